This is an optimization exercise on Yosys and OpenROAD, whose aim is small area, a short achievable clock period and few clock cycles per item, not a production implementation.
Where RTL was checked, it was by simulation tests only, not by an equivalence proof against the original.
Runs are listed by start time; runs that overlapped did not see each other's results, and the first one shown may already differ from the original design.
Some runs may be left out. An edit can pass the tests and still lose a function that they never use.
Function not checked in runs 1 to 3: the RTL went through the layout flow alone.

==> design/flow/design.v <==
module asin_iter (
    input  logic        clk,
    input  logic        rst,
    input  logic        start,
    input  logic [31:0] x,
    output logic        busy,
    output logic        done,
    output logic [31:0] asin,
    output logic        sat
);
    localparam int ITERS = 11;   
    typedef enum logic [1:0] {IDLE, TAB, PA, PB} state_t;
    state_t             state;
    logic [3:0]         it;
    logic               sat_r;
    logic [31:0]        xr;
    logic signed [17:0] lo, hi, m;
    logic [16:0]        am;       
    logic               mneg;     
    logic [19:0]        sin;      
    logic [17:0]        p3r;      
    localparam logic signed [17:0] T1 = 18'sd0;
    function automatic logic signed [17:0] t2(input logic [0:0] i);
        case (i)
            1'd0: t2 = -18'sd46342;
            1'd1: t2 = 18'sd46342;
            default: t2 = '0;
        endcase
    endfunction
    function automatic logic signed [17:0] t3(input logic [1:0] i);
        case (i)
            2'd0: t3 = -18'sd60548;
            2'd1: t3 = -18'sd25080;
            2'd2: t3 = 18'sd25080;
            2'd3: t3 = 18'sd60548;
            default: t3 = '0;
        endcase
    endfunction
    function automatic logic signed [17:0] t4(input logic [2:0] i);
        case (i)
            3'd0: t4 = -18'sd64277;
            3'd1: t4 = -18'sd54492;
            3'd2: t4 = -18'sd36410;
            3'd3: t4 = -18'sd12786;
            3'd4: t4 = 18'sd12786;
            3'd5: t4 = 18'sd36410;
            3'd6: t4 = 18'sd54492;
            3'd7: t4 = 18'sd64277;
            default: t4 = '0;
        endcase
    endfunction
    function automatic logic signed [17:0] t5(input logic [3:0] i);
        case (i)
            4'd0: t5 = -18'sd65220;
            4'd1: t5 = -18'sd62714;
            4'd2: t5 = -18'sd57798;
            4'd3: t5 = -18'sd50661;
            4'd4: t5 = -18'sd41576;
            4'd5: t5 = -18'sd30893;
            4'd6: t5 = -18'sd19024;
            4'd7: t5 = -18'sd6424;
            4'd8: t5 = 18'sd6424;
            4'd9: t5 = 18'sd19024;
            4'd10: t5 = 18'sd30894;
            4'd11: t5 = 18'sd41576;
            4'd12: t5 = 18'sd50661;
            4'd13: t5 = 18'sd57798;
            4'd14: t5 = 18'sd62714;
            4'd15: t5 = 18'sd65220;
            default: t5 = '0;
        endcase
    endfunction
    function automatic logic signed [17:0] t6(input logic [4:0] i);
        case (i)
            5'd0: t6 = -18'sd65457;
            5'd1: t6 = -18'sd64826;
            5'd2: t6 = -18'sd63572;
            5'd3: t6 = -18'sd61706;
            5'd4: t6 = -18'sd59243;
            5'd5: t6 = -18'sd56212;
            5'd6: t6 = -18'sd52640;
            5'd7: t6 = -18'sd48560;
            5'd8: t6 = -18'sd44012;
            5'd9: t6 = -18'sd39040;
            5'd10: t6 = -18'sd33693;
            5'd11: t6 = -18'sd28021;
            5'd12: t6 = -18'sd22078;
            5'd13: t6 = -18'sd15924;
            5'd14: t6 = -18'sd9616;
            5'd15: t6 = -18'sd3216;
            5'd16: t6 = 18'sd3216;
            5'd17: t6 = 18'sd9617;
            5'd18: t6 = 18'sd15924;
            5'd19: t6 = 18'sd22078;
            5'd20: t6 = 18'sd28021;
            5'd21: t6 = 18'sd33693;
            5'd22: t6 = 18'sd39040;
            5'd23: t6 = 18'sd44012;
            5'd24: t6 = 18'sd48559;
            5'd25: t6 = 18'sd52640;
            5'd26: t6 = 18'sd56212;
            5'd27: t6 = 18'sd59244;
            5'd28: t6 = 18'sd61706;
            5'd29: t6 = 18'sd63572;
            5'd30: t6 = 18'sd64826;
            5'd31: t6 = 18'sd65458;
            default: t6 = '0;
        endcase
    endfunction
    function automatic logic signed [17:0] t7(input logic [5:0] i);
        case (i)
            6'd0: t7 = -18'sd65517;
            6'd1: t7 = -18'sd65358;
            6'd2: t7 = -18'sd65044;
            6'd3: t7 = -18'sd64571;
            6'd4: t7 = -18'sd63944;
            6'd5: t7 = -18'sd63163;
            6'd6: t7 = -18'sd62229;
            6'd7: t7 = -18'sd61145;
            6'd8: t7 = -18'sd59913;
            6'd9: t7 = -18'sd58538;
            6'd10: t7 = -18'sd57023;
            6'd11: t7 = -18'sd55369;
            6'd12: t7 = -18'sd53582;
            6'd13: t7 = -18'sd51666;
            6'd14: t7 = -18'sd49625;
            6'd15: t7 = -18'sd47466;
            6'd16: t7 = -18'sd45191;
            6'd17: t7 = -18'sd42807;
            6'd18: t7 = -18'sd40321;
            6'd19: t7 = -18'sd37737;
            6'd20: t7 = -18'sd35062;
            6'd21: t7 = -18'sd32303;
            6'd22: t7 = -18'sd29467;
            6'd23: t7 = -18'sd26558;
            6'd24: t7 = -18'sd23586;
            6'd25: t7 = -18'sd20558;
            6'd26: t7 = -18'sd17479;
            6'd27: t7 = -18'sd14360;
            6'd28: t7 = -18'sd11205;
            6'd29: t7 = -18'sd8023;
            6'd30: t7 = -18'sd4822;
            6'd31: t7 = -18'sd1609;
            6'd32: t7 = 18'sd1608;
            6'd33: t7 = 18'sd4821;
            6'd34: t7 = 18'sd8022;
            6'd35: t7 = 18'sd11204;
            6'd36: t7 = 18'sd14359;
            6'd37: t7 = 18'sd17479;
            6'd38: t7 = 18'sd20557;
            6'd39: t7 = 18'sd23586;
            6'd40: t7 = 18'sd26557;
            6'd41: t7 = 18'sd29466;
            6'd42: t7 = 18'sd32302;
            6'd43: t7 = 18'sd35062;
            6'd44: t7 = 18'sd37736;
            6'd45: t7 = 18'sd40320;
            6'd46: t7 = 18'sd42806;
            6'd47: t7 = 18'sd45191;
            6'd48: t7 = 18'sd47465;
            6'd49: t7 = 18'sd49625;
            6'd50: t7 = 18'sd51666;
            6'd51: t7 = 18'sd53581;
            6'd52: t7 = 18'sd55369;
            6'd53: t7 = 18'sd57023;
            6'd54: t7 = 18'sd58538;
            6'd55: t7 = 18'sd59913;
            6'd56: t7 = 18'sd61143;
            6'd57: t7 = 18'sd62229;
            6'd58: t7 = 18'sd63162;
            6'd59: t7 = 18'sd63943;
            6'd60: t7 = 18'sd64571;
            6'd61: t7 = 18'sd65044;
            6'd62: t7 = 18'sd65358;
            6'd63: t7 = 18'sd65517;
            default: t7 = '0;
        endcase
    endfunction
    logic signed [17:0] xs;
    logic [0:7-1]     b;
    logic [17:0]        tsum;
    logic signed [17:0] t_lo, t_hi, t_m;
    logic [16:0]        t_am;
    logic               sat_p, sat_n;
    assign xs    = xr[17:0];
    assign sat_p = $signed(xr) >= 32'sd65536;
    assign sat_n = $signed(xr) <= -32'sd65536;
    assign b[0] = T1 < xs;
    assign b[1] = t2(b[0]) < xs;
    assign b[2] = t3(b[0:1]) < xs;
    assign b[3] = t4(b[0:2]) < xs;
    assign b[4] = t5(b[0:3]) < xs;
    assign b[5] = t6(b[0:4]) < xs;
    assign b[6] = t7(b[0:5]) < xs;
    assign tsum = (b[1] ? 18'd51472 : 18'd0) + (b[2] ? 18'd25736 : 18'd0) + (b[3] ? 18'd12868 : 18'd0) + (b[4] ? 18'd6434 : 18'd0) + (b[5] ? 18'd3217 : 18'd0) + (b[6] ? 18'd1608 : 18'd0);
    assign t_lo = b[0] ? $signed(tsum) : $signed(tsum) - 18'sd102944;
    assign t_hi = t_lo + (b[6] ? 18'sd1609 : 18'sd1608);
    assign t_m  = t_lo + 18'sd804;
    assign t_am = b[0] ? 17'(tsum + 18'd804) : 17'(18'd102140 - tsum);
    logic [19:0] s1;
    logic [20:0] s2;
    logic [21:0] s3, s4;
    wire ma_1 = (sin[0] & am[0]);
    wire ma_2 = (sin[0] & am[1]);
    wire ma_3 = (sin[1] & am[0]);
    wire ma_4 = (sin[0] & am[2]);
    wire ma_5 = (sin[1] & am[1]);
    wire ma_6 = (sin[2] & am[0]);
    wire ma_7 = (sin[0] & am[3]);
    wire ma_8 = (sin[1] & am[2]);
    wire ma_9 = (sin[2] & am[1]);
    wire ma_10 = (sin[3] & am[0]);
    wire ma_11 = (sin[0] & am[4]);
    wire ma_12 = (sin[1] & am[3]);
    wire ma_13 = (sin[2] & am[2]);
    wire ma_14 = (sin[3] & am[1]);
    wire ma_15 = (sin[4] & am[0]);
    wire ma_16 = (sin[0] & am[5]);
    wire ma_17 = (sin[1] & am[4]);
    wire ma_18 = (sin[2] & am[3]);
    wire ma_19 = (sin[3] & am[2]);
    wire ma_20 = (sin[4] & am[1]);
    wire ma_21 = (sin[5] & am[0]);
    wire ma_22 = (sin[0] & am[6]);
    wire ma_23 = (sin[1] & am[5]);
    wire ma_24 = (sin[2] & am[4]);
    wire ma_25 = (sin[3] & am[3]);
    wire ma_26 = (sin[4] & am[2]);
    wire ma_27 = (sin[5] & am[1]);
    wire ma_28 = (sin[6] & am[0]);
    wire ma_29 = (sin[0] & am[7]);
    wire ma_30 = (sin[1] & am[6]);
    wire ma_31 = (sin[2] & am[5]);
    wire ma_32 = (sin[3] & am[4]);
    wire ma_33 = (sin[4] & am[3]);
    wire ma_34 = (sin[5] & am[2]);
    wire ma_35 = (sin[6] & am[1]);
    wire ma_36 = (sin[7] & am[0]);
    wire ma_37 = (sin[0] & am[8]);
    wire ma_38 = (sin[1] & am[7]);
    wire ma_39 = (sin[2] & am[6]);
    wire ma_40 = (sin[3] & am[5]);
    wire ma_41 = (sin[4] & am[4]);
    wire ma_42 = (sin[5] & am[3]);
    wire ma_43 = (sin[6] & am[2]);
    wire ma_44 = (sin[7] & am[1]);
    wire ma_45 = (sin[8] & am[0]);
    wire ma_46 = (sin[0] & am[9]);
    wire ma_47 = (sin[1] & am[8]);
    wire ma_48 = (sin[2] & am[7]);
    wire ma_49 = (sin[3] & am[6]);
    wire ma_50 = (sin[4] & am[5]);
    wire ma_51 = (sin[5] & am[4]);
    wire ma_52 = (sin[6] & am[3]);
    wire ma_53 = (sin[7] & am[2]);
    wire ma_54 = (sin[8] & am[1]);
    wire ma_55 = (sin[9] & am[0]);
    wire ma_56 = (sin[0] & am[10]);
    wire ma_57 = (sin[1] & am[9]);
    wire ma_58 = (sin[2] & am[8]);
    wire ma_59 = (sin[3] & am[7]);
    wire ma_60 = (sin[4] & am[6]);
    wire ma_61 = (sin[5] & am[5]);
    wire ma_62 = (sin[6] & am[4]);
    wire ma_63 = (sin[7] & am[3]);
    wire ma_64 = (sin[8] & am[2]);
    wire ma_65 = (sin[9] & am[1]);
    wire ma_66 = (sin[10] & am[0]);
    wire ma_67 = (sin[0] & am[11]);
    wire ma_68 = (sin[1] & am[10]);
    wire ma_69 = (sin[2] & am[9]);
    wire ma_70 = (sin[3] & am[8]);
    wire ma_71 = (sin[4] & am[7]);
    wire ma_72 = (sin[5] & am[6]);
    wire ma_73 = (sin[6] & am[5]);
    wire ma_74 = (sin[7] & am[4]);
    wire ma_75 = (sin[8] & am[3]);
    wire ma_76 = (sin[9] & am[2]);
    wire ma_77 = (sin[10] & am[1]);
    wire ma_78 = (sin[11] & am[0]);
    wire ma_79 = (sin[0] & am[12]);
    wire ma_80 = (sin[1] & am[11]);
    wire ma_81 = (sin[2] & am[10]);
    wire ma_82 = (sin[3] & am[9]);
    wire ma_83 = (sin[4] & am[8]);
    wire ma_84 = (sin[5] & am[7]);
    wire ma_85 = (sin[6] & am[6]);
    wire ma_86 = (sin[7] & am[5]);
    wire ma_87 = (sin[8] & am[4]);
    wire ma_88 = (sin[9] & am[3]);
    wire ma_89 = (sin[10] & am[2]);
    wire ma_90 = (sin[11] & am[1]);
    wire ma_91 = (sin[12] & am[0]);
    wire ma_92 = (sin[0] & am[13]);
    wire ma_93 = (sin[1] & am[12]);
    wire ma_94 = (sin[2] & am[11]);
    wire ma_95 = (sin[3] & am[10]);
    wire ma_96 = (sin[4] & am[9]);
    wire ma_97 = (sin[5] & am[8]);
    wire ma_98 = (sin[6] & am[7]);
    wire ma_99 = (sin[7] & am[6]);
    wire ma_100 = (sin[8] & am[5]);
    wire ma_101 = (sin[9] & am[4]);
    wire ma_102 = (sin[10] & am[3]);
    wire ma_103 = (sin[11] & am[2]);
    wire ma_104 = (sin[12] & am[1]);
    wire ma_105 = (sin[13] & am[0]);
    wire ma_106 = (sin[0] & am[14]);
    wire ma_107 = (sin[1] & am[13]);
    wire ma_108 = (sin[2] & am[12]);
    wire ma_109 = (sin[3] & am[11]);
    wire ma_110 = (sin[4] & am[10]);
    wire ma_111 = (sin[5] & am[9]);
    wire ma_112 = (sin[6] & am[8]);
    wire ma_113 = (sin[7] & am[7]);
    wire ma_114 = (sin[8] & am[6]);
    wire ma_115 = (sin[9] & am[5]);
    wire ma_116 = (sin[10] & am[4]);
    wire ma_117 = (sin[11] & am[3]);
    wire ma_118 = (sin[12] & am[2]);
    wire ma_119 = (sin[13] & am[1]);
    wire ma_120 = (sin[14] & am[0]);
    wire ma_121 = (sin[0] & am[15]);
    wire ma_122 = (sin[1] & am[14]);
    wire ma_123 = (sin[2] & am[13]);
    wire ma_124 = (sin[3] & am[12]);
    wire ma_125 = (sin[4] & am[11]);
    wire ma_126 = (sin[5] & am[10]);
    wire ma_127 = (sin[6] & am[9]);
    wire ma_128 = (sin[7] & am[8]);
    wire ma_129 = (sin[8] & am[7]);
    wire ma_130 = (sin[9] & am[6]);
    wire ma_131 = (sin[10] & am[5]);
    wire ma_132 = (sin[11] & am[4]);
    wire ma_133 = (sin[12] & am[3]);
    wire ma_134 = (sin[13] & am[2]);
    wire ma_135 = (sin[14] & am[1]);
    wire ma_136 = (sin[15] & am[0]);
    wire ma_137 = (sin[0] & am[16]);
    wire ma_138 = (sin[1] & am[15]);
    wire ma_139 = (sin[2] & am[14]);
    wire ma_140 = (sin[3] & am[13]);
    wire ma_141 = (sin[4] & am[12]);
    wire ma_142 = (sin[5] & am[11]);
    wire ma_143 = (sin[6] & am[10]);
    wire ma_144 = (sin[7] & am[9]);
    wire ma_145 = (sin[8] & am[8]);
    wire ma_146 = (sin[9] & am[7]);
    wire ma_147 = (sin[10] & am[6]);
    wire ma_148 = (sin[11] & am[5]);
    wire ma_149 = (sin[12] & am[4]);
    wire ma_150 = (sin[13] & am[3]);
    wire ma_151 = (sin[14] & am[2]);
    wire ma_152 = (sin[15] & am[1]);
    wire ma_153 = (sin[16] & am[0]);
    wire ma_154 = (sin[1] & am[16]);
    wire ma_155 = (sin[2] & am[15]);
    wire ma_156 = (sin[3] & am[14]);
    wire ma_157 = (sin[4] & am[13]);
    wire ma_158 = (sin[5] & am[12]);
    wire ma_159 = (sin[6] & am[11]);
    wire ma_160 = (sin[7] & am[10]);
    wire ma_161 = (sin[8] & am[9]);
    wire ma_162 = (sin[9] & am[8]);
    wire ma_163 = (sin[10] & am[7]);
    wire ma_164 = (sin[11] & am[6]);
    wire ma_165 = (sin[12] & am[5]);
    wire ma_166 = (sin[13] & am[4]);
    wire ma_167 = (sin[14] & am[3]);
    wire ma_168 = (sin[15] & am[2]);
    wire ma_169 = (sin[16] & am[1]);
    wire ma_170 = (sin[17] & am[0]);
    wire ma_171 = (sin[2] & am[16]);
    wire ma_172 = (sin[3] & am[15]);
    wire ma_173 = (sin[4] & am[14]);
    wire ma_174 = (sin[5] & am[13]);
    wire ma_175 = (sin[6] & am[12]);
    wire ma_176 = (sin[7] & am[11]);
    wire ma_177 = (sin[8] & am[10]);
    wire ma_178 = (sin[9] & am[9]);
    wire ma_179 = (sin[10] & am[8]);
    wire ma_180 = (sin[11] & am[7]);
    wire ma_181 = (sin[12] & am[6]);
    wire ma_182 = (sin[13] & am[5]);
    wire ma_183 = (sin[14] & am[4]);
    wire ma_184 = (sin[15] & am[3]);
    wire ma_185 = (sin[16] & am[2]);
    wire ma_186 = (sin[17] & am[1]);
    wire ma_187 = (sin[18] & am[0]);
    wire ma_188 = (sin[3] & am[16]);
    wire ma_189 = (sin[4] & am[15]);
    wire ma_190 = (sin[5] & am[14]);
    wire ma_191 = (sin[6] & am[13]);
    wire ma_192 = (sin[7] & am[12]);
    wire ma_193 = (sin[8] & am[11]);
    wire ma_194 = (sin[9] & am[10]);
    wire ma_195 = (sin[10] & am[9]);
    wire ma_196 = (sin[11] & am[8]);
    wire ma_197 = (sin[12] & am[7]);
    wire ma_198 = (sin[13] & am[6]);
    wire ma_199 = (sin[14] & am[5]);
    wire ma_200 = (sin[15] & am[4]);
    wire ma_201 = (sin[16] & am[3]);
    wire ma_202 = (sin[17] & am[2]);
    wire ma_203 = (sin[18] & am[1]);
    wire ma_204 = (sin[19] & am[0]);
    wire ma_205 = (sin[4] & am[16]);
    wire ma_206 = (sin[5] & am[15]);
    wire ma_207 = (sin[6] & am[14]);
    wire ma_208 = (sin[7] & am[13]);
    wire ma_209 = (sin[8] & am[12]);
    wire ma_210 = (sin[9] & am[11]);
    wire ma_211 = (sin[10] & am[10]);
    wire ma_212 = (sin[11] & am[9]);
    wire ma_213 = (sin[12] & am[8]);
    wire ma_214 = (sin[13] & am[7]);
    wire ma_215 = (sin[14] & am[6]);
    wire ma_216 = (sin[15] & am[5]);
    wire ma_217 = (sin[16] & am[4]);
    wire ma_218 = (sin[17] & am[3]);
    wire ma_219 = (sin[18] & am[2]);
    wire ma_220 = (sin[19] & am[1]);
    wire ma_221 = (sin[5] & am[16]);
    wire ma_222 = (sin[6] & am[15]);
    wire ma_223 = (sin[7] & am[14]);
    wire ma_224 = (sin[8] & am[13]);
    wire ma_225 = (sin[9] & am[12]);
    wire ma_226 = (sin[10] & am[11]);
    wire ma_227 = (sin[11] & am[10]);
    wire ma_228 = (sin[12] & am[9]);
    wire ma_229 = (sin[13] & am[8]);
    wire ma_230 = (sin[14] & am[7]);
    wire ma_231 = (sin[15] & am[6]);
    wire ma_232 = (sin[16] & am[5]);
    wire ma_233 = (sin[17] & am[4]);
    wire ma_234 = (sin[18] & am[3]);
    wire ma_235 = (sin[19] & am[2]);
    wire ma_236 = (sin[6] & am[16]);
    wire ma_237 = (sin[7] & am[15]);
    wire ma_238 = (sin[8] & am[14]);
    wire ma_239 = (sin[9] & am[13]);
    wire ma_240 = (sin[10] & am[12]);
    wire ma_241 = (sin[11] & am[11]);
    wire ma_242 = (sin[12] & am[10]);
    wire ma_243 = (sin[13] & am[9]);
    wire ma_244 = (sin[14] & am[8]);
    wire ma_245 = (sin[15] & am[7]);
    wire ma_246 = (sin[16] & am[6]);
    wire ma_247 = (sin[17] & am[5]);
    wire ma_248 = (sin[18] & am[4]);
    wire ma_249 = (sin[19] & am[3]);
    wire ma_250 = (sin[7] & am[16]);
    wire ma_251 = (sin[8] & am[15]);
    wire ma_252 = (sin[9] & am[14]);
    wire ma_253 = (sin[10] & am[13]);
    wire ma_254 = (sin[11] & am[12]);
    wire ma_255 = (sin[12] & am[11]);
    wire ma_256 = (sin[13] & am[10]);
    wire ma_257 = (sin[14] & am[9]);
    wire ma_258 = (sin[15] & am[8]);
    wire ma_259 = (sin[16] & am[7]);
    wire ma_260 = (sin[17] & am[6]);
    wire ma_261 = (sin[18] & am[5]);
    wire ma_262 = (sin[19] & am[4]);
    wire ma_263 = (sin[8] & am[16]);
    wire ma_264 = (sin[9] & am[15]);
    wire ma_265 = (sin[10] & am[14]);
    wire ma_266 = (sin[11] & am[13]);
    wire ma_267 = (sin[12] & am[12]);
    wire ma_268 = (sin[13] & am[11]);
    wire ma_269 = (sin[14] & am[10]);
    wire ma_270 = (sin[15] & am[9]);
    wire ma_271 = (sin[16] & am[8]);
    wire ma_272 = (sin[17] & am[7]);
    wire ma_273 = (sin[18] & am[6]);
    wire ma_274 = (sin[19] & am[5]);
    wire ma_275 = (sin[9] & am[16]);
    wire ma_276 = (sin[10] & am[15]);
    wire ma_277 = (sin[11] & am[14]);
    wire ma_278 = (sin[12] & am[13]);
    wire ma_279 = (sin[13] & am[12]);
    wire ma_280 = (sin[14] & am[11]);
    wire ma_281 = (sin[15] & am[10]);
    wire ma_282 = (sin[16] & am[9]);
    wire ma_283 = (sin[17] & am[8]);
    wire ma_284 = (sin[18] & am[7]);
    wire ma_285 = (sin[19] & am[6]);
    wire ma_286 = (sin[10] & am[16]);
    wire ma_287 = (sin[11] & am[15]);
    wire ma_288 = (sin[12] & am[14]);
    wire ma_289 = (sin[13] & am[13]);
    wire ma_290 = (sin[14] & am[12]);
    wire ma_291 = (sin[15] & am[11]);
    wire ma_292 = (sin[16] & am[10]);
    wire ma_293 = (sin[17] & am[9]);
    wire ma_294 = (sin[18] & am[8]);
    wire ma_295 = (sin[19] & am[7]);
    wire ma_296 = (sin[11] & am[16]);
    wire ma_297 = (sin[12] & am[15]);
    wire ma_298 = (sin[13] & am[14]);
    wire ma_299 = (sin[14] & am[13]);
    wire ma_300 = (sin[15] & am[12]);
    wire ma_301 = (sin[16] & am[11]);
    wire ma_302 = (sin[17] & am[10]);
    wire ma_303 = (sin[18] & am[9]);
    wire ma_304 = (sin[19] & am[8]);
    wire ma_305 = (sin[12] & am[16]);
    wire ma_306 = (sin[13] & am[15]);
    wire ma_307 = (sin[14] & am[14]);
    wire ma_308 = (sin[15] & am[13]);
    wire ma_309 = (sin[16] & am[12]);
    wire ma_310 = (sin[17] & am[11]);
    wire ma_311 = (sin[18] & am[10]);
    wire ma_312 = (sin[19] & am[9]);
    wire ma_313 = (sin[13] & am[16]);
    wire ma_314 = (sin[14] & am[15]);
    wire ma_315 = (sin[15] & am[14]);
    wire ma_316 = (sin[16] & am[13]);
    wire ma_317 = (sin[17] & am[12]);
    wire ma_318 = (sin[18] & am[11]);
    wire ma_319 = (sin[19] & am[10]);
    wire ma_320 = (sin[14] & am[16]);
    wire ma_321 = (sin[15] & am[15]);
    wire ma_322 = (sin[16] & am[14]);
    wire ma_323 = (sin[17] & am[13]);
    wire ma_324 = (sin[18] & am[12]);
    wire ma_325 = (sin[19] & am[11]);
    wire ma_326 = (sin[15] & am[16]);
    wire ma_327 = (sin[16] & am[15]);
    wire ma_328 = (sin[17] & am[14]);
    wire ma_329 = (sin[18] & am[13]);
    wire ma_330 = (sin[19] & am[12]);
    wire ma_331 = (sin[16] & am[16]);
    wire ma_332 = (sin[17] & am[15]);
    wire ma_333 = (sin[18] & am[14]);
    wire ma_334 = (sin[19] & am[13]);
    wire ma_335 = (sin[17] & am[16]);
    wire ma_336 = (sin[18] & am[15]);
    wire ma_337 = (sin[19] & am[14]);
    wire ma_338 = (sin[18] & am[16]);
    wire ma_339 = (sin[19] & am[15]);
    wire ma_340 = (sin[19] & am[16]);
    wire ma_341 = ma_92 ^ ma_93;
    wire ma_342 = ma_92 & ma_93;
    wire ma_343 = ma_106 ^ ma_107 ^ ma_108;
    wire ma_344 = (ma_106 & ma_107) | (ma_106 & ma_108) | (ma_107 & ma_108);
    wire ma_345 = ma_109 ^ ma_110;
    wire ma_346 = ma_109 & ma_110;
    wire ma_347 = ma_121 ^ ma_122 ^ ma_123;
    wire ma_348 = (ma_121 & ma_122) | (ma_121 & ma_123) | (ma_122 & ma_123);
    wire ma_349 = ma_124 ^ ma_125 ^ ma_126;
    wire ma_350 = (ma_124 & ma_125) | (ma_124 & ma_126) | (ma_125 & ma_126);
    wire ma_351 = ma_127 ^ ma_128;
    wire ma_352 = ma_127 & ma_128;
    wire ma_353 = ma_137 ^ ma_138 ^ ma_139;
    wire ma_354 = (ma_137 & ma_138) | (ma_137 & ma_139) | (ma_138 & ma_139);
    wire ma_355 = ma_140 ^ ma_141 ^ ma_142;
    wire ma_356 = (ma_140 & ma_141) | (ma_140 & ma_142) | (ma_141 & ma_142);
    wire ma_357 = ma_143 ^ ma_144 ^ ma_145;
    wire ma_358 = (ma_143 & ma_144) | (ma_143 & ma_145) | (ma_144 & ma_145);
    wire ma_359 = ma_146 ^ ma_147;
    wire ma_360 = ma_146 & ma_147;
    wire ma_361 = ma_154 ^ ma_155 ^ ma_156;
    wire ma_362 = (ma_154 & ma_155) | (ma_154 & ma_156) | (ma_155 & ma_156);
    wire ma_363 = ma_157 ^ ma_158 ^ ma_159;
    wire ma_364 = (ma_157 & ma_158) | (ma_157 & ma_159) | (ma_158 & ma_159);
    wire ma_365 = ma_160 ^ ma_161 ^ ma_162;
    wire ma_366 = (ma_160 & ma_161) | (ma_160 & ma_162) | (ma_161 & ma_162);
    wire ma_367 = ma_163 ^ ma_164 ^ ma_165;
    wire ma_368 = (ma_163 & ma_164) | (ma_163 & ma_165) | (ma_164 & ma_165);
    wire ma_369 = ma_171 ^ ma_172 ^ ma_173;
    wire ma_370 = (ma_171 & ma_172) | (ma_171 & ma_173) | (ma_172 & ma_173);
    wire ma_371 = ma_174 ^ ma_175 ^ ma_176;
    wire ma_372 = (ma_174 & ma_175) | (ma_174 & ma_176) | (ma_175 & ma_176);
    wire ma_373 = ma_177 ^ ma_178 ^ ma_179;
    wire ma_374 = (ma_177 & ma_178) | (ma_177 & ma_179) | (ma_178 & ma_179);
    wire ma_375 = ma_180 ^ ma_181 ^ ma_182;
    wire ma_376 = (ma_180 & ma_181) | (ma_180 & ma_182) | (ma_181 & ma_182);
    wire ma_377 = ma_188 ^ ma_189 ^ ma_190;
    wire ma_378 = (ma_188 & ma_189) | (ma_188 & ma_190) | (ma_189 & ma_190);
    wire ma_379 = ma_191 ^ ma_192 ^ ma_193;
    wire ma_380 = (ma_191 & ma_192) | (ma_191 & ma_193) | (ma_192 & ma_193);
    wire ma_381 = ma_194 ^ ma_195 ^ ma_196;
    wire ma_382 = (ma_194 & ma_195) | (ma_194 & ma_196) | (ma_195 & ma_196);
    wire ma_383 = ma_197 ^ ma_198 ^ ma_199;
    wire ma_384 = (ma_197 & ma_198) | (ma_197 & ma_199) | (ma_198 & ma_199);
    wire ma_385 = ma_205 ^ ma_206 ^ ma_207;
    wire ma_386 = (ma_205 & ma_206) | (ma_205 & ma_207) | (ma_206 & ma_207);
    wire ma_387 = ma_208 ^ ma_209 ^ ma_210;
    wire ma_388 = (ma_208 & ma_209) | (ma_208 & ma_210) | (ma_209 & ma_210);
    wire ma_389 = ma_211 ^ ma_212 ^ ma_213;
    wire ma_390 = (ma_211 & ma_212) | (ma_211 & ma_213) | (ma_212 & ma_213);
    wire ma_391 = ma_214 ^ ma_215;
    wire ma_392 = ma_214 & ma_215;
    wire ma_393 = ma_221 ^ ma_222 ^ ma_223;
    wire ma_394 = (ma_221 & ma_222) | (ma_221 & ma_223) | (ma_222 & ma_223);
    wire ma_395 = ma_224 ^ ma_225 ^ ma_226;
    wire ma_396 = (ma_224 & ma_225) | (ma_224 & ma_226) | (ma_225 & ma_226);
    wire ma_397 = ma_227 ^ ma_228 ^ ma_229;
    wire ma_398 = (ma_227 & ma_228) | (ma_227 & ma_229) | (ma_228 & ma_229);
    wire ma_399 = ma_236 ^ ma_237 ^ ma_238;
    wire ma_400 = (ma_236 & ma_237) | (ma_236 & ma_238) | (ma_237 & ma_238);
    wire ma_401 = ma_239 ^ ma_240 ^ ma_241;
    wire ma_402 = (ma_239 & ma_240) | (ma_239 & ma_241) | (ma_240 & ma_241);
    wire ma_403 = ma_250 ^ ma_251 ^ ma_252;
    wire ma_404 = (ma_250 & ma_251) | (ma_250 & ma_252) | (ma_251 & ma_252);
    wire ma_405 = ma_46 ^ ma_47;
    wire ma_406 = ma_46 & ma_47;
    wire ma_407 = ma_56 ^ ma_57 ^ ma_58;
    wire ma_408 = (ma_56 & ma_57) | (ma_56 & ma_58) | (ma_57 & ma_58);
    wire ma_409 = ma_59 ^ ma_60;
    wire ma_410 = ma_59 & ma_60;
    wire ma_411 = ma_67 ^ ma_68 ^ ma_69;
    wire ma_412 = (ma_67 & ma_68) | (ma_67 & ma_69) | (ma_68 & ma_69);
    wire ma_413 = ma_70 ^ ma_71 ^ ma_72;
    wire ma_414 = (ma_70 & ma_71) | (ma_70 & ma_72) | (ma_71 & ma_72);
    wire ma_415 = ma_73 ^ ma_74;
    wire ma_416 = ma_73 & ma_74;
    wire ma_417 = ma_79 ^ ma_80 ^ ma_81;
    wire ma_418 = (ma_79 & ma_80) | (ma_79 & ma_81) | (ma_80 & ma_81);
    wire ma_419 = ma_82 ^ ma_83 ^ ma_84;
    wire ma_420 = (ma_82 & ma_83) | (ma_82 & ma_84) | (ma_83 & ma_84);
    wire ma_421 = ma_85 ^ ma_86 ^ ma_87;
    wire ma_422 = (ma_85 & ma_86) | (ma_85 & ma_87) | (ma_86 & ma_87);
    wire ma_423 = ma_88 ^ ma_89;
    wire ma_424 = ma_88 & ma_89;
    wire ma_425 = ma_341 ^ ma_94 ^ ma_95;
    wire ma_426 = (ma_341 & ma_94) | (ma_341 & ma_95) | (ma_94 & ma_95);
    wire ma_427 = ma_96 ^ ma_97 ^ ma_98;
    wire ma_428 = (ma_96 & ma_97) | (ma_96 & ma_98) | (ma_97 & ma_98);
    wire ma_429 = ma_99 ^ ma_100 ^ ma_101;
    wire ma_430 = (ma_99 & ma_100) | (ma_99 & ma_101) | (ma_100 & ma_101);
    wire ma_431 = ma_102 ^ ma_103 ^ ma_104;
    wire ma_432 = (ma_102 & ma_103) | (ma_102 & ma_104) | (ma_103 & ma_104);
    wire ma_433 = ma_342 ^ ma_343 ^ ma_345;
    wire ma_434 = (ma_342 & ma_343) | (ma_342 & ma_345) | (ma_343 & ma_345);
    wire ma_435 = ma_111 ^ ma_112 ^ ma_113;
    wire ma_436 = (ma_111 & ma_112) | (ma_111 & ma_113) | (ma_112 & ma_113);
    wire ma_437 = ma_114 ^ ma_115 ^ ma_116;
    wire ma_438 = (ma_114 & ma_115) | (ma_114 & ma_116) | (ma_115 & ma_116);
    wire ma_439 = ma_117 ^ ma_118 ^ ma_119;
    wire ma_440 = (ma_117 & ma_118) | (ma_117 & ma_119) | (ma_118 & ma_119);
    wire ma_441 = ma_344 ^ ma_346 ^ ma_347;
    wire ma_442 = (ma_344 & ma_346) | (ma_344 & ma_347) | (ma_346 & ma_347);
    wire ma_443 = ma_349 ^ ma_351 ^ ma_129;
    wire ma_444 = (ma_349 & ma_351) | (ma_349 & ma_129) | (ma_351 & ma_129);
    wire ma_445 = ma_130 ^ ma_131 ^ ma_132;
    wire ma_446 = (ma_130 & ma_131) | (ma_130 & ma_132) | (ma_131 & ma_132);
    wire ma_447 = ma_133 ^ ma_134 ^ ma_135;
    wire ma_448 = (ma_133 & ma_134) | (ma_133 & ma_135) | (ma_134 & ma_135);
    wire ma_449 = ma_348 ^ ma_350 ^ ma_352;
    wire ma_450 = (ma_348 & ma_350) | (ma_348 & ma_352) | (ma_350 & ma_352);
    wire ma_451 = ma_353 ^ ma_355 ^ ma_357;
    wire ma_452 = (ma_353 & ma_355) | (ma_353 & ma_357) | (ma_355 & ma_357);
    wire ma_453 = ma_359 ^ ma_148 ^ ma_149;
    wire ma_454 = (ma_359 & ma_148) | (ma_359 & ma_149) | (ma_148 & ma_149);
    wire ma_455 = ma_150 ^ ma_151 ^ ma_152;
    wire ma_456 = (ma_150 & ma_151) | (ma_150 & ma_152) | (ma_151 & ma_152);
    wire ma_457 = ma_354 ^ ma_356 ^ ma_358;
    wire ma_458 = (ma_354 & ma_356) | (ma_354 & ma_358) | (ma_356 & ma_358);
    wire ma_459 = ma_360 ^ ma_361 ^ ma_363;
    wire ma_460 = (ma_360 & ma_361) | (ma_360 & ma_363) | (ma_361 & ma_363);
    wire ma_461 = ma_365 ^ ma_367 ^ ma_166;
    wire ma_462 = (ma_365 & ma_367) | (ma_365 & ma_166) | (ma_367 & ma_166);
    wire ma_463 = ma_167 ^ ma_168 ^ ma_169;
    wire ma_464 = (ma_167 & ma_168) | (ma_167 & ma_169) | (ma_168 & ma_169);
    wire ma_465 = ma_362 ^ ma_364 ^ ma_366;
    wire ma_466 = (ma_362 & ma_364) | (ma_362 & ma_366) | (ma_364 & ma_366);
    wire ma_467 = ma_368 ^ ma_369 ^ ma_371;
    wire ma_468 = (ma_368 & ma_369) | (ma_368 & ma_371) | (ma_369 & ma_371);
    wire ma_469 = ma_373 ^ ma_375 ^ ma_183;
    wire ma_470 = (ma_373 & ma_375) | (ma_373 & ma_183) | (ma_375 & ma_183);
    wire ma_471 = ma_184 ^ ma_185 ^ ma_186;
    wire ma_472 = (ma_184 & ma_185) | (ma_184 & ma_186) | (ma_185 & ma_186);
    wire ma_473 = ma_370 ^ ma_372 ^ ma_374;
    wire ma_474 = (ma_370 & ma_372) | (ma_370 & ma_374) | (ma_372 & ma_374);
    wire ma_475 = ma_376 ^ ma_377 ^ ma_379;
    wire ma_476 = (ma_376 & ma_377) | (ma_376 & ma_379) | (ma_377 & ma_379);
    wire ma_477 = ma_381 ^ ma_383 ^ ma_200;
    wire ma_478 = (ma_381 & ma_383) | (ma_381 & ma_200) | (ma_383 & ma_200);
    wire ma_479 = ma_201 ^ ma_202 ^ ma_203;
    wire ma_480 = (ma_201 & ma_202) | (ma_201 & ma_203) | (ma_202 & ma_203);
    wire ma_481 = ma_378 ^ ma_380 ^ ma_382;
    wire ma_482 = (ma_378 & ma_380) | (ma_378 & ma_382) | (ma_380 & ma_382);
    wire ma_483 = ma_384 ^ ma_385 ^ ma_387;
    wire ma_484 = (ma_384 & ma_385) | (ma_384 & ma_387) | (ma_385 & ma_387);
    wire ma_485 = ma_389 ^ ma_391 ^ ma_216;
    wire ma_486 = (ma_389 & ma_391) | (ma_389 & ma_216) | (ma_391 & ma_216);
    wire ma_487 = ma_217 ^ ma_218 ^ ma_219;
    wire ma_488 = (ma_217 & ma_218) | (ma_217 & ma_219) | (ma_218 & ma_219);
    wire ma_489 = ma_386 ^ ma_388 ^ ma_390;
    wire ma_490 = (ma_386 & ma_388) | (ma_386 & ma_390) | (ma_388 & ma_390);
    wire ma_491 = ma_392 ^ ma_393 ^ ma_395;
    wire ma_492 = (ma_392 & ma_393) | (ma_392 & ma_395) | (ma_393 & ma_395);
    wire ma_493 = ma_397 ^ ma_230 ^ ma_231;
    wire ma_494 = (ma_397 & ma_230) | (ma_397 & ma_231) | (ma_230 & ma_231);
    wire ma_495 = ma_232 ^ ma_233 ^ ma_234;
    wire ma_496 = (ma_232 & ma_233) | (ma_232 & ma_234) | (ma_233 & ma_234);
    wire ma_497 = ma_394 ^ ma_396 ^ ma_398;
    wire ma_498 = (ma_394 & ma_396) | (ma_394 & ma_398) | (ma_396 & ma_398);
    wire ma_499 = ma_399 ^ ma_401 ^ ma_242;
    wire ma_500 = (ma_399 & ma_401) | (ma_399 & ma_242) | (ma_401 & ma_242);
    wire ma_501 = ma_243 ^ ma_244 ^ ma_245;
    wire ma_502 = (ma_243 & ma_244) | (ma_243 & ma_245) | (ma_244 & ma_245);
    wire ma_503 = ma_246 ^ ma_247 ^ ma_248;
    wire ma_504 = (ma_246 & ma_247) | (ma_246 & ma_248) | (ma_247 & ma_248);
    wire ma_505 = ma_400 ^ ma_402 ^ ma_403;
    wire ma_506 = (ma_400 & ma_402) | (ma_400 & ma_403) | (ma_402 & ma_403);
    wire ma_507 = ma_253 ^ ma_254 ^ ma_255;
    wire ma_508 = (ma_253 & ma_254) | (ma_253 & ma_255) | (ma_254 & ma_255);
    wire ma_509 = ma_256 ^ ma_257 ^ ma_258;
    wire ma_510 = (ma_256 & ma_257) | (ma_256 & ma_258) | (ma_257 & ma_258);
    wire ma_511 = ma_259 ^ ma_260 ^ ma_261;
    wire ma_512 = (ma_259 & ma_260) | (ma_259 & ma_261) | (ma_260 & ma_261);
    wire ma_513 = ma_404 ^ ma_263 ^ ma_264;
    wire ma_514 = (ma_404 & ma_263) | (ma_404 & ma_264) | (ma_263 & ma_264);
    wire ma_515 = ma_265 ^ ma_266 ^ ma_267;
    wire ma_516 = (ma_265 & ma_266) | (ma_265 & ma_267) | (ma_266 & ma_267);
    wire ma_517 = ma_268 ^ ma_269 ^ ma_270;
    wire ma_518 = (ma_268 & ma_269) | (ma_268 & ma_270) | (ma_269 & ma_270);
    wire ma_519 = ma_271 ^ ma_272 ^ ma_273;
    wire ma_520 = (ma_271 & ma_272) | (ma_271 & ma_273) | (ma_272 & ma_273);
    wire ma_521 = ma_275 ^ ma_276 ^ ma_277;
    wire ma_522 = (ma_275 & ma_276) | (ma_275 & ma_277) | (ma_276 & ma_277);
    wire ma_523 = ma_278 ^ ma_279 ^ ma_280;
    wire ma_524 = (ma_278 & ma_279) | (ma_278 & ma_280) | (ma_279 & ma_280);
    wire ma_525 = ma_281 ^ ma_282 ^ ma_283;
    wire ma_526 = (ma_281 & ma_282) | (ma_281 & ma_283) | (ma_282 & ma_283);
    wire ma_527 = ma_286 ^ ma_287 ^ ma_288;
    wire ma_528 = (ma_286 & ma_287) | (ma_286 & ma_288) | (ma_287 & ma_288);
    wire ma_529 = ma_289 ^ ma_290 ^ ma_291;
    wire ma_530 = (ma_289 & ma_290) | (ma_289 & ma_291) | (ma_290 & ma_291);
    wire ma_531 = ma_296 ^ ma_297 ^ ma_298;
    wire ma_532 = (ma_296 & ma_297) | (ma_296 & ma_298) | (ma_297 & ma_298);
    wire ma_533 = ma_22 ^ ma_23;
    wire ma_534 = ma_22 & ma_23;
    wire ma_535 = ma_29 ^ ma_30 ^ ma_31;
    wire ma_536 = (ma_29 & ma_30) | (ma_29 & ma_31) | (ma_30 & ma_31);
    wire ma_537 = ma_32 ^ ma_33;
    wire ma_538 = ma_32 & ma_33;
    wire ma_539 = ma_37 ^ ma_38 ^ ma_39;
    wire ma_540 = (ma_37 & ma_38) | (ma_37 & ma_39) | (ma_38 & ma_39);
    wire ma_541 = ma_40 ^ ma_41 ^ ma_42;
    wire ma_542 = (ma_40 & ma_41) | (ma_40 & ma_42) | (ma_41 & ma_42);
    wire ma_543 = ma_43 ^ ma_44;
    wire ma_544 = ma_43 & ma_44;
    wire ma_545 = ma_405 ^ ma_48 ^ ma_49;
    wire ma_546 = (ma_405 & ma_48) | (ma_405 & ma_49) | (ma_48 & ma_49);
    wire ma_547 = ma_50 ^ ma_51 ^ ma_52;
    wire ma_548 = (ma_50 & ma_51) | (ma_50 & ma_52) | (ma_51 & ma_52);
    wire ma_549 = ma_53 ^ ma_54 ^ ma_55;
    wire ma_550 = (ma_53 & ma_54) | (ma_53 & ma_55) | (ma_54 & ma_55);
    wire ma_551 = ma_406 ^ ma_407 ^ ma_409;
    wire ma_552 = (ma_406 & ma_407) | (ma_406 & ma_409) | (ma_407 & ma_409);
    wire ma_553 = ma_61 ^ ma_62 ^ ma_63;
    wire ma_554 = (ma_61 & ma_62) | (ma_61 & ma_63) | (ma_62 & ma_63);
    wire ma_555 = ma_64 ^ ma_65 ^ ma_66;
    wire ma_556 = (ma_64 & ma_65) | (ma_64 & ma_66) | (ma_65 & ma_66);
    wire ma_557 = ma_408 ^ ma_410 ^ ma_411;
    wire ma_558 = (ma_408 & ma_410) | (ma_408 & ma_411) | (ma_410 & ma_411);
    wire ma_559 = ma_413 ^ ma_415 ^ ma_75;
    wire ma_560 = (ma_413 & ma_415) | (ma_413 & ma_75) | (ma_415 & ma_75);
    wire ma_561 = ma_76 ^ ma_77 ^ ma_78;
    wire ma_562 = (ma_76 & ma_77) | (ma_76 & ma_78) | (ma_77 & ma_78);
    wire ma_563 = ma_412 ^ ma_414 ^ ma_416;
    wire ma_564 = (ma_412 & ma_414) | (ma_412 & ma_416) | (ma_414 & ma_416);
    wire ma_565 = ma_417 ^ ma_419 ^ ma_421;
    wire ma_566 = (ma_417 & ma_419) | (ma_417 & ma_421) | (ma_419 & ma_421);
    wire ma_567 = ma_423 ^ ma_90 ^ ma_91;
    wire ma_568 = (ma_423 & ma_90) | (ma_423 & ma_91) | (ma_90 & ma_91);
    wire ma_569 = ma_418 ^ ma_420 ^ ma_422;
    wire ma_570 = (ma_418 & ma_420) | (ma_418 & ma_422) | (ma_420 & ma_422);
    wire ma_571 = ma_424 ^ ma_425 ^ ma_427;
    wire ma_572 = (ma_424 & ma_425) | (ma_424 & ma_427) | (ma_425 & ma_427);
    wire ma_573 = ma_429 ^ ma_431 ^ ma_105;
    wire ma_574 = (ma_429 & ma_431) | (ma_429 & ma_105) | (ma_431 & ma_105);
    wire ma_575 = ma_426 ^ ma_428 ^ ma_430;
    wire ma_576 = (ma_426 & ma_428) | (ma_426 & ma_430) | (ma_428 & ma_430);
    wire ma_577 = ma_432 ^ ma_433 ^ ma_435;
    wire ma_578 = (ma_432 & ma_433) | (ma_432 & ma_435) | (ma_433 & ma_435);
    wire ma_579 = ma_437 ^ ma_439 ^ ma_120;
    wire ma_580 = (ma_437 & ma_439) | (ma_437 & ma_120) | (ma_439 & ma_120);
    wire ma_581 = ma_434 ^ ma_436 ^ ma_438;
    wire ma_582 = (ma_434 & ma_436) | (ma_434 & ma_438) | (ma_436 & ma_438);
    wire ma_583 = ma_440 ^ ma_441 ^ ma_443;
    wire ma_584 = (ma_440 & ma_441) | (ma_440 & ma_443) | (ma_441 & ma_443);
    wire ma_585 = ma_445 ^ ma_447 ^ ma_136;
    wire ma_586 = (ma_445 & ma_447) | (ma_445 & ma_136) | (ma_447 & ma_136);
    wire ma_587 = ma_442 ^ ma_444 ^ ma_446;
    wire ma_588 = (ma_442 & ma_444) | (ma_442 & ma_446) | (ma_444 & ma_446);
    wire ma_589 = ma_448 ^ ma_449 ^ ma_451;
    wire ma_590 = (ma_448 & ma_449) | (ma_448 & ma_451) | (ma_449 & ma_451);
    wire ma_591 = ma_453 ^ ma_455 ^ ma_153;
    wire ma_592 = (ma_453 & ma_455) | (ma_453 & ma_153) | (ma_455 & ma_153);
    wire ma_593 = ma_450 ^ ma_452 ^ ma_454;
    wire ma_594 = (ma_450 & ma_452) | (ma_450 & ma_454) | (ma_452 & ma_454);
    wire ma_595 = ma_456 ^ ma_457 ^ ma_459;
    wire ma_596 = (ma_456 & ma_457) | (ma_456 & ma_459) | (ma_457 & ma_459);
    wire ma_597 = ma_461 ^ ma_463 ^ ma_170;
    wire ma_598 = (ma_461 & ma_463) | (ma_461 & ma_170) | (ma_463 & ma_170);
    wire ma_599 = ma_458 ^ ma_460 ^ ma_462;
    wire ma_600 = (ma_458 & ma_460) | (ma_458 & ma_462) | (ma_460 & ma_462);
    wire ma_601 = ma_464 ^ ma_465 ^ ma_467;
    wire ma_602 = (ma_464 & ma_465) | (ma_464 & ma_467) | (ma_465 & ma_467);
    wire ma_603 = ma_469 ^ ma_471 ^ ma_187;
    wire ma_604 = (ma_469 & ma_471) | (ma_469 & ma_187) | (ma_471 & ma_187);
    wire ma_605 = ma_466 ^ ma_468 ^ ma_470;
    wire ma_606 = (ma_466 & ma_468) | (ma_466 & ma_470) | (ma_468 & ma_470);
    wire ma_607 = ma_472 ^ ma_473 ^ ma_475;
    wire ma_608 = (ma_472 & ma_473) | (ma_472 & ma_475) | (ma_473 & ma_475);
    wire ma_609 = ma_477 ^ ma_479 ^ ma_204;
    wire ma_610 = (ma_477 & ma_479) | (ma_477 & ma_204) | (ma_479 & ma_204);
    wire ma_611 = ma_474 ^ ma_476 ^ ma_478;
    wire ma_612 = (ma_474 & ma_476) | (ma_474 & ma_478) | (ma_476 & ma_478);
    wire ma_613 = ma_480 ^ ma_481 ^ ma_483;
    wire ma_614 = (ma_480 & ma_481) | (ma_480 & ma_483) | (ma_481 & ma_483);
    wire ma_615 = ma_485 ^ ma_487 ^ ma_220;
    wire ma_616 = (ma_485 & ma_487) | (ma_485 & ma_220) | (ma_487 & ma_220);
    wire ma_617 = ma_482 ^ ma_484 ^ ma_486;
    wire ma_618 = (ma_482 & ma_484) | (ma_482 & ma_486) | (ma_484 & ma_486);
    wire ma_619 = ma_488 ^ ma_489 ^ ma_491;
    wire ma_620 = (ma_488 & ma_489) | (ma_488 & ma_491) | (ma_489 & ma_491);
    wire ma_621 = ma_493 ^ ma_495 ^ ma_235;
    wire ma_622 = (ma_493 & ma_495) | (ma_493 & ma_235) | (ma_495 & ma_235);
    wire ma_623 = ma_490 ^ ma_492 ^ ma_494;
    wire ma_624 = (ma_490 & ma_492) | (ma_490 & ma_494) | (ma_492 & ma_494);
    wire ma_625 = ma_496 ^ ma_497 ^ ma_499;
    wire ma_626 = (ma_496 & ma_497) | (ma_496 & ma_499) | (ma_497 & ma_499);
    wire ma_627 = ma_501 ^ ma_503 ^ ma_249;
    wire ma_628 = (ma_501 & ma_503) | (ma_501 & ma_249) | (ma_503 & ma_249);
    wire ma_629 = ma_498 ^ ma_500 ^ ma_502;
    wire ma_630 = (ma_498 & ma_500) | (ma_498 & ma_502) | (ma_500 & ma_502);
    wire ma_631 = ma_504 ^ ma_505 ^ ma_507;
    wire ma_632 = (ma_504 & ma_505) | (ma_504 & ma_507) | (ma_505 & ma_507);
    wire ma_633 = ma_509 ^ ma_511 ^ ma_262;
    wire ma_634 = (ma_509 & ma_511) | (ma_509 & ma_262) | (ma_511 & ma_262);
    wire ma_635 = ma_506 ^ ma_508 ^ ma_510;
    wire ma_636 = (ma_506 & ma_508) | (ma_506 & ma_510) | (ma_508 & ma_510);
    wire ma_637 = ma_512 ^ ma_513 ^ ma_515;
    wire ma_638 = (ma_512 & ma_513) | (ma_512 & ma_515) | (ma_513 & ma_515);
    wire ma_639 = ma_517 ^ ma_519 ^ ma_274;
    wire ma_640 = (ma_517 & ma_519) | (ma_517 & ma_274) | (ma_519 & ma_274);
    wire ma_641 = ma_514 ^ ma_516 ^ ma_518;
    wire ma_642 = (ma_514 & ma_516) | (ma_514 & ma_518) | (ma_516 & ma_518);
    wire ma_643 = ma_520 ^ ma_521 ^ ma_523;
    wire ma_644 = (ma_520 & ma_521) | (ma_520 & ma_523) | (ma_521 & ma_523);
    wire ma_645 = ma_525 ^ ma_284 ^ ma_285;
    wire ma_646 = (ma_525 & ma_284) | (ma_525 & ma_285) | (ma_284 & ma_285);
    wire ma_647 = ma_522 ^ ma_524 ^ ma_526;
    wire ma_648 = (ma_522 & ma_524) | (ma_522 & ma_526) | (ma_524 & ma_526);
    wire ma_649 = ma_527 ^ ma_529 ^ ma_292;
    wire ma_650 = (ma_527 & ma_529) | (ma_527 & ma_292) | (ma_529 & ma_292);
    wire ma_651 = ma_293 ^ ma_294 ^ ma_295;
    wire ma_652 = (ma_293 & ma_294) | (ma_293 & ma_295) | (ma_294 & ma_295);
    wire ma_653 = ma_528 ^ ma_530 ^ ma_531;
    wire ma_654 = (ma_528 & ma_530) | (ma_528 & ma_531) | (ma_530 & ma_531);
    wire ma_655 = ma_299 ^ ma_300 ^ ma_301;
    wire ma_656 = (ma_299 & ma_300) | (ma_299 & ma_301) | (ma_300 & ma_301);
    wire ma_657 = ma_302 ^ ma_303 ^ ma_304;
    wire ma_658 = (ma_302 & ma_303) | (ma_302 & ma_304) | (ma_303 & ma_304);
    wire ma_659 = ma_532 ^ ma_305 ^ ma_306;
    wire ma_660 = (ma_532 & ma_305) | (ma_532 & ma_306) | (ma_305 & ma_306);
    wire ma_661 = ma_307 ^ ma_308 ^ ma_309;
    wire ma_662 = (ma_307 & ma_308) | (ma_307 & ma_309) | (ma_308 & ma_309);
    wire ma_663 = ma_310 ^ ma_311 ^ ma_312;
    wire ma_664 = (ma_310 & ma_311) | (ma_310 & ma_312) | (ma_311 & ma_312);
    wire ma_665 = ma_313 ^ ma_314 ^ ma_315;
    wire ma_666 = (ma_313 & ma_314) | (ma_313 & ma_315) | (ma_314 & ma_315);
    wire ma_667 = ma_316 ^ ma_317 ^ ma_318;
    wire ma_668 = (ma_316 & ma_317) | (ma_316 & ma_318) | (ma_317 & ma_318);
    wire ma_669 = ma_320 ^ ma_321 ^ ma_322;
    wire ma_670 = (ma_320 & ma_321) | (ma_320 & ma_322) | (ma_321 & ma_322);
    wire ma_671 = ma_11 ^ ma_12;
    wire ma_672 = ma_11 & ma_12;
    wire ma_673 = ma_16 ^ ma_17 ^ ma_18;
    wire ma_674 = (ma_16 & ma_17) | (ma_16 & ma_18) | (ma_17 & ma_18);
    wire ma_675 = ma_19 ^ ma_20;
    wire ma_676 = ma_19 & ma_20;
    wire ma_677 = ma_533 ^ ma_24 ^ ma_25;
    wire ma_678 = (ma_533 & ma_24) | (ma_533 & ma_25) | (ma_24 & ma_25);
    wire ma_679 = ma_26 ^ ma_27 ^ ma_28;
    wire ma_680 = (ma_26 & ma_27) | (ma_26 & ma_28) | (ma_27 & ma_28);
    wire ma_681 = ma_534 ^ ma_535 ^ ma_537;
    wire ma_682 = (ma_534 & ma_535) | (ma_534 & ma_537) | (ma_535 & ma_537);
    wire ma_683 = ma_34 ^ ma_35 ^ ma_36;
    wire ma_684 = (ma_34 & ma_35) | (ma_34 & ma_36) | (ma_35 & ma_36);
    wire ma_685 = ma_536 ^ ma_538 ^ ma_539;
    wire ma_686 = (ma_536 & ma_538) | (ma_536 & ma_539) | (ma_538 & ma_539);
    wire ma_687 = ma_541 ^ ma_543 ^ ma_45;
    wire ma_688 = (ma_541 & ma_543) | (ma_541 & ma_45) | (ma_543 & ma_45);
    wire ma_689 = ma_540 ^ ma_542 ^ ma_544;
    wire ma_690 = (ma_540 & ma_542) | (ma_540 & ma_544) | (ma_542 & ma_544);
    wire ma_691 = ma_545 ^ ma_547 ^ ma_549;
    wire ma_692 = (ma_545 & ma_547) | (ma_545 & ma_549) | (ma_547 & ma_549);
    wire ma_693 = ma_546 ^ ma_548 ^ ma_550;
    wire ma_694 = (ma_546 & ma_548) | (ma_546 & ma_550) | (ma_548 & ma_550);
    wire ma_695 = ma_551 ^ ma_553 ^ ma_555;
    wire ma_696 = (ma_551 & ma_553) | (ma_551 & ma_555) | (ma_553 & ma_555);
    wire ma_697 = ma_552 ^ ma_554 ^ ma_556;
    wire ma_698 = (ma_552 & ma_554) | (ma_552 & ma_556) | (ma_554 & ma_556);
    wire ma_699 = ma_557 ^ ma_559 ^ ma_561;
    wire ma_700 = (ma_557 & ma_559) | (ma_557 & ma_561) | (ma_559 & ma_561);
    wire ma_701 = ma_558 ^ ma_560 ^ ma_562;
    wire ma_702 = (ma_558 & ma_560) | (ma_558 & ma_562) | (ma_560 & ma_562);
    wire ma_703 = ma_563 ^ ma_565 ^ ma_567;
    wire ma_704 = (ma_563 & ma_565) | (ma_563 & ma_567) | (ma_565 & ma_567);
    wire ma_705 = ma_564 ^ ma_566 ^ ma_568;
    wire ma_706 = (ma_564 & ma_566) | (ma_564 & ma_568) | (ma_566 & ma_568);
    wire ma_707 = ma_569 ^ ma_571 ^ ma_573;
    wire ma_708 = (ma_569 & ma_571) | (ma_569 & ma_573) | (ma_571 & ma_573);
    wire ma_709 = ma_570 ^ ma_572 ^ ma_574;
    wire ma_710 = (ma_570 & ma_572) | (ma_570 & ma_574) | (ma_572 & ma_574);
    wire ma_711 = ma_575 ^ ma_577 ^ ma_579;
    wire ma_712 = (ma_575 & ma_577) | (ma_575 & ma_579) | (ma_577 & ma_579);
    wire ma_713 = ma_576 ^ ma_578 ^ ma_580;
    wire ma_714 = (ma_576 & ma_578) | (ma_576 & ma_580) | (ma_578 & ma_580);
    wire ma_715 = ma_581 ^ ma_583 ^ ma_585;
    wire ma_716 = (ma_581 & ma_583) | (ma_581 & ma_585) | (ma_583 & ma_585);
    wire ma_717 = ma_582 ^ ma_584 ^ ma_586;
    wire ma_718 = (ma_582 & ma_584) | (ma_582 & ma_586) | (ma_584 & ma_586);
    wire ma_719 = ma_587 ^ ma_589 ^ ma_591;
    wire ma_720 = (ma_587 & ma_589) | (ma_587 & ma_591) | (ma_589 & ma_591);
    wire ma_721 = ma_588 ^ ma_590 ^ ma_592;
    wire ma_722 = (ma_588 & ma_590) | (ma_588 & ma_592) | (ma_590 & ma_592);
    wire ma_723 = ma_593 ^ ma_595 ^ ma_597;
    wire ma_724 = (ma_593 & ma_595) | (ma_593 & ma_597) | (ma_595 & ma_597);
    wire ma_725 = ma_594 ^ ma_596 ^ ma_598;
    wire ma_726 = (ma_594 & ma_596) | (ma_594 & ma_598) | (ma_596 & ma_598);
    wire ma_727 = ma_599 ^ ma_601 ^ ma_603;
    wire ma_728 = (ma_599 & ma_601) | (ma_599 & ma_603) | (ma_601 & ma_603);
    wire ma_729 = ma_600 ^ ma_602 ^ ma_604;
    wire ma_730 = (ma_600 & ma_602) | (ma_600 & ma_604) | (ma_602 & ma_604);
    wire ma_731 = ma_605 ^ ma_607 ^ ma_609;
    wire ma_732 = (ma_605 & ma_607) | (ma_605 & ma_609) | (ma_607 & ma_609);
    wire ma_733 = ma_606 ^ ma_608 ^ ma_610;
    wire ma_734 = (ma_606 & ma_608) | (ma_606 & ma_610) | (ma_608 & ma_610);
    wire ma_735 = ma_611 ^ ma_613 ^ ma_615;
    wire ma_736 = (ma_611 & ma_613) | (ma_611 & ma_615) | (ma_613 & ma_615);
    wire ma_737 = ma_612 ^ ma_614 ^ ma_616;
    wire ma_738 = (ma_612 & ma_614) | (ma_612 & ma_616) | (ma_614 & ma_616);
    wire ma_739 = ma_617 ^ ma_619 ^ ma_621;
    wire ma_740 = (ma_617 & ma_619) | (ma_617 & ma_621) | (ma_619 & ma_621);
    wire ma_741 = ma_618 ^ ma_620 ^ ma_622;
    wire ma_742 = (ma_618 & ma_620) | (ma_618 & ma_622) | (ma_620 & ma_622);
    wire ma_743 = ma_623 ^ ma_625 ^ ma_627;
    wire ma_744 = (ma_623 & ma_625) | (ma_623 & ma_627) | (ma_625 & ma_627);
    wire ma_745 = ma_624 ^ ma_626 ^ ma_628;
    wire ma_746 = (ma_624 & ma_626) | (ma_624 & ma_628) | (ma_626 & ma_628);
    wire ma_747 = ma_629 ^ ma_631 ^ ma_633;
    wire ma_748 = (ma_629 & ma_631) | (ma_629 & ma_633) | (ma_631 & ma_633);
    wire ma_749 = ma_630 ^ ma_632 ^ ma_634;
    wire ma_750 = (ma_630 & ma_632) | (ma_630 & ma_634) | (ma_632 & ma_634);
    wire ma_751 = ma_635 ^ ma_637 ^ ma_639;
    wire ma_752 = (ma_635 & ma_637) | (ma_635 & ma_639) | (ma_637 & ma_639);
    wire ma_753 = ma_636 ^ ma_638 ^ ma_640;
    wire ma_754 = (ma_636 & ma_638) | (ma_636 & ma_640) | (ma_638 & ma_640);
    wire ma_755 = ma_641 ^ ma_643 ^ ma_645;
    wire ma_756 = (ma_641 & ma_643) | (ma_641 & ma_645) | (ma_643 & ma_645);
    wire ma_757 = ma_642 ^ ma_644 ^ ma_646;
    wire ma_758 = (ma_642 & ma_644) | (ma_642 & ma_646) | (ma_644 & ma_646);
    wire ma_759 = ma_647 ^ ma_649 ^ ma_651;
    wire ma_760 = (ma_647 & ma_649) | (ma_647 & ma_651) | (ma_649 & ma_651);
    wire ma_761 = ma_648 ^ ma_650 ^ ma_652;
    wire ma_762 = (ma_648 & ma_650) | (ma_648 & ma_652) | (ma_650 & ma_652);
    wire ma_763 = ma_653 ^ ma_655 ^ ma_657;
    wire ma_764 = (ma_653 & ma_655) | (ma_653 & ma_657) | (ma_655 & ma_657);
    wire ma_765 = ma_654 ^ ma_656 ^ ma_658;
    wire ma_766 = (ma_654 & ma_656) | (ma_654 & ma_658) | (ma_656 & ma_658);
    wire ma_767 = ma_659 ^ ma_661 ^ ma_663;
    wire ma_768 = (ma_659 & ma_661) | (ma_659 & ma_663) | (ma_661 & ma_663);
    wire ma_769 = ma_660 ^ ma_662 ^ ma_664;
    wire ma_770 = (ma_660 & ma_662) | (ma_660 & ma_664) | (ma_662 & ma_664);
    wire ma_771 = ma_665 ^ ma_667 ^ ma_319;
    wire ma_772 = (ma_665 & ma_667) | (ma_665 & ma_319) | (ma_667 & ma_319);
    wire ma_773 = ma_666 ^ ma_668 ^ ma_669;
    wire ma_774 = (ma_666 & ma_668) | (ma_666 & ma_669) | (ma_668 & ma_669);
    wire ma_775 = ma_323 ^ ma_324 ^ ma_325;
    wire ma_776 = (ma_323 & ma_324) | (ma_323 & ma_325) | (ma_324 & ma_325);
    wire ma_777 = ma_670 ^ ma_326 ^ ma_327;
    wire ma_778 = (ma_670 & ma_326) | (ma_670 & ma_327) | (ma_326 & ma_327);
    wire ma_779 = ma_328 ^ ma_329 ^ ma_330;
    wire ma_780 = (ma_328 & ma_329) | (ma_328 & ma_330) | (ma_329 & ma_330);
    wire ma_781 = ma_331 ^ ma_332 ^ ma_333;
    wire ma_782 = (ma_331 & ma_332) | (ma_331 & ma_333) | (ma_332 & ma_333);
    wire ma_783 = ma_7 ^ ma_8;
    wire ma_784 = ma_7 & ma_8;
    wire ma_785 = ma_671 ^ ma_13 ^ ma_14;
    wire ma_786 = (ma_671 & ma_13) | (ma_671 & ma_14) | (ma_13 & ma_14);
    wire ma_787 = ma_672 ^ ma_673 ^ ma_675;
    wire ma_788 = (ma_672 & ma_673) | (ma_672 & ma_675) | (ma_673 & ma_675);
    wire ma_789 = ma_674 ^ ma_676 ^ ma_677;
    wire ma_790 = (ma_674 & ma_676) | (ma_674 & ma_677) | (ma_676 & ma_677);
    wire ma_791 = ma_678 ^ ma_680 ^ ma_681;
    wire ma_792 = (ma_678 & ma_680) | (ma_678 & ma_681) | (ma_680 & ma_681);
    wire ma_793 = ma_682 ^ ma_684 ^ ma_685;
    wire ma_794 = (ma_682 & ma_684) | (ma_682 & ma_685) | (ma_684 & ma_685);
    wire ma_795 = ma_686 ^ ma_688 ^ ma_689;
    wire ma_796 = (ma_686 & ma_688) | (ma_686 & ma_689) | (ma_688 & ma_689);
    wire ma_797 = ma_690 ^ ma_692 ^ ma_693;
    wire ma_798 = (ma_690 & ma_692) | (ma_690 & ma_693) | (ma_692 & ma_693);
    wire ma_799 = ma_694 ^ ma_696 ^ ma_697;
    wire ma_800 = (ma_694 & ma_696) | (ma_694 & ma_697) | (ma_696 & ma_697);
    wire ma_801 = ma_698 ^ ma_700 ^ ma_701;
    wire ma_802 = (ma_698 & ma_700) | (ma_698 & ma_701) | (ma_700 & ma_701);
    wire ma_803 = ma_702 ^ ma_704 ^ ma_705;
    wire ma_804 = (ma_702 & ma_704) | (ma_702 & ma_705) | (ma_704 & ma_705);
    wire ma_805 = ma_706 ^ ma_708 ^ ma_709;
    wire ma_806 = (ma_706 & ma_708) | (ma_706 & ma_709) | (ma_708 & ma_709);
    wire ma_807 = ma_710 ^ ma_712 ^ ma_713;
    wire ma_808 = (ma_710 & ma_712) | (ma_710 & ma_713) | (ma_712 & ma_713);
    wire ma_809 = ma_714 ^ ma_716 ^ ma_717;
    wire ma_810 = (ma_714 & ma_716) | (ma_714 & ma_717) | (ma_716 & ma_717);
    wire ma_811 = ma_718 ^ ma_720 ^ ma_721;
    wire ma_812 = (ma_718 & ma_720) | (ma_718 & ma_721) | (ma_720 & ma_721);
    wire ma_813 = ma_722 ^ ma_724 ^ ma_725;
    wire ma_814 = (ma_722 & ma_724) | (ma_722 & ma_725) | (ma_724 & ma_725);
    wire ma_815 = ma_726 ^ ma_728 ^ ma_729;
    wire ma_816 = (ma_726 & ma_728) | (ma_726 & ma_729) | (ma_728 & ma_729);
    wire ma_817 = ma_730 ^ ma_732 ^ ma_733;
    wire ma_818 = (ma_730 & ma_732) | (ma_730 & ma_733) | (ma_732 & ma_733);
    wire ma_819 = ma_734 ^ ma_736 ^ ma_737;
    wire ma_820 = (ma_734 & ma_736) | (ma_734 & ma_737) | (ma_736 & ma_737);
    wire ma_821 = ma_738 ^ ma_740 ^ ma_741;
    wire ma_822 = (ma_738 & ma_740) | (ma_738 & ma_741) | (ma_740 & ma_741);
    wire ma_823 = ma_742 ^ ma_744 ^ ma_745;
    wire ma_824 = (ma_742 & ma_744) | (ma_742 & ma_745) | (ma_744 & ma_745);
    wire ma_825 = ma_746 ^ ma_748 ^ ma_749;
    wire ma_826 = (ma_746 & ma_748) | (ma_746 & ma_749) | (ma_748 & ma_749);
    wire ma_827 = ma_750 ^ ma_752 ^ ma_753;
    wire ma_828 = (ma_750 & ma_752) | (ma_750 & ma_753) | (ma_752 & ma_753);
    wire ma_829 = ma_754 ^ ma_756 ^ ma_757;
    wire ma_830 = (ma_754 & ma_756) | (ma_754 & ma_757) | (ma_756 & ma_757);
    wire ma_831 = ma_758 ^ ma_760 ^ ma_761;
    wire ma_832 = (ma_758 & ma_760) | (ma_758 & ma_761) | (ma_760 & ma_761);
    wire ma_833 = ma_762 ^ ma_764 ^ ma_765;
    wire ma_834 = (ma_762 & ma_764) | (ma_762 & ma_765) | (ma_764 & ma_765);
    wire ma_835 = ma_766 ^ ma_768 ^ ma_769;
    wire ma_836 = (ma_766 & ma_768) | (ma_766 & ma_769) | (ma_768 & ma_769);
    wire ma_837 = ma_770 ^ ma_772 ^ ma_773;
    wire ma_838 = (ma_770 & ma_772) | (ma_770 & ma_773) | (ma_772 & ma_773);
    wire ma_839 = ma_774 ^ ma_776 ^ ma_777;
    wire ma_840 = (ma_774 & ma_776) | (ma_774 & ma_777) | (ma_776 & ma_777);
    wire ma_841 = ma_778 ^ ma_780 ^ ma_781;
    wire ma_842 = (ma_778 & ma_780) | (ma_778 & ma_781) | (ma_780 & ma_781);
    wire ma_843 = ma_782 ^ ma_335 ^ ma_336;
    wire ma_844 = (ma_782 & ma_335) | (ma_782 & ma_336) | (ma_335 & ma_336);
    wire ma_845 = ma_4 ^ ma_5;
    wire ma_846 = ma_4 & ma_5;
    wire ma_847 = ma_783 ^ ma_9 ^ ma_10;
    wire ma_848 = (ma_783 & ma_9) | (ma_783 & ma_10) | (ma_9 & ma_10);
    wire ma_849 = ma_784 ^ ma_785 ^ ma_15;
    wire ma_850 = (ma_784 & ma_785) | (ma_784 & ma_15) | (ma_785 & ma_15);
    wire ma_851 = ma_786 ^ ma_787 ^ ma_21;
    wire ma_852 = (ma_786 & ma_787) | (ma_786 & ma_21) | (ma_787 & ma_21);
    wire ma_853 = ma_788 ^ ma_789 ^ ma_679;
    wire ma_854 = (ma_788 & ma_789) | (ma_788 & ma_679) | (ma_789 & ma_679);
    wire ma_855 = ma_790 ^ ma_791 ^ ma_683;
    wire ma_856 = (ma_790 & ma_791) | (ma_790 & ma_683) | (ma_791 & ma_683);
    wire ma_857 = ma_792 ^ ma_793 ^ ma_687;
    wire ma_858 = (ma_792 & ma_793) | (ma_792 & ma_687) | (ma_793 & ma_687);
    wire ma_859 = ma_794 ^ ma_795 ^ ma_691;
    wire ma_860 = (ma_794 & ma_795) | (ma_794 & ma_691) | (ma_795 & ma_691);
    wire ma_861 = ma_796 ^ ma_797 ^ ma_695;
    wire ma_862 = (ma_796 & ma_797) | (ma_796 & ma_695) | (ma_797 & ma_695);
    wire ma_863 = ma_798 ^ ma_799 ^ ma_699;
    wire ma_864 = (ma_798 & ma_799) | (ma_798 & ma_699) | (ma_799 & ma_699);
    wire ma_865 = ma_800 ^ ma_801 ^ ma_703;
    wire ma_866 = (ma_800 & ma_801) | (ma_800 & ma_703) | (ma_801 & ma_703);
    wire ma_867 = ma_802 ^ ma_803 ^ ma_707;
    wire ma_868 = (ma_802 & ma_803) | (ma_802 & ma_707) | (ma_803 & ma_707);
    wire ma_869 = ma_804 ^ ma_805 ^ ma_711;
    wire ma_870 = (ma_804 & ma_805) | (ma_804 & ma_711) | (ma_805 & ma_711);
    wire ma_871 = ma_806 ^ ma_807 ^ ma_715;
    wire ma_872 = (ma_806 & ma_807) | (ma_806 & ma_715) | (ma_807 & ma_715);
    wire ma_873 = ma_808 ^ ma_809 ^ ma_719;
    wire ma_874 = (ma_808 & ma_809) | (ma_808 & ma_719) | (ma_809 & ma_719);
    wire ma_875 = ma_810 ^ ma_811 ^ ma_723;
    wire ma_876 = (ma_810 & ma_811) | (ma_810 & ma_723) | (ma_811 & ma_723);
    wire ma_877 = ma_812 ^ ma_813 ^ ma_727;
    wire ma_878 = (ma_812 & ma_813) | (ma_812 & ma_727) | (ma_813 & ma_727);
    wire ma_879 = ma_814 ^ ma_815 ^ ma_731;
    wire ma_880 = (ma_814 & ma_815) | (ma_814 & ma_731) | (ma_815 & ma_731);
    wire ma_881 = ma_816 ^ ma_817 ^ ma_735;
    wire ma_882 = (ma_816 & ma_817) | (ma_816 & ma_735) | (ma_817 & ma_735);
    wire ma_883 = ma_818 ^ ma_819 ^ ma_739;
    wire ma_884 = (ma_818 & ma_819) | (ma_818 & ma_739) | (ma_819 & ma_739);
    wire ma_885 = ma_820 ^ ma_821 ^ ma_743;
    wire ma_886 = (ma_820 & ma_821) | (ma_820 & ma_743) | (ma_821 & ma_743);
    wire ma_887 = ma_822 ^ ma_823 ^ ma_747;
    wire ma_888 = (ma_822 & ma_823) | (ma_822 & ma_747) | (ma_823 & ma_747);
    wire ma_889 = ma_824 ^ ma_825 ^ ma_751;
    wire ma_890 = (ma_824 & ma_825) | (ma_824 & ma_751) | (ma_825 & ma_751);
    wire ma_891 = ma_826 ^ ma_827 ^ ma_755;
    wire ma_892 = (ma_826 & ma_827) | (ma_826 & ma_755) | (ma_827 & ma_755);
    wire ma_893 = ma_828 ^ ma_829 ^ ma_759;
    wire ma_894 = (ma_828 & ma_829) | (ma_828 & ma_759) | (ma_829 & ma_759);
    wire ma_895 = ma_830 ^ ma_831 ^ ma_763;
    wire ma_896 = (ma_830 & ma_831) | (ma_830 & ma_763) | (ma_831 & ma_763);
    wire ma_897 = ma_832 ^ ma_833 ^ ma_767;
    wire ma_898 = (ma_832 & ma_833) | (ma_832 & ma_767) | (ma_833 & ma_767);
    wire ma_899 = ma_834 ^ ma_835 ^ ma_771;
    wire ma_900 = (ma_834 & ma_835) | (ma_834 & ma_771) | (ma_835 & ma_771);
    wire ma_901 = ma_836 ^ ma_837 ^ ma_775;
    wire ma_902 = (ma_836 & ma_837) | (ma_836 & ma_775) | (ma_837 & ma_775);
    wire ma_903 = ma_838 ^ ma_839 ^ ma_779;
    wire ma_904 = (ma_838 & ma_839) | (ma_838 & ma_779) | (ma_839 & ma_779);
    wire ma_905 = ma_840 ^ ma_841 ^ ma_334;
    wire ma_906 = (ma_840 & ma_841) | (ma_840 & ma_334) | (ma_841 & ma_334);
    wire ma_907 = ma_842 ^ ma_843 ^ ma_337;
    wire ma_908 = (ma_842 & ma_843) | (ma_842 & ma_337) | (ma_843 & ma_337);
    wire ma_909 = ma_844 ^ ma_338 ^ ma_339;
    wire ma_910 = (ma_844 & ma_338) | (ma_844 & ma_339) | (ma_338 & ma_339);
    wire [35:0] ma_r0 = {ma_910, ma_908, ma_906, ma_904, ma_902, ma_900, ma_898, ma_896, ma_894, ma_892, ma_890, ma_888, ma_886, ma_884, ma_882, ma_880, ma_878, ma_876, ma_874, ma_872, ma_870, ma_868, ma_866, ma_864, ma_862, ma_860, ma_858, ma_856, ma_854, ma_852, ma_850, ma_848, ma_846, ma_845, ma_2, ma_1};
    wire [35:0] ma_r1 = {ma_340, ma_909, ma_907, ma_905, ma_903, ma_901, ma_899, ma_897, ma_895, ma_893, ma_891, ma_889, ma_887, ma_885, ma_883, ma_881, ma_879, ma_877, ma_875, ma_873, ma_871, ma_869, ma_867, ma_865, ma_863, ma_861, ma_859, ma_857, ma_855, ma_853, ma_851, ma_849, ma_847, ma_6, ma_3, 1'b0};
    wire [35:0] ma_sum = ma_r0 + ma_r1;
    assign s1 = ma_sum[35:16];
    wire mb_1 = (s1[0] & am[0]);
    wire mb_2 = mneg;
    wire mb_3 = (s1[0] & am[1]);
    wire mb_4 = (s1[1] & am[0]);
    wire mb_5 = mneg;
    wire mb_6 = (s1[0] & am[2]);
    wire mb_7 = (s1[1] & am[1]);
    wire mb_8 = (s1[2] & am[0]);
    wire mb_9 = mneg;
    wire mb_10 = (s1[0] & am[3]);
    wire mb_11 = (s1[1] & am[2]);
    wire mb_12 = (s1[2] & am[1]);
    wire mb_13 = (s1[3] & am[0]);
    wire mb_14 = mneg;
    wire mb_15 = (s1[0] & am[4]);
    wire mb_16 = (s1[1] & am[3]);
    wire mb_17 = (s1[2] & am[2]);
    wire mb_18 = (s1[3] & am[1]);
    wire mb_19 = (s1[4] & am[0]);
    wire mb_20 = mneg;
    wire mb_21 = (s1[0] & am[5]);
    wire mb_22 = (s1[1] & am[4]);
    wire mb_23 = (s1[2] & am[3]);
    wire mb_24 = (s1[3] & am[2]);
    wire mb_25 = (s1[4] & am[1]);
    wire mb_26 = (s1[5] & am[0]);
    wire mb_27 = mneg;
    wire mb_28 = (s1[0] & am[6]);
    wire mb_29 = (s1[1] & am[5]);
    wire mb_30 = (s1[2] & am[4]);
    wire mb_31 = (s1[3] & am[3]);
    wire mb_32 = (s1[4] & am[2]);
    wire mb_33 = (s1[5] & am[1]);
    wire mb_34 = (s1[6] & am[0]);
    wire mb_35 = mneg;
    wire mb_36 = (s1[0] & am[7]);
    wire mb_37 = (s1[1] & am[6]);
    wire mb_38 = (s1[2] & am[5]);
    wire mb_39 = (s1[3] & am[4]);
    wire mb_40 = (s1[4] & am[3]);
    wire mb_41 = (s1[5] & am[2]);
    wire mb_42 = (s1[6] & am[1]);
    wire mb_43 = (s1[7] & am[0]);
    wire mb_44 = mneg;
    wire mb_45 = (s1[0] & am[8]);
    wire mb_46 = (s1[1] & am[7]);
    wire mb_47 = (s1[2] & am[6]);
    wire mb_48 = (s1[3] & am[5]);
    wire mb_49 = (s1[4] & am[4]);
    wire mb_50 = (s1[5] & am[3]);
    wire mb_51 = (s1[6] & am[2]);
    wire mb_52 = (s1[7] & am[1]);
    wire mb_53 = (s1[8] & am[0]);
    wire mb_54 = mneg;
    wire mb_55 = (s1[0] & am[9]);
    wire mb_56 = (s1[1] & am[8]);
    wire mb_57 = (s1[2] & am[7]);
    wire mb_58 = (s1[3] & am[6]);
    wire mb_59 = (s1[4] & am[5]);
    wire mb_60 = (s1[5] & am[4]);
    wire mb_61 = (s1[6] & am[3]);
    wire mb_62 = (s1[7] & am[2]);
    wire mb_63 = (s1[8] & am[1]);
    wire mb_64 = (s1[9] & am[0]);
    wire mb_65 = mneg;
    wire mb_66 = (s1[0] & am[10]);
    wire mb_67 = (s1[1] & am[9]);
    wire mb_68 = (s1[2] & am[8]);
    wire mb_69 = (s1[3] & am[7]);
    wire mb_70 = (s1[4] & am[6]);
    wire mb_71 = (s1[5] & am[5]);
    wire mb_72 = (s1[6] & am[4]);
    wire mb_73 = (s1[7] & am[3]);
    wire mb_74 = (s1[8] & am[2]);
    wire mb_75 = (s1[9] & am[1]);
    wire mb_76 = (s1[10] & am[0]);
    wire mb_77 = mneg;
    wire mb_78 = (s1[0] & am[11]);
    wire mb_79 = (s1[1] & am[10]);
    wire mb_80 = (s1[2] & am[9]);
    wire mb_81 = (s1[3] & am[8]);
    wire mb_82 = (s1[4] & am[7]);
    wire mb_83 = (s1[5] & am[6]);
    wire mb_84 = (s1[6] & am[5]);
    wire mb_85 = (s1[7] & am[4]);
    wire mb_86 = (s1[8] & am[3]);
    wire mb_87 = (s1[9] & am[2]);
    wire mb_88 = (s1[10] & am[1]);
    wire mb_89 = (s1[11] & am[0]);
    wire mb_90 = mneg;
    wire mb_91 = (s1[0] & am[12]);
    wire mb_92 = (s1[1] & am[11]);
    wire mb_93 = (s1[2] & am[10]);
    wire mb_94 = (s1[3] & am[9]);
    wire mb_95 = (s1[4] & am[8]);
    wire mb_96 = (s1[5] & am[7]);
    wire mb_97 = (s1[6] & am[6]);
    wire mb_98 = (s1[7] & am[5]);
    wire mb_99 = (s1[8] & am[4]);
    wire mb_100 = (s1[9] & am[3]);
    wire mb_101 = (s1[10] & am[2]);
    wire mb_102 = (s1[11] & am[1]);
    wire mb_103 = (s1[12] & am[0]);
    wire mb_104 = mneg;
    wire mb_105 = (s1[0] & am[13]);
    wire mb_106 = (s1[1] & am[12]);
    wire mb_107 = (s1[2] & am[11]);
    wire mb_108 = (s1[3] & am[10]);
    wire mb_109 = (s1[4] & am[9]);
    wire mb_110 = (s1[5] & am[8]);
    wire mb_111 = (s1[6] & am[7]);
    wire mb_112 = (s1[7] & am[6]);
    wire mb_113 = (s1[8] & am[5]);
    wire mb_114 = (s1[9] & am[4]);
    wire mb_115 = (s1[10] & am[3]);
    wire mb_116 = (s1[11] & am[2]);
    wire mb_117 = (s1[12] & am[1]);
    wire mb_118 = (s1[13] & am[0]);
    wire mb_119 = mneg;
    wire mb_120 = (s1[0] & am[14]);
    wire mb_121 = (s1[1] & am[13]);
    wire mb_122 = (s1[2] & am[12]);
    wire mb_123 = (s1[3] & am[11]);
    wire mb_124 = (s1[4] & am[10]);
    wire mb_125 = (s1[5] & am[9]);
    wire mb_126 = (s1[6] & am[8]);
    wire mb_127 = (s1[7] & am[7]);
    wire mb_128 = (s1[8] & am[6]);
    wire mb_129 = (s1[9] & am[5]);
    wire mb_130 = (s1[10] & am[4]);
    wire mb_131 = (s1[11] & am[3]);
    wire mb_132 = (s1[12] & am[2]);
    wire mb_133 = (s1[13] & am[1]);
    wire mb_134 = (s1[14] & am[0]);
    wire mb_135 = mneg;
    wire mb_136 = (s1[0] & am[15]);
    wire mb_137 = (s1[1] & am[14]);
    wire mb_138 = (s1[2] & am[13]);
    wire mb_139 = (s1[3] & am[12]);
    wire mb_140 = (s1[4] & am[11]);
    wire mb_141 = (s1[5] & am[10]);
    wire mb_142 = (s1[6] & am[9]);
    wire mb_143 = (s1[7] & am[8]);
    wire mb_144 = (s1[8] & am[7]);
    wire mb_145 = (s1[9] & am[6]);
    wire mb_146 = (s1[10] & am[5]);
    wire mb_147 = (s1[11] & am[4]);
    wire mb_148 = (s1[12] & am[3]);
    wire mb_149 = (s1[13] & am[2]);
    wire mb_150 = (s1[14] & am[1]);
    wire mb_151 = (s1[15] & am[0]);
    wire mb_152 = mneg;
    wire mb_153 = (s1[0] & am[16]);
    wire mb_154 = (s1[1] & am[15]);
    wire mb_155 = (s1[2] & am[14]);
    wire mb_156 = (s1[3] & am[13]);
    wire mb_157 = (s1[4] & am[12]);
    wire mb_158 = (s1[5] & am[11]);
    wire mb_159 = (s1[6] & am[10]);
    wire mb_160 = (s1[7] & am[9]);
    wire mb_161 = (s1[8] & am[8]);
    wire mb_162 = (s1[9] & am[7]);
    wire mb_163 = (s1[10] & am[6]);
    wire mb_164 = (s1[11] & am[5]);
    wire mb_165 = (s1[12] & am[4]);
    wire mb_166 = (s1[13] & am[3]);
    wire mb_167 = (s1[14] & am[2]);
    wire mb_168 = (s1[15] & am[1]);
    wire mb_169 = (s1[16] & am[0]);
    wire mb_170 = (s1[1] & am[16]);
    wire mb_171 = (s1[2] & am[15]);
    wire mb_172 = (s1[3] & am[14]);
    wire mb_173 = (s1[4] & am[13]);
    wire mb_174 = (s1[5] & am[12]);
    wire mb_175 = (s1[6] & am[11]);
    wire mb_176 = (s1[7] & am[10]);
    wire mb_177 = (s1[8] & am[9]);
    wire mb_178 = (s1[9] & am[8]);
    wire mb_179 = (s1[10] & am[7]);
    wire mb_180 = (s1[11] & am[6]);
    wire mb_181 = (s1[12] & am[5]);
    wire mb_182 = (s1[13] & am[4]);
    wire mb_183 = (s1[14] & am[3]);
    wire mb_184 = (s1[15] & am[2]);
    wire mb_185 = (s1[16] & am[1]);
    wire mb_186 = (s1[17] & am[0]);
    wire mb_187 = (s1[2] & am[16]);
    wire mb_188 = (s1[3] & am[15]);
    wire mb_189 = (s1[4] & am[14]);
    wire mb_190 = (s1[5] & am[13]);
    wire mb_191 = (s1[6] & am[12]);
    wire mb_192 = (s1[7] & am[11]);
    wire mb_193 = (s1[8] & am[10]);
    wire mb_194 = (s1[9] & am[9]);
    wire mb_195 = (s1[10] & am[8]);
    wire mb_196 = (s1[11] & am[7]);
    wire mb_197 = (s1[12] & am[6]);
    wire mb_198 = (s1[13] & am[5]);
    wire mb_199 = (s1[14] & am[4]);
    wire mb_200 = (s1[15] & am[3]);
    wire mb_201 = (s1[16] & am[2]);
    wire mb_202 = (s1[17] & am[1]);
    wire mb_203 = (s1[18] & am[0]);
    wire mb_204 = (s1[3] & am[16]);
    wire mb_205 = (s1[4] & am[15]);
    wire mb_206 = (s1[5] & am[14]);
    wire mb_207 = (s1[6] & am[13]);
    wire mb_208 = (s1[7] & am[12]);
    wire mb_209 = (s1[8] & am[11]);
    wire mb_210 = (s1[9] & am[10]);
    wire mb_211 = (s1[10] & am[9]);
    wire mb_212 = (s1[11] & am[8]);
    wire mb_213 = (s1[12] & am[7]);
    wire mb_214 = (s1[13] & am[6]);
    wire mb_215 = (s1[14] & am[5]);
    wire mb_216 = (s1[15] & am[4]);
    wire mb_217 = (s1[16] & am[3]);
    wire mb_218 = (s1[17] & am[2]);
    wire mb_219 = (s1[18] & am[1]);
    wire mb_220 = (s1[19] & am[0]);
    wire mb_221 = (s1[4] & am[16]);
    wire mb_222 = (s1[5] & am[15]);
    wire mb_223 = (s1[6] & am[14]);
    wire mb_224 = (s1[7] & am[13]);
    wire mb_225 = (s1[8] & am[12]);
    wire mb_226 = (s1[9] & am[11]);
    wire mb_227 = (s1[10] & am[10]);
    wire mb_228 = (s1[11] & am[9]);
    wire mb_229 = (s1[12] & am[8]);
    wire mb_230 = (s1[13] & am[7]);
    wire mb_231 = (s1[14] & am[6]);
    wire mb_232 = (s1[15] & am[5]);
    wire mb_233 = (s1[16] & am[4]);
    wire mb_234 = (s1[17] & am[3]);
    wire mb_235 = (s1[18] & am[2]);
    wire mb_236 = (s1[19] & am[1]);
    wire mb_237 = (s1[5] & am[16]);
    wire mb_238 = (s1[6] & am[15]);
    wire mb_239 = (s1[7] & am[14]);
    wire mb_240 = (s1[8] & am[13]);
    wire mb_241 = (s1[9] & am[12]);
    wire mb_242 = (s1[10] & am[11]);
    wire mb_243 = (s1[11] & am[10]);
    wire mb_244 = (s1[12] & am[9]);
    wire mb_245 = (s1[13] & am[8]);
    wire mb_246 = (s1[14] & am[7]);
    wire mb_247 = (s1[15] & am[6]);
    wire mb_248 = (s1[16] & am[5]);
    wire mb_249 = (s1[17] & am[4]);
    wire mb_250 = (s1[18] & am[3]);
    wire mb_251 = (s1[19] & am[2]);
    wire mb_252 = (s1[6] & am[16]);
    wire mb_253 = (s1[7] & am[15]);
    wire mb_254 = (s1[8] & am[14]);
    wire mb_255 = (s1[9] & am[13]);
    wire mb_256 = (s1[10] & am[12]);
    wire mb_257 = (s1[11] & am[11]);
    wire mb_258 = (s1[12] & am[10]);
    wire mb_259 = (s1[13] & am[9]);
    wire mb_260 = (s1[14] & am[8]);
    wire mb_261 = (s1[15] & am[7]);
    wire mb_262 = (s1[16] & am[6]);
    wire mb_263 = (s1[17] & am[5]);
    wire mb_264 = (s1[18] & am[4]);
    wire mb_265 = (s1[19] & am[3]);
    wire mb_266 = (s1[7] & am[16]);
    wire mb_267 = (s1[8] & am[15]);
    wire mb_268 = (s1[9] & am[14]);
    wire mb_269 = (s1[10] & am[13]);
    wire mb_270 = (s1[11] & am[12]);
    wire mb_271 = (s1[12] & am[11]);
    wire mb_272 = (s1[13] & am[10]);
    wire mb_273 = (s1[14] & am[9]);
    wire mb_274 = (s1[15] & am[8]);
    wire mb_275 = (s1[16] & am[7]);
    wire mb_276 = (s1[17] & am[6]);
    wire mb_277 = (s1[18] & am[5]);
    wire mb_278 = (s1[19] & am[4]);
    wire mb_279 = (s1[8] & am[16]);
    wire mb_280 = (s1[9] & am[15]);
    wire mb_281 = (s1[10] & am[14]);
    wire mb_282 = (s1[11] & am[13]);
    wire mb_283 = (s1[12] & am[12]);
    wire mb_284 = (s1[13] & am[11]);
    wire mb_285 = (s1[14] & am[10]);
    wire mb_286 = (s1[15] & am[9]);
    wire mb_287 = (s1[16] & am[8]);
    wire mb_288 = (s1[17] & am[7]);
    wire mb_289 = (s1[18] & am[6]);
    wire mb_290 = (s1[19] & am[5]);
    wire mb_291 = (s1[9] & am[16]);
    wire mb_292 = (s1[10] & am[15]);
    wire mb_293 = (s1[11] & am[14]);
    wire mb_294 = (s1[12] & am[13]);
    wire mb_295 = (s1[13] & am[12]);
    wire mb_296 = (s1[14] & am[11]);
    wire mb_297 = (s1[15] & am[10]);
    wire mb_298 = (s1[16] & am[9]);
    wire mb_299 = (s1[17] & am[8]);
    wire mb_300 = (s1[18] & am[7]);
    wire mb_301 = (s1[19] & am[6]);
    wire mb_302 = (s1[10] & am[16]);
    wire mb_303 = (s1[11] & am[15]);
    wire mb_304 = (s1[12] & am[14]);
    wire mb_305 = (s1[13] & am[13]);
    wire mb_306 = (s1[14] & am[12]);
    wire mb_307 = (s1[15] & am[11]);
    wire mb_308 = (s1[16] & am[10]);
    wire mb_309 = (s1[17] & am[9]);
    wire mb_310 = (s1[18] & am[8]);
    wire mb_311 = (s1[19] & am[7]);
    wire mb_312 = (s1[11] & am[16]);
    wire mb_313 = (s1[12] & am[15]);
    wire mb_314 = (s1[13] & am[14]);
    wire mb_315 = (s1[14] & am[13]);
    wire mb_316 = (s1[15] & am[12]);
    wire mb_317 = (s1[16] & am[11]);
    wire mb_318 = (s1[17] & am[10]);
    wire mb_319 = (s1[18] & am[9]);
    wire mb_320 = (s1[19] & am[8]);
    wire mb_321 = (s1[12] & am[16]);
    wire mb_322 = (s1[13] & am[15]);
    wire mb_323 = (s1[14] & am[14]);
    wire mb_324 = (s1[15] & am[13]);
    wire mb_325 = (s1[16] & am[12]);
    wire mb_326 = (s1[17] & am[11]);
    wire mb_327 = (s1[18] & am[10]);
    wire mb_328 = (s1[19] & am[9]);
    wire mb_329 = (s1[13] & am[16]);
    wire mb_330 = (s1[14] & am[15]);
    wire mb_331 = (s1[15] & am[14]);
    wire mb_332 = (s1[16] & am[13]);
    wire mb_333 = (s1[17] & am[12]);
    wire mb_334 = (s1[18] & am[11]);
    wire mb_335 = (s1[19] & am[10]);
    wire mb_336 = (s1[14] & am[16]);
    wire mb_337 = (s1[15] & am[15]);
    wire mb_338 = (s1[16] & am[14]);
    wire mb_339 = (s1[17] & am[13]);
    wire mb_340 = (s1[18] & am[12]);
    wire mb_341 = (s1[19] & am[11]);
    wire mb_342 = (s1[15] & am[16]);
    wire mb_343 = (s1[16] & am[15]);
    wire mb_344 = (s1[17] & am[14]);
    wire mb_345 = (s1[18] & am[13]);
    wire mb_346 = (s1[19] & am[12]);
    wire mb_347 = (s1[16] & am[16]);
    wire mb_348 = (s1[17] & am[15]);
    wire mb_349 = (s1[18] & am[14]);
    wire mb_350 = (s1[19] & am[13]);
    wire mb_351 = (s1[17] & am[16]);
    wire mb_352 = (s1[18] & am[15]);
    wire mb_353 = (s1[19] & am[14]);
    wire mb_354 = (s1[18] & am[16]);
    wire mb_355 = (s1[19] & am[15]);
    wire mb_356 = (s1[19] & am[16]);
    wire mb_357 = mb_91 ^ mb_92;
    wire mb_358 = mb_91 & mb_92;
    wire mb_359 = mb_105 ^ mb_106 ^ mb_107;
    wire mb_360 = (mb_105 & mb_106) | (mb_105 & mb_107) | (mb_106 & mb_107);
    wire mb_361 = mb_108 ^ mb_109;
    wire mb_362 = mb_108 & mb_109;
    wire mb_363 = mb_120 ^ mb_121 ^ mb_122;
    wire mb_364 = (mb_120 & mb_121) | (mb_120 & mb_122) | (mb_121 & mb_122);
    wire mb_365 = mb_123 ^ mb_124 ^ mb_125;
    wire mb_366 = (mb_123 & mb_124) | (mb_123 & mb_125) | (mb_124 & mb_125);
    wire mb_367 = mb_126 ^ mb_127;
    wire mb_368 = mb_126 & mb_127;
    wire mb_369 = mb_136 ^ mb_137 ^ mb_138;
    wire mb_370 = (mb_136 & mb_137) | (mb_136 & mb_138) | (mb_137 & mb_138);
    wire mb_371 = mb_139 ^ mb_140 ^ mb_141;
    wire mb_372 = (mb_139 & mb_140) | (mb_139 & mb_141) | (mb_140 & mb_141);
    wire mb_373 = mb_142 ^ mb_143 ^ mb_144;
    wire mb_374 = (mb_142 & mb_143) | (mb_142 & mb_144) | (mb_143 & mb_144);
    wire mb_375 = mb_145 ^ mb_146;
    wire mb_376 = mb_145 & mb_146;
    wire mb_377 = mb_153 ^ mb_154 ^ mb_155;
    wire mb_378 = (mb_153 & mb_154) | (mb_153 & mb_155) | (mb_154 & mb_155);
    wire mb_379 = mb_156 ^ mb_157 ^ mb_158;
    wire mb_380 = (mb_156 & mb_157) | (mb_156 & mb_158) | (mb_157 & mb_158);
    wire mb_381 = mb_159 ^ mb_160 ^ mb_161;
    wire mb_382 = (mb_159 & mb_160) | (mb_159 & mb_161) | (mb_160 & mb_161);
    wire mb_383 = mb_162 ^ mb_163 ^ mb_164;
    wire mb_384 = (mb_162 & mb_163) | (mb_162 & mb_164) | (mb_163 & mb_164);
    wire mb_385 = mb_170 ^ mb_171 ^ mb_172;
    wire mb_386 = (mb_170 & mb_171) | (mb_170 & mb_172) | (mb_171 & mb_172);
    wire mb_387 = mb_173 ^ mb_174 ^ mb_175;
    wire mb_388 = (mb_173 & mb_174) | (mb_173 & mb_175) | (mb_174 & mb_175);
    wire mb_389 = mb_176 ^ mb_177 ^ mb_178;
    wire mb_390 = (mb_176 & mb_177) | (mb_176 & mb_178) | (mb_177 & mb_178);
    wire mb_391 = mb_179 ^ mb_180 ^ mb_181;
    wire mb_392 = (mb_179 & mb_180) | (mb_179 & mb_181) | (mb_180 & mb_181);
    wire mb_393 = mb_187 ^ mb_188 ^ mb_189;
    wire mb_394 = (mb_187 & mb_188) | (mb_187 & mb_189) | (mb_188 & mb_189);
    wire mb_395 = mb_190 ^ mb_191 ^ mb_192;
    wire mb_396 = (mb_190 & mb_191) | (mb_190 & mb_192) | (mb_191 & mb_192);
    wire mb_397 = mb_193 ^ mb_194 ^ mb_195;
    wire mb_398 = (mb_193 & mb_194) | (mb_193 & mb_195) | (mb_194 & mb_195);
    wire mb_399 = mb_196 ^ mb_197 ^ mb_198;
    wire mb_400 = (mb_196 & mb_197) | (mb_196 & mb_198) | (mb_197 & mb_198);
    wire mb_401 = mb_204 ^ mb_205 ^ mb_206;
    wire mb_402 = (mb_204 & mb_205) | (mb_204 & mb_206) | (mb_205 & mb_206);
    wire mb_403 = mb_207 ^ mb_208 ^ mb_209;
    wire mb_404 = (mb_207 & mb_208) | (mb_207 & mb_209) | (mb_208 & mb_209);
    wire mb_405 = mb_210 ^ mb_211 ^ mb_212;
    wire mb_406 = (mb_210 & mb_211) | (mb_210 & mb_212) | (mb_211 & mb_212);
    wire mb_407 = mb_213 ^ mb_214 ^ mb_215;
    wire mb_408 = (mb_213 & mb_214) | (mb_213 & mb_215) | (mb_214 & mb_215);
    wire mb_409 = mb_221 ^ mb_222 ^ mb_223;
    wire mb_410 = (mb_221 & mb_222) | (mb_221 & mb_223) | (mb_222 & mb_223);
    wire mb_411 = mb_224 ^ mb_225 ^ mb_226;
    wire mb_412 = (mb_224 & mb_225) | (mb_224 & mb_226) | (mb_225 & mb_226);
    wire mb_413 = mb_227 ^ mb_228 ^ mb_229;
    wire mb_414 = (mb_227 & mb_228) | (mb_227 & mb_229) | (mb_228 & mb_229);
    wire mb_415 = mb_230 ^ mb_231;
    wire mb_416 = mb_230 & mb_231;
    wire mb_417 = mb_237 ^ mb_238 ^ mb_239;
    wire mb_418 = (mb_237 & mb_238) | (mb_237 & mb_239) | (mb_238 & mb_239);
    wire mb_419 = mb_240 ^ mb_241 ^ mb_242;
    wire mb_420 = (mb_240 & mb_241) | (mb_240 & mb_242) | (mb_241 & mb_242);
    wire mb_421 = mb_243 ^ mb_244 ^ mb_245;
    wire mb_422 = (mb_243 & mb_244) | (mb_243 & mb_245) | (mb_244 & mb_245);
    wire mb_423 = mb_252 ^ mb_253 ^ mb_254;
    wire mb_424 = (mb_252 & mb_253) | (mb_252 & mb_254) | (mb_253 & mb_254);
    wire mb_425 = mb_255 ^ mb_256 ^ mb_257;
    wire mb_426 = (mb_255 & mb_256) | (mb_255 & mb_257) | (mb_256 & mb_257);
    wire mb_427 = mb_266 ^ mb_267 ^ mb_268;
    wire mb_428 = (mb_266 & mb_267) | (mb_266 & mb_268) | (mb_267 & mb_268);
    wire mb_429 = mb_45 ^ mb_46;
    wire mb_430 = mb_45 & mb_46;
    wire mb_431 = mb_55 ^ mb_56 ^ mb_57;
    wire mb_432 = (mb_55 & mb_56) | (mb_55 & mb_57) | (mb_56 & mb_57);
    wire mb_433 = mb_58 ^ mb_59;
    wire mb_434 = mb_58 & mb_59;
    wire mb_435 = mb_66 ^ mb_67 ^ mb_68;
    wire mb_436 = (mb_66 & mb_67) | (mb_66 & mb_68) | (mb_67 & mb_68);
    wire mb_437 = mb_69 ^ mb_70 ^ mb_71;
    wire mb_438 = (mb_69 & mb_70) | (mb_69 & mb_71) | (mb_70 & mb_71);
    wire mb_439 = mb_72 ^ mb_73;
    wire mb_440 = mb_72 & mb_73;
    wire mb_441 = mb_78 ^ mb_79 ^ mb_80;
    wire mb_442 = (mb_78 & mb_79) | (mb_78 & mb_80) | (mb_79 & mb_80);
    wire mb_443 = mb_81 ^ mb_82 ^ mb_83;
    wire mb_444 = (mb_81 & mb_82) | (mb_81 & mb_83) | (mb_82 & mb_83);
    wire mb_445 = mb_84 ^ mb_85 ^ mb_86;
    wire mb_446 = (mb_84 & mb_85) | (mb_84 & mb_86) | (mb_85 & mb_86);
    wire mb_447 = mb_87 ^ mb_88;
    wire mb_448 = mb_87 & mb_88;
    wire mb_449 = mb_357 ^ mb_93 ^ mb_94;
    wire mb_450 = (mb_357 & mb_93) | (mb_357 & mb_94) | (mb_93 & mb_94);
    wire mb_451 = mb_95 ^ mb_96 ^ mb_97;
    wire mb_452 = (mb_95 & mb_96) | (mb_95 & mb_97) | (mb_96 & mb_97);
    wire mb_453 = mb_98 ^ mb_99 ^ mb_100;
    wire mb_454 = (mb_98 & mb_99) | (mb_98 & mb_100) | (mb_99 & mb_100);
    wire mb_455 = mb_101 ^ mb_102 ^ mb_103;
    wire mb_456 = (mb_101 & mb_102) | (mb_101 & mb_103) | (mb_102 & mb_103);
    wire mb_457 = mb_358 ^ mb_359 ^ mb_361;
    wire mb_458 = (mb_358 & mb_359) | (mb_358 & mb_361) | (mb_359 & mb_361);
    wire mb_459 = mb_110 ^ mb_111 ^ mb_112;
    wire mb_460 = (mb_110 & mb_111) | (mb_110 & mb_112) | (mb_111 & mb_112);
    wire mb_461 = mb_113 ^ mb_114 ^ mb_115;
    wire mb_462 = (mb_113 & mb_114) | (mb_113 & mb_115) | (mb_114 & mb_115);
    wire mb_463 = mb_116 ^ mb_117 ^ mb_118;
    wire mb_464 = (mb_116 & mb_117) | (mb_116 & mb_118) | (mb_117 & mb_118);
    wire mb_465 = mb_360 ^ mb_362 ^ mb_363;
    wire mb_466 = (mb_360 & mb_362) | (mb_360 & mb_363) | (mb_362 & mb_363);
    wire mb_467 = mb_365 ^ mb_367 ^ mb_128;
    wire mb_468 = (mb_365 & mb_367) | (mb_365 & mb_128) | (mb_367 & mb_128);
    wire mb_469 = mb_129 ^ mb_130 ^ mb_131;
    wire mb_470 = (mb_129 & mb_130) | (mb_129 & mb_131) | (mb_130 & mb_131);
    wire mb_471 = mb_132 ^ mb_133 ^ mb_134;
    wire mb_472 = (mb_132 & mb_133) | (mb_132 & mb_134) | (mb_133 & mb_134);
    wire mb_473 = mb_364 ^ mb_366 ^ mb_368;
    wire mb_474 = (mb_364 & mb_366) | (mb_364 & mb_368) | (mb_366 & mb_368);
    wire mb_475 = mb_369 ^ mb_371 ^ mb_373;
    wire mb_476 = (mb_369 & mb_371) | (mb_369 & mb_373) | (mb_371 & mb_373);
    wire mb_477 = mb_375 ^ mb_147 ^ mb_148;
    wire mb_478 = (mb_375 & mb_147) | (mb_375 & mb_148) | (mb_147 & mb_148);
    wire mb_479 = mb_149 ^ mb_150 ^ mb_151;
    wire mb_480 = (mb_149 & mb_150) | (mb_149 & mb_151) | (mb_150 & mb_151);
    wire mb_481 = mb_370 ^ mb_372 ^ mb_374;
    wire mb_482 = (mb_370 & mb_372) | (mb_370 & mb_374) | (mb_372 & mb_374);
    wire mb_483 = mb_376 ^ mb_377 ^ mb_379;
    wire mb_484 = (mb_376 & mb_377) | (mb_376 & mb_379) | (mb_377 & mb_379);
    wire mb_485 = mb_381 ^ mb_383 ^ mb_165;
    wire mb_486 = (mb_381 & mb_383) | (mb_381 & mb_165) | (mb_383 & mb_165);
    wire mb_487 = mb_166 ^ mb_167 ^ mb_168;
    wire mb_488 = (mb_166 & mb_167) | (mb_166 & mb_168) | (mb_167 & mb_168);
    wire mb_489 = mb_378 ^ mb_380 ^ mb_382;
    wire mb_490 = (mb_378 & mb_380) | (mb_378 & mb_382) | (mb_380 & mb_382);
    wire mb_491 = mb_384 ^ mb_385 ^ mb_387;
    wire mb_492 = (mb_384 & mb_385) | (mb_384 & mb_387) | (mb_385 & mb_387);
    wire mb_493 = mb_389 ^ mb_391 ^ mb_182;
    wire mb_494 = (mb_389 & mb_391) | (mb_389 & mb_182) | (mb_391 & mb_182);
    wire mb_495 = mb_183 ^ mb_184 ^ mb_185;
    wire mb_496 = (mb_183 & mb_184) | (mb_183 & mb_185) | (mb_184 & mb_185);
    wire mb_497 = mb_386 ^ mb_388 ^ mb_390;
    wire mb_498 = (mb_386 & mb_388) | (mb_386 & mb_390) | (mb_388 & mb_390);
    wire mb_499 = mb_392 ^ mb_393 ^ mb_395;
    wire mb_500 = (mb_392 & mb_393) | (mb_392 & mb_395) | (mb_393 & mb_395);
    wire mb_501 = mb_397 ^ mb_399 ^ mb_199;
    wire mb_502 = (mb_397 & mb_399) | (mb_397 & mb_199) | (mb_399 & mb_199);
    wire mb_503 = mb_200 ^ mb_201 ^ mb_202;
    wire mb_504 = (mb_200 & mb_201) | (mb_200 & mb_202) | (mb_201 & mb_202);
    wire mb_505 = mb_394 ^ mb_396 ^ mb_398;
    wire mb_506 = (mb_394 & mb_396) | (mb_394 & mb_398) | (mb_396 & mb_398);
    wire mb_507 = mb_400 ^ mb_401 ^ mb_403;
    wire mb_508 = (mb_400 & mb_401) | (mb_400 & mb_403) | (mb_401 & mb_403);
    wire mb_509 = mb_405 ^ mb_407 ^ mb_216;
    wire mb_510 = (mb_405 & mb_407) | (mb_405 & mb_216) | (mb_407 & mb_216);
    wire mb_511 = mb_217 ^ mb_218 ^ mb_219;
    wire mb_512 = (mb_217 & mb_218) | (mb_217 & mb_219) | (mb_218 & mb_219);
    wire mb_513 = mb_402 ^ mb_404 ^ mb_406;
    wire mb_514 = (mb_402 & mb_404) | (mb_402 & mb_406) | (mb_404 & mb_406);
    wire mb_515 = mb_408 ^ mb_409 ^ mb_411;
    wire mb_516 = (mb_408 & mb_409) | (mb_408 & mb_411) | (mb_409 & mb_411);
    wire mb_517 = mb_413 ^ mb_415 ^ mb_232;
    wire mb_518 = (mb_413 & mb_415) | (mb_413 & mb_232) | (mb_415 & mb_232);
    wire mb_519 = mb_233 ^ mb_234 ^ mb_235;
    wire mb_520 = (mb_233 & mb_234) | (mb_233 & mb_235) | (mb_234 & mb_235);
    wire mb_521 = mb_410 ^ mb_412 ^ mb_414;
    wire mb_522 = (mb_410 & mb_412) | (mb_410 & mb_414) | (mb_412 & mb_414);
    wire mb_523 = mb_416 ^ mb_417 ^ mb_419;
    wire mb_524 = (mb_416 & mb_417) | (mb_416 & mb_419) | (mb_417 & mb_419);
    wire mb_525 = mb_421 ^ mb_246 ^ mb_247;
    wire mb_526 = (mb_421 & mb_246) | (mb_421 & mb_247) | (mb_246 & mb_247);
    wire mb_527 = mb_248 ^ mb_249 ^ mb_250;
    wire mb_528 = (mb_248 & mb_249) | (mb_248 & mb_250) | (mb_249 & mb_250);
    wire mb_529 = mb_418 ^ mb_420 ^ mb_422;
    wire mb_530 = (mb_418 & mb_420) | (mb_418 & mb_422) | (mb_420 & mb_422);
    wire mb_531 = mb_423 ^ mb_425 ^ mb_258;
    wire mb_532 = (mb_423 & mb_425) | (mb_423 & mb_258) | (mb_425 & mb_258);
    wire mb_533 = mb_259 ^ mb_260 ^ mb_261;
    wire mb_534 = (mb_259 & mb_260) | (mb_259 & mb_261) | (mb_260 & mb_261);
    wire mb_535 = mb_262 ^ mb_263 ^ mb_264;
    wire mb_536 = (mb_262 & mb_263) | (mb_262 & mb_264) | (mb_263 & mb_264);
    wire mb_537 = mb_424 ^ mb_426 ^ mb_427;
    wire mb_538 = (mb_424 & mb_426) | (mb_424 & mb_427) | (mb_426 & mb_427);
    wire mb_539 = mb_269 ^ mb_270 ^ mb_271;
    wire mb_540 = (mb_269 & mb_270) | (mb_269 & mb_271) | (mb_270 & mb_271);
    wire mb_541 = mb_272 ^ mb_273 ^ mb_274;
    wire mb_542 = (mb_272 & mb_273) | (mb_272 & mb_274) | (mb_273 & mb_274);
    wire mb_543 = mb_275 ^ mb_276 ^ mb_277;
    wire mb_544 = (mb_275 & mb_276) | (mb_275 & mb_277) | (mb_276 & mb_277);
    wire mb_545 = mb_428 ^ mb_279 ^ mb_280;
    wire mb_546 = (mb_428 & mb_279) | (mb_428 & mb_280) | (mb_279 & mb_280);
    wire mb_547 = mb_281 ^ mb_282 ^ mb_283;
    wire mb_548 = (mb_281 & mb_282) | (mb_281 & mb_283) | (mb_282 & mb_283);
    wire mb_549 = mb_284 ^ mb_285 ^ mb_286;
    wire mb_550 = (mb_284 & mb_285) | (mb_284 & mb_286) | (mb_285 & mb_286);
    wire mb_551 = mb_287 ^ mb_288 ^ mb_289;
    wire mb_552 = (mb_287 & mb_288) | (mb_287 & mb_289) | (mb_288 & mb_289);
    wire mb_553 = mb_291 ^ mb_292 ^ mb_293;
    wire mb_554 = (mb_291 & mb_292) | (mb_291 & mb_293) | (mb_292 & mb_293);
    wire mb_555 = mb_294 ^ mb_295 ^ mb_296;
    wire mb_556 = (mb_294 & mb_295) | (mb_294 & mb_296) | (mb_295 & mb_296);
    wire mb_557 = mb_297 ^ mb_298 ^ mb_299;
    wire mb_558 = (mb_297 & mb_298) | (mb_297 & mb_299) | (mb_298 & mb_299);
    wire mb_559 = mb_302 ^ mb_303 ^ mb_304;
    wire mb_560 = (mb_302 & mb_303) | (mb_302 & mb_304) | (mb_303 & mb_304);
    wire mb_561 = mb_305 ^ mb_306 ^ mb_307;
    wire mb_562 = (mb_305 & mb_306) | (mb_305 & mb_307) | (mb_306 & mb_307);
    wire mb_563 = mb_312 ^ mb_313 ^ mb_314;
    wire mb_564 = (mb_312 & mb_313) | (mb_312 & mb_314) | (mb_313 & mb_314);
    wire mb_565 = mb_21 ^ mb_22;
    wire mb_566 = mb_21 & mb_22;
    wire mb_567 = mb_28 ^ mb_29 ^ mb_30;
    wire mb_568 = (mb_28 & mb_29) | (mb_28 & mb_30) | (mb_29 & mb_30);
    wire mb_569 = mb_31 ^ mb_32;
    wire mb_570 = mb_31 & mb_32;
    wire mb_571 = mb_36 ^ mb_37 ^ mb_38;
    wire mb_572 = (mb_36 & mb_37) | (mb_36 & mb_38) | (mb_37 & mb_38);
    wire mb_573 = mb_39 ^ mb_40 ^ mb_41;
    wire mb_574 = (mb_39 & mb_40) | (mb_39 & mb_41) | (mb_40 & mb_41);
    wire mb_575 = mb_42 ^ mb_43;
    wire mb_576 = mb_42 & mb_43;
    wire mb_577 = mb_429 ^ mb_47 ^ mb_48;
    wire mb_578 = (mb_429 & mb_47) | (mb_429 & mb_48) | (mb_47 & mb_48);
    wire mb_579 = mb_49 ^ mb_50 ^ mb_51;
    wire mb_580 = (mb_49 & mb_50) | (mb_49 & mb_51) | (mb_50 & mb_51);
    wire mb_581 = mb_52 ^ mb_53 ^ mb_54;
    wire mb_582 = (mb_52 & mb_53) | (mb_52 & mb_54) | (mb_53 & mb_54);
    wire mb_583 = mb_430 ^ mb_431 ^ mb_433;
    wire mb_584 = (mb_430 & mb_431) | (mb_430 & mb_433) | (mb_431 & mb_433);
    wire mb_585 = mb_60 ^ mb_61 ^ mb_62;
    wire mb_586 = (mb_60 & mb_61) | (mb_60 & mb_62) | (mb_61 & mb_62);
    wire mb_587 = mb_63 ^ mb_64 ^ mb_65;
    wire mb_588 = (mb_63 & mb_64) | (mb_63 & mb_65) | (mb_64 & mb_65);
    wire mb_589 = mb_432 ^ mb_434 ^ mb_435;
    wire mb_590 = (mb_432 & mb_434) | (mb_432 & mb_435) | (mb_434 & mb_435);
    wire mb_591 = mb_437 ^ mb_439 ^ mb_74;
    wire mb_592 = (mb_437 & mb_439) | (mb_437 & mb_74) | (mb_439 & mb_74);
    wire mb_593 = mb_75 ^ mb_76 ^ mb_77;
    wire mb_594 = (mb_75 & mb_76) | (mb_75 & mb_77) | (mb_76 & mb_77);
    wire mb_595 = mb_436 ^ mb_438 ^ mb_440;
    wire mb_596 = (mb_436 & mb_438) | (mb_436 & mb_440) | (mb_438 & mb_440);
    wire mb_597 = mb_441 ^ mb_443 ^ mb_445;
    wire mb_598 = (mb_441 & mb_443) | (mb_441 & mb_445) | (mb_443 & mb_445);
    wire mb_599 = mb_447 ^ mb_89 ^ mb_90;
    wire mb_600 = (mb_447 & mb_89) | (mb_447 & mb_90) | (mb_89 & mb_90);
    wire mb_601 = mb_442 ^ mb_444 ^ mb_446;
    wire mb_602 = (mb_442 & mb_444) | (mb_442 & mb_446) | (mb_444 & mb_446);
    wire mb_603 = mb_448 ^ mb_449 ^ mb_451;
    wire mb_604 = (mb_448 & mb_449) | (mb_448 & mb_451) | (mb_449 & mb_451);
    wire mb_605 = mb_453 ^ mb_455 ^ mb_104;
    wire mb_606 = (mb_453 & mb_455) | (mb_453 & mb_104) | (mb_455 & mb_104);
    wire mb_607 = mb_450 ^ mb_452 ^ mb_454;
    wire mb_608 = (mb_450 & mb_452) | (mb_450 & mb_454) | (mb_452 & mb_454);
    wire mb_609 = mb_456 ^ mb_457 ^ mb_459;
    wire mb_610 = (mb_456 & mb_457) | (mb_456 & mb_459) | (mb_457 & mb_459);
    wire mb_611 = mb_461 ^ mb_463 ^ mb_119;
    wire mb_612 = (mb_461 & mb_463) | (mb_461 & mb_119) | (mb_463 & mb_119);
    wire mb_613 = mb_458 ^ mb_460 ^ mb_462;
    wire mb_614 = (mb_458 & mb_460) | (mb_458 & mb_462) | (mb_460 & mb_462);
    wire mb_615 = mb_464 ^ mb_465 ^ mb_467;
    wire mb_616 = (mb_464 & mb_465) | (mb_464 & mb_467) | (mb_465 & mb_467);
    wire mb_617 = mb_469 ^ mb_471 ^ mb_135;
    wire mb_618 = (mb_469 & mb_471) | (mb_469 & mb_135) | (mb_471 & mb_135);
    wire mb_619 = mb_466 ^ mb_468 ^ mb_470;
    wire mb_620 = (mb_466 & mb_468) | (mb_466 & mb_470) | (mb_468 & mb_470);
    wire mb_621 = mb_472 ^ mb_473 ^ mb_475;
    wire mb_622 = (mb_472 & mb_473) | (mb_472 & mb_475) | (mb_473 & mb_475);
    wire mb_623 = mb_477 ^ mb_479 ^ mb_152;
    wire mb_624 = (mb_477 & mb_479) | (mb_477 & mb_152) | (mb_479 & mb_152);
    wire mb_625 = mb_474 ^ mb_476 ^ mb_478;
    wire mb_626 = (mb_474 & mb_476) | (mb_474 & mb_478) | (mb_476 & mb_478);
    wire mb_627 = mb_480 ^ mb_481 ^ mb_483;
    wire mb_628 = (mb_480 & mb_481) | (mb_480 & mb_483) | (mb_481 & mb_483);
    wire mb_629 = mb_485 ^ mb_487 ^ mb_169;
    wire mb_630 = (mb_485 & mb_487) | (mb_485 & mb_169) | (mb_487 & mb_169);
    wire mb_631 = mb_482 ^ mb_484 ^ mb_486;
    wire mb_632 = (mb_482 & mb_484) | (mb_482 & mb_486) | (mb_484 & mb_486);
    wire mb_633 = mb_488 ^ mb_489 ^ mb_491;
    wire mb_634 = (mb_488 & mb_489) | (mb_488 & mb_491) | (mb_489 & mb_491);
    wire mb_635 = mb_493 ^ mb_495 ^ mb_186;
    wire mb_636 = (mb_493 & mb_495) | (mb_493 & mb_186) | (mb_495 & mb_186);
    wire mb_637 = mb_490 ^ mb_492 ^ mb_494;
    wire mb_638 = (mb_490 & mb_492) | (mb_490 & mb_494) | (mb_492 & mb_494);
    wire mb_639 = mb_496 ^ mb_497 ^ mb_499;
    wire mb_640 = (mb_496 & mb_497) | (mb_496 & mb_499) | (mb_497 & mb_499);
    wire mb_641 = mb_501 ^ mb_503 ^ mb_203;
    wire mb_642 = (mb_501 & mb_503) | (mb_501 & mb_203) | (mb_503 & mb_203);
    wire mb_643 = mb_498 ^ mb_500 ^ mb_502;
    wire mb_644 = (mb_498 & mb_500) | (mb_498 & mb_502) | (mb_500 & mb_502);
    wire mb_645 = mb_504 ^ mb_505 ^ mb_507;
    wire mb_646 = (mb_504 & mb_505) | (mb_504 & mb_507) | (mb_505 & mb_507);
    wire mb_647 = mb_509 ^ mb_511 ^ mb_220;
    wire mb_648 = (mb_509 & mb_511) | (mb_509 & mb_220) | (mb_511 & mb_220);
    wire mb_649 = mb_506 ^ mb_508 ^ mb_510;
    wire mb_650 = (mb_506 & mb_508) | (mb_506 & mb_510) | (mb_508 & mb_510);
    wire mb_651 = mb_512 ^ mb_513 ^ mb_515;
    wire mb_652 = (mb_512 & mb_513) | (mb_512 & mb_515) | (mb_513 & mb_515);
    wire mb_653 = mb_517 ^ mb_519 ^ mb_236;
    wire mb_654 = (mb_517 & mb_519) | (mb_517 & mb_236) | (mb_519 & mb_236);
    wire mb_655 = mb_514 ^ mb_516 ^ mb_518;
    wire mb_656 = (mb_514 & mb_516) | (mb_514 & mb_518) | (mb_516 & mb_518);
    wire mb_657 = mb_520 ^ mb_521 ^ mb_523;
    wire mb_658 = (mb_520 & mb_521) | (mb_520 & mb_523) | (mb_521 & mb_523);
    wire mb_659 = mb_525 ^ mb_527 ^ mb_251;
    wire mb_660 = (mb_525 & mb_527) | (mb_525 & mb_251) | (mb_527 & mb_251);
    wire mb_661 = mb_522 ^ mb_524 ^ mb_526;
    wire mb_662 = (mb_522 & mb_524) | (mb_522 & mb_526) | (mb_524 & mb_526);
    wire mb_663 = mb_528 ^ mb_529 ^ mb_531;
    wire mb_664 = (mb_528 & mb_529) | (mb_528 & mb_531) | (mb_529 & mb_531);
    wire mb_665 = mb_533 ^ mb_535 ^ mb_265;
    wire mb_666 = (mb_533 & mb_535) | (mb_533 & mb_265) | (mb_535 & mb_265);
    wire mb_667 = mb_530 ^ mb_532 ^ mb_534;
    wire mb_668 = (mb_530 & mb_532) | (mb_530 & mb_534) | (mb_532 & mb_534);
    wire mb_669 = mb_536 ^ mb_537 ^ mb_539;
    wire mb_670 = (mb_536 & mb_537) | (mb_536 & mb_539) | (mb_537 & mb_539);
    wire mb_671 = mb_541 ^ mb_543 ^ mb_278;
    wire mb_672 = (mb_541 & mb_543) | (mb_541 & mb_278) | (mb_543 & mb_278);
    wire mb_673 = mb_538 ^ mb_540 ^ mb_542;
    wire mb_674 = (mb_538 & mb_540) | (mb_538 & mb_542) | (mb_540 & mb_542);
    wire mb_675 = mb_544 ^ mb_545 ^ mb_547;
    wire mb_676 = (mb_544 & mb_545) | (mb_544 & mb_547) | (mb_545 & mb_547);
    wire mb_677 = mb_549 ^ mb_551 ^ mb_290;
    wire mb_678 = (mb_549 & mb_551) | (mb_549 & mb_290) | (mb_551 & mb_290);
    wire mb_679 = mb_546 ^ mb_548 ^ mb_550;
    wire mb_680 = (mb_546 & mb_548) | (mb_546 & mb_550) | (mb_548 & mb_550);
    wire mb_681 = mb_552 ^ mb_553 ^ mb_555;
    wire mb_682 = (mb_552 & mb_553) | (mb_552 & mb_555) | (mb_553 & mb_555);
    wire mb_683 = mb_557 ^ mb_300 ^ mb_301;
    wire mb_684 = (mb_557 & mb_300) | (mb_557 & mb_301) | (mb_300 & mb_301);
    wire mb_685 = mb_554 ^ mb_556 ^ mb_558;
    wire mb_686 = (mb_554 & mb_556) | (mb_554 & mb_558) | (mb_556 & mb_558);
    wire mb_687 = mb_559 ^ mb_561 ^ mb_308;
    wire mb_688 = (mb_559 & mb_561) | (mb_559 & mb_308) | (mb_561 & mb_308);
    wire mb_689 = mb_309 ^ mb_310 ^ mb_311;
    wire mb_690 = (mb_309 & mb_310) | (mb_309 & mb_311) | (mb_310 & mb_311);
    wire mb_691 = mb_560 ^ mb_562 ^ mb_563;
    wire mb_692 = (mb_560 & mb_562) | (mb_560 & mb_563) | (mb_562 & mb_563);
    wire mb_693 = mb_315 ^ mb_316 ^ mb_317;
    wire mb_694 = (mb_315 & mb_316) | (mb_315 & mb_317) | (mb_316 & mb_317);
    wire mb_695 = mb_318 ^ mb_319 ^ mb_320;
    wire mb_696 = (mb_318 & mb_319) | (mb_318 & mb_320) | (mb_319 & mb_320);
    wire mb_697 = mb_564 ^ mb_321 ^ mb_322;
    wire mb_698 = (mb_564 & mb_321) | (mb_564 & mb_322) | (mb_321 & mb_322);
    wire mb_699 = mb_323 ^ mb_324 ^ mb_325;
    wire mb_700 = (mb_323 & mb_324) | (mb_323 & mb_325) | (mb_324 & mb_325);
    wire mb_701 = mb_326 ^ mb_327 ^ mb_328;
    wire mb_702 = (mb_326 & mb_327) | (mb_326 & mb_328) | (mb_327 & mb_328);
    wire mb_703 = mb_329 ^ mb_330 ^ mb_331;
    wire mb_704 = (mb_329 & mb_330) | (mb_329 & mb_331) | (mb_330 & mb_331);
    wire mb_705 = mb_332 ^ mb_333 ^ mb_334;
    wire mb_706 = (mb_332 & mb_333) | (mb_332 & mb_334) | (mb_333 & mb_334);
    wire mb_707 = mb_336 ^ mb_337 ^ mb_338;
    wire mb_708 = (mb_336 & mb_337) | (mb_336 & mb_338) | (mb_337 & mb_338);
    wire mb_709 = mb_10 ^ mb_11;
    wire mb_710 = mb_10 & mb_11;
    wire mb_711 = mb_15 ^ mb_16 ^ mb_17;
    wire mb_712 = (mb_15 & mb_16) | (mb_15 & mb_17) | (mb_16 & mb_17);
    wire mb_713 = mb_18 ^ mb_19;
    wire mb_714 = mb_18 & mb_19;
    wire mb_715 = mb_565 ^ mb_23 ^ mb_24;
    wire mb_716 = (mb_565 & mb_23) | (mb_565 & mb_24) | (mb_23 & mb_24);
    wire mb_717 = mb_25 ^ mb_26 ^ mb_27;
    wire mb_718 = (mb_25 & mb_26) | (mb_25 & mb_27) | (mb_26 & mb_27);
    wire mb_719 = mb_566 ^ mb_567 ^ mb_569;
    wire mb_720 = (mb_566 & mb_567) | (mb_566 & mb_569) | (mb_567 & mb_569);
    wire mb_721 = mb_33 ^ mb_34 ^ mb_35;
    wire mb_722 = (mb_33 & mb_34) | (mb_33 & mb_35) | (mb_34 & mb_35);
    wire mb_723 = mb_568 ^ mb_570 ^ mb_571;
    wire mb_724 = (mb_568 & mb_570) | (mb_568 & mb_571) | (mb_570 & mb_571);
    wire mb_725 = mb_573 ^ mb_575 ^ mb_44;
    wire mb_726 = (mb_573 & mb_575) | (mb_573 & mb_44) | (mb_575 & mb_44);
    wire mb_727 = mb_572 ^ mb_574 ^ mb_576;
    wire mb_728 = (mb_572 & mb_574) | (mb_572 & mb_576) | (mb_574 & mb_576);
    wire mb_729 = mb_577 ^ mb_579 ^ mb_581;
    wire mb_730 = (mb_577 & mb_579) | (mb_577 & mb_581) | (mb_579 & mb_581);
    wire mb_731 = mb_578 ^ mb_580 ^ mb_582;
    wire mb_732 = (mb_578 & mb_580) | (mb_578 & mb_582) | (mb_580 & mb_582);
    wire mb_733 = mb_583 ^ mb_585 ^ mb_587;
    wire mb_734 = (mb_583 & mb_585) | (mb_583 & mb_587) | (mb_585 & mb_587);
    wire mb_735 = mb_584 ^ mb_586 ^ mb_588;
    wire mb_736 = (mb_584 & mb_586) | (mb_584 & mb_588) | (mb_586 & mb_588);
    wire mb_737 = mb_589 ^ mb_591 ^ mb_593;
    wire mb_738 = (mb_589 & mb_591) | (mb_589 & mb_593) | (mb_591 & mb_593);
    wire mb_739 = mb_590 ^ mb_592 ^ mb_594;
    wire mb_740 = (mb_590 & mb_592) | (mb_590 & mb_594) | (mb_592 & mb_594);
    wire mb_741 = mb_595 ^ mb_597 ^ mb_599;
    wire mb_742 = (mb_595 & mb_597) | (mb_595 & mb_599) | (mb_597 & mb_599);
    wire mb_743 = mb_596 ^ mb_598 ^ mb_600;
    wire mb_744 = (mb_596 & mb_598) | (mb_596 & mb_600) | (mb_598 & mb_600);
    wire mb_745 = mb_601 ^ mb_603 ^ mb_605;
    wire mb_746 = (mb_601 & mb_603) | (mb_601 & mb_605) | (mb_603 & mb_605);
    wire mb_747 = mb_602 ^ mb_604 ^ mb_606;
    wire mb_748 = (mb_602 & mb_604) | (mb_602 & mb_606) | (mb_604 & mb_606);
    wire mb_749 = mb_607 ^ mb_609 ^ mb_611;
    wire mb_750 = (mb_607 & mb_609) | (mb_607 & mb_611) | (mb_609 & mb_611);
    wire mb_751 = mb_608 ^ mb_610 ^ mb_612;
    wire mb_752 = (mb_608 & mb_610) | (mb_608 & mb_612) | (mb_610 & mb_612);
    wire mb_753 = mb_613 ^ mb_615 ^ mb_617;
    wire mb_754 = (mb_613 & mb_615) | (mb_613 & mb_617) | (mb_615 & mb_617);
    wire mb_755 = mb_614 ^ mb_616 ^ mb_618;
    wire mb_756 = (mb_614 & mb_616) | (mb_614 & mb_618) | (mb_616 & mb_618);
    wire mb_757 = mb_619 ^ mb_621 ^ mb_623;
    wire mb_758 = (mb_619 & mb_621) | (mb_619 & mb_623) | (mb_621 & mb_623);
    wire mb_759 = mb_620 ^ mb_622 ^ mb_624;
    wire mb_760 = (mb_620 & mb_622) | (mb_620 & mb_624) | (mb_622 & mb_624);
    wire mb_761 = mb_625 ^ mb_627 ^ mb_629;
    wire mb_762 = (mb_625 & mb_627) | (mb_625 & mb_629) | (mb_627 & mb_629);
    wire mb_763 = mb_626 ^ mb_628 ^ mb_630;
    wire mb_764 = (mb_626 & mb_628) | (mb_626 & mb_630) | (mb_628 & mb_630);
    wire mb_765 = mb_631 ^ mb_633 ^ mb_635;
    wire mb_766 = (mb_631 & mb_633) | (mb_631 & mb_635) | (mb_633 & mb_635);
    wire mb_767 = mb_632 ^ mb_634 ^ mb_636;
    wire mb_768 = (mb_632 & mb_634) | (mb_632 & mb_636) | (mb_634 & mb_636);
    wire mb_769 = mb_637 ^ mb_639 ^ mb_641;
    wire mb_770 = (mb_637 & mb_639) | (mb_637 & mb_641) | (mb_639 & mb_641);
    wire mb_771 = mb_638 ^ mb_640 ^ mb_642;
    wire mb_772 = (mb_638 & mb_640) | (mb_638 & mb_642) | (mb_640 & mb_642);
    wire mb_773 = mb_643 ^ mb_645 ^ mb_647;
    wire mb_774 = (mb_643 & mb_645) | (mb_643 & mb_647) | (mb_645 & mb_647);
    wire mb_775 = mb_644 ^ mb_646 ^ mb_648;
    wire mb_776 = (mb_644 & mb_646) | (mb_644 & mb_648) | (mb_646 & mb_648);
    wire mb_777 = mb_649 ^ mb_651 ^ mb_653;
    wire mb_778 = (mb_649 & mb_651) | (mb_649 & mb_653) | (mb_651 & mb_653);
    wire mb_779 = mb_650 ^ mb_652 ^ mb_654;
    wire mb_780 = (mb_650 & mb_652) | (mb_650 & mb_654) | (mb_652 & mb_654);
    wire mb_781 = mb_655 ^ mb_657 ^ mb_659;
    wire mb_782 = (mb_655 & mb_657) | (mb_655 & mb_659) | (mb_657 & mb_659);
    wire mb_783 = mb_656 ^ mb_658 ^ mb_660;
    wire mb_784 = (mb_656 & mb_658) | (mb_656 & mb_660) | (mb_658 & mb_660);
    wire mb_785 = mb_661 ^ mb_663 ^ mb_665;
    wire mb_786 = (mb_661 & mb_663) | (mb_661 & mb_665) | (mb_663 & mb_665);
    wire mb_787 = mb_662 ^ mb_664 ^ mb_666;
    wire mb_788 = (mb_662 & mb_664) | (mb_662 & mb_666) | (mb_664 & mb_666);
    wire mb_789 = mb_667 ^ mb_669 ^ mb_671;
    wire mb_790 = (mb_667 & mb_669) | (mb_667 & mb_671) | (mb_669 & mb_671);
    wire mb_791 = mb_668 ^ mb_670 ^ mb_672;
    wire mb_792 = (mb_668 & mb_670) | (mb_668 & mb_672) | (mb_670 & mb_672);
    wire mb_793 = mb_673 ^ mb_675 ^ mb_677;
    wire mb_794 = (mb_673 & mb_675) | (mb_673 & mb_677) | (mb_675 & mb_677);
    wire mb_795 = mb_674 ^ mb_676 ^ mb_678;
    wire mb_796 = (mb_674 & mb_676) | (mb_674 & mb_678) | (mb_676 & mb_678);
    wire mb_797 = mb_679 ^ mb_681 ^ mb_683;
    wire mb_798 = (mb_679 & mb_681) | (mb_679 & mb_683) | (mb_681 & mb_683);
    wire mb_799 = mb_680 ^ mb_682 ^ mb_684;
    wire mb_800 = (mb_680 & mb_682) | (mb_680 & mb_684) | (mb_682 & mb_684);
    wire mb_801 = mb_685 ^ mb_687 ^ mb_689;
    wire mb_802 = (mb_685 & mb_687) | (mb_685 & mb_689) | (mb_687 & mb_689);
    wire mb_803 = mb_686 ^ mb_688 ^ mb_690;
    wire mb_804 = (mb_686 & mb_688) | (mb_686 & mb_690) | (mb_688 & mb_690);
    wire mb_805 = mb_691 ^ mb_693 ^ mb_695;
    wire mb_806 = (mb_691 & mb_693) | (mb_691 & mb_695) | (mb_693 & mb_695);
    wire mb_807 = mb_692 ^ mb_694 ^ mb_696;
    wire mb_808 = (mb_692 & mb_694) | (mb_692 & mb_696) | (mb_694 & mb_696);
    wire mb_809 = mb_697 ^ mb_699 ^ mb_701;
    wire mb_810 = (mb_697 & mb_699) | (mb_697 & mb_701) | (mb_699 & mb_701);
    wire mb_811 = mb_698 ^ mb_700 ^ mb_702;
    wire mb_812 = (mb_698 & mb_700) | (mb_698 & mb_702) | (mb_700 & mb_702);
    wire mb_813 = mb_703 ^ mb_705 ^ mb_335;
    wire mb_814 = (mb_703 & mb_705) | (mb_703 & mb_335) | (mb_705 & mb_335);
    wire mb_815 = mb_704 ^ mb_706 ^ mb_707;
    wire mb_816 = (mb_704 & mb_706) | (mb_704 & mb_707) | (mb_706 & mb_707);
    wire mb_817 = mb_339 ^ mb_340 ^ mb_341;
    wire mb_818 = (mb_339 & mb_340) | (mb_339 & mb_341) | (mb_340 & mb_341);
    wire mb_819 = mb_708 ^ mb_342 ^ mb_343;
    wire mb_820 = (mb_708 & mb_342) | (mb_708 & mb_343) | (mb_342 & mb_343);
    wire mb_821 = mb_344 ^ mb_345 ^ mb_346;
    wire mb_822 = (mb_344 & mb_345) | (mb_344 & mb_346) | (mb_345 & mb_346);
    wire mb_823 = mb_347 ^ mb_348 ^ mb_349;
    wire mb_824 = (mb_347 & mb_348) | (mb_347 & mb_349) | (mb_348 & mb_349);
    wire mb_825 = mb_6 ^ mb_7;
    wire mb_826 = mb_6 & mb_7;
    wire mb_827 = mb_709 ^ mb_12 ^ mb_13;
    wire mb_828 = (mb_709 & mb_12) | (mb_709 & mb_13) | (mb_12 & mb_13);
    wire mb_829 = mb_710 ^ mb_711 ^ mb_713;
    wire mb_830 = (mb_710 & mb_711) | (mb_710 & mb_713) | (mb_711 & mb_713);
    wire mb_831 = mb_712 ^ mb_714 ^ mb_715;
    wire mb_832 = (mb_712 & mb_714) | (mb_712 & mb_715) | (mb_714 & mb_715);
    wire mb_833 = mb_716 ^ mb_718 ^ mb_719;
    wire mb_834 = (mb_716 & mb_718) | (mb_716 & mb_719) | (mb_718 & mb_719);
    wire mb_835 = mb_720 ^ mb_722 ^ mb_723;
    wire mb_836 = (mb_720 & mb_722) | (mb_720 & mb_723) | (mb_722 & mb_723);
    wire mb_837 = mb_724 ^ mb_726 ^ mb_727;
    wire mb_838 = (mb_724 & mb_726) | (mb_724 & mb_727) | (mb_726 & mb_727);
    wire mb_839 = mb_728 ^ mb_730 ^ mb_731;
    wire mb_840 = (mb_728 & mb_730) | (mb_728 & mb_731) | (mb_730 & mb_731);
    wire mb_841 = mb_732 ^ mb_734 ^ mb_735;
    wire mb_842 = (mb_732 & mb_734) | (mb_732 & mb_735) | (mb_734 & mb_735);
    wire mb_843 = mb_736 ^ mb_738 ^ mb_739;
    wire mb_844 = (mb_736 & mb_738) | (mb_736 & mb_739) | (mb_738 & mb_739);
    wire mb_845 = mb_740 ^ mb_742 ^ mb_743;
    wire mb_846 = (mb_740 & mb_742) | (mb_740 & mb_743) | (mb_742 & mb_743);
    wire mb_847 = mb_744 ^ mb_746 ^ mb_747;
    wire mb_848 = (mb_744 & mb_746) | (mb_744 & mb_747) | (mb_746 & mb_747);
    wire mb_849 = mb_748 ^ mb_750 ^ mb_751;
    wire mb_850 = (mb_748 & mb_750) | (mb_748 & mb_751) | (mb_750 & mb_751);
    wire mb_851 = mb_752 ^ mb_754 ^ mb_755;
    wire mb_852 = (mb_752 & mb_754) | (mb_752 & mb_755) | (mb_754 & mb_755);
    wire mb_853 = mb_756 ^ mb_758 ^ mb_759;
    wire mb_854 = (mb_756 & mb_758) | (mb_756 & mb_759) | (mb_758 & mb_759);
    wire mb_855 = mb_760 ^ mb_762 ^ mb_763;
    wire mb_856 = (mb_760 & mb_762) | (mb_760 & mb_763) | (mb_762 & mb_763);
    wire mb_857 = mb_764 ^ mb_766 ^ mb_767;
    wire mb_858 = (mb_764 & mb_766) | (mb_764 & mb_767) | (mb_766 & mb_767);
    wire mb_859 = mb_768 ^ mb_770 ^ mb_771;
    wire mb_860 = (mb_768 & mb_770) | (mb_768 & mb_771) | (mb_770 & mb_771);
    wire mb_861 = mb_772 ^ mb_774 ^ mb_775;
    wire mb_862 = (mb_772 & mb_774) | (mb_772 & mb_775) | (mb_774 & mb_775);
    wire mb_863 = mb_776 ^ mb_778 ^ mb_779;
    wire mb_864 = (mb_776 & mb_778) | (mb_776 & mb_779) | (mb_778 & mb_779);
    wire mb_865 = mb_780 ^ mb_782 ^ mb_783;
    wire mb_866 = (mb_780 & mb_782) | (mb_780 & mb_783) | (mb_782 & mb_783);
    wire mb_867 = mb_784 ^ mb_786 ^ mb_787;
    wire mb_868 = (mb_784 & mb_786) | (mb_784 & mb_787) | (mb_786 & mb_787);
    wire mb_869 = mb_788 ^ mb_790 ^ mb_791;
    wire mb_870 = (mb_788 & mb_790) | (mb_788 & mb_791) | (mb_790 & mb_791);
    wire mb_871 = mb_792 ^ mb_794 ^ mb_795;
    wire mb_872 = (mb_792 & mb_794) | (mb_792 & mb_795) | (mb_794 & mb_795);
    wire mb_873 = mb_796 ^ mb_798 ^ mb_799;
    wire mb_874 = (mb_796 & mb_798) | (mb_796 & mb_799) | (mb_798 & mb_799);
    wire mb_875 = mb_800 ^ mb_802 ^ mb_803;
    wire mb_876 = (mb_800 & mb_802) | (mb_800 & mb_803) | (mb_802 & mb_803);
    wire mb_877 = mb_804 ^ mb_806 ^ mb_807;
    wire mb_878 = (mb_804 & mb_806) | (mb_804 & mb_807) | (mb_806 & mb_807);
    wire mb_879 = mb_808 ^ mb_810 ^ mb_811;
    wire mb_880 = (mb_808 & mb_810) | (mb_808 & mb_811) | (mb_810 & mb_811);
    wire mb_881 = mb_812 ^ mb_814 ^ mb_815;
    wire mb_882 = (mb_812 & mb_814) | (mb_812 & mb_815) | (mb_814 & mb_815);
    wire mb_883 = mb_816 ^ mb_818 ^ mb_819;
    wire mb_884 = (mb_816 & mb_818) | (mb_816 & mb_819) | (mb_818 & mb_819);
    wire mb_885 = mb_820 ^ mb_822 ^ mb_823;
    wire mb_886 = (mb_820 & mb_822) | (mb_820 & mb_823) | (mb_822 & mb_823);
    wire mb_887 = mb_824 ^ mb_351 ^ mb_352;
    wire mb_888 = (mb_824 & mb_351) | (mb_824 & mb_352) | (mb_351 & mb_352);
    wire mb_889 = mb_3 ^ mb_4;
    wire mb_890 = mb_3 & mb_4;
    wire mb_891 = mb_825 ^ mb_8 ^ mb_9;
    wire mb_892 = (mb_825 & mb_8) | (mb_825 & mb_9) | (mb_8 & mb_9);
    wire mb_893 = mb_826 ^ mb_827 ^ mb_14;
    wire mb_894 = (mb_826 & mb_827) | (mb_826 & mb_14) | (mb_827 & mb_14);
    wire mb_895 = mb_828 ^ mb_829 ^ mb_20;
    wire mb_896 = (mb_828 & mb_829) | (mb_828 & mb_20) | (mb_829 & mb_20);
    wire mb_897 = mb_830 ^ mb_831 ^ mb_717;
    wire mb_898 = (mb_830 & mb_831) | (mb_830 & mb_717) | (mb_831 & mb_717);
    wire mb_899 = mb_832 ^ mb_833 ^ mb_721;
    wire mb_900 = (mb_832 & mb_833) | (mb_832 & mb_721) | (mb_833 & mb_721);
    wire mb_901 = mb_834 ^ mb_835 ^ mb_725;
    wire mb_902 = (mb_834 & mb_835) | (mb_834 & mb_725) | (mb_835 & mb_725);
    wire mb_903 = mb_836 ^ mb_837 ^ mb_729;
    wire mb_904 = (mb_836 & mb_837) | (mb_836 & mb_729) | (mb_837 & mb_729);
    wire mb_905 = mb_838 ^ mb_839 ^ mb_733;
    wire mb_906 = (mb_838 & mb_839) | (mb_838 & mb_733) | (mb_839 & mb_733);
    wire mb_907 = mb_840 ^ mb_841 ^ mb_737;
    wire mb_908 = (mb_840 & mb_841) | (mb_840 & mb_737) | (mb_841 & mb_737);
    wire mb_909 = mb_842 ^ mb_843 ^ mb_741;
    wire mb_910 = (mb_842 & mb_843) | (mb_842 & mb_741) | (mb_843 & mb_741);
    wire mb_911 = mb_844 ^ mb_845 ^ mb_745;
    wire mb_912 = (mb_844 & mb_845) | (mb_844 & mb_745) | (mb_845 & mb_745);
    wire mb_913 = mb_846 ^ mb_847 ^ mb_749;
    wire mb_914 = (mb_846 & mb_847) | (mb_846 & mb_749) | (mb_847 & mb_749);
    wire mb_915 = mb_848 ^ mb_849 ^ mb_753;
    wire mb_916 = (mb_848 & mb_849) | (mb_848 & mb_753) | (mb_849 & mb_753);
    wire mb_917 = mb_850 ^ mb_851 ^ mb_757;
    wire mb_918 = (mb_850 & mb_851) | (mb_850 & mb_757) | (mb_851 & mb_757);
    wire mb_919 = mb_852 ^ mb_853 ^ mb_761;
    wire mb_920 = (mb_852 & mb_853) | (mb_852 & mb_761) | (mb_853 & mb_761);
    wire mb_921 = mb_854 ^ mb_855 ^ mb_765;
    wire mb_922 = (mb_854 & mb_855) | (mb_854 & mb_765) | (mb_855 & mb_765);
    wire mb_923 = mb_856 ^ mb_857 ^ mb_769;
    wire mb_924 = (mb_856 & mb_857) | (mb_856 & mb_769) | (mb_857 & mb_769);
    wire mb_925 = mb_858 ^ mb_859 ^ mb_773;
    wire mb_926 = (mb_858 & mb_859) | (mb_858 & mb_773) | (mb_859 & mb_773);
    wire mb_927 = mb_860 ^ mb_861 ^ mb_777;
    wire mb_928 = (mb_860 & mb_861) | (mb_860 & mb_777) | (mb_861 & mb_777);
    wire mb_929 = mb_862 ^ mb_863 ^ mb_781;
    wire mb_930 = (mb_862 & mb_863) | (mb_862 & mb_781) | (mb_863 & mb_781);
    wire mb_931 = mb_864 ^ mb_865 ^ mb_785;
    wire mb_932 = (mb_864 & mb_865) | (mb_864 & mb_785) | (mb_865 & mb_785);
    wire mb_933 = mb_866 ^ mb_867 ^ mb_789;
    wire mb_934 = (mb_866 & mb_867) | (mb_866 & mb_789) | (mb_867 & mb_789);
    wire mb_935 = mb_868 ^ mb_869 ^ mb_793;
    wire mb_936 = (mb_868 & mb_869) | (mb_868 & mb_793) | (mb_869 & mb_793);
    wire mb_937 = mb_870 ^ mb_871 ^ mb_797;
    wire mb_938 = (mb_870 & mb_871) | (mb_870 & mb_797) | (mb_871 & mb_797);
    wire mb_939 = mb_872 ^ mb_873 ^ mb_801;
    wire mb_940 = (mb_872 & mb_873) | (mb_872 & mb_801) | (mb_873 & mb_801);
    wire mb_941 = mb_874 ^ mb_875 ^ mb_805;
    wire mb_942 = (mb_874 & mb_875) | (mb_874 & mb_805) | (mb_875 & mb_805);
    wire mb_943 = mb_876 ^ mb_877 ^ mb_809;
    wire mb_944 = (mb_876 & mb_877) | (mb_876 & mb_809) | (mb_877 & mb_809);
    wire mb_945 = mb_878 ^ mb_879 ^ mb_813;
    wire mb_946 = (mb_878 & mb_879) | (mb_878 & mb_813) | (mb_879 & mb_813);
    wire mb_947 = mb_880 ^ mb_881 ^ mb_817;
    wire mb_948 = (mb_880 & mb_881) | (mb_880 & mb_817) | (mb_881 & mb_817);
    wire mb_949 = mb_882 ^ mb_883 ^ mb_821;
    wire mb_950 = (mb_882 & mb_883) | (mb_882 & mb_821) | (mb_883 & mb_821);
    wire mb_951 = mb_884 ^ mb_885 ^ mb_350;
    wire mb_952 = (mb_884 & mb_885) | (mb_884 & mb_350) | (mb_885 & mb_350);
    wire mb_953 = mb_886 ^ mb_887 ^ mb_353;
    wire mb_954 = (mb_886 & mb_887) | (mb_886 & mb_353) | (mb_887 & mb_353);
    wire mb_955 = mb_888 ^ mb_354 ^ mb_355;
    wire mb_956 = (mb_888 & mb_354) | (mb_888 & mb_355) | (mb_354 & mb_355);
    wire [36:0] mb_r0 = {1'b0, mb_956, mb_954, mb_952, mb_950, mb_948, mb_946, mb_944, mb_942, mb_940, mb_938, mb_936, mb_934, mb_932, mb_930, mb_928, mb_926, mb_924, mb_922, mb_920, mb_918, mb_916, mb_914, mb_912, mb_910, mb_908, mb_906, mb_904, mb_902, mb_900, mb_898, mb_896, mb_894, mb_892, mb_890, mb_889, mb_1};
    wire [36:0] mb_r1 = {1'b0, mb_356, mb_955, mb_953, mb_951, mb_949, mb_947, mb_945, mb_943, mb_941, mb_939, mb_937, mb_935, mb_933, mb_931, mb_929, mb_927, mb_925, mb_923, mb_921, mb_919, mb_917, mb_915, mb_913, mb_911, mb_909, mb_907, mb_905, mb_903, mb_901, mb_899, mb_897, mb_895, mb_893, mb_891, mb_5, mb_2};
    wire [36:0] mb_sum = mb_r0 + mb_r1;
    assign s2 = mb_sum[36:16];
    wire mc_1 = (s2[0] & am[0]);
    wire mc_2 = (s2[0] & am[1]);
    wire mc_3 = (s2[1] & am[0]);
    wire mc_4 = (s2[0] & am[2]);
    wire mc_5 = (s2[1] & am[1]);
    wire mc_6 = (s2[2] & am[0]);
    wire mc_7 = (s2[0] & am[3]);
    wire mc_8 = (s2[1] & am[2]);
    wire mc_9 = (s2[2] & am[1]);
    wire mc_10 = (s2[3] & am[0]);
    wire mc_11 = (s2[0] & am[4]);
    wire mc_12 = (s2[1] & am[3]);
    wire mc_13 = (s2[2] & am[2]);
    wire mc_14 = (s2[3] & am[1]);
    wire mc_15 = (s2[4] & am[0]);
    wire mc_16 = (s2[0] & am[5]);
    wire mc_17 = (s2[1] & am[4]);
    wire mc_18 = (s2[2] & am[3]);
    wire mc_19 = (s2[3] & am[2]);
    wire mc_20 = (s2[4] & am[1]);
    wire mc_21 = (s2[5] & am[0]);
    wire mc_22 = (s2[0] & am[6]);
    wire mc_23 = (s2[1] & am[5]);
    wire mc_24 = (s2[2] & am[4]);
    wire mc_25 = (s2[3] & am[3]);
    wire mc_26 = (s2[4] & am[2]);
    wire mc_27 = (s2[5] & am[1]);
    wire mc_28 = (s2[6] & am[0]);
    wire mc_29 = (s2[0] & am[7]);
    wire mc_30 = (s2[1] & am[6]);
    wire mc_31 = (s2[2] & am[5]);
    wire mc_32 = (s2[3] & am[4]);
    wire mc_33 = (s2[4] & am[3]);
    wire mc_34 = (s2[5] & am[2]);
    wire mc_35 = (s2[6] & am[1]);
    wire mc_36 = (s2[7] & am[0]);
    wire mc_37 = (s2[0] & am[8]);
    wire mc_38 = (s2[1] & am[7]);
    wire mc_39 = (s2[2] & am[6]);
    wire mc_40 = (s2[3] & am[5]);
    wire mc_41 = (s2[4] & am[4]);
    wire mc_42 = (s2[5] & am[3]);
    wire mc_43 = (s2[6] & am[2]);
    wire mc_44 = (s2[7] & am[1]);
    wire mc_45 = (s2[8] & am[0]);
    wire mc_46 = (s2[0] & am[9]);
    wire mc_47 = (s2[1] & am[8]);
    wire mc_48 = (s2[2] & am[7]);
    wire mc_49 = (s2[3] & am[6]);
    wire mc_50 = (s2[4] & am[5]);
    wire mc_51 = (s2[5] & am[4]);
    wire mc_52 = (s2[6] & am[3]);
    wire mc_53 = (s2[7] & am[2]);
    wire mc_54 = (s2[8] & am[1]);
    wire mc_55 = (s2[9] & am[0]);
    wire mc_56 = (s2[0] & am[10]);
    wire mc_57 = (s2[1] & am[9]);
    wire mc_58 = (s2[2] & am[8]);
    wire mc_59 = (s2[3] & am[7]);
    wire mc_60 = (s2[4] & am[6]);
    wire mc_61 = (s2[5] & am[5]);
    wire mc_62 = (s2[6] & am[4]);
    wire mc_63 = (s2[7] & am[3]);
    wire mc_64 = (s2[8] & am[2]);
    wire mc_65 = (s2[9] & am[1]);
    wire mc_66 = (s2[10] & am[0]);
    wire mc_67 = (s2[0] & am[11]);
    wire mc_68 = (s2[1] & am[10]);
    wire mc_69 = (s2[2] & am[9]);
    wire mc_70 = (s2[3] & am[8]);
    wire mc_71 = (s2[4] & am[7]);
    wire mc_72 = (s2[5] & am[6]);
    wire mc_73 = (s2[6] & am[5]);
    wire mc_74 = (s2[7] & am[4]);
    wire mc_75 = (s2[8] & am[3]);
    wire mc_76 = (s2[9] & am[2]);
    wire mc_77 = (s2[10] & am[1]);
    wire mc_78 = (s2[11] & am[0]);
    wire mc_79 = (s2[0] & am[12]);
    wire mc_80 = (s2[1] & am[11]);
    wire mc_81 = (s2[2] & am[10]);
    wire mc_82 = (s2[3] & am[9]);
    wire mc_83 = (s2[4] & am[8]);
    wire mc_84 = (s2[5] & am[7]);
    wire mc_85 = (s2[6] & am[6]);
    wire mc_86 = (s2[7] & am[5]);
    wire mc_87 = (s2[8] & am[4]);
    wire mc_88 = (s2[9] & am[3]);
    wire mc_89 = (s2[10] & am[2]);
    wire mc_90 = (s2[11] & am[1]);
    wire mc_91 = (s2[12] & am[0]);
    wire mc_92 = (s2[0] & am[13]);
    wire mc_93 = (s2[1] & am[12]);
    wire mc_94 = (s2[2] & am[11]);
    wire mc_95 = (s2[3] & am[10]);
    wire mc_96 = (s2[4] & am[9]);
    wire mc_97 = (s2[5] & am[8]);
    wire mc_98 = (s2[6] & am[7]);
    wire mc_99 = (s2[7] & am[6]);
    wire mc_100 = (s2[8] & am[5]);
    wire mc_101 = (s2[9] & am[4]);
    wire mc_102 = (s2[10] & am[3]);
    wire mc_103 = (s2[11] & am[2]);
    wire mc_104 = (s2[12] & am[1]);
    wire mc_105 = (s2[13] & am[0]);
    wire mc_106 = (s2[0] & am[14]);
    wire mc_107 = (s2[1] & am[13]);
    wire mc_108 = (s2[2] & am[12]);
    wire mc_109 = (s2[3] & am[11]);
    wire mc_110 = (s2[4] & am[10]);
    wire mc_111 = (s2[5] & am[9]);
    wire mc_112 = (s2[6] & am[8]);
    wire mc_113 = (s2[7] & am[7]);
    wire mc_114 = (s2[8] & am[6]);
    wire mc_115 = (s2[9] & am[5]);
    wire mc_116 = (s2[10] & am[4]);
    wire mc_117 = (s2[11] & am[3]);
    wire mc_118 = (s2[12] & am[2]);
    wire mc_119 = (s2[13] & am[1]);
    wire mc_120 = (s2[14] & am[0]);
    wire mc_121 = (s2[0] & am[15]);
    wire mc_122 = (s2[1] & am[14]);
    wire mc_123 = (s2[2] & am[13]);
    wire mc_124 = (s2[3] & am[12]);
    wire mc_125 = (s2[4] & am[11]);
    wire mc_126 = (s2[5] & am[10]);
    wire mc_127 = (s2[6] & am[9]);
    wire mc_128 = (s2[7] & am[8]);
    wire mc_129 = (s2[8] & am[7]);
    wire mc_130 = (s2[9] & am[6]);
    wire mc_131 = (s2[10] & am[5]);
    wire mc_132 = (s2[11] & am[4]);
    wire mc_133 = (s2[12] & am[3]);
    wire mc_134 = (s2[13] & am[2]);
    wire mc_135 = (s2[14] & am[1]);
    wire mc_136 = (s2[15] & am[0]);
    wire mc_137 = (s2[0] & am[16]);
    wire mc_138 = (s2[1] & am[15]);
    wire mc_139 = (s2[2] & am[14]);
    wire mc_140 = (s2[3] & am[13]);
    wire mc_141 = (s2[4] & am[12]);
    wire mc_142 = (s2[5] & am[11]);
    wire mc_143 = (s2[6] & am[10]);
    wire mc_144 = (s2[7] & am[9]);
    wire mc_145 = (s2[8] & am[8]);
    wire mc_146 = (s2[9] & am[7]);
    wire mc_147 = (s2[10] & am[6]);
    wire mc_148 = (s2[11] & am[5]);
    wire mc_149 = (s2[12] & am[4]);
    wire mc_150 = (s2[13] & am[3]);
    wire mc_151 = (s2[14] & am[2]);
    wire mc_152 = (s2[15] & am[1]);
    wire mc_153 = (s2[16] & am[0]);
    wire mc_154 = (s2[1] & am[16]);
    wire mc_155 = (s2[2] & am[15]);
    wire mc_156 = (s2[3] & am[14]);
    wire mc_157 = (s2[4] & am[13]);
    wire mc_158 = (s2[5] & am[12]);
    wire mc_159 = (s2[6] & am[11]);
    wire mc_160 = (s2[7] & am[10]);
    wire mc_161 = (s2[8] & am[9]);
    wire mc_162 = (s2[9] & am[8]);
    wire mc_163 = (s2[10] & am[7]);
    wire mc_164 = (s2[11] & am[6]);
    wire mc_165 = (s2[12] & am[5]);
    wire mc_166 = (s2[13] & am[4]);
    wire mc_167 = (s2[14] & am[3]);
    wire mc_168 = (s2[15] & am[2]);
    wire mc_169 = (s2[16] & am[1]);
    wire mc_170 = (s2[17] & am[0]);
    wire mc_171 = (s2[2] & am[16]);
    wire mc_172 = (s2[3] & am[15]);
    wire mc_173 = (s2[4] & am[14]);
    wire mc_174 = (s2[5] & am[13]);
    wire mc_175 = (s2[6] & am[12]);
    wire mc_176 = (s2[7] & am[11]);
    wire mc_177 = (s2[8] & am[10]);
    wire mc_178 = (s2[9] & am[9]);
    wire mc_179 = (s2[10] & am[8]);
    wire mc_180 = (s2[11] & am[7]);
    wire mc_181 = (s2[12] & am[6]);
    wire mc_182 = (s2[13] & am[5]);
    wire mc_183 = (s2[14] & am[4]);
    wire mc_184 = (s2[15] & am[3]);
    wire mc_185 = (s2[16] & am[2]);
    wire mc_186 = (s2[17] & am[1]);
    wire mc_187 = (s2[18] & am[0]);
    wire mc_188 = (s2[3] & am[16]);
    wire mc_189 = (s2[4] & am[15]);
    wire mc_190 = (s2[5] & am[14]);
    wire mc_191 = (s2[6] & am[13]);
    wire mc_192 = (s2[7] & am[12]);
    wire mc_193 = (s2[8] & am[11]);
    wire mc_194 = (s2[9] & am[10]);
    wire mc_195 = (s2[10] & am[9]);
    wire mc_196 = (s2[11] & am[8]);
    wire mc_197 = (s2[12] & am[7]);
    wire mc_198 = (s2[13] & am[6]);
    wire mc_199 = (s2[14] & am[5]);
    wire mc_200 = (s2[15] & am[4]);
    wire mc_201 = (s2[16] & am[3]);
    wire mc_202 = (s2[17] & am[2]);
    wire mc_203 = (s2[18] & am[1]);
    wire mc_204 = (s2[19] & am[0]);
    wire mc_205 = (s2[4] & am[16]);
    wire mc_206 = (s2[5] & am[15]);
    wire mc_207 = (s2[6] & am[14]);
    wire mc_208 = (s2[7] & am[13]);
    wire mc_209 = (s2[8] & am[12]);
    wire mc_210 = (s2[9] & am[11]);
    wire mc_211 = (s2[10] & am[10]);
    wire mc_212 = (s2[11] & am[9]);
    wire mc_213 = (s2[12] & am[8]);
    wire mc_214 = (s2[13] & am[7]);
    wire mc_215 = (s2[14] & am[6]);
    wire mc_216 = (s2[15] & am[5]);
    wire mc_217 = (s2[16] & am[4]);
    wire mc_218 = (s2[17] & am[3]);
    wire mc_219 = (s2[18] & am[2]);
    wire mc_220 = (s2[19] & am[1]);
    wire mc_221 = (s2[20] & am[0]);
    wire mc_222 = (s2[5] & am[16]);
    wire mc_223 = (s2[6] & am[15]);
    wire mc_224 = (s2[7] & am[14]);
    wire mc_225 = (s2[8] & am[13]);
    wire mc_226 = (s2[9] & am[12]);
    wire mc_227 = (s2[10] & am[11]);
    wire mc_228 = (s2[11] & am[10]);
    wire mc_229 = (s2[12] & am[9]);
    wire mc_230 = (s2[13] & am[8]);
    wire mc_231 = (s2[14] & am[7]);
    wire mc_232 = (s2[15] & am[6]);
    wire mc_233 = (s2[16] & am[5]);
    wire mc_234 = (s2[17] & am[4]);
    wire mc_235 = (s2[18] & am[3]);
    wire mc_236 = (s2[19] & am[2]);
    wire mc_237 = (s2[20] & am[1]);
    wire mc_238 = (s2[6] & am[16]);
    wire mc_239 = (s2[7] & am[15]);
    wire mc_240 = (s2[8] & am[14]);
    wire mc_241 = (s2[9] & am[13]);
    wire mc_242 = (s2[10] & am[12]);
    wire mc_243 = (s2[11] & am[11]);
    wire mc_244 = (s2[12] & am[10]);
    wire mc_245 = (s2[13] & am[9]);
    wire mc_246 = (s2[14] & am[8]);
    wire mc_247 = (s2[15] & am[7]);
    wire mc_248 = (s2[16] & am[6]);
    wire mc_249 = (s2[17] & am[5]);
    wire mc_250 = (s2[18] & am[4]);
    wire mc_251 = (s2[19] & am[3]);
    wire mc_252 = (s2[20] & am[2]);
    wire mc_253 = (s2[7] & am[16]);
    wire mc_254 = (s2[8] & am[15]);
    wire mc_255 = (s2[9] & am[14]);
    wire mc_256 = (s2[10] & am[13]);
    wire mc_257 = (s2[11] & am[12]);
    wire mc_258 = (s2[12] & am[11]);
    wire mc_259 = (s2[13] & am[10]);
    wire mc_260 = (s2[14] & am[9]);
    wire mc_261 = (s2[15] & am[8]);
    wire mc_262 = (s2[16] & am[7]);
    wire mc_263 = (s2[17] & am[6]);
    wire mc_264 = (s2[18] & am[5]);
    wire mc_265 = (s2[19] & am[4]);
    wire mc_266 = (s2[20] & am[3]);
    wire mc_267 = (s2[8] & am[16]);
    wire mc_268 = (s2[9] & am[15]);
    wire mc_269 = (s2[10] & am[14]);
    wire mc_270 = (s2[11] & am[13]);
    wire mc_271 = (s2[12] & am[12]);
    wire mc_272 = (s2[13] & am[11]);
    wire mc_273 = (s2[14] & am[10]);
    wire mc_274 = (s2[15] & am[9]);
    wire mc_275 = (s2[16] & am[8]);
    wire mc_276 = (s2[17] & am[7]);
    wire mc_277 = (s2[18] & am[6]);
    wire mc_278 = (s2[19] & am[5]);
    wire mc_279 = (s2[20] & am[4]);
    wire mc_280 = (s2[9] & am[16]);
    wire mc_281 = (s2[10] & am[15]);
    wire mc_282 = (s2[11] & am[14]);
    wire mc_283 = (s2[12] & am[13]);
    wire mc_284 = (s2[13] & am[12]);
    wire mc_285 = (s2[14] & am[11]);
    wire mc_286 = (s2[15] & am[10]);
    wire mc_287 = (s2[16] & am[9]);
    wire mc_288 = (s2[17] & am[8]);
    wire mc_289 = (s2[18] & am[7]);
    wire mc_290 = (s2[19] & am[6]);
    wire mc_291 = (s2[20] & am[5]);
    wire mc_292 = (s2[10] & am[16]);
    wire mc_293 = (s2[11] & am[15]);
    wire mc_294 = (s2[12] & am[14]);
    wire mc_295 = (s2[13] & am[13]);
    wire mc_296 = (s2[14] & am[12]);
    wire mc_297 = (s2[15] & am[11]);
    wire mc_298 = (s2[16] & am[10]);
    wire mc_299 = (s2[17] & am[9]);
    wire mc_300 = (s2[18] & am[8]);
    wire mc_301 = (s2[19] & am[7]);
    wire mc_302 = (s2[20] & am[6]);
    wire mc_303 = (s2[11] & am[16]);
    wire mc_304 = (s2[12] & am[15]);
    wire mc_305 = (s2[13] & am[14]);
    wire mc_306 = (s2[14] & am[13]);
    wire mc_307 = (s2[15] & am[12]);
    wire mc_308 = (s2[16] & am[11]);
    wire mc_309 = (s2[17] & am[10]);
    wire mc_310 = (s2[18] & am[9]);
    wire mc_311 = (s2[19] & am[8]);
    wire mc_312 = (s2[20] & am[7]);
    wire mc_313 = (s2[12] & am[16]);
    wire mc_314 = (s2[13] & am[15]);
    wire mc_315 = (s2[14] & am[14]);
    wire mc_316 = (s2[15] & am[13]);
    wire mc_317 = (s2[16] & am[12]);
    wire mc_318 = (s2[17] & am[11]);
    wire mc_319 = (s2[18] & am[10]);
    wire mc_320 = (s2[19] & am[9]);
    wire mc_321 = (s2[20] & am[8]);
    wire mc_322 = (s2[13] & am[16]);
    wire mc_323 = (s2[14] & am[15]);
    wire mc_324 = (s2[15] & am[14]);
    wire mc_325 = (s2[16] & am[13]);
    wire mc_326 = (s2[17] & am[12]);
    wire mc_327 = (s2[18] & am[11]);
    wire mc_328 = (s2[19] & am[10]);
    wire mc_329 = (s2[20] & am[9]);
    wire mc_330 = (s2[14] & am[16]);
    wire mc_331 = (s2[15] & am[15]);
    wire mc_332 = (s2[16] & am[14]);
    wire mc_333 = (s2[17] & am[13]);
    wire mc_334 = (s2[18] & am[12]);
    wire mc_335 = (s2[19] & am[11]);
    wire mc_336 = (s2[20] & am[10]);
    wire mc_337 = (s2[15] & am[16]);
    wire mc_338 = (s2[16] & am[15]);
    wire mc_339 = (s2[17] & am[14]);
    wire mc_340 = (s2[18] & am[13]);
    wire mc_341 = (s2[19] & am[12]);
    wire mc_342 = (s2[20] & am[11]);
    wire mc_343 = (s2[16] & am[16]);
    wire mc_344 = (s2[17] & am[15]);
    wire mc_345 = (s2[18] & am[14]);
    wire mc_346 = (s2[19] & am[13]);
    wire mc_347 = (s2[20] & am[12]);
    wire mc_348 = (s2[17] & am[16]);
    wire mc_349 = (s2[18] & am[15]);
    wire mc_350 = (s2[19] & am[14]);
    wire mc_351 = (s2[20] & am[13]);
    wire mc_352 = (s2[18] & am[16]);
    wire mc_353 = (s2[19] & am[15]);
    wire mc_354 = (s2[20] & am[14]);
    wire mc_355 = (s2[19] & am[16]);
    wire mc_356 = (s2[20] & am[15]);
    wire mc_357 = (s2[20] & am[16]);
    wire mc_358 = mc_92 ^ mc_93;
    wire mc_359 = mc_92 & mc_93;
    wire mc_360 = mc_106 ^ mc_107 ^ mc_108;
    wire mc_361 = (mc_106 & mc_107) | (mc_106 & mc_108) | (mc_107 & mc_108);
    wire mc_362 = mc_109 ^ mc_110;
    wire mc_363 = mc_109 & mc_110;
    wire mc_364 = mc_121 ^ mc_122 ^ mc_123;
    wire mc_365 = (mc_121 & mc_122) | (mc_121 & mc_123) | (mc_122 & mc_123);
    wire mc_366 = mc_124 ^ mc_125 ^ mc_126;
    wire mc_367 = (mc_124 & mc_125) | (mc_124 & mc_126) | (mc_125 & mc_126);
    wire mc_368 = mc_127 ^ mc_128;
    wire mc_369 = mc_127 & mc_128;
    wire mc_370 = mc_137 ^ mc_138 ^ mc_139;
    wire mc_371 = (mc_137 & mc_138) | (mc_137 & mc_139) | (mc_138 & mc_139);
    wire mc_372 = mc_140 ^ mc_141 ^ mc_142;
    wire mc_373 = (mc_140 & mc_141) | (mc_140 & mc_142) | (mc_141 & mc_142);
    wire mc_374 = mc_143 ^ mc_144 ^ mc_145;
    wire mc_375 = (mc_143 & mc_144) | (mc_143 & mc_145) | (mc_144 & mc_145);
    wire mc_376 = mc_146 ^ mc_147;
    wire mc_377 = mc_146 & mc_147;
    wire mc_378 = mc_154 ^ mc_155 ^ mc_156;
    wire mc_379 = (mc_154 & mc_155) | (mc_154 & mc_156) | (mc_155 & mc_156);
    wire mc_380 = mc_157 ^ mc_158 ^ mc_159;
    wire mc_381 = (mc_157 & mc_158) | (mc_157 & mc_159) | (mc_158 & mc_159);
    wire mc_382 = mc_160 ^ mc_161 ^ mc_162;
    wire mc_383 = (mc_160 & mc_161) | (mc_160 & mc_162) | (mc_161 & mc_162);
    wire mc_384 = mc_163 ^ mc_164 ^ mc_165;
    wire mc_385 = (mc_163 & mc_164) | (mc_163 & mc_165) | (mc_164 & mc_165);
    wire mc_386 = mc_171 ^ mc_172 ^ mc_173;
    wire mc_387 = (mc_171 & mc_172) | (mc_171 & mc_173) | (mc_172 & mc_173);
    wire mc_388 = mc_174 ^ mc_175 ^ mc_176;
    wire mc_389 = (mc_174 & mc_175) | (mc_174 & mc_176) | (mc_175 & mc_176);
    wire mc_390 = mc_177 ^ mc_178 ^ mc_179;
    wire mc_391 = (mc_177 & mc_178) | (mc_177 & mc_179) | (mc_178 & mc_179);
    wire mc_392 = mc_180 ^ mc_181 ^ mc_182;
    wire mc_393 = (mc_180 & mc_181) | (mc_180 & mc_182) | (mc_181 & mc_182);
    wire mc_394 = mc_188 ^ mc_189 ^ mc_190;
    wire mc_395 = (mc_188 & mc_189) | (mc_188 & mc_190) | (mc_189 & mc_190);
    wire mc_396 = mc_191 ^ mc_192 ^ mc_193;
    wire mc_397 = (mc_191 & mc_192) | (mc_191 & mc_193) | (mc_192 & mc_193);
    wire mc_398 = mc_194 ^ mc_195 ^ mc_196;
    wire mc_399 = (mc_194 & mc_195) | (mc_194 & mc_196) | (mc_195 & mc_196);
    wire mc_400 = mc_197 ^ mc_198 ^ mc_199;
    wire mc_401 = (mc_197 & mc_198) | (mc_197 & mc_199) | (mc_198 & mc_199);
    wire mc_402 = mc_205 ^ mc_206 ^ mc_207;
    wire mc_403 = (mc_205 & mc_206) | (mc_205 & mc_207) | (mc_206 & mc_207);
    wire mc_404 = mc_208 ^ mc_209 ^ mc_210;
    wire mc_405 = (mc_208 & mc_209) | (mc_208 & mc_210) | (mc_209 & mc_210);
    wire mc_406 = mc_211 ^ mc_212 ^ mc_213;
    wire mc_407 = (mc_211 & mc_212) | (mc_211 & mc_213) | (mc_212 & mc_213);
    wire mc_408 = mc_214 ^ mc_215 ^ mc_216;
    wire mc_409 = (mc_214 & mc_215) | (mc_214 & mc_216) | (mc_215 & mc_216);
    wire mc_410 = mc_222 ^ mc_223 ^ mc_224;
    wire mc_411 = (mc_222 & mc_223) | (mc_222 & mc_224) | (mc_223 & mc_224);
    wire mc_412 = mc_225 ^ mc_226 ^ mc_227;
    wire mc_413 = (mc_225 & mc_226) | (mc_225 & mc_227) | (mc_226 & mc_227);
    wire mc_414 = mc_228 ^ mc_229 ^ mc_230;
    wire mc_415 = (mc_228 & mc_229) | (mc_228 & mc_230) | (mc_229 & mc_230);
    wire mc_416 = mc_231 ^ mc_232;
    wire mc_417 = mc_231 & mc_232;
    wire mc_418 = mc_238 ^ mc_239 ^ mc_240;
    wire mc_419 = (mc_238 & mc_239) | (mc_238 & mc_240) | (mc_239 & mc_240);
    wire mc_420 = mc_241 ^ mc_242 ^ mc_243;
    wire mc_421 = (mc_241 & mc_242) | (mc_241 & mc_243) | (mc_242 & mc_243);
    wire mc_422 = mc_244 ^ mc_245 ^ mc_246;
    wire mc_423 = (mc_244 & mc_245) | (mc_244 & mc_246) | (mc_245 & mc_246);
    wire mc_424 = mc_253 ^ mc_254 ^ mc_255;
    wire mc_425 = (mc_253 & mc_254) | (mc_253 & mc_255) | (mc_254 & mc_255);
    wire mc_426 = mc_256 ^ mc_257 ^ mc_258;
    wire mc_427 = (mc_256 & mc_257) | (mc_256 & mc_258) | (mc_257 & mc_258);
    wire mc_428 = mc_267 ^ mc_268 ^ mc_269;
    wire mc_429 = (mc_267 & mc_268) | (mc_267 & mc_269) | (mc_268 & mc_269);
    wire mc_430 = mc_46 ^ mc_47;
    wire mc_431 = mc_46 & mc_47;
    wire mc_432 = mc_56 ^ mc_57 ^ mc_58;
    wire mc_433 = (mc_56 & mc_57) | (mc_56 & mc_58) | (mc_57 & mc_58);
    wire mc_434 = mc_59 ^ mc_60;
    wire mc_435 = mc_59 & mc_60;
    wire mc_436 = mc_67 ^ mc_68 ^ mc_69;
    wire mc_437 = (mc_67 & mc_68) | (mc_67 & mc_69) | (mc_68 & mc_69);
    wire mc_438 = mc_70 ^ mc_71 ^ mc_72;
    wire mc_439 = (mc_70 & mc_71) | (mc_70 & mc_72) | (mc_71 & mc_72);
    wire mc_440 = mc_73 ^ mc_74;
    wire mc_441 = mc_73 & mc_74;
    wire mc_442 = mc_79 ^ mc_80 ^ mc_81;
    wire mc_443 = (mc_79 & mc_80) | (mc_79 & mc_81) | (mc_80 & mc_81);
    wire mc_444 = mc_82 ^ mc_83 ^ mc_84;
    wire mc_445 = (mc_82 & mc_83) | (mc_82 & mc_84) | (mc_83 & mc_84);
    wire mc_446 = mc_85 ^ mc_86 ^ mc_87;
    wire mc_447 = (mc_85 & mc_86) | (mc_85 & mc_87) | (mc_86 & mc_87);
    wire mc_448 = mc_88 ^ mc_89;
    wire mc_449 = mc_88 & mc_89;
    wire mc_450 = mc_358 ^ mc_94 ^ mc_95;
    wire mc_451 = (mc_358 & mc_94) | (mc_358 & mc_95) | (mc_94 & mc_95);
    wire mc_452 = mc_96 ^ mc_97 ^ mc_98;
    wire mc_453 = (mc_96 & mc_97) | (mc_96 & mc_98) | (mc_97 & mc_98);
    wire mc_454 = mc_99 ^ mc_100 ^ mc_101;
    wire mc_455 = (mc_99 & mc_100) | (mc_99 & mc_101) | (mc_100 & mc_101);
    wire mc_456 = mc_102 ^ mc_103 ^ mc_104;
    wire mc_457 = (mc_102 & mc_103) | (mc_102 & mc_104) | (mc_103 & mc_104);
    wire mc_458 = mc_359 ^ mc_360 ^ mc_362;
    wire mc_459 = (mc_359 & mc_360) | (mc_359 & mc_362) | (mc_360 & mc_362);
    wire mc_460 = mc_111 ^ mc_112 ^ mc_113;
    wire mc_461 = (mc_111 & mc_112) | (mc_111 & mc_113) | (mc_112 & mc_113);
    wire mc_462 = mc_114 ^ mc_115 ^ mc_116;
    wire mc_463 = (mc_114 & mc_115) | (mc_114 & mc_116) | (mc_115 & mc_116);
    wire mc_464 = mc_117 ^ mc_118 ^ mc_119;
    wire mc_465 = (mc_117 & mc_118) | (mc_117 & mc_119) | (mc_118 & mc_119);
    wire mc_466 = mc_361 ^ mc_363 ^ mc_364;
    wire mc_467 = (mc_361 & mc_363) | (mc_361 & mc_364) | (mc_363 & mc_364);
    wire mc_468 = mc_366 ^ mc_368 ^ mc_129;
    wire mc_469 = (mc_366 & mc_368) | (mc_366 & mc_129) | (mc_368 & mc_129);
    wire mc_470 = mc_130 ^ mc_131 ^ mc_132;
    wire mc_471 = (mc_130 & mc_131) | (mc_130 & mc_132) | (mc_131 & mc_132);
    wire mc_472 = mc_133 ^ mc_134 ^ mc_135;
    wire mc_473 = (mc_133 & mc_134) | (mc_133 & mc_135) | (mc_134 & mc_135);
    wire mc_474 = mc_365 ^ mc_367 ^ mc_369;
    wire mc_475 = (mc_365 & mc_367) | (mc_365 & mc_369) | (mc_367 & mc_369);
    wire mc_476 = mc_370 ^ mc_372 ^ mc_374;
    wire mc_477 = (mc_370 & mc_372) | (mc_370 & mc_374) | (mc_372 & mc_374);
    wire mc_478 = mc_376 ^ mc_148 ^ mc_149;
    wire mc_479 = (mc_376 & mc_148) | (mc_376 & mc_149) | (mc_148 & mc_149);
    wire mc_480 = mc_150 ^ mc_151 ^ mc_152;
    wire mc_481 = (mc_150 & mc_151) | (mc_150 & mc_152) | (mc_151 & mc_152);
    wire mc_482 = mc_371 ^ mc_373 ^ mc_375;
    wire mc_483 = (mc_371 & mc_373) | (mc_371 & mc_375) | (mc_373 & mc_375);
    wire mc_484 = mc_377 ^ mc_378 ^ mc_380;
    wire mc_485 = (mc_377 & mc_378) | (mc_377 & mc_380) | (mc_378 & mc_380);
    wire mc_486 = mc_382 ^ mc_384 ^ mc_166;
    wire mc_487 = (mc_382 & mc_384) | (mc_382 & mc_166) | (mc_384 & mc_166);
    wire mc_488 = mc_167 ^ mc_168 ^ mc_169;
    wire mc_489 = (mc_167 & mc_168) | (mc_167 & mc_169) | (mc_168 & mc_169);
    wire mc_490 = mc_379 ^ mc_381 ^ mc_383;
    wire mc_491 = (mc_379 & mc_381) | (mc_379 & mc_383) | (mc_381 & mc_383);
    wire mc_492 = mc_385 ^ mc_386 ^ mc_388;
    wire mc_493 = (mc_385 & mc_386) | (mc_385 & mc_388) | (mc_386 & mc_388);
    wire mc_494 = mc_390 ^ mc_392 ^ mc_183;
    wire mc_495 = (mc_390 & mc_392) | (mc_390 & mc_183) | (mc_392 & mc_183);
    wire mc_496 = mc_184 ^ mc_185 ^ mc_186;
    wire mc_497 = (mc_184 & mc_185) | (mc_184 & mc_186) | (mc_185 & mc_186);
    wire mc_498 = mc_387 ^ mc_389 ^ mc_391;
    wire mc_499 = (mc_387 & mc_389) | (mc_387 & mc_391) | (mc_389 & mc_391);
    wire mc_500 = mc_393 ^ mc_394 ^ mc_396;
    wire mc_501 = (mc_393 & mc_394) | (mc_393 & mc_396) | (mc_394 & mc_396);
    wire mc_502 = mc_398 ^ mc_400 ^ mc_200;
    wire mc_503 = (mc_398 & mc_400) | (mc_398 & mc_200) | (mc_400 & mc_200);
    wire mc_504 = mc_201 ^ mc_202 ^ mc_203;
    wire mc_505 = (mc_201 & mc_202) | (mc_201 & mc_203) | (mc_202 & mc_203);
    wire mc_506 = mc_395 ^ mc_397 ^ mc_399;
    wire mc_507 = (mc_395 & mc_397) | (mc_395 & mc_399) | (mc_397 & mc_399);
    wire mc_508 = mc_401 ^ mc_402 ^ mc_404;
    wire mc_509 = (mc_401 & mc_402) | (mc_401 & mc_404) | (mc_402 & mc_404);
    wire mc_510 = mc_406 ^ mc_408 ^ mc_217;
    wire mc_511 = (mc_406 & mc_408) | (mc_406 & mc_217) | (mc_408 & mc_217);
    wire mc_512 = mc_218 ^ mc_219 ^ mc_220;
    wire mc_513 = (mc_218 & mc_219) | (mc_218 & mc_220) | (mc_219 & mc_220);
    wire mc_514 = mc_403 ^ mc_405 ^ mc_407;
    wire mc_515 = (mc_403 & mc_405) | (mc_403 & mc_407) | (mc_405 & mc_407);
    wire mc_516 = mc_409 ^ mc_410 ^ mc_412;
    wire mc_517 = (mc_409 & mc_410) | (mc_409 & mc_412) | (mc_410 & mc_412);
    wire mc_518 = mc_414 ^ mc_416 ^ mc_233;
    wire mc_519 = (mc_414 & mc_416) | (mc_414 & mc_233) | (mc_416 & mc_233);
    wire mc_520 = mc_234 ^ mc_235 ^ mc_236;
    wire mc_521 = (mc_234 & mc_235) | (mc_234 & mc_236) | (mc_235 & mc_236);
    wire mc_522 = mc_411 ^ mc_413 ^ mc_415;
    wire mc_523 = (mc_411 & mc_413) | (mc_411 & mc_415) | (mc_413 & mc_415);
    wire mc_524 = mc_417 ^ mc_418 ^ mc_420;
    wire mc_525 = (mc_417 & mc_418) | (mc_417 & mc_420) | (mc_418 & mc_420);
    wire mc_526 = mc_422 ^ mc_247 ^ mc_248;
    wire mc_527 = (mc_422 & mc_247) | (mc_422 & mc_248) | (mc_247 & mc_248);
    wire mc_528 = mc_249 ^ mc_250 ^ mc_251;
    wire mc_529 = (mc_249 & mc_250) | (mc_249 & mc_251) | (mc_250 & mc_251);
    wire mc_530 = mc_419 ^ mc_421 ^ mc_423;
    wire mc_531 = (mc_419 & mc_421) | (mc_419 & mc_423) | (mc_421 & mc_423);
    wire mc_532 = mc_424 ^ mc_426 ^ mc_259;
    wire mc_533 = (mc_424 & mc_426) | (mc_424 & mc_259) | (mc_426 & mc_259);
    wire mc_534 = mc_260 ^ mc_261 ^ mc_262;
    wire mc_535 = (mc_260 & mc_261) | (mc_260 & mc_262) | (mc_261 & mc_262);
    wire mc_536 = mc_263 ^ mc_264 ^ mc_265;
    wire mc_537 = (mc_263 & mc_264) | (mc_263 & mc_265) | (mc_264 & mc_265);
    wire mc_538 = mc_425 ^ mc_427 ^ mc_428;
    wire mc_539 = (mc_425 & mc_427) | (mc_425 & mc_428) | (mc_427 & mc_428);
    wire mc_540 = mc_270 ^ mc_271 ^ mc_272;
    wire mc_541 = (mc_270 & mc_271) | (mc_270 & mc_272) | (mc_271 & mc_272);
    wire mc_542 = mc_273 ^ mc_274 ^ mc_275;
    wire mc_543 = (mc_273 & mc_274) | (mc_273 & mc_275) | (mc_274 & mc_275);
    wire mc_544 = mc_276 ^ mc_277 ^ mc_278;
    wire mc_545 = (mc_276 & mc_277) | (mc_276 & mc_278) | (mc_277 & mc_278);
    wire mc_546 = mc_429 ^ mc_280 ^ mc_281;
    wire mc_547 = (mc_429 & mc_280) | (mc_429 & mc_281) | (mc_280 & mc_281);
    wire mc_548 = mc_282 ^ mc_283 ^ mc_284;
    wire mc_549 = (mc_282 & mc_283) | (mc_282 & mc_284) | (mc_283 & mc_284);
    wire mc_550 = mc_285 ^ mc_286 ^ mc_287;
    wire mc_551 = (mc_285 & mc_286) | (mc_285 & mc_287) | (mc_286 & mc_287);
    wire mc_552 = mc_288 ^ mc_289 ^ mc_290;
    wire mc_553 = (mc_288 & mc_289) | (mc_288 & mc_290) | (mc_289 & mc_290);
    wire mc_554 = mc_292 ^ mc_293 ^ mc_294;
    wire mc_555 = (mc_292 & mc_293) | (mc_292 & mc_294) | (mc_293 & mc_294);
    wire mc_556 = mc_295 ^ mc_296 ^ mc_297;
    wire mc_557 = (mc_295 & mc_296) | (mc_295 & mc_297) | (mc_296 & mc_297);
    wire mc_558 = mc_298 ^ mc_299 ^ mc_300;
    wire mc_559 = (mc_298 & mc_299) | (mc_298 & mc_300) | (mc_299 & mc_300);
    wire mc_560 = mc_303 ^ mc_304 ^ mc_305;
    wire mc_561 = (mc_303 & mc_304) | (mc_303 & mc_305) | (mc_304 & mc_305);
    wire mc_562 = mc_306 ^ mc_307 ^ mc_308;
    wire mc_563 = (mc_306 & mc_307) | (mc_306 & mc_308) | (mc_307 & mc_308);
    wire mc_564 = mc_313 ^ mc_314 ^ mc_315;
    wire mc_565 = (mc_313 & mc_314) | (mc_313 & mc_315) | (mc_314 & mc_315);
    wire mc_566 = mc_22 ^ mc_23;
    wire mc_567 = mc_22 & mc_23;
    wire mc_568 = mc_29 ^ mc_30 ^ mc_31;
    wire mc_569 = (mc_29 & mc_30) | (mc_29 & mc_31) | (mc_30 & mc_31);
    wire mc_570 = mc_32 ^ mc_33;
    wire mc_571 = mc_32 & mc_33;
    wire mc_572 = mc_37 ^ mc_38 ^ mc_39;
    wire mc_573 = (mc_37 & mc_38) | (mc_37 & mc_39) | (mc_38 & mc_39);
    wire mc_574 = mc_40 ^ mc_41 ^ mc_42;
    wire mc_575 = (mc_40 & mc_41) | (mc_40 & mc_42) | (mc_41 & mc_42);
    wire mc_576 = mc_43 ^ mc_44;
    wire mc_577 = mc_43 & mc_44;
    wire mc_578 = mc_430 ^ mc_48 ^ mc_49;
    wire mc_579 = (mc_430 & mc_48) | (mc_430 & mc_49) | (mc_48 & mc_49);
    wire mc_580 = mc_50 ^ mc_51 ^ mc_52;
    wire mc_581 = (mc_50 & mc_51) | (mc_50 & mc_52) | (mc_51 & mc_52);
    wire mc_582 = mc_53 ^ mc_54 ^ mc_55;
    wire mc_583 = (mc_53 & mc_54) | (mc_53 & mc_55) | (mc_54 & mc_55);
    wire mc_584 = mc_431 ^ mc_432 ^ mc_434;
    wire mc_585 = (mc_431 & mc_432) | (mc_431 & mc_434) | (mc_432 & mc_434);
    wire mc_586 = mc_61 ^ mc_62 ^ mc_63;
    wire mc_587 = (mc_61 & mc_62) | (mc_61 & mc_63) | (mc_62 & mc_63);
    wire mc_588 = mc_64 ^ mc_65 ^ mc_66;
    wire mc_589 = (mc_64 & mc_65) | (mc_64 & mc_66) | (mc_65 & mc_66);
    wire mc_590 = mc_433 ^ mc_435 ^ mc_436;
    wire mc_591 = (mc_433 & mc_435) | (mc_433 & mc_436) | (mc_435 & mc_436);
    wire mc_592 = mc_438 ^ mc_440 ^ mc_75;
    wire mc_593 = (mc_438 & mc_440) | (mc_438 & mc_75) | (mc_440 & mc_75);
    wire mc_594 = mc_76 ^ mc_77 ^ mc_78;
    wire mc_595 = (mc_76 & mc_77) | (mc_76 & mc_78) | (mc_77 & mc_78);
    wire mc_596 = mc_437 ^ mc_439 ^ mc_441;
    wire mc_597 = (mc_437 & mc_439) | (mc_437 & mc_441) | (mc_439 & mc_441);
    wire mc_598 = mc_442 ^ mc_444 ^ mc_446;
    wire mc_599 = (mc_442 & mc_444) | (mc_442 & mc_446) | (mc_444 & mc_446);
    wire mc_600 = mc_448 ^ mc_90 ^ mc_91;
    wire mc_601 = (mc_448 & mc_90) | (mc_448 & mc_91) | (mc_90 & mc_91);
    wire mc_602 = mc_443 ^ mc_445 ^ mc_447;
    wire mc_603 = (mc_443 & mc_445) | (mc_443 & mc_447) | (mc_445 & mc_447);
    wire mc_604 = mc_449 ^ mc_450 ^ mc_452;
    wire mc_605 = (mc_449 & mc_450) | (mc_449 & mc_452) | (mc_450 & mc_452);
    wire mc_606 = mc_454 ^ mc_456 ^ mc_105;
    wire mc_607 = (mc_454 & mc_456) | (mc_454 & mc_105) | (mc_456 & mc_105);
    wire mc_608 = mc_451 ^ mc_453 ^ mc_455;
    wire mc_609 = (mc_451 & mc_453) | (mc_451 & mc_455) | (mc_453 & mc_455);
    wire mc_610 = mc_457 ^ mc_458 ^ mc_460;
    wire mc_611 = (mc_457 & mc_458) | (mc_457 & mc_460) | (mc_458 & mc_460);
    wire mc_612 = mc_462 ^ mc_464 ^ mc_120;
    wire mc_613 = (mc_462 & mc_464) | (mc_462 & mc_120) | (mc_464 & mc_120);
    wire mc_614 = mc_459 ^ mc_461 ^ mc_463;
    wire mc_615 = (mc_459 & mc_461) | (mc_459 & mc_463) | (mc_461 & mc_463);
    wire mc_616 = mc_465 ^ mc_466 ^ mc_468;
    wire mc_617 = (mc_465 & mc_466) | (mc_465 & mc_468) | (mc_466 & mc_468);
    wire mc_618 = mc_470 ^ mc_472 ^ mc_136;
    wire mc_619 = (mc_470 & mc_472) | (mc_470 & mc_136) | (mc_472 & mc_136);
    wire mc_620 = mc_467 ^ mc_469 ^ mc_471;
    wire mc_621 = (mc_467 & mc_469) | (mc_467 & mc_471) | (mc_469 & mc_471);
    wire mc_622 = mc_473 ^ mc_474 ^ mc_476;
    wire mc_623 = (mc_473 & mc_474) | (mc_473 & mc_476) | (mc_474 & mc_476);
    wire mc_624 = mc_478 ^ mc_480 ^ mc_153;
    wire mc_625 = (mc_478 & mc_480) | (mc_478 & mc_153) | (mc_480 & mc_153);
    wire mc_626 = mc_475 ^ mc_477 ^ mc_479;
    wire mc_627 = (mc_475 & mc_477) | (mc_475 & mc_479) | (mc_477 & mc_479);
    wire mc_628 = mc_481 ^ mc_482 ^ mc_484;
    wire mc_629 = (mc_481 & mc_482) | (mc_481 & mc_484) | (mc_482 & mc_484);
    wire mc_630 = mc_486 ^ mc_488 ^ mc_170;
    wire mc_631 = (mc_486 & mc_488) | (mc_486 & mc_170) | (mc_488 & mc_170);
    wire mc_632 = mc_483 ^ mc_485 ^ mc_487;
    wire mc_633 = (mc_483 & mc_485) | (mc_483 & mc_487) | (mc_485 & mc_487);
    wire mc_634 = mc_489 ^ mc_490 ^ mc_492;
    wire mc_635 = (mc_489 & mc_490) | (mc_489 & mc_492) | (mc_490 & mc_492);
    wire mc_636 = mc_494 ^ mc_496 ^ mc_187;
    wire mc_637 = (mc_494 & mc_496) | (mc_494 & mc_187) | (mc_496 & mc_187);
    wire mc_638 = mc_491 ^ mc_493 ^ mc_495;
    wire mc_639 = (mc_491 & mc_493) | (mc_491 & mc_495) | (mc_493 & mc_495);
    wire mc_640 = mc_497 ^ mc_498 ^ mc_500;
    wire mc_641 = (mc_497 & mc_498) | (mc_497 & mc_500) | (mc_498 & mc_500);
    wire mc_642 = mc_502 ^ mc_504 ^ mc_204;
    wire mc_643 = (mc_502 & mc_504) | (mc_502 & mc_204) | (mc_504 & mc_204);
    wire mc_644 = mc_499 ^ mc_501 ^ mc_503;
    wire mc_645 = (mc_499 & mc_501) | (mc_499 & mc_503) | (mc_501 & mc_503);
    wire mc_646 = mc_505 ^ mc_506 ^ mc_508;
    wire mc_647 = (mc_505 & mc_506) | (mc_505 & mc_508) | (mc_506 & mc_508);
    wire mc_648 = mc_510 ^ mc_512 ^ mc_221;
    wire mc_649 = (mc_510 & mc_512) | (mc_510 & mc_221) | (mc_512 & mc_221);
    wire mc_650 = mc_507 ^ mc_509 ^ mc_511;
    wire mc_651 = (mc_507 & mc_509) | (mc_507 & mc_511) | (mc_509 & mc_511);
    wire mc_652 = mc_513 ^ mc_514 ^ mc_516;
    wire mc_653 = (mc_513 & mc_514) | (mc_513 & mc_516) | (mc_514 & mc_516);
    wire mc_654 = mc_518 ^ mc_520 ^ mc_237;
    wire mc_655 = (mc_518 & mc_520) | (mc_518 & mc_237) | (mc_520 & mc_237);
    wire mc_656 = mc_515 ^ mc_517 ^ mc_519;
    wire mc_657 = (mc_515 & mc_517) | (mc_515 & mc_519) | (mc_517 & mc_519);
    wire mc_658 = mc_521 ^ mc_522 ^ mc_524;
    wire mc_659 = (mc_521 & mc_522) | (mc_521 & mc_524) | (mc_522 & mc_524);
    wire mc_660 = mc_526 ^ mc_528 ^ mc_252;
    wire mc_661 = (mc_526 & mc_528) | (mc_526 & mc_252) | (mc_528 & mc_252);
    wire mc_662 = mc_523 ^ mc_525 ^ mc_527;
    wire mc_663 = (mc_523 & mc_525) | (mc_523 & mc_527) | (mc_525 & mc_527);
    wire mc_664 = mc_529 ^ mc_530 ^ mc_532;
    wire mc_665 = (mc_529 & mc_530) | (mc_529 & mc_532) | (mc_530 & mc_532);
    wire mc_666 = mc_534 ^ mc_536 ^ mc_266;
    wire mc_667 = (mc_534 & mc_536) | (mc_534 & mc_266) | (mc_536 & mc_266);
    wire mc_668 = mc_531 ^ mc_533 ^ mc_535;
    wire mc_669 = (mc_531 & mc_533) | (mc_531 & mc_535) | (mc_533 & mc_535);
    wire mc_670 = mc_537 ^ mc_538 ^ mc_540;
    wire mc_671 = (mc_537 & mc_538) | (mc_537 & mc_540) | (mc_538 & mc_540);
    wire mc_672 = mc_542 ^ mc_544 ^ mc_279;
    wire mc_673 = (mc_542 & mc_544) | (mc_542 & mc_279) | (mc_544 & mc_279);
    wire mc_674 = mc_539 ^ mc_541 ^ mc_543;
    wire mc_675 = (mc_539 & mc_541) | (mc_539 & mc_543) | (mc_541 & mc_543);
    wire mc_676 = mc_545 ^ mc_546 ^ mc_548;
    wire mc_677 = (mc_545 & mc_546) | (mc_545 & mc_548) | (mc_546 & mc_548);
    wire mc_678 = mc_550 ^ mc_552 ^ mc_291;
    wire mc_679 = (mc_550 & mc_552) | (mc_550 & mc_291) | (mc_552 & mc_291);
    wire mc_680 = mc_547 ^ mc_549 ^ mc_551;
    wire mc_681 = (mc_547 & mc_549) | (mc_547 & mc_551) | (mc_549 & mc_551);
    wire mc_682 = mc_553 ^ mc_554 ^ mc_556;
    wire mc_683 = (mc_553 & mc_554) | (mc_553 & mc_556) | (mc_554 & mc_556);
    wire mc_684 = mc_558 ^ mc_301 ^ mc_302;
    wire mc_685 = (mc_558 & mc_301) | (mc_558 & mc_302) | (mc_301 & mc_302);
    wire mc_686 = mc_555 ^ mc_557 ^ mc_559;
    wire mc_687 = (mc_555 & mc_557) | (mc_555 & mc_559) | (mc_557 & mc_559);
    wire mc_688 = mc_560 ^ mc_562 ^ mc_309;
    wire mc_689 = (mc_560 & mc_562) | (mc_560 & mc_309) | (mc_562 & mc_309);
    wire mc_690 = mc_310 ^ mc_311 ^ mc_312;
    wire mc_691 = (mc_310 & mc_311) | (mc_310 & mc_312) | (mc_311 & mc_312);
    wire mc_692 = mc_561 ^ mc_563 ^ mc_564;
    wire mc_693 = (mc_561 & mc_563) | (mc_561 & mc_564) | (mc_563 & mc_564);
    wire mc_694 = mc_316 ^ mc_317 ^ mc_318;
    wire mc_695 = (mc_316 & mc_317) | (mc_316 & mc_318) | (mc_317 & mc_318);
    wire mc_696 = mc_319 ^ mc_320 ^ mc_321;
    wire mc_697 = (mc_319 & mc_320) | (mc_319 & mc_321) | (mc_320 & mc_321);
    wire mc_698 = mc_565 ^ mc_322 ^ mc_323;
    wire mc_699 = (mc_565 & mc_322) | (mc_565 & mc_323) | (mc_322 & mc_323);
    wire mc_700 = mc_324 ^ mc_325 ^ mc_326;
    wire mc_701 = (mc_324 & mc_325) | (mc_324 & mc_326) | (mc_325 & mc_326);
    wire mc_702 = mc_327 ^ mc_328 ^ mc_329;
    wire mc_703 = (mc_327 & mc_328) | (mc_327 & mc_329) | (mc_328 & mc_329);
    wire mc_704 = mc_330 ^ mc_331 ^ mc_332;
    wire mc_705 = (mc_330 & mc_331) | (mc_330 & mc_332) | (mc_331 & mc_332);
    wire mc_706 = mc_333 ^ mc_334 ^ mc_335;
    wire mc_707 = (mc_333 & mc_334) | (mc_333 & mc_335) | (mc_334 & mc_335);
    wire mc_708 = mc_337 ^ mc_338 ^ mc_339;
    wire mc_709 = (mc_337 & mc_338) | (mc_337 & mc_339) | (mc_338 & mc_339);
    wire mc_710 = mc_11 ^ mc_12;
    wire mc_711 = mc_11 & mc_12;
    wire mc_712 = mc_16 ^ mc_17 ^ mc_18;
    wire mc_713 = (mc_16 & mc_17) | (mc_16 & mc_18) | (mc_17 & mc_18);
    wire mc_714 = mc_19 ^ mc_20;
    wire mc_715 = mc_19 & mc_20;
    wire mc_716 = mc_566 ^ mc_24 ^ mc_25;
    wire mc_717 = (mc_566 & mc_24) | (mc_566 & mc_25) | (mc_24 & mc_25);
    wire mc_718 = mc_26 ^ mc_27 ^ mc_28;
    wire mc_719 = (mc_26 & mc_27) | (mc_26 & mc_28) | (mc_27 & mc_28);
    wire mc_720 = mc_567 ^ mc_568 ^ mc_570;
    wire mc_721 = (mc_567 & mc_568) | (mc_567 & mc_570) | (mc_568 & mc_570);
    wire mc_722 = mc_34 ^ mc_35 ^ mc_36;
    wire mc_723 = (mc_34 & mc_35) | (mc_34 & mc_36) | (mc_35 & mc_36);
    wire mc_724 = mc_569 ^ mc_571 ^ mc_572;
    wire mc_725 = (mc_569 & mc_571) | (mc_569 & mc_572) | (mc_571 & mc_572);
    wire mc_726 = mc_574 ^ mc_576 ^ mc_45;
    wire mc_727 = (mc_574 & mc_576) | (mc_574 & mc_45) | (mc_576 & mc_45);
    wire mc_728 = mc_573 ^ mc_575 ^ mc_577;
    wire mc_729 = (mc_573 & mc_575) | (mc_573 & mc_577) | (mc_575 & mc_577);
    wire mc_730 = mc_578 ^ mc_580 ^ mc_582;
    wire mc_731 = (mc_578 & mc_580) | (mc_578 & mc_582) | (mc_580 & mc_582);
    wire mc_732 = mc_579 ^ mc_581 ^ mc_583;
    wire mc_733 = (mc_579 & mc_581) | (mc_579 & mc_583) | (mc_581 & mc_583);
    wire mc_734 = mc_584 ^ mc_586 ^ mc_588;
    wire mc_735 = (mc_584 & mc_586) | (mc_584 & mc_588) | (mc_586 & mc_588);
    wire mc_736 = mc_585 ^ mc_587 ^ mc_589;
    wire mc_737 = (mc_585 & mc_587) | (mc_585 & mc_589) | (mc_587 & mc_589);
    wire mc_738 = mc_590 ^ mc_592 ^ mc_594;
    wire mc_739 = (mc_590 & mc_592) | (mc_590 & mc_594) | (mc_592 & mc_594);
    wire mc_740 = mc_591 ^ mc_593 ^ mc_595;
    wire mc_741 = (mc_591 & mc_593) | (mc_591 & mc_595) | (mc_593 & mc_595);
    wire mc_742 = mc_596 ^ mc_598 ^ mc_600;
    wire mc_743 = (mc_596 & mc_598) | (mc_596 & mc_600) | (mc_598 & mc_600);
    wire mc_744 = mc_597 ^ mc_599 ^ mc_601;
    wire mc_745 = (mc_597 & mc_599) | (mc_597 & mc_601) | (mc_599 & mc_601);
    wire mc_746 = mc_602 ^ mc_604 ^ mc_606;
    wire mc_747 = (mc_602 & mc_604) | (mc_602 & mc_606) | (mc_604 & mc_606);
    wire mc_748 = mc_603 ^ mc_605 ^ mc_607;
    wire mc_749 = (mc_603 & mc_605) | (mc_603 & mc_607) | (mc_605 & mc_607);
    wire mc_750 = mc_608 ^ mc_610 ^ mc_612;
    wire mc_751 = (mc_608 & mc_610) | (mc_608 & mc_612) | (mc_610 & mc_612);
    wire mc_752 = mc_609 ^ mc_611 ^ mc_613;
    wire mc_753 = (mc_609 & mc_611) | (mc_609 & mc_613) | (mc_611 & mc_613);
    wire mc_754 = mc_614 ^ mc_616 ^ mc_618;
    wire mc_755 = (mc_614 & mc_616) | (mc_614 & mc_618) | (mc_616 & mc_618);
    wire mc_756 = mc_615 ^ mc_617 ^ mc_619;
    wire mc_757 = (mc_615 & mc_617) | (mc_615 & mc_619) | (mc_617 & mc_619);
    wire mc_758 = mc_620 ^ mc_622 ^ mc_624;
    wire mc_759 = (mc_620 & mc_622) | (mc_620 & mc_624) | (mc_622 & mc_624);
    wire mc_760 = mc_621 ^ mc_623 ^ mc_625;
    wire mc_761 = (mc_621 & mc_623) | (mc_621 & mc_625) | (mc_623 & mc_625);
    wire mc_762 = mc_626 ^ mc_628 ^ mc_630;
    wire mc_763 = (mc_626 & mc_628) | (mc_626 & mc_630) | (mc_628 & mc_630);
    wire mc_764 = mc_627 ^ mc_629 ^ mc_631;
    wire mc_765 = (mc_627 & mc_629) | (mc_627 & mc_631) | (mc_629 & mc_631);
    wire mc_766 = mc_632 ^ mc_634 ^ mc_636;
    wire mc_767 = (mc_632 & mc_634) | (mc_632 & mc_636) | (mc_634 & mc_636);
    wire mc_768 = mc_633 ^ mc_635 ^ mc_637;
    wire mc_769 = (mc_633 & mc_635) | (mc_633 & mc_637) | (mc_635 & mc_637);
    wire mc_770 = mc_638 ^ mc_640 ^ mc_642;
    wire mc_771 = (mc_638 & mc_640) | (mc_638 & mc_642) | (mc_640 & mc_642);
    wire mc_772 = mc_639 ^ mc_641 ^ mc_643;
    wire mc_773 = (mc_639 & mc_641) | (mc_639 & mc_643) | (mc_641 & mc_643);
    wire mc_774 = mc_644 ^ mc_646 ^ mc_648;
    wire mc_775 = (mc_644 & mc_646) | (mc_644 & mc_648) | (mc_646 & mc_648);
    wire mc_776 = mc_645 ^ mc_647 ^ mc_649;
    wire mc_777 = (mc_645 & mc_647) | (mc_645 & mc_649) | (mc_647 & mc_649);
    wire mc_778 = mc_650 ^ mc_652 ^ mc_654;
    wire mc_779 = (mc_650 & mc_652) | (mc_650 & mc_654) | (mc_652 & mc_654);
    wire mc_780 = mc_651 ^ mc_653 ^ mc_655;
    wire mc_781 = (mc_651 & mc_653) | (mc_651 & mc_655) | (mc_653 & mc_655);
    wire mc_782 = mc_656 ^ mc_658 ^ mc_660;
    wire mc_783 = (mc_656 & mc_658) | (mc_656 & mc_660) | (mc_658 & mc_660);
    wire mc_784 = mc_657 ^ mc_659 ^ mc_661;
    wire mc_785 = (mc_657 & mc_659) | (mc_657 & mc_661) | (mc_659 & mc_661);
    wire mc_786 = mc_662 ^ mc_664 ^ mc_666;
    wire mc_787 = (mc_662 & mc_664) | (mc_662 & mc_666) | (mc_664 & mc_666);
    wire mc_788 = mc_663 ^ mc_665 ^ mc_667;
    wire mc_789 = (mc_663 & mc_665) | (mc_663 & mc_667) | (mc_665 & mc_667);
    wire mc_790 = mc_668 ^ mc_670 ^ mc_672;
    wire mc_791 = (mc_668 & mc_670) | (mc_668 & mc_672) | (mc_670 & mc_672);
    wire mc_792 = mc_669 ^ mc_671 ^ mc_673;
    wire mc_793 = (mc_669 & mc_671) | (mc_669 & mc_673) | (mc_671 & mc_673);
    wire mc_794 = mc_674 ^ mc_676 ^ mc_678;
    wire mc_795 = (mc_674 & mc_676) | (mc_674 & mc_678) | (mc_676 & mc_678);
    wire mc_796 = mc_675 ^ mc_677 ^ mc_679;
    wire mc_797 = (mc_675 & mc_677) | (mc_675 & mc_679) | (mc_677 & mc_679);
    wire mc_798 = mc_680 ^ mc_682 ^ mc_684;
    wire mc_799 = (mc_680 & mc_682) | (mc_680 & mc_684) | (mc_682 & mc_684);
    wire mc_800 = mc_681 ^ mc_683 ^ mc_685;
    wire mc_801 = (mc_681 & mc_683) | (mc_681 & mc_685) | (mc_683 & mc_685);
    wire mc_802 = mc_686 ^ mc_688 ^ mc_690;
    wire mc_803 = (mc_686 & mc_688) | (mc_686 & mc_690) | (mc_688 & mc_690);
    wire mc_804 = mc_687 ^ mc_689 ^ mc_691;
    wire mc_805 = (mc_687 & mc_689) | (mc_687 & mc_691) | (mc_689 & mc_691);
    wire mc_806 = mc_692 ^ mc_694 ^ mc_696;
    wire mc_807 = (mc_692 & mc_694) | (mc_692 & mc_696) | (mc_694 & mc_696);
    wire mc_808 = mc_693 ^ mc_695 ^ mc_697;
    wire mc_809 = (mc_693 & mc_695) | (mc_693 & mc_697) | (mc_695 & mc_697);
    wire mc_810 = mc_698 ^ mc_700 ^ mc_702;
    wire mc_811 = (mc_698 & mc_700) | (mc_698 & mc_702) | (mc_700 & mc_702);
    wire mc_812 = mc_699 ^ mc_701 ^ mc_703;
    wire mc_813 = (mc_699 & mc_701) | (mc_699 & mc_703) | (mc_701 & mc_703);
    wire mc_814 = mc_704 ^ mc_706 ^ mc_336;
    wire mc_815 = (mc_704 & mc_706) | (mc_704 & mc_336) | (mc_706 & mc_336);
    wire mc_816 = mc_705 ^ mc_707 ^ mc_708;
    wire mc_817 = (mc_705 & mc_707) | (mc_705 & mc_708) | (mc_707 & mc_708);
    wire mc_818 = mc_340 ^ mc_341 ^ mc_342;
    wire mc_819 = (mc_340 & mc_341) | (mc_340 & mc_342) | (mc_341 & mc_342);
    wire mc_820 = mc_709 ^ mc_343 ^ mc_344;
    wire mc_821 = (mc_709 & mc_343) | (mc_709 & mc_344) | (mc_343 & mc_344);
    wire mc_822 = mc_345 ^ mc_346 ^ mc_347;
    wire mc_823 = (mc_345 & mc_346) | (mc_345 & mc_347) | (mc_346 & mc_347);
    wire mc_824 = mc_348 ^ mc_349 ^ mc_350;
    wire mc_825 = (mc_348 & mc_349) | (mc_348 & mc_350) | (mc_349 & mc_350);
    wire mc_826 = mc_7 ^ mc_8;
    wire mc_827 = mc_7 & mc_8;
    wire mc_828 = mc_710 ^ mc_13 ^ mc_14;
    wire mc_829 = (mc_710 & mc_13) | (mc_710 & mc_14) | (mc_13 & mc_14);
    wire mc_830 = mc_711 ^ mc_712 ^ mc_714;
    wire mc_831 = (mc_711 & mc_712) | (mc_711 & mc_714) | (mc_712 & mc_714);
    wire mc_832 = mc_713 ^ mc_715 ^ mc_716;
    wire mc_833 = (mc_713 & mc_715) | (mc_713 & mc_716) | (mc_715 & mc_716);
    wire mc_834 = mc_717 ^ mc_719 ^ mc_720;
    wire mc_835 = (mc_717 & mc_719) | (mc_717 & mc_720) | (mc_719 & mc_720);
    wire mc_836 = mc_721 ^ mc_723 ^ mc_724;
    wire mc_837 = (mc_721 & mc_723) | (mc_721 & mc_724) | (mc_723 & mc_724);
    wire mc_838 = mc_725 ^ mc_727 ^ mc_728;
    wire mc_839 = (mc_725 & mc_727) | (mc_725 & mc_728) | (mc_727 & mc_728);
    wire mc_840 = mc_729 ^ mc_731 ^ mc_732;
    wire mc_841 = (mc_729 & mc_731) | (mc_729 & mc_732) | (mc_731 & mc_732);
    wire mc_842 = mc_733 ^ mc_735 ^ mc_736;
    wire mc_843 = (mc_733 & mc_735) | (mc_733 & mc_736) | (mc_735 & mc_736);
    wire mc_844 = mc_737 ^ mc_739 ^ mc_740;
    wire mc_845 = (mc_737 & mc_739) | (mc_737 & mc_740) | (mc_739 & mc_740);
    wire mc_846 = mc_741 ^ mc_743 ^ mc_744;
    wire mc_847 = (mc_741 & mc_743) | (mc_741 & mc_744) | (mc_743 & mc_744);
    wire mc_848 = mc_745 ^ mc_747 ^ mc_748;
    wire mc_849 = (mc_745 & mc_747) | (mc_745 & mc_748) | (mc_747 & mc_748);
    wire mc_850 = mc_749 ^ mc_751 ^ mc_752;
    wire mc_851 = (mc_749 & mc_751) | (mc_749 & mc_752) | (mc_751 & mc_752);
    wire mc_852 = mc_753 ^ mc_755 ^ mc_756;
    wire mc_853 = (mc_753 & mc_755) | (mc_753 & mc_756) | (mc_755 & mc_756);
    wire mc_854 = mc_757 ^ mc_759 ^ mc_760;
    wire mc_855 = (mc_757 & mc_759) | (mc_757 & mc_760) | (mc_759 & mc_760);
    wire mc_856 = mc_761 ^ mc_763 ^ mc_764;
    wire mc_857 = (mc_761 & mc_763) | (mc_761 & mc_764) | (mc_763 & mc_764);
    wire mc_858 = mc_765 ^ mc_767 ^ mc_768;
    wire mc_859 = (mc_765 & mc_767) | (mc_765 & mc_768) | (mc_767 & mc_768);
    wire mc_860 = mc_769 ^ mc_771 ^ mc_772;
    wire mc_861 = (mc_769 & mc_771) | (mc_769 & mc_772) | (mc_771 & mc_772);
    wire mc_862 = mc_773 ^ mc_775 ^ mc_776;
    wire mc_863 = (mc_773 & mc_775) | (mc_773 & mc_776) | (mc_775 & mc_776);
    wire mc_864 = mc_777 ^ mc_779 ^ mc_780;
    wire mc_865 = (mc_777 & mc_779) | (mc_777 & mc_780) | (mc_779 & mc_780);
    wire mc_866 = mc_781 ^ mc_783 ^ mc_784;
    wire mc_867 = (mc_781 & mc_783) | (mc_781 & mc_784) | (mc_783 & mc_784);
    wire mc_868 = mc_785 ^ mc_787 ^ mc_788;
    wire mc_869 = (mc_785 & mc_787) | (mc_785 & mc_788) | (mc_787 & mc_788);
    wire mc_870 = mc_789 ^ mc_791 ^ mc_792;
    wire mc_871 = (mc_789 & mc_791) | (mc_789 & mc_792) | (mc_791 & mc_792);
    wire mc_872 = mc_793 ^ mc_795 ^ mc_796;
    wire mc_873 = (mc_793 & mc_795) | (mc_793 & mc_796) | (mc_795 & mc_796);
    wire mc_874 = mc_797 ^ mc_799 ^ mc_800;
    wire mc_875 = (mc_797 & mc_799) | (mc_797 & mc_800) | (mc_799 & mc_800);
    wire mc_876 = mc_801 ^ mc_803 ^ mc_804;
    wire mc_877 = (mc_801 & mc_803) | (mc_801 & mc_804) | (mc_803 & mc_804);
    wire mc_878 = mc_805 ^ mc_807 ^ mc_808;
    wire mc_879 = (mc_805 & mc_807) | (mc_805 & mc_808) | (mc_807 & mc_808);
    wire mc_880 = mc_809 ^ mc_811 ^ mc_812;
    wire mc_881 = (mc_809 & mc_811) | (mc_809 & mc_812) | (mc_811 & mc_812);
    wire mc_882 = mc_813 ^ mc_815 ^ mc_816;
    wire mc_883 = (mc_813 & mc_815) | (mc_813 & mc_816) | (mc_815 & mc_816);
    wire mc_884 = mc_817 ^ mc_819 ^ mc_820;
    wire mc_885 = (mc_817 & mc_819) | (mc_817 & mc_820) | (mc_819 & mc_820);
    wire mc_886 = mc_821 ^ mc_823 ^ mc_824;
    wire mc_887 = (mc_821 & mc_823) | (mc_821 & mc_824) | (mc_823 & mc_824);
    wire mc_888 = mc_825 ^ mc_352 ^ mc_353;
    wire mc_889 = (mc_825 & mc_352) | (mc_825 & mc_353) | (mc_352 & mc_353);
    wire mc_890 = mc_4 ^ mc_5;
    wire mc_891 = mc_4 & mc_5;
    wire mc_892 = mc_826 ^ mc_9 ^ mc_10;
    wire mc_893 = (mc_826 & mc_9) | (mc_826 & mc_10) | (mc_9 & mc_10);
    wire mc_894 = mc_827 ^ mc_828 ^ mc_15;
    wire mc_895 = (mc_827 & mc_828) | (mc_827 & mc_15) | (mc_828 & mc_15);
    wire mc_896 = mc_829 ^ mc_830 ^ mc_21;
    wire mc_897 = (mc_829 & mc_830) | (mc_829 & mc_21) | (mc_830 & mc_21);
    wire mc_898 = mc_831 ^ mc_832 ^ mc_718;
    wire mc_899 = (mc_831 & mc_832) | (mc_831 & mc_718) | (mc_832 & mc_718);
    wire mc_900 = mc_833 ^ mc_834 ^ mc_722;
    wire mc_901 = (mc_833 & mc_834) | (mc_833 & mc_722) | (mc_834 & mc_722);
    wire mc_902 = mc_835 ^ mc_836 ^ mc_726;
    wire mc_903 = (mc_835 & mc_836) | (mc_835 & mc_726) | (mc_836 & mc_726);
    wire mc_904 = mc_837 ^ mc_838 ^ mc_730;
    wire mc_905 = (mc_837 & mc_838) | (mc_837 & mc_730) | (mc_838 & mc_730);
    wire mc_906 = mc_839 ^ mc_840 ^ mc_734;
    wire mc_907 = (mc_839 & mc_840) | (mc_839 & mc_734) | (mc_840 & mc_734);
    wire mc_908 = mc_841 ^ mc_842 ^ mc_738;
    wire mc_909 = (mc_841 & mc_842) | (mc_841 & mc_738) | (mc_842 & mc_738);
    wire mc_910 = mc_843 ^ mc_844 ^ mc_742;
    wire mc_911 = (mc_843 & mc_844) | (mc_843 & mc_742) | (mc_844 & mc_742);
    wire mc_912 = mc_845 ^ mc_846 ^ mc_746;
    wire mc_913 = (mc_845 & mc_846) | (mc_845 & mc_746) | (mc_846 & mc_746);
    wire mc_914 = mc_847 ^ mc_848 ^ mc_750;
    wire mc_915 = (mc_847 & mc_848) | (mc_847 & mc_750) | (mc_848 & mc_750);
    wire mc_916 = mc_849 ^ mc_850 ^ mc_754;
    wire mc_917 = (mc_849 & mc_850) | (mc_849 & mc_754) | (mc_850 & mc_754);
    wire mc_918 = mc_851 ^ mc_852 ^ mc_758;
    wire mc_919 = (mc_851 & mc_852) | (mc_851 & mc_758) | (mc_852 & mc_758);
    wire mc_920 = mc_853 ^ mc_854 ^ mc_762;
    wire mc_921 = (mc_853 & mc_854) | (mc_853 & mc_762) | (mc_854 & mc_762);
    wire mc_922 = mc_855 ^ mc_856 ^ mc_766;
    wire mc_923 = (mc_855 & mc_856) | (mc_855 & mc_766) | (mc_856 & mc_766);
    wire mc_924 = mc_857 ^ mc_858 ^ mc_770;
    wire mc_925 = (mc_857 & mc_858) | (mc_857 & mc_770) | (mc_858 & mc_770);
    wire mc_926 = mc_859 ^ mc_860 ^ mc_774;
    wire mc_927 = (mc_859 & mc_860) | (mc_859 & mc_774) | (mc_860 & mc_774);
    wire mc_928 = mc_861 ^ mc_862 ^ mc_778;
    wire mc_929 = (mc_861 & mc_862) | (mc_861 & mc_778) | (mc_862 & mc_778);
    wire mc_930 = mc_863 ^ mc_864 ^ mc_782;
    wire mc_931 = (mc_863 & mc_864) | (mc_863 & mc_782) | (mc_864 & mc_782);
    wire mc_932 = mc_865 ^ mc_866 ^ mc_786;
    wire mc_933 = (mc_865 & mc_866) | (mc_865 & mc_786) | (mc_866 & mc_786);
    wire mc_934 = mc_867 ^ mc_868 ^ mc_790;
    wire mc_935 = (mc_867 & mc_868) | (mc_867 & mc_790) | (mc_868 & mc_790);
    wire mc_936 = mc_869 ^ mc_870 ^ mc_794;
    wire mc_937 = (mc_869 & mc_870) | (mc_869 & mc_794) | (mc_870 & mc_794);
    wire mc_938 = mc_871 ^ mc_872 ^ mc_798;
    wire mc_939 = (mc_871 & mc_872) | (mc_871 & mc_798) | (mc_872 & mc_798);
    wire mc_940 = mc_873 ^ mc_874 ^ mc_802;
    wire mc_941 = (mc_873 & mc_874) | (mc_873 & mc_802) | (mc_874 & mc_802);
    wire mc_942 = mc_875 ^ mc_876 ^ mc_806;
    wire mc_943 = (mc_875 & mc_876) | (mc_875 & mc_806) | (mc_876 & mc_806);
    wire mc_944 = mc_877 ^ mc_878 ^ mc_810;
    wire mc_945 = (mc_877 & mc_878) | (mc_877 & mc_810) | (mc_878 & mc_810);
    wire mc_946 = mc_879 ^ mc_880 ^ mc_814;
    wire mc_947 = (mc_879 & mc_880) | (mc_879 & mc_814) | (mc_880 & mc_814);
    wire mc_948 = mc_881 ^ mc_882 ^ mc_818;
    wire mc_949 = (mc_881 & mc_882) | (mc_881 & mc_818) | (mc_882 & mc_818);
    wire mc_950 = mc_883 ^ mc_884 ^ mc_822;
    wire mc_951 = (mc_883 & mc_884) | (mc_883 & mc_822) | (mc_884 & mc_822);
    wire mc_952 = mc_885 ^ mc_886 ^ mc_351;
    wire mc_953 = (mc_885 & mc_886) | (mc_885 & mc_351) | (mc_886 & mc_351);
    wire mc_954 = mc_887 ^ mc_888 ^ mc_354;
    wire mc_955 = (mc_887 & mc_888) | (mc_887 & mc_354) | (mc_888 & mc_354);
    wire mc_956 = mc_889 ^ mc_355 ^ mc_356;
    wire mc_957 = (mc_889 & mc_355) | (mc_889 & mc_356) | (mc_355 & mc_356);
    wire [37:0] mc_r0 = {1'b0, mc_957, mc_955, mc_953, mc_951, mc_949, mc_947, mc_945, mc_943, mc_941, mc_939, mc_937, mc_935, mc_933, mc_931, mc_929, mc_927, mc_925, mc_923, mc_921, mc_919, mc_917, mc_915, mc_913, mc_911, mc_909, mc_907, mc_905, mc_903, mc_901, mc_899, mc_897, mc_895, mc_893, mc_891, mc_890, mc_2, mc_1};
    wire [37:0] mc_r1 = {1'b0, mc_357, mc_956, mc_954, mc_952, mc_950, mc_948, mc_946, mc_944, mc_942, mc_940, mc_938, mc_936, mc_934, mc_932, mc_930, mc_928, mc_926, mc_924, mc_922, mc_920, mc_918, mc_916, mc_914, mc_912, mc_910, mc_908, mc_906, mc_904, mc_902, mc_900, mc_898, mc_896, mc_894, mc_892, mc_6, mc_3, 1'b0};
    wire [37:0] mc_sum = mc_r0 + mc_r1;
    assign s3 = mc_sum[37:16];
    wire md_1 = (s3[0] & am[0]);
    wire md_2 = mneg;
    wire md_3 = (s3[0] & am[1]);
    wire md_4 = (s3[1] & am[0]);
    wire md_5 = mneg;
    wire md_6 = (s3[0] & am[2]);
    wire md_7 = (s3[1] & am[1]);
    wire md_8 = (s3[2] & am[0]);
    wire md_9 = mneg;
    wire md_10 = (s3[0] & am[3]);
    wire md_11 = (s3[1] & am[2]);
    wire md_12 = (s3[2] & am[1]);
    wire md_13 = (s3[3] & am[0]);
    wire md_14 = mneg;
    wire md_15 = (s3[0] & am[4]);
    wire md_16 = (s3[1] & am[3]);
    wire md_17 = (s3[2] & am[2]);
    wire md_18 = (s3[3] & am[1]);
    wire md_19 = (s3[4] & am[0]);
    wire md_20 = mneg;
    wire md_21 = (s3[0] & am[5]);
    wire md_22 = (s3[1] & am[4]);
    wire md_23 = (s3[2] & am[3]);
    wire md_24 = (s3[3] & am[2]);
    wire md_25 = (s3[4] & am[1]);
    wire md_26 = (s3[5] & am[0]);
    wire md_27 = mneg;
    wire md_28 = (s3[0] & am[6]);
    wire md_29 = (s3[1] & am[5]);
    wire md_30 = (s3[2] & am[4]);
    wire md_31 = (s3[3] & am[3]);
    wire md_32 = (s3[4] & am[2]);
    wire md_33 = (s3[5] & am[1]);
    wire md_34 = (s3[6] & am[0]);
    wire md_35 = mneg;
    wire md_36 = (s3[0] & am[7]);
    wire md_37 = (s3[1] & am[6]);
    wire md_38 = (s3[2] & am[5]);
    wire md_39 = (s3[3] & am[4]);
    wire md_40 = (s3[4] & am[3]);
    wire md_41 = (s3[5] & am[2]);
    wire md_42 = (s3[6] & am[1]);
    wire md_43 = (s3[7] & am[0]);
    wire md_44 = mneg;
    wire md_45 = (s3[0] & am[8]);
    wire md_46 = (s3[1] & am[7]);
    wire md_47 = (s3[2] & am[6]);
    wire md_48 = (s3[3] & am[5]);
    wire md_49 = (s3[4] & am[4]);
    wire md_50 = (s3[5] & am[3]);
    wire md_51 = (s3[6] & am[2]);
    wire md_52 = (s3[7] & am[1]);
    wire md_53 = (s3[8] & am[0]);
    wire md_54 = mneg;
    wire md_55 = (s3[0] & am[9]);
    wire md_56 = (s3[1] & am[8]);
    wire md_57 = (s3[2] & am[7]);
    wire md_58 = (s3[3] & am[6]);
    wire md_59 = (s3[4] & am[5]);
    wire md_60 = (s3[5] & am[4]);
    wire md_61 = (s3[6] & am[3]);
    wire md_62 = (s3[7] & am[2]);
    wire md_63 = (s3[8] & am[1]);
    wire md_64 = (s3[9] & am[0]);
    wire md_65 = mneg;
    wire md_66 = (s3[0] & am[10]);
    wire md_67 = (s3[1] & am[9]);
    wire md_68 = (s3[2] & am[8]);
    wire md_69 = (s3[3] & am[7]);
    wire md_70 = (s3[4] & am[6]);
    wire md_71 = (s3[5] & am[5]);
    wire md_72 = (s3[6] & am[4]);
    wire md_73 = (s3[7] & am[3]);
    wire md_74 = (s3[8] & am[2]);
    wire md_75 = (s3[9] & am[1]);
    wire md_76 = (s3[10] & am[0]);
    wire md_77 = mneg;
    wire md_78 = (s3[0] & am[11]);
    wire md_79 = (s3[1] & am[10]);
    wire md_80 = (s3[2] & am[9]);
    wire md_81 = (s3[3] & am[8]);
    wire md_82 = (s3[4] & am[7]);
    wire md_83 = (s3[5] & am[6]);
    wire md_84 = (s3[6] & am[5]);
    wire md_85 = (s3[7] & am[4]);
    wire md_86 = (s3[8] & am[3]);
    wire md_87 = (s3[9] & am[2]);
    wire md_88 = (s3[10] & am[1]);
    wire md_89 = (s3[11] & am[0]);
    wire md_90 = mneg;
    wire md_91 = (s3[0] & am[12]);
    wire md_92 = (s3[1] & am[11]);
    wire md_93 = (s3[2] & am[10]);
    wire md_94 = (s3[3] & am[9]);
    wire md_95 = (s3[4] & am[8]);
    wire md_96 = (s3[5] & am[7]);
    wire md_97 = (s3[6] & am[6]);
    wire md_98 = (s3[7] & am[5]);
    wire md_99 = (s3[8] & am[4]);
    wire md_100 = (s3[9] & am[3]);
    wire md_101 = (s3[10] & am[2]);
    wire md_102 = (s3[11] & am[1]);
    wire md_103 = (s3[12] & am[0]);
    wire md_104 = mneg;
    wire md_105 = (s3[0] & am[13]);
    wire md_106 = (s3[1] & am[12]);
    wire md_107 = (s3[2] & am[11]);
    wire md_108 = (s3[3] & am[10]);
    wire md_109 = (s3[4] & am[9]);
    wire md_110 = (s3[5] & am[8]);
    wire md_111 = (s3[6] & am[7]);
    wire md_112 = (s3[7] & am[6]);
    wire md_113 = (s3[8] & am[5]);
    wire md_114 = (s3[9] & am[4]);
    wire md_115 = (s3[10] & am[3]);
    wire md_116 = (s3[11] & am[2]);
    wire md_117 = (s3[12] & am[1]);
    wire md_118 = (s3[13] & am[0]);
    wire md_119 = mneg;
    wire md_120 = (s3[0] & am[14]);
    wire md_121 = (s3[1] & am[13]);
    wire md_122 = (s3[2] & am[12]);
    wire md_123 = (s3[3] & am[11]);
    wire md_124 = (s3[4] & am[10]);
    wire md_125 = (s3[5] & am[9]);
    wire md_126 = (s3[6] & am[8]);
    wire md_127 = (s3[7] & am[7]);
    wire md_128 = (s3[8] & am[6]);
    wire md_129 = (s3[9] & am[5]);
    wire md_130 = (s3[10] & am[4]);
    wire md_131 = (s3[11] & am[3]);
    wire md_132 = (s3[12] & am[2]);
    wire md_133 = (s3[13] & am[1]);
    wire md_134 = (s3[14] & am[0]);
    wire md_135 = mneg;
    wire md_136 = (s3[0] & am[15]);
    wire md_137 = (s3[1] & am[14]);
    wire md_138 = (s3[2] & am[13]);
    wire md_139 = (s3[3] & am[12]);
    wire md_140 = (s3[4] & am[11]);
    wire md_141 = (s3[5] & am[10]);
    wire md_142 = (s3[6] & am[9]);
    wire md_143 = (s3[7] & am[8]);
    wire md_144 = (s3[8] & am[7]);
    wire md_145 = (s3[9] & am[6]);
    wire md_146 = (s3[10] & am[5]);
    wire md_147 = (s3[11] & am[4]);
    wire md_148 = (s3[12] & am[3]);
    wire md_149 = (s3[13] & am[2]);
    wire md_150 = (s3[14] & am[1]);
    wire md_151 = (s3[15] & am[0]);
    wire md_152 = mneg;
    wire md_153 = (s3[0] & am[16]);
    wire md_154 = (s3[1] & am[15]);
    wire md_155 = (s3[2] & am[14]);
    wire md_156 = (s3[3] & am[13]);
    wire md_157 = (s3[4] & am[12]);
    wire md_158 = (s3[5] & am[11]);
    wire md_159 = (s3[6] & am[10]);
    wire md_160 = (s3[7] & am[9]);
    wire md_161 = (s3[8] & am[8]);
    wire md_162 = (s3[9] & am[7]);
    wire md_163 = (s3[10] & am[6]);
    wire md_164 = (s3[11] & am[5]);
    wire md_165 = (s3[12] & am[4]);
    wire md_166 = (s3[13] & am[3]);
    wire md_167 = (s3[14] & am[2]);
    wire md_168 = (s3[15] & am[1]);
    wire md_169 = (s3[16] & am[0]);
    wire md_170 = (s3[1] & am[16]);
    wire md_171 = (s3[2] & am[15]);
    wire md_172 = (s3[3] & am[14]);
    wire md_173 = (s3[4] & am[13]);
    wire md_174 = (s3[5] & am[12]);
    wire md_175 = (s3[6] & am[11]);
    wire md_176 = (s3[7] & am[10]);
    wire md_177 = (s3[8] & am[9]);
    wire md_178 = (s3[9] & am[8]);
    wire md_179 = (s3[10] & am[7]);
    wire md_180 = (s3[11] & am[6]);
    wire md_181 = (s3[12] & am[5]);
    wire md_182 = (s3[13] & am[4]);
    wire md_183 = (s3[14] & am[3]);
    wire md_184 = (s3[15] & am[2]);
    wire md_185 = (s3[16] & am[1]);
    wire md_186 = (s3[17] & am[0]);
    wire md_187 = (s3[2] & am[16]);
    wire md_188 = (s3[3] & am[15]);
    wire md_189 = (s3[4] & am[14]);
    wire md_190 = (s3[5] & am[13]);
    wire md_191 = (s3[6] & am[12]);
    wire md_192 = (s3[7] & am[11]);
    wire md_193 = (s3[8] & am[10]);
    wire md_194 = (s3[9] & am[9]);
    wire md_195 = (s3[10] & am[8]);
    wire md_196 = (s3[11] & am[7]);
    wire md_197 = (s3[12] & am[6]);
    wire md_198 = (s3[13] & am[5]);
    wire md_199 = (s3[14] & am[4]);
    wire md_200 = (s3[15] & am[3]);
    wire md_201 = (s3[16] & am[2]);
    wire md_202 = (s3[17] & am[1]);
    wire md_203 = (s3[18] & am[0]);
    wire md_204 = (s3[3] & am[16]);
    wire md_205 = (s3[4] & am[15]);
    wire md_206 = (s3[5] & am[14]);
    wire md_207 = (s3[6] & am[13]);
    wire md_208 = (s3[7] & am[12]);
    wire md_209 = (s3[8] & am[11]);
    wire md_210 = (s3[9] & am[10]);
    wire md_211 = (s3[10] & am[9]);
    wire md_212 = (s3[11] & am[8]);
    wire md_213 = (s3[12] & am[7]);
    wire md_214 = (s3[13] & am[6]);
    wire md_215 = (s3[14] & am[5]);
    wire md_216 = (s3[15] & am[4]);
    wire md_217 = (s3[16] & am[3]);
    wire md_218 = (s3[17] & am[2]);
    wire md_219 = (s3[18] & am[1]);
    wire md_220 = (s3[19] & am[0]);
    wire md_221 = (s3[4] & am[16]);
    wire md_222 = (s3[5] & am[15]);
    wire md_223 = (s3[6] & am[14]);
    wire md_224 = (s3[7] & am[13]);
    wire md_225 = (s3[8] & am[12]);
    wire md_226 = (s3[9] & am[11]);
    wire md_227 = (s3[10] & am[10]);
    wire md_228 = (s3[11] & am[9]);
    wire md_229 = (s3[12] & am[8]);
    wire md_230 = (s3[13] & am[7]);
    wire md_231 = (s3[14] & am[6]);
    wire md_232 = (s3[15] & am[5]);
    wire md_233 = (s3[16] & am[4]);
    wire md_234 = (s3[17] & am[3]);
    wire md_235 = (s3[18] & am[2]);
    wire md_236 = (s3[19] & am[1]);
    wire md_237 = (s3[20] & am[0]);
    wire md_238 = (s3[5] & am[16]);
    wire md_239 = (s3[6] & am[15]);
    wire md_240 = (s3[7] & am[14]);
    wire md_241 = (s3[8] & am[13]);
    wire md_242 = (s3[9] & am[12]);
    wire md_243 = (s3[10] & am[11]);
    wire md_244 = (s3[11] & am[10]);
    wire md_245 = (s3[12] & am[9]);
    wire md_246 = (s3[13] & am[8]);
    wire md_247 = (s3[14] & am[7]);
    wire md_248 = (s3[15] & am[6]);
    wire md_249 = (s3[16] & am[5]);
    wire md_250 = (s3[17] & am[4]);
    wire md_251 = (s3[18] & am[3]);
    wire md_252 = (s3[19] & am[2]);
    wire md_253 = (s3[20] & am[1]);
    wire md_254 = (s3[21] & am[0]);
    wire md_255 = (s3[6] & am[16]);
    wire md_256 = (s3[7] & am[15]);
    wire md_257 = (s3[8] & am[14]);
    wire md_258 = (s3[9] & am[13]);
    wire md_259 = (s3[10] & am[12]);
    wire md_260 = (s3[11] & am[11]);
    wire md_261 = (s3[12] & am[10]);
    wire md_262 = (s3[13] & am[9]);
    wire md_263 = (s3[14] & am[8]);
    wire md_264 = (s3[15] & am[7]);
    wire md_265 = (s3[16] & am[6]);
    wire md_266 = (s3[17] & am[5]);
    wire md_267 = (s3[18] & am[4]);
    wire md_268 = (s3[19] & am[3]);
    wire md_269 = (s3[20] & am[2]);
    wire md_270 = (s3[21] & am[1]);
    wire md_271 = (s3[7] & am[16]);
    wire md_272 = (s3[8] & am[15]);
    wire md_273 = (s3[9] & am[14]);
    wire md_274 = (s3[10] & am[13]);
    wire md_275 = (s3[11] & am[12]);
    wire md_276 = (s3[12] & am[11]);
    wire md_277 = (s3[13] & am[10]);
    wire md_278 = (s3[14] & am[9]);
    wire md_279 = (s3[15] & am[8]);
    wire md_280 = (s3[16] & am[7]);
    wire md_281 = (s3[17] & am[6]);
    wire md_282 = (s3[18] & am[5]);
    wire md_283 = (s3[19] & am[4]);
    wire md_284 = (s3[20] & am[3]);
    wire md_285 = (s3[21] & am[2]);
    wire md_286 = (s3[8] & am[16]);
    wire md_287 = (s3[9] & am[15]);
    wire md_288 = (s3[10] & am[14]);
    wire md_289 = (s3[11] & am[13]);
    wire md_290 = (s3[12] & am[12]);
    wire md_291 = (s3[13] & am[11]);
    wire md_292 = (s3[14] & am[10]);
    wire md_293 = (s3[15] & am[9]);
    wire md_294 = (s3[16] & am[8]);
    wire md_295 = (s3[17] & am[7]);
    wire md_296 = (s3[18] & am[6]);
    wire md_297 = (s3[19] & am[5]);
    wire md_298 = (s3[20] & am[4]);
    wire md_299 = (s3[21] & am[3]);
    wire md_300 = (s3[9] & am[16]);
    wire md_301 = (s3[10] & am[15]);
    wire md_302 = (s3[11] & am[14]);
    wire md_303 = (s3[12] & am[13]);
    wire md_304 = (s3[13] & am[12]);
    wire md_305 = (s3[14] & am[11]);
    wire md_306 = (s3[15] & am[10]);
    wire md_307 = (s3[16] & am[9]);
    wire md_308 = (s3[17] & am[8]);
    wire md_309 = (s3[18] & am[7]);
    wire md_310 = (s3[19] & am[6]);
    wire md_311 = (s3[20] & am[5]);
    wire md_312 = (s3[21] & am[4]);
    wire md_313 = (s3[10] & am[16]);
    wire md_314 = (s3[11] & am[15]);
    wire md_315 = (s3[12] & am[14]);
    wire md_316 = (s3[13] & am[13]);
    wire md_317 = (s3[14] & am[12]);
    wire md_318 = (s3[15] & am[11]);
    wire md_319 = (s3[16] & am[10]);
    wire md_320 = (s3[17] & am[9]);
    wire md_321 = (s3[18] & am[8]);
    wire md_322 = (s3[19] & am[7]);
    wire md_323 = (s3[20] & am[6]);
    wire md_324 = (s3[21] & am[5]);
    wire md_325 = (s3[11] & am[16]);
    wire md_326 = (s3[12] & am[15]);
    wire md_327 = (s3[13] & am[14]);
    wire md_328 = (s3[14] & am[13]);
    wire md_329 = (s3[15] & am[12]);
    wire md_330 = (s3[16] & am[11]);
    wire md_331 = (s3[17] & am[10]);
    wire md_332 = (s3[18] & am[9]);
    wire md_333 = (s3[19] & am[8]);
    wire md_334 = (s3[20] & am[7]);
    wire md_335 = (s3[21] & am[6]);
    wire md_336 = (s3[12] & am[16]);
    wire md_337 = (s3[13] & am[15]);
    wire md_338 = (s3[14] & am[14]);
    wire md_339 = (s3[15] & am[13]);
    wire md_340 = (s3[16] & am[12]);
    wire md_341 = (s3[17] & am[11]);
    wire md_342 = (s3[18] & am[10]);
    wire md_343 = (s3[19] & am[9]);
    wire md_344 = (s3[20] & am[8]);
    wire md_345 = (s3[21] & am[7]);
    wire md_346 = (s3[13] & am[16]);
    wire md_347 = (s3[14] & am[15]);
    wire md_348 = (s3[15] & am[14]);
    wire md_349 = (s3[16] & am[13]);
    wire md_350 = (s3[17] & am[12]);
    wire md_351 = (s3[18] & am[11]);
    wire md_352 = (s3[19] & am[10]);
    wire md_353 = (s3[20] & am[9]);
    wire md_354 = (s3[21] & am[8]);
    wire md_355 = (s3[14] & am[16]);
    wire md_356 = (s3[15] & am[15]);
    wire md_357 = (s3[16] & am[14]);
    wire md_358 = (s3[17] & am[13]);
    wire md_359 = (s3[18] & am[12]);
    wire md_360 = (s3[19] & am[11]);
    wire md_361 = (s3[20] & am[10]);
    wire md_362 = (s3[21] & am[9]);
    wire md_363 = (s3[15] & am[16]);
    wire md_364 = (s3[16] & am[15]);
    wire md_365 = (s3[17] & am[14]);
    wire md_366 = (s3[18] & am[13]);
    wire md_367 = (s3[19] & am[12]);
    wire md_368 = (s3[20] & am[11]);
    wire md_369 = (s3[21] & am[10]);
    wire md_370 = (s3[16] & am[16]);
    wire md_371 = (s3[17] & am[15]);
    wire md_372 = (s3[18] & am[14]);
    wire md_373 = (s3[19] & am[13]);
    wire md_374 = (s3[20] & am[12]);
    wire md_375 = (s3[21] & am[11]);
    wire md_376 = (s3[17] & am[16]);
    wire md_377 = (s3[18] & am[15]);
    wire md_378 = (s3[19] & am[14]);
    wire md_379 = (s3[20] & am[13]);
    wire md_380 = (s3[21] & am[12]);
    wire md_381 = (s3[18] & am[16]);
    wire md_382 = (s3[19] & am[15]);
    wire md_383 = (s3[20] & am[14]);
    wire md_384 = (s3[21] & am[13]);
    wire md_385 = (s3[19] & am[16]);
    wire md_386 = (s3[20] & am[15]);
    wire md_387 = (s3[21] & am[14]);
    wire md_388 = (s3[20] & am[16]);
    wire md_389 = (s3[21] & am[15]);
    wire md_390 = (s3[21] & am[16]);
    wire md_391 = md_91 ^ md_92;
    wire md_392 = md_91 & md_92;
    wire md_393 = md_105 ^ md_106 ^ md_107;
    wire md_394 = (md_105 & md_106) | (md_105 & md_107) | (md_106 & md_107);
    wire md_395 = md_108 ^ md_109;
    wire md_396 = md_108 & md_109;
    wire md_397 = md_120 ^ md_121 ^ md_122;
    wire md_398 = (md_120 & md_121) | (md_120 & md_122) | (md_121 & md_122);
    wire md_399 = md_123 ^ md_124 ^ md_125;
    wire md_400 = (md_123 & md_124) | (md_123 & md_125) | (md_124 & md_125);
    wire md_401 = md_126 ^ md_127;
    wire md_402 = md_126 & md_127;
    wire md_403 = md_136 ^ md_137 ^ md_138;
    wire md_404 = (md_136 & md_137) | (md_136 & md_138) | (md_137 & md_138);
    wire md_405 = md_139 ^ md_140 ^ md_141;
    wire md_406 = (md_139 & md_140) | (md_139 & md_141) | (md_140 & md_141);
    wire md_407 = md_142 ^ md_143 ^ md_144;
    wire md_408 = (md_142 & md_143) | (md_142 & md_144) | (md_143 & md_144);
    wire md_409 = md_145 ^ md_146;
    wire md_410 = md_145 & md_146;
    wire md_411 = md_153 ^ md_154 ^ md_155;
    wire md_412 = (md_153 & md_154) | (md_153 & md_155) | (md_154 & md_155);
    wire md_413 = md_156 ^ md_157 ^ md_158;
    wire md_414 = (md_156 & md_157) | (md_156 & md_158) | (md_157 & md_158);
    wire md_415 = md_159 ^ md_160 ^ md_161;
    wire md_416 = (md_159 & md_160) | (md_159 & md_161) | (md_160 & md_161);
    wire md_417 = md_162 ^ md_163 ^ md_164;
    wire md_418 = (md_162 & md_163) | (md_162 & md_164) | (md_163 & md_164);
    wire md_419 = md_170 ^ md_171 ^ md_172;
    wire md_420 = (md_170 & md_171) | (md_170 & md_172) | (md_171 & md_172);
    wire md_421 = md_173 ^ md_174 ^ md_175;
    wire md_422 = (md_173 & md_174) | (md_173 & md_175) | (md_174 & md_175);
    wire md_423 = md_176 ^ md_177 ^ md_178;
    wire md_424 = (md_176 & md_177) | (md_176 & md_178) | (md_177 & md_178);
    wire md_425 = md_179 ^ md_180 ^ md_181;
    wire md_426 = (md_179 & md_180) | (md_179 & md_181) | (md_180 & md_181);
    wire md_427 = md_187 ^ md_188 ^ md_189;
    wire md_428 = (md_187 & md_188) | (md_187 & md_189) | (md_188 & md_189);
    wire md_429 = md_190 ^ md_191 ^ md_192;
    wire md_430 = (md_190 & md_191) | (md_190 & md_192) | (md_191 & md_192);
    wire md_431 = md_193 ^ md_194 ^ md_195;
    wire md_432 = (md_193 & md_194) | (md_193 & md_195) | (md_194 & md_195);
    wire md_433 = md_196 ^ md_197 ^ md_198;
    wire md_434 = (md_196 & md_197) | (md_196 & md_198) | (md_197 & md_198);
    wire md_435 = md_204 ^ md_205 ^ md_206;
    wire md_436 = (md_204 & md_205) | (md_204 & md_206) | (md_205 & md_206);
    wire md_437 = md_207 ^ md_208 ^ md_209;
    wire md_438 = (md_207 & md_208) | (md_207 & md_209) | (md_208 & md_209);
    wire md_439 = md_210 ^ md_211 ^ md_212;
    wire md_440 = (md_210 & md_211) | (md_210 & md_212) | (md_211 & md_212);
    wire md_441 = md_213 ^ md_214 ^ md_215;
    wire md_442 = (md_213 & md_214) | (md_213 & md_215) | (md_214 & md_215);
    wire md_443 = md_221 ^ md_222 ^ md_223;
    wire md_444 = (md_221 & md_222) | (md_221 & md_223) | (md_222 & md_223);
    wire md_445 = md_224 ^ md_225 ^ md_226;
    wire md_446 = (md_224 & md_225) | (md_224 & md_226) | (md_225 & md_226);
    wire md_447 = md_227 ^ md_228 ^ md_229;
    wire md_448 = (md_227 & md_228) | (md_227 & md_229) | (md_228 & md_229);
    wire md_449 = md_230 ^ md_231 ^ md_232;
    wire md_450 = (md_230 & md_231) | (md_230 & md_232) | (md_231 & md_232);
    wire md_451 = md_238 ^ md_239 ^ md_240;
    wire md_452 = (md_238 & md_239) | (md_238 & md_240) | (md_239 & md_240);
    wire md_453 = md_241 ^ md_242 ^ md_243;
    wire md_454 = (md_241 & md_242) | (md_241 & md_243) | (md_242 & md_243);
    wire md_455 = md_244 ^ md_245 ^ md_246;
    wire md_456 = (md_244 & md_245) | (md_244 & md_246) | (md_245 & md_246);
    wire md_457 = md_247 ^ md_248 ^ md_249;
    wire md_458 = (md_247 & md_248) | (md_247 & md_249) | (md_248 & md_249);
    wire md_459 = md_255 ^ md_256 ^ md_257;
    wire md_460 = (md_255 & md_256) | (md_255 & md_257) | (md_256 & md_257);
    wire md_461 = md_258 ^ md_259 ^ md_260;
    wire md_462 = (md_258 & md_259) | (md_258 & md_260) | (md_259 & md_260);
    wire md_463 = md_261 ^ md_262 ^ md_263;
    wire md_464 = (md_261 & md_262) | (md_261 & md_263) | (md_262 & md_263);
    wire md_465 = md_264 ^ md_265;
    wire md_466 = md_264 & md_265;
    wire md_467 = md_271 ^ md_272 ^ md_273;
    wire md_468 = (md_271 & md_272) | (md_271 & md_273) | (md_272 & md_273);
    wire md_469 = md_274 ^ md_275 ^ md_276;
    wire md_470 = (md_274 & md_275) | (md_274 & md_276) | (md_275 & md_276);
    wire md_471 = md_277 ^ md_278 ^ md_279;
    wire md_472 = (md_277 & md_278) | (md_277 & md_279) | (md_278 & md_279);
    wire md_473 = md_286 ^ md_287 ^ md_288;
    wire md_474 = (md_286 & md_287) | (md_286 & md_288) | (md_287 & md_288);
    wire md_475 = md_289 ^ md_290 ^ md_291;
    wire md_476 = (md_289 & md_290) | (md_289 & md_291) | (md_290 & md_291);
    wire md_477 = md_300 ^ md_301 ^ md_302;
    wire md_478 = (md_300 & md_301) | (md_300 & md_302) | (md_301 & md_302);
    wire md_479 = md_45 ^ md_46;
    wire md_480 = md_45 & md_46;
    wire md_481 = md_55 ^ md_56 ^ md_57;
    wire md_482 = (md_55 & md_56) | (md_55 & md_57) | (md_56 & md_57);
    wire md_483 = md_58 ^ md_59;
    wire md_484 = md_58 & md_59;
    wire md_485 = md_66 ^ md_67 ^ md_68;
    wire md_486 = (md_66 & md_67) | (md_66 & md_68) | (md_67 & md_68);
    wire md_487 = md_69 ^ md_70 ^ md_71;
    wire md_488 = (md_69 & md_70) | (md_69 & md_71) | (md_70 & md_71);
    wire md_489 = md_72 ^ md_73;
    wire md_490 = md_72 & md_73;
    wire md_491 = md_78 ^ md_79 ^ md_80;
    wire md_492 = (md_78 & md_79) | (md_78 & md_80) | (md_79 & md_80);
    wire md_493 = md_81 ^ md_82 ^ md_83;
    wire md_494 = (md_81 & md_82) | (md_81 & md_83) | (md_82 & md_83);
    wire md_495 = md_84 ^ md_85 ^ md_86;
    wire md_496 = (md_84 & md_85) | (md_84 & md_86) | (md_85 & md_86);
    wire md_497 = md_87 ^ md_88;
    wire md_498 = md_87 & md_88;
    wire md_499 = md_391 ^ md_93 ^ md_94;
    wire md_500 = (md_391 & md_93) | (md_391 & md_94) | (md_93 & md_94);
    wire md_501 = md_95 ^ md_96 ^ md_97;
    wire md_502 = (md_95 & md_96) | (md_95 & md_97) | (md_96 & md_97);
    wire md_503 = md_98 ^ md_99 ^ md_100;
    wire md_504 = (md_98 & md_99) | (md_98 & md_100) | (md_99 & md_100);
    wire md_505 = md_101 ^ md_102 ^ md_103;
    wire md_506 = (md_101 & md_102) | (md_101 & md_103) | (md_102 & md_103);
    wire md_507 = md_392 ^ md_393 ^ md_395;
    wire md_508 = (md_392 & md_393) | (md_392 & md_395) | (md_393 & md_395);
    wire md_509 = md_110 ^ md_111 ^ md_112;
    wire md_510 = (md_110 & md_111) | (md_110 & md_112) | (md_111 & md_112);
    wire md_511 = md_113 ^ md_114 ^ md_115;
    wire md_512 = (md_113 & md_114) | (md_113 & md_115) | (md_114 & md_115);
    wire md_513 = md_116 ^ md_117 ^ md_118;
    wire md_514 = (md_116 & md_117) | (md_116 & md_118) | (md_117 & md_118);
    wire md_515 = md_394 ^ md_396 ^ md_397;
    wire md_516 = (md_394 & md_396) | (md_394 & md_397) | (md_396 & md_397);
    wire md_517 = md_399 ^ md_401 ^ md_128;
    wire md_518 = (md_399 & md_401) | (md_399 & md_128) | (md_401 & md_128);
    wire md_519 = md_129 ^ md_130 ^ md_131;
    wire md_520 = (md_129 & md_130) | (md_129 & md_131) | (md_130 & md_131);
    wire md_521 = md_132 ^ md_133 ^ md_134;
    wire md_522 = (md_132 & md_133) | (md_132 & md_134) | (md_133 & md_134);
    wire md_523 = md_398 ^ md_400 ^ md_402;
    wire md_524 = (md_398 & md_400) | (md_398 & md_402) | (md_400 & md_402);
    wire md_525 = md_403 ^ md_405 ^ md_407;
    wire md_526 = (md_403 & md_405) | (md_403 & md_407) | (md_405 & md_407);
    wire md_527 = md_409 ^ md_147 ^ md_148;
    wire md_528 = (md_409 & md_147) | (md_409 & md_148) | (md_147 & md_148);
    wire md_529 = md_149 ^ md_150 ^ md_151;
    wire md_530 = (md_149 & md_150) | (md_149 & md_151) | (md_150 & md_151);
    wire md_531 = md_404 ^ md_406 ^ md_408;
    wire md_532 = (md_404 & md_406) | (md_404 & md_408) | (md_406 & md_408);
    wire md_533 = md_410 ^ md_411 ^ md_413;
    wire md_534 = (md_410 & md_411) | (md_410 & md_413) | (md_411 & md_413);
    wire md_535 = md_415 ^ md_417 ^ md_165;
    wire md_536 = (md_415 & md_417) | (md_415 & md_165) | (md_417 & md_165);
    wire md_537 = md_166 ^ md_167 ^ md_168;
    wire md_538 = (md_166 & md_167) | (md_166 & md_168) | (md_167 & md_168);
    wire md_539 = md_412 ^ md_414 ^ md_416;
    wire md_540 = (md_412 & md_414) | (md_412 & md_416) | (md_414 & md_416);
    wire md_541 = md_418 ^ md_419 ^ md_421;
    wire md_542 = (md_418 & md_419) | (md_418 & md_421) | (md_419 & md_421);
    wire md_543 = md_423 ^ md_425 ^ md_182;
    wire md_544 = (md_423 & md_425) | (md_423 & md_182) | (md_425 & md_182);
    wire md_545 = md_183 ^ md_184 ^ md_185;
    wire md_546 = (md_183 & md_184) | (md_183 & md_185) | (md_184 & md_185);
    wire md_547 = md_420 ^ md_422 ^ md_424;
    wire md_548 = (md_420 & md_422) | (md_420 & md_424) | (md_422 & md_424);
    wire md_549 = md_426 ^ md_427 ^ md_429;
    wire md_550 = (md_426 & md_427) | (md_426 & md_429) | (md_427 & md_429);
    wire md_551 = md_431 ^ md_433 ^ md_199;
    wire md_552 = (md_431 & md_433) | (md_431 & md_199) | (md_433 & md_199);
    wire md_553 = md_200 ^ md_201 ^ md_202;
    wire md_554 = (md_200 & md_201) | (md_200 & md_202) | (md_201 & md_202);
    wire md_555 = md_428 ^ md_430 ^ md_432;
    wire md_556 = (md_428 & md_430) | (md_428 & md_432) | (md_430 & md_432);
    wire md_557 = md_434 ^ md_435 ^ md_437;
    wire md_558 = (md_434 & md_435) | (md_434 & md_437) | (md_435 & md_437);
    wire md_559 = md_439 ^ md_441 ^ md_216;
    wire md_560 = (md_439 & md_441) | (md_439 & md_216) | (md_441 & md_216);
    wire md_561 = md_217 ^ md_218 ^ md_219;
    wire md_562 = (md_217 & md_218) | (md_217 & md_219) | (md_218 & md_219);
    wire md_563 = md_436 ^ md_438 ^ md_440;
    wire md_564 = (md_436 & md_438) | (md_436 & md_440) | (md_438 & md_440);
    wire md_565 = md_442 ^ md_443 ^ md_445;
    wire md_566 = (md_442 & md_443) | (md_442 & md_445) | (md_443 & md_445);
    wire md_567 = md_447 ^ md_449 ^ md_233;
    wire md_568 = (md_447 & md_449) | (md_447 & md_233) | (md_449 & md_233);
    wire md_569 = md_234 ^ md_235 ^ md_236;
    wire md_570 = (md_234 & md_235) | (md_234 & md_236) | (md_235 & md_236);
    wire md_571 = md_444 ^ md_446 ^ md_448;
    wire md_572 = (md_444 & md_446) | (md_444 & md_448) | (md_446 & md_448);
    wire md_573 = md_450 ^ md_451 ^ md_453;
    wire md_574 = (md_450 & md_451) | (md_450 & md_453) | (md_451 & md_453);
    wire md_575 = md_455 ^ md_457 ^ md_250;
    wire md_576 = (md_455 & md_457) | (md_455 & md_250) | (md_457 & md_250);
    wire md_577 = md_251 ^ md_252 ^ md_253;
    wire md_578 = (md_251 & md_252) | (md_251 & md_253) | (md_252 & md_253);
    wire md_579 = md_452 ^ md_454 ^ md_456;
    wire md_580 = (md_452 & md_454) | (md_452 & md_456) | (md_454 & md_456);
    wire md_581 = md_458 ^ md_459 ^ md_461;
    wire md_582 = (md_458 & md_459) | (md_458 & md_461) | (md_459 & md_461);
    wire md_583 = md_463 ^ md_465 ^ md_266;
    wire md_584 = (md_463 & md_465) | (md_463 & md_266) | (md_465 & md_266);
    wire md_585 = md_267 ^ md_268 ^ md_269;
    wire md_586 = (md_267 & md_268) | (md_267 & md_269) | (md_268 & md_269);
    wire md_587 = md_460 ^ md_462 ^ md_464;
    wire md_588 = (md_460 & md_462) | (md_460 & md_464) | (md_462 & md_464);
    wire md_589 = md_466 ^ md_467 ^ md_469;
    wire md_590 = (md_466 & md_467) | (md_466 & md_469) | (md_467 & md_469);
    wire md_591 = md_471 ^ md_280 ^ md_281;
    wire md_592 = (md_471 & md_280) | (md_471 & md_281) | (md_280 & md_281);
    wire md_593 = md_282 ^ md_283 ^ md_284;
    wire md_594 = (md_282 & md_283) | (md_282 & md_284) | (md_283 & md_284);
    wire md_595 = md_468 ^ md_470 ^ md_472;
    wire md_596 = (md_468 & md_470) | (md_468 & md_472) | (md_470 & md_472);
    wire md_597 = md_473 ^ md_475 ^ md_292;
    wire md_598 = (md_473 & md_475) | (md_473 & md_292) | (md_475 & md_292);
    wire md_599 = md_293 ^ md_294 ^ md_295;
    wire md_600 = (md_293 & md_294) | (md_293 & md_295) | (md_294 & md_295);
    wire md_601 = md_296 ^ md_297 ^ md_298;
    wire md_602 = (md_296 & md_297) | (md_296 & md_298) | (md_297 & md_298);
    wire md_603 = md_474 ^ md_476 ^ md_477;
    wire md_604 = (md_474 & md_476) | (md_474 & md_477) | (md_476 & md_477);
    wire md_605 = md_303 ^ md_304 ^ md_305;
    wire md_606 = (md_303 & md_304) | (md_303 & md_305) | (md_304 & md_305);
    wire md_607 = md_306 ^ md_307 ^ md_308;
    wire md_608 = (md_306 & md_307) | (md_306 & md_308) | (md_307 & md_308);
    wire md_609 = md_309 ^ md_310 ^ md_311;
    wire md_610 = (md_309 & md_310) | (md_309 & md_311) | (md_310 & md_311);
    wire md_611 = md_478 ^ md_313 ^ md_314;
    wire md_612 = (md_478 & md_313) | (md_478 & md_314) | (md_313 & md_314);
    wire md_613 = md_315 ^ md_316 ^ md_317;
    wire md_614 = (md_315 & md_316) | (md_315 & md_317) | (md_316 & md_317);
    wire md_615 = md_318 ^ md_319 ^ md_320;
    wire md_616 = (md_318 & md_319) | (md_318 & md_320) | (md_319 & md_320);
    wire md_617 = md_321 ^ md_322 ^ md_323;
    wire md_618 = (md_321 & md_322) | (md_321 & md_323) | (md_322 & md_323);
    wire md_619 = md_325 ^ md_326 ^ md_327;
    wire md_620 = (md_325 & md_326) | (md_325 & md_327) | (md_326 & md_327);
    wire md_621 = md_328 ^ md_329 ^ md_330;
    wire md_622 = (md_328 & md_329) | (md_328 & md_330) | (md_329 & md_330);
    wire md_623 = md_331 ^ md_332 ^ md_333;
    wire md_624 = (md_331 & md_332) | (md_331 & md_333) | (md_332 & md_333);
    wire md_625 = md_336 ^ md_337 ^ md_338;
    wire md_626 = (md_336 & md_337) | (md_336 & md_338) | (md_337 & md_338);
    wire md_627 = md_339 ^ md_340 ^ md_341;
    wire md_628 = (md_339 & md_340) | (md_339 & md_341) | (md_340 & md_341);
    wire md_629 = md_346 ^ md_347 ^ md_348;
    wire md_630 = (md_346 & md_347) | (md_346 & md_348) | (md_347 & md_348);
    wire md_631 = md_21 ^ md_22;
    wire md_632 = md_21 & md_22;
    wire md_633 = md_28 ^ md_29 ^ md_30;
    wire md_634 = (md_28 & md_29) | (md_28 & md_30) | (md_29 & md_30);
    wire md_635 = md_31 ^ md_32;
    wire md_636 = md_31 & md_32;
    wire md_637 = md_36 ^ md_37 ^ md_38;
    wire md_638 = (md_36 & md_37) | (md_36 & md_38) | (md_37 & md_38);
    wire md_639 = md_39 ^ md_40 ^ md_41;
    wire md_640 = (md_39 & md_40) | (md_39 & md_41) | (md_40 & md_41);
    wire md_641 = md_42 ^ md_43;
    wire md_642 = md_42 & md_43;
    wire md_643 = md_479 ^ md_47 ^ md_48;
    wire md_644 = (md_479 & md_47) | (md_479 & md_48) | (md_47 & md_48);
    wire md_645 = md_49 ^ md_50 ^ md_51;
    wire md_646 = (md_49 & md_50) | (md_49 & md_51) | (md_50 & md_51);
    wire md_647 = md_52 ^ md_53 ^ md_54;
    wire md_648 = (md_52 & md_53) | (md_52 & md_54) | (md_53 & md_54);
    wire md_649 = md_480 ^ md_481 ^ md_483;
    wire md_650 = (md_480 & md_481) | (md_480 & md_483) | (md_481 & md_483);
    wire md_651 = md_60 ^ md_61 ^ md_62;
    wire md_652 = (md_60 & md_61) | (md_60 & md_62) | (md_61 & md_62);
    wire md_653 = md_63 ^ md_64 ^ md_65;
    wire md_654 = (md_63 & md_64) | (md_63 & md_65) | (md_64 & md_65);
    wire md_655 = md_482 ^ md_484 ^ md_485;
    wire md_656 = (md_482 & md_484) | (md_482 & md_485) | (md_484 & md_485);
    wire md_657 = md_487 ^ md_489 ^ md_74;
    wire md_658 = (md_487 & md_489) | (md_487 & md_74) | (md_489 & md_74);
    wire md_659 = md_75 ^ md_76 ^ md_77;
    wire md_660 = (md_75 & md_76) | (md_75 & md_77) | (md_76 & md_77);
    wire md_661 = md_486 ^ md_488 ^ md_490;
    wire md_662 = (md_486 & md_488) | (md_486 & md_490) | (md_488 & md_490);
    wire md_663 = md_491 ^ md_493 ^ md_495;
    wire md_664 = (md_491 & md_493) | (md_491 & md_495) | (md_493 & md_495);
    wire md_665 = md_497 ^ md_89 ^ md_90;
    wire md_666 = (md_497 & md_89) | (md_497 & md_90) | (md_89 & md_90);
    wire md_667 = md_492 ^ md_494 ^ md_496;
    wire md_668 = (md_492 & md_494) | (md_492 & md_496) | (md_494 & md_496);
    wire md_669 = md_498 ^ md_499 ^ md_501;
    wire md_670 = (md_498 & md_499) | (md_498 & md_501) | (md_499 & md_501);
    wire md_671 = md_503 ^ md_505 ^ md_104;
    wire md_672 = (md_503 & md_505) | (md_503 & md_104) | (md_505 & md_104);
    wire md_673 = md_500 ^ md_502 ^ md_504;
    wire md_674 = (md_500 & md_502) | (md_500 & md_504) | (md_502 & md_504);
    wire md_675 = md_506 ^ md_507 ^ md_509;
    wire md_676 = (md_506 & md_507) | (md_506 & md_509) | (md_507 & md_509);
    wire md_677 = md_511 ^ md_513 ^ md_119;
    wire md_678 = (md_511 & md_513) | (md_511 & md_119) | (md_513 & md_119);
    wire md_679 = md_508 ^ md_510 ^ md_512;
    wire md_680 = (md_508 & md_510) | (md_508 & md_512) | (md_510 & md_512);
    wire md_681 = md_514 ^ md_515 ^ md_517;
    wire md_682 = (md_514 & md_515) | (md_514 & md_517) | (md_515 & md_517);
    wire md_683 = md_519 ^ md_521 ^ md_135;
    wire md_684 = (md_519 & md_521) | (md_519 & md_135) | (md_521 & md_135);
    wire md_685 = md_516 ^ md_518 ^ md_520;
    wire md_686 = (md_516 & md_518) | (md_516 & md_520) | (md_518 & md_520);
    wire md_687 = md_522 ^ md_523 ^ md_525;
    wire md_688 = (md_522 & md_523) | (md_522 & md_525) | (md_523 & md_525);
    wire md_689 = md_527 ^ md_529 ^ md_152;
    wire md_690 = (md_527 & md_529) | (md_527 & md_152) | (md_529 & md_152);
    wire md_691 = md_524 ^ md_526 ^ md_528;
    wire md_692 = (md_524 & md_526) | (md_524 & md_528) | (md_526 & md_528);
    wire md_693 = md_530 ^ md_531 ^ md_533;
    wire md_694 = (md_530 & md_531) | (md_530 & md_533) | (md_531 & md_533);
    wire md_695 = md_535 ^ md_537 ^ md_169;
    wire md_696 = (md_535 & md_537) | (md_535 & md_169) | (md_537 & md_169);
    wire md_697 = md_532 ^ md_534 ^ md_536;
    wire md_698 = (md_532 & md_534) | (md_532 & md_536) | (md_534 & md_536);
    wire md_699 = md_538 ^ md_539 ^ md_541;
    wire md_700 = (md_538 & md_539) | (md_538 & md_541) | (md_539 & md_541);
    wire md_701 = md_543 ^ md_545 ^ md_186;
    wire md_702 = (md_543 & md_545) | (md_543 & md_186) | (md_545 & md_186);
    wire md_703 = md_540 ^ md_542 ^ md_544;
    wire md_704 = (md_540 & md_542) | (md_540 & md_544) | (md_542 & md_544);
    wire md_705 = md_546 ^ md_547 ^ md_549;
    wire md_706 = (md_546 & md_547) | (md_546 & md_549) | (md_547 & md_549);
    wire md_707 = md_551 ^ md_553 ^ md_203;
    wire md_708 = (md_551 & md_553) | (md_551 & md_203) | (md_553 & md_203);
    wire md_709 = md_548 ^ md_550 ^ md_552;
    wire md_710 = (md_548 & md_550) | (md_548 & md_552) | (md_550 & md_552);
    wire md_711 = md_554 ^ md_555 ^ md_557;
    wire md_712 = (md_554 & md_555) | (md_554 & md_557) | (md_555 & md_557);
    wire md_713 = md_559 ^ md_561 ^ md_220;
    wire md_714 = (md_559 & md_561) | (md_559 & md_220) | (md_561 & md_220);
    wire md_715 = md_556 ^ md_558 ^ md_560;
    wire md_716 = (md_556 & md_558) | (md_556 & md_560) | (md_558 & md_560);
    wire md_717 = md_562 ^ md_563 ^ md_565;
    wire md_718 = (md_562 & md_563) | (md_562 & md_565) | (md_563 & md_565);
    wire md_719 = md_567 ^ md_569 ^ md_237;
    wire md_720 = (md_567 & md_569) | (md_567 & md_237) | (md_569 & md_237);
    wire md_721 = md_564 ^ md_566 ^ md_568;
    wire md_722 = (md_564 & md_566) | (md_564 & md_568) | (md_566 & md_568);
    wire md_723 = md_570 ^ md_571 ^ md_573;
    wire md_724 = (md_570 & md_571) | (md_570 & md_573) | (md_571 & md_573);
    wire md_725 = md_575 ^ md_577 ^ md_254;
    wire md_726 = (md_575 & md_577) | (md_575 & md_254) | (md_577 & md_254);
    wire md_727 = md_572 ^ md_574 ^ md_576;
    wire md_728 = (md_572 & md_574) | (md_572 & md_576) | (md_574 & md_576);
    wire md_729 = md_578 ^ md_579 ^ md_581;
    wire md_730 = (md_578 & md_579) | (md_578 & md_581) | (md_579 & md_581);
    wire md_731 = md_583 ^ md_585 ^ md_270;
    wire md_732 = (md_583 & md_585) | (md_583 & md_270) | (md_585 & md_270);
    wire md_733 = md_580 ^ md_582 ^ md_584;
    wire md_734 = (md_580 & md_582) | (md_580 & md_584) | (md_582 & md_584);
    wire md_735 = md_586 ^ md_587 ^ md_589;
    wire md_736 = (md_586 & md_587) | (md_586 & md_589) | (md_587 & md_589);
    wire md_737 = md_591 ^ md_593 ^ md_285;
    wire md_738 = (md_591 & md_593) | (md_591 & md_285) | (md_593 & md_285);
    wire md_739 = md_588 ^ md_590 ^ md_592;
    wire md_740 = (md_588 & md_590) | (md_588 & md_592) | (md_590 & md_592);
    wire md_741 = md_594 ^ md_595 ^ md_597;
    wire md_742 = (md_594 & md_595) | (md_594 & md_597) | (md_595 & md_597);
    wire md_743 = md_599 ^ md_601 ^ md_299;
    wire md_744 = (md_599 & md_601) | (md_599 & md_299) | (md_601 & md_299);
    wire md_745 = md_596 ^ md_598 ^ md_600;
    wire md_746 = (md_596 & md_598) | (md_596 & md_600) | (md_598 & md_600);
    wire md_747 = md_602 ^ md_603 ^ md_605;
    wire md_748 = (md_602 & md_603) | (md_602 & md_605) | (md_603 & md_605);
    wire md_749 = md_607 ^ md_609 ^ md_312;
    wire md_750 = (md_607 & md_609) | (md_607 & md_312) | (md_609 & md_312);
    wire md_751 = md_604 ^ md_606 ^ md_608;
    wire md_752 = (md_604 & md_606) | (md_604 & md_608) | (md_606 & md_608);
    wire md_753 = md_610 ^ md_611 ^ md_613;
    wire md_754 = (md_610 & md_611) | (md_610 & md_613) | (md_611 & md_613);
    wire md_755 = md_615 ^ md_617 ^ md_324;
    wire md_756 = (md_615 & md_617) | (md_615 & md_324) | (md_617 & md_324);
    wire md_757 = md_612 ^ md_614 ^ md_616;
    wire md_758 = (md_612 & md_614) | (md_612 & md_616) | (md_614 & md_616);
    wire md_759 = md_618 ^ md_619 ^ md_621;
    wire md_760 = (md_618 & md_619) | (md_618 & md_621) | (md_619 & md_621);
    wire md_761 = md_623 ^ md_334 ^ md_335;
    wire md_762 = (md_623 & md_334) | (md_623 & md_335) | (md_334 & md_335);
    wire md_763 = md_620 ^ md_622 ^ md_624;
    wire md_764 = (md_620 & md_622) | (md_620 & md_624) | (md_622 & md_624);
    wire md_765 = md_625 ^ md_627 ^ md_342;
    wire md_766 = (md_625 & md_627) | (md_625 & md_342) | (md_627 & md_342);
    wire md_767 = md_343 ^ md_344 ^ md_345;
    wire md_768 = (md_343 & md_344) | (md_343 & md_345) | (md_344 & md_345);
    wire md_769 = md_626 ^ md_628 ^ md_629;
    wire md_770 = (md_626 & md_628) | (md_626 & md_629) | (md_628 & md_629);
    wire md_771 = md_349 ^ md_350 ^ md_351;
    wire md_772 = (md_349 & md_350) | (md_349 & md_351) | (md_350 & md_351);
    wire md_773 = md_352 ^ md_353 ^ md_354;
    wire md_774 = (md_352 & md_353) | (md_352 & md_354) | (md_353 & md_354);
    wire md_775 = md_630 ^ md_355 ^ md_356;
    wire md_776 = (md_630 & md_355) | (md_630 & md_356) | (md_355 & md_356);
    wire md_777 = md_357 ^ md_358 ^ md_359;
    wire md_778 = (md_357 & md_358) | (md_357 & md_359) | (md_358 & md_359);
    wire md_779 = md_360 ^ md_361 ^ md_362;
    wire md_780 = (md_360 & md_361) | (md_360 & md_362) | (md_361 & md_362);
    wire md_781 = md_363 ^ md_364 ^ md_365;
    wire md_782 = (md_363 & md_364) | (md_363 & md_365) | (md_364 & md_365);
    wire md_783 = md_366 ^ md_367 ^ md_368;
    wire md_784 = (md_366 & md_367) | (md_366 & md_368) | (md_367 & md_368);
    wire md_785 = md_370 ^ md_371 ^ md_372;
    wire md_786 = (md_370 & md_371) | (md_370 & md_372) | (md_371 & md_372);
    wire md_787 = md_10 ^ md_11;
    wire md_788 = md_10 & md_11;
    wire md_789 = md_15 ^ md_16 ^ md_17;
    wire md_790 = (md_15 & md_16) | (md_15 & md_17) | (md_16 & md_17);
    wire md_791 = md_18 ^ md_19;
    wire md_792 = md_18 & md_19;
    wire md_793 = md_631 ^ md_23 ^ md_24;
    wire md_794 = (md_631 & md_23) | (md_631 & md_24) | (md_23 & md_24);
    wire md_795 = md_25 ^ md_26 ^ md_27;
    wire md_796 = (md_25 & md_26) | (md_25 & md_27) | (md_26 & md_27);
    wire md_797 = md_632 ^ md_633 ^ md_635;
    wire md_798 = (md_632 & md_633) | (md_632 & md_635) | (md_633 & md_635);
    wire md_799 = md_33 ^ md_34 ^ md_35;
    wire md_800 = (md_33 & md_34) | (md_33 & md_35) | (md_34 & md_35);
    wire md_801 = md_634 ^ md_636 ^ md_637;
    wire md_802 = (md_634 & md_636) | (md_634 & md_637) | (md_636 & md_637);
    wire md_803 = md_639 ^ md_641 ^ md_44;
    wire md_804 = (md_639 & md_641) | (md_639 & md_44) | (md_641 & md_44);
    wire md_805 = md_638 ^ md_640 ^ md_642;
    wire md_806 = (md_638 & md_640) | (md_638 & md_642) | (md_640 & md_642);
    wire md_807 = md_643 ^ md_645 ^ md_647;
    wire md_808 = (md_643 & md_645) | (md_643 & md_647) | (md_645 & md_647);
    wire md_809 = md_644 ^ md_646 ^ md_648;
    wire md_810 = (md_644 & md_646) | (md_644 & md_648) | (md_646 & md_648);
    wire md_811 = md_649 ^ md_651 ^ md_653;
    wire md_812 = (md_649 & md_651) | (md_649 & md_653) | (md_651 & md_653);
    wire md_813 = md_650 ^ md_652 ^ md_654;
    wire md_814 = (md_650 & md_652) | (md_650 & md_654) | (md_652 & md_654);
    wire md_815 = md_655 ^ md_657 ^ md_659;
    wire md_816 = (md_655 & md_657) | (md_655 & md_659) | (md_657 & md_659);
    wire md_817 = md_656 ^ md_658 ^ md_660;
    wire md_818 = (md_656 & md_658) | (md_656 & md_660) | (md_658 & md_660);
    wire md_819 = md_661 ^ md_663 ^ md_665;
    wire md_820 = (md_661 & md_663) | (md_661 & md_665) | (md_663 & md_665);
    wire md_821 = md_662 ^ md_664 ^ md_666;
    wire md_822 = (md_662 & md_664) | (md_662 & md_666) | (md_664 & md_666);
    wire md_823 = md_667 ^ md_669 ^ md_671;
    wire md_824 = (md_667 & md_669) | (md_667 & md_671) | (md_669 & md_671);
    wire md_825 = md_668 ^ md_670 ^ md_672;
    wire md_826 = (md_668 & md_670) | (md_668 & md_672) | (md_670 & md_672);
    wire md_827 = md_673 ^ md_675 ^ md_677;
    wire md_828 = (md_673 & md_675) | (md_673 & md_677) | (md_675 & md_677);
    wire md_829 = md_674 ^ md_676 ^ md_678;
    wire md_830 = (md_674 & md_676) | (md_674 & md_678) | (md_676 & md_678);
    wire md_831 = md_679 ^ md_681 ^ md_683;
    wire md_832 = (md_679 & md_681) | (md_679 & md_683) | (md_681 & md_683);
    wire md_833 = md_680 ^ md_682 ^ md_684;
    wire md_834 = (md_680 & md_682) | (md_680 & md_684) | (md_682 & md_684);
    wire md_835 = md_685 ^ md_687 ^ md_689;
    wire md_836 = (md_685 & md_687) | (md_685 & md_689) | (md_687 & md_689);
    wire md_837 = md_686 ^ md_688 ^ md_690;
    wire md_838 = (md_686 & md_688) | (md_686 & md_690) | (md_688 & md_690);
    wire md_839 = md_691 ^ md_693 ^ md_695;
    wire md_840 = (md_691 & md_693) | (md_691 & md_695) | (md_693 & md_695);
    wire md_841 = md_692 ^ md_694 ^ md_696;
    wire md_842 = (md_692 & md_694) | (md_692 & md_696) | (md_694 & md_696);
    wire md_843 = md_697 ^ md_699 ^ md_701;
    wire md_844 = (md_697 & md_699) | (md_697 & md_701) | (md_699 & md_701);
    wire md_845 = md_698 ^ md_700 ^ md_702;
    wire md_846 = (md_698 & md_700) | (md_698 & md_702) | (md_700 & md_702);
    wire md_847 = md_703 ^ md_705 ^ md_707;
    wire md_848 = (md_703 & md_705) | (md_703 & md_707) | (md_705 & md_707);
    wire md_849 = md_704 ^ md_706 ^ md_708;
    wire md_850 = (md_704 & md_706) | (md_704 & md_708) | (md_706 & md_708);
    wire md_851 = md_709 ^ md_711 ^ md_713;
    wire md_852 = (md_709 & md_711) | (md_709 & md_713) | (md_711 & md_713);
    wire md_853 = md_710 ^ md_712 ^ md_714;
    wire md_854 = (md_710 & md_712) | (md_710 & md_714) | (md_712 & md_714);
    wire md_855 = md_715 ^ md_717 ^ md_719;
    wire md_856 = (md_715 & md_717) | (md_715 & md_719) | (md_717 & md_719);
    wire md_857 = md_716 ^ md_718 ^ md_720;
    wire md_858 = (md_716 & md_718) | (md_716 & md_720) | (md_718 & md_720);
    wire md_859 = md_721 ^ md_723 ^ md_725;
    wire md_860 = (md_721 & md_723) | (md_721 & md_725) | (md_723 & md_725);
    wire md_861 = md_722 ^ md_724 ^ md_726;
    wire md_862 = (md_722 & md_724) | (md_722 & md_726) | (md_724 & md_726);
    wire md_863 = md_727 ^ md_729 ^ md_731;
    wire md_864 = (md_727 & md_729) | (md_727 & md_731) | (md_729 & md_731);
    wire md_865 = md_728 ^ md_730 ^ md_732;
    wire md_866 = (md_728 & md_730) | (md_728 & md_732) | (md_730 & md_732);
    wire md_867 = md_733 ^ md_735 ^ md_737;
    wire md_868 = (md_733 & md_735) | (md_733 & md_737) | (md_735 & md_737);
    wire md_869 = md_734 ^ md_736 ^ md_738;
    wire md_870 = (md_734 & md_736) | (md_734 & md_738) | (md_736 & md_738);
    wire md_871 = md_739 ^ md_741 ^ md_743;
    wire md_872 = (md_739 & md_741) | (md_739 & md_743) | (md_741 & md_743);
    wire md_873 = md_740 ^ md_742 ^ md_744;
    wire md_874 = (md_740 & md_742) | (md_740 & md_744) | (md_742 & md_744);
    wire md_875 = md_745 ^ md_747 ^ md_749;
    wire md_876 = (md_745 & md_747) | (md_745 & md_749) | (md_747 & md_749);
    wire md_877 = md_746 ^ md_748 ^ md_750;
    wire md_878 = (md_746 & md_748) | (md_746 & md_750) | (md_748 & md_750);
    wire md_879 = md_751 ^ md_753 ^ md_755;
    wire md_880 = (md_751 & md_753) | (md_751 & md_755) | (md_753 & md_755);
    wire md_881 = md_752 ^ md_754 ^ md_756;
    wire md_882 = (md_752 & md_754) | (md_752 & md_756) | (md_754 & md_756);
    wire md_883 = md_757 ^ md_759 ^ md_761;
    wire md_884 = (md_757 & md_759) | (md_757 & md_761) | (md_759 & md_761);
    wire md_885 = md_758 ^ md_760 ^ md_762;
    wire md_886 = (md_758 & md_760) | (md_758 & md_762) | (md_760 & md_762);
    wire md_887 = md_763 ^ md_765 ^ md_767;
    wire md_888 = (md_763 & md_765) | (md_763 & md_767) | (md_765 & md_767);
    wire md_889 = md_764 ^ md_766 ^ md_768;
    wire md_890 = (md_764 & md_766) | (md_764 & md_768) | (md_766 & md_768);
    wire md_891 = md_769 ^ md_771 ^ md_773;
    wire md_892 = (md_769 & md_771) | (md_769 & md_773) | (md_771 & md_773);
    wire md_893 = md_770 ^ md_772 ^ md_774;
    wire md_894 = (md_770 & md_772) | (md_770 & md_774) | (md_772 & md_774);
    wire md_895 = md_775 ^ md_777 ^ md_779;
    wire md_896 = (md_775 & md_777) | (md_775 & md_779) | (md_777 & md_779);
    wire md_897 = md_776 ^ md_778 ^ md_780;
    wire md_898 = (md_776 & md_778) | (md_776 & md_780) | (md_778 & md_780);
    wire md_899 = md_781 ^ md_783 ^ md_369;
    wire md_900 = (md_781 & md_783) | (md_781 & md_369) | (md_783 & md_369);
    wire md_901 = md_782 ^ md_784 ^ md_785;
    wire md_902 = (md_782 & md_784) | (md_782 & md_785) | (md_784 & md_785);
    wire md_903 = md_373 ^ md_374 ^ md_375;
    wire md_904 = (md_373 & md_374) | (md_373 & md_375) | (md_374 & md_375);
    wire md_905 = md_786 ^ md_376 ^ md_377;
    wire md_906 = (md_786 & md_376) | (md_786 & md_377) | (md_376 & md_377);
    wire md_907 = md_378 ^ md_379 ^ md_380;
    wire md_908 = (md_378 & md_379) | (md_378 & md_380) | (md_379 & md_380);
    wire md_909 = md_381 ^ md_382 ^ md_383;
    wire md_910 = (md_381 & md_382) | (md_381 & md_383) | (md_382 & md_383);
    wire md_911 = md_6 ^ md_7;
    wire md_912 = md_6 & md_7;
    wire md_913 = md_787 ^ md_12 ^ md_13;
    wire md_914 = (md_787 & md_12) | (md_787 & md_13) | (md_12 & md_13);
    wire md_915 = md_788 ^ md_789 ^ md_791;
    wire md_916 = (md_788 & md_789) | (md_788 & md_791) | (md_789 & md_791);
    wire md_917 = md_790 ^ md_792 ^ md_793;
    wire md_918 = (md_790 & md_792) | (md_790 & md_793) | (md_792 & md_793);
    wire md_919 = md_794 ^ md_796 ^ md_797;
    wire md_920 = (md_794 & md_796) | (md_794 & md_797) | (md_796 & md_797);
    wire md_921 = md_798 ^ md_800 ^ md_801;
    wire md_922 = (md_798 & md_800) | (md_798 & md_801) | (md_800 & md_801);
    wire md_923 = md_802 ^ md_804 ^ md_805;
    wire md_924 = (md_802 & md_804) | (md_802 & md_805) | (md_804 & md_805);
    wire md_925 = md_806 ^ md_808 ^ md_809;
    wire md_926 = (md_806 & md_808) | (md_806 & md_809) | (md_808 & md_809);
    wire md_927 = md_810 ^ md_812 ^ md_813;
    wire md_928 = (md_810 & md_812) | (md_810 & md_813) | (md_812 & md_813);
    wire md_929 = md_814 ^ md_816 ^ md_817;
    wire md_930 = (md_814 & md_816) | (md_814 & md_817) | (md_816 & md_817);
    wire md_931 = md_818 ^ md_820 ^ md_821;
    wire md_932 = (md_818 & md_820) | (md_818 & md_821) | (md_820 & md_821);
    wire md_933 = md_822 ^ md_824 ^ md_825;
    wire md_934 = (md_822 & md_824) | (md_822 & md_825) | (md_824 & md_825);
    wire md_935 = md_826 ^ md_828 ^ md_829;
    wire md_936 = (md_826 & md_828) | (md_826 & md_829) | (md_828 & md_829);
    wire md_937 = md_830 ^ md_832 ^ md_833;
    wire md_938 = (md_830 & md_832) | (md_830 & md_833) | (md_832 & md_833);
    wire md_939 = md_834 ^ md_836 ^ md_837;
    wire md_940 = (md_834 & md_836) | (md_834 & md_837) | (md_836 & md_837);
    wire md_941 = md_838 ^ md_840 ^ md_841;
    wire md_942 = (md_838 & md_840) | (md_838 & md_841) | (md_840 & md_841);
    wire md_943 = md_842 ^ md_844 ^ md_845;
    wire md_944 = (md_842 & md_844) | (md_842 & md_845) | (md_844 & md_845);
    wire md_945 = md_846 ^ md_848 ^ md_849;
    wire md_946 = (md_846 & md_848) | (md_846 & md_849) | (md_848 & md_849);
    wire md_947 = md_850 ^ md_852 ^ md_853;
    wire md_948 = (md_850 & md_852) | (md_850 & md_853) | (md_852 & md_853);
    wire md_949 = md_854 ^ md_856 ^ md_857;
    wire md_950 = (md_854 & md_856) | (md_854 & md_857) | (md_856 & md_857);
    wire md_951 = md_858 ^ md_860 ^ md_861;
    wire md_952 = (md_858 & md_860) | (md_858 & md_861) | (md_860 & md_861);
    wire md_953 = md_862 ^ md_864 ^ md_865;
    wire md_954 = (md_862 & md_864) | (md_862 & md_865) | (md_864 & md_865);
    wire md_955 = md_866 ^ md_868 ^ md_869;
    wire md_956 = (md_866 & md_868) | (md_866 & md_869) | (md_868 & md_869);
    wire md_957 = md_870 ^ md_872 ^ md_873;
    wire md_958 = (md_870 & md_872) | (md_870 & md_873) | (md_872 & md_873);
    wire md_959 = md_874 ^ md_876 ^ md_877;
    wire md_960 = (md_874 & md_876) | (md_874 & md_877) | (md_876 & md_877);
    wire md_961 = md_878 ^ md_880 ^ md_881;
    wire md_962 = (md_878 & md_880) | (md_878 & md_881) | (md_880 & md_881);
    wire md_963 = md_882 ^ md_884 ^ md_885;
    wire md_964 = (md_882 & md_884) | (md_882 & md_885) | (md_884 & md_885);
    wire md_965 = md_886 ^ md_888 ^ md_889;
    wire md_966 = (md_886 & md_888) | (md_886 & md_889) | (md_888 & md_889);
    wire md_967 = md_890 ^ md_892 ^ md_893;
    wire md_968 = (md_890 & md_892) | (md_890 & md_893) | (md_892 & md_893);
    wire md_969 = md_894 ^ md_896 ^ md_897;
    wire md_970 = (md_894 & md_896) | (md_894 & md_897) | (md_896 & md_897);
    wire md_971 = md_898 ^ md_900 ^ md_901;
    wire md_972 = (md_898 & md_900) | (md_898 & md_901) | (md_900 & md_901);
    wire md_973 = md_902 ^ md_904 ^ md_905;
    wire md_974 = (md_902 & md_904) | (md_902 & md_905) | (md_904 & md_905);
    wire md_975 = md_906 ^ md_908 ^ md_909;
    wire md_976 = (md_906 & md_908) | (md_906 & md_909) | (md_908 & md_909);
    wire md_977 = md_910 ^ md_385 ^ md_386;
    wire md_978 = (md_910 & md_385) | (md_910 & md_386) | (md_385 & md_386);
    wire md_979 = md_3 ^ md_4;
    wire md_980 = md_3 & md_4;
    wire md_981 = md_911 ^ md_8 ^ md_9;
    wire md_982 = (md_911 & md_8) | (md_911 & md_9) | (md_8 & md_9);
    wire md_983 = md_912 ^ md_913 ^ md_14;
    wire md_984 = (md_912 & md_913) | (md_912 & md_14) | (md_913 & md_14);
    wire md_985 = md_914 ^ md_915 ^ md_20;
    wire md_986 = (md_914 & md_915) | (md_914 & md_20) | (md_915 & md_20);
    wire md_987 = md_916 ^ md_917 ^ md_795;
    wire md_988 = (md_916 & md_917) | (md_916 & md_795) | (md_917 & md_795);
    wire md_989 = md_918 ^ md_919 ^ md_799;
    wire md_990 = (md_918 & md_919) | (md_918 & md_799) | (md_919 & md_799);
    wire md_991 = md_920 ^ md_921 ^ md_803;
    wire md_992 = (md_920 & md_921) | (md_920 & md_803) | (md_921 & md_803);
    wire md_993 = md_922 ^ md_923 ^ md_807;
    wire md_994 = (md_922 & md_923) | (md_922 & md_807) | (md_923 & md_807);
    wire md_995 = md_924 ^ md_925 ^ md_811;
    wire md_996 = (md_924 & md_925) | (md_924 & md_811) | (md_925 & md_811);
    wire md_997 = md_926 ^ md_927 ^ md_815;
    wire md_998 = (md_926 & md_927) | (md_926 & md_815) | (md_927 & md_815);
    wire md_999 = md_928 ^ md_929 ^ md_819;
    wire md_1000 = (md_928 & md_929) | (md_928 & md_819) | (md_929 & md_819);
    wire md_1001 = md_930 ^ md_931 ^ md_823;
    wire md_1002 = (md_930 & md_931) | (md_930 & md_823) | (md_931 & md_823);
    wire md_1003 = md_932 ^ md_933 ^ md_827;
    wire md_1004 = (md_932 & md_933) | (md_932 & md_827) | (md_933 & md_827);
    wire md_1005 = md_934 ^ md_935 ^ md_831;
    wire md_1006 = (md_934 & md_935) | (md_934 & md_831) | (md_935 & md_831);
    wire md_1007 = md_936 ^ md_937 ^ md_835;
    wire md_1008 = (md_936 & md_937) | (md_936 & md_835) | (md_937 & md_835);
    wire md_1009 = md_938 ^ md_939 ^ md_839;
    wire md_1010 = (md_938 & md_939) | (md_938 & md_839) | (md_939 & md_839);
    wire md_1011 = md_940 ^ md_941 ^ md_843;
    wire md_1012 = (md_940 & md_941) | (md_940 & md_843) | (md_941 & md_843);
    wire md_1013 = md_942 ^ md_943 ^ md_847;
    wire md_1014 = (md_942 & md_943) | (md_942 & md_847) | (md_943 & md_847);
    wire md_1015 = md_944 ^ md_945 ^ md_851;
    wire md_1016 = (md_944 & md_945) | (md_944 & md_851) | (md_945 & md_851);
    wire md_1017 = md_946 ^ md_947 ^ md_855;
    wire md_1018 = (md_946 & md_947) | (md_946 & md_855) | (md_947 & md_855);
    wire md_1019 = md_948 ^ md_949 ^ md_859;
    wire md_1020 = (md_948 & md_949) | (md_948 & md_859) | (md_949 & md_859);
    wire md_1021 = md_950 ^ md_951 ^ md_863;
    wire md_1022 = (md_950 & md_951) | (md_950 & md_863) | (md_951 & md_863);
    wire md_1023 = md_952 ^ md_953 ^ md_867;
    wire md_1024 = (md_952 & md_953) | (md_952 & md_867) | (md_953 & md_867);
    wire md_1025 = md_954 ^ md_955 ^ md_871;
    wire md_1026 = (md_954 & md_955) | (md_954 & md_871) | (md_955 & md_871);
    wire md_1027 = md_956 ^ md_957 ^ md_875;
    wire md_1028 = (md_956 & md_957) | (md_956 & md_875) | (md_957 & md_875);
    wire md_1029 = md_958 ^ md_959 ^ md_879;
    wire md_1030 = (md_958 & md_959) | (md_958 & md_879) | (md_959 & md_879);
    wire md_1031 = md_960 ^ md_961 ^ md_883;
    wire md_1032 = (md_960 & md_961) | (md_960 & md_883) | (md_961 & md_883);
    wire md_1033 = md_962 ^ md_963 ^ md_887;
    wire md_1034 = (md_962 & md_963) | (md_962 & md_887) | (md_963 & md_887);
    wire md_1035 = md_964 ^ md_965 ^ md_891;
    wire md_1036 = (md_964 & md_965) | (md_964 & md_891) | (md_965 & md_891);
    wire md_1037 = md_966 ^ md_967 ^ md_895;
    wire md_1038 = (md_966 & md_967) | (md_966 & md_895) | (md_967 & md_895);
    wire md_1039 = md_968 ^ md_969 ^ md_899;
    wire md_1040 = (md_968 & md_969) | (md_968 & md_899) | (md_969 & md_899);
    wire md_1041 = md_970 ^ md_971 ^ md_903;
    wire md_1042 = (md_970 & md_971) | (md_970 & md_903) | (md_971 & md_903);
    wire md_1043 = md_972 ^ md_973 ^ md_907;
    wire md_1044 = (md_972 & md_973) | (md_972 & md_907) | (md_973 & md_907);
    wire md_1045 = md_974 ^ md_975 ^ md_384;
    wire md_1046 = (md_974 & md_975) | (md_974 & md_384) | (md_975 & md_384);
    wire md_1047 = md_976 ^ md_977 ^ md_387;
    wire md_1048 = (md_976 & md_977) | (md_976 & md_387) | (md_977 & md_387);
    wire md_1049 = md_978 ^ md_388 ^ md_389;
    wire md_1050 = (md_978 & md_388) | (md_978 & md_389) | (md_388 & md_389);
    wire [37:0] md_r0 = {md_1050, md_1048, md_1046, md_1044, md_1042, md_1040, md_1038, md_1036, md_1034, md_1032, md_1030, md_1028, md_1026, md_1024, md_1022, md_1020, md_1018, md_1016, md_1014, md_1012, md_1010, md_1008, md_1006, md_1004, md_1002, md_1000, md_998, md_996, md_994, md_992, md_990, md_988, md_986, md_984, md_982, md_980, md_979, md_1};
    wire [37:0] md_r1 = {md_390, md_1049, md_1047, md_1045, md_1043, md_1041, md_1039, md_1037, md_1035, md_1033, md_1031, md_1029, md_1027, md_1025, md_1023, md_1021, md_1019, md_1017, md_1015, md_1013, md_1011, md_1009, md_1007, md_1005, md_1003, md_1001, md_999, md_997, md_995, md_993, md_991, md_989, md_987, md_985, md_983, md_981, md_5, md_2};
    wire [37:0] md_sum = md_r0 + md_r1;
    assign s4 = md_sum[37:16];
    function automatic logic [15:0] div3(input logic [16:0] n);
        logic [1:0] r;
        logic [2:0] t;
        r = {1'b0, n[16]};
        for (int i = 15; i >= 0; i--) begin
            t = {r, n[i]};
            div3[i] = t >= 3'd3;
            r = div3[i] ? 2'(t - 3'd3) : t[1:0];
        end
    endfunction
    function automatic logic [13:0] div15(input logic [16:0] n);
        logic [3:0] r;
        logic [4:0] t;
        r = n[16:14];
        for (int i = 13; i >= 0; i--) begin
            t = {r, n[i]};
            div15[i] = t >= 5'd15;
            r = div15[i] ? 4'(t - 5'd15) : t[3:0];
        end
    endfunction
    function automatic logic [8:0] div315(input logic [16:0] n);
        logic [8:0]  r;
        logic [9:0]  t;
        r = n[16:9];
        for (int i = 8; i >= 0; i--) begin
            t = {r, n[i]};
            div315[i] = t >= 10'd315;
            r = div315[i] ? 9'(t - 10'd315) : t[8:0];
        end
    endfunction
    logic [15:0] q1;
    logic [13:0] q2;
    logic [8:0]  q3;
    assign q1 = div3(p3r[17:1]);          
    assign q2 = div15(sin[19:3]);         
    logic [16:0] n7;
    logic [42:0] r7;
    assign n7 = s2[20:4];
    assign r7 = {n7, 17'd0} + {1'b0, n7, 16'd0} + {3'b0, n7, 14'd0} + {12'b0, n7, 5'd0}
              + {13'b0, n7, 4'd0} + {15'b0, n7, 2'd0} + {17'b0, n7};
    assign q3 = r7[34:26];
    logic signed [19:0] d;
    logic [21:0]        th;
    logic               lt, dec;
    assign d = (mneg ? 20'sd1 - 20'(xs) : 20'(xs)) + $signed({4'b0, q1}) + $signed({11'b0, q3})
             - $signed({3'b0, am}) - $signed({6'b0, q2});
    always_comb begin
        case (d[3:0])
            4'd1:    th = 22'd362880;
            4'd2:    th = 22'd725760;
            4'd3:    th = 22'd1088640;
            4'd4:    th = 22'd1451520;
            4'd5:    th = 22'd1814400;
            4'd6:    th = 22'd2177280;
            4'd7:    th = 22'd2540160;
            4'd8:    th = 22'd2903040;
            4'd9:    th = 22'd3265920;
            4'd10:   th = 22'd3628800;
            4'd11:   th = 22'd3991680;
            default: th = 22'd0;
        endcase
    end
    assign lt  = (d > 20'sd11) || (d > 20'sd0 && s4 < th);
    assign dec = mneg ? !lt : lt;
    logic signed [18:0] sl, sh;
    logic signed [17:0] ml, mh, mn;
    assign sl = 19'(lo) + 19'(m);
    assign sh = 19'(m) + 19'(hi);
    assign ml = sl[18:1];
    assign mh = sh[18:1];
    assign mn = dec ? mh : ml;
    logic [16:0] aml, amh, amn;
    assign aml = ml[17] ? 17'(-ml) : 17'(ml);
    assign amh = mh[17] ? 17'(-mh) : 17'(mh);
    assign amn = dec ? amh : aml;
    always_ff @(posedge clk or posedge rst) begin
        if (rst) begin
            state <= IDLE;
            busy  <= 1'b0;
            done  <= 1'b0;
        end else begin
            done <= 1'b0;
            case (state)
                IDLE: if (start) begin
                    busy  <= 1'b1;
                    state <= TAB;
                end
                TAB: if (sat_p || sat_n) begin
                    done  <= 1'b1;
                    busy  <= 1'b0;
                    state <= IDLE;
                end else begin
                    state <= PA;
                end
                PA: state <= PB;
                PB: if (it == 4'(ITERS - 1)) begin
                    done  <= 1'b1;
                    busy  <= 1'b0;
                    state <= IDLE;
                end else begin
                    state <= PA;
                end
                default: state <= IDLE;
            endcase
        end
    end
    always_ff @(posedge clk) begin
        case (state)
            IDLE: xr <= x;
            TAB: begin
                sat_r <= sat_p || sat_n;
                it    <= '0;
                if (sat_p)      hi <= 18'sd102944;
                else if (sat_n) hi <= -18'sd102944;
                else begin
                    lo   <= t_lo;
                    hi   <= t_hi;
                    m    <= t_m;
                    am   <= t_am;
                    sin  <= {3'd0, t_am};
                    mneg <= !b[0];
                end
            end
            PA: begin
                sin <= s4[19:0];
                p3r <= s2[17:0];
            end
            PB: begin
                it <= it + 4'd1;
                if (dec) lo <= m;
                else     hi <= m;
                m    <= mn;
                am   <= amn;
                sin  <= {3'd0, amn};
                mneg <= mn[17];
            end
            default: ;
        endcase
    end
    assign asin = {{14{hi[17]}}, hi};
    assign sat  = sat_r;
endmodule
==> design/flow/run.sh <==
#!/bin/bash
# synth_recipe.tcl (not shown) runs the flow's synth.tcl, then flattens the netlist and writes it again
# the make line also repeats each setting of config.mk as NAME=value (left out here)
make -C /OpenROAD-flow-scripts/flow DESIGN_CONFIG=/design/flow/config.mk WORK_HOME=/design/flow/orfs CLKGATE_MAP_FILE= SYNTH_SCRIPT=/design/flow/synth_recipe.tcl finish
==> design/flow/config.mk <==
export PLATFORM = sky130hd
export DESIGN_NAME = asin_iter
export DESIGN_NICKNAME = asin_iter
export VERILOG_FILES = /design/flow/design.v
export SDC_FILE = /design/flow/constraint.sdc
export NUM_CORES = 4
export LEC_CHECK = 0
export CAP_MARGIN = 20
export CORE_MARGIN = 2
export CORE_UTILIZATION = 40
export SLEW_MARGIN = 20
==> design/flow/constraint.sdc <==
create_clock -name core_clock -period 130.0 [get_ports {clk}]
set_input_delay 26.0000 -clock core_clock [delete_from_list [all_inputs] [get_ports {clk}]]
set_output_delay 26.0000 -clock core_clock [all_outputs]
set_load 0.01 [all_outputs]
==> metrics.log, run 1 <==
INFO  metric synth.avg_cell_area = 8.59 sq um
INFO  metric fin_crit = 32,680 ps
INFO  metric synth.top_cells.by_count = 1,451 x sky130_fd_sc_hd__inv_1, 1,237 x sky130_fd_sc_hd__fa_1, 919 x sky130_fd_sc_hd__nand2_1
INFO  metric synth-edff-count = 145
INFO  metric asyncSetResetFlopFracSynth = 0.0268
INFO  metric synth.yosys.warnings = 1
INFO  metric timing_hold_violations_final = 0
INFO  metric synth_ff_type = sky130_fd_sc_hd__edfxtp_1
INFO  metric cts_buffer_depth = 2
INFO  metric crit_path_start = am[7]
INFO  metric hold_buffers = 0
INFO  metric coreArea = 157,000 sq um
INFO  metric cts_repair_resize_count = 0
INFO  metric placement_rows = 145
INFO  metric fin_area = 66,800 sq um
INFO  metric grt_first_pass_wirelength = 318 mm
INFO  metric globalRouteOverflowTotal = 0
INFO  metric routed_wirelength = 201 mm
INFO  metric first_global_vias = 54,100
INFO  metric cp.arrival = 32,810 ps
INFO  metric num-nets-final = 9,031
INFO  metric reg2reg_start = am[7]
INFO  metric synthTopCellsByArea = sky130_fd_sc_hd__fa_1 39%, sky130_fd_sc_hd__ha_1 10%, sky130_fd_sc_hd__inv_1 8.6%
INFO  metric synth-seq-area-share = 0.0704
INFO  metric clock-sinks = 149
INFO  metric timing.setup.critical_path_class = reg -> reg
INFO  metric detailed_place_hpwl = 152 mm
INFO  metric worst-path-stages = 114
INFO  metric io-pin-count = 70
INFO  metric cp_slowest_cell = sky130_fd_sc_hd__o41ai_1
INFO  metric drt-vias-per-instance = 5.44
INFO  metric clk_latency = 520 ps
INFO  metric tritoncts_clock_tree = done
INFO  metric top_family_by_delay_on_critical_path = compound AO/OA/AOI/OAI gates
INFO  metric ff2ff_setup_slack = 97,320 ps
INFO  metric post_synth_instance_area = 63,200 sq um
INFO  metric grt_antenna_before_repair = 0
INFO  metric postSynthRegisterBits = 149
INFO  metric cp_num_buf_inv = 19
INFO  metric cts-buffers-inserted = 17
INFO  metric clock.fmax = 30.6 MHz
INFO  metric die_area = 161,000 sq um
INFO  metric crit_required = 130,130 ps
INFO  metric finalSetupViolCount = 0
INFO  metric fp.dieW = 402 um
INFO  metric clock_skew = 37.7 ps
INFO  metric placement.cell_area = 66,200 sq um
INFO  metric clk_transition_reported_paths = 100 ps
INFO  metric worstPathMaxFanout = 56
INFO  metric layout-drive-gt1-share = 0.0435
INFO  metric terminus_of_the_critical_flop_to_flop_path = hi[5]
INFO  metric die_h = 402 um
INFO  metric timing.final.crit_share = 0.251
INFO  metric initial_core_util = 0.404
INFO  metric cts_max_level = 4
INFO  metric final-max-slew-violation-count = 0
INFO  metric first_iter_violations = 3,657
INFO  metric syn_nets = 9,165
INFO  metric hold_path.class = reg -> reg
INFO  metric grt_setup_unrepaired = false
INFO  metric tightestPinTransition = 1110 ps
INFO  metric seq_area = 4450 sq um
INFO  metric area_of_the_multi_input_gates = 51,800 sq um
INFO  metric timing.critical_path.from_type = flip-flop
INFO  metric wl_per_cell = 21.6 um
INFO  metric synthesis.instances = 7,363
INFO  metric worstRegToRegCells = 114
INFO  metric synthDistinctLibCells = 126
INFO  metric syn2layout_area_growth = 5.70%
INFO  metric outcome = complete, no violations
INFO  metric num_vias = 50,600
INFO  metric port_buffers = 69
INFO  metric clock-root-buffer = sky130_fd_sc_hd__clkbuf_16
INFO  metric antenna_violating_nets_remaining = 0
INFO  metric cts_setup_buffers = 0
INFO  metric grt_max_degree = 72
INFO  metric grt.total_usage = 0.254
INFO  metric layout_fillers = 15,500
INFO  metric synth_most_common_cell = sky130_fd_sc_hd__inv_1
INFO  metric drc = 0
INFO  metric cp-end-kind = flip-flop
INFO  metric synthDominantCellAreaShare = 0.392
INFO  metric maxcap_viol_count = 0
INFO  metric finalWeightedCongestion = 0.932
INFO  metric setup.worst_path.end = hi[5]
INFO  metric critical_path.max_stage_delay = 930 ps
INFO  metric relSlewSlack = 0.248
INFO  metric tns = 0 ps
INFO  metric drtPass1Iterations = 7
INFO  metric synth_top_area_cell = sky130_fd_sc_hd__fa_1
[per-layer routing]
metal  share of wire  track usage
met3           0.073       0.0405
met1            0.42        0.334
met5               0            0
met2            0.47        0.421
met4           0.042       0.0943
[stage by stage]
step	util	hold WS (ps)	worst slack, ps	instances
global route	0.427	592	95230	9300
global placement	0.423	488	98270	9266
detailed placement	0.423	501	97750	9266
floorplan	-	531	101180	7363
CTS	0.427	527	97620	9298
finish	0.427	518	97320	9302
[logic make-up after synthesis]
kind of cell / count (synthesis) / synth area share
buffers and inverters: 1836 / 0.112
xor gates and xnor gates: 230 / 0.0320
muxes: 55 / 0.00995
and+or+nand+nor: 2341 / 0.175
AOI/OAI and AO/OA: 985 / 0.104
DFF: 149 / 0.0704
adders and majority gates: 1767 / 0.496
[worst reg2reg max path: cells and delay by family (launching register included)]
family          cells  cell delay, ps
simple gates       16            3410
fa+ha+maj          25           10810
xor+xnor            4             550
compound gates     50           13430
flops               1             360
buf+inv            19            3690
[state kept, by name, summed over array words and instances (netlist names)]
register and cells:
am 17, sin 20, mneg 1, p3r 17
state 2, it 4, sat_r 1, lo 18
hi 18, done 1, m 17, xr 32
busy 1
[layout by cell type (no fill, tap or decap), drive strengths merged, types with 38 or more instances in the layout]
| cell | synthesis | final |
|---|---|---|
| nor3 | 142 | 142 |
| mux2i | 38 | 38 |
| xnor2 | 163 | 163 |
| fa | 1237 | 1237 |
| edfxtp | 145 | 145 |
| o21ai | 178 | 178 |
| nand3 | 54 | 54 |
| buf | 38 | 146 |
| nor2 | 463 | 463 |
| and2 | 509 | 509 |
| nor2b | 54 | 54 |
| ha | 530 | 530 |
| clkdlybuf4s50 | 1 | 69 |
| o21a | 66 | 66 |
| a21o | 87 | 87 |
| inv | 1454 | 1462 |
| o21bai | 46 | 46 |
| a21oi | 278 | 278 |
| nand2 | 920 | 920 |
| xor2 | 67 | 67 |
| o211ai | 41 | 41 |
[layout make-up]
| cell class | instances | share of cell area |
|---|---|---|
| diodes | 2 | 0.0000749 |
| clock buffers | 17 | 0.00636 |
| clock inverters | 15 | 0.00294 |
| inverters | 1468 | 0.0825 |
| multi-input cells | 5378 | 0.775 |
| flip-flops and latches | 149 | 0.0666 |
| well taps | 2058 | 0.0385 |
| repair buffers | 215 | 0.0275 |
[how the worst min path moves through the flow]
stage,cells after the start,end,slack [ps],from
floorplan,2,busy,530,busy
global placement,2,busy,490,busy
detailed placement,2,busy,500,busy
CTS,2,busy,530,busy
global route,2,busy,590,busy
finish,2,busy,520,busy
Power of run 1 is left out: the tool's default activity adds up to more than one toggle a clock period on the data nets, which glitch-free logic cannot reach.
==> run 2: changes to the inputs <==
--- a/design/flow/design.v
+++ b/design/flow/design.v
@@ -8,7 +8,7 @@
     output logic [31:0] asin,
     output logic        sat
 );
-    localparam int ITERS = 11;   
+    localparam int ITERS = 9;   
     typedef enum logic [1:0] {IDLE, TAB, PA, PB} state_t;
     state_t             state;
     logic [3:0]         it;
@@ -20,164 +20,588 @@
     logic [19:0]        sin;      
     logic [17:0]        p3r;      
     localparam logic signed [17:0] T1 = 18'sd0;
-    function automatic logic signed [17:0] t2(input logic [0:0] i);
+    localparam logic signed [17:0] t2_0 = -18'sd46342;
+    localparam logic signed [17:0] t2_1 = 18'sd46342;
+    function automatic logic signed [17:0] t3_0(input logic [0:0] i);
         case (i)
-            1'd0: t2 = -18'sd46342;
-            1'd1: t2 = 18'sd46342;
-            default: t2 = '0;
+            1'd0: t3_0 = -18'sd60548;
+            1'd1: t3_0 = 18'sd25080;
+            default: t3_0 = '0;
         endcase
     endfunction
-    function automatic logic signed [17:0] t3(input logic [1:0] i);
+    function automatic logic signed [17:0] t3_1(input logic [0:0] i);
         case (i)
-            2'd0: t3 = -18'sd60548;
-            2'd1: t3 = -18'sd25080;
-            2'd2: t3 = 18'sd25080;
-            2'd3: t3 = 18'sd60548;
-            default: t3 = '0;
+            1'd0: t3_1 = -18'sd25080;
+            1'd1: t3_1 = 18'sd60548;
+            default: t3_1 = '0;
         endcase
     endfunction
-    function automatic logic signed [17:0] t4(input logic [2:0] i);
+    function automatic logic signed [17:0] t4_0(input logic [1:0] i);
         case (i)
-            3'd0: t4 = -18'sd64277;
-            3'd1: t4 = -18'sd54492;
-            3'd2: t4 = -18'sd36410;
-            3'd3: t4 = -18'sd12786;
-            3'd4: t4 = 18'sd12786;
-            3'd5: t4 = 18'sd36410;
-            3'd6: t4 = 18'sd54492;
-            3'd7: t4 = 18'sd64277;
-            default: t4 = '0;
+            2'd0: t4_0 = -18'sd64277;
+            2'd1: t4_0 = -18'sd36410;
+            2'd2: t4_0 = 18'sd12786;
+            2'd3: t4_0 = 18'sd54492;
+            default: t4_0 = '0;
         endcase
     endfunction
-    function automatic logic signed [17:0] t5(input logic [3:0] i);
+    function automatic logic signed [17:0] t4_1(input logic [1:0] i);
         case (i)
-            4'd0: t5 = -18'sd65220;
-            4'd1: t5 = -18'sd62714;
-            4'd2: t5 = -18'sd57798;
-            4'd3: t5 = -18'sd50661;
-            4'd4: t5 = -18'sd41576;
-            4'd5: t5 = -18'sd30893;
-            4'd6: t5 = -18'sd19024;
-            4'd7: t5 = -18'sd6424;
-            4'd8: t5 = 18'sd6424;
-            4'd9: t5 = 18'sd19024;
-            4'd10: t5 = 18'sd30894;
-            4'd11: t5 = 18'sd41576;
-            4'd12: t5 = 18'sd50661;
-            4'd13: t5 = 18'sd57798;
-            4'd14: t5 = 18'sd62714;
-            4'd15: t5 = 18'sd65220;
-            default: t5 = '0;
+            2'd0: t4_1 = -18'sd54492;
+            2'd1: t4_1 = -18'sd12786;
+            2'd2: t4_1 = 18'sd36410;
+            2'd3: t4_1 = 18'sd64277;
+            default: t4_1 = '0;
         endcase
     endfunction
-    function automatic logic signed [17:0] t6(input logic [4:0] i);
+    function automatic logic signed [17:0] t5_0(input logic [2:0] i);
         case (i)
-            5'd0: t6 = -18'sd65457;
-            5'd1: t6 = -18'sd64826;
-            5'd2: t6 = -18'sd63572;
-            5'd3: t6 = -18'sd61706;
-            5'd4: t6 = -18'sd59243;
-            5'd5: t6 = -18'sd56212;
-            5'd6: t6 = -18'sd52640;
-            5'd7: t6 = -18'sd48560;
-            5'd8: t6 = -18'sd44012;
-            5'd9: t6 = -18'sd39040;
-            5'd10: t6 = -18'sd33693;
-            5'd11: t6 = -18'sd28021;
-            5'd12: t6 = -18'sd22078;
-            5'd13: t6 = -18'sd15924;
-            5'd14: t6 = -18'sd9616;
-            5'd15: t6 = -18'sd3216;
-            5'd16: t6 = 18'sd3216;
-            5'd17: t6 = 18'sd9617;
-            5'd18: t6 = 18'sd15924;
-            5'd19: t6 = 18'sd22078;
-            5'd20: t6 = 18'sd28021;
-            5'd21: t6 = 18'sd33693;
-            5'd22: t6 = 18'sd39040;
-            5'd23: t6 = 18'sd44012;
-            5'd24: t6 = 18'sd48559;
-            5'd25: t6 = 18'sd52640;
-            5'd26: t6 = 18'sd56212;
-            5'd27: t6 = 18'sd59244;
-            5'd28: t6 = 18'sd61706;
-            5'd29: t6 = 18'sd63572;
-            5'd30: t6 = 18'sd64826;
-            5'd31: t6 = 18'sd65458;
-            default: t6 = '0;
+            3'd0: t5_0 = -18'sd65220;
+            3'd1: t5_0 = -18'sd57798;
+            3'd2: t5_0 = -18'sd41576;
+            3'd3: t5_0 = -18'sd19024;
+            3'd4: t5_0 = 18'sd6424;
+            3'd5: t5_0 = 18'sd30894;
+            3'd6: t5_0 = 18'sd50661;
+            3'd7: t5_0 = 18'sd62714;
+            default: t5_0 = '0;
         endcase
     endfunction
-    function automatic logic signed [17:0] t7(input logic [5:0] i);
+    function automatic logic signed [17:0] t5_1(input logic [2:0] i);
         case (i)
-            6'd0: t7 = -18'sd65517;
-            6'd1: t7 = -18'sd65358;
-            6'd2: t7 = -18'sd65044;
-            6'd3: t7 = -18'sd64571;
-            6'd4: t7 = -18'sd63944;
-            6'd5: t7 = -18'sd63163;
-            6'd6: t7 = -18'sd62229;
-            6'd7: t7 = -18'sd61145;
-            6'd8: t7 = -18'sd59913;
-            6'd9: t7 = -18'sd58538;
-            6'd10: t7 = -18'sd57023;
-            6'd11: t7 = -18'sd55369;
-            6'd12: t7 = -18'sd53582;
-            6'd13: t7 = -18'sd51666;
-            6'd14: t7 = -18'sd49625;
-            6'd15: t7 = -18'sd47466;
-            6'd16: t7 = -18'sd45191;
-            6'd17: t7 = -18'sd42807;
-            6'd18: t7 = -18'sd40321;
-            6'd19: t7 = -18'sd37737;
-            6'd20: t7 = -18'sd35062;
-            6'd21: t7 = -18'sd32303;
-            6'd22: t7 = -18'sd29467;
-            6'd23: t7 = -18'sd26558;
-            6'd24: t7 = -18'sd23586;
-            6'd25: t7 = -18'sd20558;
-            6'd26: t7 = -18'sd17479;
-            6'd27: t7 = -18'sd14360;
-            6'd28: t7 = -18'sd11205;
-            6'd29: t7 = -18'sd8023;
-            6'd30: t7 = -18'sd4822;
-            6'd31: t7 = -18'sd1609;
-            6'd32: t7 = 18'sd1608;
-            6'd33: t7 = 18'sd4821;
-            6'd34: t7 = 18'sd8022;
-            6'd35: t7 = 18'sd11204;
-            6'd36: t7 = 18'sd14359;
-            6'd37: t7 = 18'sd17479;
-            6'd38: t7 = 18'sd20557;
-            6'd39: t7 = 18'sd23586;
-            6'd40: t7 = 18'sd26557;
-            6'd41: t7 = 18'sd29466;
-            6'd42: t7 = 18'sd32302;
-            6'd43: t7 = 18'sd35062;
-            6'd44: t7 = 18'sd37736;
-            6'd45: t7 = 18'sd40320;
-            6'd46: t7 = 18'sd42806;
-            6'd47: t7 = 18'sd45191;
-            6'd48: t7 = 18'sd47465;
-            6'd49: t7 = 18'sd49625;
-            6'd50: t7 = 18'sd51666;
-            6'd51: t7 = 18'sd53581;
-            6'd52: t7 = 18'sd55369;
-            6'd53: t7 = 18'sd57023;
-            6'd54: t7 = 18'sd58538;
-            6'd55: t7 = 18'sd59913;
-            6'd56: t7 = 18'sd61143;
-            6'd57: t7 = 18'sd62229;
-            6'd58: t7 = 18'sd63162;
-            6'd59: t7 = 18'sd63943;
-            6'd60: t7 = 18'sd64571;
-            6'd61: t7 = 18'sd65044;
-            6'd62: t7 = 18'sd65358;
-            6'd63: t7 = 18'sd65517;
-            default: t7 = '0;
+            3'd0: t5_1 = -18'sd62714;
+            3'd1: t5_1 = -18'sd50661;
+            3'd2: t5_1 = -18'sd30893;
+            3'd3: t5_1 = -18'sd6424;
+            3'd4: t5_1 = 18'sd19024;
+            3'd5: t5_1 = 18'sd41576;
+            3'd6: t5_1 = 18'sd57798;
+            3'd7: t5_1 = 18'sd65220;
+            default: t5_1 = '0;
+        endcase
+    endfunction
+    function automatic logic signed [17:0] t6_0(input logic [3:0] i);
+        case (i)
+            4'd0: t6_0 = -18'sd65457;
+            4'd1: t6_0 = -18'sd63572;
+            4'd2: t6_0 = -18'sd59243;
+            4'd3: t6_0 = -18'sd52640;
+            4'd4: t6_0 = -18'sd44012;
+            4'd5: t6_0 = -18'sd33693;
+            4'd6: t6_0 = -18'sd22078;
+            4'd7: t6_0 = -18'sd9616;
+            4'd8: t6_0 = 18'sd3216;
+            4'd9: t6_0 = 18'sd15924;
+            4'd10: t6_0 = 18'sd28021;
+            4'd11: t6_0 = 18'sd39040;
+            4'd12: t6_0 = 18'sd48559;
+            4'd13: t6_0 = 18'sd56212;
+            4'd14: t6_0 = 18'sd61706;
+            4'd15: t6_0 = 18'sd64826;
+            default: t6_0 = '0;
+        endcase
+    endfunction
+    function automatic logic signed [17:0] t6_1(input logic [3:0] i);
+        case (i)
+            4'd0: t6_1 = -18'sd64826;
+            4'd1: t6_1 = -18'sd61706;
+            4'd2: t6_1 = -18'sd56212;
+            4'd3: t6_1 = -18'sd48560;
+            4'd4: t6_1 = -18'sd39040;
+            4'd5: t6_1 = -18'sd28021;
+            4'd6: t6_1 = -18'sd15924;
+            4'd7: t6_1 = -18'sd3216;
+            4'd8: t6_1 = 18'sd9617;
+            4'd9: t6_1 = 18'sd22078;
+            4'd10: t6_1 = 18'sd33693;
+            4'd11: t6_1 = 18'sd44012;
+            4'd12: t6_1 = 18'sd52640;
+            4'd13: t6_1 = 18'sd59244;
+            4'd14: t6_1 = 18'sd63572;
+            4'd15: t6_1 = 18'sd65458;
+            default: t6_1 = '0;
+        endcase
+    endfunction
+    function automatic logic signed [17:0] t7_0(input logic [4:0] i);
+        case (i)
+            5'd0: t7_0 = -18'sd65517;
+            5'd1: t7_0 = -18'sd65044;
+            5'd2: t7_0 = -18'sd63944;
+            5'd3: t7_0 = -18'sd62229;
+            5'd4: t7_0 = -18'sd59913;
+            5'd5: t7_0 = -18'sd57023;
+            5'd6: t7_0 = -18'sd53582;
+            5'd7: t7_0 = -18'sd49625;
+            5'd8: t7_0 = -18'sd45191;
+            5'd9: t7_0 = -18'sd40321;
+            5'd10: t7_0 = -18'sd35062;
+            5'd11: t7_0 = -18'sd29467;
+            5'd12: t7_0 = -18'sd23586;
+            5'd13: t7_0 = -18'sd17479;
+            5'd14: t7_0 = -18'sd11205;
+            5'd15: t7_0 = -18'sd4822;
+            5'd16: t7_0 = 18'sd1608;
+            5'd17: t7_0 = 18'sd8022;
+            5'd18: t7_0 = 18'sd14359;
+            5'd19: t7_0 = 18'sd20557;
+            5'd20: t7_0 = 18'sd26557;
+            5'd21: t7_0 = 18'sd32302;
+            5'd22: t7_0 = 18'sd37736;
+            5'd23: t7_0 = 18'sd42806;
+            5'd24: t7_0 = 18'sd47465;
+            5'd25: t7_0 = 18'sd51666;
+            5'd26: t7_0 = 18'sd55369;
+            5'd27: t7_0 = 18'sd58538;
+            5'd28: t7_0 = 18'sd61143;
+            5'd29: t7_0 = 18'sd63162;
+            5'd30: t7_0 = 18'sd64571;
+            5'd31: t7_0 = 18'sd65358;
+            default: t7_0 = '0;
+        endcase
+    endfunction
+    function automatic logic signed [17:0] t7_1(input logic [4:0] i);
+        case (i)
+            5'd0: t7_1 = -18'sd65358;
+            5'd1: t7_1 = -18'sd64571;
+            5'd2: t7_1 = -18'sd63163;
+            5'd3: t7_1 = -18'sd61145;
+            5'd4: t7_1 = -18'sd58538;
+            5'd5: t7_1 = -18'sd55369;
+            5'd6: t7_1 = -18'sd51666;
+            5'd7: t7_1 = -18'sd47466;
+            5'd8: t7_1 = -18'sd42807;
+            5'd9: t7_1 = -18'sd37737;
+            5'd10: t7_1 = -18'sd32303;
+            5'd11: t7_1 = -18'sd26558;
+            5'd12: t7_1 = -18'sd20558;
+            5'd13: t7_1 = -18'sd14360;
+            5'd14: t7_1 = -18'sd8023;
+            5'd15: t7_1 = -18'sd1609;
+            5'd16: t7_1 = 18'sd4821;
+            5'd17: t7_1 = 18'sd11204;
+            5'd18: t7_1 = 18'sd17479;
+            5'd19: t7_1 = 18'sd23586;
+            5'd20: t7_1 = 18'sd29466;
+            5'd21: t7_1 = 18'sd35062;
+            5'd22: t7_1 = 18'sd40320;
+            5'd23: t7_1 = 18'sd45191;
+            5'd24: t7_1 = 18'sd49625;
+            5'd25: t7_1 = 18'sd53581;
+            5'd26: t7_1 = 18'sd57023;
+            5'd27: t7_1 = 18'sd59913;
+            5'd28: t7_1 = 18'sd62229;
+            5'd29: t7_1 = 18'sd63943;
+            5'd30: t7_1 = 18'sd65044;
+            5'd31: t7_1 = 18'sd65517;
+            default: t7_1 = '0;
+        endcase
+    endfunction
+    function automatic logic signed [17:0] t8_0(input logic [5:0] i);
+        case (i)
+            6'd0: t8_0 = -18'sd65531;
+            6'd1: t8_0 = -18'sd65413;
+            6'd2: t8_0 = -18'sd65137;
+            6'd3: t8_0 = -18'sd64705;
+            6'd4: t8_0 = -18'sd64115;
+            6'd5: t8_0 = -18'sd63372;
+            6'd6: t8_0 = -18'sd62476;
+            6'd7: t8_0 = -18'sd61430;
+            6'd8: t8_0 = -18'sd60235;
+            6'd9: t8_0 = -18'sd58895;
+            6'd10: t8_0 = -18'sd57414;
+            6'd11: t8_0 = -18'sd55795;
+            6'd12: t8_0 = -18'sd54040;
+            6'd13: t8_0 = -18'sd52156;
+            6'd14: t8_0 = -18'sd50147;
+            6'd15: t8_0 = -18'sd48016;
+            6'd16: t8_0 = -18'sd45769;
+            6'd17: t8_0 = -18'sd43412;
+            6'd18: t8_0 = -18'sd40952;
+            6'd19: t8_0 = -18'sd38392;
+            6'd20: t8_0 = -18'sd35738;
+            6'd21: t8_0 = -18'sd33000;
+            6'd22: t8_0 = -18'sd30182;
+            6'd23: t8_0 = -18'sd27291;
+            6'd24: t8_0 = -18'sd24335;
+            6'd25: t8_0 = -18'sd21320;
+            6'd26: t8_0 = -18'sd18253;
+            6'd27: t8_0 = -18'sd15143;
+            6'd28: t8_0 = -18'sd11996;
+            6'd29: t8_0 = -18'sd8820;
+            6'd30: t8_0 = -18'sd5623;
+            6'd31: t8_0 = -18'sd2413;
+            6'd32: t8_0 = 18'sd804;
+            6'd33: t8_0 = 18'sd4019;
+            6'd34: t8_0 = 18'sd7224;
+            6'd35: t8_0 = 18'sd10411;
+            6'd36: t8_0 = 18'sd13573;
+            6'd37: t8_0 = 18'sd16703;
+            6'd38: t8_0 = 18'sd19792;
+            6'd39: t8_0 = 18'sd22834;
+            6'd40: t8_0 = 18'sd25820;
+            6'd41: t8_0 = 18'sd28745;
+            6'd42: t8_0 = 18'sd31600;
+            6'd43: t8_0 = 18'sd34380;
+            6'd44: t8_0 = 18'sd37076;
+            6'd45: t8_0 = 18'sd39683;
+            6'd46: t8_0 = 18'sd42194;
+            6'd47: t8_0 = 18'sd44605;
+            6'd48: t8_0 = 18'sd46907;
+            6'd49: t8_0 = 18'sd49095;
+            6'd50: t8_0 = 18'sd51167;
+            6'd51: t8_0 = 18'sd53115;
+            6'd52: t8_0 = 18'sd54934;
+            6'd53: t8_0 = 18'sd56622;
+            6'd54: t8_0 = 18'sd58172;
+            6'd55: t8_0 = 18'sd59583;
+            6'd56: t8_0 = 18'sd60850;
+            6'd57: t8_0 = 18'sd61972;
+            6'd58: t8_0 = 18'sd62942;
+            6'd59: t8_0 = 18'sd63763;
+            6'd60: t8_0 = 18'sd64429;
+            6'd61: t8_0 = 18'sd64940;
+            6'd62: t8_0 = 18'sd65295;
+            6'd63: t8_0 = 18'sd65492;
+            default: t8_0 = '0;
+        endcase
+    endfunction
+    function automatic logic signed [17:0] t8_1(input logic [5:0] i);
+        case (i)
+            6'd0: t8_1 = -18'sd65492;
+            6'd1: t8_1 = -18'sd65295;
+            6'd2: t8_1 = -18'sd64940;
+            6'd3: t8_1 = -18'sd64429;
+            6'd4: t8_1 = -18'sd63763;
+            6'd5: t8_1 = -18'sd62943;
+            6'd6: t8_1 = -18'sd61972;
+            6'd7: t8_1 = -18'sd60850;
+            6'd8: t8_1 = -18'sd59584;
+            6'd9: t8_1 = -18'sd58172;
+            6'd10: t8_1 = -18'sd56622;
+            6'd11: t8_1 = -18'sd54935;
+            6'd12: t8_1 = -18'sd53115;
+            6'd13: t8_1 = -18'sd51167;
+            6'd14: t8_1 = -18'sd49096;
+            6'd15: t8_1 = -18'sd46907;
+            6'd16: t8_1 = -18'sd44605;
+            6'd17: t8_1 = -18'sd42195;
+            6'd18: t8_1 = -18'sd39684;
+            6'd19: t8_1 = -18'sd37076;
+            6'd20: t8_1 = -18'sd34381;
+            6'd21: t8_1 = -18'sd31601;
+            6'd22: t8_1 = -18'sd28746;
+            6'd23: t8_1 = -18'sd25821;
+            6'd24: t8_1 = -18'sd22835;
+            6'd25: t8_1 = -18'sd19793;
+            6'd26: t8_1 = -18'sd16703;
+            6'd27: t8_1 = -18'sd13574;
+            6'd28: t8_1 = -18'sd10412;
+            6'd29: t8_1 = -18'sd7225;
+            6'd30: t8_1 = -18'sd4020;
+            6'd31: t8_1 = -18'sd805;
+            6'd32: t8_1 = 18'sd2412;
+            6'd33: t8_1 = 18'sd5623;
+            6'd34: t8_1 = 18'sd8820;
+            6'd35: t8_1 = 18'sd11995;
+            6'd36: t8_1 = 18'sd15142;
+            6'd37: t8_1 = 18'sd18252;
+            6'd38: t8_1 = 18'sd21319;
+            6'd39: t8_1 = 18'sd24334;
+            6'd40: t8_1 = 18'sd27290;
+            6'd41: t8_1 = 18'sd30181;
+            6'd42: t8_1 = 18'sd33000;
+            6'd43: t8_1 = 18'sd35738;
+            6'd44: t8_1 = 18'sd38391;
+            6'd45: t8_1 = 18'sd40951;
+            6'd46: t8_1 = 18'sd43412;
+            6'd47: t8_1 = 18'sd45768;
+            6'd48: t8_1 = 18'sd48015;
+            6'd49: t8_1 = 18'sd50147;
+            6'd50: t8_1 = 18'sd52156;
+            6'd51: t8_1 = 18'sd54040;
+            6'd52: t8_1 = 18'sd55795;
+            6'd53: t8_1 = 18'sd57414;
+            6'd54: t8_1 = 18'sd58895;
+            6'd55: t8_1 = 18'sd60235;
+            6'd56: t8_1 = 18'sd61430;
+            6'd57: t8_1 = 18'sd62476;
+            6'd58: t8_1 = 18'sd63372;
+            6'd59: t8_1 = 18'sd64114;
+            6'd60: t8_1 = 18'sd64705;
+            6'd61: t8_1 = 18'sd65137;
+            6'd62: t8_1 = 18'sd65413;
+            6'd63: t8_1 = 18'sd65531;
+            default: t8_1 = '0;
+        endcase
+    endfunction
+    function automatic logic signed [17:0] t9_0(input logic [6:0] i);
+        case (i)
+            7'd0: t9_0 = -18'sd65535;
+            7'd1: t9_0 = -18'sd65505;
+            7'd2: t9_0 = -18'sd65437;
+            7'd3: t9_0 = -18'sd65327;
+            7'd4: t9_0 = -18'sd65180;
+            7'd5: t9_0 = -18'sd64993;
+            7'd6: t9_0 = -18'sd64767;
+            7'd7: t9_0 = -18'sd64501;
+            7'd8: t9_0 = -18'sd64198;
+            7'd9: t9_0 = -18'sd63854;
+            7'd10: t9_0 = -18'sd63474;
+            7'd11: t9_0 = -18'sd63053;
+            7'd12: t9_0 = -18'sd62596;
+            7'd13: t9_0 = -18'sd62101;
+            7'd14: t9_0 = -18'sd61569;
+            7'd15: t9_0 = -18'sd60999;
+            7'd16: t9_0 = -18'sd60392;
+            7'd17: t9_0 = -18'sd59750;
+            7'd18: t9_0 = -18'sd59070;
+            7'd19: t9_0 = -18'sd58356;
+            7'd20: t9_0 = -18'sd57607;
+            7'd21: t9_0 = -18'sd56823;
+            7'd22: t9_0 = -18'sd56004;
+            7'd23: t9_0 = -18'sd55152;
+            7'd24: t9_0 = -18'sd54267;
+            7'd25: t9_0 = -18'sd53349;
+            7'd26: t9_0 = -18'sd52399;
+            7'd27: t9_0 = -18'sd51418;
+            7'd28: t9_0 = -18'sd50405;
+            7'd29: t9_0 = -18'sd49362;
+            7'd30: t9_0 = -18'sd48289;
+            7'd31: t9_0 = -18'sd47188;
+            7'd32: t9_0 = -18'sd46056;
+            7'd33: t9_0 = -18'sd44899;
+            7'd34: t9_0 = -18'sd43713;
+            7'd35: t9_0 = -18'sd42502;
+            7'd36: t9_0 = -18'sd41265;
+            7'd37: t9_0 = -18'sd40003;
+            7'd38: t9_0 = -18'sd38717;
+            7'd39: t9_0 = -18'sd37408;
+            7'd40: t9_0 = -18'sd36075;
+            7'd41: t9_0 = -18'sd34722;
+            7'd42: t9_0 = -18'sd33347;
+            7'd43: t9_0 = -18'sd31953;
+            7'd44: t9_0 = -18'sd30538;
+            7'd45: t9_0 = -18'sd29107;
+            7'd46: t9_0 = -18'sd27656;
+            7'd47: t9_0 = -18'sd26190;
+            7'd48: t9_0 = -18'sd24707;
+            7'd49: t9_0 = -18'sd23211;
+            7'd50: t9_0 = -18'sd21700;
+            7'd51: t9_0 = -18'sd20176;
+            7'd52: t9_0 = -18'sd18639;
+            7'd53: t9_0 = -18'sd17092;
+            7'd54: t9_0 = -18'sd15534;
+            7'd55: t9_0 = -18'sd13967;
+            7'd56: t9_0 = -18'sd12391;
+            7'd57: t9_0 = -18'sd10809;
+            7'd58: t9_0 = -18'sd9219;
+            7'd59: t9_0 = -18'sd7624;
+            7'd60: t9_0 = -18'sd6024;
+            7'd61: t9_0 = -18'sd4421;
+            7'd62: t9_0 = -18'sd2814;
+            7'd63: t9_0 = -18'sd1207;
+            7'd64: t9_0 = 18'sd402;
+            7'd65: t9_0 = 18'sd2010;
+            7'd66: t9_0 = 18'sd3618;
+            7'd67: t9_0 = 18'sd5222;
+            7'd68: t9_0 = 18'sd6824;
+            7'd69: t9_0 = 18'sd8421;
+            7'd70: t9_0 = 18'sd10014;
+            7'd71: t9_0 = 18'sd11600;
+            7'd72: t9_0 = 18'sd13180;
+            7'd73: t9_0 = 18'sd14751;
+            7'd74: t9_0 = 18'sd16314;
+            7'd75: t9_0 = 18'sd17866;
+            7'd76: t9_0 = 18'sd19409;
+            7'd77: t9_0 = 18'sd20938;
+            7'd78: t9_0 = 18'sd22456;
+            7'd79: t9_0 = 18'sd23961;
+            7'd80: t9_0 = 18'sd25451;
+            7'd81: t9_0 = 18'sd26925;
+            7'd82: t9_0 = 18'sd28383;
+            7'd83: t9_0 = 18'sd29824;
+            7'd84: t9_0 = 18'sd31248;
+            7'd85: t9_0 = 18'sd32652;
+            7'd86: t9_0 = 18'sd34037;
+            7'd87: t9_0 = 18'sd35401;
+            7'd88: t9_0 = 18'sd36744;
+            7'd89: t9_0 = 18'sd38064;
+            7'd90: t9_0 = 18'sd39362;
+            7'd91: t9_0 = 18'sd40637;
+            7'd92: t9_0 = 18'sd41886;
+            7'd93: t9_0 = 18'sd43110;
+            7'd94: t9_0 = 18'sd44309;
+            7'd95: t9_0 = 18'sd45479;
+            7'd96: t9_0 = 18'sd46625;
+            7'd97: t9_0 = 18'sd47740;
+            7'd98: t9_0 = 18'sd48829;
+            7'd99: t9_0 = 18'sd49886;
+            7'd100: t9_0 = 18'sd50915;
+            7'd101: t9_0 = 18'sd51912;
+            7'd102: t9_0 = 18'sd52878;
+            7'd103: t9_0 = 18'sd53812;
+            7'd104: t9_0 = 18'sd54714;
+            7'd105: t9_0 = 18'sd55582;
+            7'd106: t9_0 = 18'sd56418;
+            7'd107: t9_0 = 18'sd57220;
+            7'd108: t9_0 = 18'sd57986;
+            7'd109: t9_0 = 18'sd58717;
+            7'd110: t9_0 = 18'sd59415;
+            7'd111: t9_0 = 18'sd60075;
+            7'd112: t9_0 = 18'sd60699;
+            7'd113: t9_0 = 18'sd61287;
+            7'd114: t9_0 = 18'sd61840;
+            7'd115: t9_0 = 18'sd62353;
+            7'd116: t9_0 = 18'sd62830;
+            7'd117: t9_0 = 18'sd63269;
+            7'd118: t9_0 = 18'sd63669;
+            7'd119: t9_0 = 18'sd64031;
+            7'd120: t9_0 = 18'sd64355;
+            7'd121: t9_0 = 18'sd64639;
+            7'd122: t9_0 = 18'sd64884;
+            7'd123: t9_0 = 18'sd65092;
+            7'd124: t9_0 = 18'sd65259;
+            7'd125: t9_0 = 18'sd65387;
+            7'd126: t9_0 = 18'sd65476;
+            7'd127: t9_0 = 18'sd65525;
+            default: t9_0 = '0;
+        endcase
+    endfunction
+    function automatic logic signed [17:0] t9_1(input logic [6:0] i);
+        case (i)
+            7'd0: t9_1 = -18'sd65525;
+            7'd1: t9_1 = -18'sd65476;
+            7'd2: t9_1 = -18'sd65388;
+            7'd3: t9_1 = -18'sd65258;
+            7'd4: t9_1 = -18'sd65091;
+            7'd5: t9_1 = -18'sd64885;
+            7'd6: t9_1 = -18'sd64639;
+            7'd7: t9_1 = -18'sd64354;
+            7'd8: t9_1 = -18'sd64031;
+            7'd9: t9_1 = -18'sd63669;
+            7'd10: t9_1 = -18'sd63269;
+            7'd11: t9_1 = -18'sd62829;
+            7'd12: t9_1 = -18'sd62353;
+            7'd13: t9_1 = -18'sd61840;
+            7'd14: t9_1 = -18'sd61288;
+            7'd15: t9_1 = -18'sd60701;
+            7'd16: t9_1 = -18'sd60076;
+            7'd17: t9_1 = -18'sd59415;
+            7'd18: t9_1 = -18'sd58718;
+            7'd19: t9_1 = -18'sd57987;
+            7'd20: t9_1 = -18'sd57220;
+            7'd21: t9_1 = -18'sd56418;
+            7'd22: t9_1 = -18'sd55582;
+            7'd23: t9_1 = -18'sd54714;
+            7'd24: t9_1 = -18'sd53812;
+            7'd25: t9_1 = -18'sd52879;
+            7'd26: t9_1 = -18'sd51912;
+            7'd27: t9_1 = -18'sd50915;
+            7'd28: t9_1 = -18'sd49887;
+            7'd29: t9_1 = -18'sd48830;
+            7'd30: t9_1 = -18'sd47741;
+            7'd31: t9_1 = -18'sd46625;
+            7'd32: t9_1 = -18'sd45480;
+            7'd33: t9_1 = -18'sd44310;
+            7'd34: t9_1 = -18'sd43111;
+            7'd35: t9_1 = -18'sd41886;
+            7'd36: t9_1 = -18'sd40638;
+            7'd37: t9_1 = -18'sd39363;
+            7'd38: t9_1 = -18'sd38065;
+            7'd39: t9_1 = -18'sd36744;
+            7'd40: t9_1 = -18'sd35402;
+            7'd41: t9_1 = -18'sd34037;
+            7'd42: t9_1 = -18'sd32653;
+            7'd43: t9_1 = -18'sd31248;
+            7'd44: t9_1 = -18'sd29824;
+            7'd45: t9_1 = -18'sd28384;
+            7'd46: t9_1 = -18'sd26925;
+            7'd47: t9_1 = -18'sd25451;
+            7'd48: t9_1 = -18'sd23962;
+            7'd49: t9_1 = -18'sd22457;
+            7'd50: t9_1 = -18'sd20939;
+            7'd51: t9_1 = -18'sd19409;
+            7'd52: t9_1 = -18'sd17866;
+            7'd53: t9_1 = -18'sd16314;
+            7'd54: t9_1 = -18'sd14752;
+            7'd55: t9_1 = -18'sd13181;
+            7'd56: t9_1 = -18'sd11601;
+            7'd57: t9_1 = -18'sd10015;
+            7'd58: t9_1 = -18'sd8422;
+            7'd59: t9_1 = -18'sd6825;
+            7'd60: t9_1 = -18'sd5223;
+            7'd61: t9_1 = -18'sd3619;
+            7'd62: t9_1 = -18'sd2011;
+            7'd63: t9_1 = -18'sd403;
+            7'd64: t9_1 = 18'sd1206;
+            7'd65: t9_1 = 18'sd2814;
+            7'd66: t9_1 = 18'sd4420;
+            7'd67: t9_1 = 18'sd6023;
+            7'd68: t9_1 = 18'sd7623;
+            7'd69: t9_1 = 18'sd9218;
+            7'd70: t9_1 = 18'sd10808;
+            7'd71: t9_1 = 18'sd12390;
+            7'd72: t9_1 = 18'sd13966;
+            7'd73: t9_1 = 18'sd15533;
+            7'd74: t9_1 = 18'sd17091;
+            7'd75: t9_1 = 18'sd18639;
+            7'd76: t9_1 = 18'sd20175;
+            7'd77: t9_1 = 18'sd21699;
+            7'd78: t9_1 = 18'sd23210;
+            7'd79: t9_1 = 18'sd24707;
+            7'd80: t9_1 = 18'sd26190;
+            7'd81: t9_1 = 18'sd27655;
+            7'd82: t9_1 = 18'sd29106;
+            7'd83: t9_1 = 18'sd30538;
+            7'd84: t9_1 = 18'sd31952;
+            7'd85: t9_1 = 18'sd33346;
+            7'd86: t9_1 = 18'sd34721;
+            7'd87: t9_1 = 18'sd36074;
+            7'd88: t9_1 = 18'sd37407;
+            7'd89: t9_1 = 18'sd38716;
+            7'd90: t9_1 = 18'sd40003;
+            7'd91: t9_1 = 18'sd41265;
+            7'd92: t9_1 = 18'sd42501;
+            7'd93: t9_1 = 18'sd43713;
+            7'd94: t9_1 = 18'sd44898;
+            7'd95: t9_1 = 18'sd46055;
+            7'd96: t9_1 = 18'sd47187;
+            7'd97: t9_1 = 18'sd48288;
+            7'd98: t9_1 = 18'sd49361;
+            7'd99: t9_1 = 18'sd50404;
+            7'd100: t9_1 = 18'sd51417;
+            7'd101: t9_1 = 18'sd52398;
+            7'd102: t9_1 = 18'sd53348;
+            7'd103: t9_1 = 18'sd54267;
+            7'd104: t9_1 = 18'sd55152;
+            7'd105: t9_1 = 18'sd56004;
+            7'd106: t9_1 = 18'sd56823;
+            7'd107: t9_1 = 18'sd57607;
+            7'd108: t9_1 = 18'sd58356;
+            7'd109: t9_1 = 18'sd59070;
+            7'd110: t9_1 = 18'sd59749;
+            7'd111: t9_1 = 18'sd60392;
+            7'd112: t9_1 = 18'sd60999;
+            7'd113: t9_1 = 18'sd61569;
+            7'd114: t9_1 = 18'sd62101;
+            7'd115: t9_1 = 18'sd62596;
+            7'd116: t9_1 = 18'sd63053;
+            7'd117: t9_1 = 18'sd63474;
+            7'd118: t9_1 = 18'sd63854;
+            7'd119: t9_1 = 18'sd64198;
+            7'd120: t9_1 = 18'sd64501;
+            7'd121: t9_1 = 18'sd64767;
+            7'd122: t9_1 = 18'sd64993;
+            7'd123: t9_1 = 18'sd65180;
+            7'd124: t9_1 = 18'sd65327;
+            7'd125: t9_1 = 18'sd65436;
+            7'd126: t9_1 = 18'sd65505;
+            7'd127: t9_1 = 18'sd65536;
+            default: t9_1 = '0;
         endcase
     endfunction
     logic signed [17:0] xs;
-    logic [0:7-1]     b;
+    logic [0:9-1]     b;
     logic [17:0]        tsum;
     logic signed [17:0] t_lo, t_hi, t_m;
     logic [16:0]        t_am;
@@ -185,18 +609,37 @@
     assign xs    = xr[17:0];
     assign sat_p = $signed(xr) >= 32'sd65536;
     assign sat_n = $signed(xr) <= -32'sd65536;
+    logic c2_0, c2_1, c3_0, c3_1, c4_0, c4_1, c5_0, c5_1, c6_0, c6_1, c7_0, c7_1, c8_0, c8_1, c9_0, c9_1;
     assign b[0] = T1 < xs;
-    assign b[1] = t2(b[0]) < xs;
-    assign b[2] = t3(b[0:1]) < xs;
-    assign b[3] = t4(b[0:2]) < xs;
-    assign b[4] = t5(b[0:3]) < xs;
-    assign b[5] = t6(b[0:4]) < xs;
-    assign b[6] = t7(b[0:5]) < xs;
-    assign tsum = (b[1] ? 18'd51472 : 18'd0) + (b[2] ? 18'd25736 : 18'd0) + (b[3] ? 18'd12868 : 18'd0) + (b[4] ? 18'd6434 : 18'd0) + (b[5] ? 18'd3217 : 18'd0) + (b[6] ? 18'd1608 : 18'd0);
+    assign c2_0 = t2_0 < xs;
+    assign c2_1 = t2_1 < xs;
+    assign b[1] = b[0] ? c2_1 : c2_0;
+    assign c3_0 = t3_0(b[0:0]) < xs;
+    assign c3_1 = t3_1(b[0:0]) < xs;
+    assign b[2] = b[1] ? c3_1 : c3_0;
+    assign c4_0 = t4_0(b[0:1]) < xs;
+    assign c4_1 = t4_1(b[0:1]) < xs;
+    assign b[3] = b[2] ? c4_1 : c4_0;
+    assign c5_0 = t5_0(b[0:2]) < xs;
+    assign c5_1 = t5_1(b[0:2]) < xs;
+    assign b[4] = b[3] ? c5_1 : c5_0;
+    assign c6_0 = t6_0(b[0:3]) < xs;
+    assign c6_1 = t6_1(b[0:3]) < xs;
+    assign b[5] = b[4] ? c6_1 : c6_0;
+    assign c7_0 = t7_0(b[0:4]) < xs;
+    assign c7_1 = t7_1(b[0:4]) < xs;
+    assign b[6] = b[5] ? c7_1 : c7_0;
+    assign c8_0 = t8_0(b[0:5]) < xs;
+    assign c8_1 = t8_1(b[0:5]) < xs;
+    assign b[7] = b[6] ? c8_1 : c8_0;
+    assign c9_0 = t9_0(b[0:6]) < xs;
+    assign c9_1 = t9_1(b[0:6]) < xs;
+    assign b[8] = b[7] ? c9_1 : c9_0;
+    assign tsum = (b[1] ? 18'd51472 : 18'd0) + (b[2] ? 18'd25736 : 18'd0) + (b[3] ? 18'd12868 : 18'd0) + (b[4] ? 18'd6434 : 18'd0) + (b[5] ? 18'd3217 : 18'd0) + (b[6] ? 18'd1608 : 18'd0) + (b[7] ? 18'd804 : 18'd0) + (b[8] ? 18'd402 : 18'd0);
     assign t_lo = b[0] ? $signed(tsum) : $signed(tsum) - 18'sd102944;
-    assign t_hi = t_lo + (b[6] ? 18'sd1609 : 18'sd1608);
-    assign t_m  = t_lo + 18'sd804;
-    assign t_am = b[0] ? 17'(tsum + 18'd804) : 17'(18'd102140 - tsum);
+    assign t_hi = t_lo + 18'sd402 + 18'({17'd0, &b[6:8]});
+    assign t_m  = t_lo + 18'sd201;
+    assign t_am = b[0] ? 17'(tsum + 18'd201) : 17'(18'd102743 - tsum);
     logic [19:0] s1;
     logic [20:0] s2;
     logic [21:0] s3, s4;
@@ -1112,7 +1555,186 @@
     wire ma_910 = (ma_844 & ma_338) | (ma_844 & ma_339) | (ma_338 & ma_339);
     wire [35:0] ma_r0 = {ma_910, ma_908, ma_906, ma_904, ma_902, ma_900, ma_898, ma_896, ma_894, ma_892, ma_890, ma_888, ma_886, ma_884, ma_882, ma_880, ma_878, ma_876, ma_874, ma_872, ma_870, ma_868, ma_866, ma_864, ma_862, ma_860, ma_858, ma_856, ma_854, ma_852, ma_850, ma_848, ma_846, ma_845, ma_2, ma_1};
     wire [35:0] ma_r1 = {ma_340, ma_909, ma_907, ma_905, ma_903, ma_901, ma_899, ma_897, ma_895, ma_893, ma_891, ma_889, ma_887, ma_885, ma_883, ma_881, ma_879, ma_877, ma_875, ma_873, ma_871, ma_869, ma_867, ma_865, ma_863, ma_861, ma_859, ma_857, ma_855, ma_853, ma_851, ma_849, ma_847, ma_6, ma_3, 1'b0};
-    wire [35:0] ma_sum = ma_r0 + ma_r1;
+    wire [35:0] ma_g0 = ma_r0 & ma_r1;
+    wire [35:0] ma_p0 = ma_r0 ^ ma_r1;
+    wire ma_G1_1 = ma_g0[1] | (ma_p0[1] & ma_g0[0]);
+    wire ma_P1_1 = ma_p0[1] & ma_p0[0];
+    wire ma_G1_3 = ma_g0[3] | (ma_p0[3] & ma_g0[2]);
+    wire ma_P1_3 = ma_p0[3] & ma_p0[2];
+    wire ma_G1_5 = ma_g0[5] | (ma_p0[5] & ma_g0[4]);
+    wire ma_P1_5 = ma_p0[5] & ma_p0[4];
+    wire ma_G1_7 = ma_g0[7] | (ma_p0[7] & ma_g0[6]);
+    wire ma_P1_7 = ma_p0[7] & ma_p0[6];
+    wire ma_G1_9 = ma_g0[9] | (ma_p0[9] & ma_g0[8]);
+    wire ma_P1_9 = ma_p0[9] & ma_p0[8];
+    wire ma_G1_11 = ma_g0[11] | (ma_p0[11] & ma_g0[10]);
+    wire ma_P1_11 = ma_p0[11] & ma_p0[10];
+    wire ma_G1_13 = ma_g0[13] | (ma_p0[13] & ma_g0[12]);
+    wire ma_P1_13 = ma_p0[13] & ma_p0[12];
+    wire ma_G1_15 = ma_g0[15] | (ma_p0[15] & ma_g0[14]);
+    wire ma_P1_15 = ma_p0[15] & ma_p0[14];
+    wire ma_G1_17 = ma_g0[17] | (ma_p0[17] & ma_g0[16]);
+    wire ma_P1_17 = ma_p0[17] & ma_p0[16];
+    wire ma_G1_19 = ma_g0[19] | (ma_p0[19] & ma_g0[18]);
+    wire ma_P1_19 = ma_p0[19] & ma_p0[18];
+    wire ma_G1_21 = ma_g0[21] | (ma_p0[21] & ma_g0[20]);
+    wire ma_P1_21 = ma_p0[21] & ma_p0[20];
+    wire ma_G1_23 = ma_g0[23] | (ma_p0[23] & ma_g0[22]);
+    wire ma_P1_23 = ma_p0[23] & ma_p0[22];
+    wire ma_G1_25 = ma_g0[25] | (ma_p0[25] & ma_g0[24]);
+    wire ma_P1_25 = ma_p0[25] & ma_p0[24];
+    wire ma_G1_27 = ma_g0[27] | (ma_p0[27] & ma_g0[26]);
+    wire ma_P1_27 = ma_p0[27] & ma_p0[26];
+    wire ma_G1_29 = ma_g0[29] | (ma_p0[29] & ma_g0[28]);
+    wire ma_P1_29 = ma_p0[29] & ma_p0[28];
+    wire ma_G1_31 = ma_g0[31] | (ma_p0[31] & ma_g0[30]);
+    wire ma_P1_31 = ma_p0[31] & ma_p0[30];
+    wire ma_G1_33 = ma_g0[33] | (ma_p0[33] & ma_g0[32]);
+    wire ma_P1_33 = ma_p0[33] & ma_p0[32];
+    wire ma_G1_35 = ma_g0[35] | (ma_p0[35] & ma_g0[34]);
+    wire ma_P1_35 = ma_p0[35] & ma_p0[34];
+    wire ma_G2_2 = ma_g0[2] | (ma_p0[2] & ma_G1_1);
+    wire ma_P2_2 = ma_p0[2] & ma_P1_1;
+    wire ma_G2_3 = ma_G1_3 | (ma_P1_3 & ma_G1_1);
+    wire ma_P2_3 = ma_P1_3 & ma_P1_1;
+    wire ma_G2_6 = ma_g0[6] | (ma_p0[6] & ma_G1_5);
+    wire ma_P2_6 = ma_p0[6] & ma_P1_5;
+    wire ma_G2_7 = ma_G1_7 | (ma_P1_7 & ma_G1_5);
+    wire ma_P2_7 = ma_P1_7 & ma_P1_5;
+    wire ma_G2_10 = ma_g0[10] | (ma_p0[10] & ma_G1_9);
+    wire ma_P2_10 = ma_p0[10] & ma_P1_9;
+    wire ma_G2_11 = ma_G1_11 | (ma_P1_11 & ma_G1_9);
+    wire ma_P2_11 = ma_P1_11 & ma_P1_9;
+    wire ma_G2_14 = ma_g0[14] | (ma_p0[14] & ma_G1_13);
+    wire ma_P2_14 = ma_p0[14] & ma_P1_13;
+    wire ma_G2_15 = ma_G1_15 | (ma_P1_15 & ma_G1_13);
+    wire ma_P2_15 = ma_P1_15 & ma_P1_13;
+    wire ma_G2_18 = ma_g0[18] | (ma_p0[18] & ma_G1_17);
+    wire ma_P2_18 = ma_p0[18] & ma_P1_17;
+    wire ma_G2_19 = ma_G1_19 | (ma_P1_19 & ma_G1_17);
+    wire ma_P2_19 = ma_P1_19 & ma_P1_17;
+    wire ma_G2_22 = ma_g0[22] | (ma_p0[22] & ma_G1_21);
+    wire ma_P2_22 = ma_p0[22] & ma_P1_21;
+    wire ma_G2_23 = ma_G1_23 | (ma_P1_23 & ma_G1_21);
+    wire ma_P2_23 = ma_P1_23 & ma_P1_21;
+    wire ma_G2_26 = ma_g0[26] | (ma_p0[26] & ma_G1_25);
+    wire ma_P2_26 = ma_p0[26] & ma_P1_25;
+    wire ma_G2_27 = ma_G1_27 | (ma_P1_27 & ma_G1_25);
+    wire ma_P2_27 = ma_P1_27 & ma_P1_25;
+    wire ma_G2_30 = ma_g0[30] | (ma_p0[30] & ma_G1_29);
+    wire ma_P2_30 = ma_p0[30] & ma_P1_29;
+    wire ma_G2_31 = ma_G1_31 | (ma_P1_31 & ma_G1_29);
+    wire ma_P2_31 = ma_P1_31 & ma_P1_29;
+    wire ma_G2_34 = ma_g0[34] | (ma_p0[34] & ma_G1_33);
+    wire ma_P2_34 = ma_p0[34] & ma_P1_33;
+    wire ma_G2_35 = ma_G1_35 | (ma_P1_35 & ma_G1_33);
+    wire ma_P2_35 = ma_P1_35 & ma_P1_33;
+    wire ma_G3_4 = ma_g0[4] | (ma_p0[4] & ma_G2_3);
+    wire ma_P3_4 = ma_p0[4] & ma_P2_3;
+    wire ma_G3_5 = ma_G1_5 | (ma_P1_5 & ma_G2_3);
+    wire ma_P3_5 = ma_P1_5 & ma_P2_3;
+    wire ma_G3_6 = ma_G2_6 | (ma_P2_6 & ma_G2_3);
+    wire ma_P3_6 = ma_P2_6 & ma_P2_3;
+    wire ma_G3_7 = ma_G2_7 | (ma_P2_7 & ma_G2_3);
+    wire ma_P3_7 = ma_P2_7 & ma_P2_3;
+    wire ma_G3_12 = ma_g0[12] | (ma_p0[12] & ma_G2_11);
+    wire ma_P3_12 = ma_p0[12] & ma_P2_11;
+    wire ma_G3_13 = ma_G1_13 | (ma_P1_13 & ma_G2_11);
+    wire ma_P3_13 = ma_P1_13 & ma_P2_11;
+    wire ma_G3_14 = ma_G2_14 | (ma_P2_14 & ma_G2_11);
+    wire ma_P3_14 = ma_P2_14 & ma_P2_11;
+    wire ma_G3_15 = ma_G2_15 | (ma_P2_15 & ma_G2_11);
+    wire ma_P3_15 = ma_P2_15 & ma_P2_11;
+    wire ma_G3_20 = ma_g0[20] | (ma_p0[20] & ma_G2_19);
+    wire ma_P3_20 = ma_p0[20] & ma_P2_19;
+    wire ma_G3_21 = ma_G1_21 | (ma_P1_21 & ma_G2_19);
+    wire ma_P3_21 = ma_P1_21 & ma_P2_19;
+    wire ma_G3_22 = ma_G2_22 | (ma_P2_22 & ma_G2_19);
+    wire ma_P3_22 = ma_P2_22 & ma_P2_19;
+    wire ma_G3_23 = ma_G2_23 | (ma_P2_23 & ma_G2_19);
+    wire ma_P3_23 = ma_P2_23 & ma_P2_19;
+    wire ma_G3_28 = ma_g0[28] | (ma_p0[28] & ma_G2_27);
+    wire ma_P3_28 = ma_p0[28] & ma_P2_27;
+    wire ma_G3_29 = ma_G1_29 | (ma_P1_29 & ma_G2_27);
+    wire ma_P3_29 = ma_P1_29 & ma_P2_27;
+    wire ma_G3_30 = ma_G2_30 | (ma_P2_30 & ma_G2_27);
+    wire ma_P3_30 = ma_P2_30 & ma_P2_27;
+    wire ma_G3_31 = ma_G2_31 | (ma_P2_31 & ma_G2_27);
+    wire ma_P3_31 = ma_P2_31 & ma_P2_27;
+    wire ma_G4_8 = ma_g0[8] | (ma_p0[8] & ma_G3_7);
+    wire ma_P4_8 = ma_p0[8] & ma_P3_7;
+    wire ma_G4_9 = ma_G1_9 | (ma_P1_9 & ma_G3_7);
+    wire ma_P4_9 = ma_P1_9 & ma_P3_7;
+    wire ma_G4_10 = ma_G2_10 | (ma_P2_10 & ma_G3_7);
+    wire ma_P4_10 = ma_P2_10 & ma_P3_7;
+    wire ma_G4_11 = ma_G2_11 | (ma_P2_11 & ma_G3_7);
+    wire ma_P4_11 = ma_P2_11 & ma_P3_7;
+    wire ma_G4_12 = ma_G3_12 | (ma_P3_12 & ma_G3_7);
+    wire ma_P4_12 = ma_P3_12 & ma_P3_7;
+    wire ma_G4_13 = ma_G3_13 | (ma_P3_13 & ma_G3_7);
+    wire ma_P4_13 = ma_P3_13 & ma_P3_7;
+    wire ma_G4_14 = ma_G3_14 | (ma_P3_14 & ma_G3_7);
+    wire ma_P4_14 = ma_P3_14 & ma_P3_7;
+    wire ma_G4_15 = ma_G3_15 | (ma_P3_15 & ma_G3_7);
+    wire ma_P4_15 = ma_P3_15 & ma_P3_7;
+    wire ma_G4_24 = ma_g0[24] | (ma_p0[24] & ma_G3_23);
+    wire ma_P4_24 = ma_p0[24] & ma_P3_23;
+    wire ma_G4_25 = ma_G1_25 | (ma_P1_25 & ma_G3_23);
+    wire ma_P4_25 = ma_P1_25 & ma_P3_23;
+    wire ma_G4_26 = ma_G2_26 | (ma_P2_26 & ma_G3_23);
+    wire ma_P4_26 = ma_P2_26 & ma_P3_23;
+    wire ma_G4_27 = ma_G2_27 | (ma_P2_27 & ma_G3_23);
+    wire ma_P4_27 = ma_P2_27 & ma_P3_23;
+    wire ma_G4_28 = ma_G3_28 | (ma_P3_28 & ma_G3_23);
+    wire ma_P4_28 = ma_P3_28 & ma_P3_23;
+    wire ma_G4_29 = ma_G3_29 | (ma_P3_29 & ma_G3_23);
+    wire ma_P4_29 = ma_P3_29 & ma_P3_23;
+    wire ma_G4_30 = ma_G3_30 | (ma_P3_30 & ma_G3_23);
+    wire ma_P4_30 = ma_P3_30 & ma_P3_23;
+    wire ma_G4_31 = ma_G3_31 | (ma_P3_31 & ma_G3_23);
+    wire ma_P4_31 = ma_P3_31 & ma_P3_23;
+    wire ma_G5_16 = ma_g0[16] | (ma_p0[16] & ma_G4_15);
+    wire ma_P5_16 = ma_p0[16] & ma_P4_15;
+    wire ma_G5_17 = ma_G1_17 | (ma_P1_17 & ma_G4_15);
+    wire ma_P5_17 = ma_P1_17 & ma_P4_15;
+    wire ma_G5_18 = ma_G2_18 | (ma_P2_18 & ma_G4_15);
+    wire ma_P5_18 = ma_P2_18 & ma_P4_15;
+    wire ma_G5_19 = ma_G2_19 | (ma_P2_19 & ma_G4_15);
+    wire ma_P5_19 = ma_P2_19 & ma_P4_15;
+    wire ma_G5_20 = ma_G3_20 | (ma_P3_20 & ma_G4_15);
+    wire ma_P5_20 = ma_P3_20 & ma_P4_15;
+    wire ma_G5_21 = ma_G3_21 | (ma_P3_21 & ma_G4_15);
+    wire ma_P5_21 = ma_P3_21 & ma_P4_15;
+    wire ma_G5_22 = ma_G3_22 | (ma_P3_22 & ma_G4_15);
+    wire ma_P5_22 = ma_P3_22 & ma_P4_15;
+    wire ma_G5_23 = ma_G3_23 | (ma_P3_23 & ma_G4_15);
+    wire ma_P5_23 = ma_P3_23 & ma_P4_15;
+    wire ma_G5_24 = ma_G4_24 | (ma_P4_24 & ma_G4_15);
+    wire ma_P5_24 = ma_P4_24 & ma_P4_15;
+    wire ma_G5_25 = ma_G4_25 | (ma_P4_25 & ma_G4_15);
+    wire ma_P5_25 = ma_P4_25 & ma_P4_15;
+    wire ma_G5_26 = ma_G4_26 | (ma_P4_26 & ma_G4_15);
+    wire ma_P5_26 = ma_P4_26 & ma_P4_15;
+    wire ma_G5_27 = ma_G4_27 | (ma_P4_27 & ma_G4_15);
+    wire ma_P5_27 = ma_P4_27 & ma_P4_15;
+    wire ma_G5_28 = ma_G4_28 | (ma_P4_28 & ma_G4_15);
+    wire ma_P5_28 = ma_P4_28 & ma_P4_15;
+    wire ma_G5_29 = ma_G4_29 | (ma_P4_29 & ma_G4_15);
+    wire ma_P5_29 = ma_P4_29 & ma_P4_15;
+    wire ma_G5_30 = ma_G4_30 | (ma_P4_30 & ma_G4_15);
+    wire ma_P5_30 = ma_P4_30 & ma_P4_15;
+    wire ma_G5_31 = ma_G4_31 | (ma_P4_31 & ma_G4_15);
+    wire ma_P5_31 = ma_P4_31 & ma_P4_15;
+    wire ma_G6_32 = ma_g0[32] | (ma_p0[32] & ma_G5_31);
+    wire ma_P6_32 = ma_p0[32] & ma_P5_31;
+    wire ma_G6_33 = ma_G1_33 | (ma_P1_33 & ma_G5_31);
+    wire ma_P6_33 = ma_P1_33 & ma_P5_31;
+    wire ma_G6_34 = ma_G2_34 | (ma_P2_34 & ma_G5_31);
+    wire ma_P6_34 = ma_P2_34 & ma_P5_31;
+    wire ma_G6_35 = ma_G2_35 | (ma_P2_35 & ma_G5_31);
+    wire ma_P6_35 = ma_P2_35 & ma_P5_31;
+    wire [35:0] ma_cy = {ma_G6_34, ma_G6_33, ma_G6_32, ma_G5_31, ma_G5_30, ma_G5_29, ma_G5_28, ma_G5_27, ma_G5_26, ma_G5_25, ma_G5_24, ma_G5_23, ma_G5_22, ma_G5_21, ma_G5_20, ma_G5_19, ma_G5_18, ma_G5_17, ma_G5_16, ma_G4_15, ma_G4_14, ma_G4_13, ma_G4_12, ma_G4_11, ma_G4_10, ma_G4_9, ma_G4_8, ma_G3_7, ma_G3_6, ma_G3_5, ma_G3_4, ma_G2_3, ma_G2_2, ma_G1_1, ma_g0[0], 1'b0};
+    wire [35:0] ma_sum = ma_p0 ^ ma_cy;
     assign s1 = ma_sum[35:16];
     wire mb_1 = (s1[0] & am[0]);
     wire mb_2 = mneg;
@@ -2072,7 +2694,190 @@
     wire mb_956 = (mb_888 & mb_354) | (mb_888 & mb_355) | (mb_354 & mb_355);
     wire [36:0] mb_r0 = {1'b0, mb_956, mb_954, mb_952, mb_950, mb_948, mb_946, mb_944, mb_942, mb_940, mb_938, mb_936, mb_934, mb_932, mb_930, mb_928, mb_926, mb_924, mb_922, mb_920, mb_918, mb_916, mb_914, mb_912, mb_910, mb_908, mb_906, mb_904, mb_902, mb_900, mb_898, mb_896, mb_894, mb_892, mb_890, mb_889, mb_1};
     wire [36:0] mb_r1 = {1'b0, mb_356, mb_955, mb_953, mb_951, mb_949, mb_947, mb_945, mb_943, mb_941, mb_939, mb_937, mb_935, mb_933, mb_931, mb_929, mb_927, mb_925, mb_923, mb_921, mb_919, mb_917, mb_915, mb_913, mb_911, mb_909, mb_907, mb_905, mb_903, mb_901, mb_899, mb_897, mb_895, mb_893, mb_891, mb_5, mb_2};
-    wire [36:0] mb_sum = mb_r0 + mb_r1;
+    wire [36:0] mb_g0 = mb_r0 & mb_r1;
+    wire [36:0] mb_p0 = mb_r0 ^ mb_r1;
+    wire mb_G1_1 = mb_g0[1] | (mb_p0[1] & mb_g0[0]);
+    wire mb_P1_1 = mb_p0[1] & mb_p0[0];
+    wire mb_G1_3 = mb_g0[3] | (mb_p0[3] & mb_g0[2]);
+    wire mb_P1_3 = mb_p0[3] & mb_p0[2];
+    wire mb_G1_5 = mb_g0[5] | (mb_p0[5] & mb_g0[4]);
+    wire mb_P1_5 = mb_p0[5] & mb_p0[4];
+    wire mb_G1_7 = mb_g0[7] | (mb_p0[7] & mb_g0[6]);
+    wire mb_P1_7 = mb_p0[7] & mb_p0[6];
+    wire mb_G1_9 = mb_g0[9] | (mb_p0[9] & mb_g0[8]);
+    wire mb_P1_9 = mb_p0[9] & mb_p0[8];
+    wire mb_G1_11 = mb_g0[11] | (mb_p0[11] & mb_g0[10]);
+    wire mb_P1_11 = mb_p0[11] & mb_p0[10];
+    wire mb_G1_13 = mb_g0[13] | (mb_p0[13] & mb_g0[12]);
+    wire mb_P1_13 = mb_p0[13] & mb_p0[12];
+    wire mb_G1_15 = mb_g0[15] | (mb_p0[15] & mb_g0[14]);
+    wire mb_P1_15 = mb_p0[15] & mb_p0[14];
+    wire mb_G1_17 = mb_g0[17] | (mb_p0[17] & mb_g0[16]);
+    wire mb_P1_17 = mb_p0[17] & mb_p0[16];
+    wire mb_G1_19 = mb_g0[19] | (mb_p0[19] & mb_g0[18]);
+    wire mb_P1_19 = mb_p0[19] & mb_p0[18];
+    wire mb_G1_21 = mb_g0[21] | (mb_p0[21] & mb_g0[20]);
+    wire mb_P1_21 = mb_p0[21] & mb_p0[20];
+    wire mb_G1_23 = mb_g0[23] | (mb_p0[23] & mb_g0[22]);
+    wire mb_P1_23 = mb_p0[23] & mb_p0[22];
+    wire mb_G1_25 = mb_g0[25] | (mb_p0[25] & mb_g0[24]);
+    wire mb_P1_25 = mb_p0[25] & mb_p0[24];
+    wire mb_G1_27 = mb_g0[27] | (mb_p0[27] & mb_g0[26]);
+    wire mb_P1_27 = mb_p0[27] & mb_p0[26];
+    wire mb_G1_29 = mb_g0[29] | (mb_p0[29] & mb_g0[28]);
+    wire mb_P1_29 = mb_p0[29] & mb_p0[28];
+    wire mb_G1_31 = mb_g0[31] | (mb_p0[31] & mb_g0[30]);
+    wire mb_P1_31 = mb_p0[31] & mb_p0[30];
+    wire mb_G1_33 = mb_g0[33] | (mb_p0[33] & mb_g0[32]);
+    wire mb_P1_33 = mb_p0[33] & mb_p0[32];
+    wire mb_G1_35 = mb_g0[35] | (mb_p0[35] & mb_g0[34]);
+    wire mb_P1_35 = mb_p0[35] & mb_p0[34];
+    wire mb_G2_2 = mb_g0[2] | (mb_p0[2] & mb_G1_1);
+    wire mb_P2_2 = mb_p0[2] & mb_P1_1;
+    wire mb_G2_3 = mb_G1_3 | (mb_P1_3 & mb_G1_1);
+    wire mb_P2_3 = mb_P1_3 & mb_P1_1;
+    wire mb_G2_6 = mb_g0[6] | (mb_p0[6] & mb_G1_5);
+    wire mb_P2_6 = mb_p0[6] & mb_P1_5;
+    wire mb_G2_7 = mb_G1_7 | (mb_P1_7 & mb_G1_5);
+    wire mb_P2_7 = mb_P1_7 & mb_P1_5;
+    wire mb_G2_10 = mb_g0[10] | (mb_p0[10] & mb_G1_9);
+    wire mb_P2_10 = mb_p0[10] & mb_P1_9;
+    wire mb_G2_11 = mb_G1_11 | (mb_P1_11 & mb_G1_9);
+    wire mb_P2_11 = mb_P1_11 & mb_P1_9;
+    wire mb_G2_14 = mb_g0[14] | (mb_p0[14] & mb_G1_13);
+    wire mb_P2_14 = mb_p0[14] & mb_P1_13;
+    wire mb_G2_15 = mb_G1_15 | (mb_P1_15 & mb_G1_13);
+    wire mb_P2_15 = mb_P1_15 & mb_P1_13;
+    wire mb_G2_18 = mb_g0[18] | (mb_p0[18] & mb_G1_17);
+    wire mb_P2_18 = mb_p0[18] & mb_P1_17;
+    wire mb_G2_19 = mb_G1_19 | (mb_P1_19 & mb_G1_17);
+    wire mb_P2_19 = mb_P1_19 & mb_P1_17;
+    wire mb_G2_22 = mb_g0[22] | (mb_p0[22] & mb_G1_21);
+    wire mb_P2_22 = mb_p0[22] & mb_P1_21;
+    wire mb_G2_23 = mb_G1_23 | (mb_P1_23 & mb_G1_21);
+    wire mb_P2_23 = mb_P1_23 & mb_P1_21;
+    wire mb_G2_26 = mb_g0[26] | (mb_p0[26] & mb_G1_25);
+    wire mb_P2_26 = mb_p0[26] & mb_P1_25;
+    wire mb_G2_27 = mb_G1_27 | (mb_P1_27 & mb_G1_25);
+    wire mb_P2_27 = mb_P1_27 & mb_P1_25;
+    wire mb_G2_30 = mb_g0[30] | (mb_p0[30] & mb_G1_29);
+    wire mb_P2_30 = mb_p0[30] & mb_P1_29;
+    wire mb_G2_31 = mb_G1_31 | (mb_P1_31 & mb_G1_29);
+    wire mb_P2_31 = mb_P1_31 & mb_P1_29;
+    wire mb_G2_34 = mb_g0[34] | (mb_p0[34] & mb_G1_33);
+    wire mb_P2_34 = mb_p0[34] & mb_P1_33;
+    wire mb_G2_35 = mb_G1_35 | (mb_P1_35 & mb_G1_33);
+    wire mb_P2_35 = mb_P1_35 & mb_P1_33;
+    wire mb_G3_4 = mb_g0[4] | (mb_p0[4] & mb_G2_3);
+    wire mb_P3_4 = mb_p0[4] & mb_P2_3;
+    wire mb_G3_5 = mb_G1_5 | (mb_P1_5 & mb_G2_3);
+    wire mb_P3_5 = mb_P1_5 & mb_P2_3;
+    wire mb_G3_6 = mb_G2_6 | (mb_P2_6 & mb_G2_3);
+    wire mb_P3_6 = mb_P2_6 & mb_P2_3;
+    wire mb_G3_7 = mb_G2_7 | (mb_P2_7 & mb_G2_3);
+    wire mb_P3_7 = mb_P2_7 & mb_P2_3;
+    wire mb_G3_12 = mb_g0[12] | (mb_p0[12] & mb_G2_11);
+    wire mb_P3_12 = mb_p0[12] & mb_P2_11;
+    wire mb_G3_13 = mb_G1_13 | (mb_P1_13 & mb_G2_11);
+    wire mb_P3_13 = mb_P1_13 & mb_P2_11;
+    wire mb_G3_14 = mb_G2_14 | (mb_P2_14 & mb_G2_11);
+    wire mb_P3_14 = mb_P2_14 & mb_P2_11;
+    wire mb_G3_15 = mb_G2_15 | (mb_P2_15 & mb_G2_11);
+    wire mb_P3_15 = mb_P2_15 & mb_P2_11;
+    wire mb_G3_20 = mb_g0[20] | (mb_p0[20] & mb_G2_19);
+    wire mb_P3_20 = mb_p0[20] & mb_P2_19;
+    wire mb_G3_21 = mb_G1_21 | (mb_P1_21 & mb_G2_19);
+    wire mb_P3_21 = mb_P1_21 & mb_P2_19;
+    wire mb_G3_22 = mb_G2_22 | (mb_P2_22 & mb_G2_19);
+    wire mb_P3_22 = mb_P2_22 & mb_P2_19;
+    wire mb_G3_23 = mb_G2_23 | (mb_P2_23 & mb_G2_19);
+    wire mb_P3_23 = mb_P2_23 & mb_P2_19;
+    wire mb_G3_28 = mb_g0[28] | (mb_p0[28] & mb_G2_27);
+    wire mb_P3_28 = mb_p0[28] & mb_P2_27;
+    wire mb_G3_29 = mb_G1_29 | (mb_P1_29 & mb_G2_27);
+    wire mb_P3_29 = mb_P1_29 & mb_P2_27;
+    wire mb_G3_30 = mb_G2_30 | (mb_P2_30 & mb_G2_27);
+    wire mb_P3_30 = mb_P2_30 & mb_P2_27;
+    wire mb_G3_31 = mb_G2_31 | (mb_P2_31 & mb_G2_27);
+    wire mb_P3_31 = mb_P2_31 & mb_P2_27;
+    wire mb_G3_36 = mb_g0[36] | (mb_p0[36] & mb_G2_35);
+    wire mb_P3_36 = mb_p0[36] & mb_P2_35;
+    wire mb_G4_8 = mb_g0[8] | (mb_p0[8] & mb_G3_7);
+    wire mb_P4_8 = mb_p0[8] & mb_P3_7;
+    wire mb_G4_9 = mb_G1_9 | (mb_P1_9 & mb_G3_7);
+    wire mb_P4_9 = mb_P1_9 & mb_P3_7;
+    wire mb_G4_10 = mb_G2_10 | (mb_P2_10 & mb_G3_7);
+    wire mb_P4_10 = mb_P2_10 & mb_P3_7;
+    wire mb_G4_11 = mb_G2_11 | (mb_P2_11 & mb_G3_7);
+    wire mb_P4_11 = mb_P2_11 & mb_P3_7;
+    wire mb_G4_12 = mb_G3_12 | (mb_P3_12 & mb_G3_7);
+    wire mb_P4_12 = mb_P3_12 & mb_P3_7;
+    wire mb_G4_13 = mb_G3_13 | (mb_P3_13 & mb_G3_7);
+    wire mb_P4_13 = mb_P3_13 & mb_P3_7;
+    wire mb_G4_14 = mb_G3_14 | (mb_P3_14 & mb_G3_7);
+    wire mb_P4_14 = mb_P3_14 & mb_P3_7;
+    wire mb_G4_15 = mb_G3_15 | (mb_P3_15 & mb_G3_7);
+    wire mb_P4_15 = mb_P3_15 & mb_P3_7;
+    wire mb_G4_24 = mb_g0[24] | (mb_p0[24] & mb_G3_23);
+    wire mb_P4_24 = mb_p0[24] & mb_P3_23;
+    wire mb_G4_25 = mb_G1_25 | (mb_P1_25 & mb_G3_23);
+    wire mb_P4_25 = mb_P1_25 & mb_P3_23;
+    wire mb_G4_26 = mb_G2_26 | (mb_P2_26 & mb_G3_23);
+    wire mb_P4_26 = mb_P2_26 & mb_P3_23;
+    wire mb_G4_27 = mb_G2_27 | (mb_P2_27 & mb_G3_23);
+    wire mb_P4_27 = mb_P2_27 & mb_P3_23;
+    wire mb_G4_28 = mb_G3_28 | (mb_P3_28 & mb_G3_23);
+    wire mb_P4_28 = mb_P3_28 & mb_P3_23;
+    wire mb_G4_29 = mb_G3_29 | (mb_P3_29 & mb_G3_23);
+    wire mb_P4_29 = mb_P3_29 & mb_P3_23;
+    wire mb_G4_30 = mb_G3_30 | (mb_P3_30 & mb_G3_23);
+    wire mb_P4_30 = mb_P3_30 & mb_P3_23;
+    wire mb_G4_31 = mb_G3_31 | (mb_P3_31 & mb_G3_23);
+    wire mb_P4_31 = mb_P3_31 & mb_P3_23;
+    wire mb_G5_16 = mb_g0[16] | (mb_p0[16] & mb_G4_15);
+    wire mb_P5_16 = mb_p0[16] & mb_P4_15;
+    wire mb_G5_17 = mb_G1_17 | (mb_P1_17 & mb_G4_15);
+    wire mb_P5_17 = mb_P1_17 & mb_P4_15;
+    wire mb_G5_18 = mb_G2_18 | (mb_P2_18 & mb_G4_15);
+    wire mb_P5_18 = mb_P2_18 & mb_P4_15;
+    wire mb_G5_19 = mb_G2_19 | (mb_P2_19 & mb_G4_15);
+    wire mb_P5_19 = mb_P2_19 & mb_P4_15;
+    wire mb_G5_20 = mb_G3_20 | (mb_P3_20 & mb_G4_15);
+    wire mb_P5_20 = mb_P3_20 & mb_P4_15;
+    wire mb_G5_21 = mb_G3_21 | (mb_P3_21 & mb_G4_15);
+    wire mb_P5_21 = mb_P3_21 & mb_P4_15;
+    wire mb_G5_22 = mb_G3_22 | (mb_P3_22 & mb_G4_15);
+    wire mb_P5_22 = mb_P3_22 & mb_P4_15;
+    wire mb_G5_23 = mb_G3_23 | (mb_P3_23 & mb_G4_15);
+    wire mb_P5_23 = mb_P3_23 & mb_P4_15;
+    wire mb_G5_24 = mb_G4_24 | (mb_P4_24 & mb_G4_15);
+    wire mb_P5_24 = mb_P4_24 & mb_P4_15;
+    wire mb_G5_25 = mb_G4_25 | (mb_P4_25 & mb_G4_15);
+    wire mb_P5_25 = mb_P4_25 & mb_P4_15;
+    wire mb_G5_26 = mb_G4_26 | (mb_P4_26 & mb_G4_15);
+    wire mb_P5_26 = mb_P4_26 & mb_P4_15;
+    wire mb_G5_27 = mb_G4_27 | (mb_P4_27 & mb_G4_15);
+    wire mb_P5_27 = mb_P4_27 & mb_P4_15;
+    wire mb_G5_28 = mb_G4_28 | (mb_P4_28 & mb_G4_15);
+    wire mb_P5_28 = mb_P4_28 & mb_P4_15;
+    wire mb_G5_29 = mb_G4_29 | (mb_P4_29 & mb_G4_15);
+    wire mb_P5_29 = mb_P4_29 & mb_P4_15;
+    wire mb_G5_30 = mb_G4_30 | (mb_P4_30 & mb_G4_15);
+    wire mb_P5_30 = mb_P4_30 & mb_P4_15;
+    wire mb_G5_31 = mb_G4_31 | (mb_P4_31 & mb_G4_15);
+    wire mb_P5_31 = mb_P4_31 & mb_P4_15;
+    wire mb_G6_32 = mb_g0[32] | (mb_p0[32] & mb_G5_31);
+    wire mb_P6_32 = mb_p0[32] & mb_P5_31;
+    wire mb_G6_33 = mb_G1_33 | (mb_P1_33 & mb_G5_31);
+    wire mb_P6_33 = mb_P1_33 & mb_P5_31;
+    wire mb_G6_34 = mb_G2_34 | (mb_P2_34 & mb_G5_31);
+    wire mb_P6_34 = mb_P2_34 & mb_P5_31;
+    wire mb_G6_35 = mb_G2_35 | (mb_P2_35 & mb_G5_31);
+    wire mb_P6_35 = mb_P2_35 & mb_P5_31;
+    wire mb_G6_36 = mb_G3_36 | (mb_P3_36 & mb_G5_31);
+    wire mb_P6_36 = mb_P3_36 & mb_P5_31;
+    wire [36:0] mb_cy = {mb_G6_35, mb_G6_34, mb_G6_33, mb_G6_32, mb_G5_31, mb_G5_30, mb_G5_29, mb_G5_28, mb_G5_27, mb_G5_26, mb_G5_25, mb_G5_24, mb_G5_23, mb_G5_22, mb_G5_21, mb_G5_20, mb_G5_19, mb_G5_18, mb_G5_17, mb_G5_16, mb_G4_15, mb_G4_14, mb_G4_13, mb_G4_12, mb_G4_11, mb_G4_10, mb_G4_9, mb_G4_8, mb_G3_7, mb_G3_6, mb_G3_5, mb_G3_4, mb_G2_3, mb_G2_2, mb_G1_1, mb_g0[0], 1'b0};
+    wire [36:0] mb_sum = mb_p0 ^ mb_cy;
     assign s2 = mb_sum[36:16];
     wire mc_1 = (s2[0] & am[0]);
     wire mc_2 = (s2[0] & am[1]);
@@ -3033,7 +3838,196 @@
     wire mc_957 = (mc_889 & mc_355) | (mc_889 & mc_356) | (mc_355 & mc_356);
     wire [37:0] mc_r0 = {1'b0, mc_957, mc_955, mc_953, mc_951, mc_949, mc_947, mc_945, mc_943, mc_941, mc_939, mc_937, mc_935, mc_933, mc_931, mc_929, mc_927, mc_925, mc_923, mc_921, mc_919, mc_917, mc_915, mc_913, mc_911, mc_909, mc_907, mc_905, mc_903, mc_901, mc_899, mc_897, mc_895, mc_893, mc_891, mc_890, mc_2, mc_1};
     wire [37:0] mc_r1 = {1'b0, mc_357, mc_956, mc_954, mc_952, mc_950, mc_948, mc_946, mc_944, mc_942, mc_940, mc_938, mc_936, mc_934, mc_932, mc_930, mc_928, mc_926, mc_924, mc_922, mc_920, mc_918, mc_916, mc_914, mc_912, mc_910, mc_908, mc_906, mc_904, mc_902, mc_900, mc_898, mc_896, mc_894, mc_892, mc_6, mc_3, 1'b0};
-    wire [37:0] mc_sum = mc_r0 + mc_r1;
+    wire [37:0] mc_g0 = mc_r0 & mc_r1;
+    wire [37:0] mc_p0 = mc_r0 ^ mc_r1;
+    wire mc_G1_1 = mc_g0[1] | (mc_p0[1] & mc_g0[0]);
+    wire mc_P1_1 = mc_p0[1] & mc_p0[0];
+    wire mc_G1_3 = mc_g0[3] | (mc_p0[3] & mc_g0[2]);
+    wire mc_P1_3 = mc_p0[3] & mc_p0[2];
+    wire mc_G1_5 = mc_g0[5] | (mc_p0[5] & mc_g0[4]);
+    wire mc_P1_5 = mc_p0[5] & mc_p0[4];
+    wire mc_G1_7 = mc_g0[7] | (mc_p0[7] & mc_g0[6]);
+    wire mc_P1_7 = mc_p0[7] & mc_p0[6];
+    wire mc_G1_9 = mc_g0[9] | (mc_p0[9] & mc_g0[8]);
+    wire mc_P1_9 = mc_p0[9] & mc_p0[8];
+    wire mc_G1_11 = mc_g0[11] | (mc_p0[11] & mc_g0[10]);
+    wire mc_P1_11 = mc_p0[11] & mc_p0[10];
+    wire mc_G1_13 = mc_g0[13] | (mc_p0[13] & mc_g0[12]);
+    wire mc_P1_13 = mc_p0[13] & mc_p0[12];
+    wire mc_G1_15 = mc_g0[15] | (mc_p0[15] & mc_g0[14]);
+    wire mc_P1_15 = mc_p0[15] & mc_p0[14];
+    wire mc_G1_17 = mc_g0[17] | (mc_p0[17] & mc_g0[16]);
+    wire mc_P1_17 = mc_p0[17] & mc_p0[16];
+    wire mc_G1_19 = mc_g0[19] | (mc_p0[19] & mc_g0[18]);
+    wire mc_P1_19 = mc_p0[19] & mc_p0[18];
+    wire mc_G1_21 = mc_g0[21] | (mc_p0[21] & mc_g0[20]);
+    wire mc_P1_21 = mc_p0[21] & mc_p0[20];
+    wire mc_G1_23 = mc_g0[23] | (mc_p0[23] & mc_g0[22]);
+    wire mc_P1_23 = mc_p0[23] & mc_p0[22];
+    wire mc_G1_25 = mc_g0[25] | (mc_p0[25] & mc_g0[24]);
+    wire mc_P1_25 = mc_p0[25] & mc_p0[24];
+    wire mc_G1_27 = mc_g0[27] | (mc_p0[27] & mc_g0[26]);
+    wire mc_P1_27 = mc_p0[27] & mc_p0[26];
+    wire mc_G1_29 = mc_g0[29] | (mc_p0[29] & mc_g0[28]);
+    wire mc_P1_29 = mc_p0[29] & mc_p0[28];
+    wire mc_G1_31 = mc_g0[31] | (mc_p0[31] & mc_g0[30]);
+    wire mc_P1_31 = mc_p0[31] & mc_p0[30];
+    wire mc_G1_33 = mc_g0[33] | (mc_p0[33] & mc_g0[32]);
+    wire mc_P1_33 = mc_p0[33] & mc_p0[32];
+    wire mc_G1_35 = mc_g0[35] | (mc_p0[35] & mc_g0[34]);
+    wire mc_P1_35 = mc_p0[35] & mc_p0[34];
+    wire mc_G1_37 = mc_g0[37] | (mc_p0[37] & mc_g0[36]);
+    wire mc_P1_37 = mc_p0[37] & mc_p0[36];
+    wire mc_G2_2 = mc_g0[2] | (mc_p0[2] & mc_G1_1);
+    wire mc_P2_2 = mc_p0[2] & mc_P1_1;
+    wire mc_G2_3 = mc_G1_3 | (mc_P1_3 & mc_G1_1);
+    wire mc_P2_3 = mc_P1_3 & mc_P1_1;
+    wire mc_G2_6 = mc_g0[6] | (mc_p0[6] & mc_G1_5);
+    wire mc_P2_6 = mc_p0[6] & mc_P1_5;
+    wire mc_G2_7 = mc_G1_7 | (mc_P1_7 & mc_G1_5);
+    wire mc_P2_7 = mc_P1_7 & mc_P1_5;
+    wire mc_G2_10 = mc_g0[10] | (mc_p0[10] & mc_G1_9);
+    wire mc_P2_10 = mc_p0[10] & mc_P1_9;
+    wire mc_G2_11 = mc_G1_11 | (mc_P1_11 & mc_G1_9);
+    wire mc_P2_11 = mc_P1_11 & mc_P1_9;
+    wire mc_G2_14 = mc_g0[14] | (mc_p0[14] & mc_G1_13);
+    wire mc_P2_14 = mc_p0[14] & mc_P1_13;
+    wire mc_G2_15 = mc_G1_15 | (mc_P1_15 & mc_G1_13);
+    wire mc_P2_15 = mc_P1_15 & mc_P1_13;
+    wire mc_G2_18 = mc_g0[18] | (mc_p0[18] & mc_G1_17);
+    wire mc_P2_18 = mc_p0[18] & mc_P1_17;
+    wire mc_G2_19 = mc_G1_19 | (mc_P1_19 & mc_G1_17);
+    wire mc_P2_19 = mc_P1_19 & mc_P1_17;
+    wire mc_G2_22 = mc_g0[22] | (mc_p0[22] & mc_G1_21);
+    wire mc_P2_22 = mc_p0[22] & mc_P1_21;
+    wire mc_G2_23 = mc_G1_23 | (mc_P1_23 & mc_G1_21);
+    wire mc_P2_23 = mc_P1_23 & mc_P1_21;
+    wire mc_G2_26 = mc_g0[26] | (mc_p0[26] & mc_G1_25);
+    wire mc_P2_26 = mc_p0[26] & mc_P1_25;
+    wire mc_G2_27 = mc_G1_27 | (mc_P1_27 & mc_G1_25);
+    wire mc_P2_27 = mc_P1_27 & mc_P1_25;
+    wire mc_G2_30 = mc_g0[30] | (mc_p0[30] & mc_G1_29);
+    wire mc_P2_30 = mc_p0[30] & mc_P1_29;
+    wire mc_G2_31 = mc_G1_31 | (mc_P1_31 & mc_G1_29);
+    wire mc_P2_31 = mc_P1_31 & mc_P1_29;
+    wire mc_G2_34 = mc_g0[34] | (mc_p0[34] & mc_G1_33);
+    wire mc_P2_34 = mc_p0[34] & mc_P1_33;
+    wire mc_G2_35 = mc_G1_35 | (mc_P1_35 & mc_G1_33);
+    wire mc_P2_35 = mc_P1_35 & mc_P1_33;
+    wire mc_G3_4 = mc_g0[4] | (mc_p0[4] & mc_G2_3);
+    wire mc_P3_4 = mc_p0[4] & mc_P2_3;
+    wire mc_G3_5 = mc_G1_5 | (mc_P1_5 & mc_G2_3);
+    wire mc_P3_5 = mc_P1_5 & mc_P2_3;
+    wire mc_G3_6 = mc_G2_6 | (mc_P2_6 & mc_G2_3);
+    wire mc_P3_6 = mc_P2_6 & mc_P2_3;
+    wire mc_G3_7 = mc_G2_7 | (mc_P2_7 & mc_G2_3);
+    wire mc_P3_7 = mc_P2_7 & mc_P2_3;
+    wire mc_G3_12 = mc_g0[12] | (mc_p0[12] & mc_G2_11);
+    wire mc_P3_12 = mc_p0[12] & mc_P2_11;
+    wire mc_G3_13 = mc_G1_13 | (mc_P1_13 & mc_G2_11);
+    wire mc_P3_13 = mc_P1_13 & mc_P2_11;
+    wire mc_G3_14 = mc_G2_14 | (mc_P2_14 & mc_G2_11);
+    wire mc_P3_14 = mc_P2_14 & mc_P2_11;
+    wire mc_G3_15 = mc_G2_15 | (mc_P2_15 & mc_G2_11);
+    wire mc_P3_15 = mc_P2_15 & mc_P2_11;
+    wire mc_G3_20 = mc_g0[20] | (mc_p0[20] & mc_G2_19);
+    wire mc_P3_20 = mc_p0[20] & mc_P2_19;
+    wire mc_G3_21 = mc_G1_21 | (mc_P1_21 & mc_G2_19);
+    wire mc_P3_21 = mc_P1_21 & mc_P2_19;
+    wire mc_G3_22 = mc_G2_22 | (mc_P2_22 & mc_G2_19);
+    wire mc_P3_22 = mc_P2_22 & mc_P2_19;
+    wire mc_G3_23 = mc_G2_23 | (mc_P2_23 & mc_G2_19);
+    wire mc_P3_23 = mc_P2_23 & mc_P2_19;
+    wire mc_G3_28 = mc_g0[28] | (mc_p0[28] & mc_G2_27);
+    wire mc_P3_28 = mc_p0[28] & mc_P2_27;
+    wire mc_G3_29 = mc_G1_29 | (mc_P1_29 & mc_G2_27);
+    wire mc_P3_29 = mc_P1_29 & mc_P2_27;
+    wire mc_G3_30 = mc_G2_30 | (mc_P2_30 & mc_G2_27);
+    wire mc_P3_30 = mc_P2_30 & mc_P2_27;
+    wire mc_G3_31 = mc_G2_31 | (mc_P2_31 & mc_G2_27);
+    wire mc_P3_31 = mc_P2_31 & mc_P2_27;
+    wire mc_G3_36 = mc_g0[36] | (mc_p0[36] & mc_G2_35);
+    wire mc_P3_36 = mc_p0[36] & mc_P2_35;
+    wire mc_G3_37 = mc_G1_37 | (mc_P1_37 & mc_G2_35);
+    wire mc_P3_37 = mc_P1_37 & mc_P2_35;
+    wire mc_G4_8 = mc_g0[8] | (mc_p0[8] & mc_G3_7);
+    wire mc_P4_8 = mc_p0[8] & mc_P3_7;
+    wire mc_G4_9 = mc_G1_9 | (mc_P1_9 & mc_G3_7);
+    wire mc_P4_9 = mc_P1_9 & mc_P3_7;
+    wire mc_G4_10 = mc_G2_10 | (mc_P2_10 & mc_G3_7);
+    wire mc_P4_10 = mc_P2_10 & mc_P3_7;
+    wire mc_G4_11 = mc_G2_11 | (mc_P2_11 & mc_G3_7);
+    wire mc_P4_11 = mc_P2_11 & mc_P3_7;
+    wire mc_G4_12 = mc_G3_12 | (mc_P3_12 & mc_G3_7);
+    wire mc_P4_12 = mc_P3_12 & mc_P3_7;
+    wire mc_G4_13 = mc_G3_13 | (mc_P3_13 & mc_G3_7);
+    wire mc_P4_13 = mc_P3_13 & mc_P3_7;
+    wire mc_G4_14 = mc_G3_14 | (mc_P3_14 & mc_G3_7);
+    wire mc_P4_14 = mc_P3_14 & mc_P3_7;
+    wire mc_G4_15 = mc_G3_15 | (mc_P3_15 & mc_G3_7);
+    wire mc_P4_15 = mc_P3_15 & mc_P3_7;
+    wire mc_G4_24 = mc_g0[24] | (mc_p0[24] & mc_G3_23);
+    wire mc_P4_24 = mc_p0[24] & mc_P3_23;
+    wire mc_G4_25 = mc_G1_25 | (mc_P1_25 & mc_G3_23);
+    wire mc_P4_25 = mc_P1_25 & mc_P3_23;
+    wire mc_G4_26 = mc_G2_26 | (mc_P2_26 & mc_G3_23);
+    wire mc_P4_26 = mc_P2_26 & mc_P3_23;
+    wire mc_G4_27 = mc_G2_27 | (mc_P2_27 & mc_G3_23);
+    wire mc_P4_27 = mc_P2_27 & mc_P3_23;
+    wire mc_G4_28 = mc_G3_28 | (mc_P3_28 & mc_G3_23);
+    wire mc_P4_28 = mc_P3_28 & mc_P3_23;
+    wire mc_G4_29 = mc_G3_29 | (mc_P3_29 & mc_G3_23);
+    wire mc_P4_29 = mc_P3_29 & mc_P3_23;
+    wire mc_G4_30 = mc_G3_30 | (mc_P3_30 & mc_G3_23);
+    wire mc_P4_30 = mc_P3_30 & mc_P3_23;
+    wire mc_G4_31 = mc_G3_31 | (mc_P3_31 & mc_G3_23);
+    wire mc_P4_31 = mc_P3_31 & mc_P3_23;
+    wire mc_G5_16 = mc_g0[16] | (mc_p0[16] & mc_G4_15);
+    wire mc_P5_16 = mc_p0[16] & mc_P4_15;
+    wire mc_G5_17 = mc_G1_17 | (mc_P1_17 & mc_G4_15);
+    wire mc_P5_17 = mc_P1_17 & mc_P4_15;
+    wire mc_G5_18 = mc_G2_18 | (mc_P2_18 & mc_G4_15);
+    wire mc_P5_18 = mc_P2_18 & mc_P4_15;
+    wire mc_G5_19 = mc_G2_19 | (mc_P2_19 & mc_G4_15);
+    wire mc_P5_19 = mc_P2_19 & mc_P4_15;
+    wire mc_G5_20 = mc_G3_20 | (mc_P3_20 & mc_G4_15);
+    wire mc_P5_20 = mc_P3_20 & mc_P4_15;
+    wire mc_G5_21 = mc_G3_21 | (mc_P3_21 & mc_G4_15);
+    wire mc_P5_21 = mc_P3_21 & mc_P4_15;
+    wire mc_G5_22 = mc_G3_22 | (mc_P3_22 & mc_G4_15);
+    wire mc_P5_22 = mc_P3_22 & mc_P4_15;
+    wire mc_G5_23 = mc_G3_23 | (mc_P3_23 & mc_G4_15);
+    wire mc_P5_23 = mc_P3_23 & mc_P4_15;
+    wire mc_G5_24 = mc_G4_24 | (mc_P4_24 & mc_G4_15);
+    wire mc_P5_24 = mc_P4_24 & mc_P4_15;
+    wire mc_G5_25 = mc_G4_25 | (mc_P4_25 & mc_G4_15);
+    wire mc_P5_25 = mc_P4_25 & mc_P4_15;
+    wire mc_G5_26 = mc_G4_26 | (mc_P4_26 & mc_G4_15);
+    wire mc_P5_26 = mc_P4_26 & mc_P4_15;
+    wire mc_G5_27 = mc_G4_27 | (mc_P4_27 & mc_G4_15);
+    wire mc_P5_27 = mc_P4_27 & mc_P4_15;
+    wire mc_G5_28 = mc_G4_28 | (mc_P4_28 & mc_G4_15);
+    wire mc_P5_28 = mc_P4_28 & mc_P4_15;
+    wire mc_G5_29 = mc_G4_29 | (mc_P4_29 & mc_G4_15);
+    wire mc_P5_29 = mc_P4_29 & mc_P4_15;
+    wire mc_G5_30 = mc_G4_30 | (mc_P4_30 & mc_G4_15);
+    wire mc_P5_30 = mc_P4_30 & mc_P4_15;
+    wire mc_G5_31 = mc_G4_31 | (mc_P4_31 & mc_G4_15);
+    wire mc_P5_31 = mc_P4_31 & mc_P4_15;
+    wire mc_G6_32 = mc_g0[32] | (mc_p0[32] & mc_G5_31);
+    wire mc_P6_32 = mc_p0[32] & mc_P5_31;
+    wire mc_G6_33 = mc_G1_33 | (mc_P1_33 & mc_G5_31);
+    wire mc_P6_33 = mc_P1_33 & mc_P5_31;
+    wire mc_G6_34 = mc_G2_34 | (mc_P2_34 & mc_G5_31);
+    wire mc_P6_34 = mc_P2_34 & mc_P5_31;
+    wire mc_G6_35 = mc_G2_35 | (mc_P2_35 & mc_G5_31);
+    wire mc_P6_35 = mc_P2_35 & mc_P5_31;
+    wire mc_G6_36 = mc_G3_36 | (mc_P3_36 & mc_G5_31);
+    wire mc_P6_36 = mc_P3_36 & mc_P5_31;
+    wire mc_G6_37 = mc_G3_37 | (mc_P3_37 & mc_G5_31);
+    wire mc_P6_37 = mc_P3_37 & mc_P5_31;
+    wire [37:0] mc_cy = {mc_G6_36, mc_G6_35, mc_G6_34, mc_G6_33, mc_G6_32, mc_G5_31, mc_G5_30, mc_G5_29, mc_G5_28, mc_G5_27, mc_G5_26, mc_G5_25, mc_G5_24, mc_G5_23, mc_G5_22, mc_G5_21, mc_G5_20, mc_G5_19, mc_G5_18, mc_G5_17, mc_G5_16, mc_G4_15, mc_G4_14, mc_G4_13, mc_G4_12, mc_G4_11, mc_G4_10, mc_G4_9, mc_G4_8, mc_G3_7, mc_G3_6, mc_G3_5, mc_G3_4, mc_G2_3, mc_G2_2, mc_G1_1, mc_g0[0], 1'b0};
+    wire [37:0] mc_sum = mc_p0 ^ mc_cy;
     assign s3 = mc_sum[37:16];
     wire md_1 = (s3[0] & am[0]);
     wire md_2 = mneg;
@@ -4087,7 +5081,196 @@
     wire md_1050 = (md_978 & md_388) | (md_978 & md_389) | (md_388 & md_389);
     wire [37:0] md_r0 = {md_1050, md_1048, md_1046, md_1044, md_1042, md_1040, md_1038, md_1036, md_1034, md_1032, md_1030, md_1028, md_1026, md_1024, md_1022, md_1020, md_1018, md_1016, md_1014, md_1012, md_1010, md_1008, md_1006, md_1004, md_1002, md_1000, md_998, md_996, md_994, md_992, md_990, md_988, md_986, md_984, md_982, md_980, md_979, md_1};
     wire [37:0] md_r1 = {md_390, md_1049, md_1047, md_1045, md_1043, md_1041, md_1039, md_1037, md_1035, md_1033, md_1031, md_1029, md_1027, md_1025, md_1023, md_1021, md_1019, md_1017, md_1015, md_1013, md_1011, md_1009, md_1007, md_1005, md_1003, md_1001, md_999, md_997, md_995, md_993, md_991, md_989, md_987, md_985, md_983, md_981, md_5, md_2};
-    wire [37:0] md_sum = md_r0 + md_r1;
+    wire [37:0] md_g0 = md_r0 & md_r1;
+    wire [37:0] md_p0 = md_r0 ^ md_r1;
+    wire md_G1_1 = md_g0[1] | (md_p0[1] & md_g0[0]);
+    wire md_P1_1 = md_p0[1] & md_p0[0];
+    wire md_G1_3 = md_g0[3] | (md_p0[3] & md_g0[2]);
+    wire md_P1_3 = md_p0[3] & md_p0[2];
+    wire md_G1_5 = md_g0[5] | (md_p0[5] & md_g0[4]);
+    wire md_P1_5 = md_p0[5] & md_p0[4];
+    wire md_G1_7 = md_g0[7] | (md_p0[7] & md_g0[6]);
+    wire md_P1_7 = md_p0[7] & md_p0[6];
+    wire md_G1_9 = md_g0[9] | (md_p0[9] & md_g0[8]);
+    wire md_P1_9 = md_p0[9] & md_p0[8];
+    wire md_G1_11 = md_g0[11] | (md_p0[11] & md_g0[10]);
+    wire md_P1_11 = md_p0[11] & md_p0[10];
+    wire md_G1_13 = md_g0[13] | (md_p0[13] & md_g0[12]);
+    wire md_P1_13 = md_p0[13] & md_p0[12];
+    wire md_G1_15 = md_g0[15] | (md_p0[15] & md_g0[14]);
+    wire md_P1_15 = md_p0[15] & md_p0[14];
+    wire md_G1_17 = md_g0[17] | (md_p0[17] & md_g0[16]);
+    wire md_P1_17 = md_p0[17] & md_p0[16];
+    wire md_G1_19 = md_g0[19] | (md_p0[19] & md_g0[18]);
+    wire md_P1_19 = md_p0[19] & md_p0[18];
+    wire md_G1_21 = md_g0[21] | (md_p0[21] & md_g0[20]);
+    wire md_P1_21 = md_p0[21] & md_p0[20];
+    wire md_G1_23 = md_g0[23] | (md_p0[23] & md_g0[22]);
+    wire md_P1_23 = md_p0[23] & md_p0[22];
+    wire md_G1_25 = md_g0[25] | (md_p0[25] & md_g0[24]);
+    wire md_P1_25 = md_p0[25] & md_p0[24];
+    wire md_G1_27 = md_g0[27] | (md_p0[27] & md_g0[26]);
+    wire md_P1_27 = md_p0[27] & md_p0[26];
+    wire md_G1_29 = md_g0[29] | (md_p0[29] & md_g0[28]);
+    wire md_P1_29 = md_p0[29] & md_p0[28];
+    wire md_G1_31 = md_g0[31] | (md_p0[31] & md_g0[30]);
+    wire md_P1_31 = md_p0[31] & md_p0[30];
+    wire md_G1_33 = md_g0[33] | (md_p0[33] & md_g0[32]);
+    wire md_P1_33 = md_p0[33] & md_p0[32];
+    wire md_G1_35 = md_g0[35] | (md_p0[35] & md_g0[34]);
+    wire md_P1_35 = md_p0[35] & md_p0[34];
+    wire md_G1_37 = md_g0[37] | (md_p0[37] & md_g0[36]);
+    wire md_P1_37 = md_p0[37] & md_p0[36];
+    wire md_G2_2 = md_g0[2] | (md_p0[2] & md_G1_1);
+    wire md_P2_2 = md_p0[2] & md_P1_1;
+    wire md_G2_3 = md_G1_3 | (md_P1_3 & md_G1_1);
+    wire md_P2_3 = md_P1_3 & md_P1_1;
+    wire md_G2_6 = md_g0[6] | (md_p0[6] & md_G1_5);
+    wire md_P2_6 = md_p0[6] & md_P1_5;
+    wire md_G2_7 = md_G1_7 | (md_P1_7 & md_G1_5);
+    wire md_P2_7 = md_P1_7 & md_P1_5;
+    wire md_G2_10 = md_g0[10] | (md_p0[10] & md_G1_9);
+    wire md_P2_10 = md_p0[10] & md_P1_9;
+    wire md_G2_11 = md_G1_11 | (md_P1_11 & md_G1_9);
+    wire md_P2_11 = md_P1_11 & md_P1_9;
+    wire md_G2_14 = md_g0[14] | (md_p0[14] & md_G1_13);
+    wire md_P2_14 = md_p0[14] & md_P1_13;
+    wire md_G2_15 = md_G1_15 | (md_P1_15 & md_G1_13);
+    wire md_P2_15 = md_P1_15 & md_P1_13;
+    wire md_G2_18 = md_g0[18] | (md_p0[18] & md_G1_17);
+    wire md_P2_18 = md_p0[18] & md_P1_17;
+    wire md_G2_19 = md_G1_19 | (md_P1_19 & md_G1_17);
+    wire md_P2_19 = md_P1_19 & md_P1_17;
+    wire md_G2_22 = md_g0[22] | (md_p0[22] & md_G1_21);
+    wire md_P2_22 = md_p0[22] & md_P1_21;
+    wire md_G2_23 = md_G1_23 | (md_P1_23 & md_G1_21);
+    wire md_P2_23 = md_P1_23 & md_P1_21;
+    wire md_G2_26 = md_g0[26] | (md_p0[26] & md_G1_25);
+    wire md_P2_26 = md_p0[26] & md_P1_25;
+    wire md_G2_27 = md_G1_27 | (md_P1_27 & md_G1_25);
+    wire md_P2_27 = md_P1_27 & md_P1_25;
+    wire md_G2_30 = md_g0[30] | (md_p0[30] & md_G1_29);
+    wire md_P2_30 = md_p0[30] & md_P1_29;
+    wire md_G2_31 = md_G1_31 | (md_P1_31 & md_G1_29);
+    wire md_P2_31 = md_P1_31 & md_P1_29;
+    wire md_G2_34 = md_g0[34] | (md_p0[34] & md_G1_33);
+    wire md_P2_34 = md_p0[34] & md_P1_33;
+    wire md_G2_35 = md_G1_35 | (md_P1_35 & md_G1_33);
+    wire md_P2_35 = md_P1_35 & md_P1_33;
+    wire md_G3_4 = md_g0[4] | (md_p0[4] & md_G2_3);
+    wire md_P3_4 = md_p0[4] & md_P2_3;
+    wire md_G3_5 = md_G1_5 | (md_P1_5 & md_G2_3);
+    wire md_P3_5 = md_P1_5 & md_P2_3;
+    wire md_G3_6 = md_G2_6 | (md_P2_6 & md_G2_3);
+    wire md_P3_6 = md_P2_6 & md_P2_3;
+    wire md_G3_7 = md_G2_7 | (md_P2_7 & md_G2_3);
+    wire md_P3_7 = md_P2_7 & md_P2_3;
+    wire md_G3_12 = md_g0[12] | (md_p0[12] & md_G2_11);
+    wire md_P3_12 = md_p0[12] & md_P2_11;
+    wire md_G3_13 = md_G1_13 | (md_P1_13 & md_G2_11);
+    wire md_P3_13 = md_P1_13 & md_P2_11;
+    wire md_G3_14 = md_G2_14 | (md_P2_14 & md_G2_11);
+    wire md_P3_14 = md_P2_14 & md_P2_11;
+    wire md_G3_15 = md_G2_15 | (md_P2_15 & md_G2_11);
+    wire md_P3_15 = md_P2_15 & md_P2_11;
+    wire md_G3_20 = md_g0[20] | (md_p0[20] & md_G2_19);
+    wire md_P3_20 = md_p0[20] & md_P2_19;
+    wire md_G3_21 = md_G1_21 | (md_P1_21 & md_G2_19);
+    wire md_P3_21 = md_P1_21 & md_P2_19;
+    wire md_G3_22 = md_G2_22 | (md_P2_22 & md_G2_19);
+    wire md_P3_22 = md_P2_22 & md_P2_19;
+    wire md_G3_23 = md_G2_23 | (md_P2_23 & md_G2_19);
+    wire md_P3_23 = md_P2_23 & md_P2_19;
+    wire md_G3_28 = md_g0[28] | (md_p0[28] & md_G2_27);
+    wire md_P3_28 = md_p0[28] & md_P2_27;
+    wire md_G3_29 = md_G1_29 | (md_P1_29 & md_G2_27);
+    wire md_P3_29 = md_P1_29 & md_P2_27;
+    wire md_G3_30 = md_G2_30 | (md_P2_30 & md_G2_27);
+    wire md_P3_30 = md_P2_30 & md_P2_27;
+    wire md_G3_31 = md_G2_31 | (md_P2_31 & md_G2_27);
+    wire md_P3_31 = md_P2_31 & md_P2_27;
+    wire md_G3_36 = md_g0[36] | (md_p0[36] & md_G2_35);
+    wire md_P3_36 = md_p0[36] & md_P2_35;
+    wire md_G3_37 = md_G1_37 | (md_P1_37 & md_G2_35);
+    wire md_P3_37 = md_P1_37 & md_P2_35;
+    wire md_G4_8 = md_g0[8] | (md_p0[8] & md_G3_7);
+    wire md_P4_8 = md_p0[8] & md_P3_7;
+    wire md_G4_9 = md_G1_9 | (md_P1_9 & md_G3_7);
+    wire md_P4_9 = md_P1_9 & md_P3_7;
+    wire md_G4_10 = md_G2_10 | (md_P2_10 & md_G3_7);
+    wire md_P4_10 = md_P2_10 & md_P3_7;
+    wire md_G4_11 = md_G2_11 | (md_P2_11 & md_G3_7);
+    wire md_P4_11 = md_P2_11 & md_P3_7;
+    wire md_G4_12 = md_G3_12 | (md_P3_12 & md_G3_7);
+    wire md_P4_12 = md_P3_12 & md_P3_7;
+    wire md_G4_13 = md_G3_13 | (md_P3_13 & md_G3_7);
+    wire md_P4_13 = md_P3_13 & md_P3_7;
+    wire md_G4_14 = md_G3_14 | (md_P3_14 & md_G3_7);
+    wire md_P4_14 = md_P3_14 & md_P3_7;
+    wire md_G4_15 = md_G3_15 | (md_P3_15 & md_G3_7);
+    wire md_P4_15 = md_P3_15 & md_P3_7;
+    wire md_G4_24 = md_g0[24] | (md_p0[24] & md_G3_23);
+    wire md_P4_24 = md_p0[24] & md_P3_23;
+    wire md_G4_25 = md_G1_25 | (md_P1_25 & md_G3_23);
+    wire md_P4_25 = md_P1_25 & md_P3_23;
+    wire md_G4_26 = md_G2_26 | (md_P2_26 & md_G3_23);
+    wire md_P4_26 = md_P2_26 & md_P3_23;
+    wire md_G4_27 = md_G2_27 | (md_P2_27 & md_G3_23);
+    wire md_P4_27 = md_P2_27 & md_P3_23;
+    wire md_G4_28 = md_G3_28 | (md_P3_28 & md_G3_23);
+    wire md_P4_28 = md_P3_28 & md_P3_23;
+    wire md_G4_29 = md_G3_29 | (md_P3_29 & md_G3_23);
+    wire md_P4_29 = md_P3_29 & md_P3_23;
+    wire md_G4_30 = md_G3_30 | (md_P3_30 & md_G3_23);
+    wire md_P4_30 = md_P3_30 & md_P3_23;
+    wire md_G4_31 = md_G3_31 | (md_P3_31 & md_G3_23);
+    wire md_P4_31 = md_P3_31 & md_P3_23;
+    wire md_G5_16 = md_g0[16] | (md_p0[16] & md_G4_15);
+    wire md_P5_16 = md_p0[16] & md_P4_15;
+    wire md_G5_17 = md_G1_17 | (md_P1_17 & md_G4_15);
+    wire md_P5_17 = md_P1_17 & md_P4_15;
+    wire md_G5_18 = md_G2_18 | (md_P2_18 & md_G4_15);
+    wire md_P5_18 = md_P2_18 & md_P4_15;
+    wire md_G5_19 = md_G2_19 | (md_P2_19 & md_G4_15);
+    wire md_P5_19 = md_P2_19 & md_P4_15;
+    wire md_G5_20 = md_G3_20 | (md_P3_20 & md_G4_15);
+    wire md_P5_20 = md_P3_20 & md_P4_15;
+    wire md_G5_21 = md_G3_21 | (md_P3_21 & md_G4_15);
+    wire md_P5_21 = md_P3_21 & md_P4_15;
+    wire md_G5_22 = md_G3_22 | (md_P3_22 & md_G4_15);
+    wire md_P5_22 = md_P3_22 & md_P4_15;
+    wire md_G5_23 = md_G3_23 | (md_P3_23 & md_G4_15);
+    wire md_P5_23 = md_P3_23 & md_P4_15;
+    wire md_G5_24 = md_G4_24 | (md_P4_24 & md_G4_15);
+    wire md_P5_24 = md_P4_24 & md_P4_15;
+    wire md_G5_25 = md_G4_25 | (md_P4_25 & md_G4_15);
+    wire md_P5_25 = md_P4_25 & md_P4_15;
+    wire md_G5_26 = md_G4_26 | (md_P4_26 & md_G4_15);
+    wire md_P5_26 = md_P4_26 & md_P4_15;
+    wire md_G5_27 = md_G4_27 | (md_P4_27 & md_G4_15);
+    wire md_P5_27 = md_P4_27 & md_P4_15;
+    wire md_G5_28 = md_G4_28 | (md_P4_28 & md_G4_15);
+    wire md_P5_28 = md_P4_28 & md_P4_15;
+    wire md_G5_29 = md_G4_29 | (md_P4_29 & md_G4_15);
+    wire md_P5_29 = md_P4_29 & md_P4_15;
+    wire md_G5_30 = md_G4_30 | (md_P4_30 & md_G4_15);
+    wire md_P5_30 = md_P4_30 & md_P4_15;
+    wire md_G5_31 = md_G4_31 | (md_P4_31 & md_G4_15);
+    wire md_P5_31 = md_P4_31 & md_P4_15;
+    wire md_G6_32 = md_g0[32] | (md_p0[32] & md_G5_31);
+    wire md_P6_32 = md_p0[32] & md_P5_31;
+    wire md_G6_33 = md_G1_33 | (md_P1_33 & md_G5_31);
+    wire md_P6_33 = md_P1_33 & md_P5_31;
+    wire md_G6_34 = md_G2_34 | (md_P2_34 & md_G5_31);
+    wire md_P6_34 = md_P2_34 & md_P5_31;
+    wire md_G6_35 = md_G2_35 | (md_P2_35 & md_G5_31);
+    wire md_P6_35 = md_P2_35 & md_P5_31;
+    wire md_G6_36 = md_G3_36 | (md_P3_36 & md_G5_31);
+    wire md_P6_36 = md_P3_36 & md_P5_31;
+    wire md_G6_37 = md_G3_37 | (md_P3_37 & md_G5_31);
+    wire md_P6_37 = md_P3_37 & md_P5_31;
+    wire [37:0] md_cy = {md_G6_36, md_G6_35, md_G6_34, md_G6_33, md_G6_32, md_G5_31, md_G5_30, md_G5_29, md_G5_28, md_G5_27, md_G5_26, md_G5_25, md_G5_24, md_G5_23, md_G5_22, md_G5_21, md_G5_20, md_G5_19, md_G5_18, md_G5_17, md_G5_16, md_G4_15, md_G4_14, md_G4_13, md_G4_12, md_G4_11, md_G4_10, md_G4_9, md_G4_8, md_G3_7, md_G3_6, md_G3_5, md_G3_4, md_G2_3, md_G2_2, md_G1_1, md_g0[0], 1'b0};
+    wire [37:0] md_sum = md_p0 ^ md_cy;
     assign s4 = md_sum[37:16];
     function automatic logic [15:0] div3(input logic [16:0] n);
         logic [1:0] r;
==> run 2 against run 1 <==
Against the previous run: sequential share of layout area shrank 0.74 points; critical path type unchanged; register-to-register slack gained 2300 ps; fmax grew 7.6%; cell count grew 17%; largest cell class unchanged; critical path depth shrank 11; global-route usage grew 6.3 points; flip-flop and latch count grew 1.
==> metrics.log, run 2 <==
INFO  metric outcome = complete, no violations
INFO  metric cts-buffers-inserted = 17 (unchanged)
INFO  metric syn2layout_area_growth = 6.26%
INFO  metric num_vias = 64,200 (+27%)
INFO  metric routed-wl-met3 = 27.4 mm (+86%)
INFO  metric clock.fmax = 32.9 MHz (+7.6%)
INFO  metric m1WireLength = 110 mm (+31%)
INFO  metric drtPass1Iterations = 8 (+1)
INFO  metric initial_core_util = 0.404 (about the same)
INFO  metric critical_path.most_common_cell = sky130_fd_sc_hd__fa_1
INFO  metric cts_repair_resize_count = 0 (unchanged)
INFO  metric synthSimpleGateAreaFrac = 0.183 (+0.00720)
INFO  metric grt_first_pass_wirelength = 432 mm (+36%)
INFO  metric cts_setup_buffers = 0 (unchanged)
INFO  metric worst_hold_startpoint = busy
INFO  metric synthTopCellsByArea = sky130_fd_sc_hd__fa_1 35%, sky130_fd_sc_hd__ha_1 11%, sky130_fd_sc_hd__inv_1 7.8%
INFO  metric cts_max_level = 4 (unchanged)
INFO  metric crit_required = 130,210 ps (+80 ps)
INFO  metric cp-end-kind = flip-flop
INFO  metric critical_path.max_stage_delay = 1100 ps (+170 ps)
INFO  metric placement.cell_area = 75,100 sq um (+14%)
INFO  metric crit_path_start = am[5]
INFO  metric drc = 0 (unchanged)
INFO  metric finalWeightedCongestion = 1.02 (+9.6%)
INFO  metric postSynthRegisterBits = 150 (+0.67%)
INFO  metric cp.arrival = 30,600 ps (-2210 ps)
INFO  metric post_synth_instance_area = 71,200 sq um (+13%)
INFO  metric tritoncts_clock_tree = done
INFO  metric clock-root-buffer = sky130_fd_sc_hd__clkbuf_16
INFO  metric timing.setup.critical_path_class = reg -> reg
INFO  metric cp_slowest_cell = sky130_fd_sc_hd__fa_1
INFO  metric relSlewSlack = 0.226 (-0.0224)
INFO  metric first_iter_violations = 6,707 (+83%)
INFO  metric finalSetupViolCount = 0 (unchanged)
INFO  metric wl_per_cell = 26.3 um (+22%)
INFO  metric hold_buffers = 0 (unchanged)
INFO  metric finalNonFillerCells = 10,900 (+17%)
INFO  metric first_global_vias = 67,600 (+25%)
INFO  metric reg_top3 = xr x32, sin x20
INFO  metric synth.avg_cell_area = 8.20 sq um (-4.5%)
INFO  metric fin_area = 75,700 sq um (+13%)
INFO  metric fp.dieW = 426 um (+6.1%)
INFO  metric layout_fillers = 17,600 (+14%)
INFO  metric reg2reg_start = am[5]
INFO  metric placed_cells_incl_taps = 10,900 (+17%)
INFO  metric die_area = 182,000 sq um (+13%)
INFO  metric main_combinational_cell_family_by_area_after_synthesis = adder cells
INFO  metric ff2ff_setup_slack = 99,620 ps (+2300 ps)
INFO  metric synth.yosys.warnings = 1 (unchanged)
INFO  metric synth_compound_area_frac = 0.145 (+0.0413)
INFO  metric synth_top_area_cell = sky130_fd_sc_hd__fa_1
INFO  metric muxShareOfSynthArea = 0.00882 (-0.00114)
INFO  metric tightestPinTransition = 1160 ps (+47.0 ps)
INFO  metric routed_wirelength = 286 mm (+42%)
INFO  metric synth_most_common_cell = sky130_fd_sc_hd__inv_1
INFO  metric detailed_place_hpwl = 209 mm (+38%)
INFO  metric synth-seq-area-share = 0.0629 (-0.00750)
INFO  metric port_buffers = 69 (unchanged)
INFO  metric dr_wl_met2 = 130 mm (+38%)
INFO  metric grt_setup_unrepaired = false
INFO  metric final_cell_mix = 1,471 x sky130_fd_sc_hd__inv_1, 1,251 x sky130_fd_sc_hd__fa_1, 1,005 x sky130_fd_sc_hd__nand2_1
INFO  metric final-max-slew-violation-count = 0 (unchanged)
INFO  metric antenna_violating_nets_remaining = 0 (unchanged)
INFO  metric io-pin-count = 70 (unchanged)
INFO  metric clk_transition_reported_paths = 90 ps (about the same)
INFO  metric syn_nets = 10,600 (+16%)
INFO  metric hold_path.class = reg -> reg
INFO  metric num-nets-final = 10,400 (+16%)
INFO  metric top_register = xr
INFO  metric synth-edff-count = 146 (+0.69%)
INFO  metric grt.total_usage = 0.317 (+0.0631)
INFO  metric clock-sinks = 150 (+0.67%)
INFO  metric fin_crit = 30,380 ps (-2300 ps)
INFO  metric highest-signal-layer = met5
INFO  metric synth-xor-area-share = 0.0332 (+0.00118)
INFO  metric drt-vias-per-instance = 5.90 (+8.5%)
INFO  metric synth_ff_type = sky130_fd_sc_hd__edfxtp_1
INFO  metric clk_latency = 520 ps (about the same)
INFO  metric layout-drive-gt1-share = 0.0483 (+0.00485)
INFO  metric asyncSetResetFlopFracSynth = 0.0267 (-0.000179)
INFO  metric timing.critical_path.from_type = flip-flop
INFO  metric grt_max_degree = 84 (+17%)
INFO  metric tns = 0 ps (unchanged)
INFO  metric timing.final.crit_share = 0.234 (-0.0177)
INFO  metric coreArea = 176,000 sq um (+13%)
INFO  metric placement_rows = 154 (+6.2%)
INFO  metric layout_commonest_cell = sky130_fd_sc_hd__inv_1
INFO  metric die_h = 426 um (+6.1%)
INFO  metric synthDominantCellAreaShare = 0.352 (-0.0401)
INFO  metric synthesis.instances = 8,687 (+18%)
INFO  metric number_of_flip_flops_in_the_largest_register = 32 (unchanged)
INFO  metric grt_antenna_before_repair = 8 (+8)
INFO  metric cts_buffer_depth = 2 (unchanged)
INFO  metric maxcap_viol_count = 0 (unchanged)
INFO  metric worstPathMaxFanout = 53 (-5.4%)
INFO  metric globalRouteOverflowTotal = 0 (unchanged)
INFO  metric clock_skew = 29.7 ps (-7.98 ps)
INFO  metric timing_hold_violations_final = 0 (unchanged)
INFO  metric synthAdderAreaFrac = 0.461 (-0.0356)
INFO  metric synth.top_cells.by_count = 1,474 x sky130_fd_sc_hd__inv_1, 1,251 x sky130_fd_sc_hd__fa_1, 1,009 x sky130_fd_sc_hd__nand2_1
INFO  metric synthDistinctLibCells = 113 (-10%)
==> run 2: cell count changes in the layout (fill, tap and decap cells not counted), sizes merged, moves of 29 or more <==
cell | previous run | this run
nand3 | 54 | 88
xnor2 | 163 | 203
a21oi | 278 | 451
o21a | 66 | 33
nor2 | 463 | 618
a31oi | 37 | 71
nand2 | 920 | 1010
and2 | 509 | 575
buf | 146 | 250
o21ai | 178 | 370
o211ai | 41 | 70
ha | 530 | 623
==> run 2: path summary, 6_finish.rpt <==
path | cells after the start | to
max | 103 | sin[6]
min | 2 | busy
max reg2reg | 103 | sin[6]
min reg2reg | 2 | busy
max in group asynchronous | 2 | state[1]
min in group asynchronous | 2 | done
==> run 2: routing by layer <==
metal | global-route usage | vias to the layer above
met5 | 0 | -
met4 | 0.180 | 8
met3 | 0.0630 | 944
met1 | 0.398 | 32100
li1 | - | 27600
met2 | 0.509 | 3527
==> run 2: metrics by stage <==
stage | setup WS [ps] | hold slack [ps] | utilization
6_report | 99620 | 508 | 0.429
5_1_grt | 98010 | 538 | 0.429
4_1_cts | 99870 | 515 | 0.429
3_3_place_gp | 100310 | 483 | 0.426
3_5_place_dp | 99950 | 499 | 0.426
2_1_floorplan | 103210 | 531 | -
==> run 2: logic make-up (layout without fill, tap and decap cells) <==
kind of cell	count (synthesis)	in the layout
AND/OR/NAND/NOR	2751	2751
buffers and inverters	1992	1847
adder cells (fa/ha/maj)	1874	1874
AO/OA/AOI/OAI	1599	1599
XOR/XNOR	266	266
flip-flops	150	150
multiplexers	55	55
other	0	1
==> run 2: worst max-delay path, delay by kind of cell (launching register included) <==
kind,cells,cell delay [ps]
multiplexers,1,380
AO/OA/AOI/OAI,41,9790
buffers and inverters,15,3140
XOR/XNOR,3,530
flip-flops,1,320
adder cells (fa/ha/maj),26,12160
AND/OR/NAND/NOR,17,3650
==> run 2: final cells by class <==
| class | count | area (sq um) | area share |
|---|---|---|---|
| diodes | 1 | 2.50 | 0.0000331 |
| inverters | 1496 | 5620 | 0.0742 |
| multi-input cells | 6545 | 59400 | 0.785 |
| repair buffers | 319 | 2690 | 0.0356 |
| well taps | 2340 | 2930 | 0.0387 |
| flip-flops and latches | 150 | 4480 | 0.0592 |
| clock buffers | 17 | 425 | 0.00562 |
| clock inverters | 15 | 163 | 0.00215 |
Power of run 2 is left out for the same reason.
==> run 3: changes to the inputs <==
--- a/design/flow/config.mk
+++ b/design/flow/config.mk
@@ -7,5 +7,6 @@
 export LEC_CHECK = 0
 export CAP_MARGIN = 20
 export CORE_MARGIN = 2
-export CORE_UTILIZATION = 40
+export CORE_UTILIZATION = 60
+export PLACE_DENSITY = 0.75
 export SLEW_MARGIN = 20
==> run 3 against run 2 <==
Against the previous run: global-route usage rose by 15 points; still clean on timing, DRC and antenna; synthesized cell count unchanged; critical path depth decreased by 5; count of clock-buffer cells in the layout unchanged.
==> metrics.log, run 3 <==
INFO  metric outcome = complete, no violations
INFO  metric reg_top3 = xr x32, sin x20
INFO  metric first_global_vias = 68,800 (+1.8%)
INFO  metric synth.top_cells.by_count = 1,474 x sky130_fd_sc_hd__inv_1, 1,251 x sky130_fd_sc_hd__fa_1, 1,009 x sky130_fd_sc_hd__nand2_1
INFO  metric layout_commonest_cell = sky130_fd_sc_hd__inv_1
INFO  metric critical_path.max_stage_delay = 970 ps (-130 ps)
INFO  metric highest-signal-layer = met5
INFO  metric cts_buffer_depth = 2 (unchanged)
INFO  metric tightestPinTransition = 1250 ps (+92.5 ps)
INFO  metric placement.cell_area = 74,100 sq um (-1.3%)
INFO  metric hold_buffers = 0 (unchanged)
INFO  metric tritoncts_clock_tree = done
INFO  metric globalRouteOverflowTotal = 0 (unchanged)
INFO  metric synthDistinctLibCells = 113 (unchanged)
INFO  metric final_cell_mix = 1,470 x sky130_fd_sc_hd__inv_1, 1,251 x sky130_fd_sc_hd__fa_1, 1,007 x sky130_fd_sc_hd__nand2_1
INFO  metric clk_transition_reported_paths = 90 ps (about the same)
INFO  metric cts_setup_buffers = 0 (unchanged)
INFO  metric syn2layout_area_growth = 4.91%
INFO  metric timing.setup.critical_path_class = reg -> reg
INFO  metric placement_rows = 126 (-18%)
INFO  metric synth_most_common_cell = sky130_fd_sc_hd__inv_1
INFO  metric critical_path.most_common_cell = sky130_fd_sc_hd__fa_1
INFO  metric grt_setup_unrepaired = false
INFO  metric cp_num_buf_inv = 20 (+5)
INFO  metric synthDominantCellAreaShare = 0.352 (unchanged)
INFO  metric synth_top_area_cell = sky130_fd_sc_hd__fa_1
INFO  metric layout_fillers = 10,100 (-43%)
INFO  metric post_synth_instance_area = 71,200 sq um (unchanged)
INFO  metric timing.critical_path.from_type = flip-flop
INFO  metric maxcap_viol_count = 0 (unchanged)
INFO  metric wl_per_cell = 27.7 um (+5.3%)
INFO  metric fp.dieW = 349 um (-18%)
INFO  metric coreArea = 118,000 sq um (-33%)
INFO  metric clk_latency = 520 ps (about the same)
INFO  metric cts_repair_resize_count = 0 (unchanged)
INFO  metric relSlewSlack = 0.162 (-0.0639)
INFO  metric synth.avg_cell_area = 8.20 sq um (unchanged)
INFO  metric timing_hold_violations_final = 0 (unchanged)
INFO  metric antenna_violating_nets_remaining = 0 (unchanged)
INFO  metric synthTopCellsByArea = sky130_fd_sc_hd__fa_1 35%, sky130_fd_sc_hd__ha_1 11%, sky130_fd_sc_hd__inv_1 7.8%
INFO  metric finalSetupViolCount = 0 (unchanged)
INFO  metric layout-drive-gt1-share = 0.0481 (-0.000200)
INFO  metric drtPass1Iterations = 10 (+2)
INFO  metric dr_wl_met2 = 123 mm (-5.7%)
INFO  metric cp-end-kind = flip-flop
INFO  metric fin_area = 74,700 sq um (-1.3%)
INFO  metric num-nets-final = 10,400 (-0.048%)
INFO  metric top_register = xr
INFO  metric cp.arrival = 30,230 ps (-370 ps)
INFO  metric clock.fmax = 33.3 MHz (+1.2%)
INFO  metric holdPathStages = 2 (unchanged)
INFO  metric worst-path-stages = 98 (-4.9%)
INFO  metric cts-buffers-inserted = 17 (unchanged)
INFO  metric synth_ff_type = sky130_fd_sc_hd__edfxtp_1
INFO  metric timing.final.crit_share = 0.231 (-0.00268)
INFO  metric worstPathMaxFanout = 53 (unchanged)
INFO  metric port_buffers = 69 (unchanged)
INFO  metric grt.total_usage = 0.467 (+0.150)
INFO  metric postSynthRegisterBits = 150 (unchanged)
INFO  metric crit_required = 130,190 ps (-20 ps)
INFO  metric asyncSetResetFlopFracSynth = 0.0267 (unchanged)
INFO  metric tns = 0 ps (unchanged)
INFO  metric drc = 0 (unchanged)
INFO  metric seq_area = 4480 sq um (unchanged)
INFO  metric m1WireLength = 96.6 mm (-12%)
INFO  metric drt-vias-per-instance = 6.55 (+11%)
INFO  metric hold_path.class = reg -> reg
INFO  metric cts_max_level = 4 (unchanged)
INFO  metric grt_first_pass_wirelength = 424 mm (-1.7%)
INFO  metric detailed_place_hpwl = 204 mm (-2.6%)
INFO  metric cp_slowest_cell = sky130_fd_sc_hd__edfxtp_1
INFO  metric worstRegToRegCells = 98 (-4.9%)
INFO  metric clock_skew = 19.7 ps (-10.1 ps)
INFO  metric clock-sinks = 150 (unchanged)
INFO  metric io-pin-count = 70 (unchanged)
INFO  metric finalWeightedCongestion = 1.05 (+3.2%)
INFO  metric area_of_the_multi_input_gates = 59,400 sq um (about the same)
INFO  metric synthesis.instances = 8,687 (unchanged)
INFO  metric grt_antenna_before_repair = 14 (+6)
INFO  metric num_vias = 66,000 (+2.8%)
INFO  metric fin_crit = 30,030 ps (-349 ps)
INFO  metric synth-seq-area-share = 0.0629 (unchanged)
INFO  metric die_h = 349 um (-18%)
INFO  metric routed_wirelength = 279 mm (-2.5%)
INFO  metric clock-root-buffer = sky130_fd_sc_hd__clkbuf_16
INFO  metric initial_core_util = 0.604 (+0.201)
INFO  metric syn_nets = 10,600 (unchanged)
INFO  metric synth.yosys.warnings = 1 (unchanged)
INFO  metric grt_max_degree = 114 (+36%)
INFO  metric top_family_by_delay_on_critical_path = adder cells
INFO  metric first_iter_violations = 7,454 (+11%)
INFO  metric die_area = 122,000 sq um (-33%)
INFO  metric synth-edff-count = 146 (unchanged)
INFO  metric routed-wl-met3 = 33.7 mm (+23%)
INFO  metric final-max-slew-violation-count = 0 (unchanged)
INFO  metric number_of_flip_flops_in_the_largest_register = 32 (unchanged)
INFO  metric final_core_area_utilization = 0.634 (+0.205)
-- run 3: cell counts after synthesis --
Identical to the previous run, type by type.
-- run 3: path summary, 6_finish.rpt --
check / start / end / slack (ps)
min in group asynchronous: rst / done / 25670
hold / removal: busy / busy / 520
setup / recovery: am[4] / sin[1] / 99970
hold reg to reg: busy / busy / 520
max in group asynchronous: rst / state[0] / 104190
setup reg to reg: am[4] / sin[1] / 99970
-- run 3: layout make-up --
type                    instances  share of cell area
multi-input cells            6545               0.795
inverters                    1496              0.0751
flip-flops and latches        150              0.0600
repair buffers                314              0.0359
well taps                    1536              0.0257
clock buffers                  17             0.00569
clock inverters                14             0.00218
diodes                          7            0.000234
-- run 3: metal layers --
| metal | up-vias | track usage |
|---|---|---|
| li1 | 27600 | - |
| met1 | 32200 | 0.556 |
| met4 | 12 | 0.347 |
| met3 | 1534 | 0.127 |
| met5 | - | 0 |
| met2 | 4649 | 0.725 |
-- run 3: tightest hold or removal path, cell delays in order (launching register included) --
cell and delay, ps:
sky130_fd_sc_hd__dfrtp_1 360, sky130_fd_sc_hd__nor2_1 50, sky130_fd_sc_hd__nor2_1 70
-- run 3: cells by family (layout without fill, tap and decap cells) --
group,count (synthesis),count (layout),synth area share
AOI/OAI and AO/OA,1599,1599,0.145
adders and majority gates,1874,1874,0.461
DFF,150,150,0.0629
buffers and inverters,1992,1841,0.106
and+or+nand+nor,2751,2751,0.183
other,0,7,0
xor gates and xnor gates,266,266,0.0332
muxes,55,55,0.00882
-- run 3: through the flow --
step | instances | hold WS, ps | setup WS [ps]
after global routing | 10100 | 544 | 98740
final | 10100 | 522 | 99970
after detailed placement | 10000 | 502 | 100450
after CTS | 10100 | 519 | 100370
after floorplan | 8687 | 531 | 103210
after global placement | 10000 | 495 | 100260
Power of run 3 is left out for the same reason.
--- run 4: outline of the changes from run 3 ---
design/flow/design.v: 5416 -> 5431 lines; modules unchanged: 0
  asin_iter: edited, 5416 -> 5431 lines, shown in part
==> module asin_iter, changes in run 4, first 49 of 825 lines <==
@@ -16,6 +16,7 @@
     logic [31:0]        xr;
     logic signed [17:0] lo, hi, m;
     logic [16:0]        am;       
+    logic [16:0]        am1_n;    
     logic               mneg;     
     logic [19:0]        sin;      
     logic [17:0]        p3r;      
@@ -601,388 +602,392 @@
         endcase
     endfunction
     logic signed [17:0] xs;
-    logic [0:9-1]     b;
+    logic b0, b1, b2, b3, b4, b5, b6, b7, b8;    
     logic [17:0]        tsum;
     logic signed [17:0] t_lo, t_hi, t_m;
     logic [16:0]        t_am;
     logic               sat_p, sat_n;
     assign xs    = xr[17:0];
-    assign sat_p = $signed(xr) >= 32'sd65536;
-    assign sat_n = $signed(xr) <= -32'sd65536;
+    logic signed [31:0] xsw;
+    assign xsw   = xr;
+    assign sat_p = xsw >= 32'sd65536;
+    assign sat_n = xsw <= -32'sd65536;
     logic c2_0, c2_1, c3_0, c3_1, c4_0, c4_1, c5_0, c5_1, c6_0, c6_1, c7_0, c7_1, c8_0, c8_1, c9_0, c9_1;
-    assign b[0] = T1 < xs;
+    assign b0 = T1 < xs;
     assign c2_0 = t2_0 < xs;
     assign c2_1 = t2_1 < xs;
-    assign b[1] = b[0] ? c2_1 : c2_0;
-    assign c3_0 = t3_0(b[0:0]) < xs;
-    assign c3_1 = t3_1(b[0:0]) < xs;
-    assign b[2] = b[1] ? c3_1 : c3_0;
-    assign c4_0 = t4_0(b[0:1]) < xs;
-    assign c4_1 = t4_1(b[0:1]) < xs;
-    assign b[3] = b[2] ? c4_1 : c4_0;
-    assign c5_0 = t5_0(b[0:2]) < xs;
-    assign c5_1 = t5_1(b[0:2]) < xs;
-    assign b[4] = b[3] ? c5_1 : c5_0;
-    assign c6_0 = t6_0(b[0:3]) < xs;
-    assign c6_1 = t6_1(b[0:3]) < xs;
-    assign b[5] = b[4] ? c6_1 : c6_0;
-    assign c7_0 = t7_0(b[0:4]) < xs;
-    assign c7_1 = t7_1(b[0:4]) < xs;
-    assign b[6] = b[5] ? c7_1 : c7_0;
-    assign c8_0 = t8_0(b[0:5]) < xs;
-    assign c8_1 = t8_1(b[0:5]) < xs;
-    assign b[7] = b[6] ? c8_1 : c8_0;
--- a/design/flow/config.mk
+++ b/design/flow/config.mk
@@ -7,6 +7,5 @@
 export LEC_CHECK = 0
 export CAP_MARGIN = 20
 export CORE_MARGIN = 2
-export CORE_UTILIZATION = 60
-export PLACE_DENSITY = 0.75
+export CORE_UTILIZATION = 40
 export SLEW_MARGIN = 20
==> run 4 against run 3 <==
Against the previous run: die area increased by 51%; critical endpoint is now hi[12]; count of clock-buffer cells in the layout unchanged; synthesized area increased by 1.2%; still clean; register-to-register slack got worse by 1200 ps; synthesized cell count increased by 0.48%; core utilization decreased by 21 points; fmax decreased by 3.9%; flip-flop and latch count increased by 17; critical path depth decreased by 2; sequential share of layout area increased by 0.54 points.
==> metrics.log, run 4 <==
INFO  metric timing.setup.critical_path_class = reg -> reg
INFO  metric critical_path.max_stage_delay = 850 ps (-120 ps)
INFO  metric grt_antenna_before_repair = 12 (-2)
INFO  metric tns = 0 ps (unchanged)
INFO  metric post_synth_instance_area = 72,100 sq um (+1.2%)
INFO  metric first_iter_violations = 7,427 (-0.36%)
INFO  metric crit_required = 130,140 ps (-50 ps)
INFO  metric postSynthRegisterBits = 167 (+11%)
INFO  metric top_register = xr
INFO  metric wl_per_cell = 25.9 um (-6.3%)
INFO  metric drc = 0 (unchanged)
INFO  metric maxcap_viol_count = 0 (unchanged)
INFO  metric clk_transition_reported_paths = 80 ps (about the same)
INFO  metric clock-sinks = 167 (+11%)
INFO  metric die_area = 184,000 sq um (+51%)
INFO  metric cp_slowest_cell = sky130_fd_sc_hd__o311ai_0
INFO  metric cts-buffers-inserted = 17 (unchanged)
INFO  metric synth_ff_type = sky130_fd_sc_hd__edfxtp_1
INFO  metric drt-vias-per-instance = 5.95 (-9.1%)
INFO  metric port_buffers = 69 (unchanged)
INFO  metric fin_crit = 31,250 ps (+1210 ps)
INFO  metric final_cell_mix = 1,503 x sky130_fd_sc_hd__inv_1, 1,253 x sky130_fd_sc_hd__fa_1, 848 x sky130_fd_sc_hd__nand2_1
INFO  metric layout_fillers = 18,000 (+78%)
INFO  metric fin_area = 76,400 sq um (+2.2%)
INFO  metric drtPass1Iterations = 13 (+3)
INFO  metric synth_top_area_cell = sky130_fd_sc_hd__fa_1
INFO  metric grt_first_pass_wirelength = 430 mm (+1.3%)
INFO  metric layout_commonest_cell = sky130_fd_sc_hd__inv_1
INFO  metric routed_wirelength = 284 mm (+1.7%)
INFO  metric num_vias = 65,200 (-1.3%)
INFO  metric area_of_the_multi_input_gates = 59,700 sq um (+0.40%)
INFO  metric main_combinational_cell_family_by_area_after_synthesis = adder cells
INFO  metric final-max-slew-violation-count = 0 (unchanged)
INFO  metric tritoncts_clock_tree = done
INFO  metric synth_most_common_cell = sky130_fd_sc_hd__inv_1
INFO  metric outcome = complete, no violations
INFO  metric tightestPinTransition = 1280 ps (+28.6 ps)
INFO  metric synthSimpleGateAreaFrac = 0.186 (+0.00328)
INFO  metric finalWeightedCongestion = 1.05 (-0.11%)
INFO  metric clock-root-buffer = sky130_fd_sc_hd__clkbuf_16
INFO  metric syn_nets = 10,600 (+0.39%)
INFO  metric detailed_place_hpwl = 209 mm (+2.5%)
INFO  metric asyncSetResetFlopFracSynth = 0.0240 (-0.00271)
INFO  metric timing.final.crit_share = 0.240 (+0.00933)
INFO  metric cp.arrival = 31,390 ps (+1160 ps)
INFO  metric fp.dieW = 428 um (+23%)
INFO  metric synth.yosys.warnings = 1 (unchanged)
INFO  metric grt.total_usage = 0.309 (-0.158)
INFO  metric layout-drive-gt1-share = 0.0457 (-0.00246)
INFO  metric cts_repair_resize_count = 0 (unchanged)
INFO  metric synthAdderAreaFrac = 0.456 (-0.00526)
INFO  metric placement_rows = 155 (+23%)
INFO  metric worstPathMaxFanout = 54 (+1.9%)
INFO  metric clock.fmax = 32.0 MHz (-3.9%)
INFO  metric muxShareOfSynthArea = 0.00665 (-0.00217)
INFO  metric num-nets-final = 10,500 (+0.40%)
INFO  metric hold_buffers = 0 (unchanged)
INFO  metric clock_skew = 22.2 ps (+2.52 ps)
INFO  metric coreArea = 179,000 sq um (+52%)
INFO  metric critical_path.most_common_cell = sky130_fd_sc_hd__fa_1
INFO  metric first_global_vias = 68,000 (-1.2%)
INFO  metric synthTopCellsByArea = sky130_fd_sc_hd__fa_1 35%, sky130_fd_sc_hd__ha_1 11%, sky130_fd_sc_hd__inv_1 7.8%
INFO  metric synth-seq-area-share = 0.0693 (+0.00636)
INFO  metric placement.cell_area = 75,800 sq um (+2.2%)
INFO  metric relSlewSlack = 0.135 (-0.0272)
INFO  metric cp-end-kind = flip-flop
INFO  metric clk_latency = 520 ps (about the same)
INFO  metric globalRouteOverflowTotal = 0 (unchanged)
INFO  metric cts_max_level = 4 (unchanged)
INFO  metric finalSetupViolCount = 0 (unchanged)
INFO  metric synth_compound_area_frac = 0.146 (+0.000308)
INFO  metric synth.top_cells.by_count = 1,507 x sky130_fd_sc_hd__inv_1, 1,253 x sky130_fd_sc_hd__fa_1, 851 x sky130_fd_sc_hd__nand2_1
INFO  metric cts_buffer_depth = 2 (unchanged)
INFO  metric synthesis.instances = 8,729 (+0.48%)
INFO  metric synthDistinctLibCells = 118 (+4.4%)
INFO  metric reg_top3 = xr x32, sin x20
INFO  metric grt_setup_unrepaired = false
INFO  metric hold_path.class = reg -> reg
INFO  metric syn2layout_area_growth = 6.03%
INFO  metric synth-edff-count = 163 (+12%)
INFO  metric synth.avg_cell_area = 8.26 sq um (+0.68%)
INFO  metric timing.critical_path.from_type = flip-flop
INFO  metric die_h = 428 um (+23%)
INFO  metric number_of_flip_flops_in_the_largest_register = 32 (unchanged)
INFO  metric io-pin-count = 70 (unchanged)
INFO  metric cts_setup_buffers = 0 (unchanged)
INFO  metric antenna_violating_nets_remaining = 0 (unchanged)
INFO  metric holdWs = 518 ps (-3.97 ps)
INFO  metric synthDominantCellAreaShare = 0.348 (-0.00348)
INFO  metric grt_max_degree = 112 (-1.8%)
INFO  metric synth-xor-area-share = 0.0310 (-0.00219)
INFO  metric seq_area = 4990 sq um (+11%)
INFO  metric initial_core_util = 0.403 (-0.201)
INFO  metric timing_hold_violations_final = 0 (unchanged)
[run 4: routing by layer]
| layer | track usage | share of wire | up-vias |
|---|---|---|---|
| met1 | 0.396 | 0.39 | 32500 |
| met4 | 0.163 | 0.064 | 10 |
| met2 | 0.480 | 0.44 | 3794 |
| met3 | 0.0765 | 0.11 | 991 |
| li1 | - | - | 27800 |
| met5 | 0.00260 | 0.00040 | - |
[run 4: area by class of cell]
cell class                      instances  area share
Multi-Input combinational cell       6554       0.781
Inverter                             1530      0.0752
Sequential cell                       167      0.0654
Tap cell                             2355      0.0386
Timing Repair Buffer                  297      0.0318
Clock buffer                           17     0.00557
Clock inverter                         15     0.00249
Antenna cell                           10    0.000327
[run 4: cell families (layout without fill, tap and decap cells)]
group / count (synthesis) / after routing
fa+ha+maj: 1873 / 1873
buf+inv: 2008 / 1859
compound gates: 1638 / 1638
xor+xnor: 254 / 254
mux: 46 / 46
flops: 167 / 167
other cells: 0 / 10
simple gates: 2743 / 2743
[run 4: critical path: cells and delay by family (launching register included)]
kind,cells,cell delay (ps)
compound gates,26,7830
xor+xnor,3,1030
fa+ha+maj,30,13770
buf+inv,13,2980
flops,1,730
simple gates,24,4480
[run 4: path summary, 6_finish.rpt]
check	slack (ps)	to	from	cells after the start
max reg2reg	98750	hi[12]	sin[13]	96
min	520	busy	busy	2
min in group asynchronous	25680	state[0]	rst	2
max in group asynchronous	104160	busy	rst	2
min reg2reg	520	busy	busy	2
max	98750	hi[12]	sin[13]	96
[run 4: per-stage QoR]
step	instances	setup slack [ps]	utilization
4_1_cts	10900	99030	0.427
3_3_place_gp	10900	99560	0.424
5_1_grt	10900	97020	0.427
2_1_floorplan	8729	102410	-
3_5_place_dp	10900	99090	0.424
6_report	10900	98750	0.427
Testbench counts for the RTL of run 4, summed over its fixed seeds: cycles 18,918, items 1,024.
Power of run 4 is left out for the same reason.
==> run 5: too many edits to list; what changed since run 4 <==
design/flow/design.v: 5431 -> 3690 lines; modules unchanged: 0
  asin_iter: edited, 5431 -> 3690 lines, shown in part
==> module asin_iter as of run 5, first 53 of 3690 lines <==
module asin_iter (
    input  logic        clk,
    input  logic        rst,
    input  logic        start,
    input  logic [31:0] x,
    output logic        busy,
    output logic        done,
    output logic [31:0] asin,
    output logic        sat
);
    localparam int ITERS = 9;   
    typedef enum logic [1:0] {IDLE, TAB, PA, PB} state_t;
    state_t             state;
    logic [3:0]         it;
    logic               sat_r;
    logic [31:0]        xr;
    logic signed [17:0] lo, hi, m;
    logic [16:0]        am;       
    logic [16:0]        am1_n;    
    logic [18:0]        am3;      
    logic               mneg;     
    logic [19:0]        sin;      
    logic [17:0]        p3r;      
    localparam logic signed [17:0] T1 = 18'sd0;
    localparam logic signed [17:0] t2_0 = -18'sd46342;
    localparam logic signed [17:0] t2_1 = 18'sd46342;
    function automatic logic signed [17:0] t3_0(input logic [0:0] i);
        case (i)
            1'd0: t3_0 = -18'sd60548;
            1'd1: t3_0 = 18'sd25080;
            default: t3_0 = '0;
        endcase
    endfunction
    function automatic logic signed [17:0] t3_1(input logic [0:0] i);
        case (i)
            1'd0: t3_1 = -18'sd25080;
            1'd1: t3_1 = 18'sd60548;
            default: t3_1 = '0;
        endcase
    endfunction
    function automatic logic signed [17:0] t4_0(input logic [1:0] i);
        case (i)
            2'd0: t4_0 = -18'sd64277;
            2'd1: t4_0 = -18'sd36410;
            2'd2: t4_0 = 18'sd12786;
            2'd3: t4_0 = 18'sd54492;
            default: t4_0 = '0;
        endcase
    endfunction
    function automatic logic signed [17:0] t4_1(input logic [1:0] i);
        case (i)
            2'd0: t4_1 = -18'sd54492;
            2'd1: t4_1 = -18'sd12786;
==> run 5 against run 4 <==
Against the previous run: still clean; synthesized area decreased by 8.3%; worst setup slack improved by 590 ps; cell area is 8.4% lower; core utilization is 0.21 points lower; count of clock-buffer cells in the layout up 1; register-to-register slack improved by 590 ps; critical endpoint is now am3[7].
==> metrics.log, run 5 <==
INFO  metric routed-wl-met3 = 40.8 mm (+33%)
INFO  metric globalRouteOverflowTotal = 0 (unchanged)
INFO  metric cp-end-kind = flip-flop
INFO  metric drc = 0 (unchanged)
INFO  metric grt_setup_unrepaired = false
INFO  metric port_buffers = 69 (unchanged)
INFO  metric clock-sinks = 185 (+11%)
INFO  metric cp_slowest_cell = sky130_fd_sc_hd__edfxtp_1
INFO  metric crit_required = 130,140 ps (about the same)
INFO  metric wl_per_cell = 29.0 um (+12%)
INFO  metric synth_ff_type = sky130_fd_sc_hd__edfxtp_1
INFO  metric grt_antenna_before_repair = 19 (+7)
INFO  metric num_vias = 69,400 (+6.5%)
INFO  metric timing.setup.critical_path_class = reg -> reg
INFO  metric clk_transition_reported_paths = 80 ps (about the same)
INFO  metric clock-root-buffer = sky130_fd_sc_hd__clkbuf_16
INFO  metric die_area = 169,000 sq um (-8.2%)
INFO  metric num-nets-final = 9,840 (-6.1%)
INFO  metric critical_path.max_stage_delay = 1030 ps (+180 ps)
INFO  metric io-pin-count = 70 (unchanged)
INFO  metric critical_path.most_common_cell = sky130_fd_sc_hd__fa_1
INFO  metric routed_wirelength = 310 mm (+9.2%)
INFO  metric synth_top_area_cell = sky130_fd_sc_hd__fa_1
INFO  metric synthDominantCellAreaShare = 0.192 (-0.156)
INFO  metric cp.arrival = 30,800 ps (-590 ps)
INFO  metric timing.final.crit_share = 0.236 (-0.00453)
INFO  metric first_iter_violations = 11,100 (+50%)
INFO  metric final-max-slew-violation-count = 0 (unchanged)
INFO  metric worstRegToRegCells = 99 (+3.1%)
INFO  metric timing.critical_path.from_type = flip-flop
INFO  metric antenna_violating_nets_remaining = 0 (unchanged)
INFO  metric layout_commonest_cell = sky130_fd_sc_hd__inv_1
INFO  metric layout_fillers = 16,900 (-6.0%)
INFO  metric worstPathMaxFanout = 70 (+30%)
INFO  metric clock_skew = 23.6 ps (+1.40 ps)
INFO  metric setup.worst_path.end = am3[7]
INFO  metric synth.top_cells.by_count = 1,057 x sky130_fd_sc_hd__inv_1, 883 x sky130_fd_sc_hd__nand2_1, 768 x sky130_fd_sc_hd__o21ai_0
INFO  metric syn_nets = 10,200 (-4.5%)
INFO  metric final_cell_mix = 1,054 x sky130_fd_sc_hd__inv_1, 880 x sky130_fd_sc_hd__nand2_1, 763 x sky130_fd_sc_hd__o21ai_0
INFO  metric relSlewSlack = 0.218 (+0.0834)
INFO  metric fp.dieW = 411 um (-4.2%)
INFO  metric grt_max_degree = 102 (-8.9%)
INFO  metric ff2ff_setup_slack = 99,340 ps (+590 ps)
INFO  metric synth.avg_cell_area = 7.52 sq um (-8.9%)
INFO  metric hold_buffers = 0 (unchanged)
INFO  metric detailed_place_hpwl = 220 mm (+5.4%)
INFO  metric outcome = complete, no violations
INFO  metric initial_core_util = 0.402 (-0.00139)
INFO  metric highest-signal-layer = met5
INFO  metric timing_hold_violations_final = 0 (unchanged)
INFO  metric synth_most_common_cell = sky130_fd_sc_hd__inv_1
INFO  metric clock.fmax = 32.6 MHz (+1.9%)
INFO  metric syn2layout_area_growth = 5.87%
INFO  metric grt.total_usage = 0.358 (+0.0491)
INFO  metric grt_first_pass_wirelength = 454 mm (+5.6%)
INFO  metric synth-seq-area-share = 0.0837 (+0.0144)
INFO  metric finalWeightedCongestion = 1.02 (-3.1%)
INFO  metric placement_rows = 149 (-3.9%)
INFO  metric tritoncts_clock_tree = done
INFO  metric cts_buffer_depth = 2 (unchanged)
INFO  metric die_h = 411 um (-4.2%)
INFO  metric post_synth_instance_area = 66,100 sq um (-8.3%)
INFO  metric cts_max_level = 4 (unchanged)
INFO  metric reg_top3 = xr x32, sin x20, am3 x19
INFO  metric dr_wl_met2 = 129 mm (+3.8%)
INFO  metric first_global_vias = 67,100 (-1.3%)
INFO  metric cts_setup_buffers = 0 (unchanged)
INFO  metric synthesis.instances = 8,794 (+0.74%)
INFO  metric synthDistinctLibCells = 108 (-8.5%)
INFO  metric drt-vias-per-instance = 6.50 (+9.2%)
INFO  metric top_register = xr
INFO  metric finalSetupViolCount = 0 (unchanged)
INFO  metric crit_path_start = sin[2]
INFO  metric coreArea = 165,000 sq um (-7.9%)
INFO  metric tightestPinTransition = 1170 ps (-113 ps)
INFO  metric fin_crit = 30,660 ps (-589 ps)
INFO  metric synthTopCellsByArea = sky130_fd_sc_hd__fa_1 19%, sky130_fd_sc_hd__ha_1 13%, sky130_fd_sc_hd__edfxtp_1 8.2%
INFO  metric reg2reg_start = sin[2]
INFO  metric drtPass1Iterations = 15 (+2)
INFO  metric tns = 0 ps (unchanged)
INFO  metric cts-buffers-inserted = 17 (unchanged)
INFO  metric synth-edff-count = 181 (+11%)
INFO  metric asyncSetResetFlopFracSynth = 0.0216 (-0.00233)
INFO  metric terminus_of_the_critical_flop_to_flop_path = am3[7]
INFO  metric cts_repair_resize_count = 0 (unchanged)
INFO  metric maxcap_viol_count = 0 (unchanged)
INFO  metric postSynthRegisterBits = 185 (+11%)
INFO  metric m1WireLength = 120 mm (+8.4%)
INFO  metric clk_latency = 510 ps (about the same)
INFO  metric number_of_flip_flops_in_the_largest_register = 32 (unchanged)
INFO  metric layout-drive-gt1-share = 0.0601 (+0.0144)
INFO  metric hold_path.class = reg -> reg
INFO  metric synth.yosys.warnings = 1 (unchanged)
==> run 5: cell count changes after synthesis, sizes merged, moves of 118 or more <==
cell	change
a21oi	+264
a222oi	+196
and2	-351
clkbuf	+188
fa	-619
inv	-450
mux2i	+154
nor2b	-118
o21ai	+411
==> run 5: critical path, delay by kind of cell, from the launching register on <==
family	cells	cell delay (ps)
XOR/XNOR	6	1590
buffers and inverters	12	2810
flip-flops	1	1030
AND/OR/NAND/NOR	19	4690
AO/OA/AOI/OAI	40	10750
adder cells (fa/ha/maj)	22	9300
==> run 5: kinds of logic after synthesis <==
family | after synthesis | share of synthesized area
buffers and inverters | 1777 | 0.102
muxes | 257 | 0.0406
adders and majority gates | 1333 | 0.324
DFF | 185 | 0.0837
xor gates and xnor gates | 285 | 0.0377
AOI/OAI and AO/OA | 2667 | 0.257
and+or+nand+nor | 2290 | 0.154
==> run 5: how the worst min path moves through the flow <==
| stage | start | endpoint | slack [ps] | cells past startpoint |
|---|---|---|---|---|
| 2_1_floorplan | m[0] | hi[0] | 540 | 2 |
| 3_3_place_gp | busy | busy | 510 | 2 |
| 3_5_place_dp | busy | busy | 530 | 2 |
| 5_1_grt | busy | busy | 580 | 2 |
| 6_report | busy | busy | 550 | 2 |
| 4_1_cts | busy | busy | 540 | 2 |
==> run 5: per-layer routing <==
layer	global-route usage	up-vias
met2	0.527	4959
met3	0.112	1271
li1	-	30000
met4	0.191	12
met5	0	-
met1	0.466	33200
==> run 5: metrics by stage <==
stage	setup slack (ps)	cells	hold slack, ps	cell area (sq um)	utilization
floorplan	103210	8794	544	66100	-
global placement	100090	10600	508	69400	0.422
detailed placement	99880	10600	527	69400	0.422
CTS	99740	10700	541	70000	0.425
global route	97230	10700	584	70000	0.425
finish	99340	10700	546	70000	0.425
==> run 5: area by class of cell <==
cell class	instances	area (sq um)	share of cell area
diodes	9	22.5	0.000322
clock buffers	18	429	0.00613
clock inverters	14	145	0.00207
inverters	1080	4060	0.0579
multi-input cells	6832	54200	0.774
flip-flops and latches	185	5540	0.0791
well taps	2189	2740	0.0391
repair buffers	356	2920	0.0418
Testbench counts for the RTL of run 5, summed over its fixed seeds: cycles 18,918, items 1,024.
Power of run 5 is left out for the same reason.
==> run 6: too many edits to list; what changed since run 5 <==
design/flow/design.v: 3690 -> 3750 lines; modules unchanged: 0
  asin_iter: edited, 3690 -> 3750 lines, shown in part
==> module asin_iter, changes in run 6, first 47 of 879 lines <==
@@ -14,7 +14,7 @@
     logic [3:0]         it;
     logic               sat_r;
     logic [31:0]        xr;
-    logic signed [17:0] lo, hi, m;
+    logic signed [17:0] lo, hi, m;    
     logic [16:0]        am;       
     logic [16:0]        am1_n;    
     logic [18:0]        am3;      
@@ -605,7 +605,7 @@
     logic signed [17:0] xs;
     logic b0, b1, b2, b3, b4, b5, b6, b7, b8;    
     logic [17:0]        tsum;
-    logic signed [17:0] t_lo, t_hi, t_m;
+    logic signed [17:0] t_lo, t_hi;
     logic [16:0]        t_am;
     logic               sat_p, sat_n;
     assign xs    = xr[17:0];
@@ -613,7 +613,14 @@
     assign xsw   = xr;
     assign sat_p = xsw >= 32'sd65536;
     assign sat_n = xsw <= -32'sd65536;
-    logic c2_0, c2_1, c3_0, c3_1, c4_0, c4_1, c5_0, c5_1, c6_0, c6_1, c7_0, c7_1, c8_0, c8_1, c9_0, c9_1;
+    logic c2_0, c2_1;
+    logic c3_0, c3_1;
+    logic c4_0, c4_1;
+    logic c5_0, c5_1;
+    logic c6_0, c6_1;
+    logic c7_0, c7_1;
+    logic c8_0, c8_1;
+    logic c9_0, c9_1;
     assign b0 = T1 < xs;
     assign c2_0 = t2_0 < xs;
     assign c2_1 = t2_1 < xs;
@@ -642,9 +649,10 @@
     assign tsum = (b1 ? 18'd51472 : 18'd0) + (b2 ? 18'd25736 : 18'd0) + (b3 ? 18'd12868 : 18'd0) + (b4 ? 18'd6434 : 18'd0) + (b5 ? 18'd3217 : 18'd0) + (b6 ? 18'd1608 : 18'd0) + (b7 ? 18'd804 : 18'd0) + (b8 ? 18'd402 : 18'd0);
     assign t_lo = b0 ? tsum : tsum - 18'd102944;
     assign t_hi = t_lo + 18'sd402 + 18'({17'd0, b6 & b7 & b8});
-    assign t_m  = t_lo + 18'sd201;
     assign t_am = b0 ? 17'(tsum + 18'd201) : 17'(18'd102743 - tsum);
     logic [19:0] s1;
+    logic [21:0] kth;    
+    logic        cy4;    
     logic [16:0] am1;
     assign am1 = ~am1_n;
     logic [20:0] s2;
@@ -3005,342 +3013,386 @@
==> run 6 against run 5 <==
Against the previous run: cell area is 1.0% lower; die area decreased by 1.1%; core utilization rose by 0.086 points; largest cell class unchanged; global-route usage is 0.38 points higher; via count down 1.3%; wire length shrank 0.43%.
==> metrics.log, run 6 <==
INFO  metric holdWs = 518 ps (-27.4 ps)
INFO  metric wl_per_cell = 29.3 um (+0.84%)
INFO  metric cts_max_level = 4 (unchanged)
INFO  metric grt_antenna_before_repair = 5 (-14)
INFO  metric synth-edff-count = 149 (-18%)
INFO  metric fin_crit = 28,400 ps (-2250 ps)
INFO  metric first_iter_violations = 10,800 (-3.0%)
INFO  metric antenna_violating_nets_remaining = 0 (unchanged)
INFO  metric layout_fillers = 16,700 (-1.4%)
INFO  metric die_h = 408 um (-0.54%)
INFO  metric syn_nets = 10,100 (-0.91%)
INFO  metric critical_path.most_common_cell = sky130_fd_sc_hd__fa_1
INFO  metric synthTopCellsByArea = sky130_fd_sc_hd__fa_1 20%, sky130_fd_sc_hd__ha_1 13%, sky130_fd_sc_hd__edfxtp_1 6.8%
INFO  metric drc = 0 (unchanged)
INFO  metric relSlewSlack = 0.159 (-0.0589)
INFO  metric clock-sinks = 167 (-9.7%)
INFO  metric synth_most_common_cell = sky130_fd_sc_hd__inv_1
INFO  metric placed_cells_incl_taps = 10,500 (-1.2%)
INFO  metric final-max-slew-violation-count = 0 (unchanged)
INFO  metric synth.avg_cell_area = 7.54 sq um (+0.22%)
INFO  metric cts-buffers-inserted = 17 (unchanged)
INFO  metric hold_path.class = reg -> reg
INFO  metric synth_ff_type = sky130_fd_sc_hd__edfxtp_1
INFO  metric asyncSetResetFlopFracSynth = 0.0240 (+0.00233)
INFO  metric grt_first_pass_wirelength = 455 mm (+0.24%)
INFO  metric holdPathStages = 1 (-1)
INFO  metric clock.fmax = 35.2 MHz (+7.9%)
INFO  metric finalSetupViolCount = 0 (unchanged)
INFO  metric timing.setup.critical_path_class = reg -> reg
INFO  metric timing.critical_path.from_type = flip-flop
INFO  metric io-pin-count = 70 (unchanged)
INFO  metric clock_skew = 31.8 ps (+8.15 ps)
INFO  metric number_of_flip_flops_in_the_largest_register = 32 (unchanged)
INFO  metric cp_num_buf_inv = 9 (-3)
INFO  metric terminus_of_the_critical_flop_to_flop_path = lo[11]
INFO  metric postSynthRegisterBits = 167 (-9.7%)
INFO  metric synth-seq-area-share = 0.0742 (-0.00948)
INFO  metric synthesis.instances = 8,679 (-1.3%)
INFO  metric clk_transition_reported_paths = 90 ps (about the same)
INFO  metric coreArea = 163,000 sq um (-1.2%)
INFO  metric critical_path.max_stage_delay = 1020 ps (about the same)
INFO  metric synth.top_cells.by_count = 1,151 x sky130_fd_sc_hd__inv_1, 786 x sky130_fd_sc_hd__nand2_1, 708 x sky130_fd_sc_hd__a21oi_1
INFO  metric grt_max_degree = 119 (+17%)
INFO  metric top_family_by_delay_on_critical_path = adder cells
INFO  metric reg_top3 = xr x32, sin x20, am3 x19
INFO  metric worstRegToRegCells = 86 (-13%)
INFO  metric final_cell_mix = 1,148 x sky130_fd_sc_hd__inv_1, 784 x sky130_fd_sc_hd__nand2_1, 704 x sky130_fd_sc_hd__ha_1
INFO  metric clock-root-buffer = sky130_fd_sc_hd__clkbuf_16
INFO  metric timing_hold_violations_final = 0 (unchanged)
INFO  metric cp_slowest_cell = sky130_fd_sc_hd__edfxtp_1
INFO  metric top_register = xr
INFO  metric reg2reg_start = sin[2]
INFO  metric synthDominantCellAreaShare = 0.199 (+0.00732)
INFO  metric num_vias = 68,500 (-1.3%)
INFO  metric synth_top_area_cell = sky130_fd_sc_hd__fa_1
INFO  metric worstPathMaxFanout = 37 (-47%)
INFO  metric detailed_place_hpwl = 219 mm (-0.60%)
INFO  metric cts_setup_buffers = 0 (unchanged)
INFO  metric initial_core_util = 0.402 (+0.000577)
INFO  metric min_to = state[0]
INFO  metric syn2layout_area_growth = 5.94% (about the same)
INFO  metric fp.dieW = 408 um (-0.54%)
INFO  metric globalRouteOverflowTotal = 0 (unchanged)
INFO  metric area_of_the_multi_input_gates = 53,800 sq um (-0.74%)
INFO  metric drt-vias-per-instance = 6.49 (about the same)
INFO  metric maxcap_viol_count = 0 (unchanged)
INFO  metric ff2ff_setup_slack = 101,600 ps (+2250 ps)
INFO  metric first_global_vias = 67,400 (+0.41%)
INFO  metric finalWeightedCongestion = 1.04 (+1.6%)
INFO  metric post_synth_instance_area = 65,400 sq um (-1.1%)
INFO  metric port_buffers = 69 (unchanged)
INFO  metric timing.final.crit_share = 0.218 (-0.0173)
INFO  metric synth.yosys.warnings = 1 (unchanged)
INFO  metric cts_repair_resize_count = 0 (unchanged)
INFO  metric grt.total_usage = 0.361 (+0.00375)
INFO  metric worst_hold_startpoint = state[0]
INFO  metric cts_buffer_depth = 2 (unchanged)
INFO  metric outcome = complete, no violations
INFO  metric finalNonFillerCells = 10,500 (-1.3%)
INFO  metric routed_wirelength = 309 mm (-0.43%)
INFO  metric synthDistinctLibCells = 109 (+0.93%)
INFO  metric crit_required = 130,160 ps (+20 ps)
INFO  metric tns = 0 ps (unchanged)
INFO  metric hold_buffers = 0 (unchanged)
INFO  metric final_core_area_utilization = 0.426 (+0.000864)
INFO  metric cp-end-kind = flip-flop
INFO  metric die_area = 167,000 sq um (-1.1%)
INFO  metric cp.arrival = 28,570 ps (-2230 ps)
INFO  metric placement_rows = 148 (-0.67%)
INFO  metric grt_setup_unrepaired = false
INFO  metric num-nets-final = 9,751 (-0.90%)
INFO  metric drtPass1Iterations = 15 (unchanged)
INFO  metric layout_commonest_cell = sky130_fd_sc_hd__inv_1
INFO  metric tightestPinTransition = 1260 ps (+86.8 ps)
INFO  metric seq_area = 4860 sq um (-12%)
INFO  metric tritoncts_clock_tree = done
INFO  metric layout-drive-gt1-share = 0.0589 (-0.00123)
INFO  metric clk_latency = 550 ps (+40 ps)
-- run 6: cell types whose count changed after synthesis, sizes merged, moves of 23 or more --
| cell | delta |
|---|---|
| o21ai | -66 |
| o22ai | +34 |
| inv | +93 |
| edfxtp | -32 |
| a21oi | -56 |
| a222oi | +29 |
| a31oi | -23 |
| nand2 | -97 |
| o21a | +29 |
| a22oi | -29 |
| mux2i | +27 |
-- run 6: per-stage QoR --
step,worst slack (ps),instance area [sq um]
floorplan,103210,65400
global placement,102430,68600
detailed placement,102130,68600
CTS,101990,69300
global route,99850,69300
finish,101600,69300
-- run 6: worst max path at each step --
stage / startpoint / endpoint / slack, ps / depth (start not counted)
floorplan: hi[17] / asin[18] / 103210 / 1
global placement: sin[2] / lo[16] / 102430 / 85
detailed placement: sin[2] / lo[16] / 102130 / 85
CTS: sin[2] / lo[13] / 101990 / 85
global route: sin[2] / lo[14] / 99850 / 86
finish: sin[2] / lo[11] / 101600 / 86
-- run 6: layout make-up --
type | instances | share of cell area
antenna | 1 | 0.0000361
clock buffer | 17 | 0.00614
clock inverter | 15 | 0.00305
inverter | 1162 | 0.0630
multi-input combinational | 6648 | 0.776
sequential | 167 | 0.0701
tap | 2175 | 0.0393
timing repair buffer | 364 | 0.0426
-- run 6: cell families (layout without fill, tap and decap cells) --
family	count (synthesis)	after routing	synth area share
muxes	267	267	0.0423
other	0	1	0
and+or+nand+nor	2167	2167	0.148
DFF	167	167	0.0742
AOI/OAI and AO/OA	2574	2574	0.255
buffers and inverters	1864	1558	0.108
adders and majority gates	1356	1356	0.334
xor gates and xnor gates	284	284	0.0384
-- run 6: metal layers --
metal / wire [um] / GRT usage / vias up
met2: 128000 / 0.528 / 4824
li1: - / - / 29600
met1: 120000 / 0.475 / 33000
met3: 39000 / 0.0925 / 1148
met4: 22500 / 0.224 / 6
met5: 40 / 0 / -
-- run 6: worst register-to-register path: cells and delay by family, from the launching register on --
family,cells,cell delay (ps)
XOR/XNOR,2,530
adder cells (fa/ha/maj),22,10750
flip-flops,1,1020
AO/OA/AOI/OAI,37,10330
AND/OR/NAND/NOR,16,4370
buffers and inverters,9,1030
Testbench counts for the RTL of run 6, summed over its fixed seeds: cycles 18,918, items 1,024.
Power of run 6 is left out for the same reason.
==> run 7: changes to the inputs <==
--- a/design/flow/config.mk
+++ b/design/flow/config.mk
@@ -5,7 +5,7 @@
 export SDC_FILE = /design/flow/constraint.sdc
 export NUM_CORES = 4
 export LEC_CHECK = 0
-export CAP_MARGIN = 20
+export CAP_MARGIN = 70
 export CORE_MARGIN = 2
 export CORE_UTILIZATION = 40
-export SLEW_MARGIN = 20
+export SLEW_MARGIN = 70
==> run 7 against run 6 <==
Against the previous run: register-to-register slack better by 3000 ps; still clean on timing, DRC and antenna; fmax grew 1.9%; synthesized area unchanged; count of clock-buffer cells in the layout unchanged; first-iteration DRC count is 2.3% higher; synthesized cell count did not move.
==> metrics.log, run 7 <==
INFO  metric grt.total_usage = 0.364 (+0.00230)
INFO  metric synth_ff_type = sky130_fd_sc_hd__edfxtp_1
INFO  metric crit_required = 104,000 ps (-26,160 ps)
INFO  metric die_area = 167,000 sq um (unchanged)
INFO  metric synthDistinctLibCells = 109 (unchanged)
INFO  metric synth_top_area_cell = sky130_fd_sc_hd__fa_1
INFO  metric cts-buffers-inserted = 17 (unchanged)
INFO  metric drc = 0 (unchanged)
INFO  metric cts_max_level = 4 (unchanged)
INFO  metric outcome = complete, no violations
INFO  metric first_global_vias = 68,400 (+1.5%)
INFO  metric timing.final.crit_share = 0.214 (-0.00417)
INFO  metric synth.top_cells.by_count = 1,151 x sky130_fd_sc_hd__inv_1, 786 x sky130_fd_sc_hd__nand2_1, 708 x sky130_fd_sc_hd__a21oi_1
INFO  metric synth-seq-area-share = 0.0742 (unchanged)
INFO  metric die_h = 408 um (unchanged)
INFO  metric hold_buffers = 0 (unchanged)
INFO  metric drt-vias-per-instance = 6.51 (+0.20%)
INFO  metric top_register = xr
INFO  metric post_synth_instance_area = 65,400 sq um (unchanged)
INFO  metric fp.dieW = 408 um (unchanged)
INFO  metric maxcap_viol_count = 0 (unchanged)
INFO  metric tns = 0 ps (unchanged)
INFO  metric fin_crit = 27,860 ps (-542 ps)
INFO  metric drtPass1Iterations = 17 (+2)
INFO  metric coreArea = 163,000 sq um (unchanged)
INFO  metric cp_num_buf_inv = 2 (-7)
INFO  metric area_of_the_multi_input_gates = 56,300 sq um (+4.7%)
INFO  metric clk_transition_reported_paths = 90 ps (about the same)
INFO  metric layout_commonest_cell = sky130_fd_sc_hd__inv_1
INFO  metric placement_rows = 148 (unchanged)
INFO  metric layout-drive-gt1-share = 0.114 (+0.0555)
INFO  metric dr_wl_met2 = 129 mm (+0.68%)
INFO  metric synth.avg_cell_area = 7.54 sq um (unchanged)
INFO  metric grt_antenna_before_repair = 3 (-2)
INFO  metric asyncSetResetFlopFracSynth = 0.0240 (unchanged)
INFO  metric number_of_flip_flops_in_the_largest_register = 32 (unchanged)
INFO  metric port_buffers = 69 (unchanged)
INFO  metric seq_area = 4860 sq um (unchanged)
INFO  metric synthesis.instances = 8,679 (unchanged)
INFO  metric hold_path.class = reg -> reg
INFO  metric antenna_cells_inserted = 0 (-1)
INFO  metric postSynthRegisterBits = 167 (unchanged)
INFO  metric finalSetupViolCount = 0 (unchanged)
INFO  metric cp.arrival = 1860 ps (-26,710 ps)
INFO  metric timing_hold_violations_final = 0 (unchanged)
INFO  metric clock-sinks = 167 (unchanged)
INFO  metric first_iter_violations = 11,000 (+2.3%)
INFO  metric num-nets-final = 9,875 (+1.3%)
INFO  metric synthDominantCellAreaShare = 0.199 (unchanged)
INFO  metric initial_core_util = 0.402 (unchanged)
INFO  metric clock-root-buffer = sky130_fd_sc_hd__clkbuf_16
INFO  metric io-pin-count = 70 (unchanged)
INFO  metric tightestPinTransition = 530 ps (-725 ps)
INFO  metric top_family_by_delay_on_critical_path = buffers and inverters
INFO  metric cp_slowest_cell = sky130_fd_sc_hd__clkdlybuf4s50_1
INFO  metric synth_most_common_cell = sky130_fd_sc_hd__inv_1
INFO  metric synthTopCellsByArea = sky130_fd_sc_hd__fa_1 20%, sky130_fd_sc_hd__ha_1 13%, sky130_fd_sc_hd__edfxtp_1 6.8%
INFO  metric cts_repair_resize_count = 0 (unchanged)
INFO  metric routed_wirelength = 310 mm (+0.56%)
INFO  metric final_cell_mix = 1,124 x sky130_fd_sc_hd__inv_1, 761 x sky130_fd_sc_hd__nand2_1, 691 x sky130_fd_sc_hd__a21oi_1
INFO  metric synth.yosys.warnings = 1 (unchanged)
INFO  metric tritoncts_clock_tree = done
INFO  metric pre_cts_setup_slack = 102,750 ps (+627 ps)
INFO  metric num_vias = 69,400 (+1.4%)
INFO  metric cts_buffer_depth = 2 (unchanged)
INFO  metric critical_path.cell_chain = clkbuf_2 > clkdlybuf4s50_1
INFO  metric synth-edff-count = 149 (unchanged)
INFO  metric clock.fmax = 35.9 MHz (+1.9%)
INFO  metric critical_path.max_stage_delay = 560 ps (-460 ps)
INFO  metric grt_max_degree = 65 (-45%)
INFO  metric grt_setup_unrepaired = false
INFO  metric worstPathMaxFanout = 10 (-73%)
INFO  metric layout_fillers = 16,400 (-1.6%)
INFO  metric m1WireLength = 120 mm (+0.17%)
INFO  metric wl_per_cell = 29.1 um (-0.60%)
INFO  metric timing.setup.critical_path_class = reg -> out
INFO  metric relSlewSlack = 0.645 (+0.486)
INFO  metric syn_nets = 10,100 (unchanged)
INFO  metric reg_top3 = xr x32, sin x20, am3 x19
INFO  metric clock_skew = 21.1 ps (-10.7 ps)
INFO  metric globalRouteOverflowTotal = 0 (unchanged)
INFO  metric placed_cells_incl_taps = 10,600 (+1.0%)
INFO  metric routed-wl-met3 = 38.9 mm (-0.17%)
INFO  metric finalWeightedCongestion = 1.04 (unchanged)
INFO  metric cp-end-kind = output pin
INFO  metric ff2ff_setup_slack = 104,620 ps (+3020 ps)
INFO  metric highest-signal-layer = met5
INFO  metric finalNonFillerCells = 10,700 (+1.2%)
INFO  metric detailed_place_hpwl = 223 mm (+2.1%)
INFO  metric clk_latency = 540 ps (about the same)
INFO  metric timing.critical_path.from_type = flip-flop
INFO  metric antenna_violating_nets_remaining = 0 (unchanged)
INFO  metric grt_first_pass_wirelength = 459 mm (+0.87%)
INFO  metric cts_setup_buffers = 0 (unchanged)
INFO  metric post-route-worst-setup-slack = 102,140 ps (+542 ps)
INFO  metric syn2layout_area_growth = 12.0%
INFO  metric final-max-slew-violation-count = 0 (unchanged)
-- run 7: cell type report --
type,count,area share
Multi-Input combinational cell,6648,0.768
Sequential cell,167,0.0663
Timing Repair Buffer,488,0.0606
Inverter,1162,0.0598
Tap cell,2175,0.0371
Clock buffer,17,0.00580
Clock inverter,15,0.00254
-- run 7: path summary, 6_finish.rpt --
kind | from | end | cells past startpoint
max in group asynchronous | rst | state[0] | 2
worst min register to register | busy | busy | 2
worst max-delay path | hi[17] | asin[31] | 2
min in group asynchronous | rst | busy | 2
worst min-delay path | busy | busy | 2
worst max register to register | sin[17] | am[6] | 101
-- run 7: routing by layer --
layer / up-vias / track usage
li1: 29800 / -
met1: 33500 / 0.476
met2: 4905 / 0.533
met3: 1254 / 0.0962
met4: 6 / 0.221
met5: - / 0.000575
-- run 7: through the flow --
step                instance area, sq um  hold WS [ps]  utilization
floorplan                          65400           560            -
global placement                   68600           499        0.422
detailed placement                 71800           545        0.442
CTS                                72400           558        0.445
global route                       73300           607        0.451
finish                             73300           559        0.451
-- run 7: kinds of logic (layout without fill, tap and decap cells) --
family	count (synthesis)	in the layout	share of synthesized area
AO/OA/AOI/OAI	2574	2574	0.255
AND/OR/NAND/NOR	2167	2167	0.148
buffers and inverters	1864	1682	0.108
adder cells (fa/ha/maj)	1356	1356	0.334
XOR/XNOR	284	284	0.0384
multiplexers	267	267	0.0423
flip-flops	167	167	0.0742
-- run 7: worst register-to-register path, delay by kind of cell (launching register included) --
kind,cells,cell delay [ps]
adders and majority gates,24,8250
AOI/OAI and AO/OA,35,7840
and+or+nand+nor,18,3980
buffers and inverters,14,2450
xor gates and xnor gates,8,1660
muxes,2,530
DFF,1,400
Power of run 7 is left out for the same reason.
==> run 8: changes to the inputs <==
--- a/design/flow/config.mk
+++ b/design/flow/config.mk
@@ -5,7 +5,8 @@
 export SDC_FILE = /design/flow/constraint.sdc
 export NUM_CORES = 4
 export LEC_CHECK = 0
-export CAP_MARGIN = 70
+export ABC_AREA = 1
+export CAP_MARGIN = 20
 export CORE_MARGIN = 2
 export CORE_UTILIZATION = 40
-export SLEW_MARGIN = 70
+export SLEW_MARGIN = 20
==> run 8 against run 7 <==
Against the previous run: die area is 5.8% lower; fmax is 3.9% lower; highest routed layer unchanged; count of clock-buffer cells in the layout is 4 higher; register-to-register slack worse by 3600 ps; synthesized cell count is 1.1% lower; sequential share of layout area is 0.83 points higher.
==> metrics.log, run 8 <==
INFO  metric cts_repair_resize_count = 0 (unchanged)
INFO  metric wl_per_cell = 31.0 um (+6.5%)
INFO  metric layout_commonest_cell = sky130_fd_sc_hd__inv_1
INFO  metric final_core_area_utilization = 0.427 (-0.0236)
INFO  metric number_of_flip_flops_in_the_largest_register = 32 (unchanged)
INFO  metric tritoncts_clock_tree = done
INFO  metric synth-seq-area-share = 0.0788 (+0.00460)
INFO  metric grt_antenna_before_repair = 20 (+17)
INFO  metric clock.fmax = 34.5 MHz (-3.9%)
INFO  metric num_vias = 66,500 (-4.2%)
INFO  metric io-pin-count = 70 (unchanged)
INFO  metric synth.avg_cell_area = 7.18 sq um (-4.8%)
INFO  metric timing.setup.critical_path_class = reg -> reg
INFO  metric timing_hold_violations_final = 0 (unchanged)
INFO  metric num-nets-final = 9,768 (-1.1%)
INFO  metric fp.dieW = 396 um (-2.9%)
INFO  metric drtPass1Iterations = 8 (-9)
INFO  metric layout-drive-gt1-share = 0.0545 (-0.0599)
INFO  metric critical_path.max_stage_delay = 910 ps (+350 ps)
INFO  metric port_buffers = 69 (unchanged)
INFO  metric synth.yosys.warnings = 1 (unchanged)
INFO  metric antenna_violating_nets_remaining = 0 (unchanged)
INFO  metric first_iter_violations = 8,722 (-21%)
INFO  metric placement.cell_area = 64,500 sq um (-10%)
INFO  metric cts_buffer_depth = 2 (unchanged)
INFO  metric cp-end-kind = flip-flop
INFO  metric synth_ff_type = sky130_fd_sc_hd__edfxtp_1
INFO  metric fin_area = 65,100 sq um (-11%)
INFO  metric asyncSetResetFlopFracSynth = 0.0240 (unchanged)
INFO  metric hold_path.class = reg -> reg
INFO  metric timing.final.crit_share = 0.223 (+0.00865)
INFO  metric final-max-slew-violation-count = 0 (unchanged)
INFO  metric outcome = complete, no violations
INFO  metric holdWs = 519 ps (-39.8 ps)
INFO  metric clk_transition_reported_paths = 90 ps (about the same)
INFO  metric top_register = xr
INFO  metric crit_required = 130,350 ps (+26,350 ps)
INFO  metric clock_skew = 56.3 ps (+35.2 ps)
INFO  metric grt_first_pass_wirelength = 463 mm (+1.0%)
INFO  metric placement_rows = 143 (-3.4%)
INFO  metric cp.arrival = 29,330 ps (+27,470 ps)
INFO  metric grt.total_usage = 0.403 (+0.0394)
INFO  metric synth.top_cells.by_count = 1,495 x sky130_fd_sc_hd__inv_1, 1,411 x sky130_fd_sc_hd__nand2_1, 705 x sky130_fd_sc_hd__ha_1
INFO  metric cts-buffers-inserted = 17 (unchanged)
INFO  metric clock-root-buffer = sky130_fd_sc_hd__clkbuf_16
INFO  metric die_h = 396 um (-2.9%)
INFO  metric initial_core_util = 0.404 (+0.00175)
INFO  metric cp_slowest_cell = sky130_fd_sc_hd__edfxtp_1
INFO  metric clk_latency = 580 ps (+40 ps)
INFO  metric cts_max_level = 4 (unchanged)
INFO  metric synthDistinctLibCells = 70 (-36%)
INFO  metric relSlewSlack = 0.190 (-0.456)
INFO  metric grt_use_met2 = 0.597 (+0.0641)
INFO  metric post_synth_instance_area = 61,600 sq um (-5.8%)
INFO  metric busiest_metal_layer_after_global_routing = met2
INFO  metric finalWeightedCongestion = 1.03 (-0.27%)
INFO  metric final_cell_mix = 1,490 x sky130_fd_sc_hd__inv_1, 1,410 x sky130_fd_sc_hd__nand2_1, 704 x sky130_fd_sc_hd__ha_1
INFO  metric top_family_by_delay_on_critical_path = adder cells
INFO  metric detailed_place_hpwl = 242 mm (+8.2%)
INFO  metric finalSetupViolCount = 0 (unchanged)
INFO  metric drc = 0 (unchanged)
INFO  metric cp_num_buf_inv = 15 (+13)
INFO  metric coreArea = 152,000 sq um (-6.2%)
INFO  metric tightestPinTransition = 1210 ps (+681 ps)
INFO  metric grt_max_degree = 99 (+52%)
INFO  metric fin_crit = 28,990 ps (+1130 ps)
INFO  metric worstPathMaxFanout = 58 (+48)
INFO  metric synthesis.instances = 8,583 (-1.1%)
INFO  metric syn2layout_area_growth = 5.71%
INFO  metric grt_setup_unrepaired = false
INFO  metric synth_most_common_cell = sky130_fd_sc_hd__inv_1
INFO  metric critical_path.most_common_cell = sky130_fd_sc_hd__nand2_1
INFO  metric hold_buffers = 0 (unchanged)
INFO  metric gr-usage-met3 = 0.113 (+0.0164)
INFO  metric postSynthRegisterBits = 167 (unchanged)
INFO  metric syn_nets = 9,974 (-0.95%)
INFO  metric synthDominantCellAreaShare = 0.212 (+0.0123)
INFO  metric timing.critical_path.from_type = flip-flop
INFO  metric synth_top_area_cell = sky130_fd_sc_hd__fa_1
INFO  metric cts_setup_buffers = 0 (unchanged)
INFO  metric maxcap_viol_count = 0 (unchanged)
INFO  metric routed_wirelength = 323 mm (+4.1%)
INFO  metric first_global_vias = 65,100 (-4.8%)
INFO  metric die_area = 157,000 sq um (-5.8%)
INFO  metric synthTopCellsByArea = sky130_fd_sc_hd__fa_1 21%, sky130_fd_sc_hd__ha_1 14%, sky130_fd_sc_hd__inv_1 9.1%
INFO  metric layout_fillers = 16,000 (-2.3%)
INFO  metric globalRouteOverflowTotal = 0 (unchanged)
INFO  metric grt_use_met1 = 0.519 (+0.0425)
INFO  metric synth-edff-count = 149 (unchanged)
INFO  metric reg_top3 = xr x32, sin x20, am3 x19
INFO  metric tns = 0 ps (unchanged)
INFO  metric clock-sinks = 167 (unchanged)
INFO  metric drt-vias-per-instance = 6.38 (-1.9%)
## run 8: cell type report
cell class | count | area, sq um | share of cell area
sequential | 167 | 4850 | 0.0746
timing repair buffer | 267 | 2200 | 0.0338
multi-input combinational | 6336 | 48900 | 0.751
inverter | 1588 | 5960 | 0.0916
clock inverter | 11 | 119 | 0.00183
clock buffer | 21 | 503 | 0.00773
tap | 2030 | 2540 | 0.0390
antenna | 10 | 25.0 | 0.000384
## run 8: cells by family (layout without fill, tap and decap cells)
family                     Yosys count  count (layout)  share of synthesized area
xor gates and xnor gates           247             247                     0.0360
DFF                                167             167                     0.0788
adders and majority gates         1356            1356                      0.355
and+or+nand+nor                   2582            2582                      0.177
muxes                                3               3                   0.000508
buffers and inverters             2080            1887                      0.128
AOI/OAI and AO/OA                 2148            2148                      0.225
other                                0              10                          0
## run 8: metrics by stage
| step | setup slack [ps] | cells |
|---|---|---|
| 2_1_floorplan | 103210 | 8583 |
| 3_3_place_gp | 101430 | 10400 |
| 3_5_place_dp | 101470 | 10400 |
| 4_1_cts | 101340 | 10400 |
| 5_1_grt | 98640 | 10400 |
| 6_report | 101010 | 10400 |
## run 8: final timing paths
| check | startpoint | endpoint | slack [ps] | cells past startpoint |
|---|---|---|---|---|
| worst max-delay path | sin[4] | am1_n[13] | 101010 | 130 |
| worst min register to register | busy | busy | 520 | 2 |
| worst max register to register | sin[4] | am1_n[13] | 101010 | 130 |
| worst min-delay path | busy | busy | 520 | 2 |
| max in group asynchronous | rst | busy | 104210 | 2 |
| min in group asynchronous | rst | state[0] | 25640 | 2 |
## run 8: routing by layer
layer,vias up,part of all wire
met4,18,0.074
met2,4566,0.42
li1,28600,-
met3,1243,0.12
met1,32100,0.39
met5,-,0.00039
## run 8: worst reg2reg max path: cells and delay by family, from the launching register on
| family | cells | cell delay (ps) |
|---|---|---|
| adder cells (fa/ha/maj) | 22 | 9480 |
| AO/OA/AOI/OAI | 41 | 8230 |
| AND/OR/NAND/NOR | 50 | 6830 |
| buffers and inverters | 15 | 2750 |
| flip-flops | 1 | 910 |
| XOR/XNOR | 2 | 590 |
Power of run 8 is left out for the same reason.
## Run 9: large edit since run 8, in outline
design/flow/design.v: 3750 -> 3765 lines; modules unchanged: 0
  asin_iter: edited, 3750 -> 3765 lines, shown in part
==> module asin_iter, changes in run 9, first 42 of 554 lines <==
@@ -13,10 +13,10 @@
     state_t             state;
     logic [3:0]         it;
     logic               sat_r;
-    logic [31:0]        xr;
-    logic signed [17:0] lo, hi, m;    
+    logic signed [17:0] xr;       
+    logic signed [17:0] m;        
+    logic               e;        
     logic [16:0]        am;       
-    logic [16:0]        am1_n;    
     logic [18:0]        am3;      
     logic               mneg;     
     logic [19:0]        sin;      
@@ -605,14 +605,15 @@
     logic signed [17:0] xs;
     logic b0, b1, b2, b3, b4, b5, b6, b7, b8;    
     logic [17:0]        tsum;
-    logic signed [17:0] t_lo, t_hi;
     logic [16:0]        t_am;
-    logic               sat_p, sat_n;
-    assign xs    = xr[17:0];
-    logic signed [31:0] xsw;
-    assign xsw   = xr;
-    assign sat_p = xsw >= 32'sd65536;
-    assign sat_n = xsw <= -32'sd65536;
+    logic               sat_p, sat_n;    
+    assign xs    = xr;
+    logic signed [31:0] xin;
+    assign xin = x;
+    always_ff @(posedge clk) begin
+        sat_p <= xin >= 32'sd65536;
+        sat_n <= xin <= -32'sd65536;
+    end
     logic c2_0, c2_1;
     logic c3_0, c3_1;
     logic c4_0, c4_1;
@@ -647,235 +648,231 @@
     assign c9_1 = t9_1({b0, b1, b2, b3, b4, b5, b6}) < xs;
     assign b8 = b7 ? c9_1 : c9_0;
     assign tsum = (b1 ? 18'd51472 : 18'd0) + (b2 ? 18'd25736 : 18'd0) + (b3 ? 18'd12868 : 18'd0) + (b4 ? 18'd6434 : 18'd0) + (b5 ? 18'd3217 : 18'd0) + (b6 ? 18'd1608 : 18'd0) + (b7 ? 18'd804 : 18'd0) + (b8 ? 18'd402 : 18'd0);
-    assign t_lo = b0 ? tsum : tsum - 18'd102944;
new, not shown: design/flow/flow/fixinv.py
removed: design/flow/run.sh
==> design/flow/flow/run.sh (new file) <==
#!/bin/bash
# The standard layout, except that between synthesis and floorplan the netlist's
# full adders are re-polarised by fixinv.py to drop inverters between them
# (a full adder is self-dual). Each step logs to a file of its own here.
set -euo pipefail
R=orfs/results/${FLOW_PLATFORM}/asin_iter/base
bash standard.sh synth > synth.log 2>&1
cp "$R/1_2_yosys.v" yosys_netlist_before_fixinv.v
python3 flow/fixinv.py "$R/1_2_yosys.v" > fixinv.log 2>&1
rm -f "$R/1_synth.odb" "$R/1_synth.sdc"
bash standard.sh finish > layout.log 2>&1
==> design/flow/standard.sh (new file) <==
#!/bin/bash
# synth_recipe.tcl (not shown) runs the flow's synth.tcl, then flattens the netlist and writes it again
# the make line also repeats each setting of config.mk as NAME=value (left out here)
make -C /OpenROAD-flow-scripts/flow DESIGN_CONFIG=/design/flow/config.mk WORK_HOME=/design/flow/orfs CLKGATE_MAP_FILE= SYNTH_SCRIPT=/design/flow/synth_recipe.tcl "${@:-finish}"
--- a/design/flow/config.mk
+++ b/design/flow/config.mk
@@ -9,4 +9,6 @@
 export CAP_MARGIN = 20
 export CORE_MARGIN = 2
 export CORE_UTILIZATION = 40
+export CTS_CLUSTER_DIAMETER = 25
+export CTS_CLUSTER_SIZE = 10
 export SLEW_MARGIN = 20
==> run 9 against run 8 <==
Against the previous run: still clean on timing, DRC and antenna; wire length down 9.5%; fmax is 1.6% higher; via count down 3.5%; first-iteration DRC count rose by 12%; cell count shrank 7.2%; non-clock buffer count is 12 lower.
==> metrics.log, run 9 <==
INFO  metric io-pin-count = 70 (unchanged)
INFO  metric tightestPinTransition = 1180 ps (-35.9 ps)
INFO  metric cp.arrival = 28,820 ps (-510 ps)
INFO  metric layout-drive-gt1-share = 0.0546 (+0.000134)
INFO  metric hold_buffers = 0 (unchanged)
INFO  metric holdPathStages = 2 (unchanged)
INFO  metric final_core_area_utilization = 0.422 (-0.00536)
INFO  metric drc = 0 (unchanged)
INFO  metric post_synth_instance_area = 57,500 sq um (-6.7%)
INFO  metric min_to = sat_r
INFO  metric critical_path.most_common_cell = sky130_fd_sc_hd__nand2_1
INFO  metric final-max-slew-violation-count = 0 (unchanged)
INFO  metric syn_nets = 9,361 (-6.1%)
INFO  metric detailed_place_hpwl = 214 mm (-11%)
INFO  metric worst_hold_startpoint = sat_n
INFO  metric reg_top3 = sin x20, am3 x19, xr x18
INFO  metric cts_repair_resize_count = 0 (unchanged)
INFO  metric ff2ff_setup_slack = 101,460 ps (+450 ps)
INFO  metric coreArea = 143,000 sq um (-6.1%)
INFO  metric syn2layout_area_growth = 5.01%
INFO  metric hold_path.class = reg -> reg
INFO  metric grt.total_usage = 0.389 (-0.0145)
INFO  metric post-route-worst-setup-slack = 101,460 ps (+451 ps)
INFO  metric maxcap_viol_count = 0 (unchanged)
INFO  metric timing_hold_violations_final = 0 (unchanged)
INFO  metric number_of_flip_flops_in_the_largest_register = 20 (-38%)
INFO  metric finalSetupViolCount = 0 (unchanged)
INFO  metric synth.avg_cell_area = 7.19 sq um (+0.21%)
INFO  metric cts-buffers-inserted = 9 (-8)
INFO  metric critical_path.max_stage_delay = 890 ps (-20 ps)
INFO  metric routed_wirelength = 292 mm (-9.5%)
INFO  metric timing.setup.critical_path_class = reg -> reg
INFO  metric cp-end-kind = flip-flop
INFO  metric reg2reg_start = sin[4]
INFO  metric timing.critical_path.from_type = flip-flop
INFO  metric drtPass1Iterations = 8 (unchanged)
INFO  metric fin_area = 60,400 sq um (-7.3%)
INFO  metric top_register = sin
INFO  metric die_h = 383 um (-3.4%)
INFO  metric cp_slowest_cell = sky130_fd_sc_hd__edfxtp_1
INFO  metric clk_latency = 430 ps (-150 ps)
INFO  metric tritoncts_clock_tree = done
INFO  metric port_buffers = 69 (unchanged)
INFO  metric clock-root-buffer = sky130_fd_sc_hd__clkbuf_16
INFO  metric tns = 0 ps (unchanged)
INFO  metric die_area = 147,000 sq um (-6.6%)
INFO  metric timing.final.crit_share = 0.220 (-0.00347)
INFO  metric grt_setup_unrepaired = false
INFO  metric cts_max_level = 3 (-1)
INFO  metric num_vias = 64,200 (-3.5%)
INFO  metric relSlewSlack = 0.208 (+0.0186)
INFO  metric synthesis.instances = 7,995 (-6.9%)
INFO  metric wl_per_cell = 30.2 um (-2.5%)
INFO  metric placement_rows = 139 (-2.8%)
INFO  metric pre_cts_setup_slack = 102,090 ps (+626 ps)
INFO  metric worstRegToRegCells = 107 (-18%)
INFO  metric clock.fmax = 35.0 MHz (+1.6%)
INFO  metric final_cell_mix = 1,439 x sky130_fd_sc_hd__nand2_1, 1,019 x sky130_fd_sc_hd__inv_1, 679 x sky130_fd_sc_hd__ha_1
INFO  metric synth.yosys.warnings = 1 (unchanged)
INFO  metric num-nets-final = 9,126 (-6.6%)
INFO  metric first_iter_violations = 9,762 (+12%)
INFO  metric layout_commonest_cell = sky130_fd_sc_hd__nand2_1
INFO  metric clock_skew = 28.6 ps (-27.7 ps)
INFO  metric grt_max_degree = 64 (-35%)
INFO  metric outcome = complete, no violations
INFO  metric worstPathMaxFanout = 20 (-66%)
INFO  metric drt-vias-per-instance = 6.64 (+4.1%)
INFO  metric grt_first_pass_wirelength = 424 mm (-8.5%)
INFO  metric placement.cell_area = 60,000 sq um (-6.9%)
INFO  metric grt_antenna_before_repair = 14 (-30%)
INFO  metric globalRouteOverflowTotal = 0 (unchanged)
INFO  metric antenna_violating_nets_remaining = 0 (unchanged)
INFO  metric initial_core_util = 0.402 (-0.00238)
INFO  metric clock-sinks = 103 (-38%)
INFO  metric first_global_vias = 62,400 (-4.2%)
INFO  metric cts_buffer_depth = 2 (unchanged)
INFO  metric clk_transition_reported_paths = 100 ps (about the same)
INFO  metric finalWeightedCongestion = 1.07 (+3.4%)
INFO  metric crit_required = 130,290 ps (-60 ps)
INFO  metric fp.dieW = 383 um (-3.4%)
INFO  metric fin_crit = 28,540 ps (-451 ps)
INFO  metric terminus_of_the_critical_flop_to_flop_path = busy
INFO  metric cts_setup_buffers = 0 (unchanged)
## run 9: critical path, delay by kind of cell (launching register included)
family / cells / cell delay [ps]
fa+ha+maj: 24 / 11300
simple gates: 40 / 7350
xor+xnor: 2 / 830
flops: 1 / 890
buf+inv: 12 / 2220
compound gates: 29 / 5680
## run 9: layout make-up
cell class                      instances  area [sq um]
Fill cell                           15000         82800
Multi-Input combinational cell       6281         48300
Inverter                             1110          4190
Sequential cell                       103          3050
Tap cell                             1903          2380
Timing Repair Buffer                  255          2100
Clock buffer                            9           225
Clock inverter                          7          98.8
Antenna cell                            7          17.5
## run 9: worst max path at each step
stage,start,end,slack (ps),depth (start not counted)
after detailed placement,sin[4],busy,102090,106
after global placement,sin[4],sin[3],102320,108
after global routing,sin[4],busy,99540,107
after floorplan,xr[17],asin[18],103140,1
after CTS,xr[17],asin[19],101910,1
final,sin[4],busy,101460,107
## run 9: per-stage QoR
step           hold WS, ps  instances
6_report               510       9675
5_1_grt                527       9668
4_1_cts                503       9667
3_5_place_dp           494       9651
3_3_place_gp           481       9651
2_1_floorplan          463       7995
## run 9: layer usage
metal,track usage,vias to the layer above,part of all wire
met2,0.562,5304,0.41
li1,-,27100,-
met1,0.493,30400,0.37
met5,0,-,0.00044
met3,0.130,1437,0.14
met4,0.248,20,0.081
Testbench counts for the RTL of run 9, summed over its fixed seeds: cycles 18,918, items 1,024.
Power of run 9 is left out for the same reason.
==> run 10: too many edits to list; what changed since run 9 <==
design/flow/design.v: 3765 -> 3789 lines; modules unchanged: 0
  asin_iter: edited, 3765 -> 3789 lines, shown in part
==> module asin_iter, changes in run 10, first 45 of 1195 lines <==
@@ -22,583 +22,583 @@
     logic [19:0]        sin;      
     logic [17:0]        p3r;      
     localparam logic signed [17:0] T1 = 18'sd0;
-    localparam logic signed [17:0] t2_0 = -18'sd46342;
-    localparam logic signed [17:0] t2_1 = 18'sd46342;
-    function automatic logic signed [17:0] t3_0(input logic [0:0] i);
+    localparam logic [16:0] t2_0 = 17'd84730;
+    localparam logic [16:0] t2_1 = 17'd46342;
+    function automatic logic [15:0] t3_0(input logic [0:0] i);
         case (i)
-            1'd0: t3_0 = -18'sd60548;
-            1'd1: t3_0 = 18'sd25080;
+            1'd0: t3_0 = 16'd4988;
+            1'd1: t3_0 = 16'd25080;
             default: t3_0 = '0;
         endcase
     endfunction
-    function automatic logic signed [17:0] t3_1(input logic [0:0] i);
+    function automatic logic [15:0] t3_1(input logic [0:0] i);
         case (i)
-            1'd0: t3_1 = -18'sd25080;
-            1'd1: t3_1 = 18'sd60548;
+            1'd0: t3_1 = 16'd40456;
+            1'd1: t3_1 = 16'd60548;
             default: t3_1 = '0;
         endcase
     endfunction
-    function automatic logic signed [17:0] t4_0(input logic [1:0] i);
+    function automatic logic [14:0] t4_0(input logic [1:0] i);
         case (i)
-            2'd0: t4_0 = -18'sd64277;
-            2'd1: t4_0 = -18'sd36410;
-            2'd2: t4_0 = 18'sd12786;
-            2'd3: t4_0 = 18'sd54492;
+            2'd0: t4_0 = 15'd1259;
+            2'd1: t4_0 = 15'd29126;
+            2'd2: t4_0 = 15'd12786;
+            2'd3: t4_0 = 15'd21724;
             default: t4_0 = '0;
         endcase
     endfunction
-    function automatic logic signed [17:0] t4_1(input logic [1:0] i);
+    function automatic logic [14:0] t4_1(input logic [1:0] i);
         case (i)
==> run 10 against run 9 <==
Against the previous run: count of clock-buffer cells in the layout up 1; core utilization rose by 0.25 points; wire length is 6.0% lower; synthesized cell count decreased by 6.1%; critical path depth is 5 higher; critical path type unchanged; die area is 4.6% lower; sequential share of layout area up 0.24 points; cell area is 4.6% lower.
==> metrics.log, run 10 <==
INFO  metric coreArea = 136,000 sq um (-5.1%)
INFO  metric timing.critical_path.from_type = flip-flop
INFO  metric num-nets-final = 8,596 (-5.8%)
INFO  metric hold_buffers = 0 (unchanged)
INFO  metric number_of_flip_flops_in_the_largest_register = 20 (unchanged)
INFO  metric num_vias = 60,000 (-6.7%)
INFO  metric timing.setup.critical_path_class = reg -> reg
INFO  metric clock-root-buffer = sky130_fd_sc_hd__clkbuf_16
INFO  metric clock-sinks = 103 (unchanged)
INFO  metric crit_required = 130,200 ps (-90 ps)
INFO  metric syn_nets = 8,812 (-5.9%)
INFO  metric hold_path.class = reg -> reg
INFO  metric cp.arrival = 28,950 ps (+130 ps)
INFO  metric detailed_place_hpwl = 201 mm (-6.3%)
INFO  metric worstRegToRegCells = 112 (+4.7%)
INFO  metric routed_wirelength = 275 mm (-6.0%)
INFO  metric die_area = 140,000 sq um (-4.6%)
INFO  metric fp.dieW = 374 um (-2.3%)
INFO  metric finalWeightedCongestion = 1.03 (-3.8%)
INFO  metric synth.avg_cell_area = 7.30 sq um (+1.5%)
INFO  metric timing.final.crit_share = 0.221 (+0.00162)
INFO  metric cp-end-kind = flip-flop
INFO  metric final-max-slew-violation-count = 0 (unchanged)
INFO  metric tightestPinTransition = 1170 ps (-5.82 ps)
INFO  metric holdPathStages = 2 (unchanged)
INFO  metric layout_commonest_cell = sky130_fd_sc_hd__nand2_1
INFO  metric drtPass1Iterations = 9 (+1)
INFO  metric grt_antenna_before_repair = 6 (-8)
INFO  metric cts_max_level = 3 (unchanged)
INFO  metric critical_path.most_common_cell = sky130_fd_sc_hd__fa_1
INFO  metric worstPathMaxFanout = 26 (+30%)
INFO  metric fin_crit = 28,750 ps (+211 ps)
INFO  metric die_h = 374 um (-2.3%)
INFO  metric tritoncts_clock_tree = done
INFO  metric cts_buffer_depth = 2 (unchanged)
INFO  metric first_global_vias = 58,300 (-6.6%)
INFO  metric first_iter_violations = 8,344 (-15%)
INFO  metric wl_per_cell = 30.2 um (+0.10%)
INFO  metric layout-drive-gt1-share = 0.0577 (+0.00309)
INFO  metric worst_hold_startpoint = busy
INFO  metric outcome = complete, no violations
INFO  metric top_register = sin
INFO  metric final_cell_mix = 1,420 x sky130_fd_sc_hd__nand2_1, 920 x sky130_fd_sc_hd__inv_1, 651 x sky130_fd_sc_hd__fa_1
INFO  metric maxcap_viol_count = 0 (unchanged)
INFO  metric layout_fillers = 14,200 (-5.4%)
INFO  metric min_to = busy
INFO  metric antenna_violating_nets_remaining = 0 (unchanged)
INFO  metric clk_transition_reported_paths = 100 ps (about the same)
INFO  metric drt-vias-per-instance = 6.60 (-0.57%)
INFO  metric initial_core_util = 0.404 (+0.00190)
INFO  metric terminus_of_the_critical_flop_to_flop_path = sin[15]
INFO  metric grt_max_degree = 58 (-9.4%)
INFO  metric finalSetupViolCount = 0 (unchanged)
INFO  metric cts-buffers-inserted = 9 (unchanged)
INFO  metric port_buffers = 69 (unchanged)
INFO  metric synth.yosys.warnings = 1 (unchanged)
INFO  metric clock.fmax = 34.8 MHz (-0.74%)
INFO  metric drc = 0 (unchanged)
INFO  metric ff2ff_setup_slack = 101,250 ps (-210 ps)
INFO  metric timing_hold_violations_final = 0 (unchanged)
INFO  metric relSlewSlack = 0.212 (+0.00392)
INFO  metric clock_skew = 25.2 ps (-3.41 ps)
INFO  metric seq_area = 3050 sq um (unchanged)
INFO  metric placement_rows = 135 (-2.9%)
INFO  metric critical_path.max_stage_delay = 750 ps (-140 ps)
INFO  metric io-pin-count = 70 (unchanged)
INFO  metric grt_setup_unrepaired = false
INFO  metric syn2layout_area_growth = 5.12%
INFO  metric clk_latency = 440 ps (about the same)
INFO  metric globalRouteOverflowTotal = 0 (unchanged)
INFO  metric post_synth_instance_area = 54,800 sq um (-4.7%)
INFO  metric crit_path_start = am[11]
INFO  metric grt.total_usage = 0.382 (-0.00680)
INFO  metric cp_slowest_cell = sky130_fd_sc_hd__clkinv_1
INFO  metric reg_top3 = sin x20, am3 x19, xr x18
INFO  metric cts_setup_buffers = 0 (unchanged)
INFO  metric grt_first_pass_wirelength = 398 mm (-6.1%)
INFO  metric tns = 0 ps (unchanged)
INFO  metric area_of_the_multi_input_gates = 46,100 sq um (-4.6%)
INFO  metric reg2reg_start = am[11]
INFO  metric synthesis.instances = 7,508 (-6.1%)
INFO  metric cts_repair_resize_count = 0 (unchanged)
## run 10: per-stage QoR
| step | hold slack, ps | worst slack [ps] | cells | area [sq um] | util |
|---|---|---|---|---|---|
| 3_5_place_dp | 504 | 101880 | 9061 | 57300 | 0.422 |
| 6_report | 528 | 101250 | 9082 | 57600 | 0.424 |
| 4_1_cts | 530 | 101780 | 9077 | 57600 | 0.424 |
| 2_1_floorplan | 463 | 103180 | 7508 | 54800 | - |
| 3_3_place_gp | 503 | 102250 | 9061 | 57300 | 0.422 |
| 5_1_grt | 575 | 99560 | 9078 | 57600 | 0.424 |
## run 10: worst max-delay path, delay by kind of cell (launching register included)
kind            cells  cell delay (ps)
fa+ha+maj          24            11260
compound gates     36             6490
simple gates       34             5420
buf+inv            16             3840
xor+xnor            2             1040
flops               1              380
## run 10: how the worst max path moves through the flow
| stage | end | slack (ps) | depth (start not counted) |
|---|---|---|---|
| final | sin[15] | 101250 | 112 |
| after global routing | xr[14] | 99560 | 116 |
| after CTS | xr[16] | 101780 | 113 |
| after detailed placement | sin[15] | 101880 | 113 |
| after global placement | xr[14] | 102250 | 117 |
| after floorplan | asin[18] | 103180 | 1 |
## run 10: routing by layer
| layer | share of wire | vias to the layer above | track usage |
|---|---|---|---|
| li1 | - | 25300 | - |
| met1 | 0.40 | 28800 | 0.512 |
| met2 | 0.39 | 4674 | 0.532 |
| met3 | 0.15 | 1174 | 0.151 |
| met4 | 0.061 | 4 | 0.180 |
| met5 | 0.00037 | - | 0.00446 |
## run 10: area by class of cell
| type | count | area share |
|---|---|---|
| Antenna cell | 4 | 0.000174 |
| Clock buffer | 10 | 0.00397 |
| Clock inverter | 6 | 0.00109 |
| Inverter | 1015 | 0.0661 |
| Multi-Input combinational cell | 5909 | 0.800 |
| Sequential cell | 103 | 0.0530 |
| Tap cell | 1781 | 0.0387 |
| Timing Repair Buffer | 254 | 0.0369 |
Testbench counts for the RTL of run 10, summed over its fixed seeds: cycles 18,918, items 1,024.
Power of run 10 is left out for the same reason.
==> run 11: changes to the inputs <==
--- a/design/flow/config.mk
+++ b/design/flow/config.mk
@@ -8,7 +8,7 @@
 export ABC_AREA = 1
 export CAP_MARGIN = 20
 export CORE_MARGIN = 2
-export CORE_UTILIZATION = 40
+export CORE_UTILIZATION = 50
 export CTS_CLUSTER_DIAMETER = 25
 export CTS_CLUSTER_SIZE = 10
 export SLEW_MARGIN = 20
==> run 11 against run 10 <==
Against the previous run: global-route usage rose by 8.7 points; first-iteration DRC count rose by 1.4%; wire length fell by 2.7%; worst setup slack got worse by 140 ps; critical path type unchanged; highest routed layer unchanged; cell count fell by 4.1%; count of clock-buffer cells in the layout fell by 1; die area fell by 20%; worst hold slack got worse by 10 ps; cell area fell by 0.92%; via count barely moved; register-to-register slack got worse by 140 ps.
==> metrics.log, run 11 <==
INFO  metric outcome = complete, no violations
INFO  metric area_of_the_multi_input_gates = 46,100 sq um (about the same)
INFO  metric tritoncts_clock_tree = done
INFO  metric placement_rows = 121 (-10%)
INFO  metric layout_fillers = 10,900 (-23%)
INFO  metric final-max-slew-violation-count = 0 (unchanged)
INFO  metric finalWeightedCongestion = 1.06 (+3.1%)
INFO  metric clk_latency = 430 ps (about the same)
INFO  metric die_h = 335 um (-10%)
INFO  metric relSlewSlack = 0.166 (-0.0459)
INFO  metric top_register = sin
INFO  metric grt.total_usage = 0.469 (+0.0868)
INFO  metric routed_wirelength = 267 mm (-2.7%)
INFO  metric clock.fmax = 34.6 MHz (-0.48%)
INFO  metric tns = 0 ps (unchanged)
INFO  metric timing.setup.critical_path_class = reg -> reg
INFO  metric detailed_place_hpwl = 196 mm (-2.2%)
INFO  metric grt_first_pass_wirelength = 390 mm (-2.1%)
INFO  metric cts_buffer_depth = 2 (unchanged)
INFO  metric coreArea = 109,000 sq um (-20%)
INFO  metric hold_path.class = reg -> reg
INFO  metric worst_hold_startpoint = busy
INFO  metric hold_buffers = 0 (unchanged)
INFO  metric drc = 0 (unchanged)
INFO  metric drt-vias-per-instance = 6.88 (+4.2%)
INFO  metric wl_per_cell = 30.7 um (+1.4%)
INFO  metric clock-root-buffer = sky130_fd_sc_hd__clkbuf_16
INFO  metric number_of_flip_flops_in_the_largest_register = 20 (unchanged)
INFO  metric cp.arrival = 28,950 ps (about the same)
INFO  metric final_cell_mix = 1,421 x sky130_fd_sc_hd__nand2_1, 920 x sky130_fd_sc_hd__inv_1, 651 x sky130_fd_sc_hd__fa_1
INFO  metric synthesis.instances = 7,508 (unchanged)
INFO  metric globalRouteOverflowTotal = 0 (unchanged)
INFO  metric grt_antenna_before_repair = 10 (+4)
INFO  metric finalNonFillerCells = 8,712 (-4.1%)
INFO  metric critical_path.most_common_cell = sky130_fd_sc_hd__fa_1
INFO  metric first_global_vias = 58,200 (-0.22%)
INFO  metric timing.final.crit_share = 0.222 (+0.00106)
INFO  metric initial_core_util = 0.503 (+0.0999)
INFO  metric syn_nets = 8,812 (unchanged)
INFO  metric final_core_area_utilization = 0.524 (+0.100)
INFO  metric cts_max_level = 3 (unchanged)
INFO  metric tightestPinTransition = 1240 ps (+72.3 ps)
INFO  metric port_buffers = 69 (unchanged)
INFO  metric ff2ff_setup_slack = 101,120 ps (-140 ps)
INFO  metric seq_area = 3050 sq um (unchanged)
INFO  metric timing_hold_violations_final = 0 (unchanged)
INFO  metric num_vias = 59,900 (-0.045%)
INFO  metric cts-buffers-inserted = 9 (unchanged)
INFO  metric placed_cells_incl_taps = 8,686 (-4.1%)
INFO  metric reg_top3 = sin x20, am3 x19, xr x18
INFO  metric reg2reg_start = am[8]
INFO  metric cts_repair_resize_count = 0 (unchanged)
INFO  metric grt_setup_unrepaired = false
INFO  metric drtPass1Iterations = 9 (unchanged)
INFO  metric min_to = busy
INFO  metric clk_transition_reported_paths = 110 ps (about the same)
INFO  metric antenna_violating_nets_remaining = 0 (unchanged)
INFO  metric syn2layout_area_growth = 4.16%
INFO  metric crit_required = 130,060 ps (-140 ps)
INFO  metric finalSetupViolCount = 0 (unchanged)
INFO  metric io-pin-count = 70 (unchanged)
INFO  metric cts_setup_buffers = 0 (unchanged)
INFO  metric terminus_of_the_critical_flop_to_flop_path = am[11]
INFO  metric critical_path.max_stage_delay = 730 ps (-20 ps)
INFO  metric grt_max_degree = 80 (+38%)
INFO  metric timing.critical_path.from_type = flip-flop
INFO  metric die_area = 112,000 sq um (-20%)
INFO  metric post_synth_instance_area = 54,800 sq um (unchanged)
INFO  metric layout_commonest_cell = sky130_fd_sc_hd__nand2_1
INFO  metric synth.avg_cell_area = 7.30 sq um (unchanged)
INFO  metric fp.dieW = 335 um (-10%)
INFO  metric worstPathMaxFanout = 27 (+3.8%)
INFO  metric worstRegToRegCells = 116 (+3.6%)
INFO  metric num-nets-final = 8,588 (-0.093%)
INFO  metric synth.yosys.warnings = 1 (unchanged)
INFO  metric holdPathStages = 2 (unchanged)
INFO  metric cp_slowest_cell = sky130_fd_sc_hd__fa_1
INFO  metric fin_crit = 28,890 ps (+138 ps)
INFO  metric first_iter_violations = 8,464 (+1.4%)
INFO  metric clock-sinks = 103 (unchanged)
INFO  metric layout-drive-gt1-share = 0.0571 (-0.000623)
INFO  metric cp-end-kind = flip-flop
INFO  metric maxcap_viol_count = 0 (unchanged)
INFO  metric clock_skew = 31.6 ps (+6.44 ps)
-- run 11: critical path: cells and delay by family (launching register included) --
family	cells	cell delay (ps)
AO/OA/AOI/OAI	37	6620
XOR/XNOR	3	1210
adder cells (fa/ha/maj)	22	10020
buffers and inverters	18	4260
flip-flops	1	380
AND/OR/NAND/NOR	36	5900
-- run 11: through the flow --
step | instance area, sq um | worst slack [ps] | hold slack [ps]
after detailed placement | 56700 | 101810 | 488
after floorplan | 54800 | 103180 | 463
after CTS | 57000 | 101720 | 517
after global routing | 57100 | 99720 | 567
final | 57100 | 101120 | 518
after global placement | 56700 | 101790 | 484
-- run 11: worst max-delay path by stage --
stage,end,slack [ps],depth (start not counted),from
floorplan,asin[18],103180,1,xr[17]
global placement,sin[15],101790,114,sin[4]
detailed placement,am[11],101810,114,sin[4]
CTS,am[11],101720,114,sin[4]
global route,am[11],99720,114,sin[4]
finish,am[11],101120,116,am[8]
-- run 11: area by class of cell --
cell class | count | area share
clock buffers | 9 | 0.00395
multi-input cells | 5909 | 0.807
repair buffers | 246 | 0.0355
flip-flops and latches | 103 | 0.0535
clock inverters | 7 | 0.00153
inverters | 1015 | 0.0667
well taps | 1414 | 0.0310
diodes | 9 | 0.000395
-- run 11: routing by layer --
metal	vias up	global-route usage	share of wire
met5	-	0	0.000097
met4	4	0.349	0.092
met3	1437	0.150	0.14
met2	4829	0.694	0.42
met1	28400	0.569	0.36
li1	25300	-	-
Power of run 11 is left out for the same reason.
==> run 12: too many edits to list; what changed since run 11 <==
design/flow/design.v: 3789 -> 3794 lines; modules unchanged: 0
  asin_iter: edited, 3789 -> 3794 lines, shown in part
==> module asin_iter, changes in run 12, first 34 of 436 lines <==
@@ -18,6 +18,7 @@
     logic               e;        
     logic [16:0]        am;       
     logic [18:0]        am3;      
+    logic [16:0]        am1_n;    
     logic               mneg;     
     logic [19:0]        sin;      
     logic [17:0]        p3r;      
@@ -674,6 +675,8 @@
     assign tsum = (b1 ? 18'd51472 : 18'd0) + (b2 ? 18'd25736 : 18'd0) + (b3 ? 18'd12868 : 18'd0) + (b4 ? 18'd6434 : 18'd0) + (b5 ? 18'd3217 : 18'd0) + (b6 ? 18'd1608 : 18'd0) + (b7 ? 18'd804 : 18'd0) + (b8 ? 18'd402 : 18'd0);
     assign t_am = b0 ? 17'(tsum + 18'd201) : 17'(18'd102743 - tsum);
     logic [19:0] s1;
+    logic [16:0] am1;
+    assign am1 = ~am1_n;
     logic [21:0] kth;    
     logic        cy4;    
     logic [20:0] s2;
@@ -681,222 +684,222 @@
     wire ma_1 = sin[0] & ~sin[1];
     wire ma_2 = ~sin[0] & sin[1];
     wire ma_3 = sin[0] & sin[1];
-    wire ma_4 = (ma_1 & am[0]) | (ma_3 & am3[0]);
-    wire ma_5 = (ma_1 & am[1]) | (ma_2 & am[0]) | (ma_3 & am3[1]);
-    wire ma_6 = (ma_1 & am[2]) | (ma_2 & am[1]) | (ma_3 & am3[2]);
-    wire ma_7 = (ma_1 & am[3]) | (ma_2 & am[2]) | (ma_3 & am3[3]);
-    wire ma_8 = (ma_1 & am[4]) | (ma_2 & am[3]) | (ma_3 & am3[4]);
-    wire ma_9 = (ma_1 & am[5]) | (ma_2 & am[4]) | (ma_3 & am3[5]);
-    wire ma_10 = (ma_1 & am[6]) | (ma_2 & am[5]) | (ma_3 & am3[6]);
-    wire ma_11 = (ma_1 & am[7]) | (ma_2 & am[6]) | (ma_3 & am3[7]);
-    wire ma_12 = (ma_1 & am[8]) | (ma_2 & am[7]) | (ma_3 & am3[8]);
-    wire ma_13 = (ma_1 & am[9]) | (ma_2 & am[8]) | (ma_3 & am3[9]);
-    wire ma_14 = (ma_1 & am[10]) | (ma_2 & am[9]) | (ma_3 & am3[10]);
-    wire ma_15 = (ma_1 & am[11]) | (ma_2 & am[10]) | (ma_3 & am3[11]);
-    wire ma_16 = (ma_1 & am[12]) | (ma_2 & am[11]) | (ma_3 & am3[12]);
--- a/design/flow/config.mk
+++ b/design/flow/config.mk
@@ -8,7 +8,7 @@
 export ABC_AREA = 1
 export CAP_MARGIN = 20
 export CORE_MARGIN = 2
-export CORE_UTILIZATION = 50
+export CORE_UTILIZATION = 40
 export CTS_CLUSTER_DIAMETER = 25
 export CTS_CLUSTER_SIZE = 10
 export SLEW_MARGIN = 20
==> run 12 against run 11 <==
Against the previous run: global-route usage down 9.2 points; largest cell class unchanged; critical path depth is 2 higher; register-to-register slack gained 350 ps; count of clock-buffer cells in the layout is 9 higher; flip-flop and latch count is 17 higher; synthesized area is essentially flat; sequential share of layout area increased by 0.80 points; highest routed layer unchanged; die area rose by 25%.
==> metrics.log, run 12 <==
INFO  metric final-max-slew-violation-count = 0 (unchanged)
INFO  metric cp_num_buf_inv = 12 (-6)
INFO  metric critical_path.max_stage_delay = 860 ps (+130 ps)
INFO  metric grt_first_pass_wirelength = 393 mm (+0.84%)
INFO  metric relSlewSlack = 0.202 (+0.0356)
INFO  metric clk_latency = 480 ps (+50 ps)
INFO  metric area_of_the_multi_input_gates = 45,700 sq um (-0.89%)
INFO  metric top_register = sin
INFO  metric maxcap_viol_count = 0 (unchanged)
INFO  metric timing.critical_path.from_type = flip-flop
INFO  metric seq_area = 3560 sq um (+17%)
INFO  metric top_family_by_delay_on_critical_path = adder cells
INFO  metric io-pin-count = 70 (unchanged)
INFO  metric layout-drive-gt1-share = 0.0608 (+0.00375)
INFO  metric timing.final.crit_share = 0.220 (-0.00268)
INFO  metric post_synth_instance_area = 54,800 sq um (about the same)
INFO  metric syn_nets = 8,710 (-1.2%)
INFO  metric initial_core_util = 0.404 (-0.0997)
INFO  metric synth.yosys.warnings = 1 (unchanged)
INFO  metric first_iter_violations = 8,652 (+2.2%)
INFO  metric cts_max_level = 4 (+1)
INFO  metric drc = 0 (unchanged)
INFO  metric num_vias = 58,800 (-1.8%)
INFO  metric cp.arrival = 28,830 ps (-120 ps)
INFO  metric cts_buffer_depth = 2 (unchanged)
INFO  metric cp_slowest_cell = sky130_fd_sc_hd__clkinv_1
INFO  metric clock-sinks = 120 (+17%)
INFO  metric tritoncts_clock_tree = done
INFO  metric crit_required = 130,300 ps (+240 ps)
INFO  metric number_of_flip_flops_in_the_largest_register = 20 (unchanged)
INFO  metric hold_path.class = reg -> reg
INFO  metric grt.total_usage = 0.376 (-0.0922)
INFO  metric layout_commonest_cell = sky130_fd_sc_hd__nand2_1
INFO  metric timing_hold_violations_final = 0 (unchanged)
INFO  metric outcome = complete, no violations
INFO  metric tns = 0 ps (unchanged)
INFO  metric coreArea = 136,000 sq um (+25%)
INFO  metric cts_repair_resize_count = 0 (unchanged)
INFO  metric placement_rows = 135 (+12%)
INFO  metric reg_top3 = sin x20, am3 x19, xr x18
INFO  metric detailed_place_hpwl = 200 mm (+2.0%)
INFO  metric clock-root-buffer = sky130_fd_sc_hd__clkbuf_16
INFO  metric first_global_vias = 57,900 (-0.56%)
INFO  metric layout_fillers = 14,100 (+29%)
INFO  metric syn2layout_area_growth = 5.70%
INFO  metric timing.setup.critical_path_class = reg -> reg
INFO  metric critical_path.most_common_cell = sky130_fd_sc_hd__nand2_1
INFO  metric clock_skew = 17.8 ps (-13.8 ps)
INFO  metric routed_wirelength = 269 mm (+0.54%)
INFO  metric cts_setup_buffers = 0 (unchanged)
INFO  metric antenna_violating_nets_remaining = 0 (unchanged)
INFO  metric hold_buffers = 0 (unchanged)
INFO  metric final_cell_mix = 1,303 x sky130_fd_sc_hd__nand2_1, 921 x sky130_fd_sc_hd__inv_1, 651 x sky130_fd_sc_hd__fa_1
INFO  metric die_h = 374 um (+12%)
INFO  metric tightestPinTransition = 1190 ps (-48.9 ps)
INFO  metric fp.dieW = 374 um (+12%)
INFO  metric grt_setup_unrepaired = false
INFO  metric cts-buffers-inserted = 17 (+8)
INFO  metric grt_max_degree = 63 (-21%)
INFO  metric worstPathMaxFanout = 39 (+44%)
INFO  metric port_buffers = 69 (unchanged)
INFO  metric clk_transition_reported_paths = 70 ps (-40 ps)
INFO  metric synthesis.instances = 7,407 (-1.3%)
INFO  metric num-nets-final = 8,524 (-0.75%)
INFO  metric globalRouteOverflowTotal = 0 (unchanged)
INFO  metric die_area = 140,000 sq um (+25%)
INFO  metric finalSetupViolCount = 0 (unchanged)
INFO  metric drt-vias-per-instance = 6.52 (-5.2%)
INFO  metric finalWeightedCongestion = 1.04 (-2.3%)
INFO  metric synth.avg_cell_area = 7.40 sq um (+1.4%)
INFO  metric fin_crit = 28,540 ps (-349 ps)
INFO  metric grt_antenna_before_repair = 8 (-2)
INFO  metric cp-end-kind = flip-flop
INFO  metric drtPass1Iterations = 8 (-1)
INFO  metric wl_per_cell = 29.8 um (-2.9%)
INFO  metric clock.fmax = 35.0 MHz (+1.2%)
-- run 12: through the flow --
step | cells | area [sq um] | utilization | hold slack, ps | setup slack [ps]
finish | 9017 | 58000 | 0.427 | 501 | 101460
global route | 9015 | 58000 | 0.427 | 562 | 99780
CTS | 9015 | 57900 | 0.427 | 512 | 101850
detailed placement | 8983 | 57300 | 0.422 | 494 | 102190
global placement | 8983 | 57300 | 0.422 | 498 | 102420
floorplan | 7407 | 54800 | - | 463 | 103180
-- run 12: area by class of cell --
cell class | instances | share of cell area
repair buffers | 252 | 0.0356
clock inverters | 14 | 0.00300
flip-flops and latches | 120 | 0.0615
inverters | 1016 | 0.0658
clock buffers | 18 | 0.00740
diodes | 2 | 0.0000864
well taps | 1781 | 0.0384
multi-input cells | 5814 | 0.788
-- run 12: worst register-to-register path: cells and delay by family (launching register included) --
kind	cells	cell delay (ps)
AND/OR/NAND/NOR	49	5900
adder cells (fa/ha/maj)	22	10170
AO/OA/AOI/OAI	32	6460
flip-flops	1	320
XOR/XNOR	3	1100
buffers and inverters	12	4450
-- run 12: worst paths after layout --
check                           end  slack [ps]  depth (start not counted)    from
hold reg to reg                busy         500                          2    busy
max in group asynchronous  state[0]      104140                          2     rst
setup reg to reg             sin[0]      101460                        118  am3[5]
min in group asynchronous  state[1]       25710                          2     rst
hold / removal                 busy         500                          2    busy
setup / recovery             sin[0]      101460                        118  am3[5]
-- run 12: routing by layer --
metal,GRT usage,share of wire
met1,0.491,0.39
met2,0.548,0.41
met3,0.121,0.13
met4,0.205,0.066
met5,0,0.00095
Testbench counts for the RTL of run 12, summed over its fixed seeds: cycles 18,918, items 1,024.
Power of run 12 is left out for the same reason.
==> run 13: changes to the inputs <==
==> design/flow/design.v: back to that of run 10 <==
--- a/design/flow/config.mk
+++ b/design/flow/config.mk
@@ -11,4 +11,4 @@
 export CORE_UTILIZATION = 40
 export CTS_CLUSTER_DIAMETER = 25
 export CTS_CLUSTER_SIZE = 10
-export SLEW_MARGIN = 20
+export SLEW_MARGIN = 45
==> run 13 against run 12 <==
Against the previous run: core utilization is 0.13 points lower; non-clock buffer count rose by 5; critical endpoint is now xr[16]; still clean; cell count increased by 0.78%; sequential share of layout area is 0.86 points lower; count of clock-buffer cells in the layout fell by 8.
==> metrics.log, run 13 <==
INFO  metric reg2reg_start = am[11]
INFO  metric num-nets-final = 8,599 (+0.88%)
INFO  metric tns = 0 ps (unchanged)
INFO  metric reg_top3 = sin x20, am3 x19, xr x18
INFO  metric final_core_area_utilization = 0.425 (-0.00132)
INFO  metric crit_required = 130,140 ps (-160 ps)
INFO  metric timing_hold_violations_final = 0 (unchanged)
INFO  metric cts-buffers-inserted = 9 (-8)
INFO  metric hold_path.class = reg -> reg
INFO  metric hold_buffers = 0 (unchanged)
INFO  metric synth.yosys.warnings = 1 (unchanged)
INFO  metric cp.arrival = 29,140 ps (+310 ps)
INFO  metric die_area = 140,000 sq um (about the same)
INFO  metric ff2ff_setup_slack = 101,000 ps (-460 ps)
INFO  metric finalSetupViolCount = 0 (unchanged)
INFO  metric setup.worst_path.end = xr[16]
INFO  metric critical_path.most_common_cell = sky130_fd_sc_hd__fa_1
INFO  metric tritoncts_clock_tree = done
INFO  metric grt_max_degree = 58 (-7.9%)
INFO  metric timing.critical_path.from_type = flip-flop
INFO  metric drtPass1Iterations = 9 (+1)
INFO  metric layout-drive-gt1-share = 0.0622 (+0.00137)
INFO  metric cp_num_buf_inv = 13 (+1)
INFO  metric worst-path-stages = 113 (-4.2%)
INFO  metric port_buffers = 69 (unchanged)
INFO  metric clock.fmax = 34.5 MHz (-1.6%)
INFO  metric final_cell_mix = 1,419 x sky130_fd_sc_hd__nand2_1, 918 x sky130_fd_sc_hd__inv_1, 651 x sky130_fd_sc_hd__fa_1
INFO  metric cts_max_level = 3 (-1)
INFO  metric worstRegToRegCells = 113 (-4.2%)
INFO  metric critical_path.max_stage_delay = 770 ps (-90 ps)
INFO  metric finalWeightedCongestion = 1.03 (-0.66%)
INFO  metric detailed_place_hpwl = 201 mm (+0.23%)
INFO  metric first_iter_violations = 8,990 (+3.9%)
INFO  metric top_family_by_delay_on_critical_path = adder cells
INFO  metric grt.total_usage = 0.382 (+0.00556)
INFO  metric synth.avg_cell_area = 7.30 sq um (-1.4%)
INFO  metric cp-end-kind = flip-flop
INFO  metric clk_transition_reported_paths = 100 ps (+30 ps)
INFO  metric layout_commonest_cell = sky130_fd_sc_hd__nand2_1
INFO  metric grt_setup_unrepaired = false
INFO  metric maxcap_viol_count = 0 (unchanged)
INFO  metric fin_crit = 29,000 ps (+462 ps)
INFO  metric cts_setup_buffers = 0 (unchanged)
INFO  metric final-max-slew-violation-count = 0 (unchanged)
INFO  metric pre_cts_setup_slack = 101,730 ps (-461 ps)
INFO  metric outcome = complete, no violations
INFO  metric die_h = 374 um (about the same)
INFO  metric num_vias = 60,200 (+2.3%)
INFO  metric drc = 0 (unchanged)
INFO  metric antenna_violating_nets_remaining = 0 (unchanged)
INFO  metric initial_core_util = 0.404 (about the same)
INFO  metric tightestPinTransition = 892 ps (-301 ps)
INFO  metric syn_nets = 8,812 (+1.2%)
INFO  metric cts_repair_resize_count = 0 (unchanged)
INFO  metric terminus_of_the_critical_flop_to_flop_path = xr[16]
INFO  metric synthesis.instances = 7,508 (+1.4%)
INFO  metric placement_rows = 135 (unchanged)
INFO  metric cp_slowest_cell = sky130_fd_sc_hd__clkinv_1
INFO  metric holdWs = 526 ps (+25.1 ps)
INFO  metric number_of_flip_flops_in_the_largest_register = 20 (unchanged)
INFO  metric clk_latency = 430 ps (-50 ps)
INFO  metric post-route-worst-setup-slack = 101,000 ps (-462 ps)
INFO  metric globalRouteOverflowTotal = 0 (unchanged)
INFO  metric top_register = sin
INFO  metric coreArea = 136,000 sq um (unchanged)
INFO  metric routed_wirelength = 275 mm (+2.3%)
INFO  metric grt_first_pass_wirelength = 399 mm (+1.4%)
INFO  metric timing.setup.critical_path_class = reg -> reg
INFO  metric crit_path_start = am[11]
INFO  metric clock-root-buffer = sky130_fd_sc_hd__clkbuf_16
INFO  metric wl_per_cell = 30.3 um (+1.5%)
INFO  metric post_synth_instance_area = 54,800 sq um (about the same)
INFO  metric cts_buffer_depth = 2 (unchanged)
INFO  metric first_global_vias = 58,800 (+1.6%)
INFO  metric worstPathMaxFanout = 26 (-33%)
INFO  metric io-pin-count = 70 (unchanged)
INFO  metric clock-sinks = 103 (-14%)
INFO  metric syn2layout_area_growth = 5.43%
INFO  metric grt_antenna_before_repair = 13 (+5)
INFO  metric clock_skew = 26.2 ps (+8.42 ps)
INFO  metric fp.dieW = 374 um (about the same)
INFO  metric drt-vias-per-instance = 6.62 (+1.5%)
INFO  metric relSlewSlack = 0.405 (+0.204)
INFO  metric timing.final.crit_share = 0.223 (+0.00355)
[run 13: area by class of cell]
class / instances / area [sq um]
antenna: 6 / 15.0
clock inverter: 6 / 62.6
fill: 14200 / 78000
sequential: 103 / 3050
clock buffer: 10 / 229
timing repair buffer: 257 / 2140
inverter: 1015 / 3810
tap: 1781 / 2230
multi-input combinational: 5909 / 46200
[run 13: routing by layer]
| layer | wire (um) | part of all wire | track usage |
|---|---|---|---|
| met1 | 108000 | 0.39 | 0.509 |
| met2 | 107000 | 0.39 | 0.532 |
| met3 | 42100 | 0.15 | 0.153 |
| met4 | 17100 | 0.062 | 0.186 |
| met5 | 81 | 0.00029 | 0 |
[run 13: worst min path at each step]
stage	slack [ps]	from	to	cells past startpoint
after floorplan	460	sat_n	sat_r	2
after detailed placement	500	busy	busy	2
final	530	busy	busy	2
after global routing	580	busy	busy	2
after CTS	530	busy	busy	2
after global placement	500	busy	busy	2
[run 13: per-stage QoR]
step	area (sq um)	std cells
4_1_cts	57700	9077
5_1_grt	57800	9081
3_3_place_gp	57300	9061
3_5_place_dp	57400	9061
2_1_floorplan	54800	7508
6_report	57800	9087
[run 13: worst register-to-register path, delay by kind of cell (launching register included)]
family,cells,cell delay [ps]
adders and majority gates,23,10850
and+or+nand+nor,39,6970
AOI/OAI and AO/OA,34,5860
buffers and inverters,13,3330
xor gates and xnor gates,4,1350
DFF,1,370
Testbench counts for the RTL of run 13, summed over its fixed seeds: cycles 18,918, items 1,024.
Power of run 13 is left out for the same reason.
--- run 14: outline of the changes from run 13 ---
design/flow/design.v: 3789 -> 3799 lines; modules unchanged: 0
  asin_iter: edited, 3789 -> 3799 lines, shown in part
==> module asin_iter, changes in run 14, first 36 of 450 lines <==
@@ -18,6 +18,8 @@
     logic               e;        
     logic [16:0]        am;       
     logic [18:0]        am3;      
+    logic [16:0]        am1_n;    
+    logic [18:0]        am31_n;   
     logic               mneg;     
     logic [19:0]        sin;      
     logic [17:0]        p3r;      
@@ -674,6 +676,10 @@
     assign tsum = (b1 ? 18'd51472 : 18'd0) + (b2 ? 18'd25736 : 18'd0) + (b3 ? 18'd12868 : 18'd0) + (b4 ? 18'd6434 : 18'd0) + (b5 ? 18'd3217 : 18'd0) + (b6 ? 18'd1608 : 18'd0) + (b7 ? 18'd804 : 18'd0) + (b8 ? 18'd402 : 18'd0);
     assign t_am = b0 ? 17'(tsum + 18'd201) : 17'(18'd102743 - tsum);
     logic [19:0] s1;
+    logic [16:0] am1;
+    assign am1 = ~am1_n;
+    logic [18:0] am31;
+    assign am31 = ~am31_n;
     logic [21:0] kth;    
     logic        cy4;    
     logic [20:0] s2;
@@ -681,222 +687,222 @@
     wire ma_1 = sin[0] & ~sin[1];
     wire ma_2 = ~sin[0] & sin[1];
     wire ma_3 = sin[0] & sin[1];
-    wire ma_4 = (ma_1 & am[0]) | (ma_3 & am3[0]);
-    wire ma_5 = (ma_1 & am[1]) | (ma_2 & am[0]) | (ma_3 & am3[1]);
-    wire ma_6 = (ma_1 & am[2]) | (ma_2 & am[1]) | (ma_3 & am3[2]);
-    wire ma_7 = (ma_1 & am[3]) | (ma_2 & am[2]) | (ma_3 & am3[3]);
-    wire ma_8 = (ma_1 & am[4]) | (ma_2 & am[3]) | (ma_3 & am3[4]);
-    wire ma_9 = (ma_1 & am[5]) | (ma_2 & am[4]) | (ma_3 & am3[5]);
-    wire ma_10 = (ma_1 & am[6]) | (ma_2 & am[5]) | (ma_3 & am3[6]);
-    wire ma_11 = (ma_1 & am[7]) | (ma_2 & am[6]) | (ma_3 & am3[7]);
-    wire ma_12 = (ma_1 & am[8]) | (ma_2 & am[7]) | (ma_3 & am3[8]);
-    wire ma_13 = (ma_1 & am[9]) | (ma_2 & am[8]) | (ma_3 & am3[9]);
-    wire ma_14 = (ma_1 & am[10]) | (ma_2 & am[9]) | (ma_3 & am3[10]);
-    wire ma_15 = (ma_1 & am[11]) | (ma_2 & am[10]) | (ma_3 & am3[11]);
--- a/design/flow/config.mk
+++ b/design/flow/config.mk
@@ -11,4 +11,4 @@
 export CORE_UTILIZATION = 40
 export CTS_CLUSTER_DIAMETER = 25
 export CTS_CLUSTER_SIZE = 10
-export SLEW_MARGIN = 45
+export SLEW_MARGIN = 20
==> run 14 against run 13 <==
Against the previous run: core utilization barely moved; worst setup slack improved by 290 ps; cell area rose by 2.7%; synthesized area rose by 2.7%.
==> metrics.log, run 14 <==
INFO  metric outcome = complete, no violations
INFO  metric area_of_the_multi_input_gates = 46,400 sq um (+0.38%)
INFO  metric tightestPinTransition = 1200 ps (+311 ps)
INFO  metric timing.final.crit_share = 0.221 (-0.00219)
INFO  metric final_core_area_utilization = 0.425 (about the same)
INFO  metric synth.avg_cell_area = 7.39 sq um (+1.3%)
INFO  metric drc = 0 (unchanged)
INFO  metric post-route-worst-setup-slack = 101,290 ps (+285 ps)
INFO  metric maxcap_viol_count = 0 (unchanged)
INFO  metric hold_buffers = 0 (unchanged)
INFO  metric worstPathMaxFanout = 45 (+73%)
INFO  metric tns = 0 ps (unchanged)
INFO  metric num-nets-final = 8,695 (+1.1%)
INFO  metric grt.total_usage = 0.360 (-0.0223)
INFO  metric coreArea = 140,000 sq um (+2.7%)
INFO  metric die_area = 144,000 sq um (+2.7%)
INFO  metric crit_path_start = sin[4]
INFO  metric placement_rows = 137 (+1.5%)
INFO  metric num_vias = 59,300 (-1.4%)
INFO  metric cts_repair_resize_count = 0 (unchanged)
INFO  metric grt_setup_unrepaired = false
INFO  metric finalWeightedCongestion = 1.03 (+0.21%)
INFO  metric grt_antenna_before_repair = 4 (-9)
INFO  metric syn2layout_area_growth = 5.34% (about the same)
INFO  metric post_synth_instance_area = 56,300 sq um (+2.7%)
INFO  metric cts_buffer_depth = 2 (unchanged)
INFO  metric synthesis.instances = 7,616 (+1.4%)
INFO  metric antenna_violating_nets_remaining = 0 (unchanged)
INFO  metric reg2reg_start = sin[4]
INFO  metric hold_path.class = reg -> reg
INFO  metric relSlewSlack = 0.193 (-0.212)
INFO  metric crit_required = 130,200 ps (+60 ps)
INFO  metric fin_crit = 28,710 ps (-285 ps)
INFO  metric port_buffers = 69 (unchanged)
INFO  metric cp.arrival = 28,920 ps (-220 ps)
INFO  metric layout_commonest_cell = sky130_fd_sc_hd__nand2_1
INFO  metric clock-sinks = 138 (+34%)
INFO  metric cts_max_level = 4 (+1)
INFO  metric initial_core_util = 0.404 (about the same)
INFO  metric cts_setup_buffers = 0 (unchanged)
INFO  metric finalSetupViolCount = 0 (unchanged)
INFO  metric grt_first_pass_wirelength = 385 mm (-3.4%)
INFO  metric syn_nets = 8,918 (+1.2%)
INFO  metric timing.setup.critical_path_class = reg -> reg
INFO  metric globalRouteOverflowTotal = 0 (unchanged)
INFO  metric drt-vias-per-instance = 6.39 (-3.5%)
INFO  metric clock.fmax = 34.8 MHz (+0.99%)
INFO  metric io-pin-count = 70 (unchanged)
INFO  metric clock_skew = 10.3 ps (-16.0 ps)
INFO  metric cp_slowest_cell = sky130_fd_sc_hd__nor2_1
INFO  metric cp-end-kind = flip-flop
INFO  metric critical_path.max_stage_delay = 880 ps (+110 ps)
INFO  metric first_iter_violations = 7,331 (-18%)
INFO  metric critical_path.most_common_cell = sky130_fd_sc_hd__nand2_1
INFO  metric top_family_by_delay_on_critical_path = adder cells
INFO  metric grt_max_degree = 73 (+26%)
INFO  metric timing_hold_violations_final = 0 (unchanged)
INFO  metric fp.dieW = 379 um (+1.3%)
INFO  metric seq_area = 4100 sq um (+34%)
INFO  metric detailed_place_hpwl = 193 mm (-3.7%)
INFO  metric layout-drive-gt1-share = 0.0586 (-0.00359)
INFO  metric cp_num_buf_inv = 15 (+2)
INFO  metric cts-buffers-inserted = 17 (+8)
INFO  metric clk_transition_reported_paths = 70 ps (-30 ps)
INFO  metric routed_wirelength = 262 mm (-4.6%)
INFO  metric reg_top3 = sin x20, am31_n x19, am3 x19
INFO  metric die_h = 379 um (+1.3%)
INFO  metric tritoncts_clock_tree = done
INFO  metric synth.yosys.warnings = 1 (unchanged)
INFO  metric top_register = sin
INFO  metric pre_cts_setup_slack = 101,760 ps (+31.0 ps)
INFO  metric clock-root-buffer = sky130_fd_sc_hd__clkbuf_16
INFO  metric number_of_flip_flops_in_the_largest_register = 20 (unchanged)
INFO  metric clk_latency = 500 ps (+70 ps)
INFO  metric worst_hold_startpoint = busy
INFO  metric layout_fillers = 14,400 (+1.6%)
INFO  metric final_cell_mix = 1,440 x sky130_fd_sc_hd__nand2_1, 964 x sky130_fd_sc_hd__inv_1, 651 x sky130_fd_sc_hd__fa_1
INFO  metric wl_per_cell = 28.3 um (-6.6%)
INFO  metric first_global_vias = 58,100 (-1.1%)
INFO  metric drtPass1Iterations = 9 (unchanged)
INFO  metric timing.critical_path.from_type = flip-flop
INFO  metric holdWs = 634 ps (+108 ps)
INFO  metric final-max-slew-violation-count = 0 (unchanged)
run 14: layout make-up:
class                      count  area share
antenna                        1   0.0000422
clock buffer                  17     0.00717
clock inverter                15     0.00293
inverter                    1053      0.0668
multi-input combinational   5955       0.783
sequential                   138      0.0692
tap                         1876      0.0396
timing repair buffer         228      0.0318
run 14: per-stage QoR:
step,std cells,area (sq um)
floorplan,7616,56300
global placement,9249,58700
detailed placement,9249,58700
CTS,9281,59300
global route,9282,59300
finish,9283,59300
run 14: metal layers:
layer	part of all wire	wire length (um)	up-vias	global-route usage
li1	-	-	25700	-
met1	0.37	96700	28200	0.434
met2	0.43	114000	4193	0.560
met3	0.12	30400	1215	0.0992
met4	0.081	21100	8	0.237
met5	0.00039	103	-	0
run 14: path summary, 6_finish.rpt:
| path | endpoint | slack (ps) | depth (start not counted) |
|---|---|---|---|
| setup / recovery | am1_n[16] | 101290 | 135 |
| hold / removal | busy | 630 | 2 |
| setup reg to reg | am1_n[16] | 101290 | 135 |
| hold reg to reg | busy | 630 | 2 |
| max in group asynchronous | done | 104030 | 2 |
| min in group asynchronous | state[0] | 25810 | 2 |
run 14: worst register-to-register path: cells and delay by family, from the launching register on:
family                     cells  cell delay (ps)
AOI/OAI and AO/OA             35             7090
xor gates and xnor gates       3              680
adders and majority gates     22             9900
buffers and inverters         15             3790
DFF                            1              480
and+or+nand+nor               60             6520
Testbench counts for the RTL of run 14, summed over its fixed seeds: cycles 18,918, items 1,024.
Power of run 14 is left out for the same reason.

re-timing with driven ports:
No port has a modelled driver above. Below, the same layouts with a new extraction and two added sets of constraints. Step 1: set_driving_cell puts a clkbuf_16 on clk and a buf_2 on each other input, an assumption about the parent block. Step 2 times the ports against the registers' clock, not the clock port: input delays grow and output delays shrink by t, the midpoint of the rising clock arrivals with the driver on. a / b / c = ideal / step 1 / step 2; a / b = the first two.
| run | t (ns) | slack for setup (ns) | latest minus earliest clock arrival (ns) |
|---|---|---|---|
| run 1 | 0.571 | 97.316 / 97.316 / 97.316 | 0.038 / 0.038 |
| run 2 | 0.569 | 99.617 / 99.617 / 99.617 | 0.030 / 0.030 |
| run 3 | 0.581 | 99.965 / 99.965 / 99.965 | 0.020 / 0.020 |
| run 4 | 0.559 | 98.753 / 98.753 / 98.753 | 0.022 / 0.022 |
| run 5 | 0.569 | 99.342 / 99.342 / 99.342 | 0.025 / 0.025 |
| run 6 | 0.606 | 101.596 / 101.596 / 101.596 | 0.031 / 0.032 |
| run 7 | 0.607 | 102.138 / 102.063 / 102.670 | 0.021 / 0.021 |
| run 8 | 0.617 | 101.013 / 101.013 / 101.013 | 0.056 / 0.057 |
| run 9 | 0.490 | 101.464 / 101.464 / 101.464 | 0.029 / 0.029 |
| run 10 | 0.494 | 101.253 / 101.253 / 101.253 | 0.025 / 0.025 |
| run 11 | 0.488 | 101.115 / 101.115 / 101.115 | 0.031 / 0.032 |
| run 12 | 0.538 | 101.464 / 101.464 / 101.464 | 0.018 / 0.018 |
| run 13 | 0.490 | 101.002 / 101.002 / 101.002 | 0.026 / 0.027 |
| run 14 | 0.553 | 101.287 / 101.287 / 101.287 | 0.010 / 0.010 |
After both steps setup and hold are still met in every run listed.
